This is an optimization exercise on Yosys and OpenROAD, whose aim is small area and a short achievable clock period, not a production implementation.
In this exercise RTL edits were held to simulation tests only and were not proved equivalent to the original.
Runs are listed by start time; runs that overlapped did not see each other's results, and the first one shown may already differ from the original design.
Not every run is shown, and edits may drop behaviour that the tests do not exercise.

===== flow/config.mk =====
export PLATFORM = sky130hd
export DESIGN_NAME = mul32_pipe
export DESIGN_NICKNAME = mul32_pipe
export VERILOG_FILES = /design/flow/design.v
export SDC_FILE = /design/flow/constraint.sdc
export NUM_CORES = 4
export LEC_CHECK = 0
export CAP_MARGIN = 20
export CORE_MARGIN = 2
export CORE_UTILIZATION = 40
export SLEW_MARGIN = 20

===== flow/constraint.sdc =====
create_clock -name core_clock -period 7.0 [get_ports {clk}]
set_input_delay 1.4000 -clock core_clock [delete_from_list [all_inputs] [get_ports {clk}]]
set_output_delay 1.4000 -clock core_clock [all_outputs]
set_load 0.01 [all_outputs]

===== flow/design.v =====
`default_nettype none
package mul_pkg;
    localparam int XLEN = 32;
    localparam int PLEN = 2 * XLEN;
    localparam int NUM_STAGES = 8;
    typedef logic [XLEN-1:0] word_t;
    typedef logic [PLEN-1:0] prod_t;
    typedef enum logic {
        MODE_UNSIGNED = 1'b0,
        MODE_SIGNED   = 1'b1
    } mul_mode_e;
    typedef struct packed {
        word_t a_mag;
        word_t b_mag;
        logic  neg;
    } operands_t;
    function automatic int rows_after(input int n);
        rows_after = 2 * (n / 3) + (n % 3);
    endfunction
    function automatic int rows_at_level(input int level);
        int n;
        n = XLEN;
        for (int i = 0; i < level; i++)
        begin
            n = 2 * (n / 3) + (n % 3);
        end
        rows_at_level = n;
    endfunction
endpackage
`default_nettype wire
`timescale 1ns/10ps
`default_nettype none
module operand_conditioner (
    input  mul_pkg::word_t     a,
    input  mul_pkg::word_t     b,
    input  mul_pkg::mul_mode_e mode,
    output mul_pkg::operands_t ops
);
    logic a_neg;
    logic b_neg;
    assign a_neg = (mode == mul_pkg::MODE_SIGNED) && a[mul_pkg::XLEN-1];
    assign b_neg = (mode == mul_pkg::MODE_SIGNED) && b[mul_pkg::XLEN-1];
    assign ops.a_mag = a_neg ? -a : a;
    assign ops.b_mag = b_neg ? -b : b;
    assign ops.neg   = a_neg ^ b_neg;
endmodule
`default_nettype wire
`timescale 1ns/10ps
`default_nettype none
module partial_product_gen (
    input  mul_pkg::operands_t              ops,
    output mul_pkg::prod_t [mul_pkg::XLEN-1:0] rows,
    output logic                            neg
);
    mul_pkg::prod_t a_wide;
    assign a_wide = {{(mul_pkg::PLEN-mul_pkg::XLEN){1'b0}}, ops.a_mag};
    for (genvar j = 0; j < mul_pkg::XLEN; j++)
    begin : g_row
        assign rows[j] = ops.b_mag[j] ? (a_wide << j) : '0;
    end
    assign neg = ops.neg;
endmodule
`default_nettype wire
`timescale 1ns/10ps
`default_nettype none
module csa_reduce_stage #(
    parameter int ROWS_IN = 3
) (
    input  logic                                               clk,
    input  logic                                               rst_n,
    input  mul_pkg::prod_t [ROWS_IN-1:0]                       rows_in,
    input  logic                                               neg_in,
    output mul_pkg::prod_t [mul_pkg::rows_after(ROWS_IN)-1:0]  rows_out,
    output logic                                               neg_out
);
    localparam int ROWS_OUT = mul_pkg::rows_after(ROWS_IN);
    localparam int GROUPS   = ROWS_IN / 3;
    localparam int LEFT     = ROWS_IN % 3;
    mul_pkg::prod_t [ROWS_OUT-1:0] nxt_rows;
    for (genvar g = 0; g < GROUPS; g++)
    begin : g_csa
        mul_pkg::prod_t x;
        mul_pkg::prod_t y;
        mul_pkg::prod_t z;
        assign x = rows_in[3*g];
        assign y = rows_in[3*g+1];
        assign z = rows_in[3*g+2];
        assign nxt_rows[2*g]   = x ^ y ^ z;
        assign nxt_rows[2*g+1] = ((x & y) | (x & z) | (y & z)) << 1;
    end
    for (genvar k = 0; k < LEFT; k++)
    begin : g_pass
        assign nxt_rows[2*GROUPS+k] = rows_in[3*GROUPS+k];
    end
    always_ff @(posedge clk)
    begin
        if (!rst_n)
        begin
            rows_out <= '0;
            neg_out  <= 1'b0;
        end
        else
        begin
            rows_out <= nxt_rows;
            neg_out  <= neg_in;
        end
    end
endmodule
`default_nettype wire
`timescale 1ns/10ps
`default_nettype none
module product_adder (
    input  mul_pkg::prod_t [1:0] rows,
    input  logic                 neg,
    output mul_pkg::word_t       hi,
    output mul_pkg::word_t       lo
);
    mul_pkg::prod_t mag;
    mul_pkg::prod_t result;
    assign mag = rows[0] + rows[1];
    assign result = neg ? -mag : mag;
    assign hi = result[mul_pkg::PLEN-1:mul_pkg::XLEN];
    assign lo = result[mul_pkg::XLEN-1:0];
endmodule
`default_nettype wire
`timescale 1ns/10ps
`default_nettype none
module mul32_pipe (
    input  logic               clk,
    input  logic               rst_n,
    input  mul_pkg::word_t     a,
    input  mul_pkg::word_t     b,
    input  mul_pkg::mul_mode_e mode,
    output mul_pkg::word_t     hi,
    output mul_pkg::word_t     lo
);
    mul_pkg::operands_t ops;
    mul_pkg::prod_t [mul_pkg::XLEN-1:0] stage_rows [0:mul_pkg::NUM_STAGES];
    logic  [mul_pkg::NUM_STAGES:0] stage_neg;
    operand_conditioner u_cond (
        .a    (a),
        .b    (b),
        .mode (mode),
        .ops  (ops)
    );
    partial_product_gen u_ppg (
        .ops  (ops),
        .rows (stage_rows[0]),
        .neg  (stage_neg[0])
    );
    for (genvar s = 0; s < mul_pkg::NUM_STAGES; s++)
    begin : g_level
        csa_reduce_stage #(
            .ROWS_IN (mul_pkg::rows_at_level(s))
        ) u_csa (
            .clk      (clk),
            .rst_n    (rst_n),
            .rows_in  (stage_rows[s][mul_pkg::rows_at_level(s)-1:0]),
            .neg_in   (stage_neg[s]),
            .rows_out (stage_rows[s+1][mul_pkg::rows_at_level(s+1)-1:0]),
            .neg_out  (stage_neg[s+1])
        );
        if (mul_pkg::rows_at_level(s+1) < mul_pkg::XLEN)
        begin : g_tie
            assign stage_rows[s+1][mul_pkg::XLEN-1:mul_pkg::rows_at_level(s+1)] = '0;
        end
    end
    product_adder u_add (
        .rows (stage_rows[mul_pkg::NUM_STAGES][1:0]),
        .neg  (stage_neg[mul_pkg::NUM_STAGES]),
        .hi   (hi),
        .lo   (lo)
    );
endmodule
`default_nettype wire

===== flow/run.sh =====
#!/bin/bash
# synth_recipe.tcl (not shown) runs the flow's synth.tcl, then flattens the netlist and writes it again
# the make line also repeats each setting of config.mk as NAME=value (left out here)
make -C /OpenROAD-flow-scripts/flow DESIGN_CONFIG=/design/flow/config.mk WORK_HOME=/design/flow/orfs CLKGATE_MAP_FILE= SYNTH_SCRIPT=/design/flow/synth_recipe.tcl finish

==> results of run 1 <==
## flip-flops by register name, summed over array words and instances (netlist names)
| signal | count |
|---|---|
| g_level.u_csa.neg_out | 8 |
| g_level.u_csa.rows_out | 2539 |
## kinds of logic after synthesis
kind of cell | after synthesis
muxes | 9
buffers and inverters | 532
xor gates and xnor gates | 150
DFF | 2547
AOI/OAI and AO/OA | 360
and+or+nand+nor | 3863
adders and majority gates | 1124
## metal layers
layer	wire length, um	vias to the layer above	share of wire [%]	global-route usage (%)
met5	0	-	0	0
met4	5230	0	2.4	4.93
met3	10100	334	4.6	2.77
met2	98700	1072	45	27.9
met1	107000	28069	48	25.7
li1	-	26510	-	-
## through the flow
step / setup WS (ns) / util [%] / TNS (ns) / cell area [um^2] / std cells
5_1_grt: -0.106 / 45.7 / -0.457 / 112000 / 11979
3_3_place_gp: 0.444 / 42.2 / 0 / 104000 / 11521
2_1_floorplan: 1.77 / - / 0 / 99000 / 8585
6_report: 0.154 / 45.7 / 0 / 112000 / 11983
4_1_cts: -0.0555 / 45.6 / -0.226 / 112000 / 11969
3_5_place_dp: 0.378 / 42.2 / 0 / 104000 / 11521
## critical path, cell delays in order, from the launching register on
cell             delay (ns)
dfxtp_1                0.30
ha_1                   0.23
fa_2                   0.39
a211o_1                0.37
a21o_1                 0.22
a221oi_4               0.32
nand3_2                0.14
or3_4                  0.38
or4b_4                 0.59
nor3_4                 0.27
buf_4                  0.18
nand3_2                0.13
o31ai_1                0.33
xnor2_1                0.16
clkdlybuf4s50_1        0.56
## cells in the final DEF, fill, tap and decap left out, types with 7 or more instances in the layout
cell                n
and4_1             12
o211ai_1           19
xnor2_2            36
bufinv_16          19
nand3_1            20
and2_1           2487
inv_1              20
a211oi_1            8
clkdlybuf4s50_1   122
xor2_2             22
o41ai_1            13
clkinv_2           41
nand2b_1           10
a21oi_1            89
dfxtp_1          2546
nor3_1             20
xnor2_1            66
buf_12             11
nor4_1             19
buf_4              99
nand2_1           104
clkbuf_16         239
ha_1              207
o21ai_0            78
o21ai_1            10
a21o_1             18
and3_1             13
nand4_1            18
xor2_1             25
or3_1              15
fa_1              906
clkbuf_1           57
o21a_1              9
ha_2               10
o211a_1             7
clkbuf_8           60
o31ai_1            24
nor2_1           1097
## worst min-delay path by stage
stage | cells past startpoint | to | slack (ns)
2_1_floorplan | 1 | g_level[1].u_csa.neg_out | 0.41
3_3_place_gp | 1 | g_level[3].u_csa.rows_out[417] | 0.41
3_5_place_dp | 1 | g_level[2].u_csa.rows_out[135] | 0.42
4_1_cts | 1 | g_level[4].u_csa.rows_out[301] | 0.40
5_1_grt | 1 | g_level[4].u_csa.rows_out[301] | 0.42
6_report | 1 | g_level[4].u_csa.rows_out[301] | 0.40
## final cells by class
| class | instances | area, um^2 |
|---|---|---|
| flip-flops and latches | 2547 | 51000 |
| inverters | 20 | 75.1 |
| fillers | 22234 | 134000 |
| well taps | 3220 | 4030 |
| multi-input cells | 5508 | 46700 |
| diodes | 5 | 12.5 |
| clock inverters | 87 | 1210 |
| clock buffers | 356 | 7020 |
| repair buffers | 240 | 2280 |
## repair_timing
| action | CTS | global route |
|---|---|---|
| endpoints found under the hold margin | 0 | 0 |
| setup buffers | 5 | 7 |
| resized for setup | 15 | 40 |
| endpoints found under the setup margin | 21 | 25 |
| pin swaps | 7 | 8 |
| gates cloned | 0 | 2 |
==> notes.md, run 1 <==
- Largest net degree at the start of global routing: 304
* Kind of launch point of the worst setup path: register
* Count of cells along the worst register-to-register path: 2
* Starting DRT DRC Count: 3,456
* Maximum fanout along the worst path: 5
* Maxcap violations: 0
* Period utilisation layout: 97.8%
* CTS buffer count: approximately 240
* Data required, critical path: ~5.6 ns
- In this run the critical register-to-register path is captured at g_level[5].u_csa.rows_out[20].
- The net count of the finished layout is between 9,000 and 10,000.
* Tightest Hold Check Type: register to register
* Library cells used by synthesis: 88
- Post-synth top area cell: dfxtp_1
* Fraction of registers with async set or reset after synthesis: 0%
* Launching element of the worst setup path: g_level[7].u_csa.rows_out[9]
- In this run the vertical extent of the chip is 501 um.
- The congestion estimate from routability-driven global placement came to 0.822.
- Setup repair after global routing missed its margin: yes
* Least-Margin Pin Slew: 1.07 ns
- Synth top cells by count: 2,547 x dfxtp_1, 2,487 x and2_1, 1,097 x nor2_1
* Crit Path Class: register to primary output
- Summed over all layers, the routed wires come to ~220,000 um.
- Hold-fix buffers, CTS: 0
- The die covers 251,000 um^2.
- Global routing used 17.9% of the available tracks across all layers.
- At the worst endpoint, the arrival time is 5.45 ns.
- The top cell type by area accounts for 51.5% of the synthesized area.
* Maximum clock frequency: 146 MHz
- Result of the run: complete, no violations
- Number of port buffers: 130
- Mapped Area: between 90,000 and 100,000 um^2
- Mux contribution to synthesized area: 0.0923%
* Post-synthesis share of cell area spent on xor and xnor gates: 1.33%
* Wire length of the first global-routing pass: 348,000 um
- Buffer depth of the longest clock path: 3
* Via count of the routed design: approximately 56,000
- Post-route DRC: 0
- Subtracting the final worst setup slack from the clock period gives between 6 and 7 ns.
- Worst setup path endpoint: hi[19]
- After synthesis, the largest family of logic cells by area is simple AND/OR/NAND/NOR gates.
* Fraction of the mapped netlist area in adder cells: 21.1%
- Number of global-route vias before repair: 58,970
- Once detailed placement completed, the half-perimeter wirelength came to 152,000 um.
- The core region is 246,000 um^2.
- After technology mapping, the gate count stands at between 8,000 and 9,000.
* Seq cells post-synth: around 2,500
* Synth warnings: 11
* Share of the synthesized area in compound gates (AO/OA/AOI/OAI): 2.47%
- Clock latency (worst-skew pair): 0.89 ns
- Predominant post-synthesis flop cell: dfxtp_1
- Share of cells above drive strength 1: just over 7%
- The synthesized design contains 0 enable-type register cells.
- The cell sitting at the root of the clock tree is a clkbuf_16.
- In this run the number of H-tree levels came out at 4.
- A synthesized cell averages 11.5 um^2.
- I/O pin count: ~130
- The max-slew violation total from the final report was 0.
- Dividing the detail-routed wire length by the instance count gives around 18 um.
- The initial antenna violation count was 19.
- Launch point of the worst reg-to-reg path: g_level[4].u_csa.rows_out[20]
- Cell types occupying the most area after synthesis: dfxtp_1 52%, fa_1 18%, and2_1 16%
- Initial DRT Pass Iterations: 5
- Counting every sink on the clock net gives 2,547.
- The clock arrives with 0.0440 ns of skew.
* Hold Fails Final Rpt: 0
- Measured against its own limit, the worst slew margin works out to 28.7%.
* Post-route ant nets: 0
* Width of the die: 501 um
* Smallest hold slack: 0.402 ns
* TritonCTS clock tree: built
- Total overflow reported by the global router: 0
- Post-synthesis net count: between 9,000 and 10,000
- Kind of capture point of the worst setup path: primary output
- The synthesized netlist devotes between 20 and 25% of its cell area to simple gates.
* Number of cell rows: 182
* Register-to-Register Setup Slack: 5.61 ns
- Launch point of the worst hold path: g_level[3].u_csa.rows_out[429]
- Initial core utilization: 40.2%
- Clock slew seen by the registers of the worst setup and hold paths: 0.06 ns
- After detailed routing, the number of vias per cell comes to between 4 and 5.
* Area delta synth->final: 13.5%
- Yosys instantiated no cell more often than dfxtp_1.
- Sequential share of the synthesized area: 51.5%
- Setup violations remaining at the end of the flow were counted as 0.
Power of run 1 is not shown: the default activity estimate is doubtful for this run.
==> run 2: too many edits to list; what changed since run 1 <==
flow/design.v: 175 -> 4457 lines; modules unchanged: 0
  mul32_pipe: edited, 47 -> 4454 lines, shown in part
  removed: operand_conditioner, partial_product_gen, csa_reduce_stage, product_adder
  code outside the modules changed too, not shown
==> module mul32_pipe, changes in run 2, first 55 of 4496 lines <==
@@ -1,47 +1,4454 @@
 module mul32_pipe (
     input  logic               clk,
     input  logic               rst_n,
-    input  mul_pkg::word_t     a,
-    input  mul_pkg::word_t     b,
-    input  mul_pkg::mul_mode_e mode,
-    output mul_pkg::word_t     hi,
-    output mul_pkg::word_t     lo
+    input  logic [31:0]        a,
+    input  logic [31:0]        b,
+    input  logic               mode,    
+    output logic [31:0]        hi,
+    output logic [31:0]        lo
 );
-    mul_pkg::operands_t ops;
-    mul_pkg::prod_t [mul_pkg::XLEN-1:0] stage_rows [0:mul_pkg::NUM_STAGES];
-    logic  [mul_pkg::NUM_STAGES:0] stage_neg;
-    operand_conditioner u_cond (
-        .a    (a),
-        .b    (b),
-        .mode (mode),
-        .ops  (ops)
-    );
-    partial_product_gen u_ppg (
-        .ops  (ops),
-        .rows (stage_rows[0]),
-        .neg  (stage_neg[0])
-    );
-    for (genvar s = 0; s < mul_pkg::NUM_STAGES; s++)
-    begin : g_level
-        csa_reduce_stage #(
-            .ROWS_IN (mul_pkg::rows_at_level(s))
-        ) u_csa (
-            .clk      (clk),
-            .rst_n    (rst_n),
-            .rows_in  (stage_rows[s][mul_pkg::rows_at_level(s)-1:0]),
-            .neg_in   (stage_neg[s]),
-            .rows_out (stage_rows[s+1][mul_pkg::rows_at_level(s+1)-1:0]),
-            .neg_out  (stage_neg[s+1])
-        );
-        if (mul_pkg::rows_at_level(s+1) < mul_pkg::XLEN)
-        begin : g_tie
-            assign stage_rows[s+1][mul_pkg::XLEN-1:mul_pkg::rows_at_level(s+1)] = '0;
-        end
+    logic [31:0] a_q;
+    logic [31:0] b_q;
+    logic        m_q;
+    always_ff @(posedge clk)
+    begin
+        a_q <= a;
+        b_q <= b;
+        m_q <= mode;
     end
-    product_adder u_add (
--- a/flow/config.mk
+++ b/flow/config.mk
@@ -5,6 +5,7 @@
 export SDC_FILE = /design/flow/constraint.sdc
 export NUM_CORES = 4
 export LEC_CHECK = 0
+export ABC_AREA = 1
 export CAP_MARGIN = 20
 export CORE_MARGIN = 2
 export CORE_UTILIZATION = 40
==> notes.md, run 2 <==
- The flow ran to the end and the layout has no timing, DRC or antenna violations.
- Data arrives at the worst endpoint at 4.78 ns.
- Of all nets on the critical path, the largest fanout is 32.
- The register with the most flip-flops in the layout has about 340 of them.
- After detailed routing, the total wire length is 137,000 um.
- A synthesized cell averages 9.72 um^2.
* Data required, critical path: 7.58 ns
- I/O pin count: ~130
- Most instantiated library cell after synthesis: dfxtp_1
* Library cells used by synthesis: 39
* Layout fillers: 10,609
- Launch point of the worst reg-to-reg path: b_q[7]
* Launch point of the worst hold path: p_q[5][43]
- In this design, the critical path's most frequently occurring cell is fa_1.
* Max incr delay on CP: 0.56 ns
- Maximum level of the CTS H-tree: 3
* TritonCTS clock tree: built
* Initial core utilization: 40.2%
* Predominant post-synthesis flop cell: dfxtp_1
* Fraction of registers with async set or reset after synthesis: 0%
* Min cycle time layout: 4.20 ns
- Least-Margin Pin Slew: 1.14 ns
- Once detail routing completed, the nets flagged for antenna violations numbered 0.
* Setup violators final: 0
- In this run the tool buffered the top-level ports with between 100 and 150 buffer cells.
* Worst path cell trace: buf_4 > inv_2 > o21ai_4 > buf_4 > o22ai_1 > xor2_1 > fa_1 > inv_1 > fa_1 > fa_1
- Sequential share of the synthesized area: approximately 39%
* Antenna violations before repair: 4
* Setup repair after global routing missed its margin: no
- The top cell types in the final layout, fill and taps aside, are 850 x dfxtp_1, 668 x nand2_1, 632 x inv_1, 556 x xor2_1, 509 x o22ai_1.
- The tree is rooted in a clkbuf_16.
- Launching element of the worst setup path: b_q[7]
* Initial DRT Pass Iterations: 5
- Counting flops per register, the top entry is r2_l2.
- Hold Fails Final Rpt: 0
* Vias/cell: a little over 5
- Placeable core region: 110,000 um^2
- Post-CTS Repair Setup Buffers: 0
- Number of enable flip-flop cells after synthesis: 0
- Sorting the synthesized cells by how often they occur yields 858 x dfxtp_1, 681 x nand2_1, 656 x inv_1.
* Setup TNS: 0 ns
- The worst setup path is launched from a register.
* Cell types occupying the most area after synthesis: dfxtp_1 39%, fa_1 21%, xor2_1 11%
* Buffer depth of the longest clock path: 3
- At the later pin of the worst-skew pair, clock insertion delay measures just over 0.7 ns.
- Seq cells post-synth: 858
- Via count of the routed design: ~32,000
- The congestion estimate from routability-driven global placement came to 0.972.
* Number of cell rows: about 120
- For this design, the CTS-stage hold fixing added 0 buffers.
* Post-detailed-placement half-perimeter wirelength: 93,500 um
* Cell type of the slowest stage on the worst timing path: buf_4
- Mean routed wirelength per cell: ~22 um
- The clock arrives with ~0.032 ns of skew.
- Layout Nets: 5,229
* Mapped Area: 44,300 um^2
* Width of the die: 337 um
* Area delta synth->final: 13.3%
- The worst setup path is captured at a register.
* Period utilisation layout: 60.0%
* Post-synthesis instance total: 4,553
* Post-synth top area cell: dfxtp_1
* Die area: 113,000 um^2
- Synthesis produced a netlist with a net count of 5,201.
- The synthesized design devotes to its leading area cell type 38.8% of total area.
- Max-slew violation count: 0
- Synth warnings: 2
- The largest registers in the layout are r2_l2: 339 flops, p_q: 320 flops, r3_cs: 127 flops.
- CTS buffer count: 94
- Clock tree sinks: 858
* Share of cells above drive strength 1: 6.66%
- The first routing iteration left 2,708 violations.
- The tool flagged a number of max-cap violations equal to 0.
- Tightest Hold Check Type: register to register
- Die height: 337 um
* Total overflow reported by the global router: 0
* GR Util All Layers: 24.3%
* Max_slew headroom: 23.8%
- After detailed routing, the number of remaining DRC violations is 0.
- Entering global routing, the biggest net connects 65 pins.
- Number of global-route vias before repair: about 33,000
* Crit Path Class: register to register
- The library cell used most frequently in the layout, excluding fill and tap cells, is dfxtp_1.
- The first global-routing pass estimated 205,000 um of wire.
* Clock slew seen by the registers of the worst setup and hold paths: 0.06 ns
- Maximum clock frequency: 238 MHz
- Post_cts resized: 0
==> run 2: cell count changes in the layout (fill, tap and decap cells not counted), sizes merged, moves of 447 or more <==
cell	delta
inv	+634
nor2	-869
o22ai	+509
nand2	+582
dfxtp	-1689
fa	-447
and2	-2487
xor2	+509
==> run 2: final cells by class <==
class	count	area, um^2	share of cell area (%)
Antenna cell	3	7.51	0.0150
Clock buffer	122	2640	5.26
Clock inverter	49	619	1.24
Inverter	667	2500	4.99
Multi-Input combinational cell	2762	23500	46.9
Sequential cell	858	17200	34.3
Tap cell	1488	1860	3.71
Timing Repair Buffer	198	1810	3.61
==> run 2: metrics by stage <==
step                      setup WS [ns]  cells  instance area, um^2  hold WS [ns]  utilization [%]
after floorplan                    4.02   4553                44300         0.310                -
after global placement             2.99   5973                46900         0.310             42.5
after detailed placement           2.91   5973                46900         0.312             42.5
after CTS                          2.90   6144                50100         0.320             45.5
after global routing               2.79   6144                50100         0.326             45.5
final                              2.80   6147                50100         0.316             45.5
==> run 2: worst max-delay path: cells and delay by family, from the launching register on <==
kind | cells | cell delay (ns)
DFF | 1 | 0.31
AOI/OAI and AO/OA | 2 | 0.67
buffers and inverters | 4 | 1.36
adders and majority gates | 3 | 1.50
xor gates and xnor gates | 1 | 0.20
==> run 2: cells by family (layout without fill, tap and decap cells) <==
| group | after synthesis | after routing | synth area share, % |
|---|---|---|---|
| xor+xnor | 561 | 561 | 11.1 |
| flops | 858 | 858 | 38.8 |
| fa+ha+maj | 581 | 581 | 24.2 |
| other cells | 0 | 3 | 0 |
| compound gates | 604 | 604 | 8.39 |
| buf+inv | 933 | 1036 | 8.34 |
| simple gates | 1015 | 1015 | 9.08 |
| mux | 1 | 1 | 0.0226 |
==> run 2: worst paths after layout <==
| kind | endpoint | slack (ns) | depth (start not counted) |
|---|---|---|---|
| worst max-delay path | r2_l2[167] | 2.80 | 10 |
| worst min-delay path | p_q[6][43] | 0.32 | 0 |
| worst min register to register | p_q[6][43] | 0.32 | 0 |
| worst max register to register | r2_l2[167] | 2.80 | 10 |
==> run 2: routing by layer <==
metal	vias to the layer above	wire (um)	part of all wire (%)	global-route usage, %
li1	14327	-	-	-
met1	15236	55600	40	30.8
met2	1800	59100	43	37.3
met3	498	14800	11	7.21
met4	6	7900	5.7	13.2
met5	-	41	0.030	0
Power of run 2 is not shown: the default activity estimate is doubtful for this run.
==> run 3: too many edits to list; what changed since run 2 <==
flow/design.v: 4457 -> 4408 lines; modules unchanged: 0
  mul32_pipe: edited, 4454 -> 4405 lines, shown in part
==> module mul32_pipe, changes in run 3, first 49 of 1688 lines <==
@@ -8,19 +8,67 @@
     output logic [31:0]        lo
 );
     logic [31:0] a_q;
-    logic [31:0] b_q;
-    logic        m_q;
+    logic        sa_q;
+    logic [15:0] one_q;    
+    logic [15:0] two_q;    
+    logic [15:0] neg_q;    
+    logic        t16_q;    
+    logic        sb;
+    assign sb = mode & b[31];
     always_ff @(posedge clk)
     begin
-        a_q <= a;
-        b_q <= b;
-        m_q <= mode;
+        a_q   <= a;
+        sa_q  <= mode & a[31];
+        one_q[0] <= b[0] ^ 1'b0;
+        two_q[0] <= (b[1] & ~b[0] & ~1'b0) | (~b[1] & b[0] & 1'b0);
+        neg_q[0] <= b[1];
+        one_q[1] <= b[2] ^ b[1];
+        two_q[1] <= (b[3] & ~b[2] & ~b[1]) | (~b[3] & b[2] & b[1]);
+        neg_q[1] <= b[3];
+        one_q[2] <= b[4] ^ b[3];
+        two_q[2] <= (b[5] & ~b[4] & ~b[3]) | (~b[5] & b[4] & b[3]);
+        neg_q[2] <= b[5];
+        one_q[3] <= b[6] ^ b[5];
+        two_q[3] <= (b[7] & ~b[6] & ~b[5]) | (~b[7] & b[6] & b[5]);
+        neg_q[3] <= b[7];
+        one_q[4] <= b[8] ^ b[7];
+        two_q[4] <= (b[9] & ~b[8] & ~b[7]) | (~b[9] & b[8] & b[7]);
+        neg_q[4] <= b[9];
+        one_q[5] <= b[10] ^ b[9];
+        two_q[5] <= (b[11] & ~b[10] & ~b[9]) | (~b[11] & b[10] & b[9]);
+        neg_q[5] <= b[11];
+        one_q[6] <= b[12] ^ b[11];
+        two_q[6] <= (b[13] & ~b[12] & ~b[11]) | (~b[13] & b[12] & b[11]);
+        neg_q[6] <= b[13];
+        one_q[7] <= b[14] ^ b[13];
+        two_q[7] <= (b[15] & ~b[14] & ~b[13]) | (~b[15] & b[14] & b[13]);
+        neg_q[7] <= b[15];
+        one_q[8] <= b[16] ^ b[15];
+        two_q[8] <= (b[17] & ~b[16] & ~b[15]) | (~b[17] & b[16] & b[15]);
+        neg_q[8] <= b[17];
+        one_q[9] <= b[18] ^ b[17];
+        two_q[9] <= (b[19] & ~b[18] & ~b[17]) | (~b[19] & b[18] & b[17]);
==> notes.md, run 3 <==
* Post-synth top area cell: dfxtp_1
- Worst path cell trace: inv_2 > xor2_1 > fa_1 > fa_1 > inv_1 > fa_1
* Maximum level of the CTS H-tree: 3
- Initial DRT Pass Iterations: 6
- Clock root buffer: clkbuf_16
- Library cells used by synthesis: 31
- Number of enable flip-flop cells after synthesis: 0
- Max-slew violation count: 0
- Entering global routing, the biggest net connects 65 pins.
- Max incr delay on CP: 1.03 ns
- Dividing the detail-routed via count by the number of cells gives 5.08.
* Number of cell rows: 123
* Layout Nets: 5,347
- Total buffers and inverters traversed by the critical path: 2
- Maxcap violations: 0
- Counting every net in the synthesized netlist gives 5,296.
* Max_slew headroom: 24.7%
- Leaving out fill and tap cells, the most frequent cell in the layout is dfxtp_1.
- Setup repair after global routing left no endpoint under its margin.
- Result of the run: complete, no violations
* Mapped Area: 45,000 um^2
* Post-synthesis instance total: 4,648
- Tightest Hold Check Type: register to register
- Post-route ant nets: 0
- In this run the deepest clock path goes through 3 buffers.
* Clock latency (worst-skew pair): 0.70 ns
- For this design, the CTS-stage hold fixing added 0 buffers.
- After global routing the overflow that remains totals 0.
- Number of global-route vias before repair: roughly 32,000
* I/O pin count: 131
- Synthesized area per cell: 9.69 um^2
- Predominant post-synthesis flop cell: dfxtp_1
- The die is 339 um tall.
* Data arrival at the endpoint of the critical path: between 4 and 5 ns
- For this configuration, the core starts out at a cell density of 40.2%.
- Global placer's final weighted congestion: 0.920
- Largest register by flop count: r2_l2
* Via count of the routed design: 31,925
- Gates resized during post-CTS repair numbered 0.
- Sequential cells were found to cover 38.9% of the synthesized design area.
* Synth warnings: 2
- Cells with a size suffix above 1 make up 7.57% of the layout.
- Most frequent cells in the layout: 874 x dfxtp_1, 721 x inv_1, 646 x nand2_1, 575 x xor2_1, 512 x o22ai_1
- STA classifies the critical path startpoint as a register.
* Clock tree sinks: 875
- Most frequent cell on the critical path: fa_1
- Fraction of registers with async set or reset after synthesis: 0%
- On the critical path, the stage with the largest delay is an instance of dfxtp_1.
- Compared with the post-synthesis result, the final layout area differs by 13.5%.
- After floorplanning, the core was sized to cover between 100,000 and 150,000 um^2.
- The first global-routing pass estimated 211,000 um of wire.
- In this run the worst setup path begins at neg_q[9].
- Launch point of the worst hold path: p_q[5][13]
- At the pin with the least slew margin, the transition time is 1.13 ns.
- The synthesized design devotes to its leading area cell type 38.9% of total area.
- Along the worst path, the maximum fanout reaches 18.
- The floorplan step set the die width to 339 um.
* Largest registers: r2_l2: 339 flops, p_q: 320 flops, r3_cs: 127 flops
- After detailed routing, the total wire length is 143,000 um.
- Clock skew on the completed layout was measured at 0.0348 ns.
- Hold Fails Final Rpt: 0
* Cell types occupying the most area after synthesis: dfxtp_1 39%, fa_1 20%, xor2_1 11%
* Post-CTS Repair Setup Buffers: 0
- Maximum clock frequency: 278 MHz
- TritonCTS clock tree: built
- Synth top cells by count: 875 x dfxtp_1, 751 x inv_1, 647 x nand2_1
- Port buffering added 130 buffers.
* Starting DRT DRC Count: 3,053
- The register with the most flip-flops in the layout has 339 of them.
- Mean routed wirelength per cell: 22.7 um
- The clock period could shrink to around 3.6 ns.
- Clock slew seen by the registers of the worst setup and hold paths: around 0.06 ns
* Crit Path Class: register to register
- Setup total negative slack on the finished layout was measured at 0 ns.
- After legalization and detailed placement, the total HPWL measured 98,100 um.
* Setup violators final: 0
- The kind of cell with the highest combined delay along the critical path is adder cells.
* Kind of capture point of the worst setup path: register
- Data required, critical path: 7.57 ns
- In this run the critical register-to-register path is launched from neg_q[9].
- Counting the fill cells in the layout gives 10,779.
- Seq cells post-synth: 875
* Post-route DRC: 0
* GR Util All Layers: roughly a quarter
- The initial antenna violation count came to 10.
- By instance count, the leading cell after synthesis is dfxtp_1.
- In the finished design, the share of the clock period the worst path needs comes to 51.4%.
- CTS buffer count: 94
- The die covers 115,000 um^2.
==> run 3: cell types whose count changed in the layout (fill, tap and decap cells not counted), moves of 14 or more <==
cell	before	now
nand2_1	668	646
xor2_1	556	575
nor2_2	5	19
dfxtp_1	850	874
nor2_1	223	193
inv_1	632	721
nand2_2	17	33
mux2_2	0	14
==> run 3: per-layer routing <==
| metal | track usage [%] | share of wire, % | vias to the layer above |
|---|---|---|---|
| met2 | 36.9 | 43 | 1697 |
| met4 | 13.4 | 5.8 | 2 |
| li1 | - | - | 14570 |
| met1 | 32.2 | 41 | 15219 |
| met3 | 6.90 | 11 | 437 |
| met5 | 0 | 0.0091 | - |
==> run 3: final cells by class <==
type | count | area (um^2) | share of cell area, %
Timing Repair Buffer | 211 | 1910 | 3.74
Tap cell | 1500 | 1880 | 3.67
Sequential cell | 875 | 17500 | 34.3
Antenna cell | 8 | 20.0 | 0.0392
Clock buffer | 136 | 2800 | 5.48
Multi-Input combinational cell | 2743 | 23600 | 46.2
Clock inverter | 40 | 475 | 0.931
Inverter | 774 | 2910 | 5.69
==> run 3: path summary, 6_finish.rpt <==
check	to	slack [ns]	cells past startpoint
setup / recovery	r2_l2[179]	3.40	6
hold / removal	p_q[6][13]	0.32	0
setup reg to reg	r2_l2[179]	3.40	6
hold reg to reg	p_q[6][13]	0.32	0
==> run 3: worst reg2reg max path, stage by stage (launching register included) <==
cell	delay (ns)
dfxtp_1	1.03
inv_2	0.56
xor2_1	0.31
fa_1	0.53
fa_1	0.55
inv_1	0.05
fa_1	0.43
==> run 3: metrics by stage <==
stage	utilization [%]	hold slack (ns)	std cells	area [um^2]	setup WS, ns
3_5_place_dp	42.7	0.312	6103	47800	3.47
5_1_grt	45.6	0.326	6286	51100	3.33
3_3_place_gp	42.7	0.310	6103	47800	3.55
4_1_cts	45.6	0.313	6279	51100	3.46
2_1_floorplan	-	0.310	4648	45000	4.31
6_report	45.6	0.316	6287	51100	3.40
==> run 3: logic make-up after synthesis <==
family,share of synthesized area [%]
adder cells (fa/ha/maj),23.8
buffers and inverters,8.73
AO/OA/AOI/OAI,7.89
XOR/XNOR,11.2
AND/OR/NAND/NOR,9.07
multiplexers,0.350
flip-flops,38.9
Power of run 3 is not shown: the default activity estimate is doubtful for this run.
==> run 4: changes to the inputs <==
--- a/flow/config.mk
+++ b/flow/config.mk
@@ -9,4 +9,5 @@
 export CAP_MARGIN = 20
 export CORE_MARGIN = 2
 export CORE_UTILIZATION = 40
+export SETUP_SLACK_MARGIN = 4.0
 export SLEW_MARGIN = 20
==> notes.md, run 4 <==
* Vias/cell: 5.07
- Max_slew headroom: 38.2%
* Post-synthesis instance total: 4,648
* Mapped Area: roughly 45,000 um^2
- At the worst endpoint, the required time is 7.55 ns.
* Most frequent cells in the layout: 873 x dfxtp_1, 715 x inv_1, 646 x nand2_1, 574 x xor2_1, 512 x o22ai_1
* Most instantiated library cell after synthesis: dfxtp_1
- Routability-driven placement finished with a final weighted congestion of 0.920.
- After synthesis, the largest family of logic cells by area is adder cells.
- At the worst endpoint, the arrival time is 3.55 ns.
- Post-detailed-placement half-perimeter wirelength: approximately 98,000 um
* CTS buffer count: 94
* Post-synth top area cell: dfxtp_1
* Fraction of the mapped netlist area in adder cells: 23.8%
* Number of enable flip-flop cells after synthesis: 0
- Hold Fails Final Rpt: 0
- Width of the die: 339 um
- Library cells used by synthesis: 31
- Counting every sink on the clock net gives 875.
- The first global-routing pass estimated around 210,000 um of wire.
* Mux contribution to synthesized area: 0.350%
- The initialized floorplan defines 123 standard-cell rows.
- Initial DRT Pass Iterations: 6
* Non-filler cells in the finished layout: 6,298
* Min cycle time layout: 3.00 ns
* Sequential share of the synthesized area: 38.9%
- Among all flip-flop cells after synthesis, the most frequent one is dfxtp_1.
- Synthesized area per cell: 9.69 um^2
- Setup violations remaining at the end of the flow were counted as 0.
- The H-tree was split into 3 levels.
- Maximum fanout along the worst path: 3
* Largest registers: r2_l2: 339 flops, p_q: 320 flops, r3_cs: 127 flops
- Share of Yosys cell area claimed by the top area cell type: roughly two fifths
- The cell sitting at the root of the clock tree is a clkbuf_16.
- Share of cells above drive strength 1: 7.97%
- Clock latency (worst-skew pair): 0.71 ns
- Seq cells post-synth: ~880
* Initial core utilization: 40.2%
- After detailed routing, the number of remaining DRC violations is 0.
- Setup repair after global routing missed its margin: yes
- Largest net degree at the start of global routing: 65
* I/O pin count: between 100 and 150
- DRT Wirelength: between 100,000 and 150,000 um
- Largest register by flop count: r2_l2
- Fraction of registers with async set or reset after synthesis: 0%
- For this run the aggregate overflow at the end of global routing stands at 0.
- Area fraction in and, or, nand and nor cells after synthesis: 9.07%
- Die area: 115,000 um^2
- The min-delay analysis places its worst path in the category register to register.
* Share of the synthesized area in compound gates (AO/OA/AOI/OAI): between 7 and 8%
- The detail route stage leaves a number of antenna-violating nets equal to 0.
* Maximum clock frequency: 333 MHz
- The region available for standard cell placement spans 112,000 um^2.
- STA classifies the critical path endpoint as a register.
* Kind of launch point of the worst setup path: register
- The worst path uses 42.9% of the clock period.
- Number of global-route vias before repair: 32,354
* Max-slew violation count: 0
- The initial antenna violation count came to 9.
- Hold-fix buffers, CTS: 0
* Cell types occupying the most area after synthesis: dfxtp_1 39%, fa_1 20%, xor2_1 11%
- Die height: 339 um
* Buffer depth of the longest clock path: 3
* Post-synthesis share of cell area spent on xor and xnor gates: 11.2%
- Most common library cell in the layout ignoring fill and taps: dfxtp_1
* Setup TNS: 0 ns
- Yosys printed 2 warnings.
- Post-synthesis net count: ~5,300
* Synth top cells by count: 875 x dfxtp_1, 751 x inv_1, 647 x nand2_1
* Least-Margin Pin Slew: roughly 0.9 ns
- The count of buffers added on input and output ports is 130.
- The run finished with no timing, DRC or antenna violations.
- GR Util All Layers: 24.7%
* Layout Nets: ~5,400
- TritonCTS clock tree: built
- The register with the most flip-flops in the layout has 339 of them.
- Counting tap cells, the placed design contains a total of 6,103 instances.
- Across all layers, the routed design uses ~32,000 vias.
- Starting DRT DRC Count: about 3,000
- From synthesis to final layout, the design area changed by 14.2%.
- The critical path is of the register to register type.
- For the final database, setup skew stands at between 0.03 and 0.04 ns.
- Maxcap violations: 0
- Clock slew seen by the registers of the worst setup and hold paths: 0.06 ns
- Mean routed wirelength per cell: 22.7 um
## run 4: cell counts after synthesis
Identical to the previous run, type by type.
## run 4: metal layers
layer  wire length [um]  vias to the layer above  global-route usage (%)
li1                   -                    14611                       -
met1              58700                    15284                    32.5
met2              61000                     1628                    36.7
met3              15000                      433                    6.94
met4               8240                        0                    13.3
met5                  0                        -                       0
## run 4: final cells by class
type	count	area [um^2]
clock inverters	40	475
inverters	774	2960
flip-flops and latches	875	17500
fillers	10770	60600
multi-input cells	2743	23600
clock buffers	136	2800
diodes	8	20.0
well taps	1500	1880
repair buffers	222	2180
## run 4: worst paths after layout
| kind | start | endpoint | slack [ns] | cells past startpoint |
|---|---|---|---|---|
| setup / recovery | one_q[3] | r2_l2[209] | 4.00 | 7 |
| hold / removal | p_q[5][13] | p_q[6][13] | 0.32 | 0 |
| setup reg to reg | one_q[3] | r2_l2[209] | 4.00 | 7 |
| hold reg to reg | p_q[5][13] | p_q[6][13] | 0.32 | 0 |
## run 4: kinds of logic (layout without fill, tap and decap cells)
kind of cell / after synthesis / count (layout)
compound gates: 580 / 580
flops: 875 / 875
other cells: 0 / 8
mux: 14 / 14
simple gates: 990 / 990
fa+ha+maj: 581 / 581
buf+inv: 1030 / 1172
xor+xnor: 578 / 578
## run 4: what timing repair did
item	in CTS	in global routing
setup buffers	10	1
endpoints found under the hold margin	0	0
endpoints found under the setup margin	83	26
gates resized for setup	26	47
## run 4: critical path, cell delays in order, from the launching register on
cell     delay (ns)
dfxtp_1        0.34
o21ai_0        0.62
xor2_1         0.28
fa_1           0.56
inv_1          0.05
fa_1           0.51
inv_1          0.07
fa_1           0.43
## run 4: through the flow
| step | hold slack (ns) | instance area [um^2] | util, % | setup WS, ns |
|---|---|---|---|---|
| global placement | 0.310 | 47800 | 42.7 | 3.55 |
| finish | 0.316 | 51400 | 45.9 | 4.00 |
| detailed placement | 0.312 | 47800 | 42.7 | 3.47 |
| CTS | 0.313 | 51200 | 45.7 | 4.00 |
| floorplan | 0.310 | 45000 | - | 4.31 |
| global route | 0.326 | 51400 | 45.9 | 3.98 |
Power of run 4 is not shown: the default activity estimate is doubtful for this run.
==> run 5: changes to the inputs <==
--- a/flow/config.mk
+++ b/flow/config.mk
@@ -9,5 +9,5 @@
 export CAP_MARGIN = 20
 export CORE_MARGIN = 2
 export CORE_UTILIZATION = 40
-export SETUP_SLACK_MARGIN = 4.0
+export SETUP_SLACK_MARGIN = 4.4
 export SLEW_MARGIN = 20
==> notes.md, run 5 <==
* Sequential share of the synthesized area: 38.9%
- Setup violations remaining at the end of the flow were counted as 0.
- The number of hold violations in the final report was 0.
* Post-synth top area cell: dfxtp_1
* Maximum clock frequency: between 300 and 400 MHz
- Share of cells above drive strength 1: 15.4%
* Cell depth of the worst hold path: 0
* Crit Path Class: register to register
- Vias/cell: around 5.3
- Post-route ant nets: 0
- By instance count, the leading cell after synthesis is dfxtp_1.
- Synthesized area per cell: approximately 9.7 um^2
* Maxcap violations: 0
- Area delta synth->final: 21.9%
- Layout Nets: 5,507
* Count of cells along the worst register-to-register path: 8
- Data arrival at the endpoint of the critical path: 3.39 ns
* Max-slew violation count: 0
- GR Util All Layers: a little over a quarter
- After routing, the total negative slack on setup checks comes to 0 ns.
- STA classifies the critical path endpoint as a register.
* Post-synthesis instance total: 4,648
* Post-route DRC: 0
- Clock root buffer: clkbuf_16
- STA classifies the critical path startpoint as a register.
- Wire length of the first global-routing pass: 225,000 um
- The worst path in the final design needs a cycle of 2.84 ns, including I/O delays and setup.
- Post-synthesis net count: 5,296
- For this run, asynchronously set or reset flops after synthesis account for 0%.
- Tightest Hold Check Type: register to register
- The number of global-route vias before repair came to 33,969.
* Library cells used by synthesis: 31
- Counting every sink on the clock net gives 875.
- For flop-to-flop paths, the worst setup slack is 4.16 ns.
- Via count of the routed design: 34,242
- Max_slew headroom: approximately two fifths
- Number of cell rows: 123
- Least-Margin Pin Slew: 0.901 ns
- In the final layout, the registers with the most flip-flops are r2_l2: 339 flops, p_q: 320 flops, r3_cs: 127 flops.
- For the worst-skew pair, the clock arrives at the later sink with an insertion delay of about 0.71 ns.
- Number of enable flip-flop cells after synthesis: 0
* Placeable core region: around 110,000 um^2
* Starting DRT DRC Count: 3,946
- Across the routed clock network, the largest skew measured is 0.0561 ns.
* Result of the run: complete, no violations
* Total overflow reported by the global router: 0
- Number of port buffers: 130
- Entering global routing, the biggest net connects 65 pins.
- Global placer's final weighted congestion: 0.940
* Largest register by flop count: r2_l2
- Hold-fix buffers, CTS: 0
* I/O pin count: approximately 130
- Predominant post-synthesis flop cell: dfxtp_1
- The initial antenna violation count came to 17.
- TritonCTS clock tree: built
- After clock tree synthesis, the clock-pin slew on the worst setup and hold paths is 0.06 ns.
- Buffer depth of the longest clock path: 3
* Area after DPL: 47,800 um^2
* Initial DRT Pass Iterations: 7
- After synthesis the netlist holds a flip-flop and latch count of 875.
* Largest register FFs: ~340
- Data required, critical path: 7.55 ns
- Cell types occupying the most area after synthesis: dfxtp_1 39%, fa_1 20%, xor2_1 11%
- Most frequent cells in the layout: 832 x dfxtp_1, 683 x inv_1, 646 x nand2_1, 562 x xor2_1, 453 x o22ai_1
- Layout fillers: 10,248
- Die area: 115,000 um^2
- The initial utilization of the core area, before any placement, comes to 40.2%.
- Summing all multi-input logic gate instances after layout gives 24,200 um^2.
- After detailed routing, the average wire length per cell comes to 24.9 um.
- Setup repair after global routing could not meet its margin everywhere.
- Share of Yosys cell area claimed by the top area cell type: about 39%
- Synth warnings: 2
* Maximum fanout along the worst path: 10
- Summing every instance area after synthesis gives 45,000 um^2.
* Period utilisation layout: between 40% and 50%
* CTS buffer count: 94
- Launch point of the worst reg-to-reg path: a_q[16]
- The floorplan step set the die height to ~340 um.
- Post-detailed-placement half-perimeter wirelength: roughly 97,000 um
- Hold path endpoint: p_q[6][23]
* Post-Layout Inst Area: around 55,000 um^2
* Launching element of the worst setup path: a_q[16]
* Launch point of the worst hold path: p_q[5][23]
* Maximum level of the CTS H-tree: 3
- Most common library cell in the layout ignoring fill and taps: dfxtp_1
* Synth top cells by count: 875 x dfxtp_1, 751 x inv_1, 647 x nand2_1
- Summing all flip-flop and latch instances after layout gives between 15,000 and 20,000 um^2.
- The die is 339 um wide.
- DRT Wirelength: about 160,000 um
- Endpoint of the worst-slack reg-to-reg timing path: r2_l2[161]
run 5: cell types whose count changed in the layout (fill, tap and decap cells not counted), moves of 21 or more:
cell	before	now
buf_6	34	13
buf_2	0	64
inv_1	715	683
o22ai_1	512	453
buf_12	4	59
dfxtp_2	1	22
dfxtp_1	873	832
buf_4	53	110
clkdlybuf4s50_1	127	66
bufbuf_16	0	31
o22ai_2	0	47
run 5: kinds of logic after synthesis:
logic type / Yosys count / synth area share [%]
buffers and inverters: 1030 / 8.73
AO/OA/AOI/OAI: 580 / 7.89
XOR/XNOR: 578 / 11.2
adder cells (fa/ha/maj): 581 / 23.8
flip-flops: 875 / 38.9
AND/OR/NAND/NOR: 990 / 9.07
multiplexers: 14 / 0.350
run 5: routing by layer:
| metal | vias up | share of wire, % | global-route usage, % | wire [um] |
|---|---|---|---|---|
| li1 | 14885 | - | - | - |
| met4 | 16 | 8.3 | 17.3 | 13200 |
| met2 | 2473 | 41 | 38.2 | 65000 |
| met5 | - | 0.20 | 0 | 320 |
| met1 | 16091 | 37 | 32.4 | 58600 |
| met3 | 777 | 15 | 11.2 | 23300 |
run 5: timing repair:
item | CTS | global route
setup buffers | 73 | 32
gates resized for setup | 559 | 170
gates cloned | 38 | 18
endpoints found under the setup margin | 218 | 84
pin swaps | 26 | 35
run 5: worst max path at each step:
stage / cells after the start / endpoint / slack [ns]
after floorplan: 6 / r2_l2[173] / 4.39
after global placement: 8 / r2_l2[179] / 3.56
after detailed placement: 8 / r2_l2[179] / 3.54
after CTS: 8 / r2_l2[161] / 4.23
after global routing: 10 / r2_l2[149] / 4.16
final: 8 / r2_l2[161] / 4.16
run 5: area by class of cell:
class / count / area share, %
clock buffers: 124 / 4.80
multi-input cells: 2743 / 44.0
repair buffers: 371 / 8.80
diodes: 4 / 0.0182
well taps: 1500 / 3.42
clock inverters: 49 / 1.21
inverters: 774 / 5.61
flip-flops and latches: 875 / 32.1
run 5: stage by stage:
stage	hold WS, ns	utilization (%)	setup slack [ns]	cells
6_report	0.312	49.0	4.16	6440
5_1_grt	0.317	49.0	4.16	6436
2_1_floorplan	0.310	-	4.39	4648
3_3_place_gp	0.311	42.7	3.56	6102
3_5_place_dp	0.312	42.7	3.54	6102
4_1_cts	0.306	47.8	4.23	6386
run 5: critical path, stage by stage (launching register included):
cell	delay [ns]
dfxtp_2	0.35
clkinvlp_4	0.17
buf_12	0.20
o22ai_1	0.20
xor2_1	0.20
fa_1	0.47
fa_2	0.60
inv_1	0.08
fa_1	0.42
Power of run 5 is not shown: the default activity estimate is doubtful for this run.
==> run 6: changes to the inputs <==
--- a/flow/config.mk
+++ b/flow/config.mk
@@ -9,5 +9,5 @@
 export CAP_MARGIN = 20
 export CORE_MARGIN = 2
 export CORE_UTILIZATION = 40
-export SETUP_SLACK_MARGIN = 4.4
+export SETUP_SLACK_MARGIN = 4.7
 export SLEW_MARGIN = 20
==> notes.md, run 6 <==
- The run finished with no timing, DRC or antenna violations.
- Total area of multi-input combinational cells: 25,900 um^2
- Number of port buffers: 130
- For flop-to-flop paths, the worst setup slack is 4.14 ns.
- Post-synthesis net count: roughly 5,300
* Maximum fanout along the worst path: 5
* Global placer's final weighted congestion: ~0.94
- The biggest area contributor in the post-synthesis netlist is dfxtp_1.
* Maximum level of the CTS H-tree: 3
- In the layout the commonest cells are 781 x dfxtp_1, 646 x nand2_1, 627 x inv_1, 502 x xor2_1, 371 x fa_1.
* Width of the die: ~340 um
- In this run the most critical hold path is launched from r2_l2[0].
- The number of hold buffers added after CTS was 0.
- Synthesis inferred just under 900 register bits.
- Clock latency (worst-skew pair): 0.72 ns
* Most instantiated library cell after synthesis: dfxtp_1
- After layout, the worst path uses 40.8% of the clock period.
- Counting I/O delays and the setup requirement, the final critical path takes 2.86 ns.
- In the synthesized netlist, the cells that appear most often are 875 x dfxtp_1, 751 x inv_1, 647 x nand2_1.
* Total overflow reported by the global router: 0
- Initial core utilization: 40.2%
- Largest registers: r2_l2: 339 flops, p_q: 320 flops, r3_cs: 127 flops
* Wire length of the first global-routing pass: about 240,000 um
- The endpoint identified for the worst register-to-register timing path is r2_l2[215].
- Cell depth of the worst hold path: 0
- TritonCTS built the clock tree.
- The floorplan step defined a core boundary enclosing ~110,000 um^2.
- CTS buffer count: 94
- Relative to the synthesized area, the layout overhead comes to 29.7%.
- Post-detailed-placement half-perimeter wirelength: 96,600 um
- Hold path endpoint: r3_cs[0]
* Antenna violations before repair: 16
- The detail route stage leaves a number of antenna-violating nets equal to 0.
- Via count of the routed design: 36,000
* Launch point of the worst reg-to-reg path: two_q[8]
- Kind of launch point of the worst setup path: register
- The library cell used most frequently in the layout, excluding fill and tap cells, is dfxtp_1.
* Number of enable flip-flop cells after synthesis: 0
* Starting DRT DRC Count: between 5,000 and 6,000
- Sequential share of the synthesized area: 38.9%
- In this run the mean area of a mapped cell was about 9.7 um^2.
- Buffer depth of the longest clock path: 3
* Data required, critical path: 7.59 ns
* Largest register by flop count: r2_l2
- For this run, the post-layout net count is roughly 5,600.
- The floorplan has 123 rows.
- Data arrival at the endpoint of the critical path: 3.45 ns
- Library cells used by synthesis: 31
* Initial DRT Pass Iterations: 11
- Cell types occupying the most area after synthesis: dfxtp_1 39%, fa_1 20%, xor2_1 11%
- Of the cells placed in the final design, the portion with a size suffix greater than 1 is 23.7%.
- 131 I/O pins were placed.
* Mapped Area: between 40,000 and 50,000 um^2
- Die area: 115,000 um^2
- The max-slew violation total from the final report is 0.
* Count of cells along the worst register-to-register path: 11
- Predominant post-synthesis flop cell: dfxtp_1
- For this run, the total global-route usage over all layers was measured as 28.8%.
- After clock tree synthesis, the clock-pin slew on the worst setup and hold paths is 0.06 ns.
* Least-Margin Pin Slew: 0.837 ns
* Die height: 339 um
- Setup clock skew after layout: 0.0387 ns
- Maxcap violations: 0
* Post-route DRC: 0
- Setup TNS: 0 ns
- Max_slew headroom: 43.8%
- Entering global routing, the biggest net connects between 60 and 70 pins.
- The share of synthesized area in the top cell type comes to roughly two fifths.
* Layout fillers: 9,797
- Mean routed wirelength per cell: 26.4 um
- Derived from the worst setup path, the maximum achievable clock frequency is 350 MHz.
* Vias/cell: 5.51
- Counting every sink on the clock net gives between 800 and 900.
- The min-delay analysis places its worst path in the category register to register.
* Hold Fails Final Rpt: 0
- After detailed routing, the total wire length is 173,000 um.
- Setup repair after global routing missed its margin: yes
- Launching element of the worst setup path: two_q[8]
- The worst setup path is of the register to register kind.
- Synth warnings: 2
* Number of global-route vias before repair: 35,773
- The register with the most flip-flops in the layout has 339 of them.
- Fraction of registers with async set or reset after synthesis: 0%
- Area taken by flip-flops and latches: approximately 18,000 um^2
- Setup violations remaining at the end of the flow were counted as 0.
- Clock root buffer: clkbuf_16
- STA classifies the critical path endpoint as a register.
- Post-synthesis instance total: around 4,600
==> run 6: changes by cell type in the layout (fill, tap and decap cells not counted), moves of 37 or more <==
cell	change
buf_6	+46
dfxtp_1	-51
fa_1	-75
fa_2	+75
inv_1	-56
o22ai_1	-89
o22ai_2	+37
o22ai_4	+52
xor2_1	-60
xor2_2	+55
==> run 6: per-stage QoR <==
step / instances / instance area [um^2] / util, % / hold WS [ns] / setup WS, ns
CTS: 6459 / 56300 / 50.3 / 0.296 / 4.34
global route: 6528 / 58400 / 52.1 / 0.313 / 4.15
floorplan: 4648 / 46900 / - / 0.310 / 4.55
finish: 6534 / 58400 / 52.1 / 0.315 / 4.14
global placement: 6081 / 48300 / 43.1 / 0.311 / 3.69
detailed placement: 6081 / 48300 / 43.1 / 0.312 / 3.82
==> run 6: metal layers <==
metal	vias to the layer above	wire (um)	track usage [%]
li1	15034	-	-
met1	16908	61400	34.3
met2	2971	68400	41.4
met3	1073	26300	13.5
met4	14	16400	19.2
met5	-	298	1.02
==> run 6: worst max-delay path by stage <==
stage          cells past startpoint  slack [ns]          to
2_1_floorplan                      9        4.55  r2_l2[167]
3_3_place_gp                       8        3.69  r2_l2[137]
3_5_place_dp                       7        3.82  r2_l2[185]
4_1_cts                            9        4.34  r2_l2[179]
5_1_grt                           11        4.15  r2_l2[215]
6_report                          11        4.14  r2_l2[215]
==> run 6: kinds of logic after synthesis <==
group / Yosys count / share of synthesized area [%]
buffers and inverters: 1030 / 8.73
and+or+nand+nor: 990 / 9.07
DFF: 875 / 38.9
adders and majority gates: 581 / 23.8
AOI/OAI and AO/OA: 580 / 7.89
xor gates and xnor gates: 578 / 11.2
muxes: 14 / 0.350
==> run 6: worst max-delay path, cell delays in order (launching register included) <==
cell and delay [ns]:
dfxtp_2 0.36, inv_4 0.07, buf_12 0.15, buf_12 0.14, buf_4 0.14, o22ai_1 0.27
xor2_1 0.30, ha_1 0.28, inv_1 0.08, fa_2 0.45, inv_1 0.08, fa_2 0.42
==> run 6: timing repair <==
item / in CTS / in global routing
endpoints found under the setup margin: 255 / 243
gates resized for setup: 863 / 345
pin swaps: 100 / 107
setup buffers: 142 / 57
gates cloned: 62 / 11
endpoints found under the hold margin: 0 / 0
==> run 6: area by class of cell <==
cell class	count	area share (%)
multi-input cells	2743	44.3
flip-flops and latches	875	30.4
repair buffers	442	9.86
inverters	774	5.95
clock buffers	128	4.57
well taps	1500	3.22
clock inverters	46	1.35
repair inverters	19	0.311
diodes	7	0.0300
Power of run 6 is not shown: the default activity estimate is doubtful for this run.
==> run 7: too many edits to list; what changed since run 6 <==
flow/design.v: 4408 -> 3762 lines; modules unchanged: 0
  mul_fa: new, 10 lines
  mul_ha: new, 9 lines
  mul32_pipe: edited, 4405 -> 3737 lines, shown in part
  code outside the modules changed too, not shown
==> module mul_fa as of run 7 <==
module mul_fa (
    input  logic a,
    input  logic b,
    input  logic c,
    output logic s,
    output logic co
);
    assign s  = a ^ b ^ c;
    assign co = (a & b) | (a & c) | (b & c);
endmodule
==> module mul_ha as of run 7 <==
module mul_ha (
    input  logic a,
    input  logic b,
    output logic s,
    output logic co
);
    assign s  = a ^ b;
    assign co = a & b;
endmodule
==> module mul32_pipe as of run 7, first 49 of 3737 lines <==
module mul32_pipe (
    input  logic               clk,
    input  logic               rst_n,
    input  logic [31:0]        a,
    input  logic [31:0]        b,
    input  logic               mode,    
    output logic [31:0]        hi,
    output logic [31:0]        lo
);
    logic [31:0] a_q;
    logic        sa_q;
    logic [15:0] one_q;    
    logic [15:0] two_q;    
    logic [15:0] neg_q;    
    logic        t16_q;    
    logic        sb;
    assign sb = mode & b[31];
    always_ff @(posedge clk)
    begin
        a_q   <= a;
        sa_q  <= mode & a[31];
        one_q[0] <= b[0] ^ 1'b0;
        two_q[0] <= (b[1] & ~b[0] & ~1'b0) | (~b[1] & b[0] & 1'b0);
        neg_q[0] <= b[1];
        one_q[1] <= b[2] ^ b[1];
        two_q[1] <= (b[3] & ~b[2] & ~b[1]) | (~b[3] & b[2] & b[1]);
        neg_q[1] <= b[3];
        one_q[2] <= b[4] ^ b[3];
        two_q[2] <= (b[5] & ~b[4] & ~b[3]) | (~b[5] & b[4] & b[3]);
        neg_q[2] <= b[5];
        one_q[3] <= b[6] ^ b[5];
        two_q[3] <= (b[7] & ~b[6] & ~b[5]) | (~b[7] & b[6] & b[5]);
        neg_q[3] <= b[7];
        one_q[4] <= b[8] ^ b[7];
        two_q[4] <= (b[9] & ~b[8] & ~b[7]) | (~b[9] & b[8] & b[7]);
        neg_q[4] <= b[9];
        one_q[5] <= b[10] ^ b[9];
        two_q[5] <= (b[11] & ~b[10] & ~b[9]) | (~b[11] & b[10] & b[9]);
        neg_q[5] <= b[11];
        one_q[6] <= b[12] ^ b[11];
        two_q[6] <= (b[13] & ~b[12] & ~b[11]) | (~b[13] & b[12] & b[11]);
        neg_q[6] <= b[13];
        one_q[7] <= b[14] ^ b[13];
        two_q[7] <= (b[15] & ~b[14] & ~b[13]) | (~b[15] & b[14] & b[13]);
        neg_q[7] <= b[15];
        one_q[8] <= b[16] ^ b[15];
        two_q[8] <= (b[17] & ~b[16] & ~b[15]) | (~b[17] & b[16] & b[15]);
        neg_q[8] <= b[17];
        one_q[9] <= b[18] ^ b[17];
--- a/flow/config.mk
+++ b/flow/config.mk
@@ -9,5 +9,6 @@
 export CAP_MARGIN = 20
 export CORE_MARGIN = 2
 export CORE_UTILIZATION = 40
-export SETUP_SLACK_MARGIN = 4.7
+export SETUP_SLACK_MARGIN = 4.0
 export SLEW_MARGIN = 20
+export SYNTH_HIERARCHICAL = 1
==> notes.md, run 7 <==
- Wire length of the first global-routing pass: 171,000 um
- The max-slew violation total from the final report was 0.
- Sequential share of the synthesized area: 42.8%
- The cell that appears most often on the critical path is fa_1.
- No sink is reached through more buffers than the 3 on the longest clock path.
* Number of cell rows: ~120
- The initial antenna violation count was 3.
- The tree is rooted in a clkbuf_16.
- Min cycle time layout: 2.97 ns
- Initial DRT Pass Iterations: 5
* Placeable core region: roughly 100,000 um^2
* Area after DPL: between 40,000 and 50,000 um^2
- Setup repair after global routing missed its margin: no
- Once detail routing completed, the nets flagged for antenna violations numbered 0.
* Starting DRT DRC Count: 2,231
- Derived from the worst setup path, the maximum achievable clock frequency is 337 MHz.
* Number of cells after detailed placement: 4,768
* Library cells used by synthesis: 31
- Setup TNS: 0 ns
- Worst path cell trace: inv_1 > buf_4 > o22ai_1 > xor2_1 > fa_1 > fa_2 > fa_1
- Largest registers: r2_l2: 339 flops, p_q: 320 flops, r3_cs: 127 flops
- Number of port buffers: 130
- For the worst-skew pair, the clock arrives at the later sink with an insertion delay of between 0.6 and 0.7 ns.
* Worst path top cell family by delay: adder cells
- In the layout the commonest cells are 847 x dfxtp_1, 555 x xor2_1, 511 x o22ai_1, 496 x fa_1, 218 x inv_1.
- At the end of routability-driven placement, the weighted congestion stood at 0.876.
* Width of the die: roughly 320 um
- After global routing the overflow that remains totals 0.
* Max_slew headroom: 37.3%
- Register-to-Register Setup Slack: 4.03 ns
- The worst setup path is launched from a register.
* Maximum level of the CTS H-tree: 3
- Fill cells in the final layout number 9,307.
* Synthesized area per cell: 11.8 um^2
* GR Util All Layers: 21.9%
- The worst path uses 42.4% of the clock period.
- After the flow finishes, the layout carries non-filler instances totaling between 4,000 and 5,000.
* Number of global-route vias before repair: between 20,000 and 30,000
* Vias/cell: between 5 and 6
- Die height: 324 um
- For the worst setup path, the data arrival time is 3.52 ns.
- Counting every instance in the synthesized netlist gives approximately 3,500.
- Most common library cell in the layout ignoring fill and taps: dfxtp_1
* DRT Wirelength: 114,000 um
- Maximum fanout along the worst path: 32
* Post-synth top area cell: dfxtp_1
- In the post-synthesis netlist, the biggest area contributors are dfxtp_1 43%, fa_1 24%, xor2_1 12%.
- Compared with the post-synthesis result, the final layout area differs by 15.4%.
- TritonCTS created 94 clock buffers.
* Maxcap violations: 0
- Data on the critical path is required at its endpoint by 7.55 ns.
* Crit Path Class: register to register
* Layout Nets: 4,196
- Post-detailed-placement half-perimeter wirelength: 72,000 um
- Most instantiated library cell after synthesis: dfxtp_1
- Together, buffers and inverters on the worst path number 2.
* Synth top cells by count: 875 x dfxtp_1, 555 x xor2_1, 512 x o22ai_1
- The tightest min-delay check is of the register to register type.
- Number of enable flip-flop cells after synthesis: 0
- Max incr delay on CP: 0.62 ns
* Clock tree sinks: 875
* Post-route DRC: 0
- Mean routed wirelength per cell: 23.0 um
* Result of the run: complete, no violations
- Once layout is complete, the utilization of the core stands at a little under half.
* Synth warnings: 8
- For the pin with the worst max-slew slack, the measured transition is 0.940 ns.
- Detailed routing inserted a total of 25,933 vias.
- After clock tree synthesis, the clock-pin slew on the worst setup and hold paths is ~0.060 ns.
* Hold Fails Final Rpt: 0
* Die area: 105,000 um^2
- Synthesis produced a netlist with a net count of 4,142.
- Kind of capture point of the worst setup path: register
- Largest net degree at the start of global routing: 41
- Largest register by flop count: r2_l2
- The register with the most flip-flops in the layout has 339 of them.
* Post-Layout Inst Area: 47,200 um^2
* Cell type of the slowest stage on the worst timing path: fa_1
- For this design, the CTS-stage hold fixing added 0 buffers.
* Mapped Area: just over 40,000 um^2
* Share of Yosys cell area claimed by the top area cell type: between 40% and 50%
- For this design the top-level I/O count stands at 131.
- Share of cells above drive strength 1: 9.56%
* Fraction of registers with async set or reset after synthesis: 0%
- TritonCTS built the clock tree.
- Synthesis inferred 875 register bits.
- Initial core utilization: 40.3%
- Setup clock skew after layout: 0.0320 ns
- Setup violations remaining at the end of the flow were counted as 0.
- Predominant post-synthesis flop cell: dfxtp_1
==> run 7: worst paths after layout <==
| kind | from | endpoint | depth (start not counted) |
|---|---|---|---|
| max | a_q[25] | r2_l2[161] | 7 |
| min | p_q[6][43] | p_q[7][43] | 0 |
| max reg2reg | a_q[25] | r2_l2[161] | 7 |
| min reg2reg | p_q[6][43] | p_q[7][43] | 0 |
==> run 7: cell families (layout without fill, tap and decap cells) <==
group	Yosys count	in the layout	share of synthesized area (%)
flops	875	875	42.8
fa+ha+maj	617	617	28.0
xor+xnor	576	576	12.3
compound gates	574	574	8.77
buf+inv	523	652	4.94
simple gates	279	279	2.81
mux	14	14	0.385
other cells	0	3	0
==> run 7: layout make-up <==
cell class                 instances  area (um^2)  share of cell area [%]
sequential                       875        17600                    37.2
tap                             1368         1710                    3.62
clock buffer                     125         2670                    5.65
clock inverter                    46          719                    1.52
antenna                            3         7.51                  0.0159
multi-input combinational       2060        21400                    45.4
timing repair buffer             225         2110                    4.48
inverter                         256          995                    2.11
==> run 7: per-layer routing <==
metal / track usage [%] / share of wire [%] / vias to the layer above
li1: - / - / 11389
met1: 28.9 / 42 / 12897
met2: 33.1 / 44 / 1335
met3: 6.40 / 10 / 310
met4: 10.3 / 4.4 / 2
met5: 0 / 0.0096 / -
==> run 7: what timing repair did <==
item	in CTS	in global routing
setup buffers	11	5
endpoints found under the setup margin	107	42
pin swaps	0	1
gates resized for setup	35	38
==> run 7: Yosys stat by module (local to each module, per instance) <==
module,flip-flops and latches,cells inside
mul_ha,0,1
mul_fa,0,1
mul32_pipe,875,2948
==> run 7: per-stage QoR <==
stage,setup slack (ns),hold WS (ns)
6_report,4.03,0.318
3_3_place_gp,3.47,0.311
5_1_grt,4.00,0.322
4_1_cts,4.00,0.318
2_1_floorplan,4.32,0.310
3_5_place_dp,3.44,0.312
Power of run 7 is not shown: the default activity estimate is doubtful for this run.
==> run 8: too many edits to list; what changed since run 7 <==
flow/design.v: 3762 -> 3641 lines; modules unchanged: 2
  mul32_pipe: edited, 3737 -> 3616 lines, shown in part
==> module mul32_pipe, changes in run 8, first 104 of 2857 lines <==
@@ -985,6 +985,296 @@
     logic c914;
     logic s915;
     logic c916;
+    logic s917;
+    logic c918;
+    logic s919;
+    logic c920;
+    logic s921;
+    logic c922;
+    logic s923;
+    logic c924;
+    logic s925;
+    logic c926;
+    logic s927;
+    logic c928;
+    logic s929;
+    logic c930;
+    logic s931;
+    logic c932;
+    logic s933;
+    logic c934;
+    logic s935;
+    logic c936;
+    logic s937;
+    logic c938;
+    logic s939;
+    logic c940;
+    logic s941;
+    logic c942;
+    logic s943;
+    logic c944;
+    logic s945;
+    logic c946;
+    logic s947;
+    logic c948;
+    logic s949;
+    logic c950;
+    logic s951;
+    logic c952;
+    logic s953;
+    logic c954;
+    logic s955;
+    logic c956;
+    logic s957;
+    logic c958;
+    logic s959;
+    logic c960;
+    logic s961;
+    logic c962;
+    logic s963;
+    logic c964;
+    logic s965;
+    logic c966;
+    logic s967;
+    logic c968;
+    logic s969;
+    logic c970;
+    logic s971;
+    logic c972;
+    logic s973;
+    logic c974;
+    logic s975;
+    logic c976;
+    logic s977;
+    logic c978;
+    logic s979;
+    logic c980;
+    logic s981;
+    logic c982;
+    logic s983;
+    logic c984;
+    logic s985;
+    logic c986;
+    logic s987;
+    logic c988;
+    logic s989;
+    logic c990;
+    logic s991;
+    logic c992;
+    logic s993;
+    logic c994;
+    logic s995;
+    logic c996;
+    logic s997;
+    logic c998;
+    logic s999;
+    logic c1000;
+    logic s1001;
+    logic c1002;
+    logic s1003;
+    logic c1004;
+    logic s1005;
+    logic c1006;
+    logic s1007;
+    logic c1008;
+    logic s1009;
+    logic c1010;
+    logic s1011;
+    logic c1012;
+    logic s1013;
+    logic c1014;
+    logic s1015;
+    logic c1016;
==> notes.md, run 8 <==
- After clock tree synthesis, the flow added hold-fix buffers numbering 0.
- Setup repair after global routing could not meet its margin everywhere.
* Number of port buffers: 130
- The floorplan has 113 rows.
* Setup clock skew after layout: 0.0333 ns
- Crit Path Class: register to register
* Most instantiated library cell after synthesis: dfxtp_1
- Summing over every cut layer, the via total after detailed routing is 25,515.
- Number of cells after detailed placement: 4,516
- The congestion estimate from routability-driven global placement came to 0.894.
- Clock latency on the worst-skew pair, taken at its later pin, is 0.68 ns.
- The largest registers in the layout are p_q: 320 flops, r2_l2: 226 flops, r3_cs: 115 flops.
- Mean routed wirelength per cell: 23.1 um
- In the routed design, unresolved DRC markers number 0.
- For this design, the slowest cell found on the critical path is xnor2_1.
- In the final layout, the share of cells above drive strength 1 is a little under a tenth.
- The region available for standard cell placement spans 94,900 um^2.
- Post-route ant nets: 0
- The first routing iteration left approximately 2,900 violations.
- GR Util All Layers: 22.2%
* Synth warnings: 8
- From bottom edge to top edge, the die measures about 310 um.
- Entering global routing, the biggest net connects 65 pins.
- In this design, the critical path's most frequently occurring cell is fa_1.
- Across the run, the number of max-cap violations was 0.
- The register with the most flip-flops in the layout has 320 of them.
- CTS built an H-tree with a depth of 3.
- Data required, critical path: 7.55 ns
* Tightest Hold Check Type: register to register
- Clock tree sinks: 750
- The signal on the critical path passes through buf_4 > xnor2_1 > fa_1 > fa_1 > fa_1.
- Wire length of the first global-routing pass: 164,000 um
* Buffer depth of the longest clock path: 3
- On the worst path, the slowest cell contributes a delay of 0.69 ns.
* DRT Wirelength: between 100,000 and 150,000 um
- During I/O placement, the number of pins put on the boundary was 131.
- Counting flops with a built-in enable in the synthesized netlist gives 0.
- After filler insertion, the fill cell instance count of the layout stands at 8,542.
- In this run the register-to-register setup slack is 4.00 ns.
* Result of the run: complete, no violations
* Clock root buffer: clkbuf_16
- Worst path top cell family by delay: adder cells
- The number of different library cells used by synthesis comes to 36.
- After layout, the worst setup slack is around 4.0 ns.
- Based on the critical path, the design can be clocked at up to 334 MHz.
- Width of the die: approximately 310 um
- Post-detailed-placement half-perimeter wirelength: 67,000 um
- CTS buffer count: 82
- Vias/cell: approximately 5.4
- Synth top cells by count: 750 x dfxtp_1, 550 x xor2_1, 512 x o22ai_1
- Clock-pin slew was measured on the worst setup and hold paths at approximately 0.060 ns.
- Mapped Area: 38,200 um^2
- The net count of the finished layout is 4,027.
* Sequential share of the synthesized area: about two fifths
- After synthesis, the mean cell area works out to 11.6 um^2.
- Of all flip-flops after synthesis, the portion carrying an async set or reset was 0%.
- Post-Place Setup Slack: 3.52 ns
- The initial utilization of the core area, before any placement, comes to 40.3%.
* Data arrival at the endpoint of the critical path: 3.55 ns
- Max-slew violation count: 0
- Total buffers and inverters traversed by the critical path: 1
* Share of Yosys cell area claimed by the top area cell type: 39.3%
- Summed over all layers, the global routing overflow is 0.
- The worst setup path is captured at a register.
* Non-filler cells in the finished layout: approximately 4,700
- Period utilisation layout: 42.8%
* Cell types occupying the most area after synthesis: dfxtp_1 39%, fa_1 26%, xor2_1 13%
- Among all flip-flop cells after synthesis, the most frequent one is dfxtp_1.
- Number of global-route vias before repair: around 27,000
- The die covers between 90,000 and 100,000 um^2.
- The first detailed-routing pass took 6 iterations.
- TritonCTS clock tree: built
* Antenna violations before repair: 1
- Along the worst path, the maximum fanout reaches 35.
- Setup TNS: 0 ns
* Largest register by flop count: p_q
* Max_slew headroom: a little over two fifths
- Setup violations remaining at the end of the flow were counted as 0.
- Least-Margin Pin Slew: between 0.8 and 0.9 ns
* Seq cells post-synth: 750
- The worst path needs about 3.0 ns of the cycle, external delays included.
- Post-synthesis instance total: 3,308
- Of all cell types, the one taking the most synthesized area is dfxtp_1.
- Post-synthesis net count: 3,983
- Most common library cell in the layout ignoring fill and taps: dfxtp_1
* Hold Fails Final Rpt: 0
- Most frequent cells in the layout: 729 x dfxtp_1, 546 x xor2_1, 512 x o22ai_1, 497 x fa_1, 234 x inv_1
- Kind of launch point of the worst setup path: register
* Area delta synth->final: 15.4%
## run 8: cell count changes after synthesis, moves of 4 or more
cell     before  now
a21o_1       10    5
a31oi_1      11    4
dfxtp_1     875  750
ha_1        120  110
inv_1       250  244
nor2_1      118  122
xnor2_1      21   26
xor2_1      555  550
## run 8: worst paths after layout
| check | start | to | cells after the start |
|---|---|---|---|
| worst max-delay path | neg_q[13] | r2_l2[71] | 5 |
| worst min-delay path | p_q[5][32] | p_q[6][32] | 0 |
| worst max register to register | neg_q[13] | r2_l2[71] | 5 |
| worst min register to register | p_q[5][32] | p_q[6][32] | 0 |
## run 8: final cells by class
| class | instances | area, um^2 | share of cell area [%] |
|---|---|---|---|
| Inverter | 246 | 961 | 2.18 |
| Multi-Input combinational cell | 2045 | 21300 | 48.3 |
| Clock buffer | 102 | 2260 | 5.11 |
| Sequential cell | 750 | 15100 | 34.1 |
| Tap cell | 1265 | 1580 | 3.59 |
| Clock inverter | 48 | 772 | 1.75 |
| Antenna cell | 1 | 2.50 | 0.00567 |
| Timing Repair Buffer | 227 | 2190 | 4.97 |
## run 8: cells by family (layout without fill, tap and decap cells)
| kind of cell | Yosys count | count (layout) | share of synthesized area, % |
|---|---|---|---|
| DFF | 750 | 750 | 39.3 |
| adders and majority gates | 608 | 608 | 29.7 |
| xor gates and xnor gates | 576 | 576 | 13.2 |
| AOI/OAI and AO/OA | 563 | 563 | 9.20 |
| buffers and inverters | 513 | 623 | 5.19 |
| and+or+nand+nor | 284 | 284 | 3.05 |
| muxes | 14 | 14 | 0.412 |
| other | 0 | 1 | 0 |
## run 8: stage by stage
stage | hold WS (ns) | instance area (um^2) | util (%)
after floorplan | 0.310 | 38200 | -
after global placement | 0.311 | 40700 | 42.9
after detailed placement | 0.312 | 40700 | 42.9
after CTS | 0.305 | 43900 | 46.3
after global routing | 0.308 | 44100 | 46.5
final | 0.310 | 44100 | 46.5
## run 8: repair_timing
| item | 4_1_cts | 5_1_grt |
|---|---|---|
| pin swaps | 0 | 2 |
| cloned | 0 | 0 |
| resized for setup | 23 | 56 |
| setup endpoints to repair | 158 | 71 |
| setup buffers | 16 | 1 |
## run 8: worst reg2reg max path, cell delays in order, from the launching register on
cell,delay [ns]
dfxtp_2,0.31
buf_4,0.34
xnor2_1,0.72
fa_1,0.56
fa_1,0.54
fa_1,0.41
## run 8: per-layer routing
layer  vias up  global-route usage (%)  wire, um
li1      10880                       -         -
met1     12563                    28.8     43200
met2      1651                    33.6     47100
met3       421                    6.84     12700
met4         0                    11.2      5360
met5         -                       0         0
## run 8: Yosys stat by module, one instance, submodules excluded
module	area, um^2	flops+latches	times used
mul_fa	20.0	0	476
mul_ha	12.5	0	34
mul32_pipe	28300	750	1
Power of run 8 is not shown: the default activity estimate is doubtful for this run.
==> run 9: changes to the inputs <==
--- a/flow/design.v
+++ b/flow/design.v
@@ -1271,6 +1271,7 @@
     logic c1176;
     logic s1177;
     logic c1178;
+    logic [305:0] r2_l1;
     logic s1179;
     logic c1180;
     logic s1181;
@@ -1435,7 +1436,6 @@
     logic c1340;
     logic s1341;
     logic c1342;
-    logic [225:0] r2_l2;
     logic s1343;
     logic c1344;
     logic s1345;
@@ -2619,386 +2619,466 @@
     assign s1175 = ~(s933 ^ c932);
     assign c1176 = s933 | c932;
     mul_fa u_mul_fa_285 (.a(pp544), .b(pp576), .c(c938), .s(s1177), .co(c1178));
-    mul_fa u_mul_fa_286 (.a(s579), .b(neg_q[2]), .c(c940), .s(s1179), .co(c1180));
-    mul_fa u_mul_fa_287 (.a(s947), .b(c588), .c(c590), .s(s1181), .co(c1182));
-    mul_fa u_mul_fa_288 (.a(s949), .b(c592), .c(c948), .s(s1183), .co(c1184));
-    mul_fa u_mul_fa_289 (.a(s951), .b(c596), .c(c950), .s(s1185), .co(c1186));
-    mul_fa u_mul_fa_290 (.a(s953), .b(s955), .c(c952), .s(s1187), .co(c1188));
-    mul_fa u_mul_fa_291 (.a(s957), .b(c602), .c(c604), .s(s1189), .co(c1190));
-    mul_fa u_mul_fa_292 (.a(s959), .b(c606), .c(c608), .s(s1191), .co(c1192));
-    mul_fa u_mul_fa_293 (.a(s961), .b(s963), .c(c614), .s(s1193), .co(c1194));
-    mul_fa u_mul_fa_294 (.a(s965), .b(s967), .c(c962), .s(s1195), .co(c1196));
-    mul_fa u_mul_fa_295 (.a(s969), .b(s971), .c(c966), .s(s1197), .co(c1198));
-    mul_fa u_mul_fa_296 (.a(s973), .b(s975), .c(c628), .s(s1199), .co(c1200));
-    mul_fa u_mul_fa_297 (.a(c630), .b(c970), .c(c972), .s(s1201), .co(c1202));
-    mul_fa u_mul_fa_298 (.a(s977), .b(s979), .c(c636), .s(s1203), .co(c1204));
-    mul_fa u_mul_fa_299 (.a(s981), .b(s983), .c(c642), .s(s1205), .co(c1206));
-    mul_fa u_mul_fa_300 (.a(s985), .b(s987), .c(s989), .s(s1207), .co(c1208));
-    mul_fa u_mul_fa_301 (.a(s991), .b(s993), .c(c654), .s(s1209), .co(c1210));
-    mul_fa u_mul_fa_302 (.a(c656), .b(c986), .c(c988), .s(s1211), .co(c1212));
-    mul_fa u_mul_fa_303 (.a(s995), .b(s997), .c(c662), .s(s1213), .co(c1214));
-    mul_fa u_mul_fa_304 (.a(c664), .b(c992), .c(c994), .s(s1215), .co(c1216));
-    mul_fa u_mul_fa_305 (.a(s999), .b(s1001), .c(s1003), .s(s1217), .co(c1218));
-    mul_fa u_mul_fa_306 (.a(c672), .b(c996), .c(c998), .s(s1219), .co(c1220));
-    mul_fa u_mul_fa_307 (.a(s1005), .b(s1007), .c(s1009), .s(s1221), .co(c1222));
-    mul_fa u_mul_fa_308 (.a(c1000), .b(c1002), .c(c1004), .s(s1223), .co(c1224));
-    mul_fa u_mul_fa_309 (.a(s1011), .b(s1013), .c(s1015), .s(s1225), .co(c1226));
-    mul_fa u_mul_fa_310 (.a(c1006), .b(c1008), .c(c1010), .s(s1227), .co(c1228));
-    mul_fa u_mul_fa_311 (.a(s1017), .b(s1019), .c(s1021), .s(s1229), .co(c1230));
-    mul_fa u_mul_fa_312 (.a(c696), .b(c698), .c(c1012), .s(s1231), .co(c1232));
-    mul_fa u_mul_fa_313 (.a(s1023), .b(s1025), .c(s1027), .s(s1233), .co(c1234));
-    mul_fa u_mul_fa_314 (.a(c706), .b(c1018), .c(c1020), .s(s1235), .co(c1236));
-    mul_fa u_mul_fa_315 (.a(s1029), .b(s1031), .c(s1033), .s(s1237), .co(c1238));
-    mul_fa u_mul_fa_316 (.a(c716), .b(c1024), .c(c1026), .s(s1239), .co(c1240));
-    mul_fa u_mul_fa_317 (.a(s1035), .b(s1037), .c(s1039), .s(s1241), .co(c1242));
-    mul_fa u_mul_fa_318 (.a(s1041), .b(c1030), .c(c1032), .s(s1243), .co(c1244));
-    mul_fa u_mul_fa_319 (.a(s1043), .b(s1045), .c(s1047), .s(s1245), .co(c1246));
-    mul_fa u_mul_fa_320 (.a(c734), .b(c736), .c(c1036), .s(s1247), .co(c1248));
-    mul_fa u_mul_fa_321 (.a(c1038), .b(c1040), .c(c1042), .s(s1249), .co(c1250));
-    mul_fa u_mul_fa_322 (.a(s1049), .b(s1051), .c(s1053), .s(s1251), .co(c1252));
-    mul_fa u_mul_fa_323 (.a(s1055), .b(c1044), .c(c1046), .s(s1253), .co(c1254));
-    mul_fa u_mul_fa_324 (.a(s1057), .b(s1059), .c(s1061), .s(s1255), .co(c1256));
-    mul_fa u_mul_fa_325 (.a(c754), .b(c756), .c(c1050), .s(s1257), .co(c1258));
-    mul_fa u_mul_fa_326 (.a(c1052), .b(c1054), .c(c1056), .s(s1259), .co(c1260));
-    mul_fa u_mul_fa_327 (.a(s1063), .b(s1065), .c(s1067), .s(s1261), .co(c1262));
-    mul_fa u_mul_fa_328 (.a(s1069), .b(c768), .c(c1058), .s(s1263), .co(c1264));
-    mul_ha u_mul_ha_329 (.a(c1060), .b(c1062), .s(s1265), .co(c1266));
-    mul_fa u_mul_fa_330 (.a(s1071), .b(s1073), .c(s1075), .s(s1267), .co(c1268));
-    mul_fa u_mul_fa_331 (.a(c776), .b(c778), .c(c1064), .s(s1269), .co(c1270));
-    mul_fa u_mul_fa_332 (.a(c1066), .b(c1068), .c(c1070), .s(s1271), .co(c1272));
-    mul_fa u_mul_fa_333 (.a(s1077), .b(s1079), .c(s1081), .s(s1273), .co(c1274));
-    mul_fa u_mul_fa_334 (.a(c786), .b(c788), .c(c1072), .s(s1275), .co(c1276));
-    mul_ha u_mul_ha_335 (.a(c1074), .b(c1076), .s(s1277), .co(c1278));
-    mul_fa u_mul_fa_336 (.a(s1083), .b(s1085), .c(s1087), .s(s1279), .co(c1280));
-    mul_fa u_mul_fa_337 (.a(c798), .b(c1078), .c(c1080), .s(s1281), .co(c1282));
-    mul_fa u_mul_fa_338 (.a(s1089), .b(s1091), .c(s1093), .s(s1283), .co(c1284));
-    mul_fa u_mul_fa_339 (.a(c808), .b(c1084), .c(c1086), .s(s1285), .co(c1286));
-    mul_fa u_mul_fa_340 (.a(s1095), .b(s1097), .c(s1099), .s(s1287), .co(c1288));
-    mul_fa u_mul_fa_341 (.a(c816), .b(c818), .c(c1090), .s(s1289), .co(c1290));
-    mul_fa u_mul_fa_342 (.a(s1101), .b(s1103), .c(s1105), .s(s1291), .co(c1292));
-    mul_fa u_mul_fa_343 (.a(c826), .b(c1096), .c(c1098), .s(s1293), .co(c1294));
-    mul_fa u_mul_fa_344 (.a(s1107), .b(s1109), .c(s1111), .s(s1295), .co(c1296));
-    mul_fa u_mul_fa_345 (.a(c1102), .b(c1104), .c(c1106), .s(s1297), .co(c1298));
-    mul_fa u_mul_fa_346 (.a(s1113), .b(s1115), .c(s1117), .s(s1299), .co(c1300));
-    mul_fa u_mul_fa_347 (.a(c1108), .b(c1110), .c(c1112), .s(s1301), .co(c1302));
-    mul_fa u_mul_fa_348 (.a(s1119), .b(s1121), .c(c848), .s(s1303), .co(c1304));
-    mul_fa u_mul_fa_349 (.a(c850), .b(c1114), .c(c1116), .s(s1305), .co(c1306));
-    mul_fa u_mul_fa_350 (.a(s1123), .b(s1125), .c(c856), .s(s1307), .co(c1308));
-    mul_fa u_mul_fa_351 (.a(c858), .b(c1120), .c(c1122), .s(s1309), .co(c1310));
-    mul_fa u_mul_fa_352 (.a(s1127), .b(s1129), .c(s1131), .s(s1311), .co(c1312));
-    mul_fa u_mul_fa_353 (.a(s1133), .b(s1135), .c(c870), .s(s1313), .co(c1314));
-    mul_fa u_mul_fa_354 (.a(c872), .b(c1128), .c(c1130), .s(s1315), .co(c1316));
-    mul_fa u_mul_fa_355 (.a(s1137), .b(s1139), .c(c878), .s(s1317), .co(c1318));
-    mul_fa u_mul_fa_356 (.a(s1141), .b(s1143), .c(c884), .s(s1319), .co(c1320));
-    mul_fa u_mul_fa_357 (.a(s1145), .b(s1147), .c(c1142), .s(s1321), .co(c1322));
-    mul_fa u_mul_fa_358 (.a(s1149), .b(s1151), .c(c1146), .s(s1323), .co(c1324));
-    mul_fa u_mul_fa_359 (.a(s1153), .b(s1155), .c(c902), .s(s1325), .co(c1326));
-    mul_fa u_mul_fa_360 (.a(s1157), .b(s1159), .c(c1154), .s(s1327), .co(c1328));
-    mul_fa u_mul_fa_361 (.a(s1161), .b(c908), .c(c910), .s(s1329), .co(c1330));
-    mul_fa u_mul_fa_362 (.a(s1163), .b(c912), .c(c914), .s(s1331), .co(c1332));
-    mul_fa u_mul_fa_363 (.a(s1165), .b(c918), .c(c1164), .s(s1333), .co(c1334));
-    mul_fa u_mul_fa_364 (.a(s1167), .b(c922), .c(c1166), .s(s1335), .co(c1336));
-    mul_fa u_mul_fa_365 (.a(s1169), .b(c924), .c(c926), .s(s1337), .co(c1338));
-    mul_fa u_mul_fa_366 (.a(s1171), .b(c928), .c(c1170), .s(s1339), .co(c1340));
-    mul_fa u_mul_fa_367 (.a(s935), .b(c934), .c(c1176), .s(s1341), .co(c1342));
     always_ff @(posedge clk)
     begin
-        r2_l2[0] <= pp1;
-        r2_l2[1] <= neg_q[0];
-        r2_l2[2] <= pp2;
-        r2_l2[3] <= s577;
-        r2_l2[4] <= s939;
-        r2_l2[5] <= s1179;
-        r2_l2[6] <= s581;
-        r2_l2[7] <= c580;
-        r2_l2[8] <= c1180;
-        r2_l2[9] <= s941;
-        r2_l2[10] <= c582;
-        r2_l2[11] <= s943;
-        r2_l2[12] <= c942;
-        r2_l2[13] <= s945;
-        r2_l2[14] <= c944;
-        r2_l2[15] <= s1181;
-        r2_l2[16] <= c946;
-        r2_l2[17] <= s1183;
-        r2_l2[18] <= c1182;
-        r2_l2[19] <= s1185;
-        r2_l2[20] <= c1184;
-        r2_l2[21] <= s1187;
-        r2_l2[22] <= c1186;
-        r2_l2[23] <= s1189;
-        r2_l2[24] <= c954;
-        r2_l2[25] <= c956;
-        r2_l2[26] <= c1188;
-        r2_l2[27] <= s1191;
-        r2_l2[28] <= c958;
-        r2_l2[29] <= c1190;
-        r2_l2[30] <= s1193;
-        r2_l2[31] <= c960;
-        r2_l2[32] <= c1192;
-        r2_l2[33] <= s1195;
-        r2_l2[34] <= c964;
-        r2_l2[35] <= c1194;
-        r2_l2[36] <= s1197;
-        r2_l2[37] <= c968;
-        r2_l2[38] <= c1196;
-        r2_l2[39] <= s1199;
-        r2_l2[40] <= s1201;
-        r2_l2[41] <= c1198;
-        r2_l2[42] <= s1203;
-        r2_l2[43] <= c974;
-        r2_l2[44] <= c976;
-        r2_l2[45] <= c1200;
-        r2_l2[46] <= c1202;
-        r2_l2[47] <= s1205;
-        r2_l2[48] <= c978;
-        r2_l2[49] <= c980;
-        r2_l2[50] <= c1204;
-        r2_l2[51] <= s1207;
-        r2_l2[52] <= c982;
-        r2_l2[53] <= c984;
-        r2_l2[54] <= c1206;
-        r2_l2[55] <= s1209;
-        r2_l2[56] <= s1211;
-        r2_l2[57] <= c990;
-        r2_l2[58] <= c1208;
-        r2_l2[59] <= s1213;
-        r2_l2[60] <= s1215;
-        r2_l2[61] <= c1210;
-        r2_l2[62] <= c1212;
-        r2_l2[63] <= s1217;
-        r2_l2[64] <= s1219;
-        r2_l2[65] <= c1214;
-        r2_l2[66] <= c1216;
-        r2_l2[67] <= s1221;
-        r2_l2[68] <= s1223;
-        r2_l2[69] <= c1218;
-        r2_l2[70] <= c1220;
-        r2_l2[71] <= s1225;
-        r2_l2[72] <= s1227;
-        r2_l2[73] <= c1222;
-        r2_l2[74] <= c1224;
-        r2_l2[75] <= s1229;
-        r2_l2[76] <= s1231;
-        r2_l2[77] <= c1014;
-        r2_l2[78] <= c1016;
-        r2_l2[79] <= c1226;
-        r2_l2[80] <= c1228;
-        r2_l2[81] <= s1233;
-        r2_l2[82] <= s1235;
-        r2_l2[83] <= c1022;
-        r2_l2[84] <= c1230;
-        r2_l2[85] <= c1232;
-        r2_l2[86] <= s1237;
-        r2_l2[87] <= s1239;
-        r2_l2[88] <= c1028;
-        r2_l2[89] <= c1234;
-        r2_l2[90] <= c1236;
-        r2_l2[91] <= s1241;
-        r2_l2[92] <= s1243;
-        r2_l2[93] <= c1034;
-        r2_l2[94] <= c1238;
-        r2_l2[95] <= c1240;
-        r2_l2[96] <= s1245;
-        r2_l2[97] <= s1247;
-        r2_l2[98] <= s1249;
-        r2_l2[99] <= c1242;
-        r2_l2[100] <= c1244;
-        r2_l2[101] <= s1251;
-        r2_l2[102] <= s1253;
-        r2_l2[103] <= c1048;
-        r2_l2[104] <= c1246;
-        r2_l2[105] <= c1248;
-        r2_l2[106] <= c1250;
-        r2_l2[107] <= s1255;
-        r2_l2[108] <= s1257;
-        r2_l2[109] <= s1259;
-        r2_l2[110] <= c1252;
-        r2_l2[111] <= c1254;
-        r2_l2[112] <= s1261;
-        r2_l2[113] <= s1263;
-        r2_l2[114] <= s1265;
-        r2_l2[115] <= c1256;
-        r2_l2[116] <= c1258;
-        r2_l2[117] <= c1260;
-        r2_l2[118] <= s1267;
-        r2_l2[119] <= s1269;
-        r2_l2[120] <= s1271;
-        r2_l2[121] <= c1262;
-        r2_l2[122] <= c1264;
-        r2_l2[123] <= c1266;
-        r2_l2[124] <= s1273;
-        r2_l2[125] <= s1275;
-        r2_l2[126] <= s1277;
-        r2_l2[127] <= c1268;
-        r2_l2[128] <= c1270;
-        r2_l2[129] <= c1272;
-        r2_l2[130] <= s1279;
-        r2_l2[131] <= s1281;
-        r2_l2[132] <= c1082;
-        r2_l2[133] <= c1274;
-        r2_l2[134] <= c1276;
-        r2_l2[135] <= c1278;
-        r2_l2[136] <= s1283;
-        r2_l2[137] <= s1285;
-        r2_l2[138] <= c1088;
-        r2_l2[139] <= c1280;
-        r2_l2[140] <= c1282;
-        r2_l2[141] <= s1287;
-        r2_l2[142] <= s1289;
-        r2_l2[143] <= c1092;
-        r2_l2[144] <= c1094;
-        r2_l2[145] <= c1284;
-        r2_l2[146] <= c1286;
-        r2_l2[147] <= s1291;
-        r2_l2[148] <= s1293;
-        r2_l2[149] <= c1100;
-        r2_l2[150] <= c1288;
-        r2_l2[151] <= c1290;
-        r2_l2[152] <= s1295;
-        r2_l2[153] <= s1297;
-        r2_l2[154] <= c1292;
-        r2_l2[155] <= c1294;
-        r2_l2[156] <= s1299;
-        r2_l2[157] <= s1301;
-        r2_l2[158] <= c1296;
-        r2_l2[159] <= c1298;
-        r2_l2[160] <= s1303;
-        r2_l2[161] <= s1305;
-        r2_l2[162] <= c1118;
-        r2_l2[163] <= c1300;
-        r2_l2[164] <= c1302;
-        r2_l2[165] <= s1307;
-        r2_l2[166] <= s1309;
-        r2_l2[167] <= c1304;
-        r2_l2[168] <= c1306;
-        r2_l2[169] <= s1311;
-        r2_l2[170] <= c1124;
-        r2_l2[171] <= c1126;
-        r2_l2[172] <= c1308;
-        r2_l2[173] <= c1310;
-        r2_l2[174] <= s1313;
-        r2_l2[175] <= s1315;
-        r2_l2[176] <= c1132;
-        r2_l2[177] <= c1312;
-        r2_l2[178] <= s1317;
-        r2_l2[179] <= c1134;
-        r2_l2[180] <= c1136;
-        r2_l2[181] <= c1314;
-        r2_l2[182] <= c1316;
-        r2_l2[183] <= s1319;
-        r2_l2[184] <= c1138;
-        r2_l2[185] <= c1140;
-        r2_l2[186] <= c1318;
-        r2_l2[187] <= s1321;
-        r2_l2[188] <= c1144;
-        r2_l2[189] <= c1320;
-        r2_l2[190] <= s1323;
-        r2_l2[191] <= c1148;
-        r2_l2[192] <= c1322;
-        r2_l2[193] <= s1325;
-        r2_l2[194] <= c1150;
-        r2_l2[195] <= c1152;
-        r2_l2[196] <= c1324;
-        r2_l2[197] <= s1327;
-        r2_l2[198] <= c1156;
-        r2_l2[199] <= c1326;
-        r2_l2[200] <= s1329;
-        r2_l2[201] <= c1158;
-        r2_l2[202] <= c1160;
-        r2_l2[203] <= c1328;
-        r2_l2[204] <= s1331;
-        r2_l2[205] <= c1162;
-        r2_l2[206] <= c1330;
-        r2_l2[207] <= s1333;
-        r2_l2[208] <= c1332;
-        r2_l2[209] <= s1335;
-        r2_l2[210] <= c1334;
-        r2_l2[211] <= s1337;
-        r2_l2[212] <= c1168;
-        r2_l2[213] <= c1336;
-        r2_l2[214] <= s1339;
-        r2_l2[215] <= c1338;
-        r2_l2[216] <= s1173;
-        r2_l2[217] <= c1172;
-        r2_l2[218] <= c1340;
-        r2_l2[219] <= s1175;
-        r2_l2[220] <= c1174;
-        r2_l2[221] <= s1341;
-        r2_l2[222] <= s937;
-        r2_l2[223] <= c936;
-        r2_l2[224] <= c1342;
-        r2_l2[225] <= s1177;
+        r2_l1[0] <= pp1;
+        r2_l1[1] <= neg_q[0];
+        r2_l1[2] <= pp2;
+        r2_l1[3] <= s577;
+        r2_l1[4] <= s939;
+        r2_l1[5] <= s579;
+        r2_l1[6] <= neg_q[2];
+        r2_l1[7] <= c940;
+        r2_l1[8] <= s581;
+        r2_l1[9] <= c580;
+        r2_l1[10] <= s941;
+        r2_l1[11] <= c582;
+        r2_l1[12] <= s943;
+        r2_l1[13] <= c942;
+        r2_l1[14] <= s945;
+        r2_l1[15] <= c944;
+        r2_l1[16] <= s947;
+        r2_l1[17] <= c588;
+        r2_l1[18] <= c590;
+        r2_l1[19] <= c946;
+        r2_l1[20] <= s949;
+        r2_l1[21] <= c592;
+        r2_l1[22] <= c948;
+        r2_l1[23] <= s951;
+        r2_l1[24] <= c596;
+        r2_l1[25] <= c950;
+        r2_l1[26] <= s953;
+        r2_l1[27] <= s955;
+        r2_l1[28] <= c952;
+        r2_l1[29] <= s957;
+        r2_l1[30] <= c602;
+        r2_l1[31] <= c604;
+        r2_l1[32] <= c954;
+        r2_l1[33] <= c956;
+        r2_l1[34] <= s959;
+        r2_l1[35] <= c606;
+        r2_l1[36] <= c608;
+        r2_l1[37] <= c958;
+        r2_l1[38] <= s961;
+        r2_l1[39] <= s963;
+        r2_l1[40] <= c614;
+        r2_l1[41] <= c960;
+        r2_l1[42] <= s965;
+        r2_l1[43] <= s967;
+        r2_l1[44] <= c962;
+        r2_l1[45] <= c964;
+        r2_l1[46] <= s969;
+        r2_l1[47] <= s971;
+        r2_l1[48] <= c966;
+        r2_l1[49] <= c968;
+        r2_l1[50] <= s973;
+        r2_l1[51] <= s975;
+        r2_l1[52] <= c628;
+        r2_l1[53] <= c630;
+        r2_l1[54] <= c970;
+        r2_l1[55] <= c972;
+        r2_l1[56] <= s977;
+        r2_l1[57] <= s979;
+        r2_l1[58] <= c636;
+        r2_l1[59] <= c974;
+        r2_l1[60] <= c976;
+        r2_l1[61] <= s981;
+        r2_l1[62] <= s983;
+        r2_l1[63] <= c642;
+        r2_l1[64] <= c978;
+        r2_l1[65] <= c980;
+        r2_l1[66] <= s985;
+        r2_l1[67] <= s987;
+        r2_l1[68] <= s989;
+        r2_l1[69] <= c982;
+        r2_l1[70] <= c984;
+        r2_l1[71] <= s991;
+        r2_l1[72] <= s993;
+        r2_l1[73] <= c654;
+        r2_l1[74] <= c656;
+        r2_l1[75] <= c986;
+        r2_l1[76] <= c988;
+        r2_l1[77] <= c990;
+        r2_l1[78] <= s995;
+        r2_l1[79] <= s997;
+        r2_l1[80] <= c662;
+        r2_l1[81] <= c664;
+        r2_l1[82] <= c992;
+        r2_l1[83] <= c994;
+        r2_l1[84] <= s999;
+        r2_l1[85] <= s1001;
+        r2_l1[86] <= s1003;
+        r2_l1[87] <= c672;
+        r2_l1[88] <= c996;
+        r2_l1[89] <= c998;
+        r2_l1[90] <= s1005;
+        r2_l1[91] <= s1007;
+        r2_l1[92] <= s1009;
+        r2_l1[93] <= c1000;
+        r2_l1[94] <= c1002;
+        r2_l1[95] <= c1004;
+        r2_l1[96] <= s1011;
+        r2_l1[97] <= s1013;
+        r2_l1[98] <= s1015;
+        r2_l1[99] <= c1006;
+        r2_l1[100] <= c1008;
+        r2_l1[101] <= c1010;
+        r2_l1[102] <= s1017;
+        r2_l1[103] <= s1019;
+        r2_l1[104] <= s1021;
+        r2_l1[105] <= c696;
+        r2_l1[106] <= c698;
+        r2_l1[107] <= c1012;
+        r2_l1[108] <= c1014;
+        r2_l1[109] <= c1016;
+        r2_l1[110] <= s1023;
+        r2_l1[111] <= s1025;
+        r2_l1[112] <= s1027;
+        r2_l1[113] <= c706;
+        r2_l1[114] <= c1018;
+        r2_l1[115] <= c1020;
+        r2_l1[116] <= c1022;
+        r2_l1[117] <= s1029;
+        r2_l1[118] <= s1031;
+        r2_l1[119] <= s1033;
+        r2_l1[120] <= c716;
+        r2_l1[121] <= c1024;
+        r2_l1[122] <= c1026;
+        r2_l1[123] <= c1028;
+        r2_l1[124] <= s1035;
+        r2_l1[125] <= s1037;
+        r2_l1[126] <= s1039;
+        r2_l1[127] <= s1041;
+        r2_l1[128] <= c1030;
+        r2_l1[129] <= c1032;
+        r2_l1[130] <= c1034;
+        r2_l1[131] <= s1043;
+        r2_l1[132] <= s1045;
+        r2_l1[133] <= s1047;
+        r2_l1[134] <= c734;
+        r2_l1[135] <= c736;
+        r2_l1[136] <= c1036;
+        r2_l1[137] <= c1038;
+        r2_l1[138] <= c1040;
+        r2_l1[139] <= c1042;
+        r2_l1[140] <= s1049;
+        r2_l1[141] <= s1051;
+        r2_l1[142] <= s1053;
+        r2_l1[143] <= s1055;
+        r2_l1[144] <= c1044;
+        r2_l1[145] <= c1046;
+        r2_l1[146] <= c1048;
+        r2_l1[147] <= s1057;
+        r2_l1[148] <= s1059;
+        r2_l1[149] <= s1061;
+        r2_l1[150] <= c754;
+        r2_l1[151] <= c756;
+        r2_l1[152] <= c1050;
+        r2_l1[153] <= c1052;
+        r2_l1[154] <= c1054;
+        r2_l1[155] <= c1056;
+        r2_l1[156] <= s1063;
+        r2_l1[157] <= s1065;
+        r2_l1[158] <= s1067;
+        r2_l1[159] <= s1069;
+        r2_l1[160] <= c768;
+        r2_l1[161] <= c1058;
+        r2_l1[162] <= c1060;
+        r2_l1[163] <= c1062;
+        r2_l1[164] <= s1071;
+        r2_l1[165] <= s1073;
+        r2_l1[166] <= s1075;
+        r2_l1[167] <= c776;
+        r2_l1[168] <= c778;
+        r2_l1[169] <= c1064;
+        r2_l1[170] <= c1066;
+        r2_l1[171] <= c1068;
+        r2_l1[172] <= c1070;
+        r2_l1[173] <= s1077;
+        r2_l1[174] <= s1079;
+        r2_l1[175] <= s1081;
+        r2_l1[176] <= c786;
+        r2_l1[177] <= c788;
+        r2_l1[178] <= c1072;
+        r2_l1[179] <= c1074;
+        r2_l1[180] <= c1076;
+        r2_l1[181] <= s1083;
+        r2_l1[182] <= s1085;
+        r2_l1[183] <= s1087;
+        r2_l1[184] <= c798;
+        r2_l1[185] <= c1078;
+        r2_l1[186] <= c1080;
+        r2_l1[187] <= c1082;
+        r2_l1[188] <= s1089;
+        r2_l1[189] <= s1091;
+        r2_l1[190] <= s1093;
+        r2_l1[191] <= c808;
+        r2_l1[192] <= c1084;
+        r2_l1[193] <= c1086;
+        r2_l1[194] <= c1088;
+        r2_l1[195] <= s1095;
+        r2_l1[196] <= s1097;
+        r2_l1[197] <= s1099;
+        r2_l1[198] <= c816;
+        r2_l1[199] <= c818;
+        r2_l1[200] <= c1090;
+        r2_l1[201] <= c1092;
+        r2_l1[202] <= c1094;
+        r2_l1[203] <= s1101;
+        r2_l1[204] <= s1103;
+        r2_l1[205] <= s1105;
+        r2_l1[206] <= c826;
+        r2_l1[207] <= c1096;
+        r2_l1[208] <= c1098;
+        r2_l1[209] <= c1100;
+        r2_l1[210] <= s1107;
+        r2_l1[211] <= s1109;
+        r2_l1[212] <= s1111;
+        r2_l1[213] <= c1102;
+        r2_l1[214] <= c1104;
+        r2_l1[215] <= c1106;
+        r2_l1[216] <= s1113;
+        r2_l1[217] <= s1115;
+        r2_l1[218] <= s1117;
+        r2_l1[219] <= c1108;
+        r2_l1[220] <= c1110;
+        r2_l1[221] <= c1112;
+        r2_l1[222] <= s1119;
+        r2_l1[223] <= s1121;
+        r2_l1[224] <= c848;
+        r2_l1[225] <= c850;
+        r2_l1[226] <= c1114;
+        r2_l1[227] <= c1116;
+        r2_l1[228] <= c1118;
+        r2_l1[229] <= s1123;
+        r2_l1[230] <= s1125;
+        r2_l1[231] <= c856;
+        r2_l1[232] <= c858;
+        r2_l1[233] <= c1120;
+        r2_l1[234] <= c1122;
+        r2_l1[235] <= s1127;
+        r2_l1[236] <= s1129;
+        r2_l1[237] <= s1131;
+        r2_l1[238] <= c1124;
+        r2_l1[239] <= c1126;
+        r2_l1[240] <= s1133;
+        r2_l1[241] <= s1135;
+        r2_l1[242] <= c870;
+        r2_l1[243] <= c872;
+        r2_l1[244] <= c1128;
+        r2_l1[245] <= c1130;
+        r2_l1[246] <= c1132;
+        r2_l1[247] <= s1137;
+        r2_l1[248] <= s1139;
+        r2_l1[249] <= c878;
+        r2_l1[250] <= c1134;
+        r2_l1[251] <= c1136;
+        r2_l1[252] <= s1141;
+        r2_l1[253] <= s1143;
+        r2_l1[254] <= c884;
+        r2_l1[255] <= c1138;
+        r2_l1[256] <= c1140;
+        r2_l1[257] <= s1145;
+        r2_l1[258] <= s1147;
+        r2_l1[259] <= c1142;
+        r2_l1[260] <= c1144;
+        r2_l1[261] <= s1149;
+        r2_l1[262] <= s1151;
+        r2_l1[263] <= c1146;
+        r2_l1[264] <= c1148;
+        r2_l1[265] <= s1153;
+        r2_l1[266] <= s1155;
+        r2_l1[267] <= c902;
+        r2_l1[268] <= c1150;
+        r2_l1[269] <= c1152;
+        r2_l1[270] <= s1157;
+        r2_l1[271] <= s1159;
+        r2_l1[272] <= c1154;
+        r2_l1[273] <= c1156;
+        r2_l1[274] <= s1161;
+        r2_l1[275] <= c908;
+        r2_l1[276] <= c910;
+        r2_l1[277] <= c1158;
+        r2_l1[278] <= c1160;
+        r2_l1[279] <= s1163;
+        r2_l1[280] <= c912;
+        r2_l1[281] <= c914;
+        r2_l1[282] <= c1162;
+        r2_l1[283] <= s1165;
+        r2_l1[284] <= c918;
+        r2_l1[285] <= c1164;
+        r2_l1[286] <= s1167;
+        r2_l1[287] <= c922;
+        r2_l1[288] <= c1166;
+        r2_l1[289] <= s1169;
+        r2_l1[290] <= c924;
+        r2_l1[291] <= c926;
+        r2_l1[292] <= c1168;
+        r2_l1[293] <= s1171;
+        r2_l1[294] <= c928;
+        r2_l1[295] <= c1170;
+        r2_l1[296] <= s1173;
+        r2_l1[297] <= c1172;
+        r2_l1[298] <= s1175;
+        r2_l1[299] <= c1174;
+        r2_l1[300] <= s935;
+        r2_l1[301] <= c934;
+        r2_l1[302] <= c1176;
+        r2_l1[303] <= s937;
+        r2_l1[304] <= c936;
+        r2_l1[305] <= s1177;
     end
-    mul_fa u_mul_fa_368 (.a(r2_l2[6]), .b(r2_l2[7]), .c(r2_l2[8]), .s(s1343), .co(c1344));
-    mul_fa u_mul_fa_369 (.a(r2_l2[23]), .b(r2_l2[24]), .c(r2_l2[25]), .s(s1345), .co(c1346));
-    mul_fa u_mul_fa_370 (.a(r2_l2[27]), .b(r2_l2[28]), .c(r2_l2[29]), .s(s1347), .co(c1348));
-    mul_fa u_mul_fa_371 (.a(r2_l2[30]), .b(r2_l2[31]), .c(r2_l2[32]), .s(s1349), .co(c1350));
-    mul_fa u_mul_fa_372 (.a(r2_l2[33]), .b(r2_l2[34]), .c(r2_l2[35]), .s(s1351), .co(c1352));
-    mul_fa u_mul_fa_373 (.a(r2_l2[36]), .b(r2_l2[37]), .c(r2_l2[38]), .s(s1353), .co(c1354));
-    mul_fa u_mul_fa_374 (.a(r2_l2[39]), .b(r2_l2[40]), .c(r2_l2[41]), .s(s1355), .co(c1356));
-    mul_fa u_mul_fa_375 (.a(r2_l2[42]), .b(r2_l2[43]), .c(r2_l2[44]), .s(s1357), .co(c1358));
-    mul_fa u_mul_fa_376 (.a(r2_l2[47]), .b(r2_l2[48]), .c(r2_l2[49]), .s(s1359), .co(c1360));
-    mul_fa u_mul_fa_377 (.a(r2_l2[51]), .b(r2_l2[52]), .c(r2_l2[53]), .s(s1361), .co(c1362));
-    mul_fa u_mul_fa_378 (.a(r2_l2[55]), .b(r2_l2[56]), .c(r2_l2[57]), .s(s1363), .co(c1364));
-    mul_fa u_mul_fa_379 (.a(r2_l2[59]), .b(r2_l2[60]), .c(r2_l2[61]), .s(s1365), .co(c1366));
-    mul_fa u_mul_fa_380 (.a(r2_l2[63]), .b(r2_l2[64]), .c(r2_l2[65]), .s(s1367), .co(c1368));
-    mul_fa u_mul_fa_381 (.a(r2_l2[67]), .b(r2_l2[68]), .c(r2_l2[69]), .s(s1369), .co(c1370));
-    mul_fa u_mul_fa_382 (.a(r2_l2[71]), .b(r2_l2[72]), .c(r2_l2[73]), .s(s1371), .co(c1372));
-    mul_fa u_mul_fa_383 (.a(r2_l2[75]), .b(r2_l2[76]), .c(r2_l2[77]), .s(s1373), .co(c1374));
-    mul_fa u_mul_fa_384 (.a(r2_l2[78]), .b(r2_l2[79]), .c(r2_l2[80]), .s(s1375), .co(c1376));
-    mul_fa u_mul_fa_385 (.a(r2_l2[81]), .b(r2_l2[82]), .c(r2_l2[83]), .s(s1377), .co(c1378));
-    mul_ha u_mul_ha_386 (.a(r2_l2[84]), .b(r2_l2[85]), .s(s1379), .co(c1380));
-    mul_fa u_mul_fa_387 (.a(r2_l2[86]), .b(r2_l2[87]), .c(r2_l2[88]), .s(s1381), .co(c1382));
-    mul_ha u_mul_ha_388 (.a(r2_l2[89]), .b(r2_l2[90]), .s(s1383), .co(c1384));
-    mul_fa u_mul_fa_389 (.a(r2_l2[91]), .b(r2_l2[92]), .c(r2_l2[93]), .s(s1385), .co(c1386));
-    mul_ha u_mul_ha_390 (.a(r2_l2[94]), .b(r2_l2[95]), .s(s1387), .co(c1388));
-    mul_fa u_mul_fa_391 (.a(r2_l2[96]), .b(r2_l2[97]), .c(r2_l2[98]), .s(s1389), .co(c1390));
-    mul_ha u_mul_ha_392 (.a(r2_l2[99]), .b(r2_l2[100]), .s(s1391), .co(c1392));
-    mul_fa u_mul_fa_393 (.a(r2_l2[101]), .b(r2_l2[102]), .c(r2_l2[103]), .s(s1393), .co(c1394));
-    mul_fa u_mul_fa_394 (.a(r2_l2[104]), .b(r2_l2[105]), .c(r2_l2[106]), .s(s1395), .co(c1396));
-    mul_fa u_mul_fa_395 (.a(r2_l2[107]), .b(r2_l2[108]), .c(r2_l2[109]), .s(s1397), .co(c1398));
-    mul_ha u_mul_ha_396 (.a(r2_l2[110]), .b(r2_l2[111]), .s(s1399), .co(c1400));
-    mul_fa u_mul_fa_397 (.a(r2_l2[112]), .b(r2_l2[113]), .c(r2_l2[114]), .s(s1401), .co(c1402));
-    mul_fa u_mul_fa_398 (.a(r2_l2[115]), .b(r2_l2[116]), .c(r2_l2[117]), .s(s1403), .co(c1404));
-    mul_fa u_mul_fa_399 (.a(r2_l2[118]), .b(r2_l2[119]), .c(r2_l2[120]), .s(s1405), .co(c1406));
-    mul_fa u_mul_fa_400 (.a(r2_l2[121]), .b(r2_l2[122]), .c(r2_l2[123]), .s(s1407), .co(c1408));
-    mul_fa u_mul_fa_401 (.a(r2_l2[124]), .b(r2_l2[125]), .c(r2_l2[126]), .s(s1409), .co(c1410));
-    mul_fa u_mul_fa_402 (.a(r2_l2[127]), .b(r2_l2[128]), .c(r2_l2[129]), .s(s1411), .co(c1412));
-    mul_fa u_mul_fa_403 (.a(r2_l2[130]), .b(r2_l2[131]), .c(r2_l2[132]), .s(s1413), .co(c1414));
-    mul_fa u_mul_fa_404 (.a(r2_l2[133]), .b(r2_l2[134]), .c(r2_l2[135]), .s(s1415), .co(c1416));
-    mul_fa u_mul_fa_405 (.a(r2_l2[136]), .b(r2_l2[137]), .c(r2_l2[138]), .s(s1417), .co(c1418));
-    mul_ha u_mul_ha_406 (.a(r2_l2[139]), .b(r2_l2[140]), .s(s1419), .co(c1420));
-    mul_fa u_mul_fa_407 (.a(r2_l2[141]), .b(r2_l2[142]), .c(r2_l2[143]), .s(s1421), .co(c1422));
-    mul_fa u_mul_fa_408 (.a(r2_l2[144]), .b(r2_l2[145]), .c(r2_l2[146]), .s(s1423), .co(c1424));
-    mul_fa u_mul_fa_409 (.a(r2_l2[147]), .b(r2_l2[148]), .c(r2_l2[149]), .s(s1425), .co(c1426));
-    mul_ha u_mul_ha_410 (.a(r2_l2[150]), .b(r2_l2[151]), .s(s1427), .co(c1428));
-    mul_fa u_mul_fa_411 (.a(r2_l2[152]), .b(r2_l2[153]), .c(r2_l2[154]), .s(s1429), .co(c1430));
-    mul_fa u_mul_fa_412 (.a(r2_l2[156]), .b(r2_l2[157]), .c(r2_l2[158]), .s(s1431), .co(c1432));
-    mul_fa u_mul_fa_413 (.a(r2_l2[160]), .b(r2_l2[161]), .c(r2_l2[162]), .s(s1433), .co(c1434));
-    mul_fa u_mul_fa_414 (.a(r2_l2[165]), .b(r2_l2[166]), .c(r2_l2[167]), .s(s1435), .co(c1436));
-    mul_fa u_mul_fa_415 (.a(r2_l2[169]), .b(r2_l2[170]), .c(r2_l2[171]), .s(s1437), .co(c1438));
-    mul_fa u_mul_fa_416 (.a(r2_l2[174]), .b(r2_l2[175]), .c(r2_l2[176]), .s(s1439), .co(c1440));
-    mul_fa u_mul_fa_417 (.a(r2_l2[178]), .b(r2_l2[179]), .c(r2_l2[180]), .s(s1441), .co(c1442));
-    mul_fa u_mul_fa_418 (.a(r2_l2[183]), .b(r2_l2[184]), .c(r2_l2[185]), .s(s1443), .co(c1444));
-    mul_fa u_mul_fa_419 (.a(r2_l2[187]), .b(r2_l2[188]), .c(r2_l2[189]), .s(s1445), .co(c1446));
-    mul_fa u_mul_fa_420 (.a(r2_l2[190]), .b(r2_l2[191]), .c(r2_l2[192]), .s(s1447), .co(c1448));
-    mul_fa u_mul_fa_421 (.a(r2_l2[193]), .b(r2_l2[194]), .c(r2_l2[195]), .s(s1449), .co(c1450));
-    mul_fa u_mul_fa_422 (.a(r2_l2[197]), .b(r2_l2[198]), .c(r2_l2[199]), .s(s1451), .co(c1452));
-    mul_fa u_mul_fa_423 (.a(r2_l2[200]), .b(r2_l2[201]), .c(r2_l2[202]), .s(s1453), .co(c1454));
-    mul_fa u_mul_fa_424 (.a(r2_l2[204]), .b(r2_l2[205]), .c(r2_l2[206]), .s(s1455), .co(c1456));
-    mul_fa u_mul_fa_425 (.a(r2_l2[211]), .b(r2_l2[212]), .c(r2_l2[213]), .s(s1457), .co(c1458));
-    mul_fa u_mul_fa_426 (.a(r2_l2[216]), .b(r2_l2[217]), .c(r2_l2[218]), .s(s1459), .co(c1460));
-    mul_fa u_mul_fa_427 (.a(r2_l2[222]), .b(r2_l2[223]), .c(r2_l2[224]), .s(s1461), .co(c1462));
-    mul_fa u_mul_fa_428 (.a(r2_l2[9]), .b(r2_l2[10]), .c(c1344), .s(s1463), .co(c1464));
-    mul_fa u_mul_fa_429 (.a(s1357), .b(r2_l2[45]), .c(r2_l2[46]), .s(s1465), .co(c1466));
-    mul_fa u_mul_fa_430 (.a(s1359), .b(r2_l2[50]), .c(c1358), .s(s1467), .co(c1468));
-    mul_fa u_mul_fa_431 (.a(s1361), .b(r2_l2[54]), .c(c1360), .s(s1469), .co(c1470));
-    mul_fa u_mul_fa_432 (.a(s1363), .b(r2_l2[58]), .c(c1362), .s(s1471), .co(c1472));
-    mul_fa u_mul_fa_433 (.a(s1365), .b(r2_l2[62]), .c(c1364), .s(s1473), .co(c1474));
-    mul_fa u_mul_fa_434 (.a(s1367), .b(r2_l2[66]), .c(c1366), .s(s1475), .co(c1476));
-    mul_fa u_mul_fa_435 (.a(s1369), .b(r2_l2[70]), .c(c1368), .s(s1477), .co(c1478));
-    mul_fa u_mul_fa_436 (.a(s1371), .b(r2_l2[74]), .c(c1370), .s(s1479), .co(c1480));
+    mul_fa u_mul_fa_286 (.a(r2_l1[5]), .b(r2_l1[6]), .c(r2_l1[7]), .s(s1179), .co(c1180));
+    mul_fa u_mul_fa_287 (.a(r2_l1[16]), .b(r2_l1[17]), .c(r2_l1[18]), .s(s1181), .co(c1182));
+    mul_fa u_mul_fa_288 (.a(r2_l1[20]), .b(r2_l1[21]), .c(r2_l1[22]), .s(s1183), .co(c1184));
+    mul_fa u_mul_fa_289 (.a(r2_l1[23]), .b(r2_l1[24]), .c(r2_l1[25]), .s(s1185), .co(c1186));
+    mul_fa u_mul_fa_290 (.a(r2_l1[26]), .b(r2_l1[27]), .c(r2_l1[28]), .s(s1187), .co(c1188));
+    mul_fa u_mul_fa_291 (.a(r2_l1[29]), .b(r2_l1[30]), .c(r2_l1[31]), .s(s1189), .co(c1190));
+    mul_fa u_mul_fa_292 (.a(r2_l1[34]), .b(r2_l1[35]), .c(r2_l1[36]), .s(s1191), .co(c1192));
+    mul_fa u_mul_fa_293 (.a(r2_l1[38]), .b(r2_l1[39]), .c(r2_l1[40]), .s(s1193), .co(c1194));
+    mul_fa u_mul_fa_294 (.a(r2_l1[42]), .b(r2_l1[43]), .c(r2_l1[44]), .s(s1195), .co(c1196));
+    mul_fa u_mul_fa_295 (.a(r2_l1[46]), .b(r2_l1[47]), .c(r2_l1[48]), .s(s1197), .co(c1198));
+    mul_fa u_mul_fa_296 (.a(r2_l1[50]), .b(r2_l1[51]), .c(r2_l1[52]), .s(s1199), .co(c1200));
+    mul_fa u_mul_fa_297 (.a(r2_l1[53]), .b(r2_l1[54]), .c(r2_l1[55]), .s(s1201), .co(c1202));
+    mul_fa u_mul_fa_298 (.a(r2_l1[56]), .b(r2_l1[57]), .c(r2_l1[58]), .s(s1203), .co(c1204));
+    mul_fa u_mul_fa_299 (.a(r2_l1[61]), .b(r2_l1[62]), .c(r2_l1[63]), .s(s1205), .co(c1206));
+    mul_fa u_mul_fa_300 (.a(r2_l1[66]), .b(r2_l1[67]), .c(r2_l1[68]), .s(s1207), .co(c1208));
+    mul_fa u_mul_fa_301 (.a(r2_l1[71]), .b(r2_l1[72]), .c(r2_l1[73]), .s(s1209), .co(c1210));
+    mul_fa u_mul_fa_302 (.a(r2_l1[74]), .b(r2_l1[75]), .c(r2_l1[76]), .s(s1211), .co(c1212));
+    mul_fa u_mul_fa_303 (.a(r2_l1[78]), .b(r2_l1[79]), .c(r2_l1[80]), .s(s1213), .co(c1214));
+    mul_fa u_mul_fa_304 (.a(r2_l1[81]), .b(r2_l1[82]), .c(r2_l1[83]), .s(s1215), .co(c1216));
+    mul_fa u_mul_fa_305 (.a(r2_l1[84]), .b(r2_l1[85]), .c(r2_l1[86]), .s(s1217), .co(c1218));
+    mul_fa u_mul_fa_306 (.a(r2_l1[87]), .b(r2_l1[88]), .c(r2_l1[89]), .s(s1219), .co(c1220));
+    mul_fa u_mul_fa_307 (.a(r2_l1[90]), .b(r2_l1[91]), .c(r2_l1[92]), .s(s1221), .co(c1222));
+    mul_fa u_mul_fa_308 (.a(r2_l1[93]), .b(r2_l1[94]), .c(r2_l1[95]), .s(s1223), .co(c1224));
+    mul_fa u_mul_fa_309 (.a(r2_l1[96]), .b(r2_l1[97]), .c(r2_l1[98]), .s(s1225), .co(c1226));
+    mul_fa u_mul_fa_310 (.a(r2_l1[99]), .b(r2_l1[100]), .c(r2_l1[101]), .s(s1227), .co(c1228));
+    mul_fa u_mul_fa_311 (.a(r2_l1[102]), .b(r2_l1[103]), .c(r2_l1[104]), .s(s1229), .co(c1230));
+    mul_fa u_mul_fa_312 (.a(r2_l1[105]), .b(r2_l1[106]), .c(r2_l1[107]), .s(s1231), .co(c1232));
+    mul_fa u_mul_fa_313 (.a(r2_l1[110]), .b(r2_l1[111]), .c(r2_l1[112]), .s(s1233), .co(c1234));
+    mul_fa u_mul_fa_314 (.a(r2_l1[113]), .b(r2_l1[114]), .c(r2_l1[115]), .s(s1235), .co(c1236));
+    mul_fa u_mul_fa_315 (.a(r2_l1[117]), .b(r2_l1[118]), .c(r2_l1[119]), .s(s1237), .co(c1238));
+    mul_fa u_mul_fa_316 (.a(r2_l1[120]), .b(r2_l1[121]), .c(r2_l1[122]), .s(s1239), .co(c1240));
+    mul_fa u_mul_fa_317 (.a(r2_l1[124]), .b(r2_l1[125]), .c(r2_l1[126]), .s(s1241), .co(c1242));
+    mul_fa u_mul_fa_318 (.a(r2_l1[127]), .b(r2_l1[128]), .c(r2_l1[129]), .s(s1243), .co(c1244));
+    mul_fa u_mul_fa_319 (.a(r2_l1[131]), .b(r2_l1[132]), .c(r2_l1[133]), .s(s1245), .co(c1246));
+    mul_fa u_mul_fa_320 (.a(r2_l1[134]), .b(r2_l1[135]), .c(r2_l1[136]), .s(s1247), .co(c1248));
+    mul_fa u_mul_fa_321 (.a(r2_l1[137]), .b(r2_l1[138]), .c(r2_l1[139]), .s(s1249), .co(c1250));
+    mul_fa u_mul_fa_322 (.a(r2_l1[140]), .b(r2_l1[141]), .c(r2_l1[142]), .s(s1251), .co(c1252));
+    mul_fa u_mul_fa_323 (.a(r2_l1[143]), .b(r2_l1[144]), .c(r2_l1[145]), .s(s1253), .co(c1254));
+    mul_fa u_mul_fa_324 (.a(r2_l1[147]), .b(r2_l1[148]), .c(r2_l1[149]), .s(s1255), .co(c1256));
+    mul_fa u_mul_fa_325 (.a(r2_l1[150]), .b(r2_l1[151]), .c(r2_l1[152]), .s(s1257), .co(c1258));
+    mul_fa u_mul_fa_326 (.a(r2_l1[153]), .b(r2_l1[154]), .c(r2_l1[155]), .s(s1259), .co(c1260));
+    mul_fa u_mul_fa_327 (.a(r2_l1[156]), .b(r2_l1[157]), .c(r2_l1[158]), .s(s1261), .co(c1262));
+    mul_fa u_mul_fa_328 (.a(r2_l1[159]), .b(r2_l1[160]), .c(r2_l1[161]), .s(s1263), .co(c1264));
+    mul_ha u_mul_ha_329 (.a(r2_l1[162]), .b(r2_l1[163]), .s(s1265), .co(c1266));
+    mul_fa u_mul_fa_330 (.a(r2_l1[164]), .b(r2_l1[165]), .c(r2_l1[166]), .s(s1267), .co(c1268));
+    mul_fa u_mul_fa_331 (.a(r2_l1[167]), .b(r2_l1[168]), .c(r2_l1[169]), .s(s1269), .co(c1270));
+    mul_fa u_mul_fa_332 (.a(r2_l1[170]), .b(r2_l1[171]), .c(r2_l1[172]), .s(s1271), .co(c1272));
+    mul_fa u_mul_fa_333 (.a(r2_l1[173]), .b(r2_l1[174]), .c(r2_l1[175]), .s(s1273), .co(c1274));
+    mul_fa u_mul_fa_334 (.a(r2_l1[176]), .b(r2_l1[177]), .c(r2_l1[178]), .s(s1275), .co(c1276));
+    mul_ha u_mul_ha_335 (.a(r2_l1[179]), .b(r2_l1[180]), .s(s1277), .co(c1278));
+    mul_fa u_mul_fa_336 (.a(r2_l1[181]), .b(r2_l1[182]), .c(r2_l1[183]), .s(s1279), .co(c1280));
+    mul_fa u_mul_fa_337 (.a(r2_l1[184]), .b(r2_l1[185]), .c(r2_l1[186]), .s(s1281), .co(c1282));
+    mul_fa u_mul_fa_338 (.a(r2_l1[188]), .b(r2_l1[189]), .c(r2_l1[190]), .s(s1283), .co(c1284));
+    mul_fa u_mul_fa_339 (.a(r2_l1[191]), .b(r2_l1[192]), .c(r2_l1[193]), .s(s1285), .co(c1286));
+    mul_fa u_mul_fa_340 (.a(r2_l1[195]), .b(r2_l1[196]), .c(r2_l1[197]), .s(s1287), .co(c1288));
+    mul_fa u_mul_fa_341 (.a(r2_l1[198]), .b(r2_l1[199]), .c(r2_l1[200]), .s(s1289), .co(c1290));
+    mul_fa u_mul_fa_342 (.a(r2_l1[203]), .b(r2_l1[204]), .c(r2_l1[205]), .s(s1291), .co(c1292));
+    mul_fa u_mul_fa_343 (.a(r2_l1[206]), .b(r2_l1[207]), .c(r2_l1[208]), .s(s1293), .co(c1294));
+    mul_fa u_mul_fa_344 (.a(r2_l1[210]), .b(r2_l1[211]), .c(r2_l1[212]), .s(s1295), .co(c1296));
+    mul_fa u_mul_fa_345 (.a(r2_l1[213]), .b(r2_l1[214]), .c(r2_l1[215]), .s(s1297), .co(c1298));
+    mul_fa u_mul_fa_346 (.a(r2_l1[216]), .b(r2_l1[217]), .c(r2_l1[218]), .s(s1299), .co(c1300));
+    mul_fa u_mul_fa_347 (.a(r2_l1[219]), .b(r2_l1[220]), .c(r2_l1[221]), .s(s1301), .co(c1302));
+    mul_fa u_mul_fa_348 (.a(r2_l1[222]), .b(r2_l1[223]), .c(r2_l1[224]), .s(s1303), .co(c1304));
+    mul_fa u_mul_fa_349 (.a(r2_l1[225]), .b(r2_l1[226]), .c(r2_l1[227]), .s(s1305), .co(c1306));
+    mul_fa u_mul_fa_350 (.a(r2_l1[229]), .b(r2_l1[230]), .c(r2_l1[231]), .s(s1307), .co(c1308));
+    mul_fa u_mul_fa_351 (.a(r2_l1[232]), .b(r2_l1[233]), .c(r2_l1[234]), .s(s1309), .co(c1310));
+    mul_fa u_mul_fa_352 (.a(r2_l1[235]), .b(r2_l1[236]), .c(r2_l1[237]), .s(s1311), .co(c1312));
+    mul_fa u_mul_fa_353 (.a(r2_l1[240]), .b(r2_l1[241]), .c(r2_l1[242]), .s(s1313), .co(c1314));
+    mul_fa u_mul_fa_354 (.a(r2_l1[243]), .b(r2_l1[244]), .c(r2_l1[245]), .s(s1315), .co(c1316));
+    mul_fa u_mul_fa_355 (.a(r2_l1[247]), .b(r2_l1[248]), .c(r2_l1[249]), .s(s1317), .co(c1318));
+    mul_fa u_mul_fa_356 (.a(r2_l1[252]), .b(r2_l1[253]), .c(r2_l1[254]), .s(s1319), .co(c1320));
+    mul_fa u_mul_fa_357 (.a(r2_l1[257]), .b(r2_l1[258]), .c(r2_l1[259]), .s(s1321), .co(c1322));
+    mul_fa u_mul_fa_358 (.a(r2_l1[261]), .b(r2_l1[262]), .c(r2_l1[263]), .s(s1323), .co(c1324));
+    mul_fa u_mul_fa_359 (.a(r2_l1[265]), .b(r2_l1[266]), .c(r2_l1[267]), .s(s1325), .co(c1326));
+    mul_fa u_mul_fa_360 (.a(r2_l1[270]), .b(r2_l1[271]), .c(r2_l1[272]), .s(s1327), .co(c1328));
+    mul_fa u_mul_fa_361 (.a(r2_l1[274]), .b(r2_l1[275]), .c(r2_l1[276]), .s(s1329), .co(c1330));
+    mul_fa u_mul_fa_362 (.a(r2_l1[279]), .b(r2_l1[280]), .c(r2_l1[281]), .s(s1331), .co(c1332));
+    mul_fa u_mul_fa_363 (.a(r2_l1[283]), .b(r2_l1[284]), .c(r2_l1[285]), .s(s1333), .co(c1334));
+    mul_fa u_mul_fa_364 (.a(r2_l1[286]), .b(r2_l1[287]), .c(r2_l1[288]), .s(s1335), .co(c1336));
+    mul_fa u_mul_fa_365 (.a(r2_l1[289]), .b(r2_l1[290]), .c(r2_l1[291]), .s(s1337), .co(c1338));
+    mul_fa u_mul_fa_366 (.a(r2_l1[293]), .b(r2_l1[294]), .c(r2_l1[295]), .s(s1339), .co(c1340));
+    mul_fa u_mul_fa_367 (.a(r2_l1[300]), .b(r2_l1[301]), .c(r2_l1[302]), .s(s1341), .co(c1342));
+    mul_fa u_mul_fa_368 (.a(r2_l1[8]), .b(r2_l1[9]), .c(c1180), .s(s1343), .co(c1344));
+    mul_fa u_mul_fa_369 (.a(s1189), .b(r2_l1[32]), .c(r2_l1[33]), .s(s1345), .co(c1346));
+    mul_fa u_mul_fa_370 (.a(s1191), .b(r2_l1[37]), .c(c1190), .s(s1347), .co(c1348));
+    mul_fa u_mul_fa_371 (.a(s1193), .b(r2_l1[41]), .c(c1192), .s(s1349), .co(c1350));
+    mul_fa u_mul_fa_372 (.a(s1195), .b(r2_l1[45]), .c(c1194), .s(s1351), .co(c1352));
+    mul_fa u_mul_fa_373 (.a(s1197), .b(r2_l1[49]), .c(c1196), .s(s1353), .co(c1354));
+    mul_fa u_mul_fa_374 (.a(s1199), .b(s1201), .c(c1198), .s(s1355), .co(c1356));
+    mul_fa u_mul_fa_375 (.a(s1203), .b(r2_l1[59]), .c(r2_l1[60]), .s(s1357), .co(c1358));
+    mul_fa u_mul_fa_376 (.a(s1205), .b(r2_l1[64]), .c(r2_l1[65]), .s(s1359), .co(c1360));
+    mul_fa u_mul_fa_377 (.a(s1207), .b(r2_l1[69]), .c(r2_l1[70]), .s(s1361), .co(c1362));
+    mul_fa u_mul_fa_378 (.a(s1209), .b(s1211), .c(r2_l1[77]), .s(s1363), .co(c1364));
+    mul_fa u_mul_fa_379 (.a(s1213), .b(s1215), .c(c1210), .s(s1365), .co(c1366));
+    mul_fa u_mul_fa_380 (.a(s1217), .b(s1219), .c(c1214), .s(s1367), .co(c1368));
+    mul_fa u_mul_fa_381 (.a(s1221), .b(s1223), .c(c1218), .s(s1369), .co(c1370));
+    mul_fa u_mul_fa_382 (.a(s1225), .b(s1227), .c(c1222), .s(s1371), .co(c1372));
+    mul_fa u_mul_fa_383 (.a(s1229), .b(s1231), .c(r2_l1[108]), .s(s1373), .co(c1374));
+    mul_fa u_mul_fa_384 (.a(r2_l1[109]), .b(c1226), .c(c1228), .s(s1375), .co(c1376));
+    mul_fa u_mul_fa_385 (.a(s1233), .b(s1235), .c(r2_l1[116]), .s(s1377), .co(c1378));
+    mul_ha u_mul_ha_386 (.a(c1230), .b(c1232), .s(s1379), .co(c1380));
+    mul_fa u_mul_fa_387 (.a(s1237), .b(s1239), .c(r2_l1[123]), .s(s1381), .co(c1382));
+    mul_ha u_mul_ha_388 (.a(c1234), .b(c1236), .s(s1383), .co(c1384));
+    mul_fa u_mul_fa_389 (.a(s1241), .b(s1243), .c(r2_l1[130]), .s(s1385), .co(c1386));
+    mul_ha u_mul_ha_390 (.a(c1238), .b(c1240), .s(s1387), .co(c1388));
+    mul_fa u_mul_fa_391 (.a(s1245), .b(s1247), .c(s1249), .s(s1389), .co(c1390));
+    mul_ha u_mul_ha_392 (.a(c1242), .b(c1244), .s(s1391), .co(c1392));
+    mul_fa u_mul_fa_393 (.a(s1251), .b(s1253), .c(r2_l1[146]), .s(s1393), .co(c1394));
+    mul_fa u_mul_fa_394 (.a(c1246), .b(c1248), .c(c1250), .s(s1395), .co(c1396));
+    mul_fa u_mul_fa_395 (.a(s1255), .b(s1257), .c(s1259), .s(s1397), .co(c1398));
+    mul_ha u_mul_ha_396 (.a(c1252), .b(c1254), .s(s1399), .co(c1400));
+    mul_fa u_mul_fa_397 (.a(s1261), .b(s1263), .c(s1265), .s(s1401), .co(c1402));
+    mul_fa u_mul_fa_398 (.a(c1256), .b(c1258), .c(c1260), .s(s1403), .co(c1404));
+    mul_fa u_mul_fa_399 (.a(s1267), .b(s1269), .c(s1271), .s(s1405), .co(c1406));
+    mul_fa u_mul_fa_400 (.a(c1262), .b(c1264), .c(c1266), .s(s1407), .co(c1408));
+    mul_fa u_mul_fa_401 (.a(s1273), .b(s1275), .c(s1277), .s(s1409), .co(c1410));
+    mul_fa u_mul_fa_402 (.a(c1268), .b(c1270), .c(c1272), .s(s1411), .co(c1412));
+    mul_fa u_mul_fa_403 (.a(s1279), .b(s1281), .c(r2_l1[187]), .s(s1413), .co(c1414));
+    mul_fa u_mul_fa_404 (.a(c1274), .b(c1276), .c(c1278), .s(s1415), .co(c1416));
+    mul_fa u_mul_fa_405 (.a(s1283), .b(s1285), .c(r2_l1[194]), .s(s1417), .co(c1418));
+    mul_ha u_mul_ha_406 (.a(c1280), .b(c1282), .s(s1419), .co(c1420));
+    mul_fa u_mul_fa_407 (.a(s1287), .b(s1289), .c(r2_l1[201]), .s(s1421), .co(c1422));
+    mul_fa u_mul_fa_408 (.a(r2_l1[202]), .b(c1284), .c(c1286), .s(s1423), .co(c1424));
+    mul_fa u_mul_fa_409 (.a(s1291), .b(s1293), .c(r2_l1[209]), .s(s1425), .co(c1426));
+    mul_ha u_mul_ha_410 (.a(c1288), .b(c1290), .s(s1427), .co(c1428));
+    mul_fa u_mul_fa_411 (.a(s1295), .b(s1297), .c(c1292), .s(s1429), .co(c1430));
+    mul_fa u_mul_fa_412 (.a(s1299), .b(s1301), .c(c1296), .s(s1431), .co(c1432));
+    mul_fa u_mul_fa_413 (.a(s1303), .b(s1305), .c(r2_l1[228]), .s(s1433), .co(c1434));
+    mul_fa u_mul_fa_414 (.a(s1307), .b(s1309), .c(c1304), .s(s1435), .co(c1436));
+    mul_fa u_mul_fa_415 (.a(s1311), .b(r2_l1[238]), .c(r2_l1[239]), .s(s1437), .co(c1438));
+    mul_fa u_mul_fa_416 (.a(s1313), .b(s1315), .c(r2_l1[246]), .s(s1439), .co(c1440));
+    mul_fa u_mul_fa_417 (.a(s1317), .b(r2_l1[250]), .c(r2_l1[251]), .s(s1441), .co(c1442));
+    mul_fa u_mul_fa_418 (.a(s1319), .b(r2_l1[255]), .c(r2_l1[256]), .s(s1443), .co(c1444));
+    mul_fa u_mul_fa_419 (.a(s1321), .b(r2_l1[260]), .c(c1320), .s(s1445), .co(c1446));
+    mul_fa u_mul_fa_420 (.a(s1323), .b(r2_l1[264]), .c(c1322), .s(s1447), .co(c1448));
+    mul_fa u_mul_fa_421 (.a(s1325), .b(r2_l1[268]), .c(r2_l1[269]), .s(s1449), .co(c1450));
+    mul_fa u_mul_fa_422 (.a(s1327), .b(r2_l1[273]), .c(c1326), .s(s1451), .co(c1452));
+    mul_fa u_mul_fa_423 (.a(s1329), .b(r2_l1[277]), .c(r2_l1[278]), .s(s1453), .co(c1454));
+    mul_fa u_mul_fa_424 (.a(s1331), .b(r2_l1[282]), .c(c1330), .s(s1455), .co(c1456));
+    mul_fa u_mul_fa_425 (.a(s1337), .b(r2_l1[292]), .c(c1336), .s(s1457), .co(c1458));
+    mul_fa u_mul_fa_426 (.a(r2_l1[296]), .b(r2_l1[297]), .c(c1340), .s(s1459), .co(c1460));
+    mul_fa u_mul_fa_427 (.a(r2_l1[303]), .b(r2_l1[304]), .c(c1342), .s(s1461), .co(c1462));
+    mul_fa u_mul_fa_428 (.a(r2_l1[10]), .b(r2_l1[11]), .c(c1344), .s(s1463), .co(c1464));
+    mul_fa u_mul_fa_429 (.a(s1357), .b(c1200), .c(c1202), .s(s1465), .co(c1466));
+    mul_fa u_mul_fa_430 (.a(s1359), .b(c1204), .c(c1358), .s(s1467), .co(c1468));
+    mul_fa u_mul_fa_431 (.a(s1361), .b(c1206), .c(c1360), .s(s1469), .co(c1470));
+    mul_fa u_mul_fa_432 (.a(s1363), .b(c1208), .c(c1362), .s(s1471), .co(c1472));
+    mul_fa u_mul_fa_433 (.a(s1365), .b(c1212), .c(c1364), .s(s1473), .co(c1474));
+    mul_fa u_mul_fa_434 (.a(s1367), .b(c1216), .c(c1366), .s(s1475), .co(c1476));
+    mul_fa u_mul_fa_435 (.a(s1369), .b(c1220), .c(c1368), .s(s1477), .co(c1478));
+    mul_fa u_mul_fa_436 (.a(s1371), .b(c1224), .c(c1370), .s(s1479), .co(c1480));
     mul_fa u_mul_fa_437 (.a(s1373), .b(s1375), .c(c1372), .s(s1481), .co(c1482));
     mul_fa u_mul_fa_438 (.a(s1377), .b(s1379), .c(c1374), .s(s1483), .co(c1484));
     mul_fa u_mul_fa_439 (.a(s1381), .b(s1383), .c(c1378), .s(s1485), .co(c1486));
@@ -3013,26 +3093,26 @@
     mul_fa u_mul_fa_448 (.a(s1417), .b(s1419), .c(c1414), .s(s1503), .co(c1504));
     mul_fa u_mul_fa_449 (.a(s1421), .b(s1423), .c(c1418), .s(s1505), .co(c1506));
     mul_fa u_mul_fa_450 (.a(s1425), .b(s1427), .c(c1422), .s(s1507), .co(c1508));
-    mul_fa u_mul_fa_451 (.a(s1429), .b(r2_l2[155]), .c(c1426), .s(s1509), .co(c1510));
-    mul_fa u_mul_fa_452 (.a(s1431), .b(r2_l2[159]), .c(c1430), .s(s1511), .co(c1512));
-    mul_fa u_mul_fa_453 (.a(s1433), .b(r2_l2[163]), .c(r2_l2[164]), .s(s1513), .co(c1514));
-    mul_fa u_mul_fa_454 (.a(s1435), .b(r2_l2[168]), .c(c1434), .s(s1515), .co(c1516));
-    mul_fa u_mul_fa_455 (.a(s1437), .b(r2_l2[172]), .c(r2_l2[173]), .s(s1517), .co(c1518));
-    mul_fa u_mul_fa_456 (.a(s1439), .b(r2_l2[177]), .c(c1438), .s(s1519), .co(c1520));
-    mul_fa u_mul_fa_457 (.a(s1441), .b(r2_l2[181]), .c(r2_l2[182]), .s(s1521), .co(c1522));
-    mul_fa u_mul_fa_458 (.a(s1443), .b(r2_l2[186]), .c(c1442), .s(s1523), .co(c1524));
-    mul_fa u_mul_fa_459 (.a(s1449), .b(r2_l2[196]), .c(c1448), .s(s1525), .co(c1526));
-    mul_fa u_mul_fa_460 (.a(s1453), .b(r2_l2[203]), .c(c1452), .s(s1527), .co(c1528));
-    mul_fa u_mul_fa_461 (.a(r2_l2[207]), .b(r2_l2[208]), .c(c1456), .s(s1529), .co(c1530));
-    mul_fa u_mul_fa_462 (.a(r2_l2[214]), .b(r2_l2[215]), .c(c1458), .s(s1531), .co(c1532));
-    mul_fa u_mul_fa_463 (.a(r2_l2[219]), .b(r2_l2[220]), .c(c1460), .s(s1533), .co(c1534));
-    mul_fa u_mul_fa_464 (.a(r2_l2[11]), .b(r2_l2[12]), .c(c1464), .s(s1535), .co(c1536));
-    mul_ha u_mul_ha_465 (.a(r2_l2[13]), .b(r2_l2[14]), .s(s1537), .co(c1538));
-    mul_ha u_mul_ha_466 (.a(r2_l2[15]), .b(r2_l2[16]), .s(s1539), .co(c1540));
-    mul_ha u_mul_ha_467 (.a(r2_l2[17]), .b(r2_l2[18]), .s(s1541), .co(c1542));
-    mul_ha u_mul_ha_468 (.a(r2_l2[19]), .b(r2_l2[20]), .s(s1543), .co(c1544));
-    mul_ha u_mul_ha_469 (.a(r2_l2[21]), .b(r2_l2[22]), .s(s1545), .co(c1546));
-    mul_ha u_mul_ha_470 (.a(s1345), .b(r2_l2[26]), .s(s1547), .co(c1548));
+    mul_fa u_mul_fa_451 (.a(s1429), .b(c1294), .c(c1426), .s(s1509), .co(c1510));
+    mul_fa u_mul_fa_452 (.a(s1431), .b(c1298), .c(c1430), .s(s1511), .co(c1512));
+    mul_fa u_mul_fa_453 (.a(s1433), .b(c1300), .c(c1302), .s(s1513), .co(c1514));
+    mul_fa u_mul_fa_454 (.a(s1435), .b(c1306), .c(c1434), .s(s1515), .co(c1516));
+    mul_fa u_mul_fa_455 (.a(s1437), .b(c1308), .c(c1310), .s(s1517), .co(c1518));
+    mul_fa u_mul_fa_456 (.a(s1439), .b(c1312), .c(c1438), .s(s1519), .co(c1520));
+    mul_fa u_mul_fa_457 (.a(s1441), .b(c1314), .c(c1316), .s(s1521), .co(c1522));
+    mul_fa u_mul_fa_458 (.a(s1443), .b(c1318), .c(c1442), .s(s1523), .co(c1524));
+    mul_fa u_mul_fa_459 (.a(s1449), .b(c1324), .c(c1448), .s(s1525), .co(c1526));
+    mul_fa u_mul_fa_460 (.a(s1453), .b(c1328), .c(c1452), .s(s1527), .co(c1528));
+    mul_fa u_mul_fa_461 (.a(s1333), .b(c1332), .c(c1456), .s(s1529), .co(c1530));
+    mul_fa u_mul_fa_462 (.a(s1339), .b(c1338), .c(c1458), .s(s1531), .co(c1532));
+    mul_fa u_mul_fa_463 (.a(r2_l1[298]), .b(r2_l1[299]), .c(c1460), .s(s1533), .co(c1534));
+    mul_fa u_mul_fa_464 (.a(r2_l1[12]), .b(r2_l1[13]), .c(c1464), .s(s1535), .co(c1536));
+    mul_ha u_mul_ha_465 (.a(r2_l1[14]), .b(r2_l1[15]), .s(s1537), .co(c1538));
+    mul_ha u_mul_ha_466 (.a(s1181), .b(r2_l1[19]), .s(s1539), .co(c1540));
+    mul_ha u_mul_ha_467 (.a(s1183), .b(c1182), .s(s1541), .co(c1542));
+    mul_ha u_mul_ha_468 (.a(s1185), .b(c1184), .s(s1543), .co(c1544));
+    mul_ha u_mul_ha_469 (.a(s1187), .b(c1186), .s(s1545), .co(c1546));
+    mul_ha u_mul_ha_470 (.a(s1345), .b(c1188), .s(s1547), .co(c1548));
     mul_ha u_mul_ha_471 (.a(s1347), .b(c1346), .s(s1549), .co(c1550));
     mul_ha u_mul_ha_472 (.a(s1349), .b(c1348), .s(s1551), .co(c1552));
     mul_ha u_mul_ha_473 (.a(s1351), .b(c1350), .s(s1553), .co(c1554));
@@ -3072,15 +3152,15 @@
     mul_ha u_mul_ha_507 (.a(s1447), .b(c1446), .s(s1621), .co(c1622));
     mul_fa u_mul_fa_508 (.a(s1451), .b(c1450), .c(c1526), .s(s1623), .co(c1624));
     mul_fa u_mul_fa_509 (.a(s1455), .b(c1454), .c(c1528), .s(s1625), .co(c1626));
-    mul_fa u_mul_fa_510 (.a(r2_l2[209]), .b(r2_l2[210]), .c(c1530), .s(s1627), .co(c1628));
+    mul_fa u_mul_fa_510 (.a(s1335), .b(c1334), .c(c1530), .s(s1627), .co(c1628));
     always_ff @(posedge clk)
     begin
-        r3_cs[0] <= r2_l2[0];
-        r3_cs[1] <= r2_l2[1];
-        r3_cs[2] <= r2_l2[2];
-        r3_cs[3] <= r2_l2[3];
-        r3_cs[4] <= r2_l2[4];
-        r3_cs[5] <= r2_l2[5];
+        r3_cs[0] <= r2_l1[0];
+        r3_cs[1] <= r2_l1[1];
+        r3_cs[2] <= r2_l1[2];
+        r3_cs[3] <= r2_l1[3];
+        r3_cs[4] <= r2_l1[4];
+        r3_cs[5] <= s1179;
         r3_cs[6] <= s1343;
         r3_cs[7] <= s1463;
         r3_cs[8] <= s1535;
@@ -3185,10 +3265,10 @@
         r3_cs[107] <= s1459;
         r3_cs[108] <= c1532;
         r3_cs[109] <= s1533;
-        r3_cs[110] <= r2_l2[221];
+        r3_cs[110] <= s1341;
         r3_cs[111] <= c1534;
         r3_cs[112] <= s1461;
-        r3_cs[113] <= r2_l2[225];
+        r3_cs[113] <= r2_l1[305];
         r3_cs[114] <= c1462;
     end
     assign fx = {r3_cs[113], r3_cs[112], r3_cs[110], r3_cs[109], r3_cs[107], r3_cs[106], r3_cs[104], r3_cs[103], r3_cs[101], r3_cs[100], r3_cs[98], r3_cs[97], r3_cs[95], r3_cs[93], r3_cs[91], r3_cs[89], r3_cs[87], r3_cs[85], r3_cs[83], r3_cs[81], r3_cs[79], r3_cs[77], r3_cs[75], r3_cs[73], r3_cs[71], r3_cs[69], r3_cs[67], r3_cs[65], r3_cs[63], r3_cs[61], r3_cs[59], r3_cs[57], r3_cs[55], r3_cs[53], r3_cs[51], r3_cs[49], r3_cs[47], r3_cs[45], r3_cs[43], r3_cs[41], r3_cs[39], r3_cs[37], r3_cs[35], r3_cs[33], r3_cs[31], r3_cs[29], r3_cs[27], r3_cs[25], r3_cs[23], r3_cs[21], r3_cs[19], r3_cs[17], r3_cs[15], r3_cs[13], r3_cs[11], r3_cs[9], r3_cs[8], r3_cs[7], r3_cs[6], r3_cs[5], r3_cs[4], r3_cs[3], r3_cs[2], r3_cs[0]};
--- a/flow/config.mk
+++ b/flow/config.mk
@@ -9,6 +9,6 @@
 export CAP_MARGIN = 20
 export CORE_MARGIN = 2
 export CORE_UTILIZATION = 40
-export SETUP_SLACK_MARGIN = 4.0
+export SETUP_SLACK_MARGIN = 4.3
 export SLEW_MARGIN = 20
 export SYNTH_HIERARCHICAL = 1
==> notes.md, run 9 <==
- The run finished with no timing, DRC or antenna violations.
- Maxcap violations: 0
- Number of enable flip-flop cells after synthesis: 0
* Clock slew seen by the registers of the worst setup and hold paths: approximately 0.070 ns
* Tightest Hold Check Type: register to register
- Post-synthesis instance total: about 3,400
* Area after DPL: 42,300 um^2
- I/O pin count: approximately 130
- The critical path is of the register to register type.
- For this run, the number of standard cells in the final layout without fillers is 4,805.
* Library cells used by synthesis: 36
- At the worst endpoint, the required time is 7.53 ns.
* Synthesized area per cell: ~12 um^2
- The max-slew violation total from the final report came to 0.
* Total overflow reported by the global router: 0
- Area delta synth->final: 15.2%
- The initialized floorplan defines 115 standard-cell rows.
* CTS buffer count: 89
- Most instantiated library cell after synthesis: dfxtp_1
- After detailed routing, the average wire length per cell comes to 23.0 um.
* Period utilisation layout: about two fifths
- Busiest layer in global routing: met2
* Worst path cell trace: buf_4 > xnor2_1 > fa_1 > fa_1
* GRT met2 Usage: 33.5%
- The cell that appears most often on the critical path is fa_1.
* Data arrival at the endpoint of the critical path: 3.25 ns
* Seq cells post-synth: 830
- TritonCTS clock tree: built
- Synthesis produced a netlist with a net count of just over 4,000.
- Starting DRT DRC Count: 2,352
* Die height: roughly 320 um
- Clock latency (worst-skew pair): approximately 0.67 ns
* Share of Yosys cell area claimed by the top area cell type: 41.7%
* Initial DRT Pass Iterations: 5
- The tree built by TritonCTS fans out to 830 sinks.
- Kind of capture point of the worst setup path: register
- Width of the die: between 300 and 400 um
* Largest register by flop count: p_q
- Kind of launch point of the worst setup path: register
* Antenna violations before repair: 5
- For this run, the register share of the synthesized area comes to 41.7%.
- The congestion estimate from routability-driven global placement came to 0.847.
- After detailed placement, the design holds a cell count of 4,619.
- The register with the most flip-flops in the layout has 320 of them.
- Most common library cell in the layout ignoring fill and taps: dfxtp_1
* Largest net degree at the start of global routing: 65
* DRT Wirelength: 111,000 um
- OpenSTA, run right after detailed placement, puts the worst setup slack at 3.93 ns.
- The number of global-route vias before repair is about 27,000.
- Most frequent cells in the layout: 809 x dfxtp_1, 550 x xor2_1, 512 x o22ai_1, 498 x fa_1, 228 x inv_1
* Hold Fails Final Rpt: 0
* Mapped Area: 39,800 um^2
* Synth warnings: 8
- In the final design database the tool counted 4,122 nets.
- Via count of the routed design: 25,725
- Least-Margin Pin Slew: 0.890 ns
- The clock passes through at most 3 buffers.
- The commonest cells after synthesis are 830 x dfxtp_1, 550 x xor2_1, 512 x o22ai_1.
- Clock root buffer: clkbuf_16
* Predominant post-synthesis flop cell: dfxtp_1
- Max_slew headroom: 40.7%
- The worst path needs 2.71 ns of the cycle, external delays included.
* Placeable core region: 98,600 um^2
- On the worst path, the slowest cell contributes a delay of 0.70 ns.
- Setup repair after global routing missed its margin: no
- Fraction of registers with async set or reset after synthesis: 0%
- Cell type of the slowest stage on the worst timing path: dfxtp_2
- Number of port buffers: 130
- With fillers left out, the area of the finished cells amounts to 45,900 um^2.
- Maximum clock frequency: 368 MHz
- The initial utilization of the core area, before any placement, comes to between 40% and 50%.
- The die covers 102,000 um^2.
* Vias/cell: between 5 and 6
- Maximum fanout along the worst path: 20
* Cell types occupying the most area after synthesis: dfxtp_1 42%, fa_1 25%, xor2_1 12%
* Post-route ant nets: 0
- Largest registers: p_q: 320 flops, r2_l1: 306 flops, r3_cs: 115 flops
- Setup clock skew after layout: 0.0294 ns
- Share of cells above drive strength 1: 10.1%
- Setup violations remaining at the end of the flow were counted as 0.
- CTS built an H-tree with a depth of 3.
* Register-to-Register Setup Slack: 4.29 ns
* Wire length of the first global-routing pass: roughly 170,000 um
- In the routed design, unresolved DRC markers number 0.
* Post-detailed-placement half-perimeter wirelength: 69,300 um
* GR Util All Layers: between 20 and 25%
* Minimum setup slack in the final design: 4.29 ns
- In the final timing run, aggregate negative setup slack is 0 ns.
- In the global route stage, met3 resource usage came out at 7.33%.
- The biggest area contributor in the post-synthesis netlist is dfxtp_1.
- Met1 Use GR: roughly 28%
==> run 9: changes by cell type after synthesis, sizes merged <==
| cell | previous run | this run |
|---|---|---|
| dfxtp | 750 | 830 |
==> run 9: per-layer routing <==
layer / part of all wire [%] / wire, um / vias to the layer above
li1: - / - / 11155
met1: 40 / 43900 / 12704
met2: 45 / 49600 / 1523
met3: 11 / 12500 / 335
met4: 4.1 / 4510 / 8
met5: 0.049 / 54 / -
==> run 9: timing repair <==
| item | in CTS | in global routing |
|---|---|---|
| resized for setup | 90 | 45 |
| endpoints found under the setup margin | 150 | 66 |
| hold buffers | 0 | 0 |
| setup buffers | 10 | 14 |
| pin swaps | 0 | 13 |
==> run 9: layout make-up <==
cell class,count,area (um^2)
clock inverter,51,722
clock buffer,110,2450
timing repair buffer,235,2020
antenna,1,2.50
multi-input combinational,2045,21500
inverter,246,977
sequential,830,16600
tap,1287,1610
fill,8856,52700
==> run 9: critical path, delay by kind of cell (launching register included) <==
family / cells / cell delay (ns)
buf+inv: 1 / 0.54
xor+xnor: 1 / 0.33
fa+ha+maj: 2 / 1.00
flops: 1 / 0.70
==> run 9: Yosys stat by module, one instance, submodules excluded <==
module | flip-flops and latches | cell area [um^2] | cells | times used
mul32_pipe | 830 | 29900 | 2878 | 1
mul_fa | 0 | 20.0 | 1 | 476
mul_ha | 0 | 12.5 | 1 | 34
==> run 9: per-stage QoR <==
step                hold slack [ns]  utilization (%)
global placement              0.310             42.9
global route                  0.327             46.6
CTS                           0.323             46.2
finish                        0.322             46.6
floorplan                     0.310                -
detailed placement            0.312             42.9
==> run 9: kinds of logic (layout without fill, tap and decap cells) <==
kind of cell             after synthesis  count (layout)  share of synthesized area [%]
XOR/XNOR                             576             576                           12.7
AO/OA/AOI/OAI                        563             563                           8.83
flip-flops                           830             830                           41.7
other                                  0               1                              0
AND/OR/NAND/NOR                      284             284                           2.93
buffers and inverters                513             642                           4.98
multiplexers                          14              14                          0.396
adder cells (fa/ha/maj)              608             608                           28.5
==> run 9: worst paths after layout <==
kind,from,end,cells after the start
setup / recovery,neg_q[8],r2_l1[42],4
hold / removal,p_q[5][30],p_q[6][30],0
setup reg to reg,neg_q[8],r2_l1[42],4
hold reg to reg,p_q[5][30],p_q[6][30],0
Power of run 9 is not shown: the default activity estimate is doubtful for this run.
==> run 10: changes to the inputs <==
--- a/flow/config.mk
+++ b/flow/config.mk
@@ -8,7 +8,8 @@
 export ABC_AREA = 1
 export CAP_MARGIN = 20
 export CORE_MARGIN = 2
-export CORE_UTILIZATION = 40
-export SETUP_SLACK_MARGIN = 4.3
+export CORE_UTILIZATION = 55
+export PLACE_DENSITY = 0.75
+export SETUP_SLACK_MARGIN = 4.4
 export SLEW_MARGIN = 20
 export SYNTH_HIERARCHICAL = 1
==> notes.md, run 10 <==
- The total overflow left after global routing is 0.
- Share of cells above drive strength 1: a little over an eighth
* Layout Nets: slightly above 4,000
- Along the worst path, the maximum fanout reaches 16.
- Synthesis produced roughly 3,400 cells.
- Largest register by flop count: p_q
* Global placer's final weighted congestion: 0.880
- Global routing consumed, over all layers together, 27.9% of the routing resources.
- The final critical path takes up a little under two fifths of the cycle.
* Total area of multi-input combinational cells: 21,600 um^2
- Width of the die: 273 um
- Data on the critical path arrives at its endpoint at 3.13 ns.
* Clock slew seen by the registers of the worst setup and hold paths: about 0.070 ns
- Initial core utilization: 55.6%
- The later pin in the worst-skew pair is clocked with a latency of 0.67 ns.
* Tightest Hold Check Type: register to register
* Number of port buffers: 130
* Total buffers and inverters traversed by the critical path: 1
- Max-slew violation count: 0
* Die area: 74,600 um^2
- During synthesis, Yosys emitted a total of 8 warnings.
- Min cycle time layout: between 2 and 3 ns
- Max_slew headroom: approximately 42%
- TritonCTS clock tree: built
- Number of cell rows: between 90 and 100
- Counting along the longest clock path gives a buffer depth of 3.
* Largest registers: p_q: 320 flops, r2_l1: 306 flops, r3_cs: 115 flops
* Placeable core region: 71,600 um^2
* Clock root buffer: clkbuf_16
- The first global-routing pass estimated 159,000 um of wire.
- Across the run, the number of max-cap violations was 0.
- In this run the cell area of the synthesized design comes to 39,800 um^2.
- Number of enable flip-flop cells after synthesis: 0
- Data required, critical path: 7.48 ns
* Number of global-route vias before repair: 27,393
- Cell types occupying the most area after synthesis: dfxtp_1 42%, fa_1 25%, xor2_1 12%
* DRT Wirelength: 104,000 um
- Fill cells in the final layout number 5,390.
- Max incr delay on CP: 0.54 ns
- For this run, the register share of the synthesized area comes to between 40% and 50%.
- In this run the vertical extent of the chip is between 200 and 300 um.
- In this run the number of H-tree levels came out at 3.
- Synth top cells by count: 830 x dfxtp_1, 550 x xor2_1, 512 x o22ai_1
* Post-route DRC: 0
- Yosys instantiated no cell more often than dfxtp_1.
* Library cells used by synthesis: 36
- The most used flip-flop cell after synthesis is dfxtp_1.
- Once detailed placement completed, the half-perimeter wirelength came to 63,900 um.
* Crit Path Class: register to register
* Largest net degree at the start of global routing: 65
- The first routing iteration left between 3,000 and 4,000 violations.
- Cell type of the slowest stage on the worst timing path: fa_1
- Setup violations remaining at the end of the flow were counted as 0.
- In the synthesized netlist the async set-or-reset flop fraction comes to 0%.
- The first detailed-routing pass took 8 iterations.
* Smallest hold slack: approximately 0.32 ns
- Synthesized area per cell: 11.8 um^2
- Result of the run: complete, no violations
* Seq cells post-synth: 830
* Most frequent cell on the critical path: fa_1
- CTS buffer count: 85
* Most common library cell in the layout ignoring fill and taps: dfxtp_1
* Mean routed wirelength per cell: 23.2 um
- Via count of the routed design: 26,402
* Most frequent cells in the layout: 795 x dfxtp_1, 547 x xor2_1, 512 x o22ai_1, 497 x fa_1, 227 x inv_1
* Clock tree sinks: 830
- Synthesis produced a netlist with a net count of approximately 4,100.
- The number of hold violations in the final report was 0.
- The initial antenna violation count came to 4.
- Setup TNS: 0 ns
* Largest register FFs: 320
* Area delta synth->final: 14.7%
- Setup repair after global routing could not meet its margin everywhere.
* Kind of launch point of the worst setup path: register
- Once detail routing completed, the nets flagged for antenna violations numbered 0.
- The largest total area in the synthesized netlist belongs to dfxtp_1.
- I/O pin count: 131
- Least-Margin Pin Slew: 0.863 ns
* Worst path cell trace: clkinvlp_4 > o22ai_1 > xor2_1 > fa_1 > fa_1
- Between clock sinks in the finished design, the worst skew comes to between 0.03 and 0.04 ns.
- Summed over its instances, the top area cell type makes up a little over two fifths of the synthesized netlist area.
* Worst path top cell family by delay: adder cells
* Vias/cell: ~5.9
* Area taken by flip-flops and latches: 16,700 um^2
- For this run, the top clock speed supported by timing is 377 MHz.
- Kind of capture point of the worst setup path: register
[run 10: metrics by stage]
stage | worst slack, ns | std cells | util, % | instance area [um^2]
global placement | 4.01 | 4274 | 58.4 | 41800
floorplan | 4.59 | 3388 | - | 39800
global route | 4.35 | 4481 | 63.8 | 45700
detailed placement | 3.98 | 4274 | 58.4 | 41800
CTS | 4.31 | 4447 | 63.1 | 45200
finish | 4.35 | 4483 | 63.8 | 45700
[run 10: worst paths after layout]
path	slack, ns	to	depth (start not counted)	start
worst max register to register	4.35	r2_l1[146]	5	two_q[0]
worst min register to register	0.32	p_q[7][16]	0	p_q[6][16]
worst min-delay path	0.32	p_q[7][16]	0	p_q[6][16]
worst max-delay path	4.35	r2_l1[146]	5	two_q[0]
[run 10: cell families after synthesis]
family	after synthesis	synth area share [%]
flip-flops	830	41.7
adder cells (fa/ha/maj)	608	28.5
XOR/XNOR	576	12.7
AO/OA/AOI/OAI	563	8.83
buffers and inverters	513	4.98
AND/OR/NAND/NOR	284	2.93
multiplexers	14	0.396
[run 10: cell type report]
cell class / instances / share of cell area, %
Tap cell: 950 / 2.60
Timing Repair inverter: 6 / 0.0986
Sequential cell: 830 / 36.5
Clock buffer: 113 / 5.22
Inverter: 246 / 2.15
Clock inverter: 40 / 1.38
Timing Repair Buffer: 250 / 4.67
Multi-Input combinational cell: 2045 / 47.4
Antenna cell: 3 / 0.0164
[run 10: worst register-to-register path: stages (launching register included)]
cell,delay (ns)
dfxtp_1,0.50
clkinvlp_4,0.46
o22ai_1,0.34
xor2_1,0.14
fa_1,0.49
fa_1,0.54
[run 10: metal layers]
layer	up-vias	part of all wire, %	global-route usage [%]
met4	8	5.1	13.7
li1	11185	-	-
met1	12833	36	34.8
met2	1867	45	42.3
met5	-	0.093	0
met3	509	14	11.0
[run 10: per-module statistics from Yosys (local to each module, per instance)]
module / copies in the design / area [um^2] / flip-flops and latches
mul_fa: 476 / 20.0 / 0
mul32_pipe: 1 / 29900 / 830
mul_ha: 34 / 12.5 / 0
[run 10: repair_timing]
action | CTS | global route
resized for setup | 223 | 98
setup buffers | 15 | 32
endpoints found under the setup margin | 259 | 191
hold buffers | 0 | 0
pin swaps | 3 | 23
hold endpoints to repair | 0 | 0
gates cloned | 5 | 1
Power of run 10 is not shown: the default activity estimate is doubtful for this run.
==> run 11: changes to the inputs <==
--- a/flow/config.mk
+++ b/flow/config.mk
@@ -8,8 +8,7 @@
 export ABC_AREA = 1
 export CAP_MARGIN = 20
 export CORE_MARGIN = 2
-export CORE_UTILIZATION = 55
-export PLACE_DENSITY = 0.75
-export SETUP_SLACK_MARGIN = 4.4
+export CORE_UTILIZATION = 40
+export SETUP_SLACK_MARGIN = 4.6
 export SLEW_MARGIN = 20
 export SYNTH_HIERARCHICAL = 1
==> notes.md, run 11 <==
* Vias/cell: 5.35
- On the worst path, the slowest cell contributes a delay of 0.52 ns.
- STA classifies the critical path startpoint as a register.
- After clock tree synthesis, the clock-pin slew on the worst setup and hold paths is 0.06 ns.
- The worst register-to-register path begins at r3_cs[12].
- During placement, the flow inserted port buffers numbering 130.
* Synth top cells by count: 830 x dfxtp_1, 550 x xor2_1, 512 x o22ai_1
* Setup repair after global routing missed its margin: yes
* Maxcap violations: 0
- The Yosys step of the flow raised 8 warnings.
- The die covers 102,000 um^2.
- Share of Yosys cell area claimed by the top area cell type: 41.7%
- The first global-routing pass estimated about 170,000 um of wire.
- Post-synth top area cell: dfxtp_1
* Total overflow reported by the global router: 0
- The worst pin sits at a relative slew slack of 48.4%.
* Cell depth of the worst hold path: 0
* Hold-fix buffers, CTS: 0
- DRT Wirelength: 111,000 um
- For this run, the leading register cell type out of synthesis is dfxtp_1.
- Counting flops with a built-in enable in the synthesized netlist gives 0.
* Endpoint of the worst-slack reg-to-reg timing path: p_q[4][48]
* Post-route ant nets: 0
* Setup TNS: 0 ns
- Across all layers, the routed design uses ~26,000 vias.
- Max-slew violation count: 0
- The mapped netlist covers 39,800 um^2.
* Cell types occupying the most area after synthesis: dfxtp_1 42%, fa_1 25%, xor2_1 12%
* GR Util All Layers: a little over a fifth
* Tightest Hold Check Type: register to register
* Width of the die: around 320 um
- The number of clock buffers added by TritonCTS is 91.
- The flow ran to the end and the layout has no timing, DRC or antenna violations.
* Worst path cell trace: ha_4 > nand2_2 > nand2_2 > nand2_2 > nand2_2 > nand2_2 > nand3_4 > nand2_4 > nand2_8 > nand2_8 > nand2_8 > buf_6 > buf_6 > buf_4 > fa_2 > inv_2
- Hold Fails Final Rpt: 0
* Antenna violations before repair: 5
* TritonCTS clock tree: built
* Clock root buffer: clkbuf_16
- During I/O placement, the number of pins put on the boundary was roughly 130.
- Routability-driven placement finished with a final weighted congestion of 0.833.
- The smallest clock period supported by the final layout is computed as 2.52 ns.
- Register-to-Register Setup Slack: 4.48 ns
- Kind of capture point of the worst setup path: register
- Clock skew on the completed layout was measured at 0.0357 ns.
- From bottom edge to top edge, the die measures 320 um.
- After technology mapping, the gate count stands at 3,388.
* Seq cells post-synth: just over 800
- The final layout contains 4,142 nets.
* Cell type of the slowest stage on the worst timing path: fa_2
- For this run, design rule violations remaining after detail routing come to 0.
- Total buffers and inverters traversed by the critical path: 4
- The library cell used most frequently in the layout, excluding fill and tap cells, is dfxtp_1.
* Largest register FFs: 320
- Of the cells placed in the final design, the portion with a size suffix greater than 1 is 18.6%.
- Initial DRT Pass Iterations: 6
- The longest clock path from root to sink contains 3 buffers.
* Synthesized area per cell: between 10 and 15 um^2
- Maximum clock frequency: 397 MHz
* Clock tree sinks: 830
* Starting DRT DRC Count: 2,403
- Least-Margin Pin Slew: 0.768 ns
- Post-detailed-placement half-perimeter wirelength: ~69,000 um
- The largest registers in the layout are p_q: 320 flops, r2_l1: 306 flops, r3_cs: 115 flops.
- Area delta synth->final: 18.2%
- Maximum fanout along the worst path: 4
- Launching element of the worst setup path: r3_cs[12]
- The clock tree synthesis step divided the H-tree into 3 levels.
* Launch point of the worst hold path: p_q[6][35]
- The path with the worst hold slack has its endpoint at p_q[7][35].
- For this run, the register share of the synthesized area comes to 41.7%.
- After filler insertion, the fill cell instance count of the layout stands at 8,752.
- The critical path in this run is classified as register to register.
* Data required, critical path: 7.56 ns
* Post-synthesis net count: 4,063
- The total area inside the core boundary comes to 98,600 um^2.
- Most instantiated library cell after synthesis: dfxtp_1
- Once the floorplan was initialized, standard cells occupied 40.4% of the core.
* Largest net degree at the start of global routing: 65
* Number of cell rows: 115
* Number of global-route vias before repair: 27,362
- Setup violations remaining at the end of the flow were counted as 0.
- Broken down by cell family, the worst path's largest delay share belongs to simple AND/OR/NAND/NOR gates.
- Count of cells along the worst register-to-register path: 16
* Mean routed wirelength per cell: 23.1 um
- At the later pin of the worst-skew pair, clock insertion delay measures 0.68 ns.
- The most numerous cell type found on the critical path is nand2_2.
* Period utilisation layout: 36.0%
* Library cells used by synthesis: 36
- Leaving out fill and tap cells, the most frequent cells in the layout are 715 x dfxtp_1, 550 x xor2_1, 507 x o22ai_1, 455 x fa_1, 220 x inv_1.
- Data arrival at the endpoint of the critical path: 3.08 ns
* Largest register by flop count: p_q
- Fraction of registers with async set or reset after synthesis: 0%
-- run 11: metal layers --
layer  wire length, um  share of wire, %  track usage [%]
met1             44300                40             27.5
met2             50100                45             33.5
met3             11800                11             7.09
met4              4930               4.4             10.1
met5               196              0.18            0.567
-- run 11: cell type report --
type / instances / area, um^2 / share of cell area (%)
multi-input cells: 2045 / 22100 / 46.9
flip-flops and latches: 830 / 16800 / 35.7
clock buffers: 121 / 2610 / 5.55
repair buffers: 253 / 2460 / 5.23
well taps: 1287 / 1610 / 3.42
inverters: 246 / 980 / 2.08
clock inverters: 49 / 524 / 1.11
diodes: 1 / 2.50 / 0.00532
-- run 11: through the flow --
stage	worst slack [ns]	std cells	area [um^2]	util (%)	hold slack, ns
after floorplan	4.63	3388	39800	-	0.310
after global placement	3.97	4619	42300	42.9	0.310
after detailed placement	3.92	4619	42300	42.9	0.312
after CTS	4.44	4817	46200	46.9	0.321
after global routing	4.41	4832	47100	47.8	0.325
final	4.48	4832	47100	47.8	0.322
-- run 11: cell families after synthesis --
| logic type | count (synthesis) | synth area share (%) |
|---|---|---|
| AO/OA/AOI/OAI | 563 | 8.83 |
| XOR/XNOR | 576 | 12.7 |
| adder cells (fa/ha/maj) | 608 | 28.5 |
| buffers and inverters | 513 | 4.98 |
| flip-flops | 830 | 41.7 |
| multiplexers | 14 | 0.396 |
| AND/OR/NAND/NOR | 284 | 2.93 |
-- run 11: worst max path at each step --
stage | endpoint | slack, ns | depth (start not counted)
2_1_floorplan | r3_cs[63] | 4.63 | 4
3_3_place_gp | p_q[8][59] | 3.97 | 3
3_5_place_dp | p_q[8][11] | 3.92 | 3
4_1_cts | hi[28] | 4.44 | 1
5_1_grt | p_q[4][63] | 4.41 | 20
6_report | p_q[4][48] | 4.48 | 16
-- run 11: modules after synthesis (local to each module, per instance) --
module / times used / area (um^2) / cells inside / flops+latches
mul_ha: 34 / 12.5 / 1 / 0
mul32_pipe: 1 / 29900 / 2878 / 830
mul_fa: 476 / 20.0 / 1 / 0
-- run 11: timing repair --
action / in CTS / in global routing
endpoints found under the setup margin: 342 / 297
pin swaps: 100 / 97
setup buffers: 28 / 14
resized for setup: 467 / 209
Power of run 11 is not shown: the default activity estimate is doubtful for this run.
==> run 12: too many edits to list; what changed since run 11 <==
flow/design.v: 3721 -> 3693 lines; modules unchanged: 2
  mul32_pipe: edited, 3696 -> 3668 lines, shown in part
==> module mul32_pipe, changes in run 12, first 45 of 1735 lines <==
@@ -13,6 +13,9 @@
     logic [15:0] two_q;    
     logic [15:0] neg_q;    
     logic        t16_q;    
+    logic [15:0] one_n;
+    logic [15:0] two_n;
+    logic [15:0] neg_n;
     logic        sb;
     assign sb = mode & b[31];
     always_ff @(posedge clk)
@@ -22,51 +25,99 @@
         one_q[0] <= b[0] ^ 1'b0;
         two_q[0] <= (b[1] & ~b[0] & ~1'b0) | (~b[1] & b[0] & 1'b0);
         neg_q[0] <= b[1];
+        one_n[0] <= ~(b[0] ^ 1'b0);
+        two_n[0] <= ~((b[1] & ~b[0] & ~1'b0) | (~b[1] & b[0] & 1'b0));
+        neg_n[0] <= ~b[1];
         one_q[1] <= b[2] ^ b[1];
         two_q[1] <= (b[3] & ~b[2] & ~b[1]) | (~b[3] & b[2] & b[1]);
         neg_q[1] <= b[3];
+        one_n[1] <= ~(b[2] ^ b[1]);
+        two_n[1] <= ~((b[3] & ~b[2] & ~b[1]) | (~b[3] & b[2] & b[1]));
+        neg_n[1] <= ~b[3];
         one_q[2] <= b[4] ^ b[3];
         two_q[2] <= (b[5] & ~b[4] & ~b[3]) | (~b[5] & b[4] & b[3]);
         neg_q[2] <= b[5];
+        one_n[2] <= ~(b[4] ^ b[3]);
+        two_n[2] <= ~((b[5] & ~b[4] & ~b[3]) | (~b[5] & b[4] & b[3]));
+        neg_n[2] <= ~b[5];
         one_q[3] <= b[6] ^ b[5];
         two_q[3] <= (b[7] & ~b[6] & ~b[5]) | (~b[7] & b[6] & b[5]);
         neg_q[3] <= b[7];
+        one_n[3] <= ~(b[6] ^ b[5]);
+        two_n[3] <= ~((b[7] & ~b[6] & ~b[5]) | (~b[7] & b[6] & b[5]));
+        neg_n[3] <= ~b[7];
         one_q[4] <= b[8] ^ b[7];
         two_q[4] <= (b[9] & ~b[8] & ~b[7]) | (~b[9] & b[8] & b[7]);
         neg_q[4] <= b[9];
+        one_n[4] <= ~(b[8] ^ b[7]);
+        two_n[4] <= ~((b[9] & ~b[8] & ~b[7]) | (~b[9] & b[8] & b[7]));
+        neg_n[4] <= ~b[9];
         one_q[5] <= b[10] ^ b[9];
         two_q[5] <= (b[11] & ~b[10] & ~b[9]) | (~b[11] & b[10] & b[9]);
         neg_q[5] <= b[11];
+        one_n[5] <= ~(b[10] ^ b[9]);
==> notes.md, run 12 <==
- The number of global-route vias before repair was about 27,000.
- Based on the critical path, the design can be clocked at up to 355 MHz.
* Most frequent cell on the critical path: fa_2
- Data on the critical path is required at its endpoint by 7.53 ns.
- Among all cell types in the netlist, the one instantiated most often is dfxtp_1.
- Synth warnings: 8
* Register-to-Register Setup Slack: 4.18 ns
- Kind of capture point of the worst setup path: register
- Library cells used by synthesis: 29
- Number of port buffers: 130
* Initial DRT Pass Iterations: 7
- Maximum level of the CTS H-tree: 3
- The synthesized design contains 0 enable-type register cells.
- For this block, the routed nets add up to about 120,000 um of wire.
- Buffer depth of the longest clock path: 3
- TritonCTS clock tree: built
- The most used flip-flop cell after synthesis is dfxtp_1.
- Layout Nets: 4,266
- The worst path uses roughly two fifths of the clock period.
- The initial utilization of the core area, before any placement, comes to approximately 40%.
- For the pin with the worst max-slew slack, the measured transition is 0.660 ns.
- roughly 130 I/O pins were placed.
- Total overflow reported by the global router: 0
- Along the worst path, the maximum fanout reaches 15.
- Entering global routing, the biggest net connects 65 pins.
- The first global-routing pass estimated 177,000 um of wire.
- Max-slew violation count: 0
* Data arrival at the endpoint of the critical path: between 3 and 4 ns
- From bottom edge to top edge, the die measures 317 um.
* Setup clock skew after layout: 0.0441 ns
- Global placer's final weighted congestion: 0.868
- The critical path in this run is classified as register to register.
* Clock slew seen by the registers of the worst setup and hold paths: 0.07 ns
- The die covers 101,000 um^2.
- The flow ran to the end and the layout has no timing, DRC or antenna violations.
- The register with the most flip-flops in the layout has 320 of them.
- After Yosys synthesis, full adders, half adders and majority gates account for 29.0% of the synthesized area.
* Maxcap violations: 0
* Cell type of the slowest stage on the worst timing path: fa_2
* Largest register by flop count: p_q
* Hold-fix buffers, CTS: 0
* Starting DRT DRC Count: 2,436
- The largest registers in the layout are p_q: 320 flops, r2_l2: 226 flops, r3_cs: 115 flops.
* Width of the die: between 300 and 400 um
* Setup TNS: 0 ns
- Number of cells after detailed placement: 4,601
- After synthesis, the share of cell area in mux cells is 0%.
- In this run, synthesis produced a sequential element count of approximately 790.
- After detailed routing, the average wire length per cell comes to between 20 and 25 um.
- Vias/cell: ~5.4
* Max incr delay on CP: between 0.6 and 0.7 ns
- Hold Fails Final Rpt: 0
* Clock tree sinks: 794
- The detailed router placed 26,909 vias in this run.
- Setup violations remaining at the end of the flow were counted as 0.
* Synth top cells by count: 794 x dfxtp_1, 550 x xor2_1, 512 x o22ai_1
- Post-synth top area cell: dfxtp_1
* Placeable core region: 97,000 um^2
- Share of Yosys cell area claimed by the top area cell type: 40.5%
- The share of the Yosys chip area taken by registers is 40.5%.
- Global routing consumed, over all layers together, between 20% and 30% of the routing resources.
- The initial antenna violation count came to 8.
- Area delta synth->final: 35.5%
- The clock reaches the later pin of the worst-skew pair after ~0.7 ns.
- Share of the synthesized area in compound gates (AO/OA/AOI/OAI): under 10%
- Kind of launch point of the worst setup path: register
* Post-synthesis share of cell area spent on xor and xnor gates: roughly an eighth
* Most common library cell in the layout ignoring fill and taps: dfxtp_1
- Post-route ant nets: 0
- CTS buffer count: 84
* Max_slew headroom: 55.5%
- By area, the combinational part of the netlist is dominated by adder cells.
* Share of cells above drive strength 1: 39.1%
* Tightest Hold Check Type: register to register
- The worst register-to-register path has a depth of 7.
- Fill cells in the final layout number 7,832.
- Number of cell rows: 114
- Area fraction in and, or, nand and nor cells after synthesis: 2.95%
- The library cells used most frequently in the layout, excluding fill and tap cells, are 664 x dfxtp_1, 400 x xor2_1, 327 x fa_1, 247 x o22ai_2, 212 x inv_1.
* Fraction of registers with async set or reset after synthesis: 0%
- Min cycle time layout: 2.82 ns
* Cell depth of the worst hold path: 0
- Post-route DRC: 0
- Setup repair after global routing could not meet its margin everywhere.
- The critical path goes through clkinv_8 > buf_16 > o22ai_2 > xor2_1 > fa_1 > fa_2 > fa_2.
- Mapped Area: 39,300 um^2
- Sorting the synthesized cells by area gives the leading types as dfxtp_1 40%, fa_1 25%, xor2_1 12%.
* Post-synthesis net count: roughly 4,100
- Post-synthesis instance total: around 3,400
* Clock root buffer: clkbuf_16
* Synthesized area per cell: ~11 um^2
- Post-detailed-placement half-perimeter wirelength: approximately 73,000 um
* Non-filler cells in the finished layout: 4,943
[run 12: changes by cell type in the layout (fill, tap and decap cells not counted), moves of 51 or more]
cell	delta
fa_1	-128
fa_2	+128
o22ai_1	-351
dfxtp_4	+58
xor2_2	+149
o22ai_4	+109
dfxtp_1	-51
xor2_1	-150
o22ai_2	+242
buf_6	-53
[run 12: worst max-delay path: cells and delay by family (launching register included)]
family / cells / cell delay, ns
buf+inv: 2 / 0.25
flops: 1 / 0.39
fa+ha+maj: 3 / 1.55
compound gates: 1 / 0.17
xor+xnor: 1 / 0.28
[run 12: timing repair]
action,4_1_cts,5_1_grt
pin swaps,141,255
setup buffers,53,77
endpoints found under the setup margin,307,269
gates resized for setup,972,508
cloned,37,11
[run 12: logic make-up after synthesis]
family,count (synthesis)
DFF,794
adders and majority gates,610
AOI/OAI and AO/OA,595
xor gates and xnor gates,576
buffers and inverters,560
and+or+nand+nor,282
[run 12: per-layer routing]
| metal | global-route usage (%) | up-vias | wire length [um] |
|---|---|---|---|
| li1 | - | 11361 | - |
| met1 | 31.3 | 13538 | 48100 |
| met2 | 35.7 | 1548 | 54600 |
| met4 | 11.8 | 2 | 7110 |
| met5 | 0 | - | 11 |
| met3 | 6.38 | 460 | 12900 |
[run 12: cell type report]
type | instances | area [um^2] | share of cell area [%]
Tap cell | 1276 | 1600 | 3.00
Clock inverter | 31 | 433 | 0.813
Multi-Input combinational cell | 2063 | 26600 | 50.0
Timing Repair Buffer | 324 | 3910 | 7.35
Antenna cell | 7 | 17.5 | 0.0329
Timing Repair inverter | 15 | 211 | 0.397
Clock buffer | 126 | 2540 | 4.78
Inverter | 307 | 1680 | 3.15
Sequential cell | 794 | 16200 | 30.5
[run 12: worst paths after layout]
path,startpoint,to
max,a_q[21],r2_l2[91]
min,p_q[6][20],p_q[7][20]
max reg2reg,a_q[21],r2_l2[91]
min reg2reg,p_q[6][20],p_q[7][20]
[run 12: stage by stage]
stage | util [%] | hold WS [ns] | area [um^2] | setup slack [ns]
6_report | 54.9 | 0.316 | 53200 | 4.18
5_1_grt | 54.9 | 0.325 | 53200 | 4.16
4_1_cts | 51.2 | 0.320 | 49700 | 4.26
3_5_place_dp | 44.3 | 0.312 | 43000 | 3.84
3_3_place_gp | 44.3 | 0.310 | 43000 | 3.86
2_1_floorplan | - | 0.310 | 42800 | 4.49
[run 12: per-module statistics from Yosys, one instance, submodules excluded]
module	times used	cells
mul_ha	34	1
mul32_pipe	1	2907
mul_fa	476	1
Power of run 12 is not shown: the default activity estimate is doubtful for this run.
## Run 13: large edit since run 12, in outline
flow/design.v: 3693 -> 3722 lines; modules unchanged: 2
  mul32_pipe: edited, 3668 -> 3697 lines, shown in part
==> module mul32_pipe as of run 13, first 49 of 3697 lines <==
module mul32_pipe (
    input  logic               clk,
    input  logic               rst_n,
    input  logic [31:0]        a,
    input  logic [31:0]        b,
    input  logic               mode,    
    output logic [31:0]        hi,
    output logic [31:0]        lo
);
    logic [31:0] a_q;
    logic        sa_q;
    logic [15:0] one_q;    
    logic [15:0] two_q;    
    logic [15:0] neg_q;    
    logic        t16_q;    
    logic        sb;
    assign sb = mode & b[31];
    always_ff @(posedge clk)
    begin
        a_q   <= a;
        sa_q  <= mode & a[31];
        one_q[0] <= b[0] ^ 1'b0;
        two_q[0] <= (b[1] & ~b[0] & ~1'b0) | (~b[1] & b[0] & 1'b0);
        neg_q[0] <= b[1];
        one_q[1] <= b[2] ^ b[1];
        two_q[1] <= (b[3] & ~b[2] & ~b[1]) | (~b[3] & b[2] & b[1]);
        neg_q[1] <= b[3];
        one_q[2] <= b[4] ^ b[3];
        two_q[2] <= (b[5] & ~b[4] & ~b[3]) | (~b[5] & b[4] & b[3]);
        neg_q[2] <= b[5];
        one_q[3] <= b[6] ^ b[5];
        two_q[3] <= (b[7] & ~b[6] & ~b[5]) | (~b[7] & b[6] & b[5]);
        neg_q[3] <= b[7];
        one_q[4] <= b[8] ^ b[7];
        two_q[4] <= (b[9] & ~b[8] & ~b[7]) | (~b[9] & b[8] & b[7]);
        neg_q[4] <= b[9];
        one_q[5] <= b[10] ^ b[9];
        two_q[5] <= (b[11] & ~b[10] & ~b[9]) | (~b[11] & b[10] & b[9]);
        neg_q[5] <= b[11];
        one_q[6] <= b[12] ^ b[11];
        two_q[6] <= (b[13] & ~b[12] & ~b[11]) | (~b[13] & b[12] & b[11]);
        neg_q[6] <= b[13];
        one_q[7] <= b[14] ^ b[13];
        two_q[7] <= (b[15] & ~b[14] & ~b[13]) | (~b[15] & b[14] & b[13]);
        neg_q[7] <= b[15];
        one_q[8] <= b[16] ^ b[15];
        two_q[8] <= (b[17] & ~b[16] & ~b[15]) | (~b[17] & b[16] & b[15]);
        neg_q[8] <= b[17];
        one_q[9] <= b[18] ^ b[17];
--- a/flow/config.mk
+++ b/flow/config.mk
@@ -9,6 +9,8 @@
 export CAP_MARGIN = 20
 export CORE_MARGIN = 2
 export CORE_UTILIZATION = 40
+export CTS_CLUSTER_DIAMETER = 80
+export CTS_CLUSTER_SIZE = 30
 export SETUP_SLACK_MARGIN = 4.6
 export SLEW_MARGIN = 20
 export SYNTH_HIERARCHICAL = 1
==> notes.md, run 13 <==
- Summing the areas of all and, or, nand and nor instances in the mapped netlist gives 2.92% of the synthesized area.
- Max_slew headroom: slightly below 40%
- Across every metal layer, demand over resource in global routing totals 21.0%.
- Summed over its instances, the top area cell type makes up between 40 and 50% of the synthesized netlist area.
- Kind of capture point of the worst setup path: register
- The max-slew violation total from the final report came to 0.
- dfxtp_1 takes more of the synthesized area than any other cell.
- Synth top cells by count: 826 x dfxtp_1, 550 x xor2_1, 512 x o22ai_1
* Via count of the routed design: approximately 25,000
- From synthesis to final layout, the design area changed by 14.2%.
- Maximum fanout along the worst path: 1
- TritonCTS built the clock tree.
* Clock latency (worst-skew pair): ~0.65 ns
- Largest net degree at the start of global routing: 65
- Library cells used by synthesis: 29
- In this run the deepest clock path goes through 3 buffers.
- Most instantiated library cell after synthesis: dfxtp_1
- Least-Margin Pin Slew: 0.904 ns
- Traced cell by cell, the critical path runs through fa_2 > fa_2 > fa_2 > fa_2.
- The number of cells on the worst reg-to-reg path is 4.
- Post-route DRC: 0
* Most common library cell in the layout ignoring fill and taps: dfxtp_1
- After synthesis, the cell types taking the most area are dfxtp_1 42%, fa_1 25%, xor2_1 12%.
- Clock slew seen by the registers of the worst setup and hold paths: about 0.10 ns
* Number of enable flip-flop cells after synthesis: 0
- By area, the combinational part of the netlist is dominated by adder cells.
- The clock arrives with ~0.04 ns of skew.
* Clock tree sinks: 826
* Most frequent cells in the layout: 692 x dfxtp_1, 547 x xor2_1, 508 x o22ai_1, 459 x fa_1, 222 x inv_1
* Mux contribution to synthesized area: 0.396%
- Mean routed wirelength per cell: 22.7 um
- Launch point of the worst hold path: p_q[4][39]
- Number of global-route vias before repair: 26,672
- Data required, critical path: 7.52 ns
- The worst hold path passes through 0 cells.
- Clock tree synthesis selected as its root buffer the cell clkbuf_16.
* Minimum setup slack in the final design: 4.49 ns
* Synthesized area per cell: 11.7 um^2
* Wire length of the first global-routing pass: 164,000 um
* Cell type of the slowest stage on the worst timing path: fa_2
- Data arrival at the endpoint of the critical path: 3.03 ns
* DRT Wirelength: 107,000 um
- Period utilisation layout: between 30% and 40%
- Once the floorplan was initialized, standard cells occupied 40.4% of the core.
- Endpoint of the worst-slack reg-to-reg timing path: r3_cs[55]
- Tightest Hold Check Type: register to register
- Hold Fails Final Rpt: 0
- In the synthesized netlist the dominant register cell turns out to be dfxtp_1.
- Row generation in the floorplan step produced between 100 and 150 rows.
- Die area: 102,000 um^2
- Global placer's final weighted congestion: 0.853
- Largest register by flop count: p_q
- In the final layout, the registers with the most flip-flops are p_q: 320 flops, r2_l1: 306 flops, r3_cs: 115 flops.
- Share of the synthesized area in compound gates (AO/OA/AOI/OAI): under 10%
* Post-detailed-placement half-perimeter wirelength: 68,300 um
- Max incr delay on CP: approximately 0.60 ns
- The floorplan step set the die height to 319 um.
- Most frequent cell on the critical path: fa_2
- After floorplanning, the core was sized to cover 98,400 um^2.
- The pre-antenna-repair detailed-routing pass consisted of 5 iterations.
- Vias/cell: around 5.3
- The number of nets handed over by synthesis was 4,063.
- Tracing the worst setup path back leads to its startpoint at r2_l1[131].
* Fraction of the mapped netlist area in adder cells: 28.6%
- Post-Layout Inst Area: approximately 45,000 um^2
* Post-route ant nets: 0
- Width of the die: about 320 um
- Kind of launch point of the worst setup path: register
- Post-synthesis instance total: 3,386
- Min cycle time layout: about 2.5 ns
* Starting DRT DRC Count: 1,998
- Fraction of registers with async set or reset after synthesis: 0%
- Setup TNS: 0 ns
- Antenna violations before repair: 9
- After detailed placement, the total cell area comes to 42,200 um^2.
- After synthesis the cells add up to 39,800 um^2.
* Hold-fix buffers, CTS: 0
- For flop-to-flop paths, the worst setup slack is between 4 and 5 ns.
* Post-Place Setup Slack: 4.01 ns
- between 100 and 150 I/O pins were placed.
- Synth warnings: 8
* Crit Path Class: register to register
- Maxcap violations: 0
- The register with the most flip-flops in the layout has 320 of them.
- The synthesized netlist devotes 12.7% of its cell area to XOR and XNOR gates.
- Maximum level of the CTS H-tree: 2
- In this run the critical register-to-register path is launched from r2_l1[131].
* Result of the run: complete, no violations
- For this run, the post-layout net count is 4,095.
* Total overflow reported by the global router: 0
- Setup violations remaining at the end of the flow were counted as 0.
* Sequential share of the synthesized area: 41.6%
- Cells with a size suffix above 1 make up ~17% of the layout.
- Setup repair after global routing could not meet its margin everywhere.
- The worst hold path terminates at p_q[5][39].
- Seq cells post-synth: 826
* Maximum clock frequency: approximately 400 MHz
- CTS buffer count: 44
- Number of port buffers: 130
run 13: cell count changes in the layout (fill, tap and decap cells not counted), sizes merged, moves of 14 or more:
cell and change:
a21oi -15, buf -67, clkbuf -82, dfxtp +32
inv -66, mux2 +14, o21ai -14
run 13: how the worst max path moves through the flow:
stage | to | cells past startpoint
after floorplan | r3_cs[63] | 4
after global placement | p_q[8][58] | 3
after detailed placement | p_q[8][49] | 3
after CTS | hi[31] | 1
after global routing | p_q[4][38] | 15
final | r3_cs[55] | 4
run 13: modules after synthesis (local to each module, per instance):
module,cells inside,area [um^2],copies in the design
mul32_pipe,2876,29800,1
mul_fa,1,20.0,476
mul_ha,1,12.5,34
run 13: repair_timing:
action / 4_1_cts / 5_1_grt
resized for setup: 479 / 201
endpoints found under the setup margin: 350 / 262
setup buffers: 29 / 13
pin swaps: 105 / 87
run 13: logic make-up after synthesis:
group,Yosys count
buffers and inverters,511
DFF,826
muxes,14
AOI/OAI and AO/OA,566
and+or+nand+nor,283
xor gates and xnor gates,576
adders and majority gates,610
run 13: critical path, delay by kind of cell, from the launching register on:
kind / cells / cell delay [ns]
adder cells (fa/ha/maj): 4 / 2.04
flip-flops: 1 / 0.35
run 13: area by class of cell:
cell class / count / area (um^2)
timing repair buffer: 252 / 2420
fill: 8964 / 53000
inverter: 245 / 942
multi-input combinational: 2049 / 22100
clock buffer: 49 / 1160
antenna: 5 / 12.5
tap: 1287 / 1610
clock inverter: 26 / 447
sequential: 826 / 16700
run 13: layer usage:
metal	up-vias	part of all wire [%]	GRT usage, %
li1	11069	-	-
met1	12659	41	27.2
met2	1206	46	32.2
met3	293	9.8	6.67
met4	8	4.0	9.09
met5	-	0.056	0
run 13: metrics by stage:
| step | hold slack, ns | instances | util [%] |
|---|---|---|---|
| floorplan | 0.310 | 3386 | - |
| global placement | 0.311 | 4617 | 42.9 |
| detailed placement | 0.312 | 4617 | 42.9 |
| CTS | 0.310 | 4721 | 45.3 |
| global route | 0.313 | 4739 | 46.1 |
| finish | 0.325 | 4739 | 46.1 |
Power of run 13 is not shown: the default activity estimate is doubtful for this run.
==> run 14: changes to the inputs <==
--- a/flow/config.mk
+++ b/flow/config.mk
@@ -8,9 +8,10 @@
 export ABC_AREA = 1
 export CAP_MARGIN = 20
 export CORE_MARGIN = 2
-export CORE_UTILIZATION = 40
+export CORE_UTILIZATION = 55
 export CTS_CLUSTER_DIAMETER = 80
 export CTS_CLUSTER_SIZE = 30
+export PLACE_DENSITY = 0.7
 export SETUP_SLACK_MARGIN = 4.6
 export SLEW_MARGIN = 20
 export SYNTH_HIERARCHICAL = 1
==> notes.md, run 14 <==
- The run finished with no timing, DRC or antenna violations.
- Area delta synth->final: 12.4%
- Max_slew headroom: 45.7%
- After layout, the minimum clock period comes to 2.49 ns.
- On the worst path, the slowest cell contributes a delay of 0.59 ns.
* Worst path cell trace: fa_1 > fa_2 > fa_1 > fa_2
* Die height: approximately 270 um
- The largest registers in the layout are p_q: 320 flops, r2_l1: 306 flops, r3_cs: 115 flops.
* Launch point of the worst reg-to-reg path: r2_l1[149]
- Period utilisation layout: 35.5%
* Predominant post-synthesis flop cell: dfxtp_1
* Post-synth top area cell: dfxtp_1
- After the last flow step, the layout net total stands at 4,095.
- Ranked by total cell area, the synthesized netlist is headed by dfxtp_1 42%, fa_1 25%, xor2_1 12%.
* Synthesized area per cell: 11.7 um^2
- The core region is 71,500 um^2.
* Initial core utilization: 55.6%
* Synth warnings: 8
* Buffer depth of the longest clock path: 3
- Clock tree synthesis selected as its root buffer the cell clkbuf_16.
* Data required, critical path: 7.56 ns
- Setup repair after global routing missed its margin: yes
- Starting DRT DRC Count: ~3,100
- After detailed routing, the total wire length is around 110,000 um.
- After Yosys synthesis, XOR and XNOR cells account for 12.7% of the synthesized area.
* Cell depth of the worst hold path: 0
- For this run, the top clock speed supported by timing is 402 MHz.
- Max-cap violations in this run came to 0.
- The share of synthesized area in the top cell type comes to about 42%.
* Wire length of the first global-routing pass: 162,000 um
- Launch point of the worst hold path: p_q[5][43]
- The worst hold path belongs to the class register to register.
- The clock tree synthesis step divided the H-tree into 2 levels.
- Number of global-route vias before repair: 28,527
- Post-route DRC: 0
* Mapped Area: slightly below 40,000 um^2
- After synthesis, the largest family of logic cells by area is adder cells.
* Sequential share of the synthesized area: roughly two fifths
* Synth top cells by count: 826 x dfxtp_1, 550 x xor2_1, 512 x o22ai_1
- The max-slew violation total from the final report is 0.
- Hold Fails Final Rpt: 0
- After detailed routing, the average wire length per cell comes to 24.0 um.
- The floorplan step defined a die boundary enclosing 74,500 um^2.
* Largest register by flop count: p_q
* Share of the synthesized area in compound gates (AO/OA/AOI/OAI): 8.85%
* Mux contribution to synthesized area: 0.396%
* TritonCTS clock tree: built
* Post-synthesis instance total: 3,386
- Most frequent cells in the layout: 687 x dfxtp_1, 544 x xor2_1, 505 x o22ai_1, 469 x fa_1, 206 x inv_1
- Seq cells post-synth: 826
* Fraction of registers with async set or reset after synthesis: 0%
- By instance count, the leading cell after synthesis is dfxtp_1.
* Cell type of the slowest stage on the worst timing path: fa_2
- The synthesized netlist devotes 2.92% of its cell area to simple gates.
- For this design, the CTS-stage hold fixing added 0 buffers.
- At the pin with the least slew margin, the transition time is 0.815 ns.
- Setup clock skew after layout: 0.0285 ns
* Fraction of the mapped netlist area in adder cells: around 29%
- Most common library cell in the layout ignoring fill and taps: dfxtp_1
- Largest register FFs: 320
- GR Util All Layers: 28.2%
- The worst setup path is captured at a register.
- After clock tree synthesis, the clock-pin slew on the worst setup and hold paths is between 0.1 and 0.15 ns.
* Width of the die: 273 um
- Via count of the routed design: roughly 26,000
- Along the worst path, the maximum fanout reaches 1.
- Number of port buffers: 130
- Post-synthesis net count: 4,063
- At the later pin of the worst-skew pair, clock insertion delay measures 0.63 ns.
* Number of enable flip-flop cells after synthesis: 0
- Number of cell rows: 98
- Detailed placement ended at an HPWL of approximately 66,000 um.
- The worst hold path terminates at p_q[6][43].
- Setup TNS: 0 ns
- Layout fillers: 5,372
- Global routing finished with a remaining overflow of 0.
- Clock tree sinks: 826
* Antenna violations before repair: 3
* Post-route ant nets: 0
- Library cells used by synthesis: 29
- In the final layout, the share of cells above drive strength 1 is 16.5%.
- In this run the critical register-to-register path is captured at r3_cs[59].
- Crit Path Class: register to register
- Initial DRT Pass Iterations: 8
- 131 I/O pins were placed.
- Setup slack on the worst reg-to-reg path comes out at 4.51 ns.
- In the routed layout, each cell is associated on average with a via count of 6.03.
- The congestion estimate from routability-driven global placement came to just under 0.9.
- CTS buffer count: 40
* Count of cells along the worst register-to-register path: 4
- Entering global routing, the biggest net connects 65 pins.
* Data arrival at the endpoint of the critical path: 3.04 ns
- Setup violations remaining at the end of the flow were counted as 0.
- The worst setup path is launched from a register.
==> run 14: cell counts after synthesis <==
Identical to the previous run, type by type.
==> run 14: layer usage <==
layer | global-route usage, % | up-vias | share of wire [%]
met4 | 13.2 | 4 | 4.8
met3 | 10.2 | 494 | 13
met5 | 0.578 | - | 0.057
li1 | - | 11039 | -
met2 | 44.0 | 1858 | 46
met1 | 35.1 | 13024 | 36
==> run 14: what timing repair did <==
item,CTS,global route
setup buffers,47,20
gates resized for setup,470,192
gates cloned,6,0
setup endpoints to repair,365,290
pin swaps,110,102
==> run 14: worst max-delay path by stage <==
stage	endpoint	cells after the start	start	slack, ns
floorplan	r3_cs[63]	4	r2_l1[164]	4.63
global placement	r2_l1[79]	5	a_q[0]	3.84
detailed placement	r2_l1[79]	5	a_q[0]	3.76
CTS	p_q[4][63]	20	r3_cs[48]	4.41
global route	p_q[4][63]	18	r3_cs[45]	4.39
finish	r3_cs[59]	4	r2_l1[149]	4.51
==> run 14: kinds of logic after synthesis <==
group,count (synthesis)
mux,14
flops,826
buf+inv,511
simple gates,283
fa+ha+maj,610
xor+xnor,576
compound gates,566
==> run 14: layout make-up <==
| class | instances | area [um^2] | share of cell area [%] |
|---|---|---|---|
| repair inverters | 6 | 45.0 | 0.101 |
| diodes | 1 | 2.50 | 0.00560 |
| repair buffers | 250 | 2410 | 5.39 |
| inverters | 245 | 1020 | 2.28 |
| clock inverters | 13 | 263 | 0.588 |
| flip-flops and latches | 826 | 16800 | 37.5 |
| clock buffers | 44 | 1060 | 2.36 |
| well taps | 950 | 1190 | 2.66 |
| multi-input cells | 2049 | 22000 | 49.1 |
==> run 14: worst max-delay path: cells and delay by family (launching register included) <==
kind | cells | cell delay [ns]
adders and majority gates | 4 | 2.02
DFF | 1 | 0.42
==> run 14: stage by stage <==
stage               cell area, um^2  worst slack (ns)  hold slack, ns  util [%]  cells
floorplan                     39800              4.63           0.310         -   3386
global placement              41600              3.84           0.310      58.2   4250
detailed placement            41600              3.76           0.312      58.2   4253
CTS                           43900              4.41           0.317      61.4   4363
global route                  44700              4.39           0.322      62.5   4383
finish                        44700              4.51           0.318      62.5   4384
==> run 14: modules after synthesis, one instance, submodules excluded <==
module,copies in the design,cells inside
mul32_pipe,1,2876
mul_ha,34,1
mul_fa,476,1
Power of run 14 is not shown: the default activity estimate is doubtful for this run.
==> run 15: changes to the inputs <==
--- a/flow/config.mk
+++ b/flow/config.mk
@@ -12,6 +12,6 @@
 export CTS_CLUSTER_DIAMETER = 80
 export CTS_CLUSTER_SIZE = 30
 export PLACE_DENSITY = 0.7
-export SETUP_SLACK_MARGIN = 4.6
+export SETUP_SLACK_MARGIN = 4.75
 export SLEW_MARGIN = 20
 export SYNTH_HIERARCHICAL = 1
==> notes.md, run 15 <==
* Post-synthesis instance total: about 3,400
* Max-slew violation count: 0
* Total overflow reported by the global router: 0
- Period utilisation layout: around two fifths
- The synthesized design spends more area on one cell type than any other, namely dfxtp_1.
* GR Util All Layers: 29.6%
- The first global-routing pass estimated 168,000 um of wire.
- In this run the tool buffered the top-level ports with 130 buffer cells.
- Vias/cell: 6.38
- STA classifies the critical path endpoint as a register.
* Largest registers: p_q: 320 flops, r2_l1: 306 flops, r3_cs: 115 flops
- Kind of launch point of the worst setup path: register
- Pin placement for this block handled between 100 and 150 I/O pins.
* Max_slew headroom: between 50 and 60%
* Initial DRT Pass Iterations: 10
* Cell type of the slowest stage on the worst timing path: fa_1
- Clock root buffer: clkbuf_16
* Number of global-route vias before repair: 28,864
- For this run, global-route usage on met1 was measured as a little under two fifths.
* Number of enable flip-flop cells after synthesis: 0
- At the worst endpoint, the required time is about 7.6 ns.
- Mapped Area: 39,800 um^2
- Area delta synth->final: 27.0%
* Most common library cell in the layout ignoring fill and taps: dfxtp_1
* Setup violators final: 0
* Placeable core region: 71,500 um^2
- Seq cells post-synth: 826
- Share of cells above drive strength 1: around 34%
- Among all cell types in the netlist, the one instantiated most often is dfxtp_1.
* Clock tree sinks: a little over 800
- Share of Yosys cell area claimed by the top area cell type: a little over 40%
- Dividing the detail-routed wire length by the instance count gives 28.3 um.
- Derived from the worst setup path, the maximum achievable clock frequency is 361 MHz.
- Starting DRT DRC Count: about 4,400
- TritonCTS built the clock tree.
* Clock slew seen by the registers of the worst setup and hold paths: 0.11 ns
* Width of the die: about 270 um
- The clock passes through at most 3 buffers.
- Hold Fails Final Rpt: 0
- Min cycle time layout: ~2.8 ns
- Global placer's final weighted congestion: 0.911
- Predominant post-synthesis flop cell: dfxtp_1
- Post-synthesis net count: 4,063
* Maximum level of the CTS H-tree: 2
* Setup TNS: 0 ns
- Post-detailed-placement half-perimeter wirelength: 66,400 um
- The initial antenna violation count was 2.
- Between clock sinks in the finished design, the worst skew comes to around 0.034 ns.
- The worst setup path is of the register to register kind.
- Data arrival at the endpoint of the critical path: between 3 and 4 ns
* Fraction of registers with async set or reset after synthesis: 0%
* Tightest Hold Check Type: register to register
- Layout Nets: 4,213
- Max incr delay on CP: between 0.6 and 0.7 ns
* Largest register by flop count: p_q
- Traced cell by cell, the critical path runs through clkinvlp_4 > buf_12 > o22ai_1 > xor2_1 > fa_1 > fa_2.
* Die height: 273 um
- DRT Wirelength: 127,000 um
* Via count of the routed design: about 29,000
- Busiest layer in global routing: met2
* Synth top cells by count: 826 x dfxtp_1, 550 x xor2_1, 512 x o22ai_1
- Cell types occupying the most area after synthesis: dfxtp_1 42%, fa_1 25%, xor2_1 12%
* CTS buffer count: 40
- Yosys printed 8 warnings.
- Die area: around 74,000 um^2
* Largest net degree at the start of global routing: 65
* Hold-fix buffers, CTS: 0
- For this run, global-route usage on met3 was measured as a little over a tenth.
- Averaged over all synthesized cells, the footprint is between 10 and 15 um^2.
- In the routed design, unresolved DRC markers number 0.
* Number of cell rows: 98
- Library cells used by synthesis: 29
* Sequential share of the synthesized area: 41.6%
- At the pin with the least slew margin, the transition time is ~0.68 ns.
- Clock latency (worst-skew pair): 0.66 ns
- Maximum fanout along the worst path: 8
- Setup repair after global routing could not meet its margin everywhere.
* Result of the run: complete, no violations
- The initial utilization of the core area, before any placement, comes to 55.6%.
- The tool flagged a number of max-cap violations equal to 0.
* Largest register FFs: 320
* Post-route ant nets: 0
* GRT met2 Usage: 45.6%
- Most frequent cells in the layout: 656 x dfxtp_1, 429 x xor2_1, 345 x fa_1, 306 x o22ai_1, 187 x inv_1
[run 15: cell count changes in the layout (fill, tap and decap cells not counted), sizes merged]
| cell | delta |
|---|---|
| buf | +97 |
| clkbuf | +20 |
| clkinvlp | +7 |
| inv | -3 |
[run 15: worst paths after layout]
kind         startpoint         end  slack, ns  cells past startpoint
min          p_q[4][52]  p_q[5][52]       0.33                      0
max reg2reg     a_q[17]   r2_l1[50]       4.23                      6
min reg2reg  p_q[4][52]  p_q[5][52]       0.33                      0
max             a_q[17]   r2_l1[50]       4.23                      6
[run 15: cell type report]
cell class              count  area (um^2)
multi-input cells        2049        25500
flip-flops and latches    826        16800
fillers                  4334        21000
inverters                 245         1110
clock buffers              42         1030
diodes                      1         2.50
clock inverters            18          268
well taps                 950         1190
repair inverters            5         37.5
repair buffers            369         4490
[run 15: logic make-up (layout without fill, tap and decap cells)]
kind of cell / Yosys count / in the layout / synth area share [%]
DFF: 826 / 826 / 41.6
muxes: 14 / 14 / 0.396
buffers and inverters: 511 / 679 / 4.97
adders and majority gates: 610 / 610 / 28.6
xor gates and xnor gates: 576 / 576 / 12.7
and+or+nand+nor: 283 / 283 / 2.92
AOI/OAI and AO/OA: 566 / 566 / 8.85
other: 0 / 1 / 0
[run 15: modules after synthesis (local to each module, per instance)]
module | copies in the design | flip-flops and latches
mul_fa | 476 | 0
mul_ha | 34 | 0
mul32_pipe | 1 | 826
[run 15: critical path, delay by kind of cell, from the launching register on]
kind / cells / cell delay [ns]
buffers and inverters: 2 / 0.58
DFF: 1 / 0.39
adders and majority gates: 2 / 1.23
xor gates and xnor gates: 1 / 0.28
AOI/OAI and AO/OA: 1 / 0.20
[run 15: per-stage QoR]
| step | worst slack, ns | util [%] | hold WS (ns) | instance area, um^2 | instances |
|---|---|---|---|---|---|
| final | 4.23 | 70.7 | 0.328 | 50500 | 4505 |
| after global routing | 4.26 | 70.7 | 0.340 | 50500 | 4505 |
| after CTS | 4.48 | 64.4 | 0.331 | 46000 | 4414 |
| after detailed placement | 3.75 | 58.3 | 0.312 | 41700 | 4254 |
| after global placement | 3.76 | 58.2 | 0.310 | 41600 | 4250 |
| after floorplan | 4.66 | - | 0.310 | 39800 | 3386 |
[run 15: repair_timing]
| action | CTS | global route |
|---|---|---|
| cloned | 13 | 24 |
| endpoints found under the setup margin | 428 | 326 |
| setup buffers | 87 | 66 |
| gates resized for setup | 832 | 653 |
| endpoints found under the hold margin | 0 | 0 |
| pin swaps | 184 | 339 |
[run 15: metal layers]
layer | vias up | share of wire (%)
li1 | 11203 | -
met1 | 13979 | 34
met2 | 2514 | 43
met3 | 1052 | 15
met4 | 6 | 8.8
met5 | - | 0.12
Power of run 15 is not shown: the default activity estimate is doubtful for this run.
==> run 16: changes to the inputs <==
--- a/flow/config.mk
+++ b/flow/config.mk
@@ -8,10 +8,10 @@
 export ABC_AREA = 1
 export CAP_MARGIN = 20
 export CORE_MARGIN = 2
-export CORE_UTILIZATION = 55
+export CORE_UTILIZATION = 65
 export CTS_CLUSTER_DIAMETER = 80
 export CTS_CLUSTER_SIZE = 30
-export PLACE_DENSITY = 0.7
-export SETUP_SLACK_MARGIN = 4.75
+export PLACE_DENSITY = 0.8
+export SETUP_SLACK_MARGIN = 4.6
 export SLEW_MARGIN = 20
 export SYNTH_HIERARCHICAL = 1
==> notes.md, run 16 <==
- The run finished with no timing, DRC or antenna violations.
* Vias/cell: around 6.6
- The initial utilization of the core area, before any placement, comes to 65.8%.
- Yosys printed 8 warnings.
- Once layout is done, the placed cells without fillers occupy 45,400 um^2.
* Clock slew seen by the registers of the worst setup and hold paths: 0.11 ns
- Cell count along the critical path: 17
- For this run the aggregate overflow at the end of global routing stands at 0.
* Max_slew headroom: 44.5%
- At the pin with the least slew margin, the transition time is around 0.83 ns.
* Total buffers and inverters traversed by the critical path: 2
- The tightest min-delay check is of the register to register type.
- TritonCTS built the clock tree.
* Number of port buffers: 130
- Routability-driven placement finished with a final weighted congestion of 0.943.
- Buffer depth of the longest clock path: 3
* Number of enable flip-flop cells after synthesis: 0
- Largest net degree at the start of global routing: 65
* Kind of launch point of the worst setup path: register
- In the final layout, the multi-input gates occupy 22,200 um^2.
- Share of cells above drive strength 1: 19.8%
* Area delta synth->final: 14.3%
- Counting cells, the worst reg-to-reg path comes to 17.
- Min cycle time layout: 2.57 ns
* Seq cells post-synth: 826
* Maximum fanout along the worst path: 5
* Most instantiated library cell after synthesis: dfxtp_1
* Clock latency (worst-skew pair): 0.64 ns
- Largest registers: p_q: 320 flops, r2_l1: 306 flops, r3_cs: 115 flops
* Post-route DRC: 0
- Period utilisation layout: 36.8%
* Area taken by flip-flops and latches: 16,800 um^2
- Post-synthesis net count: roughly 4,000
* Maxcap violations: 0
- The core region is approximately 60,000 um^2.
* Largest register FFs: 320
- The filler cells instantiated in the layout total 3,564.
- Summed over all nets, the half-perimeter wirelength after detailed placement is 66,000 um.
- Maximum level of the CTS H-tree: 2
* Hold Fails Final Rpt: 0
- Mapped Area: 39,800 um^2
- Width of the die: 251 um
* Area after DPL: 41,400 um^2
- I/O pin count: 131
- After the first detailed-routing iteration, the DRC count stood at 4,143.
- Post-route ant nets: 0
- Predominant post-synthesis flop cell: dfxtp_1
* Largest register by flop count: p_q
* CTS buffer count: 40
- The routed layout has around 28,000 vias.
- Max-slew violation count: 0
* Cell type of the slowest stage on the worst timing path: fa_2
* Clock root buffer: clkbuf_16
- Max incr delay on CP: 0.35 ns
- The critical path is of the register to register type.
* Synthesized area per cell: around 12 um^2
- Counting every sink on the clock net gives 826.
* Cell depth of the worst hold path: 0
- Setup TNS: 0 ns
- The routed design has 111,000 um of wire.
* Post-synthesis instance total: 3,386
* Kind of capture point of the worst setup path: register
- In this run, distinct cell masters in the synthesized netlist total 29.
- Synth top cells by count: 826 x dfxtp_1, 550 x xor2_1, 512 x o22ai_1
* Share of Yosys cell area claimed by the top area cell type: 41.6%
- The first detailed-routing pass took 14 iterations.
* Fraction of registers with async set or reset after synthesis: 0%
- The number of global-route vias before repair came to about 30,000.
- The clock arrives with 0.0426 ns of skew.
- Cell types occupying the most area after synthesis: dfxtp_1 42%, fa_1 25%, xor2_1 12%
* Die area: approximately 63,000 um^2
- Final Util: 75.2%
* Data arrival at the endpoint of the critical path: 3.08 ns
- Die height: 251 um
- Traced cell by cell, the critical path runs through ha_4 > nand2_2 > nor2_4 > inv_1 > nor2_2 > nand2_2 > nand3_4 > nand2_4 > nand2_8 > buf_4 > nand2_2 > nand2_2 > nand2_1 > nand2_2 > a31oi_2 > fa_2 > xor2_1.
- Maximum clock frequency: ~400 MHz
* Data required, critical path: 7.51 ns
- Most frequent cells in the layout: 672 x dfxtp_1, 540 x xor2_1, 494 x o22ai_1, 462 x fa_1, 201 x inv_1
- Setup repair after global routing could not meet its margin everywhere.
- After detailed routing, the average wire length per cell comes to 25.9 um.
- Across every metal layer, demand over resource in global routing totals 34.7%.
- Antenna violations before repair: 2
- Leaving out fill and tap cells, the most frequent cell in the layout is dfxtp_1.
- In this design, the largest share of critical-path delay is due to simple AND/OR/NAND/NOR gates.
- The first global-routing pass estimated 167,000 um of wire.
- The cell that appears most often on the critical path is nand2_2.
- Post-synth top area cell: dfxtp_1
* Setup violators final: 0
- Layout Nets: 4,149
- Sequential share of the synthesized area: 41.6%
- Number of cell rows: 90
-- run 16: metal layers --
metal,vias up,track usage [%],wire (um)
met1,13470,41.9,37400
li1,11143,-,-
met5,-,0,80
met2,2498,53.0,48500
met4,4,19.6,8790
met3,941,14.1,16100
-- run 16: final cells by class --
class / count / share of cell area (%)
well taps: 782 / 2.15
clock buffers: 44 / 2.35
diodes: 2 / 0.0110
flip-flops and latches: 826 / 37.0
inverters: 245 / 2.31
clock inverters: 18 / 0.672
repair inverters: 16 / 0.264
repair buffers: 294 / 6.30
multi-input cells: 2049 / 49.0
-- run 16: metrics by stage --
stage / hold WS, ns / worst slack (ns) / cells
3_5_place_dp: 0.312 / 3.84 / 4077
3_3_place_gp: 0.310 / 3.89 / 4072
2_1_floorplan: 0.310 / 4.63 / 3386
5_1_grt: 0.331 / 4.31 / 4274
6_report: 0.324 / 4.43 / 4276
4_1_cts: 0.332 / 4.40 / 4251
-- run 16: final timing paths --
path	start	to	slack [ns]
worst min-delay path	p_q[6][47]	p_q[7][47]	0.32
worst min register to register	p_q[6][47]	p_q[7][47]	0.32
worst max register to register	r3_cs[20]	p_q[4][47]	4.43
worst max-delay path	r3_cs[20]	p_q[4][47]	4.43
-- run 16: logic make-up after synthesis --
kind of cell | synth area share [%]
mux | 0.396
flops | 41.6
simple gates | 2.92
buf+inv | 4.97
compound gates | 8.85
fa+ha+maj | 28.6
xor+xnor | 12.7
-- run 16: what timing repair did --
action,in CTS,in global routing
endpoints found under the setup margin,374,286
setup buffers,96,20
pin swaps,102,102
hold buffers,0,0
cloned,16,3
hold endpoints to repair,0,0
resized for setup,538,201
-- run 16: modules after synthesis (local to each module, per instance) --
| module | area [um^2] | cells inside | flops+latches | times used |
|---|---|---|---|---|
| mul_fa | 20.0 | 1 | 0 | 476 |
| mul_ha | 12.5 | 1 | 0 | 34 |
| mul32_pipe | 29800 | 2876 | 826 | 1 |
Power of run 16 is not shown: the default activity estimate is doubtful for this run.
==> run 17: changes to the inputs <==
--- a/flow/design.v
+++ b/flow/design.v
@@ -3373,333 +3373,549 @@
     assign fa_G32 = fa_g0[63] | (fa_p0[63] & fa_g0[62]);
     assign fa_P32 = fa_p0[63] & fa_p0[62];
     logic fa_G33, fa_P33;
-    assign fa_G33 = fa_G2 | (fa_P2 & fa_G1);
-    assign fa_P33 = fa_P2 & fa_P1;
+    assign fa_G33 = fa_g0[2] | (fa_p0[2] & fa_G1);
+    assign fa_P33 = fa_p0[2] & fa_P1;
     logic fa_G34, fa_P34;
-    assign fa_G34 = fa_G4 | (fa_P4 & fa_G3);
-    assign fa_P34 = fa_P4 & fa_P3;
+    assign fa_G34 = fa_G2 | (fa_P2 & fa_G1);
+    assign fa_P34 = fa_P2 & fa_P1;
     logic fa_G35, fa_P35;
-    assign fa_G35 = fa_G6 | (fa_P6 & fa_G5);
-    assign fa_P35 = fa_P6 & fa_P5;
+    assign fa_G35 = fa_g0[6] | (fa_p0[6] & fa_G3);
+    assign fa_P35 = fa_p0[6] & fa_P3;
     logic fa_G36, fa_P36;
-    assign fa_G36 = fa_G8 | (fa_P8 & fa_G7);
-    assign fa_P36 = fa_P8 & fa_P7;
+    assign fa_G36 = fa_G4 | (fa_P4 & fa_G3);
+    assign fa_P36 = fa_P4 & fa_P3;
     logic fa_G37, fa_P37;
-    assign fa_G37 = fa_G10 | (fa_P10 & fa_G9);
-    assign fa_P37 = fa_P10 & fa_P9;
+    assign fa_G37 = fa_g0[10] | (fa_p0[10] & fa_G5);
+    assign fa_P37 = fa_p0[10] & fa_P5;
     logic fa_G38, fa_P38;
-    assign fa_G38 = fa_G12 | (fa_P12 & fa_G11);
-    assign fa_P38 = fa_P12 & fa_P11;
+    assign fa_G38 = fa_G6 | (fa_P6 & fa_G5);
+    assign fa_P38 = fa_P6 & fa_P5;
     logic fa_G39, fa_P39;
-    assign fa_G39 = fa_G14 | (fa_P14 & fa_G13);
-    assign fa_P39 = fa_P14 & fa_P13;
+    assign fa_G39 = fa_g0[14] | (fa_p0[14] & fa_G7);
+    assign fa_P39 = fa_p0[14] & fa_P7;
     logic fa_G40, fa_P40;
-    assign fa_G40 = fa_G16 | (fa_P16 & fa_G15);
-    assign fa_P40 = fa_P16 & fa_P15;
+    assign fa_G40 = fa_G8 | (fa_P8 & fa_G7);
+    assign fa_P40 = fa_P8 & fa_P7;
     logic fa_G41, fa_P41;
-    assign fa_G41 = fa_G18 | (fa_P18 & fa_G17);
-    assign fa_P41 = fa_P18 & fa_P17;
+    assign fa_G41 = fa_g0[18] | (fa_p0[18] & fa_G9);
+    assign fa_P41 = fa_p0[18] & fa_P9;
     logic fa_G42, fa_P42;
-    assign fa_G42 = fa_G20 | (fa_P20 & fa_G19);
-    assign fa_P42 = fa_P20 & fa_P19;
+    assign fa_G42 = fa_G10 | (fa_P10 & fa_G9);
+    assign fa_P42 = fa_P10 & fa_P9;
     logic fa_G43, fa_P43;
-    assign fa_G43 = fa_G22 | (fa_P22 & fa_G21);
-    assign fa_P43 = fa_P22 & fa_P21;
+    assign fa_G43 = fa_g0[22] | (fa_p0[22] & fa_G11);
+    assign fa_P43 = fa_p0[22] & fa_P11;
     logic fa_G44, fa_P44;
-    assign fa_G44 = fa_G24 | (fa_P24 & fa_G23);
-    assign fa_P44 = fa_P24 & fa_P23;
+    assign fa_G44 = fa_G12 | (fa_P12 & fa_G11);
+    assign fa_P44 = fa_P12 & fa_P11;
     logic fa_G45, fa_P45;
-    assign fa_G45 = fa_G26 | (fa_P26 & fa_G25);
-    assign fa_P45 = fa_P26 & fa_P25;
+    assign fa_G45 = fa_g0[26] | (fa_p0[26] & fa_G13);
+    assign fa_P45 = fa_p0[26] & fa_P13;
     logic fa_G46, fa_P46;
-    assign fa_G46 = fa_G28 | (fa_P28 & fa_G27);
-    assign fa_P46 = fa_P28 & fa_P27;
+    assign fa_G46 = fa_G14 | (fa_P14 & fa_G13);
+    assign fa_P46 = fa_P14 & fa_P13;
     logic fa_G47, fa_P47;
-    assign fa_G47 = fa_G30 | (fa_P30 & fa_G29);
-    assign fa_P47 = fa_P30 & fa_P29;
+    assign fa_G47 = fa_g0[30] | (fa_p0[30] & fa_G15);
+    assign fa_P47 = fa_p0[30] & fa_P15;
     logic fa_G48, fa_P48;
-    assign fa_G48 = fa_G32 | (fa_P32 & fa_G31);
-    assign fa_P48 = fa_P32 & fa_P31;
+    assign fa_G48 = fa_G16 | (fa_P16 & fa_G15);
+    assign fa_P48 = fa_P16 & fa_P15;
     logic fa_G49, fa_P49;
-    assign fa_G49 = fa_G34 | (fa_P34 & fa_G33);
-    assign fa_P49 = fa_P34 & fa_P33;
+    assign fa_G49 = fa_g0[34] | (fa_p0[34] & fa_G17);
+    assign fa_P49 = fa_p0[34] & fa_P17;
     logic fa_G50, fa_P50;
-    assign fa_G50 = fa_G36 | (fa_P36 & fa_G35);
-    assign fa_P50 = fa_P36 & fa_P35;
+    assign fa_G50 = fa_G18 | (fa_P18 & fa_G17);
+    assign fa_P50 = fa_P18 & fa_P17;
     logic fa_G51, fa_P51;
-    assign fa_G51 = fa_G38 | (fa_P38 & fa_G37);
-    assign fa_P51 = fa_P38 & fa_P37;
+    assign fa_G51 = fa_g0[38] | (fa_p0[38] & fa_G19);
+    assign fa_P51 = fa_p0[38] & fa_P19;
     logic fa_G52, fa_P52;
-    assign fa_G52 = fa_G40 | (fa_P40 & fa_G39);
-    assign fa_P52 = fa_P40 & fa_P39;
+    assign fa_G52 = fa_G20 | (fa_P20 & fa_G19);
+    assign fa_P52 = fa_P20 & fa_P19;
     logic fa_G53, fa_P53;
-    assign fa_G53 = fa_G42 | (fa_P42 & fa_G41);
-    assign fa_P53 = fa_P42 & fa_P41;
+    assign fa_G53 = fa_g0[42] | (fa_p0[42] & fa_G21);
+    assign fa_P53 = fa_p0[42] & fa_P21;
     logic fa_G54, fa_P54;
-    assign fa_G54 = fa_G44 | (fa_P44 & fa_G43);
-    assign fa_P54 = fa_P44 & fa_P43;
+    assign fa_G54 = fa_G22 | (fa_P22 & fa_G21);
+    assign fa_P54 = fa_P22 & fa_P21;
     logic fa_G55, fa_P55;
-    assign fa_G55 = fa_G46 | (fa_P46 & fa_G45);
-    assign fa_P55 = fa_P46 & fa_P45;
+    assign fa_G55 = fa_g0[46] | (fa_p0[46] & fa_G23);
+    assign fa_P55 = fa_p0[46] & fa_P23;
     logic fa_G56, fa_P56;
-    assign fa_G56 = fa_G48 | (fa_P48 & fa_G47);
-    assign fa_P56 = fa_P48 & fa_P47;
+    assign fa_G56 = fa_G24 | (fa_P24 & fa_G23);
+    assign fa_P56 = fa_P24 & fa_P23;
     logic fa_G57, fa_P57;
-    assign fa_G57 = fa_G50 | (fa_P50 & fa_G49);
-    assign fa_P57 = fa_P50 & fa_P49;
+    assign fa_G57 = fa_g0[50] | (fa_p0[50] & fa_G25);
+    assign fa_P57 = fa_p0[50] & fa_P25;
     logic fa_G58, fa_P58;
-    assign fa_G58 = fa_G52 | (fa_P52 & fa_G51);
-    assign fa_P58 = fa_P52 & fa_P51;
+    assign fa_G58 = fa_G26 | (fa_P26 & fa_G25);
+    assign fa_P58 = fa_P26 & fa_P25;
     logic fa_G59, fa_P59;
-    assign fa_G59 = fa_G54 | (fa_P54 & fa_G53);
-    assign fa_P59 = fa_P54 & fa_P53;
+    assign fa_G59 = fa_g0[54] | (fa_p0[54] & fa_G27);
+    assign fa_P59 = fa_p0[54] & fa_P27;
     logic fa_G60, fa_P60;
-    assign fa_G60 = fa_G56 | (fa_P56 & fa_G55);
-    assign fa_P60 = fa_P56 & fa_P55;
+    assign fa_G60 = fa_G28 | (fa_P28 & fa_G27);
+    assign fa_P60 = fa_P28 & fa_P27;
     logic fa_G61, fa_P61;
-    assign fa_G61 = fa_G58 | (fa_P58 & fa_G57);
-    assign fa_P61 = fa_P58 & fa_P57;
+    assign fa_G61 = fa_g0[58] | (fa_p0[58] & fa_G29);
+    assign fa_P61 = fa_p0[58] & fa_P29;
     logic fa_G62, fa_P62;
-    assign fa_G62 = fa_G60 | (fa_P60 & fa_G59);
-    assign fa_P62 = fa_P60 & fa_P59;
+    assign fa_G62 = fa_G30 | (fa_P30 & fa_G29);
+    assign fa_P62 = fa_P30 & fa_P29;
     logic fa_G63, fa_P63;
-    assign fa_G63 = fa_G62 | (fa_P62 & fa_G61);
-    assign fa_P63 = fa_P62 & fa_P61;
+    assign fa_G63 = fa_g0[62] | (fa_p0[62] & fa_G31);
+    assign fa_P63 = fa_p0[62] & fa_P31;
     logic fa_G64, fa_P64;
-    assign fa_G64 = fa_G59 | (fa_P59 & fa_G61);
-    assign fa_P64 = fa_P59 & fa_P61;
+    assign fa_G64 = fa_G32 | (fa_P32 & fa_G31);
+    assign fa_P64 = fa_P32 & fa_P31;
     logic fa_G65, fa_P65;
-    assign fa_G65 = fa_G51 | (fa_P51 & fa_G57);
-    assign fa_P65 = fa_P51 & fa_P57;
+    assign fa_G65 = fa_g0[4] | (fa_p0[4] & fa_G34);
+    assign fa_P65 = fa_p0[4] & fa_P34;
     logic fa_G66, fa_P66;
-    assign fa_G66 = fa_G53 | (fa_P53 & fa_G61);
-    assign fa_P66 = fa_P53 & fa_P61;
+    assign fa_G66 = fa_G3 | (fa_P3 & fa_G34);
+    assign fa_P66 = fa_P3 & fa_P34;
     logic fa_G67, fa_P67;
-    assign fa_G67 = fa_G55 | (fa_P55 & fa_G64);
-    assign fa_P67 = fa_P55 & fa_P64;
+    assign fa_G67 = fa_G35 | (fa_P35 & fa_G34);
+    assign fa_P67 = fa_P35 & fa_P34;
     logic fa_G68, fa_P68;
-    assign fa_G68 = fa_G35 | (fa_P35 & fa_G49);
-    assign fa_P68 = fa_P35 & fa_P49;
+    assign fa_G68 = fa_G36 | (fa_P36 & fa_G34);
+    assign fa_P68 = fa_P36 & fa_P34;
     logic fa_G69, fa_P69;
-    assign fa_G69 = fa_G37 | (fa_P37 & fa_G57);
-    assign fa_P69 = fa_P37 & fa_P57;
+    assign fa_G69 = fa_g0[12] | (fa_p0[12] & fa_G38);
+    assign fa_P69 = fa_p0[12] & fa_P38;
     logic fa_G70, fa_P70;
-    assign fa_G70 = fa_G39 | (fa_P39 & fa_G65);
-    assign fa_P70 = fa_P39 & fa_P65;
+    assign fa_G70 = fa_G7 | (fa_P7 & fa_G38);
+    assign fa_P70 = fa_P7 & fa_P38;
     logic fa_G71, fa_P71;
-    assign fa_G71 = fa_G41 | (fa_P41 & fa_G61);
-    assign fa_P71 = fa_P41 & fa_P61;
+    assign fa_G71 = fa_G39 | (fa_P39 & fa_G38);
+    assign fa_P71 = fa_P39 & fa_P38;
     logic fa_G72, fa_P72;
-    assign fa_G72 = fa_G43 | (fa_P43 & fa_G66);
-    assign fa_P72 = fa_P43 & fa_P66;
+    assign fa_G72 = fa_G40 | (fa_P40 & fa_G38);
+    assign fa_P72 = fa_P40 & fa_P38;
     logic fa_G73, fa_P73;
-    assign fa_G73 = fa_G45 | (fa_P45 & fa_G64);
-    assign fa_P73 = fa_P45 & fa_P64;
+    assign fa_G73 = fa_g0[20] | (fa_p0[20] & fa_G42);
+    assign fa_P73 = fa_p0[20] & fa_P42;
     logic fa_G74, fa_P74;
-    assign fa_G74 = fa_G47 | (fa_P47 & fa_G67);
-    assign fa_P74 = fa_P47 & fa_P67;
+    assign fa_G74 = fa_G11 | (fa_P11 & fa_G42);
+    assign fa_P74 = fa_P11 & fa_P42;
     logic fa_G75, fa_P75;
-    assign fa_G75 = fa_G3 | (fa_P3 & fa_G33);
-    assign fa_P75 = fa_P3 & fa_P33;
+    assign fa_G75 = fa_G43 | (fa_P43 & fa_G42);
+    assign fa_P75 = fa_P43 & fa_P42;
     logic fa_G76, fa_P76;
-    assign fa_G76 = fa_G5 | (fa_P5 & fa_G49);
-    assign fa_P76 = fa_P5 & fa_P49;
+    assign fa_G76 = fa_G44 | (fa_P44 & fa_G42);
+    assign fa_P76 = fa_P44 & fa_P42;
     logic fa_G77, fa_P77;
-    assign fa_G77 = fa_G7 | (fa_P7 & fa_G68);
-    assign fa_P77 = fa_P7 & fa_P68;
+    assign fa_G77 = fa_g0[28] | (fa_p0[28] & fa_G46);
+    assign fa_P77 = fa_p0[28] & fa_P46;
     logic fa_G78, fa_P78;
-    assign fa_G78 = fa_G9 | (fa_P9 & fa_G57);
-    assign fa_P78 = fa_P9 & fa_P57;
+    assign fa_G78 = fa_G15 | (fa_P15 & fa_G46);
+    assign fa_P78 = fa_P15 & fa_P46;
     logic fa_G79, fa_P79;
-    assign fa_G79 = fa_G11 | (fa_P11 & fa_G69);
-    assign fa_P79 = fa_P11 & fa_P69;
+    assign fa_G79 = fa_G47 | (fa_P47 & fa_G46);
+    assign fa_P79 = fa_P47 & fa_P46;
     logic fa_G80, fa_P80;
-    assign fa_G80 = fa_G13 | (fa_P13 & fa_G65);
-    assign fa_P80 = fa_P13 & fa_P65;
+    assign fa_G80 = fa_G48 | (fa_P48 & fa_G46);
+    assign fa_P80 = fa_P48 & fa_P46;
     logic fa_G81, fa_P81;
-    assign fa_G81 = fa_G15 | (fa_P15 & fa_G70);
-    assign fa_P81 = fa_P15 & fa_P70;
+    assign fa_G81 = fa_g0[36] | (fa_p0[36] & fa_G50);
+    assign fa_P81 = fa_p0[36] & fa_P50;
     logic fa_G82, fa_P82;
-    assign fa_G82 = fa_G17 | (fa_P17 & fa_G61);
-    assign fa_P82 = fa_P17 & fa_P61;
+    assign fa_G82 = fa_G19 | (fa_P19 & fa_G50);
+    assign fa_P82 = fa_P19 & fa_P50;
     logic fa_G83, fa_P83;
-    assign fa_G83 = fa_G19 | (fa_P19 & fa_G71);
-    assign fa_P83 = fa_P19 & fa_P71;
+    assign fa_G83 = fa_G51 | (fa_P51 & fa_G50);
+    assign fa_P83 = fa_P51 & fa_P50;
     logic fa_G84, fa_P84;
-    assign fa_G84 = fa_G21 | (fa_P21 & fa_G66);
-    assign fa_P84 = fa_P21 & fa_P66;
+    assign fa_G84 = fa_G52 | (fa_P52 & fa_G50);
+    assign fa_P84 = fa_P52 & fa_P50;
     logic fa_G85, fa_P85;
-    assign fa_G85 = fa_G23 | (fa_P23 & fa_G72);
-    assign fa_P85 = fa_P23 & fa_P72;
+    assign fa_G85 = fa_g0[44] | (fa_p0[44] & fa_G54);
+    assign fa_P85 = fa_p0[44] & fa_P54;
     logic fa_G86, fa_P86;
-    assign fa_G86 = fa_G25 | (fa_P25 & fa_G64);
-    assign fa_P86 = fa_P25 & fa_P64;
+    assign fa_G86 = fa_G23 | (fa_P23 & fa_G54);
+    assign fa_P86 = fa_P23 & fa_P54;
     logic fa_G87, fa_P87;
-    assign fa_G87 = fa_G27 | (fa_P27 & fa_G73);
-    assign fa_P87 = fa_P27 & fa_P73;
+    assign fa_G87 = fa_G55 | (fa_P55 & fa_G54);
+    assign fa_P87 = fa_P55 & fa_P54;
     logic fa_G88, fa_P88;
-    assign fa_G88 = fa_G29 | (fa_P29 & fa_G67);
-    assign fa_P88 = fa_P29 & fa_P67;
+    assign fa_G88 = fa_G56 | (fa_P56 & fa_G54);
+    assign fa_P88 = fa_P56 & fa_P54;
     logic fa_G89, fa_P89;
-    assign fa_G89 = fa_G31 | (fa_P31 & fa_G74);
-    assign fa_P89 = fa_P31 & fa_P74;
+    assign fa_G89 = fa_g0[52] | (fa_p0[52] & fa_G58);
+    assign fa_P89 = fa_p0[52] & fa_P58;
     logic fa_G90, fa_P90;
-    assign fa_G90 = fa_g0[2] | (fa_p0[2] & fa_G1);
-    assign fa_P90 = fa_p0[2] & fa_P1;
+    assign fa_G90 = fa_G27 | (fa_P27 & fa_G58);
+    assign fa_P90 = fa_P27 & fa_P58;
     logic fa_G91, fa_P91;
-    assign fa_G91 = fa_g0[4] | (fa_p0[4] & fa_G33);
-    assign fa_P91 = fa_p0[4] & fa_P33;
+    assign fa_G91 = fa_G59 | (fa_P59 & fa_G58);
+    assign fa_P91 = fa_P59 & fa_P58;
     logic fa_G92, fa_P92;
-    assign fa_G92 = fa_g0[6] | (fa_p0[6] & fa_G75);
-    assign fa_P92 = fa_p0[6] & fa_P75;
+    assign fa_G92 = fa_G60 | (fa_P60 & fa_G58);
+    assign fa_P92 = fa_P60 & fa_P58;
     logic fa_G93, fa_P93;
-    assign fa_G93 = fa_g0[8] | (fa_p0[8] & fa_G49);
-    assign fa_P93 = fa_p0[8] & fa_P49;
+    assign fa_G93 = fa_g0[60] | (fa_p0[60] & fa_G62);
+    assign fa_P93 = fa_p0[60] & fa_P62;
     logic fa_G94, fa_P94;
-    assign fa_G94 = fa_g0[10] | (fa_p0[10] & fa_G76);
-    assign fa_P94 = fa_p0[10] & fa_P76;
+    assign fa_G94 = fa_G31 | (fa_P31 & fa_G62);
+    assign fa_P94 = fa_P31 & fa_P62;
     logic fa_G95, fa_P95;
-    assign fa_G95 = fa_g0[12] | (fa_p0[12] & fa_G68);
-    assign fa_P95 = fa_p0[12] & fa_P68;
+    assign fa_G95 = fa_G63 | (fa_P63 & fa_G62);
+    assign fa_P95 = fa_P63 & fa_P62;
     logic fa_G96, fa_P96;
-    assign fa_G96 = fa_g0[14] | (fa_p0[14] & fa_G77);
-    assign fa_P96 = fa_p0[14] & fa_P77;
+    assign fa_G96 = fa_G64 | (fa_P64 & fa_G62);
+    assign fa_P96 = fa_P64 & fa_P62;
     logic fa_G97, fa_P97;
-    assign fa_G97 = fa_g0[16] | (fa_p0[16] & fa_G57);
-    assign fa_P97 = fa_p0[16] & fa_P57;
+    assign fa_G97 = fa_g0[8] | (fa_p0[8] & fa_G68);
+    assign fa_P97 = fa_p0[8] & fa_P68;
     logic fa_G98, fa_P98;
-    assign fa_G98 = fa_g0[18] | (fa_p0[18] & fa_G78);
-    assign fa_P98 = fa_p0[18] & fa_P78;
+    assign fa_G98 = fa_G5 | (fa_P5 & fa_G68);
+    assign fa_P98 = fa_P5 & fa_P68;
     logic fa_G99, fa_P99;
-    assign fa_G99 = fa_g0[20] | (fa_p0[20] & fa_G69);
-    assign fa_P99 = fa_p0[20] & fa_P69;
+    assign fa_G99 = fa_G37 | (fa_P37 & fa_G68);
+    assign fa_P99 = fa_P37 & fa_P68;
     logic fa_G100, fa_P100;
-    assign fa_G100 = fa_g0[22] | (fa_p0[22] & fa_G79);
-    assign fa_P100 = fa_p0[22] & fa_P79;
+    assign fa_G100 = fa_G38 | (fa_P38 & fa_G68);
+    assign fa_P100 = fa_P38 & fa_P68;
     logic fa_G101, fa_P101;
-    assign fa_G101 = fa_g0[24] | (fa_p0[24] & fa_G65);
-    assign fa_P101 = fa_p0[24] & fa_P65;
+    assign fa_G101 = fa_G69 | (fa_P69 & fa_G68);
+    assign fa_P101 = fa_P69 & fa_P68;
     logic fa_G102, fa_P102;
-    assign fa_G102 = fa_g0[26] | (fa_p0[26] & fa_G80);
-    assign fa_P102 = fa_p0[26] & fa_P80;
+    assign fa_G102 = fa_G70 | (fa_P70 & fa_G68);
+    assign fa_P102 = fa_P70 & fa_P68;
     logic fa_G103, fa_P103;
-    assign fa_G103 = fa_g0[28] | (fa_p0[28] & fa_G70);
-    assign fa_P103 = fa_p0[28] & fa_P70;
+    assign fa_G103 = fa_G71 | (fa_P71 & fa_G68);
+    assign fa_P103 = fa_P71 & fa_P68;
     logic fa_G104, fa_P104;
-    assign fa_G104 = fa_g0[30] | (fa_p0[30] & fa_G81);
-    assign fa_P104 = fa_p0[30] & fa_P81;
+    assign fa_G104 = fa_G72 | (fa_P72 & fa_G68);
+    assign fa_P104 = fa_P72 & fa_P68;
     logic fa_G105, fa_P105;
-    assign fa_G105 = fa_g0[32] | (fa_p0[32] & fa_G61);
-    assign fa_P105 = fa_p0[32] & fa_P61;
+    assign fa_G105 = fa_g0[24] | (fa_p0[24] & fa_G76);
+    assign fa_P105 = fa_p0[24] & fa_P76;
     logic fa_G106, fa_P106;
-    assign fa_G106 = fa_g0[34] | (fa_p0[34] & fa_G82);
-    assign fa_P106 = fa_p0[34] & fa_P82;
+    assign fa_G106 = fa_G13 | (fa_P13 & fa_G76);
+    assign fa_P106 = fa_P13 & fa_P76;
     logic fa_G107, fa_P107;
-    assign fa_G107 = fa_g0[36] | (fa_p0[36] & fa_G71);
-    assign fa_P107 = fa_p0[36] & fa_P71;
+    assign fa_G107 = fa_G45 | (fa_P45 & fa_G76);
+    assign fa_P107 = fa_P45 & fa_P76;
     logic fa_G108, fa_P108;
-    assign fa_G108 = fa_g0[38] | (fa_p0[38] & fa_G83);
-    assign fa_P108 = fa_p0[38] & fa_P83;
+    assign fa_G108 = fa_G46 | (fa_P46 & fa_G76);
+    assign fa_P108 = fa_P46 & fa_P76;
     logic fa_G109, fa_P109;
-    assign fa_G109 = fa_g0[40] | (fa_p0[40] & fa_G66);
-    assign fa_P109 = fa_p0[40] & fa_P66;
+    assign fa_G109 = fa_G77 | (fa_P77 & fa_G76);
+    assign fa_P109 = fa_P77 & fa_P76;
     logic fa_G110, fa_P110;
-    assign fa_G110 = fa_g0[42] | (fa_p0[42] & fa_G84);
-    assign fa_P110 = fa_p0[42] & fa_P84;
+    assign fa_G110 = fa_G78 | (fa_P78 & fa_G76);
+    assign fa_P110 = fa_P78 & fa_P76;
     logic fa_G111, fa_P111;
-    assign fa_G111 = fa_g0[44] | (fa_p0[44] & fa_G72);
-    assign fa_P111 = fa_p0[44] & fa_P72;
+    assign fa_G111 = fa_G79 | (fa_P79 & fa_G76);
+    assign fa_P111 = fa_P79 & fa_P76;
     logic fa_G112, fa_P112;
-    assign fa_G112 = fa_g0[46] | (fa_p0[46] & fa_G85);
-    assign fa_P112 = fa_p0[46] & fa_P85;
+    assign fa_G112 = fa_G80 | (fa_P80 & fa_G76);
+    assign fa_P112 = fa_P80 & fa_P76;
     logic fa_G113, fa_P113;
-    assign fa_G113 = fa_g0[48] | (fa_p0[48] & fa_G64);
-    assign fa_P113 = fa_p0[48] & fa_P64;
+    assign fa_G113 = fa_g0[40] | (fa_p0[40] & fa_G84);
+    assign fa_P113 = fa_p0[40] & fa_P84;
     logic fa_G114, fa_P114;
-    assign fa_G114 = fa_g0[50] | (fa_p0[50] & fa_G86);
-    assign fa_P114 = fa_p0[50] & fa_P86;
+    assign fa_G114 = fa_G21 | (fa_P21 & fa_G84);
+    assign fa_P114 = fa_P21 & fa_P84;
     logic fa_G115, fa_P115;
-    assign fa_G115 = fa_g0[52] | (fa_p0[52] & fa_G73);
-    assign fa_P115 = fa_p0[52] & fa_P73;
+    assign fa_G115 = fa_G53 | (fa_P53 & fa_G84);
+    assign fa_P115 = fa_P53 & fa_P84;
     logic fa_G116, fa_P116;
-    assign fa_G116 = fa_g0[54] | (fa_p0[54] & fa_G87);
-    assign fa_P116 = fa_p0[54] & fa_P87;
+    assign fa_G116 = fa_G54 | (fa_P54 & fa_G84);
+    assign fa_P116 = fa_P54 & fa_P84;
     logic fa_G117, fa_P117;
-    assign fa_G117 = fa_g0[56] | (fa_p0[56] & fa_G67);
-    assign fa_P117 = fa_p0[56] & fa_P67;
+    assign fa_G117 = fa_G85 | (fa_P85 & fa_G84);
+    assign fa_P117 = fa_P85 & fa_P84;
     logic fa_G118, fa_P118;
-    assign fa_G118 = fa_g0[58] | (fa_p0[58] & fa_G88);
-    assign fa_P118 = fa_p0[58] & fa_P88;
+    assign fa_G118 = fa_G86 | (fa_P86 & fa_G84);
+    assign fa_P118 = fa_P86 & fa_P84;
     logic fa_G119, fa_P119;
-    assign fa_G119 = fa_g0[60] | (fa_p0[60] & fa_G74);
-    assign fa_P119 = fa_p0[60] & fa_P74;
+    assign fa_G119 = fa_G87 | (fa_P87 & fa_G84);
+    assign fa_P119 = fa_P87 & fa_P84;
     logic fa_G120, fa_P120;
-    assign fa_G120 = fa_g0[62] | (fa_p0[62] & fa_G89);
-    assign fa_P120 = fa_p0[62] & fa_P89;
+    assign fa_G120 = fa_G88 | (fa_P88 & fa_G84);
+    assign fa_P120 = fa_P88 & fa_P84;
+    logic fa_G121, fa_P121;
+    assign fa_G121 = fa_g0[56] | (fa_p0[56] & fa_G92);
+    assign fa_P121 = fa_p0[56] & fa_P92;
+    logic fa_G122, fa_P122;
+    assign fa_G122 = fa_G29 | (fa_P29 & fa_G92);
+    assign fa_P122 = fa_P29 & fa_P92;
+    logic fa_G123, fa_P123;
+    assign fa_G123 = fa_G61 | (fa_P61 & fa_G92);
+    assign fa_P123 = fa_P61 & fa_P92;
+    logic fa_G124, fa_P124;
+    assign fa_G124 = fa_G62 | (fa_P62 & fa_G92);
+    assign fa_P124 = fa_P62 & fa_P92;
+    logic fa_G125, fa_P125;
+    assign fa_G125 = fa_G93 | (fa_P93 & fa_G92);
+    assign fa_P125 = fa_P93 & fa_P92;
+    logic fa_G126, fa_P126;
+    assign fa_G126 = fa_G94 | (fa_P94 & fa_G92);
+    assign fa_P126 = fa_P94 & fa_P92;
+    logic fa_G127, fa_P127;
+    assign fa_G127 = fa_G95 | (fa_P95 & fa_G92);
+    assign fa_P127 = fa_P95 & fa_P92;
+    logic fa_G128, fa_P128;
+    assign fa_G128 = fa_G96 | (fa_P96 & fa_G92);
+    assign fa_P128 = fa_P96 & fa_P92;
+    logic fa_G129, fa_P129;
+    assign fa_G129 = fa_g0[16] | (fa_p0[16] & fa_G104);
+    assign fa_P129 = fa_p0[16] & fa_P104;
+    logic fa_G130, fa_P130;
+    assign fa_G130 = fa_G9 | (fa_P9 & fa_G104);
+    assign fa_P130 = fa_P9 & fa_P104;
+    logic fa_G131, fa_P131;
+    assign fa_G131 = fa_G41 | (fa_P41 & fa_G104);
+    assign fa_P131 = fa_P41 & fa_P104;
+    logic fa_G132, fa_P132;
+    assign fa_G132 = fa_G42 | (fa_P42 & fa_G104);
+    assign fa_P132 = fa_P42 & fa_P104;
+    logic fa_G133, fa_P133;
+    assign fa_G133 = fa_G73 | (fa_P73 & fa_G104);
+    assign fa_P133 = fa_P73 & fa_P104;
+    logic fa_G134, fa_P134;
+    assign fa_G134 = fa_G74 | (fa_P74 & fa_G104);
+    assign fa_P134 = fa_P74 & fa_P104;
+    logic fa_G135, fa_P135;
+    assign fa_G135 = fa_G75 | (fa_P75 & fa_G104);
+    assign fa_P135 = fa_P75 & fa_P104;
+    logic fa_G136, fa_P136;
+    assign fa_G136 = fa_G76 | (fa_P76 & fa_G104);
+    assign fa_P136 = fa_P76 & fa_P104;
+    logic fa_G137, fa_P137;
+    assign fa_G137 = fa_G105 | (fa_P105 & fa_G104);
+    assign fa_P137 = fa_P105 & fa_P104;
+    logic fa_G138, fa_P138;
+    assign fa_G138 = fa_G106 | (fa_P106 & fa_G104);
+    assign fa_P138 = fa_P106 & fa_P104;
+    logic fa_G139, fa_P139;
+    assign fa_G139 = fa_G107 | (fa_P107 & fa_G104);
+    assign fa_P139 = fa_P107 & fa_P104;
+    logic fa_G140, fa_P140;
+    assign fa_G140 = fa_G108 | (fa_P108 & fa_G104);
+    assign fa_P140 = fa_P108 & fa_P104;
+    logic fa_G141, fa_P141;
+    assign fa_G141 = fa_G109 | (fa_P109 & fa_G104);
+    assign fa_P141 = fa_P109 & fa_P104;
+    logic fa_G142, fa_P142;
+    assign fa_G142 = fa_G110 | (fa_P110 & fa_G104);
+    assign fa_P142 = fa_P110 & fa_P104;
+    logic fa_G143, fa_P143;
+    assign fa_G143 = fa_G111 | (fa_P111 & fa_G104);
+    assign fa_P143 = fa_P111 & fa_P104;
+    logic fa_G144, fa_P144;
+    assign fa_G144 = fa_G112 | (fa_P112 & fa_G104);
+    assign fa_P144 = fa_P112 & fa_P104;
+    logic fa_G145, fa_P145;
+    assign fa_G145 = fa_g0[48] | (fa_p0[48] & fa_G120);
+    assign fa_P145 = fa_p0[48] & fa_P120;
+    logic fa_G146, fa_P146;
+    assign fa_G146 = fa_G25 | (fa_P25 & fa_G120);
+    assign fa_P146 = fa_P25 & fa_P120;
+    logic fa_G147, fa_P147;
+    assign fa_G147 = fa_G57 | (fa_P57 & fa_G120);
+    assign fa_P147 = fa_P57 & fa_P120;
+    logic fa_G148, fa_P148;
+    assign fa_G148 = fa_G58 | (fa_P58 & fa_G120);
+    assign fa_P148 = fa_P58 & fa_P120;
+    logic fa_G149, fa_P149;
+    assign fa_G149 = fa_G89 | (fa_P89 & fa_G120);
+    assign fa_P149 = fa_P89 & fa_P120;
+    logic fa_G150, fa_P150;
+    assign fa_G150 = fa_G90 | (fa_P90 & fa_G120);
+    assign fa_P150 = fa_P90 & fa_P120;
+    logic fa_G151, fa_P151;
+    assign fa_G151 = fa_G91 | (fa_P91 & fa_G120);
+    assign fa_P151 = fa_P91 & fa_P120;
+    logic fa_G152, fa_P152;
+    assign fa_G152 = fa_G92 | (fa_P92 & fa_G120);
+    assign fa_P152 = fa_P92 & fa_P120;
+    logic fa_G153, fa_P153;
+    assign fa_G153 = fa_G121 | (fa_P121 & fa_G120);
+    assign fa_P153 = fa_P121 & fa_P120;
+    logic fa_G154, fa_P154;
+    assign fa_G154 = fa_G122 | (fa_P122 & fa_G120);
+    assign fa_P154 = fa_P122 & fa_P120;
+    logic fa_G155, fa_P155;
+    assign fa_G155 = fa_G123 | (fa_P123 & fa_G120);
+    assign fa_P155 = fa_P123 & fa_P120;
+    logic fa_G156, fa_P156;
+    assign fa_G156 = fa_G124 | (fa_P124 & fa_G120);
+    assign fa_P156 = fa_P124 & fa_P120;
+    logic fa_G157, fa_P157;
+    assign fa_G157 = fa_G125 | (fa_P125 & fa_G120);
+    assign fa_P157 = fa_P125 & fa_P120;
+    logic fa_G158, fa_P158;
+    assign fa_G158 = fa_G126 | (fa_P126 & fa_G120);
+    assign fa_P158 = fa_P126 & fa_P120;
+    logic fa_G159, fa_P159;
+    assign fa_G159 = fa_G127 | (fa_P127 & fa_G120);
+    assign fa_P159 = fa_P127 & fa_P120;
+    logic fa_G160, fa_P160;
+    assign fa_G160 = fa_G128 | (fa_P128 & fa_G120);
+    assign fa_P160 = fa_P128 & fa_P120;
+    logic fa_G161, fa_P161;
+    assign fa_G161 = fa_g0[32] | (fa_p0[32] & fa_G144);
+    assign fa_P161 = fa_p0[32] & fa_P144;
+    logic fa_G162, fa_P162;
+    assign fa_G162 = fa_G17 | (fa_P17 & fa_G144);
+    assign fa_P162 = fa_P17 & fa_P144;
+    logic fa_G163, fa_P163;
+    assign fa_G163 = fa_G49 | (fa_P49 & fa_G144);
+    assign fa_P163 = fa_P49 & fa_P144;
+    logic fa_G164, fa_P164;
+    assign fa_G164 = fa_G50 | (fa_P50 & fa_G144);
+    assign fa_P164 = fa_P50 & fa_P144;
+    logic fa_G165, fa_P165;
+    assign fa_G165 = fa_G81 | (fa_P81 & fa_G144);
+    assign fa_P165 = fa_P81 & fa_P144;
+    logic fa_G166, fa_P166;
+    assign fa_G166 = fa_G82 | (fa_P82 & fa_G144);
+    assign fa_P166 = fa_P82 & fa_P144;
+    logic fa_G167, fa_P167;
+    assign fa_G167 = fa_G83 | (fa_P83 & fa_G144);
+    assign fa_P167 = fa_P83 & fa_P144;
+    logic fa_G168, fa_P168;
+    assign fa_G168 = fa_G84 | (fa_P84 & fa_G144);
+    assign fa_P168 = fa_P84 & fa_P144;
+    logic fa_G169, fa_P169;
+    assign fa_G169 = fa_G113 | (fa_P113 & fa_G144);
+    assign fa_P169 = fa_P113 & fa_P144;
+    logic fa_G170, fa_P170;
+    assign fa_G170 = fa_G114 | (fa_P114 & fa_G144);
+    assign fa_P170 = fa_P114 & fa_P144;
+    logic fa_G171, fa_P171;
+    assign fa_G171 = fa_G115 | (fa_P115 & fa_G144);
+    assign fa_P171 = fa_P115 & fa_P144;
+    logic fa_G172, fa_P172;
+    assign fa_G172 = fa_G116 | (fa_P116 & fa_G144);
+    assign fa_P172 = fa_P116 & fa_P144;
+    logic fa_G173, fa_P173;
+    assign fa_G173 = fa_G117 | (fa_P117 & fa_G144);
+    assign fa_P173 = fa_P117 & fa_P144;
+    logic fa_G174, fa_P174;
+    assign fa_G174 = fa_G118 | (fa_P118 & fa_G144);
+    assign fa_P174 = fa_P118 & fa_P144;
+    logic fa_G175, fa_P175;
+    assign fa_G175 = fa_G119 | (fa_P119 & fa_G144);
+    assign fa_P175 = fa_P119 & fa_P144;
+    logic fa_G176, fa_P176;
+    assign fa_G176 = fa_G120 | (fa_P120 & fa_G144);
+    assign fa_P176 = fa_P120 & fa_P144;
+    logic fa_G177, fa_P177;
+    assign fa_G177 = fa_G145 | (fa_P145 & fa_G144);
+    assign fa_P177 = fa_P145 & fa_P144;
+    logic fa_G178, fa_P178;
+    assign fa_G178 = fa_G146 | (fa_P146 & fa_G144);
+    assign fa_P178 = fa_P146 & fa_P144;
+    logic fa_G179, fa_P179;
+    assign fa_G179 = fa_G147 | (fa_P147 & fa_G144);
+    assign fa_P179 = fa_P147 & fa_P144;
+    logic fa_G180, fa_P180;
+    assign fa_G180 = fa_G148 | (fa_P148 & fa_G144);
+    assign fa_P180 = fa_P148 & fa_P144;
+    logic fa_G181, fa_P181;
+    assign fa_G181 = fa_G149 | (fa_P149 & fa_G144);
+    assign fa_P181 = fa_P149 & fa_P144;
+    logic fa_G182, fa_P182;
+    assign fa_G182 = fa_G150 | (fa_P150 & fa_G144);
+    assign fa_P182 = fa_P150 & fa_P144;
+    logic fa_G183, fa_P183;
+    assign fa_G183 = fa_G151 | (fa_P151 & fa_G144);
+    assign fa_P183 = fa_P151 & fa_P144;
+    logic fa_G184, fa_P184;
+    assign fa_G184 = fa_G152 | (fa_P152 & fa_G144);
+    assign fa_P184 = fa_P152 & fa_P144;
+    logic fa_G185, fa_P185;
+    assign fa_G185 = fa_G153 | (fa_P153 & fa_G144);
+    assign fa_P185 = fa_P153 & fa_P144;
+    logic fa_G186, fa_P186;
+    assign fa_G186 = fa_G154 | (fa_P154 & fa_G144);
+    assign fa_P186 = fa_P154 & fa_P144;
+    logic fa_G187, fa_P187;
+    assign fa_G187 = fa_G155 | (fa_P155 & fa_G144);
+    assign fa_P187 = fa_P155 & fa_P144;
+    logic fa_G188, fa_P188;
+    assign fa_G188 = fa_G156 | (fa_P156 & fa_G144);
+    assign fa_P188 = fa_P156 & fa_P144;
+    logic fa_G189, fa_P189;
+    assign fa_G189 = fa_G157 | (fa_P157 & fa_G144);
+    assign fa_P189 = fa_P157 & fa_P144;
+    logic fa_G190, fa_P190;
+    assign fa_G190 = fa_G158 | (fa_P158 & fa_G144);
+    assign fa_P190 = fa_P158 & fa_P144;
+    logic fa_G191, fa_P191;
+    assign fa_G191 = fa_G159 | (fa_P159 & fa_G144);
+    assign fa_P191 = fa_P159 & fa_P144;
+    logic fa_G192, fa_P192;
+    assign fa_G192 = fa_G160 | (fa_P160 & fa_G144);
+    assign fa_P192 = fa_P160 & fa_P144;
     assign prod[0] = fa_p0[0];
     assign prod[1] = fa_p0[1] ^ fa_g0[0];
     assign prod[2] = fa_p0[2] ^ fa_G1;
-    assign prod[3] = fa_p0[3] ^ fa_G90;
-    assign prod[4] = fa_p0[4] ^ fa_G33;
-    assign prod[5] = fa_p0[5] ^ fa_G91;
-    assign prod[6] = fa_p0[6] ^ fa_G75;
-    assign prod[7] = fa_p0[7] ^ fa_G92;
-    assign prod[8] = fa_p0[8] ^ fa_G49;
-    assign prod[9] = fa_p0[9] ^ fa_G93;
-    assign prod[10] = fa_p0[10] ^ fa_G76;
-    assign prod[11] = fa_p0[11] ^ fa_G94;
-    assign prod[12] = fa_p0[12] ^ fa_G68;
-    assign prod[13] = fa_p0[13] ^ fa_G95;
-    assign prod[14] = fa_p0[14] ^ fa_G77;
-    assign prod[15] = fa_p0[15] ^ fa_G96;
-    assign prod[16] = fa_p0[16] ^ fa_G57;
-    assign prod[17] = fa_p0[17] ^ fa_G97;
-    assign prod[18] = fa_p0[18] ^ fa_G78;
-    assign prod[19] = fa_p0[19] ^ fa_G98;
-    assign prod[20] = fa_p0[20] ^ fa_G69;
-    assign prod[21] = fa_p0[21] ^ fa_G99;
-    assign prod[22] = fa_p0[22] ^ fa_G79;
-    assign prod[23] = fa_p0[23] ^ fa_G100;
-    assign prod[24] = fa_p0[24] ^ fa_G65;
-    assign prod[25] = fa_p0[25] ^ fa_G101;
-    assign prod[26] = fa_p0[26] ^ fa_G80;
-    assign prod[27] = fa_p0[27] ^ fa_G102;
-    assign prod[28] = fa_p0[28] ^ fa_G70;
-    assign prod[29] = fa_p0[29] ^ fa_G103;
-    assign prod[30] = fa_p0[30] ^ fa_G81;
-    assign prod[31] = fa_p0[31] ^ fa_G104;
-    assign prod[32] = fa_p0[32] ^ fa_G61;
-    assign prod[33] = fa_p0[33] ^ fa_G105;
-    assign prod[34] = fa_p0[34] ^ fa_G82;
-    assign prod[35] = fa_p0[35] ^ fa_G106;
-    assign prod[36] = fa_p0[36] ^ fa_G71;
-    assign prod[37] = fa_p0[37] ^ fa_G107;
-    assign prod[38] = fa_p0[38] ^ fa_G83;
-    assign prod[39] = fa_p0[39] ^ fa_G108;
-    assign prod[40] = fa_p0[40] ^ fa_G66;
-    assign prod[41] = fa_p0[41] ^ fa_G109;
-    assign prod[42] = fa_p0[42] ^ fa_G84;
-    assign prod[43] = fa_p0[43] ^ fa_G110;
-    assign prod[44] = fa_p0[44] ^ fa_G72;
-    assign prod[45] = fa_p0[45] ^ fa_G111;
-    assign prod[46] = fa_p0[46] ^ fa_G85;
-    assign prod[47] = fa_p0[47] ^ fa_G112;
-    assign prod[48] = fa_p0[48] ^ fa_G64;
-    assign prod[49] = fa_p0[49] ^ fa_G113;
-    assign prod[50] = fa_p0[50] ^ fa_G86;
-    assign prod[51] = fa_p0[51] ^ fa_G114;
-    assign prod[52] = fa_p0[52] ^ fa_G73;
-    assign prod[53] = fa_p0[53] ^ fa_G115;
-    assign prod[54] = fa_p0[54] ^ fa_G87;
-    assign prod[55] = fa_p0[55] ^ fa_G116;
-    assign prod[56] = fa_p0[56] ^ fa_G67;
-    assign prod[57] = fa_p0[57] ^ fa_G117;
-    assign prod[58] = fa_p0[58] ^ fa_G88;
-    assign prod[59] = fa_p0[59] ^ fa_G118;
-    assign prod[60] = fa_p0[60] ^ fa_G74;
-    assign prod[61] = fa_p0[61] ^ fa_G119;
-    assign prod[62] = fa_p0[62] ^ fa_G89;
-    assign prod[63] = fa_p0[63] ^ fa_G120;
+    assign prod[3] = fa_p0[3] ^ fa_G33;
+    assign prod[4] = fa_p0[4] ^ fa_G34;
+    assign prod[5] = fa_p0[5] ^ fa_G65;
+    assign prod[6] = fa_p0[6] ^ fa_G66;
+    assign prod[7] = fa_p0[7] ^ fa_G67;
+    assign prod[8] = fa_p0[8] ^ fa_G68;
+    assign prod[9] = fa_p0[9] ^ fa_G97;
+    assign prod[10] = fa_p0[10] ^ fa_G98;
+    assign prod[11] = fa_p0[11] ^ fa_G99;
+    assign prod[12] = fa_p0[12] ^ fa_G100;
+    assign prod[13] = fa_p0[13] ^ fa_G101;
+    assign prod[14] = fa_p0[14] ^ fa_G102;
+    assign prod[15] = fa_p0[15] ^ fa_G103;
+    assign prod[16] = fa_p0[16] ^ fa_G104;
+    assign prod[17] = fa_p0[17] ^ fa_G129;
+    assign prod[18] = fa_p0[18] ^ fa_G130;
+    assign prod[19] = fa_p0[19] ^ fa_G131;
+    assign prod[20] = fa_p0[20] ^ fa_G132;
+    assign prod[21] = fa_p0[21] ^ fa_G133;
+    assign prod[22] = fa_p0[22] ^ fa_G134;
+    assign prod[23] = fa_p0[23] ^ fa_G135;
+    assign prod[24] = fa_p0[24] ^ fa_G136;
+    assign prod[25] = fa_p0[25] ^ fa_G137;
+    assign prod[26] = fa_p0[26] ^ fa_G138;
+    assign prod[27] = fa_p0[27] ^ fa_G139;
+    assign prod[28] = fa_p0[28] ^ fa_G140;
+    assign prod[29] = fa_p0[29] ^ fa_G141;
+    assign prod[30] = fa_p0[30] ^ fa_G142;
+    assign prod[31] = fa_p0[31] ^ fa_G143;
+    assign prod[32] = fa_p0[32] ^ fa_G144;
+    assign prod[33] = fa_p0[33] ^ fa_G161;
+    assign prod[34] = fa_p0[34] ^ fa_G162;
+    assign prod[35] = fa_p0[35] ^ fa_G163;
+    assign prod[36] = fa_p0[36] ^ fa_G164;
+    assign prod[37] = fa_p0[37] ^ fa_G165;
+    assign prod[38] = fa_p0[38] ^ fa_G166;
+    assign prod[39] = fa_p0[39] ^ fa_G167;
+    assign prod[40] = fa_p0[40] ^ fa_G168;
+    assign prod[41] = fa_p0[41] ^ fa_G169;
+    assign prod[42] = fa_p0[42] ^ fa_G170;
+    assign prod[43] = fa_p0[43] ^ fa_G171;
+    assign prod[44] = fa_p0[44] ^ fa_G172;
+    assign prod[45] = fa_p0[45] ^ fa_G173;
+    assign prod[46] = fa_p0[46] ^ fa_G174;
+    assign prod[47] = fa_p0[47] ^ fa_G175;
+    assign prod[48] = fa_p0[48] ^ fa_G176;
+    assign prod[49] = fa_p0[49] ^ fa_G177;
+    assign prod[50] = fa_p0[50] ^ fa_G178;
+    assign prod[51] = fa_p0[51] ^ fa_G179;
+    assign prod[52] = fa_p0[52] ^ fa_G180;
+    assign prod[53] = fa_p0[53] ^ fa_G181;
+    assign prod[54] = fa_p0[54] ^ fa_G182;
+    assign prod[55] = fa_p0[55] ^ fa_G183;
+    assign prod[56] = fa_p0[56] ^ fa_G184;
+    assign prod[57] = fa_p0[57] ^ fa_G185;
+    assign prod[58] = fa_p0[58] ^ fa_G186;
+    assign prod[59] = fa_p0[59] ^ fa_G187;
+    assign prod[60] = fa_p0[60] ^ fa_G188;
+    assign prod[61] = fa_p0[61] ^ fa_G189;
+    assign prod[62] = fa_p0[62] ^ fa_G190;
+    assign prod[63] = fa_p0[63] ^ fa_G191;
     logic [63:0] p_q [4:8];
     logic [2:0] run_q;
     always_ff @(posedge clk)
--- a/flow/config.mk
+++ b/flow/config.mk
@@ -8,10 +8,10 @@
 export ABC_AREA = 1
 export CAP_MARGIN = 20
 export CORE_MARGIN = 2
-export CORE_UTILIZATION = 65
+export CORE_UTILIZATION = 55
 export CTS_CLUSTER_DIAMETER = 80
 export CTS_CLUSTER_SIZE = 30
-export PLACE_DENSITY = 0.8
+export PLACE_DENSITY = 0.7
 export SETUP_SLACK_MARGIN = 4.6
 export SLEW_MARGIN = 20
 export SYNTH_HIERARCHICAL = 1
==> notes.md, run 17 <==
- Tightest Hold Check Type: register to register
- The register with the most flip-flops in the layout has 320 of them.
- In this run, distinct cell masters in the synthesized netlist total 33.
- The floorplan has 99 rows.
- For this run, the detailed router's first-pass iteration total came to 6.
- CTS buffer count: 43
- Of the total synthesized cell area, the portion taken by full adders, half adders and majority gates is 26.9%.
- Data arrival at the endpoint of the critical path: approximately 3 ns
- Post-route ant nets: 0
- Seq cells post-synth: 826
* Sequential share of the synthesized area: 40.8%
* Maximum clock frequency: 405 MHz
* Largest net degree at the start of global routing: between 60 and 70
* Maximum fanout along the worst path: 1
* Most instantiated library cell after synthesis: dfxtp_1
* Crit Path Class: register to register
* Count of cells along the worst register-to-register path: 4
- STA classifies the critical path endpoint as a register.
* Clock tree sinks: 826
- The startpoint identified for the worst register-to-register timing path is r2_l1[167].
- Antenna violations before repair: 5
* Synth top cells by count: 826 x dfxtp_1, 539 x xor2_1, 512 x o22ai_1
- In this run the tool buffered the top-level ports with 130 buffer cells.
- Number of enable flip-flop cells after synthesis: 0
- Setup clock skew after layout: between 0.03 and 0.04 ns
- Largest register by flop count: p_q
* Layout fillers: around 5,700
- Pin placement for this block handled 131 I/O pins.
- The synthesized netlist devotes 9.05% of its cell area to compound gates.
- Wire length of the first global-routing pass: approximately 160,000 um
- For this run, design rule violations remaining after detail routing come to 0.
* Area delta synth->final: 11.2%
- Post-detailed-placement half-perimeter wirelength: ~65,000 um
* Largest registers: p_q: 320 flops, r2_l1: 306 flops, r3_cs: 115 flops
- Maximum level of the CTS H-tree: 2
- Vias/cell: 5.78
* Share of cells above drive strength 1: 11.7%
- For the pin with the worst max-slew slack, the measured transition is approximately 0.8 ns.
- Share of Yosys cell area claimed by the top area cell type: 40.8%
- Total area of multi-input combinational cells: 22,100 um^2
* Global placer's final weighted congestion: 0.880
- Width of the die: 275 um
- The worst setup path is launched from a register.
- Counting every net in the synthesized netlist gives approximately 4,300.
- After routing, the total negative slack on setup checks comes to 0 ns.
* Clock latency (worst-skew pair): 0.62 ns
- Among all flip-flop cells after synthesis, the most frequent one is dfxtp_1.
- Counting instances, the worst hold path has a depth of 0.
* Post-synthesis share of cell area spent on xor and xnor gates: 12.3%
- Die height: roughly 280 um
- After global routing the overflow that remains totals 0.
- Setup violators final: 0
- Min cycle time layout: approximately 2.5 ns
* Hold Fails Final Rpt: 0
- The synthesized netlist devotes under 10% of its cell area to simple gates.
- Buffer depth of the longest clock path: 3
* Number of global-route vias before repair: roughly 28,000
- Area taken by flip-flops and latches: 16,700 um^2
- After synthesis, the share of cell area in mux cells is 0.389%.
- Maxcap violations: 0
* Launch point of the worst hold path: p_q[4][61]
- For this block, the via count after detailed routing is between 20,000 and 30,000.
- Most frequent cells in the layout: 733 x dfxtp_1, 536 x xor2_1, 511 x o22ai_1, 456 x fa_1, 302 x nand2_1
- A synthesized cell averages about 11 um^2.
- Die area: 75,800 um^2
* Post-synthesis instance total: about 3,700
* Fraction of registers with async set or reset after synthesis: 0%
- Setup repair after global routing missed its margin: yes
* Mapped Area: approximately 40,000 um^2
- Clock slew seen by the registers of the worst setup and hold paths: ~0.11 ns
- The tree is rooted in a clkbuf_16.
* Hold path endpoint: p_q[5][61]
* Endpoint of the worst-slack reg-to-reg timing path: r3_cs[63]
* Starting DRT DRC Count: 2,811
- Headroom to the max-slew limit came out at 46.4%.
- TritonCTS built the clock tree.
- GR Util All Layers: around 27%
- Leaving out fill and tap cells, the most frequent cell in the layout is dfxtp_1.
- Post-synth top area cell: dfxtp_1
- For the worst setup path, the data required time is 7.50 ns.
- The net count of the finished layout is 4,350.
- The max-slew violation total from the final report is 0.
- For this run, the number of Yosys warnings is 8.
- Placeable core region: 73,000 um^2
- Cell types occupying the most area after synthesis: dfxtp_1 41%, fa_1 24%, xor2_1 12%
- The worst path uses a little over a third of the clock period.
- Combinational family with the most area after synthesis: adder cells
- Result of the run: complete, no violations
* Mean routed wirelength per cell: 21.8 um
- DRT Wirelength: 102,000 um
- Register-to-Register Setup Slack: 4.53 ns
- Initial core utilization: 55.5%
## run 17: cell types whose count changed in the layout (fill, tap and decap cells not counted), moves of 27 or more
| cell | previous run | this run |
|---|---|---|
| dfxtp_1 | 672 | 733 |
| a21oi_1 | 8 | 52 |
| nand2_1 | 96 | 302 |
| nand2_2 | 33 | 5 |
| nor2_1 | 117 | 149 |
| inv_1 | 201 | 244 |
| nand3_1 | 4 | 45 |
| dfxtp_2 | 122 | 85 |
| ha_4 | 27 | 0 |
| buf_4 | 104 | 58 |
## run 17: logic make-up (layout without fill, tap and decap cells)
family	count (synthesis)	count (layout)
DFF	826	826
AOI/OAI and AO/OA	599	599
adders and majority gates	584	584
xor gates and xnor gates	567	567
and+or+nand+nor	543	545
buffers and inverters	533	589
muxes	14	14
other	0	1
## run 17: worst max-delay path by stage
stage	from	endpoint	slack [ns]
global route	p_q[8][18]	lo[18]	4.49
floorplan	r2_l1[173]	r3_cs[65]	4.63
detailed placement	r3_cs[15]	p_q[4][33]	3.85
finish	r2_l1[167]	r3_cs[63]	4.53
global placement	r3_cs[11]	p_q[4][32]	3.88
CTS	p_q[8][17]	lo[17]	4.50
## run 17: cell type report
| cell class | count | share of cell area, % |
|---|---|---|
| timing repair inverter | 6 | 0.100 |
| inverter | 261 | 2.27 |
| clock buffer | 47 | 2.52 |
| tap | 959 | 2.66 |
| timing repair buffer | 252 | 5.44 |
| clock inverter | 23 | 0.886 |
| antenna | 1 | 0.00556 |
| multi-input combinational | 2309 | 49.1 |
| sequential | 826 | 37.0 |
## run 17: through the flow
stage	setup slack [ns]	instance area [um^2]	hold WS (ns)	instances	util [%]
finish	4.53	45000	0.327	4684	61.7
global route	4.49	45000	0.336	4684	61.7
CTS	4.50	44500	0.328	4670	61.0
detailed placement	3.85	42500	0.312	4556	58.2
global placement	3.88	42500	0.310	4555	58.2
floorplan	4.63	40500	0.310	3666	-
## run 17: metal layers
metal	vias up	global-route usage, %	routed length, um
met1	13267	36.7	41000
met3	328	6.86	11000
li1	11955	-	-
met5	-	0.501	78
met4	6	10.4	3980
met2	1535	42.2	46000
## run 17: repair_timing
item | in CTS | in global routing
hold endpoints to repair | 0 | 0
setup buffers | 37 | 12
hold buffers | 0 | 0
pin swaps | 81 | 59
cloned | 7 | 1
resized for setup | 367 | 122
endpoints found under the setup margin | 363 | 236
## run 17: Yosys stat by module (local to each module, per instance)
module      cells  flops+latches
mul_fa          1              0
mul32_pipe   3156            826
mul_ha          1              0
## run 17: worst max-delay path, stage by stage (launching register included)
cell     delay, ns
dfxtp_2       0.34
fa_2          0.59
fa_1          0.44
fa_1          0.57
fa_2          0.44
Power of run 17 is not shown: the default activity estimate is doubtful for this run.
==> run 18: changes to the inputs <==
==> flow/design.v: back to that of run 13 <==
--- a/flow/config.mk
+++ b/flow/config.mk
@@ -12,6 +12,6 @@
 export CTS_CLUSTER_DIAMETER = 80
 export CTS_CLUSTER_SIZE = 30
 export PLACE_DENSITY = 0.7
-export SETUP_SLACK_MARGIN = 4.6
+export SETUP_SLACK_MARGIN = 4.5
 export SLEW_MARGIN = 20
 export SYNTH_HIERARCHICAL = 1
==> notes.md, run 18 <==
- Sequential cells were found to cover roughly 42% of the synthesized design area.
- Number of cell rows: 98
- Clock-pin slew was measured on the worst setup and hold paths at 0.11 ns.
- At the end of the flow, the number of nets in the layout was approximately 4,100.
- Among all cell types in the netlist, the one instantiated most often is dfxtp_1.
- Most common library cell in the layout ignoring fill and taps: dfxtp_1
- Post-detailed-placement half-perimeter wirelength: 66,100 um
- No sink is reached through more buffers than the 3 on the longest clock path.
* Least-Margin Pin Slew: between 0.8 and 0.9 ns
- Number of global-route vias before repair: 27,795
- Post-route ant nets: 0
* Largest net degree at the start of global routing: 65
- Relative to the synthesized area, the layout overhead comes to 12.2%.
* Vias/cell: 5.97
* Mapped Area: around 40,000 um^2
- Post-synthesis instance total: 3,386
- Buffers inserted during clock tree synthesis total 42.
- Setup violators final: 0
* Period utilisation layout: 36.6%
* Maximum fanout along the worst path: 2
- Derived from the worst setup path, the maximum achievable clock frequency is 390 MHz.
- The worst setup path is of the register to register kind.
- p_q holds more flip-flops than any other register.
- Placeable core region: 71,500 um^2
* Setup repair after global routing missed its margin: yes
- The floorplan step defined a die boundary enclosing 74,500 um^2.
* Synthesized area per cell: 11.7 um^2
- The top cell types in the final layout, fill and taps aside, are 723 x dfxtp_1, 546 x xor2_1, 511 x o22ai_1, 490 x fa_1, 207 x inv_1.
* Data required, critical path: 7.52 ns
- STA classifies the critical path endpoint as a register.
- In the global route stage, overall resource usage came out at 27.5%.
- Synth top cells by count: 826 x dfxtp_1, 550 x xor2_1, 512 x o22ai_1
* Data arrival at the endpoint of the critical path: 3.08 ns
- Count of cells along the worst register-to-register path: 15
- Maximum level of the CTS H-tree: 2
- Post-route DRC: 0
- In this run, the number of DRC markers left after iteration 0 of detailed routing was 3,035.
- Initial core utilization: 55.6%
- Clock tree sinks: 826
* Mean routed wirelength per cell: around 24 um
* Cell types occupying the most area after synthesis: dfxtp_1 42%, fa_1 25%, xor2_1 12%
- Library cells used by synthesis: 29
* Predominant post-synthesis flop cell: dfxtp_1
* Kind of launch point of the worst setup path: register
* Via count of the routed design: 26,277
* Min cycle time layout: 2.56 ns
- The path class of the tightest hold or removal check is register to register.
- Max_slew headroom: 46.0%
- Result of the run: complete, no violations
* Hold Fails Final Rpt: 0
* TritonCTS clock tree: built
- Setup total negative slack on the finished layout was measured at 0 ns.
* Max-slew violation count: 0
- Max-cap violations in this run came to 0.
* Synth warnings: 8
- Clock skew on the completed layout was measured at 0.0410 ns.
- Cell depth of the worst hold path: 0
- Post-synthesis net count: 4,063
- Seq cells post-synth: between 800 and 900
* Clock latency (worst-skew pair): 0.64 ns
- Global placer's final weighted congestion: between 0.8 and 0.9
* Initial DRT Pass Iterations: 6
- In this run the vertical extent of the chip is 273 um.
- Global routing finished with a remaining overflow of 0.
* Number of port buffers: 130
* Layout fillers: 5,371
- Clock root buffer: clkbuf_16
- The largest registers in the layout are p_q: 320 flops, r2_l1: 306 flops, r3_cs: 115 flops.
* Share of cells above drive strength 1: 14.7%
- The synthesized design contains 0 enable-type register cells.
- Share of Yosys cell area claimed by the top area cell type: 41.6%
- After detailed routing, the total wire length is 103,000 um.
- The register with the most flip-flops in the layout has 320 of them.
- In this run the horizontal extent of the chip is 273 um.
* Fraction of registers with async set or reset after synthesis: 0%
- The initial antenna violation count is 2.
- Wire length of the first global-routing pass: 157,000 um
- Post-synth top area cell: dfxtp_1
- I/O pin count: 131
## run 18: cell types whose count changed in the layout (fill, tap and decap cells not counted), sizes merged, moves of 18 or more
cell	delta
nand2	-172
a21oi	-38
nand3	-37
nor2	-30
fa	+19
inv	-18
## run 18: metal layers
| layer | global-route usage, % | wire length (um) | part of all wire (%) |
|---|---|---|---|
| met5 | 0 | 13 | 0.013 |
| met4 | 12.7 | 5040 | 4.9 |
| met3 | 8.29 | 12600 | 12 |
| met2 | 43.1 | 47100 | 46 |
| met1 | 35.2 | 38700 | 37 |
## run 18: cell type report
cell class	count	area (um^2)	share of cell area, %
inverters	245	1020	2.29
well taps	950	1190	2.66
repair inverters	8	57.6	0.129
clock inverters	21	342	0.766
diodes	1	2.50	0.00561
flip-flops and latches	826	16700	37.4
clock buffers	45	1130	2.52
repair buffers	256	2390	5.35
multi-input cells	2049	21800	48.8
## run 18: final timing paths
kind	startpoint	to	slack [ns]
max reg2reg	r3_cs[1]	p_q[4][15]	4.44
max	r3_cs[1]	p_q[4][15]	4.44
min	p_q[6][28]	p_q[7][28]	0.33
min reg2reg	p_q[6][28]	p_q[7][28]	0.33
## run 18: Yosys stat by module, one instance, submodules excluded
module | cells | area (um^2) | flip-flops and latches
mul_fa | 1 | 20.0 | 0
mul32_pipe | 2876 | 29800 | 826
mul_ha | 1 | 12.5 | 0
## run 18: stage by stage
stage          instances  cell area (um^2)  hold WS [ns]  setup WS, ns  utilization (%)
2_1_floorplan       3386             39800         0.310          4.59                -
3_3_place_gp        4250             41600         0.310          3.75             58.2
3_5_place_dp        4251             41600         0.312          3.74             58.2
4_1_cts             4366             43700         0.333          4.46             61.2
5_1_grt             4400             44600         0.340          4.35             62.4
6_report            4401             44600         0.328          4.44             62.4
## run 18: critical path: stages (launching register included)
cell and delay (ns):
dfxtp_2 0.36, ha_4 0.14, ha_4 0.14, nand3_4 0.10
nor3_4 0.18, buf_4 0.16, buf_6 0.09, buf_6 0.09
buf_6 0.08, buf_6 0.09, inv_4 0.03, nor2_4 0.09
nor2_2 0.05, o211a_1 0.26, fa_2 0.38, xor2_2 0.20
## run 18: kinds of logic after synthesis
| logic type | count (synthesis) | synth area share (%) |
|---|---|---|
| mux | 14 | 0.396 |
| fa+ha+maj | 610 | 28.6 |
| xor+xnor | 576 | 12.7 |
| compound gates | 566 | 8.85 |
| simple gates | 283 | 2.92 |
| flops | 826 | 41.6 |
| buf+inv | 511 | 4.97 |
## run 18: what timing repair did
item,4_1_cts,5_1_grt
endpoints found under the setup margin,323,227
cloned,7,4
pin swaps,32,83
setup buffers,42,30
resized for setup,394,174
hold buffers,0,0
Power of run 18 is not shown: the default activity estimate is doubtful for this run.
==> run 19: changes to the inputs <==
==> flow/design.v: back to that of run 17 <==
==> flow/flow/run.sh (new file) <==
#!/bin/bash
# Own flow: the standard layout (standard.sh, unchanged synthesis and
# steps), with the port buffers that placement inserts made plain buf_2
# cells instead of the delay-buffer cells buffer_ports picks by default.
# Repair still resizes them where timing needs it.
set -euo pipefail
cd "$(dirname "$0")/.."
export BUFFER_PORTS_ARGS="-buffer_cell sky130_fd_sc_hd__buf_2"
bash standard.sh finish > standard.log 2>&1
==> flow/standard.sh (new file) <==
#!/bin/bash
# synth_recipe.tcl (not shown) runs the flow's synth.tcl, then flattens the netlist and writes it again
# the make line also repeats each setting of config.mk as NAME=value (left out here)
make -C /OpenROAD-flow-scripts/flow DESIGN_CONFIG=/design/flow/config.mk WORK_HOME=/design/flow/orfs CLKGATE_MAP_FILE= SYNTH_SCRIPT=/design/flow/synth_recipe.tcl "${@:-finish}"
--- a/flow/config.mk
+++ b/flow/config.mk
@@ -12,6 +12,6 @@
 export CTS_CLUSTER_DIAMETER = 80
 export CTS_CLUSTER_SIZE = 30
 export PLACE_DENSITY = 0.7
-export SETUP_SLACK_MARGIN = 4.5
+export SETUP_SLACK_MARGIN = 4.6
 export SLEW_MARGIN = 20
 export SYNTH_HIERARCHICAL = 1
removed: flow/run.sh
==> notes.md, run 19 <==
- Starting DRT DRC Count: 2,968
- Mean routed wirelength per cell: ~22 um
- Predominant post-synthesis flop cell: dfxtp_1
- Synth top cells by count: 826 x dfxtp_1, 539 x xor2_1, 512 x o22ai_1
- The congestion estimate from routability-driven global placement came to between 0.8 and 0.9.
- Post-detailed-placement half-perimeter wirelength: around 65,000 um
- Max_slew headroom: 48.1%
- Summing over every cut layer, the via total after detailed routing is 27,056.
- Cell types occupying the most area after synthesis: dfxtp_1 41%, fa_1 24%, xor2_1 12%
- Sequential share of the synthesized area: 40.8%
* Cell count along the critical path: 1
* Maxcap violations: 0
- TritonCTS clock tree: built
- Maximum clock frequency: 402 MHz
- Post-synthesis instance total: 3,666
- Number of cell rows: 99
* Seq cells post-synth: 826
- Setup violations remaining at the end of the flow were counted as 0.
- After the last flow step, the layout net total stands at 4,340.
- The top cell type by area accounts for about two fifths of the synthesized area.
* DRT Wirelength: a little over 100,000 um
- Vias/cell: 5.79
* Maximum fanout along the worst path: 1
* Worst setup path endpoint: hi[23]
- Between clock sinks in the finished design, the worst skew comes to between 0.04 and 0.05 ns.
- Die height: 275 um
- Counting along the longest clock path gives a buffer depth of 3.
* Total overflow reported by the global router: 0
- The number of cells on the worst reg-to-reg path is 4.
* Clock tree sinks: ~830
- Synthesized area per cell: between 10 and 15 um^2
- For this run, design rule violations remaining after detail routing come to 0.
- Layout fillers: 5,752
- The critical path is of the register to primary output type.
- Entering global routing, the biggest net connects 65 pins.
* ANT cells: 0
* Clock latency (worst-skew pair): 0.64 ns
- The routed design could run at a clock period as short as 2.49 ns.
- STA classifies the critical path startpoint as a register.
* Most frequent cells in the layout: 743 x dfxtp_1, 536 x xor2_1, 507 x o22ai_1, 451 x fa_1, 303 x nand2_1
- Pin placement for this block handled 131 I/O pins.
* Launch point of the worst reg-to-reg path: r2_l1[140]
- Total buffers and inverters traversed by the critical path: 1
- Hold-fix buffers, CTS: 0
- Data arrives at the worst endpoint at 1.09 ns.
- Input and output buffers added on the ports amount to 130.
- Least-Margin Pin Slew: 0.778 ns
- In this run the number of H-tree levels came out at 2.
* Most instantiated library cell after synthesis: dfxtp_1
- Walking the worst path, the cells encountered are buf_6.
- In this design, the stage delay of the slowest critical-path cell is 0.34 ns.
- On the critical path, the stage with the largest delay is an instance of dfxtp_2.
* Post-route ant nets: 0
- The register with the most flip-flops in the layout has 320 of them.
- Synthesis produced a netlist with a net count of around 4,300.
- The first TritonRoute pass finished after 6 iterations.
* Worst path top cell family by delay: flip-flops
- Yosys mapped a number of flops with a built-in enable equal to 0.
- Die area: 75,800 um^2
* Antenna violations before repair: 3
- STA puts the critical path data required time at 5.60 ns.
- Largest registers: p_q: 320 flops, r2_l1: 306 flops, r3_cs: 115 flops
- Counting flops with an async set or reset pin after synthesis yields a share of 0%.
- Library cells used by synthesis: 33
* Clock slew seen by the registers of the worst setup and hold paths: roughly 0.10 ns
- The max-slew violation total from the final report is 0.
- In the global route stage, overall resource usage came out at 27.2%.
- For the final routed database, the setup TNS stands at 0 ns.
- The endpoint identified for the worst register-to-register timing path is r3_cs[57].
- Dividing the final minimum period by the clock period gives 35.5%.
- Width of the die: 275 um
- The number of hold violations in the final report came to 0.
- The synthesized design spends more area on one cell type than any other, namely dfxtp_1.
- For this run, the number of Yosys warnings is 8.
* Number of global-route vias before repair: 27,894
* Clock root buffer: clkbuf_16
- Kind of capture point of the worst setup path: primary output
* Share of cells above drive strength 1: 13.0%
- Placeable core region: between 70,000 and 80,000 um^2
- Initial core utilization: 55.5%
* Mapped Area: 40,500 um^2
- The critical path starts at p_q[8][55].
- Leaving out fill and tap cells, the most frequent cell in the layout is dfxtp_1.
- Tightest Hold Check Type: register to register
- The flow ran to the end and the layout has no timing, DRC or antenna violations.
- Setup repair after global routing missed its margin: yes
- From synthesis to final layout, the design area changed by 10.0%.
- Largest register by flop count: p_q
* CTS buffer count: between 40 and 50
* Register-to-Register Setup Slack: 4.53 ns
* Wire length of the first global-routing pass: 158,000 um
-- run 19: changes by cell type after synthesis, sizes merged, moves of 7 or more --
cell / change
a21oi: +38
fa: -19
ha: -7
inv: +16
nand2: +171
nand3: +36
nand3b: +8
nor2: +30
nor3: +14
xor2: -11
-- run 19: per-stage QoR --
stage	hold slack [ns]	cells	instance area (um^2)	setup WS, ns	util, %
6_report	0.324	4671	44600	4.51	61.1
5_1_grt	0.325	4671	44600	4.47	61.1
4_1_cts	0.330	4660	44000	4.49	60.3
3_5_place_dp	0.312	4558	41800	3.85	57.3
3_3_place_gp	0.310	4558	41800	3.86	57.3
2_1_floorplan	0.310	3666	40500	4.63	-
-- run 19: worst min-delay path by stage --
stage / start / endpoint / slack [ns] / cells past startpoint
3_3_place_gp: p_q[6][47] / p_q[7][47] / 0.31 / 0
3_5_place_dp: p_q[4][10] / p_q[5][10] / 0.31 / 0
4_1_cts: p_q[4][13] / p_q[5][13] / 0.33 / 0
2_1_floorplan: p_q[4][0] / p_q[5][0] / 0.31 / 0
6_report: p_q[4][13] / p_q[5][13] / 0.32 / 0
5_1_grt: p_q[4][13] / p_q[5][13] / 0.32 / 0
-- run 19: timing repair --
action                     CTS  global route
setup buffers               28            11
pin swaps                   77            57
cloned                       6             0
resized for setup           85           139
setup endpoints to repair  362           246
-- run 19: routing by layer --
layer	part of all wire (%)	GRT usage, %	up-vias
met5	0.18	0.501	-
met4	4.3	11.5	8
met3	12	8.86	340
met2	44	41.3	1616
met1	39	35.8	13162
li1	-	-	11930
-- run 19: layout make-up --
type	count	area, um^2	area share [%]
timing repair inverter	5	37.5	0.0842
clock inverter	22	435	0.977
clock buffer	46	1140	2.56
tap	959	1200	2.69
inverter	261	1020	2.29
timing repair buffer	244	1970	4.42
sequential	826	16700	37.4
multi-input combinational	2308	22100	49.6
-- run 19: cells by family (layout without fill, tap and decap cells) --
kind of cell / after synthesis / in the layout / synth area share [%]
buf+inv: 533 / 578 / 5.13
xor+xnor: 567 / 567 / 12.3
flops: 826 / 826 / 40.8
mux: 14 / 14 / 0.389
compound gates: 599 / 599 / 9.05
fa+ha+maj: 584 / 584 / 26.9
simple gates: 543 / 544 / 5.40
-- run 19: per-module statistics from Yosys, one instance, submodules excluded --
module	cells	times used
mul_fa	1	476
mul_ha	1	34
mul32_pipe	3156	1
Power of run 19 is not shown: the default activity estimate is doubtful for this run.
==> run 20: changes to the inputs <==
==> flow/run.sh (new file) <==
#!/bin/bash
# synth_recipe.tcl (not shown) runs the flow's synth.tcl, then flattens the netlist and writes it again
# the make line also repeats each setting of config.mk as NAME=value (left out here)
make -C /OpenROAD-flow-scripts/flow DESIGN_CONFIG=/design/flow/config.mk WORK_HOME=/design/flow/orfs CLKGATE_MAP_FILE= SYNTH_SCRIPT=/design/flow/synth_recipe.tcl finish
--- a/flow/config.mk
+++ b/flow/config.mk
@@ -12,6 +12,6 @@
 export CTS_CLUSTER_DIAMETER = 80
 export CTS_CLUSTER_SIZE = 30
 export PLACE_DENSITY = 0.7
-export SETUP_SLACK_MARGIN = 4.6
+export SETUP_SLACK_MARGIN = 4.65
 export SLEW_MARGIN = 20
 export SYNTH_HIERARCHICAL = 1
removed: flow/flow/run.sh
removed: flow/standard.sh
==> notes.md, run 20 <==
- Die area: 75,800 um^2
- CTS buffer count: 43
- Detailed placement ended at an HPWL of 64,100 um.
* Setup violators final: 0
- By area the synthesized netlist is led by dfxtp_1 41%, fa_1 24%, xor2_1 12%.
- In this run the most critical hold path is launched from p_q[6][8].
- Synthesis instantiated 33 different standard cells from the library.
- Maximum fanout along the worst path: 1
- Data required, critical path: 7.56 ns
* Endpoint of the worst-slack reg-to-reg timing path: r3_cs[87]
* DRT Wirelength: 101,000 um
- Tightest Hold Check Type: register to register
- A synthesized cell averages 11.0 um^2.
- Max_slew headroom: between 40% and 50%
* Largest net degree at the start of global routing: 65
* Seq cells post-synth: 826
- For this block, the via count after detailed routing is roughly 27,000.
- From bottom edge to top edge, the die measures 275 um.
- Max incr delay on CP: 0.59 ns
- Cell count along the critical path: 4
- STA classifies the critical path endpoint as a register.
- Share of cells above drive strength 1: 12.5%
- Fraction of registers with async set or reset after synthesis: 0%
- After the last flow step, the layout net total stands at 4,348.
- Data on the critical path arrives at its endpoint at 3.05 ns.
* Worst path cell trace: fa_1 > fa_1 > fa_1 > fa_2
- Worst path top cell family by delay: adder cells
- Initial core utilization: 55.5%
- Cell depth of the worst hold path: 0
* Setup TNS: 0 ns
- Clock root buffer: clkbuf_16
- Once placement finished, the instance area stood at 42,500 um^2.
* Kind of launch point of the worst setup path: register
- Wire length of the first global-routing pass: roughly 160,000 um
* Hold path endpoint: p_q[7][8]
- Counting every instance in the synthesized netlist gives 3,666.
- Number of port buffers: between 100 and 150
* Hold Fails Final Rpt: 0
* Least-Margin Pin Slew: between 0.8 and 0.9 ns
- Non-filler cells in the finished layout: 4,680
- The initialized floorplan defines a little under 100 standard-cell rows.
- Width of the die: 275 um
* Largest register FFs: 320
* Mean routed wirelength per cell: approximately 22 um
- Most common library cell in the layout ignoring fill and taps: dfxtp_1
- Post-route DRC: 0
- Post-synth top area cell: dfxtp_1
- The floorplan step defined a core boundary enclosing 73,000 um^2.
* Post-route ant nets: 0
- The worst path in the final design needs a cycle of 2.49 ns, including I/O delays and setup.
* Initial DRT Pass Iterations: 6
- Pin placement for this block handled 131 I/O pins.
- The Yosys step of the flow raised 8 warnings.
- Post-synthesis net count: 4,317
- The detailed router finished its first iteration with 2,967 violations.
* Antenna violations before repair: 0
- The critical path in this run is classified as register to register.
- The number of global-route vias before repair is 27,620.
- In this run, placement finished with an instance count of around 4,600.
- The clock drives a little over 800 sinks.
- Among all flip-flop cells after synthesis, the most frequent one is dfxtp_1.
- ANT cells: 0
* Total overflow reported by the global router: 0
- Result of the run: complete, no violations
- Synth top cells by count: 826 x dfxtp_1, 539 x xor2_1, 512 x o22ai_1
- Most frequent cells in the layout: 743 x dfxtp_1, 531 x xor2_1, 495 x o22ai_1, 443 x fa_1, 298 x nand2_1
* TritonCTS clock tree: built
* Clock latency (worst-skew pair): just over 0.6 ns
* Maximum level of the CTS H-tree: 2
* Buffer depth of the longest clock path: 3
* Setup clock skew after layout: around 0.035 ns
- Final Util: 62.0%
* Sequential share of the synthesized area: 40.8%
- Share of Yosys cell area claimed by the top area cell type: between 40 and 50%
* Cell type of the slowest stage on the worst timing path: fa_2
- Maximum clock frequency: 402 MHz
- By instance count, the leading cell after synthesis is dfxtp_1.
- Dividing the detail-routed via count by the number of cells gives a little under 6.
* Number of enable flip-flop cells after synthesis: 0
* Launch point of the worst reg-to-reg path: r2_l1[247]
- The final critical path takes up between 30 and 40% of the cycle.
- In this run, post-CTS hold repair placed 0 buffers.
- Max-cap violations in this run came to 0.
- Mapped Area: 40,500 um^2
- Total buffers and inverters traversed by the critical path: 0
- Largest registers: p_q: 320 flops, r2_l1: 306 flops, r3_cs: 115 flops
* Largest register by flop count: p_q
* Global placer's final weighted congestion: 0.881
* Register-to-Register Setup Slack: roughly 4.5 ns
* Setup repair after global routing missed its margin: yes
- Post-Layout Inst Area: 45,200 um^2
- The number of cells on the worst reg-to-reg path is 4.
* Clock slew seen by the registers of the worst setup and hold paths: about 0.1 ns
- Area delta synth->final: 11.6%
- Most frequent cell on the critical path: fa_1
- The max-slew violation total from the final report is 0.
- In the global route stage, overall resource usage came out at 27.0%.
## run 20: cell counts after synthesis
Identical to the previous run, type by type.
## run 20: worst max path at each step
| stage | startpoint | to | slack, ns |
|---|---|---|---|
| finish | r2_l1[247] | r3_cs[87] | 4.51 |
| global route | p_q[8][47] | hi[15] | 4.48 |
| CTS | p_q[8][60] | hi[28] | 4.50 |
| detailed placement | r3_cs[13] | p_q[4][33] | 3.88 |
| global placement | r3_cs[11] | p_q[4][32] | 3.88 |
| floorplan | r2_l1[172] | r3_cs[65] | 4.65 |
## run 20: per-module statistics from Yosys (local to each module, per instance)
module      cells  cell area (um^2)
mul_ha          1              12.5
mul_fa          1              20.0
mul32_pipe   3156             30500
## run 20: cells by family after synthesis
group	after synthesis	share of synthesized area (%)
DFF	826	40.8
muxes	14	0.389
xor gates and xnor gates	567	12.3
buffers and inverters	533	5.13
AOI/OAI and AO/OA	599	9.05
adders and majority gates	584	26.9
and+or+nand+nor	543	5.40
## run 20: stage by stage
step / setup slack (ns) / hold WS (ns)
after floorplan: 4.65 / 0.310
after global placement: 3.88 / 0.310
after detailed placement: 3.88 / 0.312
after CTS: 4.50 / 0.321
after global routing: 4.48 / 0.329
final: 4.51 / 0.320
## run 20: metal layers
metal / track usage, % / vias up / wire length (um)
met4: 10.9 / 2 / 4020
met1: 36.0 / 13254 / 40500
met5: 1.13 / - / 61
li1: - / 11957 / -
met2: 41.3 / 1602 / 45400
met3: 7.94 / 314 / 11400
## run 20: final cells by class
class | count | area [um^2]
Fill cell | 5770 | 27800
Multi-Input combinational cell | 2309 | 22400
Sequential cell | 826 | 16700
Timing Repair Buffer | 251 | 2410
Tap cell | 959 | 1200
Clock buffer | 46 | 1130
Inverter | 261 | 1010
Clock inverter | 23 | 394
Timing Repair inverter | 5 | 37.5
## run 20: repair_timing
action	in CTS	in global routing
setup endpoints to repair	352	272
pin swaps	37	55
resized for setup	379	170
cloned	6	1
setup buffers	31	13
Power of run 20 is not shown: the default activity estimate is doubtful for this run.
==> run 21: changes to the inputs <==
==> flow/design.v: back to that of run 13 <==
==> flow/flow/run.sh (new file) <==
#!/bin/bash
# Own flow: the standard layout (standard.sh, unchanged synthesis and
# steps), with the port buffers that placement inserts made plain buf_2
# cells instead of the delay-buffer cells buffer_ports picks by default.
# Repair still resizes them where timing needs it.
set -euo pipefail
cd "$(dirname "$0")/.."
export BUFFER_PORTS_ARGS="-buffer_cell sky130_fd_sc_hd__buf_2"
bash standard.sh finish > standard.log 2>&1
==> flow/standard.sh (new file) <==
#!/bin/bash
# synth_recipe.tcl (not shown) runs the flow's synth.tcl, then flattens the netlist and writes it again
# the make line also repeats each setting of config.mk as NAME=value (left out here)
make -C /OpenROAD-flow-scripts/flow DESIGN_CONFIG=/design/flow/config.mk WORK_HOME=/design/flow/orfs CLKGATE_MAP_FILE= SYNTH_SCRIPT=/design/flow/synth_recipe.tcl "${@:-finish}"
--- a/flow/config.mk
+++ b/flow/config.mk
@@ -12,6 +12,6 @@
 export CTS_CLUSTER_DIAMETER = 80
 export CTS_CLUSTER_SIZE = 30
 export PLACE_DENSITY = 0.7
-export SETUP_SLACK_MARGIN = 4.65
+export SETUP_SLACK_MARGIN = 4.6
 export SLEW_MARGIN = 20
 export SYNTH_HIERARCHICAL = 1
removed: flow/run.sh
==> notes.md, run 21 <==
- After layout, the minimum clock period comes to 2.53 ns.
- The number of hold buffers added after CTS was 0.
- The first detailed-routing pass ran for 7 iterations.
- For this block, the routed nets add up to 111,000 um of wire.
* Maximum level of the CTS H-tree: 2
- Clock latency (worst-skew pair): 0.65 ns
- Kind of launch point of the worst setup path: register
- Starting DRT DRC Count: 3,372
- Area delta synth->final: 12.0%
- The register with the most flip-flops in the layout has 320 of them.
- Max_slew headroom: 44.9%
- The initial antenna violation count was 12.
* Area after DPL: 41,100 um^2
- Post-route ant nets: 0
* Initial core utilization: 55.6%
- I/O pin count: roughly 130
- Max-slew violation count: 0
- Placeable core region: 71,500 um^2
* Tightest Hold Check Type: register to register
* Largest registers: p_q: 320 flops, r2_l1: 306 flops, r3_cs: 115 flops
- STA puts the critical path data arrival time at 3.03 ns.
* Crit Path Class: register to register
* Maximum clock frequency: 396 MHz
- The biggest area contributor in the post-synthesis netlist is dfxtp_1.
* Sequential share of the synthesized area: approximately two fifths
- Post-Layout Inst Area: 44,600 um^2
- CTS buffer count: 43
- Clock slew seen by the registers of the worst setup and hold paths: roughly 0.10 ns
- In the routed layout, each cell is associated on average with a via count of 6.10.
- Maximum fanout along the worst path: 1
- The flow ran to the end and the layout has no timing, DRC or antenna violations.
- STA classifies the critical path endpoint as a register.
* Cell types occupying the most area after synthesis: dfxtp_1 42%, fa_1 25%, xor2_1 12%
- For the pin with the worst max-slew slack, the measured transition is 0.826 ns.
- The die covers 74,500 um^2.
- Buffer depth of the longest clock path: 3
- Clock root buffer: clkbuf_16
* Most common library cell in the layout ignoring fill and taps: dfxtp_1
- Mean routed wirelength per cell: approximately 25 um
- After detailed routing, the number of remaining DRC violations is 0.
- Number of enable flip-flop cells after synthesis: 0
- After the last flow step, the layout net total stands at approximately 4,100.
- Cells with a size suffix above 1 make up 18.6% of the layout.
* Hold Fails Final Rpt: 0
- Wire length of the first global-routing pass: approximately 170,000 um
* Maxcap violations: 0
- Mapped Area: between 30,000 and 40,000 um^2
- Synthesis produced a netlist with a net count of 4,063.
- Synth warnings: 8
- At the worst endpoint, the required time is 7.51 ns.
- Post-detailed-placement half-perimeter wirelength: 68,700 um
- Global placer's final weighted congestion: 0.921
- Number of port buffers: 130
- Counting every sink on the clock net gives 826.
* Share of Yosys cell area claimed by the top area cell type: 41.6%
- Largest register by flop count: p_q
* TritonCTS clock tree: built
- Die height: 273 um
- Largest net degree at the start of global routing: 65
- Width of the die: 273 um
* Layout fillers: 5,392
- Final Util: 62.3%
- Synthesis produced 3,386 cells.
* Via count of the routed design: 26,782
* Synth top cells by count: 826 x dfxtp_1, 550 x xor2_1, 512 x o22ai_1
- Most frequent cells in the layout: 699 x dfxtp_1, 545 x xor2_1, 501 x o22ai_1, 461 x fa_1, 227 x inv_1
- Synthesized area per cell: 11.7 um^2
- Setup TNS: 0 ns
- The floorplan has between 90 and 100 rows.
* Fraction of registers with async set or reset after synthesis: 0%
- Period utilisation layout: 36.1%
* Setup clock skew after layout: 0.0473 ns
- For this run, the total global-route usage over all layers was measured as 29.7%.
- Setup violations remaining at the end of the flow were counted as 0.
- Most instantiated library cell after synthesis: dfxtp_1
- Setup repair after global routing missed its margin: yes
- The total overflow left after global routing is 0.
* Predominant post-synthesis flop cell: dfxtp_1
- Library cells used by synthesis: 29
- Number of global-route vias before repair: 28,754
* Seq cells post-synth: about 830
## run 21: cell types whose count changed after synthesis, moves of 4 or more
| cell | change |
|---|---|
| fa_1 | +19 |
| nand2_1 | -176 |
| nand3b_1 | -8 |
| nor2_1 | -28 |
| a31oi_1 | +4 |
| nor3_1 | -17 |
| nand2_4 | +5 |
| a21oi_1 | -39 |
| xor2_1 | +11 |
| inv_1 | -13 |
| nand3_1 | -38 |
| ha_1 | +7 |
| a21o_1 | +4 |
## run 21: path summary, 6_finish.rpt
path	startpoint	end	slack (ns)	cells past startpoint
setup / recovery	r2_l1[153]	r3_cs[59]	4.47	4
hold / removal	p_q[5][27]	p_q[6][27]	0.32	0
setup reg to reg	r2_l1[153]	r3_cs[59]	4.47	4
hold reg to reg	p_q[5][27]	p_q[6][27]	0.32	0
## run 21: what timing repair did
action / 4_1_cts / 5_1_grt
cloned: 0 / 0
endpoints found under the setup margin: 328 / 265
pin swaps: 95 / 105
resized for setup: 161 / 265
setup buffers: 23 / 25
## run 21: per-stage QoR
stage               hold slack (ns)  instances  worst slack [ns]
CTS                           0.313       4362              4.46
finish                        0.320       4389              4.47
detailed placement            0.312       4272              4.01
global route                  0.319       4388              4.38
global placement              0.309       4272              3.98
floorplan                     0.310       3386              4.63
## run 21: per-layer routing
metal / global-route usage (%) / share of wire, %
met1: 37.9 / 37
met2: 44.9 / 44
met3: 10.6 / 13
met4: 14.8 / 5.9
met5: 0.513 / 0.10
## run 21: Yosys stat by module (local to each module, per instance)
module | cells | times used
mul_fa | 1 | 476
mul32_pipe | 2876 | 1
mul_ha | 1 | 34
## run 21: cells by family (layout without fill, tap and decap cells)
group	count (synthesis)	in the layout	share of synthesized area [%]
DFF	826	826	41.6
xor gates and xnor gates	576	576	12.7
adders and majority gates	610	610	28.6
other	0	2	0
and+or+nand+nor	283	283	2.92
AOI/OAI and AO/OA	566	566	8.85
muxes	14	14	0.396
buffers and inverters	511	562	4.97
## run 21: cell type report
class	instances	area (um^2)	area share (%)
multi-input combinational	2049	22200	49.7
sequential	826	16700	37.5
timing repair buffer	250	1970	4.42
tap	950	1190	2.67
clock buffer	48	1150	2.58
inverter	245	961	2.16
clock inverter	19	403	0.904
antenna	2	5.00	0.0112
## run 21: critical path, stage by stage, from the launching register on
cell and delay, ns:
dfxtp_4 0.38, fa_2 0.59, fa_2 0.46, fa_1 0.54
fa_2 0.43
Power of run 21 is not shown: the default activity estimate is doubtful for this run.
==> run 22: changes to the inputs <==
==> flow/design.v: back to that of run 17 <==
--- a/flow/config.mk
+++ b/flow/config.mk
@@ -9,8 +9,8 @@
 export CAP_MARGIN = 20
 export CORE_MARGIN = 2
 export CORE_UTILIZATION = 55
-export CTS_CLUSTER_DIAMETER = 80
-export CTS_CLUSTER_SIZE = 30
+export CTS_CLUSTER_DIAMETER = 70
+export CTS_CLUSTER_SIZE = 36
 export PLACE_DENSITY = 0.7
 export SETUP_SLACK_MARGIN = 4.6
 export SLEW_MARGIN = 20
==> notes.md, run 22 <==
- The run finished with no timing, DRC or antenna violations.
* Synth top cells by count: 826 x dfxtp_1, 539 x xor2_1, 512 x o22ai_1
- For this run, the post-layout net count is ~4,300.
- Wire length of the first global-routing pass: about 160,000 um
- Clock root buffer: clkbuf_16
- CTS buffer count: 48
- The synthesized design devotes to its leading area cell type between 40 and 50% of total area.
- The max-slew violation total from the final report was 0.
* Area fraction in and, or, nand and nor cells after synthesis: 5.40%
* Number of global-route vias before repair: 27,935
- The tool flagged a number of max-cap violations equal to 0.
- The register with the most flip-flops in the layout has 320 of them.
* Minimum setup slack in the final design: around 4.5 ns
- Number of port buffers: 130
- Maximum clock frequency: 399 MHz
* Mux contribution to synthesized area: less than 1%
- Together, buffers and inverters on the worst path number 1.
- The die is 275 um wide.
- For hold timing, the worst endpoint is p_q[5][33].
- Synthesis produced a netlist whose cell count is 3,666.
- Summing the areas of all fa, ha and maj instances in the mapped netlist gives 26.9% of the synthesized area.
- The worst register-to-register path ends at r3_cs[59].
- The initial antenna violation count came to 3.
- The slowest stage of the critical path belongs to the cell dfxtp_1.
* Placeable core region: 73,000 um^2
- Routability-driven placement finished with a final weighted congestion of 0.882.
* Layout fillers: 5,697
- TritonCTS built the clock tree.
- Smallest hold slack: 0.318 ns
- Summed over all layers, the global routing overflow is 0.
- Share of the synthesized area in compound gates (AO/OA/AOI/OAI): 9.05%
* Post-route DRC: 0
- Seq cells post-synth: 826
- Using the TritonRoute via totals, the vias-per-cell ratio works out to just under 6.
* Data arrival at the endpoint of the critical path: approximately 1.1 ns
- In the post-synthesis netlist, the cell with the most instances is dfxtp_1.
- Maximum fanout along the worst path: 1
- In this run the remaining antenna-violating nets after routing total 0.
- The H-tree generated during clock tree synthesis spans 2 levels.
- Data on the critical path is required at its endpoint by 5.60 ns.
- Combinational family with the most area after synthesis: adder cells
- Initial core utilization: 55.5%
* Die height: about 280 um
* Mean routed wirelength per cell: 21.8 um
* Synth warnings: 8
* Worst path cell trace: buf_2
* Max_slew headroom: a little under half
* Starting DRT DRC Count: ~2,900
- After synthesis, flip-flops and latches occupy around two fifths of the total area.
- Library cells used by synthesis: 33
- Largest net degree at the start of global routing: 65
- Post-Place Setup Slack: between 3 and 4 ns
- Launch point of the worst hold path: p_q[4][33]
* Post-synthesis net count: about 4,300
- Most frequent cells in the layout: 741 x dfxtp_1, 535 x xor2_1, 508 x o22ai_1, 450 x fa_1, 303 x nand2_1
- Period utilisation layout: 35.8%
- The worst register-to-register path has a setup slack of about 4.5 ns.
* Synthesized area per cell: 11.0 um^2
* Post-detailed-placement half-perimeter wirelength: approximately 65,000 um
* Predominant post-synthesis flop cell: dfxtp_1
- The worst setup path is captured at a primary output.
* Count of cells along the worst register-to-register path: 4
- Die area: between 70,000 and 80,000 um^2
- Post-synthesis share of cell area spent on xor and xnor gates: 12.3%
- Kind of launch point of the worst setup path: register
* Clock tree sinks: 826
- Buffer depth of the longest clock path: 3
* Via count of the routed design: 27,217
* Least-Margin Pin Slew: between 0.7 and 0.8 ns
- In this run the worst hold path is classified as register to register.
- The library cell used most frequently in the layout, excluding fill and tap cells, is dfxtp_1.
- Initial DRT Pass Iterations: 8
- The number of hold violations in the final report came to 0.
- Counting flops with an async set or reset pin after synthesis yields a share of 0%.
* Min cycle time layout: between 2 and 3 ns
- Hold-fix buffers, CTS: 0
- Largest registers: p_q: 320 flops, r2_l1: 306 flops, r3_cs: 115 flops
- Cell types occupying the most area after synthesis: dfxtp_1 41%, fa_1 24%, xor2_1 12%
- Grouping stages by cell kind, the critical path spends the most delay in flip-flops.
* Setup clock skew after layout: 0.0411 ns
* Share of cells above drive strength 1: 13.7%
- DRT Wirelength: between 100,000 and 150,000 um
- I/O pin count: approximately 130
- GR Util All Layers: 27.1%
* Largest register by flop count: p_q
* Setup repair after global routing missed its margin: yes
* Setup violators final: 0
- Setup TNS: 0 ns
- Clock latency on the worst-skew pair, taken at its later pin, is between 0.6 and 0.7 ns.
- Area delta synth->final: 11.2%
* Crit Path Class: register to primary output
- Mapped Area: 40,500 um^2
- After floorplanning, the core was divided into about 100 placement rows.
- Max incr delay on CP: 0.33 ns
- The worst hold path was traced through 0 stages.
- Clock slew seen by the registers of the worst setup and hold paths: 0.12 ns
* Number of enable flip-flop cells after synthesis: 0
- Launch point of the worst reg-to-reg path: r2_l1[155]
* Post-synth top area cell: dfxtp_1
## run 22: per-stage QoR
step / cell area, um^2 / instances / utilization [%]
floorplan: 40500 / 3666 / -
global placement: 41800 / 4558 / 57.3
detailed placement: 41800 / 4558 / 57.3
CTS: 44400 / 4682 / 60.9
global route: 45000 / 4694 / 61.7
finish: 45000 / 4695 / 61.7
## run 22: Yosys stat by module, one instance, submodules excluded
| module | flip-flops and latches | area (um^2) | cells inside |
|---|---|---|---|
| mul32_pipe | 826 | 30500 | 3156 |
| mul_fa | 0 | 20.0 | 1 |
| mul_ha | 0 | 12.5 | 1 |
## run 22: routing by layer
| layer | share of wire [%] | wire [um] | vias to the layer above | GRT usage [%] |
|---|---|---|---|---|
| met5 | 0.17 | 175 | - | 0.501 |
| met4 | 4.3 | 4440 | 8 | 11.6 |
| met3 | 12 | 11900 | 347 | 9.20 |
| met2 | 45 | 45800 | 1640 | 41.1 |
| met1 | 39 | 40300 | 13250 | 35.6 |
| li1 | - | - | 11972 | - |
## run 22: cell type report
class / instances / area [um^2] / share of cell area, %
sequential: 826 / 16700 / 37.0
inverter: 261 / 1020 / 2.27
timing repair buffer: 246 / 1960 / 4.36
timing repair inverter: 5 / 37.5 / 0.0834
antenna: 1 / 2.50 / 0.00556
tap: 959 / 1200 / 2.67
multi-input combinational: 2308 / 22100 / 49.1
clock buffer: 51 / 1240 / 2.76
clock inverter: 38 / 776 / 1.72
## run 22: worst max-delay path by stage
stage                     slack [ns]    endpoint  cells after the start       start
after global routing            4.44       lo[9]                      1   p_q[8][9]
after global placement          3.86  p_q[4][32]                     11   r3_cs[15]
after floorplan                 4.63   r3_cs[65]                      4  r2_l1[173]
after detailed placement        3.85  p_q[4][33]                      9   r3_cs[15]
after CTS                       4.45      hi[17]                      1  p_q[8][49]
final                           4.49      hi[17]                      1  p_q[8][49]
## run 22: cells by family (layout without fill, tap and decap cells)
| kind of cell | after synthesis | in the layout |
|---|---|---|
| AOI/OAI and AO/OA | 599 | 599 |
| muxes | 14 | 14 |
| adders and majority gates | 584 | 584 |
| other | 0 | 1 |
| DFF | 826 | 826 |
| buffers and inverters | 533 | 601 |
| xor gates and xnor gates | 567 | 567 |
| and+or+nand+nor | 543 | 544 |
## run 22: what timing repair did
item	in CTS	in global routing
pin swaps	80	49
cloned	6	0
setup buffers	29	12
resized for setup	92	133
endpoints found under the setup margin	363	238
Power of run 22 is not shown: the default activity estimate is doubtful for this run.
==> run 23: changes to the inputs <==
--- a/flow/config.mk
+++ b/flow/config.mk
@@ -9,9 +9,9 @@
 export CAP_MARGIN = 20
 export CORE_MARGIN = 2
 export CORE_UTILIZATION = 55
-export CTS_CLUSTER_DIAMETER = 70
-export CTS_CLUSTER_SIZE = 36
+export CTS_CLUSTER_DIAMETER = 80
+export CTS_CLUSTER_SIZE = 30
 export PLACE_DENSITY = 0.7
-export SETUP_SLACK_MARGIN = 4.6
+export SETUP_SLACK_MARGIN = 4.55
 export SLEW_MARGIN = 20
 export SYNTH_HIERARCHICAL = 1
==> notes.md, run 23 <==
- Fraction of registers with async set or reset after synthesis: 0%
- In this run the mean area of a mapped cell was between 10 and 15 um^2.
* Setup TNS: 0 ns
- Post-Place Setup Slack: 4.03 ns
* Sequential share of the synthesized area: between 40 and 50%
* Buffer depth of the longest clock path: 3
* Result of the run: complete, no violations
- Entering global routing, the biggest net connects between 60 and 70 pins.
* Most frequent cells in the layout: 732 x dfxtp_1, 536 x xor2_1, 512 x o22ai_1, 468 x fa_1, 303 x nand2_1
- ANT cells: 0
* Synth top cells by count: 826 x dfxtp_1, 539 x xor2_1, 512 x o22ai_1
- Setup violators final: 0
- From left edge to right edge, the die measures 275 um.
* Area delta synth->final: 9.40%
- Clock latency (worst-skew pair): 0.64 ns
- The critical path in this run is classified as register to primary output.
* Largest register by flop count: p_q
* Most common library cell in the layout ignoring fill and taps: dfxtp_1
- The clock tree synthesis step divided the H-tree into 2 levels.
* Max_slew headroom: 46.1%
* Post-synthesis net count: 4,317
- Summing over every cut layer, the via total after detailed routing is between 20,000 and 30,000.
* Library cells used by synthesis: 33
- Die height: 275 um
* Wire length of the first global-routing pass: around 160,000 um
* Data required, critical path: around 5.6 ns
- Global placer's final weighted congestion: 0.898
- Die area: 75,800 um^2
* Total buffers and inverters traversed by the critical path: 1
- Total overflow reported by the global router: 0
- Smallest hold slack: 0.325 ns
- Along the worst path, the maximum fanout reaches 1.
* Kind of launch point of the worst setup path: register
* Number of global-route vias before repair: 28,292
- DRT Wirelength: 105,000 um
* Vias/cell: 5.87
- The routed design could run at a clock period as short as 2.49 ns.
* Number of enable flip-flop cells after synthesis: 0
- Period utilisation layout: 35.6%
* GR Util All Layers: between 20 and 30%
- Hold Fails Final Rpt: 0
- Antenna violations before repair: 2
* Kind of capture point of the worst setup path: primary output
- Detailed placement ended at an HPWL of 66,100 um.
* Seq cells post-synth: 826
- Share of Yosys cell area claimed by the top area cell type: 40.8%
- Max incr delay on CP: roughly 0.34 ns
- The floorplan has 99 rows.
- Yosys instantiated no cell more often than dfxtp_1.
- The clock drives 826 sinks.
- The initial utilization of the core area, before any placement, comes to 55.5%.
- Initial DRT Pass Iterations: 6
- The largest registers in the layout are p_q: 320 flops, r2_l1: 306 flops, r3_cs: 115 flops.
- Clock-pin slew was measured on the worst setup and hold paths at 0.11 ns.
- Once layout is complete, the cells apart from fillers number between 4,000 and 5,000.
- In this run the remaining antenna-violating nets after routing total 0.
- CTS placed an instance of clkbuf_16 at the clock tree root.
- Setup repair after global routing could not meet its margin everywhere.
- Maximum clock frequency: approximately 400 MHz
* Largest register FFs: 320
* Post-synthesis instance total: between 3,000 and 4,000
- After synthesis the cells add up to 40,500 um^2.
- The kind of cell with the highest combined delay along the critical path is flip-flops.
- By area the synthesized netlist is led by dfxtp_1 41%, fa_1 24%, xor2_1 12%.
- Synth warnings: 8
- The final layout contains 4,333 nets.
- The max-slew violation total from the final report is 0.
* Number of port buffers: 130
- In the synthesized netlist the dominant register cell turns out to be dfxtp_1.
- TritonCTS built the clock tree.
- Minimum setup slack in the final design: 4.51 ns
* Starting DRT DRC Count: between 3,000 and 4,000
* Mean routed wirelength per cell: between 20 and 25 um
- After detailed placement, the design holds a cell count of between 4,000 and 5,000.
* CTS buffer count: 43
* Maxcap violations: 0
* Cell type of the slowest stage on the worst timing path: dfxtp_2
- The largest total area in the synthesized netlist belongs to dfxtp_1.
- Of the cells placed in the final design, the portion with a size suffix greater than 1 is 12.6%.
* Tightest Hold Check Type: register to register
- Worst path cell trace: buf_6
- Data arrival at the endpoint of the critical path: 1.09 ns
* Placeable core region: 73,000 um^2
* Post-route DRC: 0
* Setup clock skew after layout: 0.0408 ns
- Least-Margin Pin Slew: a little over 0.8 ns
- I/O pin count: approximately 130
-- run 23: cell families after synthesis --
family	Yosys count	share of synthesized area (%)
fa+ha+maj	584	26.9
flops	826	40.8
compound gates	599	9.05
mux	14	0.389
xor+xnor	567	12.3
simple gates	543	5.40
buf+inv	533	5.13
-- run 23: worst paths after layout --
path	from	to	slack (ns)	cells after the start
setup reg to reg	r2_l1[166]	r3_cs[63]	4.52	4
hold / removal	p_q[5][59]	p_q[6][59]	0.32	0
hold reg to reg	p_q[5][59]	p_q[6][59]	0.32	0
setup / recovery	p_q[8][53]	hi[21]	4.51	1
-- run 23: Yosys stat by module, one instance, submodules excluded --
module / cells inside / area (um^2) / flip-flops and latches / times used
mul_fa: 1 / 20.0 / 0 / 476
mul_ha: 1 / 12.5 / 0 / 34
mul32_pipe: 3156 / 30500 / 826 / 1
-- run 23: per-stage QoR --
| step | util (%) | cell area (um^2) |
|---|---|---|
| after detailed placement | 57.3 | 41800 |
| final | 60.7 | 44300 |
| after CTS | 60.3 | 44000 |
| after global placement | 57.3 | 41800 |
| after floorplan | - | 40500 |
| after global routing | 60.7 | 44300 |
-- run 23: layout make-up --
type	instances	area, um^2
well taps	959	1200
repair inverters	5	37.5
clock inverters	21	388
clock buffers	51	1180
multi-input cells	2308	22000
fillers	5735	28700
repair buffers	237	1800
inverters	261	1020
flip-flops and latches	826	16700
-- run 23: layer usage --
metal | share of wire, % | routed length (um) | GRT usage (%)
met1 | 39 | 40800 | 36.8
met4 | 4.9 | 5180 | 14.0
met3 | 12 | 12800 | 8.78
met2 | 44 | 46400 | 42.4
met5 | 0.021 | 22 | 0
-- run 23: timing repair --
action                                  CTS  global route
pin swaps                                59            41
setup buffers                            30             1
resized for setup                        89            99
endpoints found under the setup margin  343           198
hold buffers                              0             0
cloned                                    6             0
Power of run 23 is not shown: the default activity estimate is doubtful for this run.
==> run 24: changes to the inputs <==
--- a/flow/config.mk
+++ b/flow/config.mk
@@ -8,10 +8,10 @@
 export ABC_AREA = 1
 export CAP_MARGIN = 20
 export CORE_MARGIN = 2
-export CORE_UTILIZATION = 55
+export CORE_UTILIZATION = 50
 export CTS_CLUSTER_DIAMETER = 80
 export CTS_CLUSTER_SIZE = 30
-export PLACE_DENSITY = 0.7
-export SETUP_SLACK_MARGIN = 4.55
+export PLACE_DENSITY = 0.65
+export SETUP_SLACK_MARGIN = 4.6
 export SLEW_MARGIN = 20
 export SYNTH_HIERARCHICAL = 1
==> notes.md, run 24 <==
* Result of the run: complete, no violations
- Dividing the synthesized area by the synthesized cell count gives about 11 um^2.
* Starting DRT DRC Count: 2,823
- Clock root buffer: clkbuf_16
- Largest register by flop count: p_q
* Crit Path Class: register to primary output
* Placeable core region: 80,400 um^2
- At the worst endpoint, the arrival time is between 1 and 1.5 ns.
- For this run, design rule violations remaining after detail routing come to 0.
* Layout fillers: 6,844
- Kind of capture point of the worst setup path: primary output
- Once the floorplan was initialized, standard cells occupied 50.4% of the core.
- Timing would allow up to 402 MHz.
- Min cycle time layout: 2.49 ns
- GR Util All Layers: 25.8%
- Post-synthesis instance total: 3,666
* Mean routed wirelength per cell: 22.5 um
- Max-slew violation count: 0
- The netlist uses 33 different library cells.
- STA classifies the critical path startpoint as a register.
- CTS buffer count: between 40 and 50
* Hold path endpoint: p_q[5][25]
* Hold Fails Final Rpt: 0
* Clock tree sinks: 826
- Compared with the post-synthesis result, the final layout area differs by 10.5%.
- Leaving out fill and tap cells, the most frequent cell in the layout is dfxtp_1.
* Count of cells along the worst register-to-register path: 4
- Number of port buffers: 130
* Width of the die: slightly below 300 um
- Counting instances in the post-synthesis netlist gives the leading cell types as 826 x dfxtp_1, 539 x xor2_1, 512 x o22ai_1.
- In this run the worst path has a maximum fanout of 1.
- Largest net degree at the start of global routing: 65
* Total overflow reported by the global router: 0
- Share of cells above drive strength 1: 13.6%
- In this run the tightest slew margin relative to its limit is a little under half.
* Global placer's final weighted congestion: 0.856
- Launching element of the worst setup path: p_q[8][54]
- Largest register FFs: 320
- TritonCTS clock tree: built
* Setup repair after global routing missed its margin: yes
- In the final layout, the registers with the most flip-flops are p_q: 320 flops, r2_l1: 306 flops, r3_cs: 115 flops.
- Die area: between 80,000 and 90,000 um^2
* Synth warnings: 8
- Launch point of the worst reg-to-reg path: r2_l1[181]
* Number of enable flip-flop cells after synthesis: 0
* Tightest Hold Check Type: register to register
- Total buffers and inverters traversed by the critical path: 1
* Buffer depth of the longest clock path: 3
* I/O pin count: about 130
* Post-synthesis net count: 4,317
- The kind of cell with the highest combined delay along the critical path is flip-flops.
* Register-to-Register Setup Slack: 4.51 ns
- In this run the cell area of the synthesized design comes to 40,500 um^2.
- Leaving out fill and tap cells, the most frequent cells in the layout are 722 x dfxtp_1, 533 x xor2_1, 505 x o22ai_1, 450 x fa_1, 302 x nand2_1.
- The first global-routing pass estimated 163,000 um of wire.
* Clock latency (worst-skew pair): around 0.64 ns
- Post-synth top area cell: dfxtp_1
- Max incr delay on CP: 0.34 ns
* Setup clock skew after layout: between 0.04 and 0.05 ns
- Worst path cell trace: buf_6
- The startpoint identified for the worst hold timing path is p_q[4][25].
- Number of cells after detailed placement: ~4,700
- Data required, critical path: about 5.6 ns
- The worst register-to-register path ends at r3_cs[67].
* Least-Margin Pin Slew: 0.813 ns
- Seq cells post-synth: a little over 800
- Summed over all failing endpoints, the final setup total negative slack is 0 ns.
- The number of global-route vias before repair came to 27,486.
- Most instantiated library cell after synthesis: dfxtp_1
* Period utilisation layout: 35.5%
- Via count of the routed design: 26,942
- Cell depth of the worst hold path: 0
- Setup violations remaining at the end of the flow were counted as 0.
- In this run the number of cells on the critical path is 1.
- Maxcap violations: 0
- Share of Yosys cell area claimed by the top area cell type: approximately two fifths
- After synthesis, the cell types taking the most area are dfxtp_1 41%, fa_1 24%, xor2_1 12%.
* Layout Nets: 4,322
- The number of hold buffers added after CTS was 0.
- Vias/cell: 5.66
- Summing the sequential cell areas from Yosys gives 40.8% of the chip area.
* Initial DRT Pass Iterations: 6
* Cell type of the slowest stage on the worst timing path: dfxtp_2
- Non-filler cells in the finished layout: 4,762
- The floorplan has 104 rows.
- Post-route ant nets: 0
- For this run, asynchronously set or reset flops after synthesis account for 0%.
- After legalization and detailed placement, the total HPWL measured around 68,000 um.
- DRT Wirelength: 107,000 um
- Predominant post-synthesis flop cell: dfxtp_1
- Antenna violations before repair: 1
- Maximum level of the CTS H-tree: 2
- Die height: ~290 um
- After clock tree synthesis, the clock-pin slew on the worst setup and hold paths is 0.11 ns.
==> run 24: cell counts after synthesis <==
Identical to the previous run, type by type.
==> run 24: layout make-up <==
type	instances	area, um^2	area share (%)
Antenna cell	1	2.50	0.00559
Timing Repair Buffer	228	1870	4.19
Clock buffer	51	1240	2.78
Sequential cell	826	16700	37.3
Tap cell	1060	1330	2.96
Multi-Input combinational cell	2308	22100	49.4
Clock inverter	27	479	1.07
Inverter	261	1010	2.25
==> run 24: worst max-delay path by stage <==
stage | slack (ns) | end
global placement | 4.08 | r2_l1[79]
CTS | 4.47 | hi[13]
detailed placement | 4.00 | r2_l1[118]
floorplan | 4.63 | r3_cs[65]
finish | 4.51 | hi[22]
global route | 4.46 | hi[22]
==> run 24: logic make-up (layout without fill, tap and decap cells) <==
group	Yosys count	count (layout)	synth area share, %
buf+inv	533	567	5.13
other cells	0	1	0
mux	14	14	0.389
flops	826	826	40.8
simple gates	543	544	5.40
compound gates	599	599	9.05
fa+ha+maj	584	584	26.9
xor+xnor	567	567	12.3
==> run 24: worst reg2reg max path: stages (launching register included) <==
cell	delay (ns)
dfxtp_2	0.36
fa_1	0.52
fa_2	0.59
fa_2	0.44
fa_2	0.52
==> run 24: per-module statistics from Yosys, one instance, submodules excluded <==
| module | cell area (um^2) | flops+latches | cells inside |
|---|---|---|---|
| mul_ha | 12.5 | 0 | 1 |
| mul32_pipe | 30500 | 826 | 3156 |
| mul_fa | 20.0 | 0 | 1 |
==> run 24: stage by stage <==
stage | worst slack (ns) | area (um^2) | util, % | hold slack, ns
after global placement | 4.08 | 42000 | 52.2 | 0.310
after CTS | 4.47 | 44200 | 54.9 | 0.334
after global routing | 4.46 | 44800 | 55.7 | 0.334
final | 4.51 | 44800 | 55.7 | 0.331
after detailed placement | 4.00 | 42000 | 52.2 | 0.312
after floorplan | 4.63 | 40500 | - | 0.310
==> run 24: per-layer routing <==
layer	up-vias	track usage [%]	share of wire (%)
li1	11885	-	-
met1	13151	34.6	40
met2	1558	39.0	44
met3	344	7.58	11
met4	4	11.1	4.8
met5	-	0.852	0.098
==> run 24: what timing repair did <==
action / CTS / global route
pin swaps: 82 / 47
setup buffers: 12 / 8
cloned: 1 / 1
setup endpoints to repair: 354 / 233
resized for setup: 132 / 145
Power of run 24 is not shown: the default activity estimate is doubtful for this run.

afterwards: timing with drivers on the ports:
How much do the figures lean on ideal ports? The routed layouts below were timed once more, with nothing changed but the port constraints.
Step 1 (the two cells are an assumption about what drives the block):
set clk [get_ports {clk}]
set_driving_cell -lib_cell sky130_fd_sc_hd__clkbuf_16 $clk
set_driving_cell -lib_cell sky130_fd_sc_hd__buf_2 [delete_from_list [all_inputs] $clk]
Step 2 also shifts input and output timing later by t, the mid clock arrival at the registers, as if the neighbouring blocks saw the same clock.
a / b / c = no drivers / after step 1 / after step 2; a / b = the first two.
| run | shift t [ns] | setup WS [ns] | worst hold slack (ns) |
|---|---|---|---|
| run 1 | 0.955 | 0.154 / 0.070 / 0.925 | 0.402 / 0.402 / 0.402 |
| run 2 | 0.762 | 2.802 / 2.802 / 2.802 | 0.316 / 0.316 / 0.316 |
| run 3 | 0.743 | 3.404 / 3.404 / 3.404 | 0.316 / 0.316 / 0.316 |
| run 4 | 0.746 | 3.999 / 3.999 / 3.999 | 0.316 / 0.316 / 0.316 |
| run 5 | 0.750 | 4.163 / 4.163 / 4.082 | 0.312 / 0.312 / 0.312 |
| run 6 | 0.777 | 4.143 / 4.143 / 4.143 | 0.315 / 0.315 / 0.315 |
| run 7 | 0.745 | 4.030 / 3.988 / 3.711 | 0.318 / 0.318 / 0.318 |
| run 8 | 0.732 | 4.005 / 4.001 / 3.951 | 0.310 / 0.310 / 0.310 |
| run 9 | 0.724 | 4.286 / 4.273 / 4.007 | 0.322 / 0.322 / 0.322 |
| run 10 | 0.718 | 4.348 / 4.348 / 3.965 | 0.322 / 0.322 / 0.322 |
| run 11 | 0.728 | 4.482 / 4.415 / 4.137 | 0.322 / 0.322 / 0.322 |
| run 12 | 0.722 | 4.184 / 4.184 / 4.132 | 0.316 / 0.316 / 0.316 |
| run 13 | 0.698 | 4.487 / 4.422 / 4.110 | 0.325 / 0.325 / 0.325 |
| run 14 | 0.680 | 4.514 / 4.452 / 4.061 | 0.318 / 0.318 / 0.318 |
| run 15 | 0.705 | 4.233 / 4.233 / 4.233 | 0.328 / 0.328 / 0.328 |
| run 16 | 0.684 | 4.426 / 4.426 / 4.092 | 0.324 / 0.324 / 0.324 |
| run 17 | 0.670 | 4.530 / 4.464 / 4.119 | 0.327 / 0.327 / 0.327 |
| run 18 | 0.683 | 4.436 / 4.436 / 4.034 | 0.328 / 0.328 / 0.328 |
| run 19 | 0.685 | 4.512 / 4.447 / 4.528 | 0.324 / 0.324 / 0.324 |
| run 20 | 0.675 | 4.515 / 4.460 / 4.281 | 0.320 / 0.320 / 0.320 |
| run 21 | 0.690 | 4.473 / 4.433 / 4.443 | 0.320 / 0.320 / 0.320 |
| run 22 | 0.700 | 4.494 / 4.427 / 4.510 | 0.318 / 0.318 / 0.318 |
| run 23 | 0.694 | 4.508 / 4.437 / 4.472 | 0.325 / 0.325 / 0.325 |
| run 24 | 0.694 | 4.513 / 4.443 / 4.507 | 0.331 / 0.331 / 0.331 |
After both steps setup and hold are still met in every run listed. The setup slack of run 14, which loses most, moves by -0.062 ns with the drivers and by -0.453 ns with both steps.
